This design comes from an exercise in tuning for small area, a short achievable clock period and few clock cycles per item on the open sky130 flow, not from production work.
Where RTL was checked, it was by simulation tests only, not by an equivalence proof against the original.
The runs stand in the order in which they began. Some may have run side by side, so a run need not build on the results above it, and the first need not be the original design.
The series may have gaps, and a smaller design here may also do less where the tests do not look.
For runs 3 to 6, 9 to 17, 25, 27, 39 and 40, only the layout was checked, not whether the RTL still works.

==> flow/design.v <==
`timescale 1ns / 1ps
`default_nettype none
package fadp_pkg;
	localparam int MANT_W = 56;
	localparam int FRAC_W = 4;	 
	localparam int VALUE_W = 48;
	localparam int DIV_W = 30;	 
	localparam int DIVIDEND_W = MANT_W + 16;
	localparam int DIV_CNT_W = $clog2(DIVIDEND_W + 1);
	localparam logic [7:0] START_RESET = 8'd60;
	localparam logic [7:0] END_RESET = 8'd62;
	localparam logic [7:0] CHAR_ZERO = 8'd48;
	localparam logic [7:0] CHAR_NINE = 8'd57;
	localparam logic [7:0] CHAR_POINT = 8'd46;
	localparam logic CFG_START = 1'b0;
	localparam logic CFG_END = 1'b1;
	typedef struct packed {
		logic sat;
		logic trunc;
		logic bad;
	} flags_t;
	typedef struct packed {
		logic [MANT_W-1:0] mant;
		logic [FRAC_W-1:0] frac;
		flags_t flags;
	} job_t;
	function automatic logic [DIV_W-1:0] pow10(input logic [FRAC_W-1:0] idx);
		logic [DIV_W-1:0] p;
		begin
			case (idx)
				4'd0: p = 30'd1;
				4'd1: p = 30'd10;
				4'd2: p = 30'd100;
				4'd3: p = 30'd1000;
				4'd4: p = 30'd10000;
				4'd5: p = 30'd100000;
				4'd6: p = 30'd1000000;
				4'd7: p = 30'd10000000;
				4'd8: p = 30'd100000000;
				default: p = 30'd1000000000;
			endcase
			pow10 = p;
		end
	endfunction
endpackage
`default_nettype wire
`timescale 1ns / 1ps
`default_nettype none
module fadp_front #(
	parameter int MAX_CHARS = 63,
	parameter int MAX_FRAC_DIGITS = 6
) (
	input wire logic clk,
	input wire logic arst_n,
	input wire logic cfg_valid,
	input wire logic cfg_index,
	input wire logic [7:0] cfg_data,
	input wire logic byte_valid,
	input wire logic [7:0] rx_byte,
	output fadp_pkg::job_t job,
	output logic job_push
);
	localparam int CNT_W = $clog2(MAX_CHARS + 1);
	logic [7:0] start_q, end_q;
	logic in_frame_q, point_q;
	logic [fadp_pkg::MANT_W-1:0] mant_q;
	logic [fadp_pkg::FRAC_W-1:0] frac_q;
	logic [CNT_W-1:0] count_q;
	fadp_pkg::flags_t flags_q;
	logic is_digit;
	logic [3:0] digit;
	logic [fadp_pkg::MANT_W+3:0] wide;
	logic [fadp_pkg::MANT_W+3:0] next_mant;
	assign is_digit = (rx_byte >= fadp_pkg::CHAR_ZERO) && (rx_byte <= fadp_pkg::CHAR_NINE);
	assign digit = 4'(rx_byte - fadp_pkg::CHAR_ZERO);
	assign wide = {4'b0, mant_q};
	assign next_mant = (wide << 3) + (wide << 1) + (fadp_pkg::MANT_W+4)'(digit);
	assign job_push = byte_valid && in_frame_q && (rx_byte == end_q);
	assign job.mant = mant_q;
	assign job.frac = frac_q;
	assign job.flags = flags_q;
	always_ff @(posedge clk or negedge arst_n) begin
		if (!arst_n) begin
			start_q <= fadp_pkg::START_RESET;
			end_q <= fadp_pkg::END_RESET;
		end else if (cfg_valid) begin
			case (cfg_index)
				fadp_pkg::CFG_START: start_q <= cfg_data;
				fadp_pkg::CFG_END: end_q <= cfg_data;
				default: ;
			endcase
		end
	end
	always_ff @(posedge clk or negedge arst_n) begin
		if (!arst_n) begin
			in_frame_q <= 1'b0;
			point_q <= 1'b0;
			mant_q <= '0;
			frac_q <= '0;
			count_q <= '0;
			flags_q <= '0;
		end else if (byte_valid) begin
			if (!in_frame_q || rx_byte == end_q) begin
				if (!in_frame_q)
					in_frame_q <= (rx_byte == start_q);
				else
					in_frame_q <= 1'b0;
				point_q <= 1'b0;
				mant_q <= '0;
				frac_q <= '0;
				count_q <= '0;
				flags_q <= '0;
			end else if (count_q >= CNT_W'(MAX_CHARS)) begin
				flags_q.trunc <= 1'b1;
			end else begin
				count_q <= count_q + 1'b1;
				if (is_digit) begin
					if (point_q && frac_q >= fadp_pkg::FRAC_W'(MAX_FRAC_DIGITS)) begin
						flags_q.trunc <= 1'b1;
					end else begin
						if (next_mant[fadp_pkg::MANT_W+3:fadp_pkg::MANT_W] != 4'd0) begin
							mant_q <= '1;
							flags_q.sat <= 1'b1;
						end else begin
							mant_q <= next_mant[fadp_pkg::MANT_W-1:0];
						end
						if (point_q)
							frac_q <= frac_q + 1'b1;
					end
				end else if (rx_byte == fadp_pkg::CHAR_POINT && !point_q) begin
					point_q <= 1'b1;
				end else begin
					flags_q.bad <= 1'b1;
				end
			end
		end
	end
endmodule
`default_nettype wire
`timescale 1ns / 1ps
`default_nettype none
module fadp_queue (
	input wire logic clk,
	input wire logic arst_n,
	input wire logic push,
	input wire fadp_pkg::job_t push_job,
	input wire logic pop,
	output fadp_pkg::job_t pop_job,
	output logic full,
	output logic empty
);
	fadp_pkg::job_t slot0_q, slot1_q;
	logic wr_ptr_q, rd_ptr_q;
	logic [1:0] count_q;
	assign full = (count_q == 2'd2);
	assign empty = (count_q == 2'd0);
	assign pop_job = rd_ptr_q ? slot1_q : slot0_q;
	always_ff @(posedge clk) begin
		if (push && !full && !wr_ptr_q)
			slot0_q <= push_job;
		if (push && !full && wr_ptr_q)
			slot1_q <= push_job;
	end
	always_ff @(posedge clk or negedge arst_n) begin
		if (!arst_n) begin
			wr_ptr_q <= 1'b0;
			rd_ptr_q <= 1'b0;
			count_q <= 2'd0;
		end else begin
			if (push && !full)
				wr_ptr_q <= ~wr_ptr_q;
			if (pop && !empty)
				rd_ptr_q <= ~rd_ptr_q;
			case ({push && !full, pop && !empty})
				2'b10: count_q <= count_q + 1'b1;
				2'b01: count_q <= count_q - 1'b1;
				default: ;
			endcase
		end
	end
endmodule
`default_nettype wire
`timescale 1ns / 1ps
`default_nettype none
module fadp_back (
	input wire logic clk,
	input wire logic arst_n,
	input wire logic job_ready,
	input wire fadp_pkg::job_t job,
	output logic job_pop,
	output logic out_valid,
	input wire logic out_ready,
	output logic [fadp_pkg::VALUE_W-1:0] out_value,
	output logic [2:0] out_frac,
	output fadp_pkg::flags_t out_flags
);
	typedef enum logic [2:0] {
		ST_IDLE = 3'b001,
		ST_DIV = 3'b010,
		ST_HOLD = 3'b100
	} state_t;
	state_t state_q;
	logic [fadp_pkg::DIVIDEND_W-1:0] quo_q;	 
	logic [fadp_pkg::DIV_W-1:0] rem_q, divisor_q;
	logic [fadp_pkg::DIV_CNT_W-1:0] cnt_q;
	logic [2:0] frac_q;
	fadp_pkg::flags_t flags_q;
	logic [fadp_pkg::DIV_W:0] trial;
	logic take;
	logic [fadp_pkg::DIV_W:0] diff;
	logic over;
	assign trial = {rem_q, quo_q[fadp_pkg::DIVIDEND_W-1]};
	assign take = trial >= {1'b0, divisor_q};
	assign diff = trial - {1'b0, divisor_q};
	assign over = quo_q[fadp_pkg::DIVIDEND_W-1:fadp_pkg::VALUE_W] != '0;
	assign job_pop = (state_q == ST_IDLE) && job_ready;
	always_ff @(posedge clk) begin
		case (state_q)
			ST_IDLE: begin
				quo_q <= {job.mant, 16'd0};
				rem_q <= '0;
				divisor_q <= fadp_pkg::pow10(job.frac);
				frac_q <= job.frac[2:0];
				flags_q <= job.flags;
			end
			ST_DIV: begin
				quo_q <= {quo_q[fadp_pkg::DIVIDEND_W-2:0], take};
				rem_q <= take ? diff[fadp_pkg::DIV_W-1:0] : trial[fadp_pkg::DIV_W-1:0];
			end
			default: ;
		endcase
		if (state_q == ST_HOLD && (!out_valid || out_ready)) begin
			out_value <= over ? '1 : quo_q[fadp_pkg::VALUE_W-1:0];
			out_frac <= frac_q;
			out_flags.bad <= flags_q.bad;
			out_flags.trunc <= flags_q.trunc;
			out_flags.sat <= flags_q.sat | over;
		end
	end
	always_ff @(posedge clk or negedge arst_n) begin
		if (!arst_n) begin
			state_q <= ST_IDLE;
			cnt_q <= '0;
			out_valid <= 1'b0;
		end else begin
			if (state_q == ST_HOLD && (!out_valid || out_ready))
				out_valid <= 1'b1;
			else if (out_ready)
				out_valid <= 1'b0;
			case (state_q)
				ST_IDLE: begin
					if (job_ready) begin
						state_q <= ST_DIV;
						cnt_q <= fadp_pkg::DIV_CNT_W'(fadp_pkg::DIVIDEND_W - 1);
					end
				end
				ST_DIV: begin
					cnt_q <= cnt_q - 1'b1;
					if (cnt_q == '0)
						state_q <= ST_HOLD;
				end
				ST_HOLD: begin
					if (!out_valid || out_ready)
						state_q <= ST_IDLE;
				end
				default: state_q <= ST_IDLE;
			endcase
		end
	end
endmodule
`default_nettype wire
`timescale 1ns / 1ps
`default_nettype none
module framed_ascii_decimal_parser #(
	parameter int MAX_CHARS = 63,
	parameter int MAX_FRAC_DIGITS = 6
) (
	input wire logic clk,
	input wire logic arst_n,
	input wire logic s_tvalid,
	output logic s_tready,
	input wire logic [7:0] s_tdata,	 
	output logic m_tvalid,
	input wire logic m_tready,
	output logic [55:0] m_tdata,	 
	output logic [2:0] m_tuser,	 
	input wire logic cfg_valid,
	output logic cfg_ready,
	input wire logic cfg_index,
	input wire logic [7:0] cfg_data
);
	fadp_pkg::job_t push_job, pop_job;
	logic job_push, job_pop, q_full, q_empty;
	logic [fadp_pkg::VALUE_W-1:0] value;
	logic [2:0] frac;
	fadp_pkg::flags_t flags;
	assign s_tready = !q_full;
	assign cfg_ready = 1'b1;
	assign m_tdata = {5'd0, frac, value};
	assign m_tuser = {flags.sat, flags.trunc, flags.bad};
	fadp_front #(
		.MAX_CHARS(MAX_CHARS),
		.MAX_FRAC_DIGITS(MAX_FRAC_DIGITS)
	) u_front (
		.clk(clk),
		.arst_n(arst_n),
		.cfg_valid(cfg_valid),
		.cfg_index(cfg_index),
		.cfg_data(cfg_data),
		.byte_valid(s_tvalid && s_tready),
		.rx_byte(s_tdata),
		.job(push_job),
		.job_push(job_push)
	);
	fadp_queue u_queue (
		.clk(clk),
		.arst_n(arst_n),
		.push(job_push),
		.push_job(push_job),
		.pop(job_pop),
		.pop_job(pop_job),
		.full(q_full),
		.empty(q_empty)
	);
	fadp_back u_back (
		.clk(clk),
		.arst_n(arst_n),
		.job_ready(!q_empty),
		.job(pop_job),
		.job_pop(job_pop),
		.out_valid(m_tvalid),
		.out_ready(m_tready),
		.out_value(value),
		.out_frac(frac),
		.out_flags(flags)
	);
endmodule
`default_nettype wire
==> flow/run.sh <==
#!/bin/bash
# synth_recipe.tcl (not shown) runs the flow's synth.tcl, then flattens the netlist and writes it again
# the make line also repeats each setting of config.mk as NAME=value (left out here)
make -C /OpenROAD-flow-scripts/flow DESIGN_CONFIG=/design/flow/config.mk WORK_HOME=/design/flow/orfs CLKGATE_MAP_FILE= SYNTH_SCRIPT=/design/flow/synth_recipe.tcl finish
==> flow/config.mk <==
export PLATFORM = sky130hd
export DESIGN_NAME = framed_ascii_decimal_parser
export DESIGN_NICKNAME = framed_ascii_decimal_parser
export VERILOG_FILES = /design/flow/design.v
export SDC_FILE = /design/flow/constraint.sdc
export NUM_CORES = 4
export LEC_CHECK = 0
export CAP_MARGIN = 20
export CORE_MARGIN = 2
export CORE_UTILIZATION = 40
export SLEW_MARGIN = 20
==> flow/constraint.sdc <==
create_clock -name core_clock -period 5.5 [get_ports {clk}]
set_input_delay 1.1000 -clock core_clock [delete_from_list [all_inputs] [get_ports {clk}]]
set_output_delay 1.1000 -clock core_clock [all_outputs]
set_load 0.01 [all_outputs]
==> qor.yml, run 1 <==
synthMuxAreaShare_pct: 4.26
grt_pass1_vias: 15200
endpoint_kind: "flop"
mostFrequentLayoutCells: "edfxtp_1, o21ai_0, nand2_1"
min_from: "u_back.flags_q[0]"
cts_hold_buf: 0
hold_viol: 0
synthAdderAreaFrac_pct: 8.98
cts-root-buf: "clkbuf_16"
yosysSeqAreaShare_pct: 54.2
r2r-end: "u_front.mant_q[44]"
crit_type: "in2reg"
vias_per_cell: 5.50
ys_types: 81
hp-class: "reg2reg"
first_iter_violations: 950
final_util_pct: 46.3
fmax_ghz: 0.205
post_drt_wl_per_cell_um: 17.6
num_rows: 85
finalCritPeriodShare_pct: 88.6
path_cells: "clkdlybuf4s50_1 > fa_1 > inv_1 > fa_1 > nand2b_1 > a21oi_1 > o211ai_1 > a2111oi_2 > nor3_4 > a21oi_4 > a31oi_1 > a211o_1 > or3_1 > a221o_1"
synth_compound_area_share_pct: 14.7
rsz0062_at_grt: "false"
required_ps: 5950
nNetsFinal: 2169
finalClockSkew_ps: 25.8
worst_pin_slew_ps: 1070
boundaryPins: 84
dieArea_mm2: 0.0568
cts_buffer_depth: 3
synth-edff-count: 311
worst-r2r-cell-count: 13
critPathSlowestCell: "fa_1"
tns_ps: 0
synth_comb_area_leader: "compound AO/OA/AOI/OAI gates"
cp_slowest_stage_delay_ps: 620
place.gp.congestion: 0.875
final-setup-viol-count: 0
period_minus_slack_ps: 4870
ff2ff_setup_slack_ps: 1280
crit_path_max_fanout: 4
async_reset_ff_share_pct: 24.7
ys_ff_latch: 413
max_slew_margin_pct: 28.8
ys_warn_count: 3
cts_tree: "built"
drt-total-wl_mm: 47.9
avgSynthCellArea_um2: 11.4
cts_post_setup_buffers_inserted: 0
clk_pin_slew_ps: 60
hold_slack_ps: 427
pre_cts_slack_ps: 93.1
numPortBuffers: 77
synthesis.area_mm2: 0.0220
grt_pass1_wl_mm: 79.6
synth-xor-area-share_pct: 3.67
cp.arrival_ps: 5320
clock-sinks: 413
n_antenna_cell: 0
status: "timing/DRC/antenna clean"
start_util_pct: 40.7
grt_max_degree: 86
ctsResizeCount: 0
antenna_found_initial: 0
layout_commonest_cell: "edfxtp_1"
worstSetupStartpointType: "input pin"
final.setup.worst_slack_ps: 628
num_vias: 15000
die_w_um: 238
drc: 0
antenna_left: 0
grt-ovfl-total: 0
ys.flop_type: "edfxtp_1"
h-tree-depth: 2
numCtsBuffers: 45
max_cap_viol_count: 0
first_pass_iters: 6
drv_slew: 0
crit_top_cell: "fa_1"
dp_hpwl_mm: 33.7
r2r_start: "u_front.mant_q[0]"
synthSimpleGateAreaFrac_pct: 11.5
dieHeight_um: 238
hold_path_end: "u_back.out_flags[0]"
clkLatencyLatePin_ps: 580
grt_util_all_layers_pct: 17.1
coreArea_mm2: 0.0540
layout-drive-gt1-share_pct: 7.60
synthToLayoutAreaGrowth_pct: 13.8
postSynthCellCount: 1925
hold_path_depth: 0
## critical path, delay by kind of cell
| kind | cells | cell delay, ps |
|---|---|---|
| adders and majority gates | 2 | 1060 |
| AOI/OAI and AO/OA | 7 | 1880 |
| and+or+nand+nor | 3 | 670 |
| buffers and inverters | 2 | 610 |
## state kept, by name, summed over array words and instances, names as in the netlist, 8 cells and up
name / flops
u_back.divisor_q: 23
u_back.out_value: 48
u_back.quo_q: 72
u_back.rem_q: 30
u_front.end_q: 8
u_front.mant_q: 56
u_front.start_q: 8
u_queue.slot0_q: 63
u_queue.slot1_q: 63
## worst max path at each step
stage | startpoint | end | slack, ps | depth (start not counted)
floorplan | s_tdata[5] | u_queue.slot0_q[0] | 490 | 6
global placement | s_tdata[3] | u_front.mant_q[44] | 180 | 14
detailed placement | s_tdata[3] | u_front.mant_q[44] | 90 | 14
CTS | s_tdata[3] | u_front.mant_q[44] | 680 | 14
global route | s_tdata[3] | u_front.mant_q[38] | 420 | 14
finish | s_tdata[3] | u_front.mant_q[44] | 630 | 14
## synth_stat cells, types with 4 or more instances
cell | instances | area, µm²
a31oi_1 | 15 | 93.8
o21bai_1 | 12 | 90.1
nand4_1 | 18 | 113
ha_1 | 153 | 1910
xnor2_1 | 49 | 429
o21a_1 | 14 | 105
o211ai_1 | 12 | 90.1
dfstp_2 | 10 | 263
nor3b_1 | 4 | 30.0
nand2b_1 | 10 | 62.6
a21o_1 | 45 | 338
o21ai_0 | 167 | 836
and2_1 | 24 | 150
dfrtp_1 | 92 | 2300
a211oi_1 | 16 | 120
buf_2 | 7 | 35.0
nand3b_1 | 4 | 30.0
buf_1 | 5 | 18.8
nand3_1 | 32 | 160
and3_1 | 21 | 131
nor2_1 | 112 | 420
inv_1 | 58 | 218
nand2_1 | 155 | 582
nor4_1 | 19 | 119
mux2i_1 | 71 | 711
buf_4 | 6 | 45.0
nor2b_1 | 11 | 68.8
or3_1 | 56 | 350
clkbuf_1 | 71 | 267
or2_2 | 6 | 37.5
o41ai_1 | 7 | 61.3
xor2_1 | 43 | 377
a21oi_1 | 122 | 611
a22oi_1 | 44 | 330
nor3_1 | 21 | 105
edfxtp_1 | 311 | 9340
o31ai_1 | 5 | 37.5
mux2_2 | 20 | 225
## per-layer routing
metal	vias to the layer above	global-route usage [%]	share of wire, %
li1	7350	-	-
met1	7273	22.8	47
met2	273	29.1	47
met3	79	2.80	3.8
met4	0	4.68	2.2
met5	-	0	0
## kinds of logic after synthesis
logic type / Yosys count
AO/OA/AOI/OAI: 514
AND/OR/NAND/NOR: 509
flip-flops: 413
adder cells (fa/ha/maj): 156
buffers and inverters: 148
XOR/XNOR: 92
multiplexers: 91
other: 2
## metrics by stage
stage,cell area [µm²],instances
after CTS,25000,2722
final,25000,2723
after detailed placement,23500,2639
after floorplan,22000,1929
after global placement,23500,2639
after global routing,25000,2723
## layout make-up
cell class | instances | area, µm²
Clock buffer | 68 | 1310
Clock inverter | 15 | 136
Fill cell | 4915 | 29000
Inverter | 59 | 221
Multi-Input combinational cell | 1368 | 9550
Sequential cell | 413 | 11900
Tap cell | 696 | 871
Timing Repair Buffer | 104 | 1020
Testbench counts, summed over its fixed seeds: cycles 88,893, items 1,200.
Power of run 1 is not shown: the default activity estimate is doubtful for this run.
==> inputs of run 2 (changes only) <==
==> flow/design.v (replaced) <==
`timescale 1ns / 1ps
`default_nettype none
module framed_ascii_decimal_parser #(
	parameter int MAX_CHARS = 63,
	parameter int MAX_FRAC_DIGITS = 6
) (
	input wire logic clk,
	input wire logic arst_n,
	input wire logic s_tvalid,
	output logic s_tready,
	input wire logic [7:0] s_tdata,
	output logic m_tvalid,
	input wire logic m_tready,
	output logic [55:0] m_tdata,
	output logic [2:0] m_tuser,
	input wire logic cfg_valid,
	output logic cfg_ready,
	input wire logic cfg_index,
	input wire logic [7:0] cfg_data
);
	logic [7:0] start_q, end_q;
	always_ff @(posedge clk or negedge arst_n) begin
		if (!arst_n) begin
			start_q <= 8'd60;
			end_q <= 8'd62;
		end else if (cfg_valid) begin
			if (cfg_index) end_q <= cfg_data;
			else start_q <= cfg_data;
		end
	end
	assign cfg_ready = 1'b1;
	logic v1_q;
	logic is_start1_q, is_end1_q, is_digit1_q, is_point1_q;
	logic [3:0] d1_q;
	logic in_frame_q, point_q, bad_q, trunc_q, sat_q;
	logic [5:0] count_q;
	logic [2:0] frac_q;
	logic [31:0] int_q;
	logic [23:0] bcd_q;	 
	logic busy_q, valid_q;
	logic [1:0] steps_q;
	logic [31:0] int_b_q;
	logic [15:0] fbin_q;
	logic [2:0] frac_b_q;
	logic bad_b_q, trunc_b_q, sat_b_q;
	logic idle, close, open, body, room, fdig, stall, go, handoff;
	assign idle = !busy_q && !valid_q;
	assign open = !in_frame_q && is_start1_q;
	assign close = in_frame_q && is_end1_q;
	assign body = in_frame_q && !is_end1_q;
	assign room = (count_q != 6'd63);
	assign fdig = body && room && is_digit1_q && point_q && (frac_q != 3'd6);
	assign stall = (close && !idle) || (fdig && busy_q);
	assign go = v1_q && !stall;
	assign handoff = v1_q && close && idle;
	assign s_tready = !(v1_q && in_frame_q &&
		((is_end1_q && !idle) || (is_digit1_q && point_q && busy_q)));
	always_ff @(posedge clk or negedge arst_n) begin
		if (!arst_n)
			v1_q <= 1'b0;
		else if (s_tready)
			v1_q <= s_tvalid;
	end
	always_ff @(posedge clk) begin
		if (s_tready) begin
			is_start1_q <= (s_tdata == start_q);
			is_end1_q <= (s_tdata == end_q);
			is_digit1_q <= (s_tdata[7:4] == 4'h3) && (s_tdata[3:0] <= 4'd9);
			is_point1_q <= (s_tdata == 8'h2e);
			d1_q <= s_tdata[3:0];
		end
	end
	logic [31:0] int_x10;
	logic int_ovf;
	assign int_x10 = (int_q << 3) + (int_q << 1) + {28'd0, d1_q};
	assign int_ovf = (int_q > 32'd429496729) || ((int_q == 32'd429496729) && (d1_q > 4'd5));
	always_ff @(posedge clk or negedge arst_n) begin
		if (!arst_n)
			in_frame_q <= 1'b0;
		else if (go) begin
			if (open)
				in_frame_q <= 1'b1;
			else if (close)
				in_frame_q <= 1'b0;
		end
	end
	always_ff @(posedge clk) begin
		if (go) begin
			if (open) begin
				point_q <= 1'b0;
				bad_q <= 1'b0;
				trunc_q <= 1'b0;
				sat_q <= 1'b0;
				count_q <= 6'd0;
				frac_q <= 3'd0;
				int_q <= 32'd0;
			end else if (body) begin
				if (!room) begin
					trunc_q <= 1'b1;
				end else begin
					count_q <= count_q + 6'd1;
					if (is_digit1_q) begin
						if (point_q) begin
							if (frac_q == 3'd6)
								trunc_q <= 1'b1;
							else
								frac_q <= frac_q + 3'd1;
						end else begin
							int_q <= int_x10;
							if (int_ovf)
								sat_q <= 1'b1;
						end
					end else if (is_point1_q && !point_q) begin
						point_q <= 1'b1;
					end else begin
						bad_q <= 1'b1;
					end
				end
			end
		end
	end
	function automatic logic [23:0] dbl(input logic [23:0] f);
		logic [23:0] r;
		logic [3:0] d;
		begin
			for (int j = 0; j < 6; j++) begin
				d = f[4*j +: 4];
				r[4*j+1 +: 3] = (d >= 4'd5) ? 3'(d - 4'd5) : d[2:0];
				r[4*j] = (j > 0) ? (f[4*((j > 0) ? j - 1 : 0) +: 4] >= 4'd5) : 1'b0;
			end
			dbl = r;
		end
	endfunction
	logic [23:0] bcd0, bcd1, bcd2, bcd3, bcd4;
	logic [3:0] fbits;
	logic conv;
	assign bcd0 = bcd_q;
	assign bcd1 = dbl(bcd0);
	assign bcd2 = dbl(bcd1);
	assign bcd3 = dbl(bcd2);
	assign bcd4 = dbl(bcd3);
	assign fbits = {bcd0[23:20] >= 4'd5, bcd1[23:20] >= 4'd5, bcd2[23:20] >= 4'd5, bcd3[23:20] >= 4'd5};
	assign conv = busy_q || handoff;
	always_ff @(posedge clk) begin
		for (int j = 0; j < 6; j++) begin
			if (conv)
				bcd_q[4*(5-j) +: 4] <= bcd4[4*(5-j) +: 4];
			else if (go && fdig && frac_q == 3'(j))
				bcd_q[4*(5-j) +: 4] <= d1_q;
			else if (go && fdig && frac_q < 3'(j))
				bcd_q[4*(5-j) +: 4] <= 4'd0;
		end
	end
	logic fzero, fsat;
	assign fzero = handoff ? (frac_q == 3'd0) : (frac_b_q == 3'd0);
	assign fsat = handoff ? sat_q : sat_b_q;
	always_ff @(posedge clk) begin
		if (conv)
			fbin_q <= {fbin_q[11:0], (fbits & {4{!fzero}}) | {4{fsat}}};
		if (handoff) begin
			int_b_q <= int_q | {32{sat_q}};
			frac_b_q <= frac_q;
			bad_b_q <= bad_q;
			trunc_b_q <= trunc_q;
			sat_b_q <= sat_q;
		end
	end
	always_ff @(posedge clk or negedge arst_n) begin
		if (!arst_n) begin
			busy_q <= 1'b0;
			valid_q <= 1'b0;
			steps_q <= 2'd0;
		end else begin
			if (handoff) begin
				busy_q <= 1'b1;
				steps_q <= 2'd2;
			end else if (busy_q) begin
				steps_q <= steps_q - 2'd1;
				if (steps_q == 2'd0) begin
					busy_q <= 1'b0;
					valid_q <= 1'b1;
				end
			end else if (m_tready) begin
				valid_q <= 1'b0;
			end
		end
	end
	assign m_tvalid = valid_q;
	assign m_tdata = {5'd0, frac_b_q, int_b_q, fbin_q};
	assign m_tuser = {sat_b_q, trunc_b_q, bad_b_q};
endmodule
`default_nettype wire
==> run 2 against run 1 <==
- still clean on timing, DRC and antenna
- non-clock buffer count shrank 19
- synthesized area fell by 53%
- final area down 52%
- register-to-register slack worse by 820 ps
- global-route usage barely moved
- maximum frequency fell by 3.3%
- first-iteration DRC count fell by 49%
- sequential share of layout area decreased by 11 points
- critical path depth increased by 9
- via count is 49% lower
- clock skew is 11 ps lower
- worst hold slack gained 7.0 ps
- largest cell class is now multi-input combinational cells
- highest routed layer unchanged
==> qor.yml, run 2 <==
nNetsFinal: 1199  # was 2169
clock-sinks: 153  # was 413
place.gp.congestion: 0.831  # was 0.875
postSynthCellCount: 991  # was 1925
avgSynthCellArea_um2: 10.4  # was 11.4 µm²
cp_top_family: "compound AO/OA/AOI/OAI gates"  # unchanged
multi_input_comb_area_mm2: 0.00549  # was 0.00955 mm²
finalCritPeriodShare_pct: 91.6  # was 88.6%
cts_buffer_depth: 2  # was 3
synthesis.area_mm2: 0.0103  # was 0.0220 mm²
met2_usage_pct: 27.7  # was 29.1%
dp_hpwl_mm: 16.4  # was 33.7 mm
met1_usage_pct: 24.0  # was 22.8%
grt-ovfl-total: 0  # unchanged
dieHeight_um: 165  # was 238 µm
use_met3_pct: 2.71  # was 2.80%
drv_slew: 0  # unchanged
final_cells: 1412  # was 2723
clkLatencyLatePin_ps: 430  # was 580 ps
layout-drive-gt1-share_pct: 12.3  # was 7.60%
cts_hold_buf: 0  # unchanged
antenna_left: 0  # unchanged
num_vias: 7603  # was 15000
final_util_pct: 47.9  # was 46.3%
vias_per_cell: 5.38  # was 5.50
required_ps: 5680  # was 5950 ps
final-setup-viol-count: 0  # unchanged
fmax_ghz: 0.199  # was 0.205 GHz
dieArea_mm2: 0.0272  # was 0.0568 mm²
ys_top_cells_by_area: "edfxtp_1, ha_1, xnor2_1"  # was edfxtp_1, dfrtp_1, ha_1
antenna_found_initial: 0  # unchanged
numCtsBuffers: 17  # was 45
numPortBuffers: 77  # unchanged
worstSetupStartpointType: "flop"  # was input pin
clk_pin_slew_ps: 70  # was 60 ps
hold_viol: 0  # unchanged
ys_warn_count: 1  # was 3
max_slew_margin_pct: 46.0  # was 28.8%
tns_ps: 0  # unchanged
ys_types: 73  # was 81
start_util_pct: 40.9  # was 40.7%
post_drt_wl_per_cell_um: 16.0  # was 17.6 µm
dpl_cell_area_mm2: 0.0115  # was 0.0235 mm²
synth_top_area_share_pct: 37.5  # was 42.5%
yosys.cell_count.top_type: "edfxtp_1"  # unchanged
num_rows: 58  # was 85
status: "timing/DRC/antenna clean"  # unchanged
cp_slowest_stage_delay_ps: 380  # was 620 ps
top_regs: "int_b_q (32), int_q (32), bcd_q (24)"  # was u_back.quo_q (72), u_queue.slot0_q (63), u_queue.slot1_q (63)
drc: 0  # unchanged
fillers: 2303  # was 4915
endpoint_kind: "flop"  # unchanged
period_minus_slack_ps: 5040  # was 4870 ps
layout_commonest_cell: "edfxtp_1"  # unchanged
grt_util_all_layers_pct: 17.1  # about the same
dp_cells: 1379  # was 2639
ys.flop_type: "edfxtp_1"  # unchanged
drt-total-wl_mm: 22.5  # was 47.9 mm
cp.arrival_ps: 5220  # was 5320 ps
ff_latch_area_mm2: 0.00448  # was 0.0119 mm²
grt_pass1_wl_mm: 36.9  # was 79.6 mm
fin_area_mm2: 0.0121  # was 0.0250 mm²
finalClockSkew_ps: 14.9  # was 25.8 ps
first_iter_violations: 484  # was 950
cts_post_setup_buffers_inserted: 0  # unchanged
h-tree-depth: 4  # was 2
async_reset_ff_share_pct: 14.4  # was 24.7%
ys_ff_latch: 153  # was 413
path_cells: "inv_1 > ha_1 > nor2b_2 > o21ai_2 > inv_1 > xnor2_1 > ha_1 > nor2b_1 > nor2_1 > a211oi_2 > xnor2_2 > inv_1 > ha_1 > nor2b_1 > o21ai_2 > inv_1 > xnor2_1 > ha_1 > nand2b_1 > o2111a_1 > a311o_1 > mux2i_1 > a32o_1"  # was clkdlybuf4s50_1 > fa_1 > inv_1 > fa_1 > nand2b_1 > a21oi_1 > o211ai_1 > a2111oi_2 > nor3_4 > a21oi_4 > a31oi_1 > a211o_1 > or3_1 > a221o_1
hp-class: "reg2reg"  # unchanged
critPathSlowestCell: "a311o_1"  # was fa_1
crit_path_max_fanout: 5  # was 4
cts_tree: "built"  # unchanged
crit_type: "reg2reg"  # was in2reg
critical_path_buf_inv_count: 4  # was 2
max_cap_viol_count: 0  # unchanged
grt_pass1_vias: 7275  # was 15200
grt_max_degree: 41  # was 86
cts-root-buf: "clkbuf_16"  # unchanged
yosysSeqAreaShare_pct: 43.3  # was 54.2%
worst_pin_slew_ps: 809  # was 1070 ps
synthToLayoutAreaGrowth_pct: 16.9  # was 13.8%
synth_top_cell_by_area: "edfxtp_1"  # unchanged
first_pass_iters: 5  # was 6
boundaryPins: 84  # unchanged
n_antenna_cell: 0  # unchanged
coreArea_mm2: 0.0253  # was 0.0540 mm²
die_w_um: 165  # was 238 µm
synth_commonest_cells: "edfxtp_1, ha_1, nor2_1, inv_1, nand2_1"  # was edfxtp_1, o21ai_0, nand2_1, ha_1, a21oi_1
grt.busiest_layer: "met2"  # unchanged
mostFrequentLayoutCells: "edfxtp_1, ha_1, clkdlybuf4s50_1"  # was edfxtp_1, o21ai_0, nand2_1
synth-edff-count: 129  # was 311
run 2: path summary, 6_finish.rpt:
kind                        endpoint  slack [ps]  cells after the start     start
max                        bcd_q[10]         460                     23  bcd_q[8]
min                          bad_b_q         430                      0     bad_q
max reg2reg                bcd_q[10]         460                     23  bcd_q[8]
min reg2reg                  bad_b_q         430                      0     bad_q
max in group asynchronous   end_q[1]        4510                      1    arst_n
min in group asynchronous   end_q[6]         630                      1    arst_n
run 2: cell families (layout without fill, tap and decap cells):
kind of cell    count (synthesis)  after routing  synth area share (%)
simple gates                  304            304                  15.1
compound gates                231            231                  15.6
flops                         153            153                  43.3
fa+ha+maj                     108            108                  13.2
buf+inv                       100            187                  4.00
xor+xnor                       54             54                  4.57
mux                            39             39                  4.22
other cells                     2              6                0.0726
run 2: routing by layer:
| layer | share of wire (%) | up-vias |
|---|---|---|
| met3 | 3.5 | 12 |
| li1 | - | 3812 |
| met2 | 47 | 134 |
| met1 | 48 | 3645 |
| met5 | 0 | - |
| met4 | 1.3 | 0 |
run 2: layout make-up:
class                           instances  share of cell area [%]
Clock buffer                           17                    3.52
Clock inverter                         15                    1.54
Inverter                               70                    2.18
Multi-Input combinational cell        742                    45.4
Sequential cell                       153                    37.0
Tap cell                              330                    3.41
Timing Repair Buffer                   85                    6.89
run 2: per-stage QoR:
| stage | hold WS [ps] | setup slack, ps |
|---|---|---|
| 2_1_floorplan | 400 | 755 |
| 3_3_place_gp | 410 | 492 |
| 3_5_place_dp | 420 | 304 |
| 5_1_grt | 444 | -12.4 |
| 4_1_cts | 438 | 264 |
| 6_report | 434 | 464 |
run 2: what timing repair did:
item                       4_1_cts  5_1_grt
setup endpoints to repair        0        3
resized for setup                0        3
hold endpoints to repair         0        0
run 2: worst register-to-register path, stage by stage (launching register included):
cell      delay (ps)
edfxtp_1         350
inv_1             80
ha_1             230
nor2b_2          180
o21ai_2          220
inv_1            130
xnor2_1          270
ha_1             230
nor2b_1          210
nor2_1            70
a211oi_2         340
xnor2_2          180
inv_1             90
ha_1             220
nor2b_1          150
o21ai_2          230
inv_1            130
xnor2_1          280
ha_1             230
nand2b_1          80
o2111a_1         140
a311o_1          380
mux2i_1          150
a32o_1           210
Testbench counts for the RTL of run 2, summed over its fixed seeds: cycles 12,597, items 1,200.
Power of run 2 is not shown: the default activity estimate is doubtful for this run.
==> inputs of run 3 (changes only) <==
--- a/flow/design.v
+++ b/flow/design.v
@@ -74,5 +74,15 @@
 	logic int_ovf;
 	assign int_x10 = (int_q << 3) + (int_q << 1) + {28'd0, d1_q};
-	assign int_ovf = (int_q > 32'd429496729) || ((int_q == 32'd429496729) && (d1_q > 4'd5));
+	localparam logic [31:0] OVF_K = 32'h19999999;
+	logic [32:0] ovf_gt, ovf_eq;
+	always_comb begin
+		ovf_gt[32] = 1'b0;
+		ovf_eq[32] = 1'b1;
+		for (int i = 31; i >= 0; i--) begin
+			ovf_gt[i] = ovf_gt[i+1] | (ovf_eq[i+1] & int_q[i] & !OVF_K[i]);
+			ovf_eq[i] = ovf_eq[i+1] & (int_q[i] == OVF_K[i]);
+		end
+	end
+	assign int_ovf = ovf_gt[0] | (ovf_eq[0] & (d1_q[3] | (d1_q[2] & d1_q[1])));
 	always_ff @(posedge clk or negedge arst_n) begin
 		if (!arst_n)
@@ -120,13 +130,20 @@
 		end
 	end
+	function automatic logic ge5(input logic [3:0] d);
+		ge5 = d[3] | (d[2] & (d[1] | d[0]));
+	endfunction
 	function automatic logic [23:0] dbl(input logic [23:0] f);
 		logic [23:0] r;
-		logic [3:0] d;
+		logic b3, b2, b1, b0;
 		begin
 			for (int j = 0; j < 6; j++) begin
-				d = f[4*j +: 4];
-				r[4*j+1 +: 3] = (d >= 4'd5) ? 3'(d - 4'd5) : d[2:0];
-				r[4*j] = (j > 0) ? (f[4*((j > 0) ? j - 1 : 0) +: 4] >= 4'd5) : 1'b0;
+				{b3, b2, b1, b0} = f[4*j +: 4];
+				r[4*j+3] = (b2 & !b1 & !b0) | (b3 & b0);
+				r[4*j+2] = (b1 & (!b2 | b0)) | (b3 & !b0);
+				r[4*j+1] = (!b3 & !b2 & b0) | (b2 & b1 & !b0) | (b3 & !b0);
 			end
+			r[0] = 1'b0;
+			for (int j = 1; j < 6; j++)
+				r[4*j] = ge5(f[4*(j-1) +: 4]);
 			dbl = r;
 		end
@@ -140,5 +157,5 @@
 	assign bcd3 = dbl(bcd2);
 	assign bcd4 = dbl(bcd3);
-	assign fbits = {bcd0[23:20] >= 4'd5, bcd1[23:20] >= 4'd5, bcd2[23:20] >= 4'd5, bcd3[23:20] >= 4'd5};
+	assign fbits = {ge5(bcd0[23:20]), ge5(bcd1[23:20]), ge5(bcd2[23:20]), ge5(bcd3[23:20])};
 	assign conv = busy_q || handoff;
 	always_ff @(posedge clk) begin
--- a/flow/config.mk
+++ b/flow/config.mk
@@ -6,6 +6,8 @@
 export NUM_CORES = 4
 export LEC_CHECK = 0
+export ABC_CLOCK_PERIOD_IN_PS = 2500
 export CAP_MARGIN = 20
 export CORE_MARGIN = 2
 export CORE_UTILIZATION = 40
+export SETUP_SLACK_MARGIN = 3.0
 export SLEW_MARGIN = 20
==> run 3 against run 2 <==
- sequential share of layout area down 5.4 points
- die area increased by 0.83%
- via count is 23% higher
- routed wire length rose by 26%
- critical endpoint is now int_q[25]
==> qor.yml, run 3 <==
status: "timing/DRC/antenna clean"  # unchanged
dieArea_mm2: 0.0274  # was 0.0272 mm²
postSynthCellCount: 1086  # was 991
first_pass_iters: 7  # was 5
tns_ps: 0  # unchanged
synth-edff-count: 129  # unchanged
cts_tree: "built"  # unchanged
ys_warn_count: 1  # unchanged
coreArea_mm2: 0.0258  # was 0.0253 mm²
clock-sinks: 153  # unchanged
crit_top_cell: "a311o_1"
max_slew_margin_pct: 38.6  # was 46.0%
period_minus_slack_ps: 3460  # was 5040 ps
synth_commonest_cells: "edfxtp_1, nor2_1, a21oi_1, nand2_1, ha_1"  # was edfxtp_1, ha_1, nor2_1, inv_1, nand2_1
drt-total-wl_mm: 28.3  # was 22.5 mm
drv_slew: 0  # unchanged
grt_max_degree: 42  # was 41
crit_path_max_fanout: 4  # was 5
synth_top_area_share_pct: 37.1  # was 37.5%
num_vias: 9386  # was 7603
num_rows: 59  # was 58
synth-xor-area-share_pct: 4.11  # was 4.57%
yosysSeqAreaShare_pct: 42.9  # was 43.3%
final_cells: 1635  # was 1412
worst-r2r-cell-count: 11  # was 23
ys.flop_type: "edfxtp_1"  # unchanged
dp_hpwl_mm: 16.9  # was 16.4 mm
layout_commonest_cell: "edfxtp_1"  # unchanged
clk_pin_slew_ps: 70  # about the same
synth_compound_area_share_pct: 21.0  # was 15.6%
layout-drive-gt1-share_pct: 30.9  # was 12.3%
finalClockSkew_ps: 15.0  # was 14.9 ps
fmax_ghz: 0.289  # was 0.199 GHz
synthToLayoutAreaGrowth_pct: 36.1  # was 16.9%
h-tree-depth: 4  # unchanged
boundaryPins: 84  # unchanged
nNetsFinal: 1376  # was 1199
ys_ff_latch: 153  # unchanged
top_regs: "int_b_q (32), int_q (32), bcd_q (24)"  # unchanged
synth_comb_area_leader: "compound AO/OA/AOI/OAI gates"  # unchanged
path_cells: "fa_1 > ha_1 > a21o_1 > a21oi_2 > o21ai_2 > a311o_1 > a311o_1 > nor2b_1 > nand2b_4 > a311o_1 > and3_1"  # was inv_1 > ha_1 > nor2b_2 > o21ai_2 > inv_1 > xnor2_1 > ha_1 > nor2b_1 > nor2_1 > a211oi_2 > xnor2_2 > inv_1 > ha_1 > nor2b_1 > o21ai_2 > inv_1 > xnor2_1 > ha_1 > nand2b_1 > o2111a_1 > a311o_1 > mux2i_1 > a32o_1
yosys.cell_count.top_type: "edfxtp_1"  # unchanged
mostFrequentLayoutCells: "edfxtp_1, buf_4, nor2_1"  # was edfxtp_1, ha_1, clkdlybuf4s50_1
numCtsBuffers: 17  # unchanged
dp_cells: 1444  # was 1379
antenna_left: 0  # unchanged
cp_slowest_stage_delay_ps: 580  # was 380 ps
place.gp.congestion: 0.862  # was 0.831
synthAdderAreaFrac_pct: 8.28  # was 13.2%
cts_hold_buf: 0  # unchanged
hold_path_depth: 0  # unchanged
grt_pass1_vias: 8489  # was 7275
start_util_pct: 40.4  # was 40.9%
grt_util_all_layers_pct: 19.7  # was 17.1%
grt-ovfl-total: 0  # unchanged
clkLatencyLatePin_ps: 440  # was 430 ps
worst_pin_slew_ps: 922  # was 809 ps
worstSetupStartpointType: "flop"  # unchanged
max_cap_viol_count: 0  # unchanged
hp-class: "reg2reg"  # unchanged
finalCritPeriodShare_pct: 63.0  # was 91.6%
crit_type: "reg2reg"  # unchanged
cts-root-buf: "clkbuf_16"  # unchanged
cts_buffer_depth: 2  # unchanged
n_antenna_cell: 0  # unchanged
antenna_found_initial: 0  # unchanged
post_drt_wl_per_cell_um: 17.3  # was 16.0 µm
ff_latch_area_mm2: 0.00448  # about the same
ys_types: 86  # was 73
endpoint_kind: "flop"  # unchanged
synthSimpleGateAreaFrac_pct: 17.0  # was 15.1%
hold_viol: 0  # unchanged
required_ps: 5690  # was 5680 ps
critPathSlowestCell: "fa_1"  # was a311o_1
dieHeight_um: 165  # about the same
grt_pass1_wl_mm: 43.0  # was 36.9 mm
async_reset_ff_share_pct: 14.4  # unchanged
drc: 0  # unchanged
ys_top_cells_by_area: "edfxtp_1, ha_1, a21oi_1"  # was edfxtp_1, ha_1, xnor2_1
die_w_um: 165  # about the same
rsz0062_at_grt: "true"
synth_top_cell_by_area: "edfxtp_1"  # unchanged
synthesis.area_mm2: 0.0104  # was 0.0103 mm²
avgSynthCellArea_um2: 9.60  # was 10.4 µm²
final-setup-viol-count: 0  # unchanged
multi_input_comb_area_mm2: 0.00640  # was 0.00549 mm²
first_iter_violations: 634  # was 484
fillers: 2234  # was 2303
numPortBuffers: 77  # unchanged
vias_per_cell: 5.74  # was 5.38
cp.arrival_ps: 3650  # was 5220 ps
synthMuxAreaShare_pct: 2.53  # was 4.22%
==> run 3: cell types whose count changed after synthesis, moves of 8 or more <==
cell and change:
ha_1 -41, clkbuf_1 +21, nor2_1 +24, o21ai_1 +9, nand2b_1 -8, o21ai_0 +11
mux2i_1 -9, a31oi_1 +8, nand2_1 +29, inv_1 -31, a21oi_1 +49, buf_2 +8
==> run 3: critical path, delay by kind of cell (launching register included) <==
family	cells	cell delay (ps)
fa+ha+maj	2	810
compound gates	6	1470
simple gates	3	510
flops	1	420
==> run 3: cells by family after synthesis <==
kind of cell,after synthesis
AO/OA/AOI/OAI,330
XOR/XNOR,49
adder cells (fa/ha/maj),68
buffers and inverters,102
flip-flops,153
multiplexers,24
other,2
AND/OR/NAND/NOR,358
==> run 3: worst paths after layout <==
check | from | to | slack (ps)
worst max register to register | int_q[2] | int_q[25] | 2040
worst min register to register | trunc_q | trunc_b_q | 440
worst max-delay path | int_q[2] | int_q[25] | 2040
min in group asynchronous | arst_n | start_q[6] | 620
worst min-delay path | trunc_q | trunc_b_q | 440
max in group asynchronous | arst_n | busy_q | 4510
==> run 3: area by class of cell <==
class,instances,share of cell area (%)
clock buffers,19,3.08
clock inverters,13,0.749
inverters,40,1.27
multi-input cells,839,45.1
flip-flops and latches,153,31.6
well taps,335,2.95
repair buffers,236,15.3
==> run 3: timing repair <==
action	in CTS	in global routing
setup endpoints to repair	121	111
pin swaps	66	72
resized for setup	101	120
setup buffers	93	61
gates cloned	3	2
==> run 3: layer usage <==
layer  global-route usage (%)  up-vias  part of all wire, %
met5                        0        -                    0
met2                     31.4      319                   48
li1                         -     4480                    -
met4                     5.53        0                  1.8
met3                     3.55       45                  5.4
met1                     27.5     4542                   45
==> run 3: metrics by stage <==
stage                     hold slack, ps  cell area, µm²  worst slack (ps)  utilization, %
after global placement               400           11500              1930            44.4
after CTS                            439           13200              2060            51.0
after detailed placement             424           11500              1890            44.4
after floorplan                      400           10500              2190               -
after global routing                 442           14200              1890            54.9
final                                437           14200              2040            54.9
Power of run 3 is not shown: the default activity estimate is doubtful for this run.
==> inputs of run 4 (changes only) <==
--- a/flow/config.mk
+++ b/flow/config.mk
@@ -6,8 +6,6 @@
 export NUM_CORES = 4
 export LEC_CHECK = 0
-export ABC_CLOCK_PERIOD_IN_PS = 2500
 export CAP_MARGIN = 20
 export CORE_MARGIN = 2
 export CORE_UTILIZATION = 40
-export SETUP_SLACK_MARGIN = 3.0
 export SLEW_MARGIN = 20
==> run 4 against run 3 <==
- critical path depth is the same
- global-route usage fell by 2.1 points
- clock-buffer cell count increased by 3
- die area unchanged
- worst setup slack lost 410 ps
- routed wire length down 17%
- critical path type unchanged
- flip-flop and latch count did not move
- core utilization fell by 8.5 points
- maximum frequency is 11% lower
- synthesized cell count stayed put
- final area fell by 15%
- highest routed layer unchanged
- worst hold slack got worse by 20 ps
==> qor.yml, run 4 <==
period_minus_slack_ps: 3870  # was 3460 ps
clkLatencyLatePin_ps: 430  # was 440 ps
cp.arrival_ps: 4050  # was 3650 ps
antenna_left: 0  # unchanged
antenna_found_initial: 0  # unchanged
cts_buffer_depth: 2  # unchanged
dpl_cell_area_mm2: 0.0114  # was 0.0115 mm²
r2r_start: "d1_q[3]"  # was int_q[2]
drt-total-wl_mm: 23.7  # was 28.3 mm
numCtsBuffers: 17  # unchanged
grt_max_degree: 40  # was 42
drv_slew: 0  # unchanged
numPortBuffers: 77  # unchanged
postSynthCellCount: 1086  # unchanged
synthToLayoutAreaGrowth_pct: 15.0  # was 36.1%
yosys.cell_count.top_type: "edfxtp_1"  # unchanged
boundaryPins: 84  # unchanged
fillers: 2451  # was 2234
ys_ff_latch: 153  # unchanged
layout_commonest_cell: "edfxtp_1"  # unchanged
max_cap_viol_count: 0  # unchanged
yosysSeqAreaShare_pct: 42.9  # unchanged
nNetsFinal: 1217  # was 1376
max_slew_margin_pct: 26.5  # was 38.6%
final.setup.worst_slack_ps: 1630  # was 2040 ps
dp_hpwl_mm: 16.8  # was 16.9 mm
ys_types: 86  # unchanged
dieArea_mm2: 0.0274  # unchanged
num_rows: 59  # unchanged
pre_cts_slack_ps: 1650  # was 1890 ps
status: "timing/DRC/antenna clean"  # unchanged
grt-ovfl-total: 0  # unchanged
finalClockSkew_ps: 9.97  # was 15.0 ps
worst-r2r-cell-count: 11  # unchanged
clock-sinks: 153  # unchanged
grt_pass1_vias: 7872  # was 8489
worst_pin_slew_ps: 1100  # was 922 ps
synth_commonest_cells: "edfxtp_1, nor2_1, a21oi_1, nand2_1, ha_1"  # unchanged
cts_post_setup_buffers_inserted: 0  # was 93
ys_top_cells_by_area: "edfxtp_1, ha_1, a21oi_1"  # unchanged
vias_per_cell: 5.68  # was 5.74
ys.flop_type: "edfxtp_1"  # unchanged
hp-class: "reg2reg"  # unchanged
avgSynthCellArea_um2: 9.60  # unchanged
rsz0062_at_grt: "false"  # was true
top_regs: "int_b_q (32), int_q (32), bcd_q (24)"  # unchanged
cts_hold_buf: 0  # unchanged
post_drt_wl_per_cell_um: 16.0  # was 17.3 µm
mostFrequentLayoutCells: "edfxtp_1, nor2_1, a21oi_1"  # was edfxtp_1, buf_4, nor2_1
final_util_pct: 46.4  # was 54.9%
finalCritPeriodShare_pct: 70.4  # was 63.0%
crit_path_max_fanout: 8  # was 4
synth-edff-count: 129  # unchanged
synth_top_cell_by_area: "edfxtp_1"  # unchanged
fmax_ghz: 0.258  # was 0.289 GHz
fin_area_mm2: 0.0120  # was 0.0142 mm²
clk_pin_slew_ps: 70  # about the same
synth_top_area_share_pct: 37.1  # unchanged
ys_warn_count: 1  # unchanged
required_ps: 5680  # was 5690 ps
grt_util_all_layers_pct: 17.6  # was 19.7%
num_vias: 8384  # was 9386
hold_path_end: "bad_b_q"  # was trunc_b_q
first_iter_violations: 636  # was 634
first_pass_iters: 5  # was 7
cts_tree: "built"  # unchanged
async_reset_ff_share_pct: 14.4  # unchanged
cts-root-buf: "clkbuf_16"  # unchanged
coreArea_mm2: 0.0258  # unchanged
endpoint_kind: "flop"  # unchanged
dieHeight_um: 165  # unchanged
layout-drive-gt1-share_pct: 9.99  # was 30.9%
final-setup-viol-count: 0  # unchanged
tns_ps: 0  # unchanged
grt_pass1_wl_mm: 38.9  # was 43.0 mm
h-tree-depth: 4  # unchanged
synthesis.area_mm2: 0.0104  # unchanged
hold_viol: 0  # unchanged
ctsResizeCount: 0  # was 101
crit_type: "reg2reg"  # unchanged
place.gp.congestion: 0.854  # was 0.862
hold_path_depth: 0  # unchanged
drc: 0  # unchanged
worstSetupStartpointType: "flop"  # unchanged
ff2ff_setup_slack_ps: 1630  # was 2040 ps
n_antenna_cell: 0  # unchanged
die_w_um: 165  # unchanged
min_from: "bad_q"  # was trunc_q
start_util_pct: 40.4  # unchanged
r2r-end: "int_q[25]"  # unchanged
## run 4: critical path, cell delays in order (launching register included)
cell and delay (ps):
edfxtp_1 560, fa_1 580, ha_1 310, a21o_1 190, a21oi_2 170, o21ai_1 170
a311o_1 400, a311o_1 410, nor2b_1 160, nand2b_4 140, a311o_1 340, and3_1 170
## run 4: stage by stage
| step | hold slack, ps | instances |
|---|---|---|
| final | 417 | 1476 |
| after global routing | 439 | 1476 |
| after CTS | 419 | 1476 |
| after detailed placement | 405 | 1444 |
| after global placement | 401 | 1444 |
| after floorplan | 400 | 1090 |
## run 4: layer usage
metal  wire, µm  share of wire, %  up-vias  GRT usage, %
li1           -                 -     4173             -
met1      11300                48     3981          24.5
met2      11000                47      205          28.3
met3       1120               4.7       25          3.15
met4        269               1.1        0          4.43
met5          0                 0        -             0
## run 4: final cells by class
type	count	area (µm²)	area share, %
clock buffers	22	518	4.32
flip-flops and latches	153	4480	37.3
multi-input cells	835	5550	46.2
well taps	335	419	3.49
inverters	40	150	1.25
clock inverters	10	91.3	0.761
repair buffers	81	796	6.63
## run 4: cells by family (layout without fill, tap and decap cells)
kind of cell | after synthesis | after routing | synth area share, %
simple gates | 358 | 358 | 17.0
flops | 153 | 153 | 42.9
mux | 24 | 24 | 2.53
buf+inv | 102 | 153 | 4.16
other cells | 2 | 6 | 0.0720
xor+xnor | 49 | 49 | 4.11
compound gates | 330 | 330 | 21.0
fa+ha+maj | 68 | 68 | 8.28
## run 4: worst max path at each step
stage,slack [ps],to,from,cells after the start
after floorplan,1950,int_q[25],d1_q[3],11
after global placement,1720,int_q[25],d1_q[3],11
final,1630,int_q[25],d1_q[3],11
after global routing,1460,int_q[25],d1_q[3],11
after detailed placement,1650,int_q[25],d1_q[3],11
after CTS,1620,int_q[25],d1_q[3],11
Power of run 4 is not shown: the default activity estimate is doubtful for this run.
==> inputs of run 5 (changes only) <==
--- a/flow/design.v
+++ b/flow/design.v
@@ -73,5 +73,27 @@
 	logic [31:0] int_x10;
 	logic int_ovf;
-	assign int_x10 = (int_q << 3) + (int_q << 1) + {28'd0, d1_q};
+	logic [30:0] add_a, add_b, add_s;
+	logic add_c;
+	assign add_a = {int_q[28:0], d1_q[2] | d1_q[3], d1_q[1] | d1_q[3]};
+	assign add_b = int_q[30:0];
+	assign add_c = d1_q[3];
+	always_comb begin
+		logic [30:0] g, p, gg, pp;
+		g = add_a & add_b;
+		p = add_a ^ add_b;
+		gg = g;
+		pp = p;
+		gg[0] = g[0] | (p[0] & add_c);
+		for (int l = 0; l < 5; l++) begin
+			for (int i = 30; i >= 0; i--) begin
+				if ((i >> l) & 1) begin
+					gg[i] = gg[i] | (pp[i] & gg[((i >> l) << l) - 1]);
+					pp[i] = pp[i] & pp[((i >> l) << l) - 1];
+				end
+			end
+		end
+		add_s = p ^ {gg[29:0], add_c};
+	end
+	assign int_x10 = {add_s, d1_q[0]};
 	localparam logic [31:0] OVF_K = 32'h19999999;
 	logic [32:0] ovf_gt, ovf_eq;
--- a/flow/config.mk
+++ b/flow/config.mk
@@ -9,3 +9,4 @@
 export CORE_MARGIN = 2
 export CORE_UTILIZATION = 40
+export SETUP_SLACK_MARGIN = 2.7
 export SLEW_MARGIN = 20
==> run 5 against run 4 <==
- still clean
- synthesized cell count down 2.4%
- largest cell class unchanged
- critical endpoint is now int_q[31]
- maximum frequency grew 25%
- synthesized area down 1.8%
- sequential share of layout area shrank 1.8 points
==> qor.yml, run 5 <==
required_ps: 5740  # was 5680 ps
grt_max_degree: 41  # was 40
dp_hpwl_mm: 16.9  # was 16.8 mm
synth_commonest_cells: "edfxtp_1, nor2_1, nand2_1, a21oi_1"  # was edfxtp_1, nor2_1, a21oi_1, nand2_1, ha_1
layout_commonest_cell: "edfxtp_1"  # unchanged
critPathSlowestCell: "edfxtp_1"  # was fa_1
synth_top_area_share_pct: 37.8  # was 37.1%
dp_cells: 1411  # was 1444
critical_path_buf_inv_count: 1  # was 0
path_cells: "or2_4 > ha_4 > a21oi_2 > fa_2 > nor2b_2 > o31a_1 > o41ai_4 > or3_4 > a2111oi_4 > buf_6 > o31ai_4 > nand3_1 > o211ai_1"  # was fa_1 > ha_1 > a21o_1 > a21oi_2 > o21ai_1 > a311o_1 > a311o_1 > nor2b_1 > nand2b_4 > a311o_1 > and3_1
first_iter_violations: 702  # was 636
grt_util_all_layers_pct: 18.8  # was 17.6%
ys_top_cells_by_area: "edfxtp_1, ha_1, nor2_1"  # was edfxtp_1, ha_1, a21oi_1
finalCritPeriodShare_pct: 56.4  # was 70.4%
grt-ovfl-total: 0  # unchanged
worstSetupStartpointType: "flop"  # unchanged
place.gp.congestion: 0.849  # was 0.854
tns_ps: 0  # unchanged
synth_top_cell_by_area: "edfxtp_1"  # unchanged
cp.arrival_ps: 3340  # was 4050 ps
top_layer_used: "met4"  # unchanged
mostFrequentLayoutCells: "edfxtp_1, nor2_1, clkdlybuf4s50_1"  # was edfxtp_1, nor2_1, a21oi_1
synthToLayoutAreaGrowth_pct: 23.2  # was 15.0%
wl_met2_mm: 12.1  # was 11.0 mm
drt-total-wl_mm: 25.6  # was 23.7 mm
ys_types: 92  # was 86
cts_hold_buf: 0  # unchanged
top_regs: "int_b_q (32), int_q (32), bcd_q (24)"  # unchanged
wl_met1_mm: 12.0  # was 11.3 mm
endpoint_kind: "flop"  # unchanged
multi_input_comb_area_mm2: 0.00567  # was 0.00555 mm²
post_drt_wl_per_cell_um: 16.9  # was 16.0 µm
async_reset_ff_share_pct: 14.4  # unchanged
vias_per_cell: 5.66  # was 5.68
clock-sinks: 153  # unchanged
rsz0062_at_grt: "true"  # was false
period_minus_slack_ps: 3100  # was 3870 ps
layout-drive-gt1-share_pct: 20.7  # was 9.99%
numPortBuffers: 77  # unchanged
cts-root-buf: "clkbuf_16"  # unchanged
ys_warn_count: 1  # unchanged
status: "timing/DRC/antenna clean"  # unchanged
dieHeight_um: 164  # was 165 µm
worst_pin_slew_ps: 834  # was 1100 ps
synthesis.area_mm2: 0.0102  # was 0.0104 mm²
max_slew_margin_pct: 44.0  # was 26.5%
cts_tree: "built"  # unchanged
ys.flop_type: "edfxtp_1"  # unchanged
final_cells: 1512  # was 1476
hp-class: "reg2reg"  # unchanged
antenna_found_initial: 0  # unchanged
n_antenna_cell: 0  # unchanged
grt_pass1_vias: 7967  # was 7872
crit_type: "reg2reg"  # unchanged
max_cap_viol_count: 0  # unchanged
cp_slowest_stage_delay_ps: 400  # was 580 ps
ff_latch_area_mm2: 0.00448  # about the same
fillers: 2318  # was 2451
clkLatencyLatePin_ps: 430  # about the same
hold_viol: 0  # unchanged
ff2ff_setup_slack_ps: 2400  # was 1630 ps
numCtsBuffers: 17  # unchanged
dieArea_mm2: 0.0269  # was 0.0274 mm²
ys_ff_latch: 153  # unchanged
start_util_pct: 40.7  # was 40.4%
num_rows: 58  # was 59
crit_path_max_fanout: 6  # was 8
boundaryPins: 84  # unchanged
wl_met3_mm: 1.14  # was 1.12 mm
h-tree-depth: 4  # unchanged
yosysSeqAreaShare_pct: 43.7  # was 42.9%
synth-edff-count: 129  # unchanged
clk_pin_slew_ps: 60  # was 70 ps
grt_pass1_wl_mm: 40.6  # was 38.9 mm
cp_top_family: "compound AO/OA/AOI/OAI gates"  # unchanged
first_pass_iters: 5  # unchanged
drv_slew: 0  # unchanged
final-setup-viol-count: 0  # unchanged
finalClockSkew_ps: 16.8  # was 9.97 ps
cts_buffer_depth: 2  # unchanged
nNetsFinal: 1232  # was 1217
die_w_um: 164  # was 165 µm
avgSynthCellArea_um2: 9.66  # was 9.60 µm²
drc: 0  # unchanged
antenna_left: 0  # unchanged
num_vias: 8562  # was 8384
fmax_ghz: 0.322  # was 0.258 GHz
coreArea_mm2: 0.0252  # was 0.0258 mm²
yosys.cell_count.top_type: "edfxtp_1"  # unchanged
postSynthCellCount: 1060  # was 1086
==> run 5: changes by cell type after synthesis, sizes merged, moves of 6 or more <==
cell and delta:
and2 +8, nor2 +7, nor3 -6, a21o -6
nand3 +7, o311a -7, clkbuf +6, a21oi -34
nand2b +9, ha -29, nand2 -18, inv +6
a32oi +6
==> run 5: area by class of cell <==
cell class,instances,area share [%]
Timing Repair Buffer,151,10.4
Multi-Input combinational cell,805,45.0
Sequential cell,153,35.5
Tap cell,330,3.27
Clock buffer,20,3.46
Clock inverter,12,0.932
Inverter,41,1.45
==> run 5: logic make-up after synthesis <==
group	after synthesis	share of synthesized area (%)
compound gates	301	20.4
xor+xnor	43	3.68
fa+ha+maj	42	5.47
buf+inv	107	4.41
flops	153	43.7
mux	31	3.29
other cells	2	0.0733
simple gates	381	19.0
==> run 5: metrics by stage <==
step           hold WS, ps  setup WS, ps  instance area [µm²]  utilization (%)
5_1_grt                442          2270                12600             50.1
4_1_cts                426          2480                12200             48.4
3_5_place_dp           405          2080                11300             44.8
2_1_floorplan          400          2520                10300                -
3_3_place_gp           411          2130                11300             44.8
6_report               432          2400                12600             50.1
==> run 5: worst paths after layout <==
| kind | startpoint | endpoint | cells past startpoint |
|---|---|---|---|
| worst max register to register | d1_q[3] | int_q[31] | 13 |
| worst max-delay path | d1_q[3] | int_q[31] | 13 |
| worst min-delay path | bad_q | bad_b_q | 0 |
| max in group asynchronous | arst_n | busy_q | 1 |
| min in group asynchronous | arst_n | end_q[0] | 1 |
| worst min register to register | bad_q | bad_b_q | 0 |
==> run 5: routing by layer <==
layer	track usage (%)	vias to the layer above
met5	0	-
met4	4.31	0
met2	30.5	229
met1	26.1	4124
li1	-	4176
met3	3.54	33
==> run 5: repair_timing <==
action	4_1_cts	5_1_grt
setup buffers	31	37
pin swaps	17	11
resized for setup	27	33
gates cloned	0	1
setup endpoints to repair	68	71
==> run 5: worst register-to-register path, cell delays in order (launching register included) <==
cell and delay (ps):
edfxtp_1 400, or2_4 270, ha_4 150, a21oi_2 140, fa_2 250, nor2b_2 50, o31a_1 310, o41ai_4 310
or3_4 220, a2111oi_4 70, buf_6 170, o31ai_4 260, nand3_1 140, o211ai_1 150
Power of run 5 is not shown: the default activity estimate is doubtful for this run.
==> inputs of run 6 (changes only) <==
--- a/flow/config.mk
+++ b/flow/config.mk
@@ -9,4 +9,3 @@
 export CORE_MARGIN = 2
 export CORE_UTILIZATION = 40
-export SETUP_SLACK_MARGIN = 2.7
 export SLEW_MARGIN = 20
==> run 6 against run 5 <==
- clock-buffer cell count shrank 2
- first-iteration DRC count down 16%
- core utilization decreased by 3.3 points
- critical endpoint is now int_q[16]
- worst setup slack worse by 550 ps
- synthesized area did not move
- final cell count decreased by 4.7%
- die area is the same
- highest routed layer unchanged
- still clean
- synthesized cell count unchanged
==> qor.yml, run 6 <==
ys_types: 92  # unchanged
ys.flop_type: "edfxtp_1"  # unchanged
clock-sinks: 153  # unchanged
ctsResizeCount: 0  # was 27
startpoint: "d1_q[3]"  # unchanged
h-tree-depth: 4  # unchanged
fmax_ghz: 0.274  # was 0.322 GHz
coreArea_mm2: 0.0252  # unchanged
hold_viol: 0  # unchanged
mostFrequentLayoutCells: "edfxtp_1, nor2_1, clkdlybuf4s50_1"  # unchanged
finalClockSkew_ps: 8.25  # was 16.8 ps
drv_slew: 0  # unchanged
ff2ff_setup_slack_ps: 1850  # was 2400 ps
fin_area_mm2: 0.0118  # was 0.0126 mm²
grt_util_all_layers_pct: 17.9  # was 18.8%
max_cap_viol_count: 0  # unchanged
min_from: "trunc_q"  # was bad_q
clkLatencyLatePin_ps: 420  # was 430 ps
boundaryPins: 84  # unchanged
rsz0062_at_grt: "false"  # was true
postSynthCellCount: 1060  # unchanged
cts-root-buf: "clkbuf_16"  # unchanged
dp_hpwl_mm: 16.5  # was 16.9 mm
synthToLayoutAreaGrowth_pct: 15.1  # was 23.2%
synth-edff-count: 129  # unchanged
place.gp.congestion: 0.851  # was 0.849
post_drt_wl_per_cell_um: 16.3  # was 16.9 µm
numPortBuffers: 77  # unchanged
fillers: 2345  # was 2318
grt-ovfl-total: 0  # unchanged
num_rows: 58  # unchanged
vias_per_cell: 5.66  # about the same
cp.arrival_ps: 3820  # was 3340 ps
clk_pin_slew_ps: 60  # about the same
first_pass_iters: 5  # unchanged
start_util_pct: 40.7  # unchanged
layout_commonest_cell: "edfxtp_1"  # unchanged
die_w_um: 164  # unchanged
tns_ps: 0  # unchanged
dpl_cell_area_mm2: 0.0112  # was 0.0113 mm²
dieHeight_um: 164  # unchanged
crit_type: "reg2reg"  # unchanged
synth_commonest_cells: "edfxtp_1, nor2_1, nand2_1, a21oi_1"  # unchanged
n_antenna_cell: 0  # unchanged
crit_path_max_fanout: 11  # was 6
yosys.cell_count.top_type: "edfxtp_1"  # unchanged
max_slew_margin_pct: 31.8  # was 44.0%
ys_warn_count: 1  # unchanged
layout-drive-gt1-share_pct: 11.4  # was 20.7%
synthesis.area_mm2: 0.0102  # unchanged
synth_top_cell_by_area: "edfxtp_1"  # unchanged
cts_hold_buf: 0  # unchanged
status: "timing/DRC/antenna clean"  # unchanged
required_ps: 5680  # was 5740 ps
r2r_start: "d1_q[3]"  # unchanged
grt_max_degree: 41  # unchanged
hold_path_depth: 0  # unchanged
endpoint_kind: "flop"  # unchanged
final-setup-viol-count: 0  # unchanged
path_cells: "or2_2 > ha_1 > a21oi_1 > fa_1 > nor2b_1 > o31a_1 > o41ai_2 > o21a_1 > o21bai_1 > a2111oi_0 > or4_1 > o21ai_1"  # was or2_4 > ha_4 > a21oi_2 > fa_2 > nor2b_2 > o31a_1 > o41ai_4 > or3_4 > a2111oi_4 > buf_6 > o31ai_4 > nand3_1 > o211ai_1
antenna_left: 0  # unchanged
cts_post_setup_buffers_inserted: 0  # was 31
hp-class: "reg2reg"  # unchanged
final_cells: 1441  # was 1512
worst-r2r-cell-count: 12  # was 13
cp-endpoint: "int_q[16]"  # was int_q[31]
drt-total-wl_mm: 23.5  # was 25.6 mm
nNetsFinal: 1161  # was 1232
cts_buffer_depth: 2  # unchanged
critPathSlowestCell: "a2111oi_0"  # was edfxtp_1
finalCritPeriodShare_pct: 66.3  # was 56.4%
numCtsBuffers: 17  # unchanged
dieArea_mm2: 0.0269  # unchanged
r2r-end: "int_q[16]"  # was int_q[31]
drc: 0  # unchanged
hold_slack_ps: 436  # was 432 ps
worst_pin_slew_ps: 1020  # was 834 ps
first_iter_violations: 591  # was 702
dp_cells: 1409  # was 1411
worstSetupStartpointType: "flop"  # unchanged
multi_input_comb_area_mm2: 0.00535  # was 0.00567 mm²
top_regs: "int_b_q (32), int_q (32), bcd_q (24)"  # unchanged
period_minus_slack_ps: 3650  # was 3100 ps
ff_latch_area_mm2: 0.00448  # about the same
cts_tree: "built"  # unchanged
grt_pass1_vias: 7701  # was 7967
yosysSeqAreaShare_pct: 43.7  # unchanged
ys_ff_latch: 153  # unchanged
cp_slowest_stage_delay_ps: 580  # was 400 ps
antenna_found_initial: 0  # unchanged
grt_pass1_wl_mm: 39.0  # was 40.6 mm
async_reset_ff_share_pct: 14.4  # unchanged
synth_top_area_share_pct: 37.8  # unchanged
num_vias: 8161  # was 8562
ys_top_cells_by_area: "edfxtp_1, ha_1, nor2_1"  # unchanged
avgSynthCellArea_um2: 9.66  # unchanged
==> run 6: cell counts after synthesis <==
Identical to the previous run, type by type.
==> run 6: layout make-up <==
class | instances | share of cell area, %
Sequential cell | 153 | 38.0
Multi-Input combinational cell | 804 | 45.4
Timing Repair Buffer | 81 | 6.75
Tap cell | 330 | 3.50
Clock buffer | 18 | 3.64
Inverter | 41 | 1.31
Clock inverter | 14 | 1.46
==> run 6: worst max-delay path, delay by kind of cell, from the launching register on <==
kind / cells / cell delay, ps
DFF: 1 / 570
AOI/OAI and AO/OA: 7 / 1810
adders and majority gates: 2 / 400
and+or+nand+nor: 3 / 630
==> run 6: per-layer routing <==
layer	share of wire (%)	up-vias	global-route usage, %	wire (µm)
met5	0	-	0	0
met4	0.95	0	4.43	223
met3	3.1	16	2.93	735
met2	47	139	28.2	11100
met1	49	3976	25.7	11500
li1	-	4030	-	-
==> run 6: how the worst min path moves through the flow <==
stage	to	slack, ps
floorplan	bad_b_q	400
global placement	trunc_b_q	420
detailed placement	trunc_b_q	420
CTS	trunc_b_q	440
global route	trunc_b_q	440
finish	trunc_b_q	440
==> run 6: stage by stage <==
step / utilization [%] / setup slack (ps)
3_3_place_gp: 44.4 / 1990
6_report: 46.8 / 1850
4_1_cts: 46.8 / 1890
2_1_floorplan: - / 1900
3_5_place_dp: 44.4 / 1900
5_1_grt: 46.8 / 1580
==> run 6: cell families (layout without fill, tap and decap cells) <==
group	count (synthesis)	count (layout)	share of synthesized area [%]
muxes	31	31	3.29
buffers and inverters	107	154	4.41
xor gates and xnor gates	43	43	3.68
other	2	6	0.0733
AOI/OAI and AO/OA	301	301	20.4
adders and majority gates	42	42	5.47
and+or+nand+nor	381	381	19.0
DFF	153	153	43.7
Power of run 6 is not shown: the default activity estimate is doubtful for this run.
==> inputs of run 7 (changes only) <==
--- a/flow/design.v
+++ b/flow/design.v
@@ -32,5 +32,6 @@
 	logic v1_q;
 	logic is_start1_q, is_end1_q, is_digit1_q, is_point1_q;
-	logic [3:0] d1_q;
+	logic [3:0] e1_q;	 
+	logic [3:0] d1;
 	logic in_frame_q, point_q, bad_q, trunc_q, sat_q;
 	logic [5:0] count_q;
@@ -68,14 +69,15 @@
 			is_digit1_q <= (s_tdata[7:4] == 4'h3) && (s_tdata[3:0] <= 4'd9);
 			is_point1_q <= (s_tdata == 8'h2e);
-			d1_q <= s_tdata[3:0];
-		end
-	end
+			e1_q <= {s_tdata[3], s_tdata[2] | s_tdata[3], s_tdata[1] | s_tdata[3], s_tdata[0]};
+		end
+	end
+	assign d1 = {e1_q[3], e1_q[2] & !e1_q[3], e1_q[1] & !e1_q[3], e1_q[0]};
 	logic [31:0] int_x10;
 	logic int_ovf;
 	logic [30:0] add_a, add_b, add_s;
 	logic add_c;
-	assign add_a = {int_q[28:0], d1_q[2] | d1_q[3], d1_q[1] | d1_q[3]};
+	assign add_a = {int_q[28:0], e1_q[2], e1_q[1]};
 	assign add_b = int_q[30:0];
-	assign add_c = d1_q[3];
+	assign add_c = e1_q[3];
 	always_comb begin
 		logic [30:0] g, p, gg, pp;
@@ -95,5 +97,5 @@
 		add_s = p ^ {gg[29:0], add_c};
 	end
-	assign int_x10 = {add_s, d1_q[0]};
+	assign int_x10 = {add_s, e1_q[0]};
 	localparam logic [31:0] OVF_K = 32'h19999999;
 	logic [32:0] ovf_gt, ovf_eq;
@@ -106,5 +108,5 @@
 		end
 	end
-	assign int_ovf = ovf_gt[0] | (ovf_eq[0] & (d1_q[3] | (d1_q[2] & d1_q[1])));
+	assign int_ovf = ovf_gt[0] | (ovf_eq[0] & (e1_q[3] | (e1_q[2] & e1_q[1])));
 	always_ff @(posedge clk or negedge arst_n) begin
 		if (!arst_n)
@@ -186,5 +188,5 @@
 				bcd_q[4*(5-j) +: 4] <= bcd4[4*(5-j) +: 4];
 			else if (go && fdig && frac_q == 3'(j))
-				bcd_q[4*(5-j) +: 4] <= d1_q;
+				bcd_q[4*(5-j) +: 4] <= d1;
 			else if (go && fdig && frac_q < 3'(j))
 				bcd_q[4*(5-j) +: 4] <= 4'd0;
--- a/flow/config.mk
+++ b/flow/config.mk
@@ -9,3 +9,4 @@
 export CORE_MARGIN = 2
 export CORE_UTILIZATION = 40
+export SETUP_SLACK_MARGIN = 3.2
 export SLEW_MARGIN = 20
==> run 7 against run 6 <==
- worst setup slack gained 670 ps
- final cell count grew 13%
- routed wire length increased by 26%
- first-iteration DRC count is 90% higher
- worst hold slack improved by 7.2 ps
- core utilization up 11 points
- final area grew 23%
- critical endpoint is now int_q[22]
==> qor.yml, run 7 <==
dieHeight_um: 163  # was 164 µm
cts_hold_buf: 0  # unchanged
fmax_ghz: 0.336  # was 0.274 GHz
synth_top_cell_by_area: "edfxtp_1"  # unchanged
vias_per_cell: 5.79  # was 5.66
endpoint_kind: "flop"  # unchanged
num_rows: 58  # unchanged
cts_tree: "built"  # unchanged
dieArea_mm2: 0.0267  # was 0.0269 mm²
coreArea_mm2: 0.0250  # was 0.0252 mm²
synth_commonest_cells: "edfxtp_1, nor2_1, o21ai_0, a21oi_1, nand2_1"  # was edfxtp_1, nor2_1, nand2_1, a21oi_1
ys_top_cells_by_area: "edfxtp_1, ha_1, nor2_1"  # unchanged
first_iter_violations: 1120  # was 591
crit_type: "reg2reg"  # unchanged
post_drt_wl_per_cell_um: 18.3  # was 16.3 µm
yosys.cell_count.top_type: "edfxtp_1"  # unchanged
hp-class: "reg2reg"  # unchanged
clock-sinks: 153  # unchanged
ys_warn_count: 1  # unchanged
postSynthCellCount: 1050  # was 1060
required_ps: 5660  # was 5680 ps
grt_max_degree: 45  # was 41
ys.flop_type: "edfxtp_1"  # unchanged
synthesis.area_mm2: 0.0102  # about the same
hold_slack_ps: 443  # was 436 ps
avgSynthCellArea_um2: 9.68  # was 9.66 µm²
grt_pass1_wl_mm: 45.2  # was 39.0 mm
tns_ps: 0  # unchanged
dp_hpwl_mm: 17.1  # was 16.5 mm
dp_cells: 1401  # was 1409
crit_path_max_fanout: 5  # was 11
finalClockSkew_ps: 10.8  # was 8.25 ps
h-tree-depth: 4  # unchanged
synthToLayoutAreaGrowth_pct: 42.4  # was 15.1%
numPortBuffers: 77  # unchanged
antenna_left: 0  # unchanged
place.gp.congestion: 0.868  # was 0.851
period_minus_slack_ps: 2980  # was 3650 ps
drt-total-wl_mm: 29.7  # was 23.5 mm
max_slew_margin_pct: 31.9  # was 31.8%
first_pass_iters: 6  # was 5
clkLatencyLatePin_ps: 420  # about the same
cts_buffer_depth: 2  # unchanged
cts-root-buf: "clkbuf_16"  # unchanged
antenna_found_initial: 0  # unchanged
rsz0062_at_grt: "true"  # was false
hold_viol: 0  # unchanged
boundaryPins: 84  # unchanged
async_reset_ff_share_pct: 14.4  # unchanged
synth_top_area_share_pct: 38.1  # was 37.8%
top_regs: "int_b_q (32), int_q (32), bcd_q (24)"  # unchanged
grt-ovfl-total: 0  # unchanged
n_antenna_cell: 0  # unchanged
final-setup-viol-count: 0  # unchanged
mostFrequentLayoutCells: "buf_4, edfxtp_1, nor2_1"  # was edfxtp_1, nor2_1, clkdlybuf4s50_1
pre_cts_slack_ps: 2310  # was 1900 ps
clk_pin_slew_ps: 60  # about the same
drv_slew: 0  # unchanged
final.setup.worst_slack_ps: 2520  # was 1850 ps
drc: 0  # unchanged
status: "timing/DRC/antenna clean"  # unchanged
ys_ff_latch: 153  # unchanged
start_util_pct: 40.6  # was 40.7%
layout_commonest_cell: "buf_4"  # was edfxtp_1
worst_pin_slew_ps: 1020  # about the same
finalCritPeriodShare_pct: 54.2  # was 66.3%
die_w_um: 163  # was 164 µm
layout-drive-gt1-share_pct: 39.3  # was 11.4%
cp.arrival_ps: 3140  # was 3820 ps
synth-edff-count: 129  # unchanged
ys_types: 89  # was 92
yosysSeqAreaShare_pct: 44.0  # was 43.7%
numCtsBuffers: 17  # unchanged
final_cells: 1628  # was 1441
num_vias: 9431  # was 8161
grt_pass1_vias: 8896  # was 7701
nNetsFinal: 1348  # was 1161
grt_util_all_layers_pct: 21.0  # was 17.9%
worstSetupStartpointType: "flop"  # unchanged
max_cap_viol_count: 0  # unchanged
## run 7: cell types whose count changed in the layout (fill, tap and decap cells not counted), sizes merged, moves of 13 or more
cell and delta:
and3 -13, buf +190, clkdlybuf4s50 -56, dlygate4sd2 +53, nor2 +13, o21ai +13
## run 7: layout make-up
type                            count  area (µm²)
Clock buffer                       22         509
Clock inverter                     10        75.1
Fill cell                        2053       10600
Inverter                           39         194
Multi-Input combinational cell    802        6470
Sequential cell                   153        4480
Tap cell                          330         413
Timing Repair Buffer              271        2320
Timing Repair inverter              1        8.76
## run 7: repair_timing
item	CTS	global route
setup buffers	135	56
gates resized for setup	197	158
pin swaps	83	87
gates cloned	3	1
setup endpoints to repair	192	119
endpoints found under the hold margin	0	0
## run 7: per-stage QoR
step | utilization, % | instance area [µm²]
after global placement | 44.7 | 11200
final | 57.8 | 14500
after floorplan | - | 10300
after global routing | 57.8 | 14500
after detailed placement | 44.7 | 11200
after CTS | 53.2 | 13300
## run 7: logic make-up (layout without fill, tap and decap cells)
| group | count (synthesis) | in the layout | share of synthesized area [%] |
|---|---|---|---|
| compound gates | 317 | 318 | 21.4 |
| xor+xnor | 47 | 47 | 4.05 |
| fa+ha+maj | 41 | 41 | 5.49 |
| buf+inv | 101 | 343 | 4.33 |
| flops | 153 | 153 | 44.0 |
| mux | 25 | 25 | 2.69 |
| other cells | 2 | 6 | 0.0739 |
| simple gates | 364 | 365 | 17.9 |
## run 7: critical path: stages (launching register included)
cell,delay (ps)
edfxtp_1,470
ha_1,400
a21oi_1,240
a21boi_0,140
a311o_1,400
o21ai_4,220
buf_6,140
a21oi_4,70
o41ai_2,380
xor2_1,200
nor2_1,50
## run 7: metal layers
| layer | global-route usage, % | vias to the layer above | share of wire, % |
|---|---|---|---|
| met2 | 36.4 | 362 | 51 |
| met4 | 6.23 | 0 | 1.9 |
| met3 | 3.07 | 62 | 4.9 |
| li1 | - | 4396 | - |
| met1 | 27.3 | 4611 | 42 |
| met5 | 0 | - | 0 |
## run 7: worst paths after layout
| check | to | startpoint | slack [ps] | cells after the start |
|---|---|---|---|---|
| setup / recovery | int_q[22] | int_q[12] | 2520 | 10 |
| hold / removal | fbin_q[13] | fbin_q[9] | 440 | 0 |
| setup reg to reg | int_q[22] | int_q[12] | 2520 | 10 |
| hold reg to reg | fbin_q[13] | fbin_q[9] | 440 | 0 |
| max in group asynchronous | busy_q | arst_n | 4470 | 1 |
| min in group asynchronous | start_q[1] | arst_n | 650 | 1 |
Testbench counts for the RTL of run 7, summed over its fixed seeds: cycles 12,597, items 1,200.
Power of run 7 is not shown: the default activity estimate is doubtful for this run.
==> inputs of run 8 (changes only) <==
--- a/flow/config.mk
+++ b/flow/config.mk
@@ -6,4 +6,5 @@
 export NUM_CORES = 4
 export LEC_CHECK = 0
+export ABC_AREA = 1
 export CAP_MARGIN = 20
 export CORE_MARGIN = 2
==> run 8 against run 7 <==
- sequential share of layout area rose by 8.2 points
- register-to-register slack improved by 520 ps
- still clean on timing, DRC and antenna
- critical endpoint is now int_q[17]
- via count fell by 20%
- critical path depth rose by 3
- final area fell by 21%
- synthesized cell count rose by 6.3%
- routed wire length fell by 29%
==> qor.yml, run 8 <==
crit_path_max_fanout: 3  # was 5
use_met3_pct: 3.05  # was 3.07%
synth-edff-count: 129  # unchanged
first_pass_iters: 5  # was 6
clk_pin_slew_ps: 60  # about the same
avgSynthCellArea_um2: 8.31  # was 9.68 µm²
h-tree-depth: 4  # unchanged
drc: 0  # unchanged
ys_warn_count: 1  # unchanged
layout_commonest_cell: "nand2_1"  # was buf_4
grt.busiest_layer: "met2"  # unchanged
required_ps: 5680  # was 5660 ps
hold_viol: 0  # unchanged
multi_input_comb_area_mm2: 0.00445  # was 0.00647 mm²
mostFrequentLayoutCells: "nand2_1, edfxtp_1, nor2_1"  # was buf_4, edfxtp_1, nor2_1
grt-ovfl-total: 0  # unchanged
cts_buffer_depth: 2  # unchanged
ff_latch_area_mm2: 0.00448  # about the same
worst_pin_slew_ps: 878  # was 1020 ps
grt_util_all_layers_pct: 17.9  # was 21.0%
fmax_ghz: 0.407  # was 0.336 GHz
postSynthCellCount: 1116  # was 1050
ys_top_cells_by_area: "edfxtp_1, nand2_1, inv_1"  # was edfxtp_1, ha_1, nor2_1
synthToLayoutAreaGrowth_pct: 23.3  # was 42.4%
status: "timing/DRC/antenna clean"  # unchanged
die_w_um: 156  # was 163 µm
hp-class: "reg2reg"  # unchanged
worstSetupStartpointType: "flop"  # unchanged
critical_path_buf_inv_count: 3  # was 1
ys.flop_type: "edfxtp_1"  # unchanged
place.gp.congestion: 0.836  # was 0.868
boundaryPins: 84  # unchanged
met1_usage_pct: 24.1  # was 27.3%
post_drt_wl_per_cell_um: 13.9  # was 18.3 µm
period_minus_slack_ps: 2460  # was 2980 ps
met2_usage_pct: 29.4  # was 36.4%
synth_commonest_cells: "nand2_1, edfxtp_1, inv_1, nor2_1, nand3_1"  # was edfxtp_1, nor2_1, o21ai_0, a21oi_1, nand2_1
drt-total-wl_mm: 21.2  # was 29.7 mm
num_vias: 7551  # was 9431
first_iter_violations: 479  # was 1120
start_util_pct: 40.8  # was 40.6%
max_cap_viol_count: 0  # unchanged
clock-sinks: 153  # unchanged
top_regs: "int_b_q (32), int_q (32), bcd_q (24)"  # unchanged
antenna_left: 0  # unchanged
synth_top_area_share_pct: 41.8  # was 38.1%
antenna_found_initial: 0  # unchanged
vias_per_cell: 4.95  # was 5.79
ys_ff_latch: 153  # unchanged
cts-root-buf: "clkbuf_16"  # unchanged
drv_slew: 0  # unchanged
ys_types: 43  # was 89
grt_pass1_vias: 7199  # was 8896
dp_hpwl_mm: 15.1  # was 17.1 mm
numCtsBuffers: 17  # unchanged
n_antenna_cell: 0  # unchanged
cp_slowest_stage_delay_ps: 510  # was 470 ps
yosys.cell_count.top_type: "nand2_1"  # was edfxtp_1
fillers: 2184  # was 2053
finalClockSkew_ps: 8.09  # was 10.8 ps
clkLatencyLatePin_ps: 430  # was 420 ps
tns_ps: 0  # unchanged
dieArea_mm2: 0.0244  # was 0.0267 mm²
finalCritPeriodShare_pct: 44.7  # was 54.2%
layout-drive-gt1-share_pct: 17.2  # was 39.3%
critPathSlowestCell: "fa_2"  # was edfxtp_1
synthesis.area_mm2: 0.00928  # was 0.0102 mm²
cts_tree: "built"  # unchanged
crit_type: "reg2reg"  # unchanged
path_cells: "inv_2 > fa_2 > inv_2 > fa_2 > nand3_2 > nand2_2 > nand4_1 > nand3_2 > nand3_2 > nand2_4 > inv_2 > fa_2 > nor2_1"  # was ha_1 > a21oi_1 > a21boi_0 > a311o_1 > o21ai_4 > buf_6 > a21oi_4 > o41ai_2 > xor2_1 > nor2_1
num_rows: 55  # was 58
cp_top_family: "adder cells"  # was compound AO/OA/AOI/OAI gates
endpoint_kind: "flop"  # unchanged
numPortBuffers: 77  # unchanged
grt_pass1_wl_mm: 34.7  # was 45.2 mm
grt_max_degree: 41  # was 45
nNetsFinal: 1291  # was 1348
yosysSeqAreaShare_pct: 48.3  # was 44.0%
final-setup-viol-count: 0  # unchanged
coreArea_mm2: 0.0227  # was 0.0250 mm²
dieHeight_um: 156  # was 163 µm
synth_top_cell_by_area: "edfxtp_1"  # unchanged
cp.arrival_ps: 2640  # was 3140 ps
max_slew_margin_pct: 41.5  # was 31.9%
async_reset_ff_share_pct: 14.4  # unchanged
rsz0062_at_grt: "true"  # unchanged
run 8: cells by family after synthesis:
group	after synthesis	synth area share [%]
buf+inv	161	6.89
xor+xnor	20	1.89
simple gates	573	26.9
flops	153	48.3
other cells	2	0.0810
compound gates	166	9.94
fa+ha+maj	41	6.02
run 8: final timing paths:
path                               from          to  slack [ps]  depth (start not counted)
worst max-delay path            e1_q[1]   int_q[17]        3040                         13
worst min-delay path              bad_q     bad_b_q         420                          0
worst max register to register  e1_q[1]   int_q[17]        3040                         13
worst min register to register    bad_q     bad_b_q         420                          0
max in group asynchronous        arst_n    end_q[4]        4500                          1
min in group asynchronous        arst_n  start_q[1]         640                          1
run 8: metrics by stage:
step,instances,instance area (µm²),utilization [%],hold slack [ps],setup WS [ps]
floorplan,1120,9340,-,400,3050
global placement,1465,10400,45.7,403,2670
detailed placement,1465,10400,45.7,410,2640
CTS,1512,11100,49.0,425,2950
global route,1526,11400,50.4,427,2930
finish,1526,11400,50.4,423,3040
run 8: repair_timing:
action | in CTS | in global routing
cloned | 1 | 1
hold buffers | 0 | 0
setup buffers | 14 | 13
pin swaps | 7 | 17
setup endpoints to repair | 113 | 125
resized for setup | 82 | 58
run 8: per-layer routing:
layer  wire length (µm)  vias up
li1                   -     3921
met1              10200     3476
met2               9930      131
met3                686       23
met4                367        0
met5                  0        -
run 8: worst reg2reg max path, stage by stage (launching register included):
cell and delay, ps:
edfxtp_1 370, inv_2 70, fa_2 380, inv_2 60, fa_2 200, nand3_2 70, nand2_2 80, nand4_1 100
nand3_2 120, nand3_2 100, nand2_4 90, inv_2 40, fa_2 510, nor2_1 40
run 8: final cells by class:
type,count,area share (%)
Sequential cell,153,39.1
Multi-Input combinational cell,806,38.9
Timing Repair Buffer,108,8.69
Inverter,141,4.75
Clock buffer,23,4.68
Tap cell,285,3.12
Clock inverter,9,0.634
Timing Repair inverter,1,0.0656
Power of run 8 is not shown: the default activity estimate is doubtful for this run.
==> inputs of run 9 (changes only) <==
--- a/flow/design.v
+++ b/flow/design.v
@@ -55,11 +55,26 @@
 	assign go = v1_q && !stall;
 	assign handoff = v1_q && close && idle;
-	assign s_tready = !(v1_q && in_frame_q &&
-		((is_end1_q && !idle) || (is_digit1_q && point_q && busy_q)));
-	always_ff @(posedge clk or negedge arst_n) begin
-		if (!arst_n)
+	logic s_tready_q;
+	logic v1_n, is_end1_n, is_digit1_n, in_frame_n, point_n, busy_n, valid_n;
+	logic is_digit_in;
+	assign s_tready = s_tready_q;
+	assign is_digit_in = (s_tdata[7:4] == 4'h3) && (s_tdata[3:0] <= 4'd9);
+	assign v1_n = s_tready_q ? s_tvalid : (v1_q && !go);
+	assign is_end1_n = s_tready_q ? (s_tdata == end_q) : is_end1_q;
+	assign is_digit1_n = s_tready_q ? is_digit_in : is_digit1_q;
+	assign in_frame_n = (go && open) ? 1'b1 : (go && close) ? 1'b0 : in_frame_q;
+	assign point_n = (go && open) ? 1'b0 :
+		(go && body && room && !is_digit1_q && is_point1_q) ? 1'b1 : point_q;
+	assign busy_n = handoff || (busy_q && (steps_q != 2'd0));
+	assign valid_n = handoff ? valid_q : busy_q ? (valid_q || (steps_q == 2'd0)) : (valid_q && !m_tready);
+	always_ff @(posedge clk or negedge arst_n) begin
+		if (!arst_n) begin
 			v1_q <= 1'b0;
-		else if (s_tready)
-			v1_q <= s_tvalid;
+			s_tready_q <= 1'b1;
+		end else begin
+			v1_q <= v1_n;
+			s_tready_q <= !(v1_n && in_frame_n &&
+				((is_end1_n && (busy_n || valid_n)) || (is_digit1_n && point_n && busy_n)));
+		end
 	end
 	always_ff @(posedge clk) begin
@@ -67,5 +82,5 @@
 			is_start1_q <= (s_tdata == start_q);
 			is_end1_q <= (s_tdata == end_q);
-			is_digit1_q <= (s_tdata[7:4] == 4'h3) && (s_tdata[3:0] <= 4'd9);
+			is_digit1_q <= is_digit_in;
 			is_point1_q <= (s_tdata == 8'h2e);
 			e1_q <= {s_tdata[3], s_tdata[2] | s_tdata[3], s_tdata[1] | s_tdata[3], s_tdata[0]};
--- a/flow/config.mk
+++ b/flow/config.mk
@@ -10,4 +10,4 @@
 export CORE_MARGIN = 2
 export CORE_UTILIZATION = 40
-export SETUP_SLACK_MARGIN = 3.2
+export SETUP_SLACK_MARGIN = 3.6
 export SLEW_MARGIN = 20
==> run 9 against run 8 <==
- still clean
- register-to-register slack got worse by 30 ps
- synthesized area increased by 0.59%
- critical path depth unchanged
- global-route usage increased by 1.5 points
- core utilization increased by 7.2 points
- first-iteration DRC count decreased by 0.21%
- worst hold slack improved by 5.6 ps
- synthesized cell count increased by 1.9%
- critical path type unchanged
- largest cell class is now multi-input combinational cells
==> qor.yml, run 9 <==
status: "timing/DRC/antenna clean"  # unchanged
crit_path_max_fanout: 3  # unchanged
r2r-end: "int_q[17]"  # unchanged
layout-drive-gt1-share_pct: 42.6  # was 17.2%
yosysSeqAreaShare_pct: 48.0  # was 48.3%
finalClockSkew_ps: 9.88  # was 8.09 ps
start_util_pct: 41.0  # was 40.8%
synth-xor-area-share_pct: 1.50  # was 1.89%
top_regs: "int_b_q (32), int_q (32), bcd_q (24)"  # unchanged
required_ps: 5670  # was 5680 ps
num_rows: 55  # unchanged
layout_commonest_cell: "nand2_1"  # unchanged
fillers: 1975  # was 2184
critPathSlowestCell: "fa_2"  # unchanged
r2r_start: "e1_q[1]"  # unchanged
synthSimpleGateAreaFrac_pct: 27.0  # was 26.9%
cts_hold_buf: 0  # unchanged
crit_type: "reg2reg"  # unchanged
place.gp.congestion: 0.870  # was 0.836
tns_ps: 0  # unchanged
ys_warn_count: 1  # unchanged
boundaryPins: 84  # unchanged
h-tree-depth: 4  # unchanged
min_from: "trunc_q"  # was bad_q
ff2ff_setup_slack_ps: 3010  # was 3040 ps
dieHeight_um: 157  # was 156 µm
vias_per_cell: 5.02  # was 4.95
clkLatencyLatePin_ps: 430  # about the same
cts_buffer_depth: 2  # unchanged
post_drt_wl_per_cell_um: 14.9  # was 13.9 µm
cts-root-buf: "clkbuf_16"  # unchanged
worst-r2r-cell-count: 13  # unchanged
antenna_found_initial: 1  # was 0
avgSynthCellArea_um2: 8.21  # was 8.31 µm²
max_cap_viol_count: 0  # unchanged
hold_path_end: "trunc_b_q"  # was bad_b_q
grt-ovfl-total: 0  # unchanged
final-setup-viol-count: 0  # unchanged
postSynthCellCount: 1137  # was 1116
finalCritPeriodShare_pct: 45.3  # was 44.7%
async_reset_ff_share_pct: 14.9  # was 14.4%
drc: 0  # unchanged
synthMuxAreaShare_pct: 0  # unchanged
grt_pass1_wl_mm: 37.9  # was 34.7 mm
die_w_um: 157  # was 156 µm
fmax_ghz: 0.402  # was 0.407 GHz
ys_top_cells_by_area: "edfxtp_1, nand2_1, nor2_1"  # was edfxtp_1, nand2_1, inv_1
nNetsFinal: 1386  # was 1291
cp_slowest_stage_delay_ps: 510  # about the same
first_iter_violations: 478  # was 479
path_cells: "inv_2 > fa_2 > inv_2 > fa_2 > nand3_2 > nand2_2 > nand4_1 > nand3_2 > nand3_2 > nand2_4 > inv_2 > fa_2 > nor2_1"  # unchanged
numCtsBuffers: 17  # unchanged
mostFrequentLayoutCells: "nand2_1, edfxtp_1, inv_1"  # was nand2_1, edfxtp_1, nor2_1
dp_hpwl_mm: 15.5  # was 15.1 mm
synth-edff-count: 127  # was 129
ys.flop_type: "edfxtp_1"  # unchanged
startpoint: "e1_q[1]"  # unchanged
rsz0062_at_grt: "true"  # unchanged
worstSetupStartpointType: "flop"  # unchanged
grt_max_degree: 41  # unchanged
antenna_left: 0  # unchanged
synthAdderAreaFrac_pct: 5.98  # was 6.02%
synthesis.area_mm2: 0.00933  # was 0.00928 mm²
clk_pin_slew_ps: 60  # about the same
numPortBuffers: 77  # unchanged
synth_compound_area_share_pct: 10.3  # was 9.94%
cp.arrival_ps: 2660  # was 2640 ps
period_minus_slack_ps: 2490  # was 2460 ps
max_slew_margin_pct: 57.8  # was 41.5%
ys_ff_latch: 154  # was 153
worst_pin_slew_ps: 633  # was 878 ps
grt_util_all_layers_pct: 19.4  # was 17.9%
first_pass_iters: 4  # was 5
endpoint_kind: "flop"  # unchanged
coreArea_mm2: 0.0228  # was 0.0227 mm²
synth_top_area_share_pct: 40.9  # was 41.8%
drv_slew: 0  # unchanged
synth_comb_area_leader: "simple AND/OR/NAND/NOR gates"  # unchanged
grt_pass1_vias: 7895  # was 7199
clock-sinks: 154  # was 153
hp-class: "reg2reg"  # unchanged
synthToLayoutAreaGrowth_pct: 40.4  # was 23.3%
hold_viol: 0  # unchanged
drt-total-wl_mm: 24.5  # was 21.2 mm
synth_top_cell_by_area: "edfxtp_1"  # unchanged
synth_commonest_cells: "nand2_1, nor2_1, inv_1, edfxtp_1, nand3_1"  # was nand2_1, edfxtp_1, inv_1, nor2_1, nand3_1
cts_tree: "built"  # unchanged
dieArea_mm2: 0.0246  # was 0.0244 mm²
hold_path_depth: 0  # unchanged
ys_types: 47  # was 43
num_vias: 8276  # was 7551
yosys.cell_count.top_type: "nand2_1"  # unchanged
[run 9: cell types whose count changed in the layout (fill, tap and decap cells not counted), sizes merged, moves of 3 or more]
| cell | delta |
|---|---|
| o22ai | +3 |
| nand2 | +5 |
| a21oi | -4 |
| o21ai | +5 |
| nand3 | +5 |
| xnor2 | -6 |
| dlygate4sd2 | -51 |
| buf | +130 |
| inv | +4 |
| nor2 | +5 |
| clkdlybuf4s50 | -8 |
[run 9: what timing repair did]
item	in CTS	in global routing
endpoints found under the setup margin	264	218
cloned	4	1
pin swaps	41	109
gates resized for setup	390	243
setup buffers	51	49
[run 9: worst max-delay path, delay by kind of cell (launching register included)]
family	cells	cell delay (ps)
AND/OR/NAND/NOR	7	570
buffers and inverters	3	180
flip-flops	1	410
adder cells (fa/ha/maj)	3	1090
[run 9: layout make-up]
cell class	instances	area (µm²)	area share, %
Antenna cell	1	2.50	0.0191
Clock buffer	22	507	3.87
Clock inverter	10	78.8	0.602
Inverter	145	574	4.38
Multi-Input combinational cell	823	5650	43.1
Sequential cell	154	4490	34.3
Tap cell	313	392	2.99
Timing Repair Buffer	178	1380	10.6
Timing Repair inverter	4	27.5	0.210
[run 9: worst max path at each step]
| stage | cells after the start | end | slack (ps) |
|---|---|---|---|
| after CTS | 13 | int_q[17] | 3020 |
| after floorplan | 14 | int_q[17] | 3030 |
| after detailed placement | 8 | bcd_q[14] | 2190 |
| after global routing | 14 | int_q[18] | 2910 |
| final | 13 | int_q[17] | 3010 |
| after global placement | 8 | bcd_q[2] | 2310 |
[run 9: cell families (layout without fill, tap and decap cells)]
family          Yosys count  count (layout)
compound gates          171             171
fa+ha+maj                41              41
other cells               2               7
simple gates            588             589
xor+xnor                 16              16
flops                   154             154
buf+inv                 165             359
[run 9: stage by stage]
stage	cell area (µm²)	worst slack (ps)	hold slack [ps]	cells	utilization, %
after CTS	11800	3020	430	1599	52.0
after global routing	13100	2910	442	1650	57.5
final	13100	3010	428	1650	57.5
after floorplan	9550	3030	400	1141	-
after detailed placement	10600	2190	405	1512	46.4
after global placement	10600	2310	402	1512	46.4
[run 9: per-layer routing]
metal / vias up / part of all wire (%) / GRT usage [%]
met5: - / 0 / 0
met4: 0 / 1.8 / 6.03
met3: 36 / 3.1 / 3.49
met2: 155 / 49 / 31.7
met1: 3928 / 46 / 26.1
li1: 4157 / - / -
Power of run 9 is not shown: the default activity estimate is doubtful for this run.
==> inputs of run 10 (changes only) <==
--- a/flow/config.mk
+++ b/flow/config.mk
@@ -10,4 +10,4 @@
 export CORE_MARGIN = 2
 export CORE_UTILIZATION = 40
-export SETUP_SLACK_MARGIN = 3.6
+export SETUP_SLACK_MARGIN = 3.2
 export SLEW_MARGIN = 20
==> run 10 against run 9 <==
- flip-flop and latch count unchanged
- register-to-register slack is essentially flat
- still clean
- first-iteration DRC count rose by 2.1%
- largest cell class unchanged
==> qor.yml, run 10 <==
clock-sinks: 154  # unchanged
antenna_found_initial: 0  # was 1
fmax_ghz: 0.401  # was 0.402 GHz
mostFrequentLayoutCells: "nand2_1, edfxtp_1, nor2_1"  # was nand2_1, edfxtp_1, inv_1
top_layer_used: "met4"  # unchanged
synth-edff-count: 127  # unchanged
yosysSeqAreaShare_pct: 48.0  # unchanged
yosys.cell_count.top_type: "nand2_1"  # unchanged
cp-endpoint: "int_q[17]"  # unchanged
h-tree-depth: 4  # unchanged
post_drt_wl_per_cell_um: 13.7  # was 14.9 µm
hp-class: "reg2reg"  # unchanged
synth_commonest_cells: "nand2_1, nor2_1, inv_1, edfxtp_1, nand3_1"  # unchanged
drv_slew: 0  # unchanged
ff2ff_setup_slack_ps: 3000  # was 3010 ps
worstSetupStartpointType: "flop"  # unchanged
worst_pin_slew_ps: 533  # was 633 ps
fillers: 2141  # was 1975
synth_top_cell_by_area: "edfxtp_1"  # unchanged
boundaryPins: 84  # unchanged
period_minus_slack_ps: 2500  # was 2490 ps
synthesis.area_mm2: 0.00933  # unchanged
wl_met2_mm: 10.5  # was 12.0 mm
final-setup-viol-count: 0  # unchanged
layout-drive-gt1-share_pct: 18.1  # was 42.6%
start_util_pct: 41.0  # unchanged
dieArea_mm2: 0.0246  # unchanged
top_regs: "int_b_q (32), int_q (32), bcd_q (24)"  # unchanged
grt_pass1_wl_mm: 34.9  # was 37.9 mm
rsz0062_at_grt: "true"  # unchanged
finalClockSkew_ps: 11.2  # was 9.88 ps
ys_ff_latch: 154  # unchanged
antenna_left: 0  # unchanged
endpoint_kind: "flop"  # unchanged
postSynthCellCount: 1137  # unchanged
tns_ps: 0  # unchanged
final.setup.worst_slack_ps: 3000  # was 3010 ps
num_rows: 55  # unchanged
drt-total-wl_mm: 21.6  # was 24.5 mm
first_iter_violations: 488  # was 478
r2r_start: "e1_q[1]"  # unchanged
cp_top_family: "adder cells"  # unchanged
numCtsBuffers: 17  # unchanged
n_antenna_cell: 0  # was 1
die_w_um: 157  # unchanged
grt_max_degree: 42  # was 41
num_vias: 7786  # was 8276
first_pass_iters: 5  # was 4
pre_cts_slack_ps: 2590  # was 2190 ps
critical_path_buf_inv_count: 3  # unchanged
ff_latch_area_mm2: 0.00448  # was 0.00449 mm²
grt_util_all_layers_pct: 17.9  # was 19.4%
cts_tree: "built"  # unchanged
coreArea_mm2: 0.0228  # unchanged
place.gp.congestion: 0.882  # was 0.870
cts_buffer_depth: 2  # unchanged
synth_top_area_share_pct: 40.9  # unchanged
async_reset_ff_share_pct: 14.9  # unchanged
nNetsFinal: 1310  # was 1386
r2r-end: "int_q[17]"  # unchanged
clk_pin_slew_ps: 70  # was 60 ps
cts-root-buf: "clkbuf_16"  # unchanged
wl_met3_um: 778  # was 760 µm
vias_per_cell: 4.95  # was 5.02
wl_met1_mm: 10.1  # was 11.3 mm
status: "timing/DRC/antenna clean"  # unchanged
crit_type: "reg2reg"  # unchanged
grt-ovfl-total: 0  # unchanged
cts_hold_buf: 0  # unchanged
crit_path_max_fanout: 3  # unchanged
avgSynthCellArea_um2: 8.21  # unchanged
max_cap_viol_count: 0  # unchanged
hold_viol: 0  # unchanged
drc: 0  # unchanged
synthToLayoutAreaGrowth_pct: 23.8  # was 40.4%
multi_input_comb_area_mm2: 0.00459  # was 0.00565 mm²
required_ps: 5680  # was 5670 ps
startpoint: "e1_q[1]"  # unchanged
numPortBuffers: 77  # unchanged
dp_hpwl_mm: 15.5  # about the same
worst-r2r-cell-count: 13  # unchanged
ys.flop_type: "edfxtp_1"  # unchanged
grt_pass1_vias: 7292  # was 7895
max_slew_margin_pct: 64.2  # was 57.8%
clkLatencyLatePin_ps: 420  # was 430 ps
ys_top_cells_by_area: "edfxtp_1, nand2_1, nor2_1"  # unchanged
critPathSlowestCell: "fa_2"  # unchanged
cp_slowest_stage_delay_ps: 510  # about the same
layout_commonest_cell: "nand2_1"  # unchanged
cp.arrival_ps: 2670  # was 2660 ps
finalCritPeriodShare_pct: 45.4  # was 45.3%
ys_types: 47  # unchanged
crit_cells: 13  # unchanged
ys_warn_count: 1  # unchanged
dieHeight_um: 157  # unchanged
path_cells: "inv_2 > fa_2 > inv_2 > fa_2 > nand3_2 > nand2_2 > nand4_1 > nand3_2 > nand3_2 > nand2_4 > inv_2 > fa_2 > nor2_1"  # unchanged
==> run 10: cell counts after synthesis <==
Identical to the previous run, type by type.
==> run 10: cells by family (layout without fill, tap and decap cells) <==
group | count (synthesis) | in the layout | share of synthesized area (%)
simple gates | 588 | 589 | 27.0
compound gates | 171 | 171 | 10.3
buf+inv | 165 | 283 | 7.01
flops | 154 | 154 | 48.0
fa+ha+maj | 41 | 41 | 5.98
xor+xnor | 16 | 16 | 1.50
other cells | 2 | 6 | 0.0805
==> run 10: worst min-delay path by stage <==
stage | from | end | slack, ps | cells after the start
global route | trunc_q | trunc_b_q | 430 | 0
global placement | trunc_q | trunc_b_q | 400 | 0
floorplan | bad_q | bad_b_q | 400 | 0
CTS | trunc_q | trunc_b_q | 420 | 0
finish | trunc_q | trunc_b_q | 420 | 0
detailed placement | trunc_q | trunc_b_q | 410 | 0
==> run 10: routing by layer <==
| metal | vias up | track usage [%] |
|---|---|---|
| met5 | - | 0 |
| met4 | 0 | 3.98 |
| met3 | 30 | 3.24 |
| met2 | 127 | 30.5 |
| met1 | 3643 | 23.6 |
| li1 | 3986 | - |
==> run 10: through the flow <==
| step | utilization, % | hold slack (ps) | cells | cell area [µm²] |
|---|---|---|---|---|
| floorplan | - | 400 | 1141 | 9410 |
| global placement | 46.0 | 405 | 1515 | 10500 |
| detailed placement | 46.0 | 406 | 1515 | 10500 |
| CTS | 49.4 | 421 | 1563 | 11300 |
| global route | 50.7 | 428 | 1573 | 11600 |
| finish | 50.7 | 425 | 1573 | 11600 |
==> run 10: area by class of cell <==
| cell class | instances | share of cell area (%) |
|---|---|---|
| tap | 313 | 3.39 |
| sequential | 154 | 38.8 |
| clock inverter | 14 | 0.910 |
| clock buffer | 18 | 3.90 |
| timing repair inverter | 1 | 0.0650 |
| multi-input combinational | 823 | 39.7 |
| timing repair buffer | 105 | 8.46 |
| inverter | 145 | 4.80 |
==> run 10: what timing repair did <==
| action | CTS | global route |
|---|---|---|
| pin swaps | 12 | 20 |
| endpoints found under the setup margin | 170 | 97 |
| resized for setup | 97 | 71 |
| cloned | 2 | 0 |
| setup buffers | 14 | 10 |
Power of run 10 is not shown: the default activity estimate is doubtful for this run.
==> inputs of run 11 (changes only) <==
--- a/flow/design.v
+++ b/flow/design.v
@@ -95,21 +95,5 @@
 	assign add_b = int_q[30:0];
 	assign add_c = e1_q[3];
-	always_comb begin
-		logic [30:0] g, p, gg, pp;
-		g = add_a & add_b;
-		p = add_a ^ add_b;
-		gg = g;
-		pp = p;
-		gg[0] = g[0] | (p[0] & add_c);
-		for (int l = 0; l < 5; l++) begin
-			for (int i = 30; i >= 0; i--) begin
-				if ((i >> l) & 1) begin
-					gg[i] = gg[i] | (pp[i] & gg[((i >> l) << l) - 1]);
-					pp[i] = pp[i] & pp[((i >> l) << l) - 1];
-				end
-			end
-		end
-		add_s = p ^ {gg[29:0], add_c};
-	end
+	assign add_s = add_a + add_b + {30'd0, add_c};
 	assign int_x10 = {add_s, e1_q[0]};
 	localparam logic [31:0] OVF_K = 32'h19999999;
==> run 11 against run 10 <==
- clock skew increased by 3.2 ps
- synthesized cell count increased by 7.1%
- maximum frequency increased by 2.4%
- flip-flop and latch count unchanged
- synthesized area increased by 3.6%
- critical path depth increased by 2
- final cell count increased by 7.9%
- routed wire length increased by 17%
- sequential share of layout area decreased by 2.5 points
- non-clock buffer count increased by 37
- worst setup slack improved by 59 ps
- clock-buffer cell count decreased by 1
==> qor.yml, run 11 <==
status: "timing/DRC/antenna clean"  # unchanged
grt_max_degree: 38  # was 42
boundaryPins: 84  # unchanged
cp.arrival_ps: 2720  # was 2670 ps
endpoint_kind: "flop"  # unchanged
n_antenna_cell: 0  # unchanged
finalCritPeriodShare_pct: 44.3  # was 45.4%
cts-root-buf: "clkbuf_16"  # unchanged
yosys.cell_count.top_type: "nand2_1"  # unchanged
drt-total-wl_mm: 25.2  # was 21.6 mm
ys_ff_latch: 154  # unchanged
final-setup-viol-count: 0  # unchanged
finalClockSkew_ps: 14.3  # was 11.2 ps
cp_top_family: "compound AO/OA/AOI/OAI gates"  # was adder cells
layout-drive-gt1-share_pct: 19.9  # was 18.1%
grt_util_all_layers_pct: 19.1  # was 17.9%
dp_hpwl_mm: 17.9  # was 15.5 mm
crit_type: "reg2reg"  # unchanged
fmax_ghz: 0.411  # was 0.401 GHz
crit_top_cell: "inv_2"
post_drt_wl_per_cell_um: 14.9  # was 13.7 µm
cp_slowest_stage_delay_ps: 440  # was 510 ps
final_util_pct: 52.3  # was 50.7%
dieArea_mm2: 0.0254  # was 0.0246 mm²
mostFrequentLayoutCells: "nand2_1, inv_1, nor2_1"  # was nand2_1, edfxtp_1, nor2_1
fillers: 2176  # was 2141
nNetsFinal: 1426  # was 1310
yosysSeqAreaShare_pct: 46.4  # was 48.0%
period_minus_slack_ps: 2440  # was 2500 ps
path_cells: "inv_2 > fa_2 > inv_2 > fa_2 > nand2_2 > nand2_2 > o21ai_4 > inv_2 > a21oi_4 > inv_2 > a21oi_4 > buf_4 > buf_6 > o21ai_2 > a21oi_2"  # was inv_2 > fa_2 > inv_2 > fa_2 > nand3_2 > nand2_2 > nand4_1 > nand3_2 > nand3_2 > nand2_4 > inv_2 > fa_2 > nor2_1
hold_viol: 0  # unchanged
required_ps: 5780  # was 5680 ps
synth_commonest_cells: "nand2_1, inv_1, nor2_1, edfxtp_1, o21ai_0"  # was nand2_1, nor2_1, inv_1, edfxtp_1, nand3_1
cts_buffer_depth: 2  # unchanged
first_pass_iters: 6  # was 5
grt_pass1_vias: 7841  # was 7292
rsz0062_at_grt: "true"  # unchanged
critPathSlowestCell: "edfxtp_1"  # was fa_2
vias_per_cell: 5.15  # was 4.95
layout_commonest_cell: "nand2_1"  # unchanged
antenna_found_initial: 0  # unchanged
max_slew_margin_pct: 45.8  # was 64.2%
worst_pin_slew_ps: 813  # was 533 ps
first_iter_violations: 771  # was 488
grt-ovfl-total: 0  # unchanged
numCtsBuffers: 17  # unchanged
num_rows: 56  # was 55
crit_path_max_fanout: 3  # unchanged
antenna_left: 0  # unchanged
drc: 0  # unchanged
ys_top_cells_by_area: "edfxtp_1, nand2_1, inv_1"  # was edfxtp_1, nand2_1, nor2_1
max_cap_viol_count: 0  # unchanged
drv_slew: 0  # unchanged
worstSetupStartpointType: "flop"  # unchanged
num_vias: 8744  # was 7786
tns_ps: 0  # unchanged
critical_path_buf_inv_count: 6  # was 3
clk_pin_slew_ps: 70  # about the same
synth_top_cell_by_area: "edfxtp_1"  # unchanged
top_regs: "int_b_q (32), int_q (32), bcd_q (24)"  # unchanged
synthToLayoutAreaGrowth_pct: 27.8  # was 23.8%
avgSynthCellArea_um2: 7.94  # was 8.21 µm²
postSynthCellCount: 1218  # was 1137
dpl_cell_area_mm2: 0.0108  # was 0.0105 mm²
die_w_um: 159  # was 157 µm
async_reset_ff_share_pct: 14.9  # unchanged
synth_top_area_share_pct: 39.5  # was 40.9%
hp-class: "reg2reg"  # unchanged
start_util_pct: 40.9  # was 41.0%
numPortBuffers: 77  # unchanged
fin_area_mm2: 0.0124  # was 0.0116 mm²
h-tree-depth: 4  # unchanged
clock-sinks: 154  # unchanged
ys.flop_type: "edfxtp_1"  # unchanged
synth-edff-count: 127  # unchanged
clkLatencyLatePin_ps: 430  # was 420 ps
ys_warn_count: 1  # unchanged
dieHeight_um: 159  # was 157 µm
place.gp.congestion: 0.901  # was 0.882
grt_pass1_wl_mm: 39.1  # was 34.9 mm
synthesis.area_mm2: 0.00967  # was 0.00933 mm²
hold_slack_ps: 425  # about the same
cts_tree: "built"  # unchanged
ys_types: 51  # was 47
coreArea_mm2: 0.0236  # was 0.0228 mm²
run 11: changes by cell type after synthesis, sizes merged, moves of 5 or more:
| cell | delta |
|---|---|
| a21o | -7 |
| a21oi | +30 |
| o21a | +7 |
| nand3 | -6 |
| nand2 | +15 |
| inv | +5 |
| o21ai | +21 |
| or2 | +9 |
run 11: layout make-up:
| class | instances | area (µm²) | area share (%) |
|---|---|---|---|
| Clock buffer | 17 | 425 | 3.44 |
| Timing Repair inverter | 2 | 16.3 | 0.132 |
| Timing Repair Buffer | 142 | 1240 | 10.1 |
| Tap cell | 319 | 399 | 3.23 |
| Clock inverter | 15 | 165 | 1.34 |
| Sequential cell | 154 | 4480 | 36.3 |
| Multi-Input combinational cell | 900 | 5030 | 40.7 |
| Inverter | 149 | 592 | 4.79 |
run 11: worst paths after layout:
path	startpoint	to	slack, ps	cells after the start
setup / recovery	e1_q[1]	int_q[17]	3060	15
hold / removal	trunc_q	trunc_b_q	420	0
setup reg to reg	e1_q[1]	int_q[17]	3060	15
hold reg to reg	trunc_q	trunc_b_q	420	0
max in group asynchronous	arst_n	s_tready_q	4190	2
min in group asynchronous	arst_n	start_q[6]	1020	2
run 11: worst register-to-register path, stage by stage, from the launching register on:
cell	delay, ps
edfxtp_1	440
inv_2	110
fa_2	220
inv_2	50
fa_2	350
nand2_2	80
nand2_2	70
o21ai_4	80
inv_2	60
a21oi_4	170
inv_2	80
a21oi_4	150
buf_4	130
buf_6	90
o21ai_2	60
a21oi_2	140
run 11: routing by layer:
layer | track usage [%] | share of wire (%) | vias up
met4 | 5.99 | 1.9 | 0
li1 | - | - | 4370
met1 | 26.6 | 47 | 4076
met3 | 3.49 | 5.4 | 32
met2 | 30.4 | 46 | 266
met5 | 0 | 0 | -
run 11: cells by family (layout without fill, tap and decap cells):
family	Yosys count	in the layout	synth area share [%]
simple gates	614	615	27.3
flops	154	154	46.4
other cells	2	6	0.0777
compound gates	227	227	12.9
buf+inv	169	325	6.96
fa+ha+maj	38	38	5.07
xor+xnor	14	14	1.27
run 11: per-stage QoR:
stage | setup slack, ps | instances
2_1_floorplan | 3210 | 1222
3_3_place_gp | 2410 | 1601
3_5_place_dp | 2310 | 1601
4_1_cts | 3050 | 1657
5_1_grt | 2940 | 1698
6_report | 3060 | 1698
run 11: repair_timing:
item / 4_1_cts / 5_1_grt
endpoints found under the setup margin: 180 / 95
hold buffers: 0 / 0
gates resized for setup: 101 / 113
setup buffers: 22 / 39
gates cloned: 2 / 2
pin swaps: 11 / 29
Power of run 11 is not shown: the default activity estimate is doubtful for this run.
==> inputs of run 12 (changes only) <==
--- a/flow/config.mk
+++ b/flow/config.mk
@@ -10,4 +10,5 @@
 export CORE_MARGIN = 2
 export CORE_UTILIZATION = 40
+export CTS_BUF_LIST = sky130_fd_sc_hd__clkbuf_8
 export SETUP_SLACK_MARGIN = 3.2
 export SLEW_MARGIN = 20
==> run 12 against run 11 <==
- still clean on timing, DRC and antenna
- flip-flop and latch count is the same
- first-iteration DRC count down 2.1%
- clock-buffer cell count did not move
- via count is 1.8% lower
- core utilization shrank 1.9 points
- routed wire length down 2.4%
- clock skew rose by 9.0 ps
- worst hold slack improved by 14 ps
- synthesized area did not move
- critical path type unchanged
- non-clock buffer count down 10
==> qor.yml, run 12 <==
antenna_left: 0  # unchanged
worstSetupStartpointType: "flop"  # unchanged
dieHeight_um: 159  # unchanged
status: "timing/DRC/antenna clean"  # unchanged
clk_pin_slew_ps: 100  # was 70 ps
r2r_start: "e1_q[1]"  # unchanged
drt-total-wl_mm: 24.6  # was 25.2 mm
max_slew_margin_pct: 45.7  # was 45.8%
ff2ff_setup_slack_ps: 3070  # was 3060 ps
required_ps: 5730  # was 5780 ps
grt_pass1_vias: 7854  # was 7841
synthesis.area_mm2: 0.00967  # unchanged
cts-root-buf: "clkbuf_8"  # was clkbuf_16
antenna_found_initial: 0  # unchanged
drc: 0  # unchanged
yosysSeqAreaShare_pct: 46.4  # unchanged
rsz0062_at_grt: "true"  # unchanged
worst-r2r-cell-count: 16  # was 15
clock-sinks: 154  # unchanged
die_w_um: 159  # unchanged
cts_tree: "built"  # unchanged
layout_commonest_cell: "nand2_1"  # unchanged
finalClockSkew_ps: 23.3  # was 14.3 ps
vias_per_cell: 5.09  # was 5.15
n_antenna_cell: 0  # unchanged
dp_hpwl_mm: 17.9  # unchanged
ys_warn_count: 1  # unchanged
final-setup-viol-count: 0  # unchanged
grt_util_all_layers_pct: 19.2  # was 19.1%
cp.arrival_ps: 2670  # was 2720 ps
ys_ff_latch: 154  # unchanged
cts_hold_buf: 0  # unchanged
ys.flop_type: "edfxtp_1"  # unchanged
numPortBuffers: 77  # unchanged
synth_commonest_cells: "nand2_1, inv_1, nor2_1, edfxtp_1, o21ai_0"  # unchanged
post_drt_wl_per_cell_um: 14.6  # was 14.9 µm
r2r-end: "int_q[25]"  # was int_q[17]
ys_top_cells_by_area: "edfxtp_1, nand2_1, inv_1"  # unchanged
num_rows: 56  # unchanged
async_reset_ff_share_pct: 14.9  # unchanged
h-tree-depth: 4  # unchanged
hp-class: "reg2reg"  # unchanged
max_cap_viol_count: 0  # unchanged
cts_buffer_depth: 2  # unchanged
synth_top_cell_by_area: "edfxtp_1"  # unchanged
place.gp.congestion: 0.901  # unchanged
nNetsFinal: 1416  # was 1426
grt_pass1_wl_mm: 39.2  # was 39.1 mm
grt-ovfl-total: 0  # unchanged
clkLatencyLatePin_ps: 480  # was 430 ps
mostFrequentLayoutCells: "nand2_1, inv_1, nor2_1"  # unchanged
top_regs: "int_b_q (32), int_q (32), bcd_q (24)"  # unchanged
crit_type: "reg2reg"  # unchanged
start_util_pct: 40.9  # unchanged
hold_path_end: "trunc_b_q"  # unchanged
period_minus_slack_ps: 2430  # was 2440 ps
synth_top_area_share_pct: 39.5  # unchanged
layout-drive-gt1-share_pct: 18.3  # was 19.9%
crit_path_max_fanout: 3  # unchanged
first_pass_iters: 5  # was 6
tns_ps: 0  # unchanged
synthToLayoutAreaGrowth_pct: 23.1  # was 27.8%
finalCritPeriodShare_pct: 44.3  # about the same
yosys.cell_count.top_type: "nand2_1"  # unchanged
avgSynthCellArea_um2: 7.94  # unchanged
coreArea_mm2: 0.0236  # unchanged
hold_path_depth: 0  # unchanged
numCtsBuffers: 17  # unchanged
startpoint: "e1_q[1]"  # unchanged
drv_slew: 0  # unchanged
fmax_ghz: 0.411  # about the same
endpoint_kind: "flop"  # unchanged
min_from: "trunc_q"  # unchanged
ys_types: 51  # unchanged
postSynthCellCount: 1218  # unchanged
first_iter_violations: 755  # was 771
synth-edff-count: 127  # unchanged
grt_max_degree: 38  # unchanged
boundaryPins: 84  # unchanged
num_vias: 8584  # was 8744
dieArea_mm2: 0.0254  # unchanged
worst_pin_slew_ps: 814  # was 813 ps
hold_viol: 0  # unchanged
==> run 12: cell counts after synthesis <==
No cell type changed its count.
==> run 12: routing by layer <==
layer  global-route usage (%)  vias up  part of all wire (%)
met5                        0        -                     0
met4                     5.62        0                   1.5
met3                     3.93       26                   5.4
met2                     30.8      255                    46
met1                     26.4     3951                    47
li1                         -     4352                     -
==> run 12: critical path: stages (launching register included) <==
cell      delay [ps]
edfxtp_1         450
inv_2            100
fa_2             190
inv_2             40
fa_2             350
nand2_2           80
nand2_2           50
o21ai_2           60
inv_1             70
a21oi_2          170
inv_2             80
a21oi_4          190
nor2_1            70
nand2_1           80
nand2_2           60
nor2_1            80
nor2_1            50
==> run 12: what timing repair did <==
item	in CTS	in global routing
setup buffers	21	31
setup endpoints to repair	180	122
cloned	2	1
gates resized for setup	117	95
pin swaps	11	19
==> run 12: area by class of cell <==
class | count | area [µm²]
repair buffers | 132 | 1130
clock inverters | 15 | 165
flip-flops and latches | 154 | 4480
multi-input cells | 900 | 4870
fillers | 2235 | 11700
well taps | 319 | 399
clock buffers | 17 | 234
inverters | 149 | 594
repair inverters | 2 | 16.3
==> run 12: worst max-delay path by stage <==
stage / to / cells past startpoint / slack (ps)
after floorplan: int_q[25] / 16 / 3210
after global placement: int_q[22] / 8 / 2410
after detailed placement: int_q[22] / 8 / 2310
after CTS: int_q[23] / 16 / 3080
after global routing: int_q[27] / 15 / 2920
final: int_q[25] / 16 / 3070
==> run 12: logic make-up after synthesis <==
logic type      synth area share, %
compound gates                 12.9
xor+xnor                       1.27
fa+ha+maj                      5.07
buf+inv                        6.96
flops                          46.4
other cells                  0.0777
simple gates                   27.3
==> run 12: through the flow <==
stage | util [%] | instance area [µm²] | instances | setup WS, ps | hold slack [ps]
6_report | 50.4 | 11900 | 1688 | 3070 | 439
5_1_grt | 50.4 | 11900 | 1688 | 2920 | 450
4_1_cts | 48.3 | 11400 | 1656 | 3080 | 435
2_1_floorplan | - | 9700 | 1222 | 3210 | 400
3_3_place_gp | 45.6 | 10800 | 1601 | 2410 | 406
3_5_place_dp | 45.6 | 10800 | 1601 | 2310 | 406
Power of run 12 is not shown: the default activity estimate is doubtful for this run.
==> inputs of run 13 (changes only) <==
--- a/flow/design.v
+++ b/flow/design.v
@@ -95,5 +95,21 @@
 	assign add_b = int_q[30:0];
 	assign add_c = e1_q[3];
-	assign add_s = add_a + add_b + {30'd0, add_c};
+	always_comb begin
+		logic [30:0] g, p, gg, pp;
+		g = add_a & add_b;
+		p = add_a ^ add_b;
+		gg = g;
+		pp = p;
+		gg[0] = g[0] | (p[0] & add_c);
+		for (int l = 0; l < 5; l++) begin
+			for (int i = 30; i >= 0; i--) begin
+				if ((i >> l) & 1) begin
+					gg[i] = gg[i] | (pp[i] & gg[((i >> l) << l) - 1]);
+					pp[i] = pp[i] & pp[((i >> l) << l) - 1];
+				end
+			end
+		end
+		add_s = p ^ {gg[29:0], add_c};
+	end
 	assign int_x10 = {add_s, e1_q[0]};
 	localparam logic [31:0] OVF_K = 32'h19999999;
==> run 13 against run 12 <==
- still clean
- register-to-register slack lost 80 ps
- global-route usage decreased by 1.4 points
- non-clock buffer count fell by 15
- core utilization is 0.12 points lower
- synthesized area is 3.5% lower
- flip-flop and latch count is the same
- critical endpoint is now int_q[17]
==> qor.yml, run 13 <==
ys_warn_count: 1  # unchanged
synth-edff-count: 127  # unchanged
pre_cts_slack_ps: 2590  # was 2310 ps
num_rows: 55  # was 56
clk_pin_slew_ps: 90  # was 100 ps
startpoint: "e1_q[3]"  # was e1_q[1]
hp-class: "reg2reg"  # unchanged
synth-xor-area-share_pct: 1.50  # was 1.27%
drt-total-wl_mm: 21.8  # was 24.6 mm
mostFrequentLayoutCells: "nand2_1, edfxtp_1, nor2_1"  # was nand2_1, inv_1, nor2_1
worstSetupStartpointType: "flop"  # unchanged
n_antenna_cell: 0  # unchanged
grt_max_degree: 42  # was 38
nNetsFinal: 1322  # was 1416
synth_compound_area_share_pct: 10.3  # was 12.9%
first_iter_violations: 452  # was 755
grt_pass1_wl_mm: 34.8  # was 39.2 mm
antenna_left: 0  # unchanged
antenna_found_initial: 0  # unchanged
synthMuxAreaShare_pct: 0  # unchanged
met2_usage_pct: 30.6  # was 30.8%
finalCritPeriodShare_pct: 45.6  # was 44.3%
critical_path_buf_inv_count: 3  # was 4
grt.busiest_layer: "met2"  # unchanged
cp.arrival_ps: 2740  # was 2670 ps
dieHeight_um: 157  # was 159 µm
cp-endpoint: "int_q[17]"  # was int_q[25]
rsz0062_at_grt: "true"  # unchanged
crit_type: "reg2reg"  # unchanged
grt_pass1_vias: 7328  # was 7854
ys.flop_type: "edfxtp_1"  # unchanged
ff_latch_area_mm2: 0.00449  # was 0.00448 mm²
tns_ps: 0  # unchanged
r2r-end: "int_q[17]"  # was int_q[25]
fmax_ghz: 0.398  # was 0.411 GHz
clock-sinks: 154  # unchanged
dp_hpwl_mm: 15.5  # was 17.9 mm
grt-ovfl-total: 0  # unchanged
postSynthCellCount: 1137  # was 1218
grt_util_all_layers_pct: 17.8  # was 19.2%
synth_top_cell_by_area: "edfxtp_1"  # unchanged
cts_tree: "built"  # unchanged
path_cells: "inv_4 > fa_2 > inv_2 > fa_2 > nand3_2 > nand2_2 > nand4_1 > nand3_2 > nand3_2 > nand2_4 > inv_2 > fa_2 > nor2_1"  # was inv_2 > fa_2 > inv_2 > fa_2 > nand2_2 > nand2_2 > o21ai_2 > inv_1 > a21oi_2 > inv_2 > a21oi_4 > nor2_1 > nand2_1 > nand2_2 > nor2_1 > nor2_1
final.setup.worst_slack_ps: 2990  # was 3070 ps
layout_commonest_cell: "nand2_1"  # unchanged
synth_top_area_share_pct: 40.9  # was 39.5%
fillers: 2146  # was 2235
boundaryPins: 84  # unchanged
cts_buffer_depth: 2  # unchanged
yosys.cell_count.top_type: "nand2_1"  # unchanged
ys_types: 47  # was 51
max_cap_viol_count: 0  # unchanged
num_vias: 7768  # was 8584
drc: 0  # unchanged
cts_hold_buf: 0  # unchanged
crit_path_max_fanout: 3  # unchanged
coreArea_mm2: 0.0228  # was 0.0236 mm²
synthAdderAreaFrac_pct: 5.98  # was 5.07%
cp_slowest_stage_delay_ps: 510  # was 450 ps
synthSimpleGateAreaFrac_pct: 27.0  # was 27.3%
required_ps: 5730  # about the same
async_reset_ff_share_pct: 14.9  # unchanged
numPortBuffers: 77  # unchanged
start_util_pct: 41.0  # was 40.9%
final-setup-viol-count: 0  # unchanged
synth_comb_area_leader: "simple AND/OR/NAND/NOR gates"  # unchanged
use_met3_pct: 3.02  # was 3.93%
max_slew_margin_pct: 64.2  # was 45.7%
cts-root-buf: "clkbuf_8"  # unchanged
endpoint_kind: "flop"  # unchanged
finalClockSkew_ps: 19.7  # was 23.3 ps
crit_cells: 13  # was 16
die_w_um: 157  # was 159 µm
hold_viol: 0  # unchanged
clkLatencyLatePin_ps: 480  # about the same
period_minus_slack_ps: 2510  # was 2430 ps
multi_input_comb_area_mm2: 0.00455  # was 0.00487 mm²
post_drt_wl_per_cell_um: 13.7  # was 14.6 µm
status: "timing/DRC/antenna clean"  # unchanged
layout-drive-gt1-share_pct: 18.5  # was 18.3%
cp_top_family: "adder cells"  # unchanged
ff2ff_setup_slack_ps: 2990  # was 3070 ps
final_cells: 1585  # was 1688
dieArea_mm2: 0.0246  # was 0.0254 mm²
avgSynthCellArea_um2: 8.21  # was 7.94 µm²
drv_slew: 0  # unchanged
synthToLayoutAreaGrowth_pct: 22.7  # was 23.1%
dp_cells: 1515  # was 1601
met1_usage_pct: 23.1  # was 26.4%
worst-r2r-cell-count: 13  # was 16
synthesis.area_mm2: 0.00933  # was 0.00967 mm²
numCtsBuffers: 17  # unchanged
ys_top_cells_by_area: "edfxtp_1, nand2_1, nor2_1"  # was edfxtp_1, nand2_1, inv_1
place.gp.congestion: 0.882  # was 0.901
yosysSeqAreaShare_pct: 48.0  # was 46.4%
r2r_start: "e1_q[3]"  # was e1_q[1]
top_regs: "int_b_q (32), int_q (32), bcd_q (24)"  # unchanged
first_pass_iters: 5  # unchanged
critPathSlowestCell: "fa_2"  # was edfxtp_1
h-tree-depth: 4  # unchanged
worst_pin_slew_ps: 535  # was 814 ps
synth_commonest_cells: "nand2_1, nor2_1, inv_1, edfxtp_1, nand3_1"  # was nand2_1, inv_1, nor2_1, edfxtp_1, o21ai_0
vias_per_cell: 4.90  # was 5.09
ys_ff_latch: 154  # unchanged
## run 13: cell types whose count changed after synthesis, moves of 4 or more
| cell | previous run | this run |
|---|---|---|
| a21o_1 | 4 | 11 |
| a21oi_1 | 80 | 50 |
| fa_1 | 2 | 6 |
| inv_1 | 143 | 128 |
| inv_2 | 5 | 15 |
| nand2_1 | 316 | 298 |
| nand3_1 | 70 | 78 |
| nor2_1 | 137 | 132 |
| o21a_1 | 8 | 1 |
| o21ai_0 | 90 | 64 |
| o21ai_1 | 14 | 18 |
| or2_2 | 32 | 25 |
## run 13: stage by stage
step	hold WS (ps)	instance area, µm²	util, %
after detailed placement	406	10500	46.0
after CTS	428	11100	48.5
after global routing	435	11400	50.3
after floorplan	400	9410	-
final	427	11400	50.3
after global placement	405	10500	46.0
## run 13: cells by family after synthesis
family / after synthesis
AND/OR/NAND/NOR: 588
AO/OA/AOI/OAI: 171
buffers and inverters: 165
flip-flops: 154
adder cells (fa/ha/maj): 41
XOR/XNOR: 16
other: 2
## run 13: layer usage
| metal | wire [µm] | part of all wire [%] |
|---|---|---|
| met1 | 10100 | 47 |
| met4 | 363 | 1.7 |
| met5 | 0 | 0 |
| met2 | 10600 | 49 |
| met3 | 697 | 3.2 |
## run 13: worst register-to-register path, delay by kind of cell, from the launching register on
kind | cells | cell delay [ps]
buffers and inverters | 3 | 160
flip-flops | 1 | 430
adder cells (fa/ha/maj) | 3 | 1100
AND/OR/NAND/NOR | 7 | 580
## run 13: worst min-delay path by stage
stage	start	endpoint	slack, ps	depth (start not counted)
after floorplan	bad_q	bad_b_q	400	0
after global placement	trunc_q	trunc_b_q	400	0
after detailed placement	trunc_q	trunc_b_q	410	0
after CTS	trunc_q	trunc_b_q	430	0
after global routing	trunc_q	trunc_b_q	440	0
final	trunc_q	trunc_b_q	430	0
## run 13: final cells by class
| cell class | count | share of cell area, % |
|---|---|---|
| timing repair buffer | 117 | 9.52 |
| timing repair inverter | 1 | 0.0656 |
| clock inverter | 15 | 1.18 |
| multi-input combinational | 823 | 39.7 |
| clock buffer | 17 | 2.04 |
| tap | 313 | 3.42 |
| inverter | 145 | 4.84 |
| sequential | 154 | 39.2 |
## run 13: timing repair
item / in CTS / in global routing
setup endpoints to repair: 170 / 108
setup buffers: 14 / 21
pin swaps: 5 / 20
resized for setup: 99 / 79
cloned: 2 / 1
Power of run 13 is not shown: the default activity estimate is doubtful for this run.
==> inputs of run 14 (changes only) <==
--- a/flow/design.v
+++ b/flow/design.v
@@ -40,7 +40,7 @@
 	logic [23:0] bcd_q;	 
 	logic busy_q, valid_q;
-	logic [1:0] steps_q;
+	logic [2:0] steps_q;
 	logic [31:0] int_b_q;
-	logic [15:0] fbin_q;
+	logic [17:0] fbin_q;
 	logic [2:0] frac_b_q;
 	logic bad_b_q, trunc_b_q, sat_b_q;
@@ -66,6 +66,6 @@
 	assign point_n = (go && open) ? 1'b0 :
 		(go && body && room && !is_digit1_q && is_point1_q) ? 1'b1 : point_q;
-	assign busy_n = handoff || (busy_q && (steps_q != 2'd0));
-	assign valid_n = handoff ? valid_q : busy_q ? (valid_q || (steps_q == 2'd0)) : (valid_q && !m_tready);
+	assign busy_n = handoff || (busy_q && (steps_q != 3'd0));
+	assign valid_n = handoff ? valid_q : busy_q ? (valid_q || (steps_q == 3'd0)) : (valid_q && !m_tready);
 	always_ff @(posedge clk or negedge arst_n) begin
 		if (!arst_n) begin
@@ -189,5 +189,5 @@
 	endfunction
 	logic [23:0] bcd0, bcd1, bcd2, bcd3, bcd4;
-	logic [3:0] fbits;
+	logic [2:0] fbits;
 	logic conv;
 	assign bcd0 = bcd_q;
@@ -195,11 +195,10 @@
 	assign bcd2 = dbl(bcd1);
 	assign bcd3 = dbl(bcd2);
-	assign bcd4 = dbl(bcd3);
-	assign fbits = {ge5(bcd0[23:20]), ge5(bcd1[23:20]), ge5(bcd2[23:20]), ge5(bcd3[23:20])};
+	assign fbits = {ge5(bcd0[23:20]), ge5(bcd1[23:20]), ge5(bcd2[23:20])};
 	assign conv = busy_q || handoff;
 	always_ff @(posedge clk) begin
 		for (int j = 0; j < 6; j++) begin
 			if (conv)
-				bcd_q[4*(5-j) +: 4] <= bcd4[4*(5-j) +: 4];
+				bcd_q[4*(5-j) +: 4] <= bcd3[4*(5-j) +: 4];
 			else if (go && fdig && frac_q == 3'(j))
 				bcd_q[4*(5-j) +: 4] <= d1;
@@ -213,5 +212,5 @@
 	always_ff @(posedge clk) begin
 		if (conv)
-			fbin_q <= {fbin_q[11:0], (fbits & {4{!fzero}}) | {4{fsat}}};
+			fbin_q <= {fbin_q[14:0], (fbits & {3{!fzero}}) | {3{fsat}}};
 		if (handoff) begin
 			int_b_q <= int_q | {32{sat_q}};
@@ -226,12 +225,12 @@
 			busy_q <= 1'b0;
 			valid_q <= 1'b0;
-			steps_q <= 2'd0;
+			steps_q <= 3'd0;
 		end else begin
 			if (handoff) begin
 				busy_q <= 1'b1;
-				steps_q <= 2'd2;
+				steps_q <= 3'd4;
 			end else if (busy_q) begin
-				steps_q <= steps_q - 2'd1;
-				if (steps_q == 2'd0) begin
+				steps_q <= steps_q - 3'd1;
+				if (steps_q == 3'd0) begin
 					busy_q <= 1'b0;
 					valid_q <= 1'b1;
@@ -243,5 +242,5 @@
 	end
 	assign m_tvalid = valid_q;
-	assign m_tdata = {5'd0, frac_b_q, int_b_q, fbin_q};
+	assign m_tdata = {5'd0, frac_b_q, int_b_q, fbin_q[17:2]};
 	assign m_tuser = {sat_b_q, trunc_b_q, bad_b_q};
 endmodule
==> run 14 against run 13 <==
- final cell count shrank 9.2%
- maximum frequency grew 4.1%
- global-route usage shrank 0.70 points
- routed wire length shrank 7.9%
==> qor.yml, run 14 <==
cp.arrival_ps: 2620  # was 2740 ps
grt_max_degree: 44  # was 42
synth_top_cell_by_area: "edfxtp_1"  # unchanged
num_rows: 55  # unchanged
first_pass_iters: 5  # unchanged
first_iter_violations: 492  # was 452
required_ps: 5710  # was 5730 ps
top_regs: "int_b_q (32), int_q (32), bcd_q (24)"  # unchanged
synthAdderAreaFrac_pct: 6.30  # was 5.98%
postSynthCellCount: 1035  # was 1137
boundaryPins: 84  # unchanged
final-setup-viol-count: 0  # unchanged
grt_pass1_wl_mm: 33.0  # was 34.8 mm
yosysSeqAreaShare_pct: 50.4  # was 48.0%
num_vias: 7107  # was 7768
numCtsBuffers: 17  # unchanged
n_antenna_cell: 0  # unchanged
startpoint: "e1_q[1]"  # was e1_q[3]
cts-root-buf: "clkbuf_8"  # unchanged
min_from: "fbin_q[1]"  # was trunc_q
vias_per_cell: 4.94  # was 4.90
coreArea_mm2: 0.0224  # was 0.0228 mm²
clkLatencyLatePin_ps: 450  # was 480 ps
tns_ps: 0  # unchanged
max_slew_margin_pct: 41.2  # was 64.2%
rsz0062_at_grt: "true"  # unchanged
clk_pin_slew_ps: 90  # about the same
synth-xor-area-share_pct: 1.84  # was 1.50%
finalClockSkew_ps: 14.8  # was 19.7 ps
ys_ff_latch: 157  # was 154
antenna_left: 0  # unchanged
dieHeight_um: 155  # was 157 µm
synth_commonest_cells: "nand2_1, inv_1, edfxtp_1, nor2_1, o21ai_0"  # was nand2_1, nor2_1, inv_1, edfxtp_1, nand3_1
h-tree-depth: 4  # unchanged
ys_types: 45  # was 47
finalCritPeriodShare_pct: 43.8  # was 45.6%
avgSynthCellArea_um2: 8.75  # was 8.21 µm²
drt-total-wl_mm: 20.0  # was 21.8 mm
dp_hpwl_mm: 13.9  # was 15.5 mm
grt_pass1_vias: 6736  # was 7328
period_minus_slack_ps: 2410  # was 2510 ps
synth_compound_area_share_pct: 10.7  # was 10.3%
synth_top_area_share_pct: 42.8  # was 40.9%
clock-sinks: 157  # was 154
synthToLayoutAreaGrowth_pct: 22.7  # about the same
synthesis.area_mm2: 0.00906  # was 0.00933 mm²
layout_commonest_cell: "nand2_1"  # unchanged
place.gp.congestion: 0.817  # was 0.882
start_util_pct: 40.4  # was 41.0%
hold_viol: 0  # unchanged
drc: 0  # unchanged
synthMuxAreaShare_pct: 0  # unchanged
grt_util_all_layers_pct: 17.1  # was 17.8%
max_cap_viol_count: 0  # unchanged
grt-ovfl-total: 0  # unchanged
ys.flop_type: "edfxtp_1"  # unchanged
worstSetupStartpointType: "flop"  # unchanged
endpoint_kind: "flop"  # unchanged
status: "timing/DRC/antenna clean"  # unchanged
ys_top_cells_by_area: "edfxtp_1, nand2_1, inv_1"  # was edfxtp_1, nand2_1, nor2_1
hp-class: "reg2reg"  # unchanged
post_drt_wl_per_cell_um: 13.9  # was 13.7 µm
nNetsFinal: 1205  # was 1322
antenna_found_initial: 0  # unchanged
crit_path_max_fanout: 3  # unchanged
mostFrequentLayoutCells: "nand2_1, edfxtp_1, inv_1"  # was nand2_1, edfxtp_1, nor2_1
numPortBuffers: 77  # unchanged
ys_warn_count: 1  # unchanged
fmax_ghz: 0.415  # was 0.398 GHz
crit_type: "reg2reg"  # unchanged
yosys.cell_count.top_type: "nand2_1"  # unchanged
cts_buffer_depth: 2  # unchanged
cts_hold_buf: 0  # unchanged
layout-drive-gt1-share_pct: 18.4  # was 18.5%
worst_pin_slew_ps: 882  # was 535 ps
dieArea_mm2: 0.0239  # was 0.0246 mm²
synth_comb_area_leader: "simple AND/OR/NAND/NOR gates"  # unchanged
die_w_um: 155  # was 157 µm
async_reset_ff_share_pct: 15.3  # was 14.9%
synthSimpleGateAreaFrac_pct: 22.2  # was 27.0%
r2r_start: "e1_q[1]"  # was e1_q[3]
synth-edff-count: 129  # was 127
drv_slew: 0  # unchanged
cts_tree: "built"  # unchanged
==> run 14: changes by cell type after synthesis, sizes merged, moves of 7 or more <==
cell,previous run,this run
nor2,141,113
buf,11,30
inv,143,134
a21o,11,4
nand2,310,246
o22ai,5,12
nand3,81,56
==> run 14: cell families (layout without fill, tap and decap cells) <==
logic type,after synthesis,after routing
adders and majority gates,42,42
AOI/OAI and AO/OA,173,173
and+or+nand+nor,470,470
buffers and inverters,172,287
xor gates and xnor gates,19,19
DFF,157,157
other,2,6
==> run 14: path summary, 6_finish.rpt <==
check | to | slack [ps] | cells past startpoint
max | int_q[17] | 3090 | 13
min | fbin_q[4] | 420 | 0
max reg2reg | int_q[17] | 3090 | 13
min reg2reg | fbin_q[4] | 420 | 0
max in group asynchronous | s_tready_q | 4180 | 2
min in group asynchronous | end_q[6] | 1020 | 2
==> run 14: repair_timing <==
action / in CTS / in global routing
pin swaps: 22 / 27
gates resized for setup: 98 / 68
setup endpoints to repair: 170 / 115
setup buffers: 18 / 18
gates cloned: 2 / 1
==> run 14: cell type report <==
type                    instances  area (µm²)
well taps                     285         357
fillers                      2155       11300
clock buffers                  17         234
flip-flops and latches        157        4570
clock inverters                15         195
multi-input cells             710        4130
inverters                     135         518
repair buffers                119        1100
repair inverters                1        7.51
==> run 14: layer usage <==
metal  track usage, %  part of all wire, %
met5                0                    0
met2             28.2                   48
met1             23.6                   49
met4             4.14                  1.0
met3             3.22                  2.6
==> run 14: worst max-delay path: stages, from the launching register on <==
cell	delay (ps)
edfxtp_1	390
inv_2	70
fa_2	380
inv_2	60
fa_2	210
nand3_2	70
nand2_2	80
nand3_2	80
nand3_4	90
nand3_4	70
nand2_4	100
inv_2	40
fa_2	500
nor2_1	30
==> run 14: through the flow <==
| step | setup WS, ps | cells | instance area, µm² | hold slack [ps] | utilization [%] |
|---|---|---|---|---|---|
| detailed placement | 2030 | 1368 | 10100 | 406 | 44.9 |
| global placement | 2140 | 1368 | 10100 | 400 | 44.9 |
| global route | 2960 | 1439 | 11100 | 444 | 49.5 |
| finish | 3090 | 1439 | 11100 | 417 | 49.5 |
| floorplan | 2670 | 1039 | 9200 | 400 | - |
| CTS | 3040 | 1420 | 10800 | 421 | 48.0 |
Power of run 14 is not shown: the default activity estimate is doubtful for this run.
==> inputs of run 15 (changes only) <==
--- a/flow/design.v
+++ b/flow/design.v
@@ -169,24 +169,37 @@
 		end
 	end
-	function automatic logic ge5(input logic [3:0] d);
-		ge5 = d[3] | (d[2] & (d[1] | d[0]));
+	function automatic logic [3:0] dstep(input logic [2:0] r, input logic c);
+		logic [3:0] n;
+		begin
+			n[3] = (!r[2] & r[1]) | (r[0] & c);
+			n[2] = (!r[1] & r[0] & c) | (r[2] & !c);
+			n[1] = r[0] | (!r[1] & c) | (r[2] & !c);
+			n[0] = (!r[1] & !c) | (!r[2] & r[1] & c);
+			dstep = n;
+		end
 	endfunction
 	function automatic logic [23:0] dbl(input logic [23:0] f);
-		logic [23:0] r;
-		logic b3, b2, b1, b0;
+		logic [23:0] n;
 		begin
-			for (int j = 0; j < 6; j++) begin
-				{b3, b2, b1, b0} = f[4*j +: 4];
-				r[4*j+3] = (b2 & !b1 & !b0) | (b3 & b0);
-				r[4*j+2] = (b1 & (!b2 | b0)) | (b3 & !b0);
-				r[4*j+1] = (!b3 & !b2 & b0) | (b2 & b1 & !b0) | (b3 & !b0);
-			end
-			r[0] = 1'b0;
-			for (int j = 1; j < 6; j++)
-				r[4*j] = ge5(f[4*(j-1) +: 4]);
-			dbl = r;
+			for (int j = 0; j < 6; j++)
+				n[4*j +: 4] = dstep(f[4*j +: 3], (j > 0) ? f[4*((j > 0) ? j - 1 : 0) + 3] : 1'b0);
+			dbl = n;
 		end
 	endfunction
-	logic [23:0] bcd0, bcd1, bcd2, bcd3, bcd4;
+	function automatic logic [3:0] dcode(input logic [3:0] d);
+		case (d)
+			4'd0: dcode = 4'b0110;
+			4'd1: dcode = 4'b0000;
+			4'd2: dcode = 4'b0001;
+			4'd3: dcode = 4'b0010;
+			4'd4: dcode = 4'b0011;
+			4'd5: dcode = 4'b1110;
+			4'd6: dcode = 4'b1000;
+			4'd7: dcode = 4'b1001;
+			4'd8: dcode = 4'b1010;
+			default: dcode = 4'b1011;
+		endcase
+	endfunction
+	logic [23:0] bcd0, bcd1, bcd2, bcd3;
 	logic [2:0] fbits;
 	logic conv;
@@ -195,5 +208,5 @@
 	assign bcd2 = dbl(bcd1);
 	assign bcd3 = dbl(bcd2);
-	assign fbits = {ge5(bcd0[23:20]), ge5(bcd1[23:20]), ge5(bcd2[23:20])};
+	assign fbits = {bcd0[23], bcd1[23], bcd2[23]};
 	assign conv = busy_q || handoff;
 	always_ff @(posedge clk) begin
@@ -202,7 +215,7 @@
 				bcd_q[4*(5-j) +: 4] <= bcd3[4*(5-j) +: 4];
 			else if (go && fdig && frac_q == 3'(j))
-				bcd_q[4*(5-j) +: 4] <= d1;
+				bcd_q[4*(5-j) +: 4] <= dcode(d1);
 			else if (go && fdig && frac_q < 3'(j))
-				bcd_q[4*(5-j) +: 4] <= 4'd0;
+				bcd_q[4*(5-j) +: 4] <= 4'b0110;
 		end
 	end
==> run 15 against run 14 <==
- still clean on timing, DRC and antenna
- maximum frequency about the same
- via count decreased by 0.94%
- non-clock buffer count increased by 5
- clock-buffer cell count stayed put
- die area shrank 0.69%
- synthesized area shrank 0.70%
- register-to-register slack is essentially flat
- flip-flop and latch count unchanged
- critical path type unchanged
==> qor.yml, run 15 <==
first_iter_violations: 481  # was 492
numCtsBuffers: 17  # unchanged
die_w_um: 154  # was 155 µm
antenna_left: 0  # unchanged
synth-edff-count: 130  # was 129
drv_slew: 0  # unchanged
top_regs: "int_b_q (32), int_q (32), bcd_q (24)"  # unchanged
n_antenna_cell: 0  # unchanged
cts-root-buf: "clkbuf_8"  # unchanged
critPathSlowestCell: "fa_2"  # unchanged
rsz0062_at_grt: "true"  # unchanged
max_cap_viol_count: 0  # unchanged
fmax_ghz: 0.415  # about the same
drc: 0  # unchanged
hold_viol: 0  # unchanged
grt_pass1_vias: 6619  # was 6736
layout_commonest_cell: "nand2_1"  # unchanged
boundaryPins: 84  # unchanged
drt-total-wl_mm: 20.1  # was 20.0 mm
grt_util_all_layers_pct: 17.1  # about the same
grt_max_degree: 46  # was 44
final_util_pct: 50.3  # was 49.5%
synth_commonest_cells: "nand2_1, inv_1, edfxtp_1, nor2_1, o21ai_0"  # unchanged
synth_top_area_share_pct: 43.4  # was 42.8%
cp_slowest_stage_delay_ps: 510  # was 500 ps
synthesis.area_mm2: 0.00900  # was 0.00906 mm²
dieArea_mm2: 0.0237  # was 0.0239 mm²
grt_pass1_wl_mm: 32.5  # was 33.0 mm
worstSetupStartpointType: "flop"  # unchanged
first_pass_iters: 5  # unchanged
worst_pin_slew_ps: 853  # was 882 ps
dieHeight_um: 154  # was 155 µm
cp.arrival_ps: 2620  # about the same
layout-drive-gt1-share_pct: 18.4  # about the same
period_minus_slack_ps: 2410  # about the same
avgSynthCellArea_um2: 8.90  # was 8.75 µm²
cts_hold_buf: 0  # unchanged
required_ps: 5710  # about the same
clk_pin_slew_ps: 90  # about the same
ys_warn_count: 1  # unchanged
coreArea_mm2: 0.0220  # was 0.0224 mm²
num_rows: 54  # was 55
h-tree-depth: 4  # unchanged
max_slew_margin_pct: 43.1  # was 41.2%
cts_tree: "built"  # unchanged
finalClockSkew_ps: 14.2  # was 14.8 ps
start_util_pct: 41.0  # was 40.4%
crit_type: "reg2reg"  # unchanged
num_vias: 7040  # was 7107
postSynthCellCount: 1011  # was 1035
synthToLayoutAreaGrowth_pct: 22.7  # about the same
async_reset_ff_share_pct: 15.3  # unchanged
dp_hpwl_mm: 13.8  # was 13.9 mm
final-setup-viol-count: 0  # unchanged
yosysSeqAreaShare_pct: 50.9  # was 50.4%
endpoint_kind: "flop"  # unchanged
clock-sinks: 157  # unchanged
grt-ovfl-total: 0  # unchanged
tns_ps: 0  # unchanged
ys_types: 47  # was 45
nNetsFinal: 1188  # was 1205
numPortBuffers: 77  # unchanged
finalCritPeriodShare_pct: 43.9  # was 43.8%
vias_per_cell: 4.98  # was 4.94
place.gp.congestion: 0.812  # was 0.817
status: "timing/DRC/antenna clean"  # unchanged
cts_buffer_depth: 2  # unchanged
yosys.cell_count.top_type: "nand2_1"  # unchanged
antenna_found_initial: 0  # unchanged
path_cells: "inv_2 > fa_2 > inv_2 > fa_2 > nand3_2 > nand2_2 > nand3_2 > nand3_4 > nand3_4 > nand2_4 > inv_2 > fa_2 > nor2_1"  # unchanged
synth_top_cell_by_area: "edfxtp_1"  # unchanged
mostFrequentLayoutCells: "nand2_1, edfxtp_1, inv_1"  # unchanged
ys_top_cells_by_area: "edfxtp_1, nand2_1, ha_1"  # was edfxtp_1, nand2_1, inv_1
post_drt_wl_per_cell_um: 14.2  # was 13.9 µm
ys_ff_latch: 157  # unchanged
crit_path_max_fanout: 3  # unchanged
hp-class: "reg2reg"  # unchanged
ys.flop_type: "edfxtp_1"  # unchanged
clkLatencyLatePin_ps: 460  # was 450 ps
[run 15: cell types whose count changed after synthesis, moves of 5 or more]
cell	change
nand2_1	-15
o21ai_0	+6
nor2_1	-12
nand3_1	-6
o22ai_1	-5
o21ai_1	-9
o211ai_1	+8
[run 15: logic make-up (layout without fill, tap and decap cells)]
logic type | Yosys count | after routing | synth area share (%)
buffers and inverters | 177 | 295 | 8.65
AO/OA/AOI/OAI | 169 | 169 | 10.6
XOR/XNOR | 17 | 17 | 1.66
flip-flops | 157 | 157 | 50.9
other | 2 | 6 | 0.0835
multiplexers | 1 | 1 | 0.111
adder cells (fa/ha/maj) | 46 | 46 | 6.90
AND/OR/NAND/NOR | 442 | 442 | 21.2
[run 15: what timing repair did]
item	in CTS	in global routing
cloned	0	1
endpoints found under the setup margin	163	96
setup buffers	16	26
pin swaps	9	26
resized for setup	92	87
[run 15: final timing paths]
path / to / slack, ps / cells after the start / start
min reg2reg: bad_b_q / 430 / 0 / bad_q
max reg2reg: int_q[17] / 3090 / 13 / int_q[0]
max in group asynchronous: s_tready_q / 4210 / 2 / arst_n
max: int_q[17] / 3090 / 13 / int_q[0]
min in group asynchronous: busy_q / 1000 / 2 / arst_n
min: bad_b_q / 430 / 0 / bad_q
[run 15: worst max-delay path, delay by kind of cell (launching register included)]
family                   cells  cell delay (ps)
AND/OR/NAND/NOR              7              520
flip-flops                   1              380
adder cells (fa/ha/maj)      3             1100
buffers and inverters        3              160
[run 15: layout make-up]
type / instances / area (µm²)
clock buffer: 17 / 234
clock inverter: 15 / 196
fill: 2055 / 10900
inverter: 139 / 552
sequential: 157 / 4580
multi-input combinational: 681 / 3980
timing repair buffer: 124 / 1140
tap: 280 / 350
[run 15: routing by layer]
metal  routed length, µm  GRT usage, %  share of wire (%)
met5                   0             0                  0
met2                9720          28.1                 48
met4                 223          4.05                1.1
met1                9410          23.2                 47
met3                 736          3.55                3.7
[run 15: per-stage QoR]
stage	instance area (µm²)	setup WS, ps	std cells	hold WS (ps)
after detailed placement	9940	2400	1338	405
after CTS	10500	3100	1386	425
final	11000	3090	1413	425
after global placement	9940	2470	1338	403
after global routing	11000	2990	1413	432
after floorplan	9050	2970	1015	400
Power of run 15 is not shown: the default activity estimate is doubtful for this run.
==> inputs of run 16 (changes only) <==
--- a/flow/design.v
+++ b/flow/design.v
@@ -96,19 +96,23 @@
 	assign add_c = e1_q[3];
 	always_comb begin
-		logic [30:0] g, p, gg, pp;
+		logic [30:0] g, t, p, gg, tt;
+		logic [31:0] c;
 		g = add_a & add_b;
+		t = add_a | add_b;
 		p = add_a ^ add_b;
 		gg = g;
-		pp = p;
-		gg[0] = g[0] | (p[0] & add_c);
+		tt = t;
 		for (int l = 0; l < 5; l++) begin
 			for (int i = 30; i >= 0; i--) begin
 				if ((i >> l) & 1) begin
-					gg[i] = gg[i] | (pp[i] & gg[((i >> l) << l) - 1]);
-					pp[i] = pp[i] & pp[((i >> l) << l) - 1];
+					gg[i] = gg[i] | (tt[i] & gg[((i >> l) << l) - 1]);
+					tt[i] = tt[i] & tt[((i >> l) << l) - 1];
 				end
 			end
 		end
-		add_s = p ^ {gg[29:0], add_c};
+		c[0] = add_c;
+		for (int i = 0; i < 31; i++)
+			c[i+1] = gg[i] | (tt[i] & add_c);
+		add_s = p ^ c[30:0];
 	end
 	assign int_x10 = {add_s, e1_q[0]};
==> run 16 against run 15 <==
- still clean
- routed wire length rose by 9.4%
- die area rose by 8.2%
- worst setup slack improved by 87 ps
- core utilization fell by 1.7 points
- highest routed layer unchanged
==> qor.yml, run 16 <==
status: "timing/DRC/antenna clean"  # unchanged
hold_viol: 0  # unchanged
rsz0062_at_grt: "true"  # unchanged
max_slew_margin_pct: 29.4  # was 43.1%
multi_input_comb_area_mm2: 0.00444  # was 0.00398 mm²
dieHeight_um: 160  # was 154 µm
first_iter_violations: 502  # was 481
h-tree-depth: 4  # unchanged
grt-ovfl-total: 0  # unchanged
postSynthCellCount: 1140  # was 1011
synth_commonest_cells: "nand2_1, inv_1, edfxtp_1, nor2_1, o21ai_0"  # unchanged
crit_path_max_fanout: 2  # was 3
grt_pass1_vias: 7203  # was 6619
fillers: 2346  # was 2055
dpl_cell_area_mm2: 0.0107  # was 0.00994 mm²
ff2ff_setup_slack_ps: 3240  # was 3090 ps
final-setup-viol-count: 0  # unchanged
mostFrequentLayoutCells: "nand2_1, inv_1, edfxtp_1"  # was nand2_1, edfxtp_1, inv_1
worst_pin_slew_ps: 1060  # was 853 ps
min_from: "fbin_q[1]"  # was bad_q
synthToLayoutAreaGrowth_pct: 20.1  # was 22.7%
cp.arrival_ps: 1230  # was 2620 ps
synth-edff-count: 130  # unchanged
drt-total-wl_mm: 22.0  # was 20.1 mm
crit_type: "reg2out"  # was reg2reg
clkLatencyLatePin_ps: 470  # was 460 ps
antenna_found_initial: 0  # unchanged
synth_top_cell_by_area: "edfxtp_1"  # unchanged
drv_slew: 0  # unchanged
required_ps: 4400  # was 5710 ps
num_rows: 57  # was 54
cts-root-buf: "clkbuf_8"  # unchanged
ys.flop_type: "edfxtp_1"  # unchanged
die_w_um: 160  # was 154 µm
ys_ff_latch: 157  # unchanged
n_antenna_cell: 0  # unchanged
yosysSeqAreaShare_pct: 46.9  # was 50.9%
top_regs: "int_b_q (32), int_q (32), bcd_q (24)"  # unchanged
hp-class: "reg2reg"  # unchanged
cp_top_family: "flip-flops"  # was adder cells
ys_top_cells_by_area: "edfxtp_1, nand2_1, ha_1"  # unchanged
drc: 0  # unchanged
critical_path_buf_inv_count: 1  # was 3
post_drt_wl_per_cell_um: 13.8  # was 14.2 µm
tns_ps: 0  # unchanged
boundaryPins: 84  # unchanged
endpoint_kind: "primary output"  # was flop
grt_pass1_wl_mm: 35.5  # was 32.5 mm
numPortBuffers: 77  # unchanged
coreArea_mm2: 0.0241  # was 0.0220 mm²
ys_types: 52  # was 47
ys_warn_count: 1  # unchanged
place.gp.congestion: 0.798  # was 0.812
cts_tree: "built"  # unchanged
hold_path_end: "fbin_q[4]"  # was bad_b_q
async_reset_ff_share_pct: 15.3  # unchanged
numCtsBuffers: 17  # unchanged
yosys.cell_count.top_type: "nand2_1"  # unchanged
hold_path_depth: 0  # unchanged
dieArea_mm2: 0.0257  # was 0.0237 mm²
fin_area_mm2: 0.0117  # was 0.0110 mm²
ff_latch_area_mm2: 0.00458  # about the same
cts_buffer_depth: 2  # unchanged
period_minus_slack_ps: 2330  # was 2410 ps
fmax_ghz: 0.430  # was 0.415 GHz
r2r_start: "count_q[0]"  # was int_q[0]
critPathSlowestCell: "dfstp_4"  # was fa_2
vias_per_cell: 4.79  # was 4.98
finalClockSkew_ps: 14.2  # about the same
path_cells: "buf_6"  # was inv_2 > fa_2 > inv_2 > fa_2 > nand3_2 > nand2_2 > nand3_2 > nand3_4 > nand3_4 > nand2_4 > inv_2 > fa_2 > nor2_1
r2r-end: "int_q[25]"  # was int_q[17]
clk_pin_slew_ps: 90  # about the same
grt_max_degree: 46  # unchanged
finalCritPeriodShare_pct: 42.3  # was 43.9%
avgSynthCellArea_um2: 8.56  # was 8.90 µm²
cp_slowest_stage_delay_ps: 650  # was 510 ps
layout_commonest_cell: "nand2_1"  # unchanged
clock-sinks: 157  # unchanged
worst-r2r-cell-count: 13  # unchanged
num_vias: 7628  # was 7040
synthesis.area_mm2: 0.00975  # was 0.00900 mm²
dp_hpwl_mm: 15.6  # was 13.8 mm
layout-drive-gt1-share_pct: 15.9  # was 18.4%
max_cap_viol_count: 0  # unchanged
nNetsFinal: 1349  # was 1188
start_util_pct: 40.5  # was 41.0%
worstSetupStartpointType: "flop"  # unchanged
first_pass_iters: 5  # unchanged
synth_top_area_share_pct: 40.0  # was 43.4%
grt_util_all_layers_pct: 17.1  # about the same
antenna_left: 0  # unchanged
-- run 16: changes by cell type in the layout (fill, tap and decap cells not counted), moves of 7 or more --
| cell | change |
|---|---|
| inv_1 | +54 |
| nand2_1 | +32 |
| ha_1 | +27 |
| or2_2 | -25 |
| buf_4 | +11 |
| nor2_1 | +8 |
| a21oi_1 | +7 |
-- run 16: cell type report --
class                   count  share of cell area (%)
multi-input cells         750                    37.9
repair buffers            129                    9.54
clock inverters            14                    1.11
well taps                 324                    3.46
flip-flops and latches    157                    39.1
inverters                 198                    6.73
repair inverters            1                  0.0641
clock buffers              18                    2.11
-- run 16: layer usage --
layer	wire (µm)	vias up	part of all wire (%)	track usage [%]
met4	210	0	0.96	4.87
met2	10400	143	47	28.3
li1	-	3935	-	-
met5	0	-	0	0
met3	793	16	3.6	3.22
met1	10600	3534	48	23.0
-- run 16: worst max path at each step --
stage,startpoint,to,slack (ps),depth (start not counted)
after floorplan,count_q[0],int_q[0],3260,11
after global placement,busy_q,bcd_q[12],2330,7
after detailed placement,busy_q,bcd_q[12],2210,7
after CTS,s_tready_q,s_tready,3140,1
after global routing,count_q[0],int_q[25],3110,13
final,s_tready_q,s_tready,3170,1
-- run 16: timing repair --
item | in CTS | in global routing
setup buffers | 16 | 34
gates resized for setup | 95 | 70
cloned | 1 | 0
hold buffers | 0 | 0
pin swaps | 1 | 18
endpoints found under the setup margin | 179 | 67
-- run 16: cells by family (layout without fill, tap and decap cells) --
group,Yosys count,count (layout),share of synthesized area [%]
buf+inv,237,360,10.3
compound gates,183,183,10.3
mux,1,1,0.103
fa+ha+maj,73,73,9.44
xor+xnor,13,13,1.17
other cells,2,6,0.0770
flops,157,157,46.9
simple gates,474,474,21.7
-- run 16: metrics by stage --
stage	cells	utilization (%)	setup slack (ps)	hold slack, ps
2_1_floorplan	1144	-	3260	400
3_3_place_gp	1508	44.4	2330	404
3_5_place_dp	1508	44.4	2210	407
4_1_cts	1557	46.7	3140	429
5_1_grt	1591	48.6	3110	439
6_report	1591	48.6	3170	431
Power of run 16 is not shown: the default activity estimate is doubtful for this run.
==> inputs of run 17 (changes only) <==
--- a/flow/design.v
+++ b/flow/design.v
@@ -36,4 +36,5 @@
 	logic in_frame_q, point_q, bad_q, trunc_q, sat_q;
 	logic [5:0] count_q;
+	logic full_q;	 
 	logic [2:0] frac_q;
 	logic [31:0] int_q;
@@ -42,5 +43,5 @@
 	logic [2:0] steps_q;
 	logic [31:0] int_b_q;
-	logic [17:0] fbin_q;
+	logic [15:0] fbin_q;
 	logic [2:0] frac_b_q;
 	logic bad_b_q, trunc_b_q, sat_b_q;
@@ -50,17 +51,17 @@
 	assign close = in_frame_q && is_end1_q;
 	assign body = in_frame_q && !is_end1_q;
-	assign room = (count_q != 6'd63);
+	assign room = !full_q;
 	assign fdig = body && room && is_digit1_q && point_q && (frac_q != 3'd6);
 	assign stall = (close && !idle) || (fdig && busy_q);
 	assign go = v1_q && !stall;
 	assign handoff = v1_q && close && idle;
-	logic s_tready_q;
+	logic block_q;
 	logic v1_n, is_end1_n, is_digit1_n, in_frame_n, point_n, busy_n, valid_n;
 	logic is_digit_in;
-	assign s_tready = s_tready_q;
+	assign s_tready = !block_q;
 	assign is_digit_in = (s_tdata[7:4] == 4'h3) && (s_tdata[3:0] <= 4'd9);
-	assign v1_n = s_tready_q ? s_tvalid : (v1_q && !go);
-	assign is_end1_n = s_tready_q ? (s_tdata == end_q) : is_end1_q;
-	assign is_digit1_n = s_tready_q ? is_digit_in : is_digit1_q;
+	assign v1_n = s_tready ? s_tvalid : (v1_q && !go);
+	assign is_end1_n = s_tready ? (s_tdata == end_q) : is_end1_q;
+	assign is_digit1_n = s_tready ? is_digit_in : is_digit1_q;
 	assign in_frame_n = (go && open) ? 1'b1 : (go && close) ? 1'b0 : in_frame_q;
 	assign point_n = (go && open) ? 1'b0 :
@@ -71,8 +72,8 @@
 		if (!arst_n) begin
 			v1_q <= 1'b0;
-			s_tready_q <= 1'b1;
+			block_q <= 1'b0;
 		end else begin
 			v1_q <= v1_n;
-			s_tready_q <= !(v1_n && in_frame_n &&
+			block_q <= (v1_n && in_frame_n &&
 				((is_end1_n && (busy_n || valid_n)) || (is_digit1_n && point_n && busy_n)));
 		end
@@ -128,4 +129,12 @@
 	end
 	assign int_ovf = ovf_gt[0] | (ovf_eq[0] & (e1_q[3] | (e1_q[2] & e1_q[1])));
+	logic int_dig;
+	assign int_dig = body && room && is_digit1_q && !point_q;
+	always_ff @(posedge clk) begin
+		if (v1_q && open)
+			int_q <= 32'd0;
+		else if (v1_q && int_dig)
+			int_q <= int_x10;
+	end
 	always_ff @(posedge clk or negedge arst_n) begin
 		if (!arst_n)
@@ -146,6 +155,6 @@
 				sat_q <= 1'b0;
 				count_q <= 6'd0;
+				full_q <= 1'b0;
 				frac_q <= 3'd0;
-				int_q <= 32'd0;
 			end else if (body) begin
 				if (!room) begin
@@ -153,4 +162,5 @@
 				end else begin
 					count_q <= count_q + 6'd1;
+					full_q <= (count_q == 6'd62);
 					if (is_digit1_q) begin
 						if (point_q) begin
@@ -160,5 +170,4 @@
 								frac_q <= frac_q + 3'd1;
 						end else begin
-							int_q <= int_x10;
 							if (int_ovf)
 								sat_q <= 1'b1;
@@ -206,5 +215,5 @@
 	endfunction
 	logic [23:0] bcd0, bcd1, bcd2, bcd3;
-	logic [2:0] fbits;
+	logic [3:0] fbits;	 
 	logic conv;
 	assign bcd0 = bcd_q;
@@ -212,5 +221,5 @@
 	assign bcd2 = dbl(bcd1);
 	assign bcd3 = dbl(bcd2);
-	assign fbits = {bcd0[23], bcd1[23], bcd2[23]};
+	assign fbits = {bcd0[23], bcd1[23], bcd2[23], bcd3[23]};
 	assign conv = busy_q || handoff;
 	always_ff @(posedge clk) begin
@@ -227,7 +236,9 @@
 	assign fzero = handoff ? (frac_q == 3'd0) : (frac_b_q == 3'd0);
 	assign fsat = handoff ? sat_q : sat_b_q;
+	logic [3:0] fmask;
+	assign fmask = (fbits & {4{!fzero}}) | {4{fsat}};
 	always_ff @(posedge clk) begin
 		if (conv)
-			fbin_q <= {fbin_q[14:0], (fbits & {3{!fzero}}) | {3{fsat}}};
+			fbin_q <= {fbin_q[12:1], handoff ? fmask[3] : fbin_q[0], fmask[2:0]};
 		if (handoff) begin
 			int_b_q <= int_q | {32{sat_q}};
@@ -246,5 +257,5 @@
 			if (handoff) begin
 				busy_q <= 1'b1;
-				steps_q <= 3'd4;
+				steps_q <= 3'd3;
 			end else if (busy_q) begin
 				steps_q <= steps_q - 3'd1;
@@ -259,5 +270,5 @@
 	end
 	assign m_tvalid = valid_q;
-	assign m_tdata = {5'd0, frac_b_q, int_b_q, fbin_q[17:2]};
+	assign m_tdata = {5'd0, frac_b_q, int_b_q, fbin_q};
 	assign m_tuser = {sat_b_q, trunc_b_q, bad_b_q};
 endmodule
==> run 17 against run 16 <==
- worst setup slack gained 61 ps
- first-iteration DRC count is 14% lower
- non-clock buffer count fell by 22
- flip-flop and latch count is 1 lower
- core utilization fell by 0.56 points
- maximum frequency grew 2.7%
- synthesized cell count increased by 3.0%
- clock skew up 1.1 ps
- global-route usage up 0.64 points
- sequential share of layout area down 1.4 points
- routed wire length shrank 0.69%
- critical path type unchanged
- highest routed layer unchanged
==> qor.yml, run 17 <==
status: "timing/DRC/antenna clean"  # unchanged
finalClockSkew_ps: 15.3  # was 14.2 ps
r2r_start: "int_q[6]"  # was count_q[0]
synth_comb_area_leader: "simple AND/OR/NAND/NOR gates"  # unchanged
period_minus_slack_ps: 2260  # was 2330 ps
worst-r2r-cell-count: 13  # unchanged
startpoint: "int_b_q[4]"  # was s_tready_q
grt_util_all_layers_pct: 17.8  # was 17.1%
pre_cts_slack_ps: 2780  # was 2210 ps
drv_slew: 0  # unchanged
endpoint_kind: "primary output"  # unchanged
clock-sinks: 156  # was 157
synthAdderAreaFrac_pct: 9.65  # was 9.44%
cp-endpoint: "m_tdata[20]"  # was s_tready
final.setup.worst_slack_ps: 3240  # was 3170 ps
start_util_pct: 40.7  # was 40.5%
cp.arrival_ps: 1160  # was 1230 ps
hp-class: "reg2reg"  # unchanged
cts_tree: "built"  # unchanged
synth_top_area_share_pct: 30.5  # was 40.0%
hold_viol: 0  # unchanged
ys.flop_type: "edfxtp_1"  # unchanged
ys_types: 51  # was 52
num_vias: 7816  # was 7628
tns_ps: 0  # unchanged
antenna_found_initial: 0  # unchanged
dieArea_mm2: 0.0251  # was 0.0257 mm²
h-tree-depth: 4  # unchanged
dp_hpwl_mm: 15.7  # was 15.6 mm
mostFrequentLayoutCells: "nand2_1, inv_1, edfxtp_1"  # unchanged
yosysSeqAreaShare_pct: 44.3  # was 46.9%
vias_per_cell: 4.87  # was 4.79
worstSetupStartpointType: "flop"  # unchanged
crit_path_max_fanout: 1  # was 2
numPortBuffers: 77  # unchanged
finalCritPeriodShare_pct: 41.2  # was 42.3%
hold_slack_ps: 425  # was 431 ps
nNetsFinal: 1369  # was 1349
synthSimpleGateAreaFrac_pct: 22.6  # was 21.7%
grt_pass1_vias: 7308  # was 7203
required_ps: 4400  # about the same
grt-ovfl-total: 0  # unchanged
synth_commonest_cells: "nand2_1, inv_1, edfxtp_1, o21ai_0, nor2_1"  # was nand2_1, inv_1, edfxtp_1, nor2_1, o21ai_0
synthToLayoutAreaGrowth_pct: 18.1  # was 20.1%
synth-xor-area-share_pct: 2.11  # was 1.17%
clkLatencyLatePin_ps: 480  # was 470 ps
layout_commonest_cell: "nand2_1"  # unchanged
clk_pin_slew_ps: 100  # was 90 ps
cts_buffer_depth: 2  # unchanged
synthMuxAreaShare_pct: 0.118  # was 0.103%
layout-drive-gt1-share_pct: 12.7  # was 15.9%
boundaryPins: 84  # unchanged
ys_ff_latch: 156  # was 157
postSynthCellCount: 1174  # was 1140
min_from: "trunc_q"  # was fbin_q[1]
max_cap_viol_count: 0  # unchanged
worst_pin_slew_ps: 1000  # was 1060 ps
grt_pass1_wl_mm: 35.2  # was 35.5 mm
num_rows: 56  # was 57
ys_top_cells_by_area: "edfxtp_1, nand2_1, ha_1"  # unchanged
first_pass_iters: 6  # was 5
fin_area_mm2: 0.0113  # was 0.0117 mm²
place.gp.congestion: 0.811  # was 0.798
ff2ff_setup_slack_ps: 3330  # was 3240 ps
post_drt_wl_per_cell_um: 13.6  # was 13.8 µm
drt-total-wl_mm: 21.8  # was 22.0 mm
final-setup-viol-count: 0  # unchanged
cp_slowest_stage_delay_ps: 390  # was 650 ps
avgSynthCellArea_um2: 8.13  # was 8.56 µm²
cts-root-buf: "clkbuf_8"  # unchanged
hold_path_depth: 0  # unchanged
dieHeight_um: 158  # was 160 µm
synthesis.area_mm2: 0.00954  # was 0.00975 mm²
max_slew_margin_pct: 33.0  # was 29.4%
top_regs: "int_b_q (32), int_q (32), bcd_q (24)"  # unchanged
path_cells: "dlygate4sd2_1"  # was buf_6
coreArea_mm2: 0.0235  # was 0.0241 mm²
rsz0062_at_grt: "true"  # unchanged
r2r-end: "int_q[27]"  # was int_q[25]
yosys.cell_count.top_type: "nand2_1"  # unchanged
antenna_left: 0  # unchanged
crit_type: "reg2out"  # unchanged
critical_path_buf_inv_count: 1  # unchanged
numCtsBuffers: 17  # unchanged
synth_top_cell_by_area: "edfxtp_1"  # unchanged
drc: 0  # unchanged
dpl_cell_area_mm2: 0.0106  # was 0.0107 mm²
fmax_ghz: 0.442  # was 0.430 GHz
die_w_um: 158  # was 160 µm
cts_hold_buf: 0  # unchanged
synth_compound_area_share_pct: 11.4  # was 10.3%
grt_max_degree: 46  # unchanged
first_iter_violations: 434  # was 502
n_antenna_cell: 0  # unchanged
critPathSlowestCell: "edfxtp_1"  # was dfstp_4
async_reset_ff_share_pct: 15.4  # was 15.3%
ys_warn_count: 1  # unchanged
cp_top_family: "flip-flops"  # unchanged
synth-edff-count: 97  # was 130
crit_cells: 1  # unchanged
[run 17: cell types whose count changed in the layout (fill, tap and decap cells not counted), sizes merged, moves of 3 or more]
cell and change:
edfxtp -33, nor2 -33, dfxtp +32, nand3 +28
buf -21, nand2 +19, a21oi +16, xnor2 +8
nor3 +7, inv +6, dlygate4sd2 -4, nor3b -4
nand3b +3, o211ai -3
[run 17: what timing repair did]
item	in CTS	in global routing
pin swaps	1	6
setup endpoints to repair	114	66
resized for setup	75	71
hold endpoints to repair	0	0
setup buffers	6	21
cloned	0	1
[run 17: layout make-up]
type                    count  area [µm²]
clock buffers              17         234
well taps                 319         399
repair buffers            107         923
inverters                 199         754
clock inverters            15         126
multi-input cells         793        4590
flip-flops and latches    156        4250
fillers                  2268       12200
[run 17: worst min path at each step]
| stage | to | slack (ps) |
|---|---|---|
| floorplan | bad_b_q | 400 |
| global placement | trunc_b_q | 430 |
| finish | trunc_b_q | 430 |
| CTS | trunc_b_q | 430 |
| detailed placement | trunc_b_q | 400 |
| global route | trunc_b_q | 450 |
[run 17: layer usage]
layer / up-vias / global-route usage, % / routed length (µm)
met2: 149 / 29.9 / 10200
met3: 24 / 3.43 / 863
met5: - / 0 / 0
met1: 3619 / 23.3 / 10500
met4: 0 / 5.02 / 303
li1: 4024 / - / -
[run 17: cell families after synthesis]
kind of cell | count (synthesis)
other | 2
AOI/OAI and AO/OA | 195
adders and majority gates | 73
DFF | 156
buffers and inverters | 230
and+or+nand+nor | 494
muxes | 1
xor gates and xnor gates | 23
[run 17: per-stage QoR]
step           cells  util, %
2_1_floorplan   1178        -
3_3_place_gp    1546     45.2
3_5_place_dp    1546     45.2
4_1_cts         1584     46.7
5_1_grt         1606     48.0
6_report        1606     48.0
Power of run 17 is not shown: the default activity estimate is doubtful for this run.
==> inputs of run 18 (changes only) <==
--- a/flow/design.v
+++ b/flow/design.v
@@ -97,23 +97,19 @@
 	assign add_c = e1_q[3];
 	always_comb begin
-		logic [30:0] g, t, p, gg, tt;
-		logic [31:0] c;
+		logic [30:0] g, p, gg, pp;
 		g = add_a & add_b;
-		t = add_a | add_b;
 		p = add_a ^ add_b;
 		gg = g;
-		tt = t;
+		pp = p;
+		gg[0] = g[0] | (p[0] & add_c);
 		for (int l = 0; l < 5; l++) begin
 			for (int i = 30; i >= 0; i--) begin
 				if ((i >> l) & 1) begin
-					gg[i] = gg[i] | (tt[i] & gg[((i >> l) << l) - 1]);
-					tt[i] = tt[i] & tt[((i >> l) << l) - 1];
+					gg[i] = gg[i] | (pp[i] & gg[((i >> l) << l) - 1]);
+					pp[i] = pp[i] & pp[((i >> l) << l) - 1];
 				end
 			end
 		end
-		c[0] = add_c;
-		for (int i = 0; i < 31; i++)
-			c[i+1] = gg[i] | (tt[i] & add_c);
-		add_s = p ^ c[30:0];
+		add_s = p ^ {gg[29:0], add_c};
 	end
 	assign int_x10 = {add_s, e1_q[0]};
==> run 18 against run 17 <==
- critical path type is now reg2reg
- worst setup slack lost 59 ps
- core utilization grew 0.64 points
- synthesized area shrank 7.3%
- maximum frequency shrank 2.5%
- via count shrank 8.3%
- critical path depth grew 14
- non-clock buffer count grew 3
- first-iteration DRC count grew 5.8%
- global-route usage shrank 0.25 points
- die area shrank 7.2%
- flip-flop and latch count is the same
- still clean
==> qor.yml, run 18 <==
ff2ff_setup_slack_ps: 3180  # was 3330 ps
dieArea_mm2: 0.0233  # was 0.0251 mm²
clock-sinks: 156  # unchanged
cts_tree: "built"  # unchanged
max_cap_viol_count: 0  # unchanged
tns_ps: 0  # unchanged
antenna_found_initial: 0  # unchanged
numCtsBuffers: 17  # unchanged
ys_types: 49  # was 51
final-setup-viol-count: 0  # unchanged
ys_top_cells_by_area: "edfxtp_1, nand2_1, dfxtp_1"  # was edfxtp_1, nand2_1, ha_1
synth-edff-count: 97  # unchanged
status: "timing/DRC/antenna clean"  # unchanged
drv_slew: 0  # unchanged
period_minus_slack_ps: 2320  # was 2260 ps
fmax_ghz: 0.430  # was 0.442 GHz
hold_path_depth: 0  # unchanged
finalCritPeriodShare_pct: 42.2  # was 41.2%
synth_commonest_cells: "nand2_1, inv_1, edfxtp_1, o21ai_0, nand3_1"  # was nand2_1, inv_1, edfxtp_1, o21ai_0, nor2_1
drc: 0  # unchanged
n_antenna_cell: 0  # unchanged
cts-root-buf: "clkbuf_8"  # unchanged
layout-drive-gt1-share_pct: 11.7  # was 12.7%
worst-r2r-cell-count: 15  # was 13
mostFrequentLayoutCells: "nand2_1, inv_1, edfxtp_1"  # unchanged
dp_cells: 1411  # was 1546
fillers: 2127  # was 2268
final_cells: 1472  # was 1606
boundaryPins: 84  # unchanged
hp-class: "reg2reg"  # unchanged
die_w_um: 153  # was 158 µm
numPortBuffers: 77  # unchanged
avgSynthCellArea_um2: 8.23  # was 8.13 µm²
r2r_start: "int_q[0]"  # was int_q[6]
synthToLayoutAreaGrowth_pct: 19.8  # was 18.1%
r2r-end: "int_q[18]"  # was int_q[27]
yosysSeqAreaShare_pct: 47.8  # was 44.3%
ys_warn_count: 1  # unchanged
cts_buffer_depth: 2  # unchanged
vias_per_cell: 4.87  # about the same
grt-ovfl-total: 0  # unchanged
cp.arrival_ps: 2660  # was 1160 ps
grt_pass1_wl_mm: 33.5  # was 35.2 mm
endpoint_kind: "flop"  # was primary output
synth_top_area_share_pct: 32.9  # was 30.5%
top_regs: "int_b_q (32), int_q (32), bcd_q (24)"  # unchanged
postSynthCellCount: 1074  # was 1174
antenna_left: 0  # unchanged
first_pass_iters: 5  # was 6
min_from: "bad_q"  # was trunc_q
dp_hpwl_mm: 14.3  # was 15.7 mm
crit_type: "reg2reg"  # was reg2out
dieHeight_um: 153  # was 158 µm
startpoint: "int_q[0]"  # was int_b_q[4]
coreArea_mm2: 0.0218  # was 0.0235 mm²
synth_top_cell_by_area: "edfxtp_1"  # unchanged
h-tree-depth: 4  # unchanged
post_drt_wl_per_cell_um: 13.5  # was 13.6 µm
nNetsFinal: 1247  # was 1369
rsz0062_at_grt: "true"  # unchanged
yosys.cell_count.top_type: "nand2_1"  # unchanged
synthesis.area_mm2: 0.00884  # was 0.00954 mm²
grt_pass1_vias: 6960  # was 7308
ys_ff_latch: 156  # unchanged
layout_commonest_cell: "nand2_1"  # unchanged
ys.flop_type: "edfxtp_1"  # unchanged
first_iter_violations: 459  # was 434
clkLatencyLatePin_ps: 460  # was 480 ps
clk_pin_slew_ps: 90  # was 100 ps
worst_pin_slew_ps: 971  # was 1000 ps
required_ps: 5840  # was 4400 ps
grt_max_degree: 46  # unchanged
max_slew_margin_pct: 35.2  # was 33.0%
start_util_pct: 40.6  # was 40.7%
hold_path_end: "bad_b_q"  # was trunc_b_q
drt-total-wl_mm: 19.9  # was 21.8 mm
grt_util_all_layers_pct: 17.5  # was 17.8%
finalClockSkew_ps: 12.6  # was 15.3 ps
num_vias: 7170  # was 7816
num_rows: 54  # was 56
crit_path_max_fanout: 5  # was 1
async_reset_ff_share_pct: 15.4  # unchanged
place.gp.congestion: 0.867  # was 0.811
hold_viol: 0  # unchanged
worstSetupStartpointType: "flop"  # unchanged
## run 18: area by class of cell
cell class / instances / area (µm²) / area share (%)
clock buffers: 17 / 234 / 2.21
inverters: 183 / 703 / 6.64
clock inverters: 15 / 160 / 1.51
multi-input cells: 711 / 3950 / 37.3
repair buffers: 110 / 962 / 9.09
flip-flops and latches: 156 / 4230 / 40.0
well taps: 280 / 350 / 3.31
## run 18: cell families after synthesis
| logic type | Yosys count | synth area share [%] |
|---|---|---|
| AOI/OAI and AO/OA | 191 | 11.9 |
| adders and majority gates | 46 | 7.02 |
| and+or+nand+nor | 445 | 21.3 |
| buffers and inverters | 211 | 9.59 |
| other | 2 | 0.0849 |
| DFF | 156 | 47.8 |
| xor gates and xnor gates | 23 | 2.28 |
## run 18: worst max-delay path, cell delays in order (launching register included)
cell	delay, ps
dfxtp_4	360
inv_2	40
fa_2	370
inv_2	60
fa_2	210
nand3_2	70
nand2_2	80
nand3_2	80
nand3_4	110
nand3_4	80
nand2_4	90
inv_2	40
fa_2	330
xnor2_1	130
o21ai_1	120
a21oi_1	50
## run 18: what timing repair did
action | CTS | global route
setup buffers | 7 | 22
cloned | 0 | 0
hold buffers | 0 | 0
hold endpoints to repair | 0 | 0
pin swaps | 7 | 5
endpoints found under the setup margin | 114 | 74
gates resized for setup | 78 | 34
## run 18: routing by layer
metal  up-vias  routed length (µm)  global-route usage (%)
met4         0                 201                    4.76
met5         -                   0                       0
met3        13                 794                    3.10
met1      3293                9790                    24.4
met2       142                9130                    28.3
li1       3722                   -                       -
## run 18: worst max path at each step
stage	end	slack (ps)	cells after the start
floorplan	bcd_q[21]	2590	6
detailed placement	block_q	2840	8
CTS	s_tready	3050	2
global placement	block_q	2900	8
finish	int_q[18]	3180	15
global route	int_q[18]	3040	15
## run 18: metrics by stage
| stage | hold slack [ps] | cell area (µm²) | worst slack (ps) | utilization (%) |
|---|---|---|---|---|
| floorplan | 400 | 8960 | 2590 | - |
| global placement | 408 | 9940 | 2900 | 45.7 |
| detailed placement | 405 | 9940 | 2840 | 45.7 |
| CTS | 426 | 10400 | 3050 | 47.7 |
| global route | 442 | 10600 | 3040 | 48.7 |
| finish | 424 | 10600 | 3180 | 48.7 |
Testbench counts for the RTL of run 18, summed over its fixed seeds: cycles 12,722, items 1,200.
Power of run 18 is not shown: the default activity estimate is doubtful for this run.
==> inputs of run 19 (changes only) <==
--- a/flow/design.v
+++ b/flow/design.v
@@ -41,5 +41,5 @@
 	logic [23:0] bcd_q;	 
 	logic busy_q, valid_q;
-	logic [2:0] steps_q;
+	logic [1:0] steps_q;
 	logic [31:0] int_b_q;
 	logic [15:0] fbin_q;
@@ -67,6 +67,6 @@
 	assign point_n = (go && open) ? 1'b0 :
 		(go && body && room && !is_digit1_q && is_point1_q) ? 1'b1 : point_q;
-	assign busy_n = handoff || (busy_q && (steps_q != 3'd0));
-	assign valid_n = handoff ? valid_q : busy_q ? (valid_q || (steps_q == 3'd0)) : (valid_q && !m_tready);
+	assign busy_n = handoff || (busy_q && (steps_q != 2'd0));
+	assign valid_n = handoff ? valid_q : busy_q ? (valid_q || (steps_q == 2'd0)) : (valid_q && !m_tready);
 	always_ff @(posedge clk or negedge arst_n) begin
 		if (!arst_n) begin
@@ -249,12 +249,12 @@
 			busy_q <= 1'b0;
 			valid_q <= 1'b0;
-			steps_q <= 3'd0;
+			steps_q <= 2'd0;
 		end else begin
 			if (handoff) begin
 				busy_q <= 1'b1;
-				steps_q <= 3'd3;
+				steps_q <= 2'd3;
 			end else if (busy_q) begin
-				steps_q <= steps_q - 3'd1;
-				if (steps_q == 3'd0) begin
+				steps_q <= steps_q - 2'd1;
+				if (steps_q == 2'd0) begin
 					busy_q <= 1'b0;
 					valid_q <= 1'b1;
--- a/flow/config.mk
+++ b/flow/config.mk
@@ -11,4 +11,4 @@
 export CORE_UTILIZATION = 40
 export CTS_BUF_LIST = sky130_fd_sc_hd__clkbuf_8
-export SETUP_SLACK_MARGIN = 3.2
+export SETUP_SLACK_MARGIN = 3.0
 export SLEW_MARGIN = 20
==> run 19 against run 18 <==
- sequential share of layout area shrank 0.36 points
- final area grew 0.25%
- non-clock buffer count shrank 20
- still clean on timing, DRC and antenna
==> qor.yml, run 19 <==
critPathSlowestCell: "clkdlybuf4s50_1"  # was fa_2
numPortBuffers: 77  # unchanged
nNetsFinal: 1222  # was 1247
crit_type: "reg2out"  # was reg2reg
grt_max_degree: 46  # unchanged
grt_util_all_layers_pct: 17.1  # was 17.5%
antenna_left: 0  # unchanged
numCtsBuffers: 17  # unchanged
first_pass_iters: 5  # unchanged
grt-ovfl-total: 0  # unchanged
cts_hold_buf: 0  # unchanged
drv_slew: 0  # unchanged
path_cells: "clkdlybuf4s50_1"  # was inv_2 > fa_2 > inv_2 > fa_2 > nand3_2 > nand2_2 > nand3_2 > nand3_4 > nand3_4 > nand2_4 > inv_2 > fa_2 > xnor2_1 > o21ai_1 > a21oi_1
endpoint_kind: "primary output"  # was flop
top_regs: "int_b_q (32), int_q (32), bcd_q (24)"  # unchanged
dieHeight_um: 153  # about the same
worst_pin_slew_ps: 1010  # was 971 ps
synth-edff-count: 97  # unchanged
tns_ps: 0  # unchanged
max_cap_viol_count: 0  # unchanged
vias_per_cell: 4.87  # about the same
synth_top_cell_by_area: "edfxtp_1"  # unchanged
required_ps: 4400  # was 5840 ps
hp-class: "reg2reg"  # unchanged
coreArea_mm2: 0.0218  # about the same
ys.flop_type: "edfxtp_1"  # unchanged
dp_hpwl_mm: 13.9  # was 14.3 mm
drc: 0  # unchanged
clk_pin_slew_ps: 100  # was 90 ps
place.gp.congestion: 0.828  # was 0.867
synth_top_area_share_pct: 32.8  # was 32.9%
antenna_found_initial: 0  # unchanged
cp.arrival_ps: 1350  # was 2660 ps
postSynthCellCount: 1069  # was 1074
rsz0062_at_grt: "true"  # unchanged
num_vias: 7052  # was 7170
cts_buffer_depth: 2  # unchanged
ys_top_cells_by_area: "edfxtp_1, nand2_1, dfxtp_1"  # unchanged
ys_types: 49  # unchanged
avgSynthCellArea_um2: 8.30  # was 8.23 µm²
layout_commonest_cell: "nand2_1"  # unchanged
worstSetupStartpointType: "flop"  # unchanged
drt-total-wl_mm: 19.4  # was 19.9 mm
num_rows: 54  # unchanged
grt_pass1_wl_mm: 32.6  # was 33.5 mm
first_iter_violations: 417  # was 459
n_antenna_cell: 0  # unchanged
yosys.cell_count.top_type: "nand2_1"  # unchanged
yosysSeqAreaShare_pct: 47.4  # was 47.8%
boundaryPins: 84  # unchanged
cp_top_family: "buffers and inverters"  # was adder cells
critical_path_buf_inv_count: 1  # was 3
finalCritPeriodShare_pct: 44.5  # was 42.2%
ys_warn_count: 1  # unchanged
finalClockSkew_ps: 17.7  # was 12.6 ps
final-setup-viol-count: 0  # unchanged
dieArea_mm2: 0.0234  # was 0.0233 mm²
cp_slowest_stage_delay_ps: 540  # was 370 ps
synthesis.area_mm2: 0.00887  # was 0.00884 mm²
async_reset_ff_share_pct: 14.8  # was 15.4%
post_drt_wl_per_cell_um: 13.4  # was 13.5 µm
clkLatencyLatePin_ps: 470  # was 460 ps
h-tree-depth: 4  # unchanged
cts-root-buf: "clkbuf_8"  # unchanged
cts_tree: "built"  # unchanged
fmax_ghz: 0.408  # was 0.430 GHz
ys_ff_latch: 155  # was 156
mostFrequentLayoutCells: "nand2_1, inv_1, edfxtp_1"  # unchanged
synth_commonest_cells: "nand2_1, inv_1, edfxtp_1, nand3_1, a21oi_1"  # was nand2_1, inv_1, edfxtp_1, o21ai_0, nand3_1
grt_pass1_vias: 6783  # was 6960
period_minus_slack_ps: 2450  # was 2320 ps
max_slew_margin_pct: 32.3  # was 35.2%
status: "timing/DRC/antenna clean"  # unchanged
hold_viol: 0  # unchanged
die_w_um: 153  # about the same
layout-drive-gt1-share_pct: 11.3  # was 11.7%
crit_path_max_fanout: 1  # was 5
synthToLayoutAreaGrowth_pct: 19.7  # was 19.8%
clock-sinks: 155  # was 156
start_util_pct: 40.6  # about the same
==> run 19: routing by layer <==
layer  vias up  part of all wire, %  routed length (µm)  GRT usage, %
met1      3249                   49                9450          22.6
li1       3674                    -                   -             -
met5         -                    0                   0             0
met2       105                   47                9080          28.6
met4         0                  1.7                 325          5.25
met3        24                  2.9                 571          3.23
==> run 19: area by class of cell <==
class	instances	area, µm²
flip-flops and latches	155	4200
fillers	2070	11200
inverters	187	709
well taps	280	350
repair buffers	90	918
clock buffers	17	234
clock inverters	15	166
multi-input cells	703	4030
==> run 19: kinds of logic (layout without fill, tap and decap cells) <==
kind of cell,count (synthesis),in the layout,synth area share (%)
buffers and inverters,215,309,9.83
DFF,155,155,47.4
adders and majority gates,46,46,7.00
xor gates and xnor gates,20,20,1.97
other,2,6,0.0847
AOI/OAI and AO/OA,197,197,12.6
and+or+nand+nor,434,434,21.2
==> run 19: what timing repair did <==
item / in CTS / in global routing
setup buffers: 8 / 1
cloned: 0 / 0
pin swaps: 3 / 13
endpoints found under the setup margin: 15 / 34
resized for setup: 19 / 43
==> run 19: metrics by stage <==
stage	worst slack [ps]	instances	hold WS (ps)	instance area [µm²]	util, %
finish	3050	1447	427	10600	48.6
CTS	3000	1446	430	10500	48.0
global route	2920	1447	444	10600	48.6
global placement	2810	1406	405	10000	45.9
detailed placement	2750	1406	407	10000	45.9
floorplan	2640	1073	400	9050	-
==> run 19: final timing paths <==
kind,to,slack [ps],startpoint,depth (start not counted)
min in group asynchronous,end_q[6],1150,arst_n,1
max reg2reg,int_q[10],3050,e1_q[3],13
max in group asynchronous,block_q,3660,arst_n,1
min,bad_b_q,430,bad_q,0
max,m_tdata[35],3050,int_b_q[19],1
min reg2reg,bad_b_q,430,bad_q,0
Testbench counts for the RTL of run 19, summed over its fixed seeds: cycles 12,722, items 1,200.
Power of run 19 is not shown: the default activity estimate is doubtful for this run.
==> inputs of run 20 (changes only) <==
==> flow/flow/run.sh (new file) <==
#!/bin/bash
# The standard layout (standard.sh: ORFS synthesis to finish), with
# plain buf_2 cells instead of ORFS's default choice as the port buffers.
# Every port still gets its buffer. standard.sh's output goes to standard.log.
export BUFFER_PORTS_ARGS="-buffer_cell sky130_fd_sc_hd__buf_2"
bash standard.sh > standard.log 2>&1
==> flow/standard.sh (new file) <==
#!/bin/bash
# synth_recipe.tcl (not shown) runs the flow's synth.tcl, then flattens the netlist and writes it again
# the make line also repeats each setting of config.mk as NAME=value (left out here)
make -C /OpenROAD-flow-scripts/flow DESIGN_CONFIG=/design/flow/config.mk WORK_HOME=/design/flow/orfs CLKGATE_MAP_FILE= SYNTH_SCRIPT=/design/flow/synth_recipe.tcl "${@:-finish}"
--- a/flow/config.mk
+++ b/flow/config.mk
@@ -11,4 +11,4 @@
 export CORE_UTILIZATION = 40
 export CTS_BUF_LIST = sky130_fd_sc_hd__clkbuf_8
-export SETUP_SLACK_MARGIN = 3.0
+export SETUP_SLACK_MARGIN = 3.2
 export SLEW_MARGIN = 20
removed: flow/run.sh
==> run 20 against run 19 <==
- synthesized area unchanged
- synthesized cell count unchanged
- core utilization is 1.7 points lower
- flip-flop and latch count stayed put
- still clean
- final cell count up 0.35%
- highest routed layer unchanged
- routed wire length fell by 0.46%
- largest cell class unchanged
- worst hold slack better by 16 ps
- non-clock buffer count increased by 5
- clock skew fell by 2.0 ps
- critical path depth increased by 14
- via count fell by 0.44%
==> qor.yml, run 20 <==
status: "timing/DRC/antenna clean"  # unchanged
avgSynthCellArea_um2: 8.30  # unchanged
antenna_found_initial: 0  # unchanged
critPathSlowestCell: "edfxtp_1"  # was clkdlybuf4s50_1
cts_buffer_depth: 2  # unchanged
start_util_pct: 40.6  # unchanged
worst-r2r-cell-count: 15  # was 13
synth_top_cell_by_area: "edfxtp_1"  # unchanged
num_vias: 7021  # was 7052
place.gp.congestion: 0.831  # was 0.828
synth_top_area_share_pct: 32.8  # unchanged
fillers: 2121  # was 2070
ys_warn_count: 1  # unchanged
cp_top_family: "adder cells"  # was buffers and inverters
finalCritPeriodShare_pct: 42.8  # was 44.5%
async_reset_ff_share_pct: 14.8  # unchanged
pre_cts_slack_ps: 2830  # was 2750 ps
yosys.cell_count.top_type: "nand2_1"  # unchanged
finalClockSkew_ps: 15.8  # was 17.7 ps
tns_ps: 0  # unchanged
n_antenna_cell: 0  # unchanged
first_iter_violations: 348  # was 417
synthesis.area_mm2: 0.00887  # unchanged
nNetsFinal: 1227  # was 1222
period_minus_slack_ps: 2350  # was 2450 ps
grt_util_all_layers_pct: 17.0  # was 17.1%
first_pass_iters: 5  # unchanged
dpl_cell_area_mm2: 0.00965  # was 0.0100 mm²
ys_top_cells_by_area: "edfxtp_1, nand2_1, dfxtp_1"  # unchanged
max_slew_margin_pct: 34.1  # was 32.3%
numPortBuffers: 77  # unchanged
ff2ff_setup_slack_ps: 3150  # was 3050 ps
cp_slowest_stage_delay_ps: 400  # was 540 ps
mostFrequentLayoutCells: "nand2_1, inv_1, edfxtp_1"  # unchanged
synth-edff-count: 97  # unchanged
startpoint: "e1_q[3]"  # was int_b_q[19]
postSynthCellCount: 1069  # unchanged
layout_commonest_cell: "nand2_1"  # unchanged
required_ps: 5840  # was 4400 ps
cts_hold_buf: 0  # unchanged
critical_path_buf_inv_count: 3  # was 1
worstSetupStartpointType: "flop"  # unchanged
fin_area_mm2: 0.0102  # was 0.0106 mm²
r2r_start: "e1_q[3]"  # unchanged
synthToLayoutAreaGrowth_pct: 15.4  # was 19.7%
coreArea_mm2: 0.0218  # unchanged
num_rows: 54  # unchanged
antenna_left: 0  # unchanged
yosysSeqAreaShare_pct: 47.4  # unchanged
h-tree-depth: 4  # unchanged
rsz0062_at_grt: "true"  # unchanged
dieArea_mm2: 0.0234  # unchanged
numCtsBuffers: 17  # unchanged
max_cap_viol_count: 0  # unchanged
synth_commonest_cells: "nand2_1, inv_1, edfxtp_1, nand3_1, a21oi_1"  # unchanged
r2r-end: "int_q[18]"  # was int_q[10]
clk_pin_slew_ps: 90  # was 100 ps
worst_pin_slew_ps: 987  # was 1010 ps
clock-sinks: 155  # unchanged
hold_viol: 0  # unchanged
cp-endpoint: "int_q[18]"  # was m_tdata[35]
crit_path_max_fanout: 3  # was 1
endpoint_kind: "flop"  # was primary output
vias_per_cell: 4.84  # was 4.87
grt_pass1_wl_mm: 32.6  # about the same
dp_hpwl_mm: 13.9  # about the same
dieHeight_um: 153  # unchanged
cts_tree: "built"  # unchanged
final-setup-viol-count: 0  # unchanged
grt_max_degree: 46  # unchanged
crit_type: "reg2reg"  # was reg2out
crit_cells: 15  # was 1
fmax_ghz: 0.425  # was 0.408 GHz
ys_types: 49  # unchanged
boundaryPins: 84  # unchanged
drt-total-wl_mm: 19.3  # was 19.4 mm
ys_ff_latch: 155  # unchanged
grt_pass1_vias: 6721  # was 6783
final.setup.worst_slack_ps: 3150  # was 3050 ps
post_drt_wl_per_cell_um: 13.3  # was 13.4 µm
drv_slew: 0  # unchanged
cts-root-buf: "clkbuf_8"  # unchanged
clkLatencyLatePin_ps: 460  # was 470 ps
hold_slack_ps: 443  # was 427 ps
die_w_um: 153  # unchanged
ys.flop_type: "edfxtp_1"  # unchanged
top_regs: "int_b_q (32), int_q (32), bcd_q (24)"  # unchanged
layout-drive-gt1-share_pct: 18.5  # was 11.3%
path_cells: "inv_2 > fa_2 > inv_2 > fa_2 > nand3_2 > nand2_2 > nand3_2 > nand3_4 > nand3_4 > nand2_4 > inv_2 > fa_2 > xnor2_2 > o21ai_1 > a21oi_1"  # was clkdlybuf4s50_1
hp-class: "reg2reg"  # unchanged
drc: 0  # unchanged
grt-ovfl-total: 0  # unchanged
cp.arrival_ps: 2690  # was 1350 ps
## run 20: worst min-delay path by stage
stage,startpoint,endpoint,slack (ps),cells after the start
after floorplan,bad_q,bad_b_q,400,0
after detailed placement,trunc_q,trunc_b_q,420,0
after global placement,trunc_q,trunc_b_q,410,0
final,trunc_q,trunc_b_q,440,0
after global routing,trunc_q,trunc_b_q,460,0
after CTS,trunc_q,trunc_b_q,440,0
## run 20: kinds of logic (layout without fill, tap and decap cells)
logic type	count (synthesis)	count (layout)	share of synthesized area, %
other cells	2	6	0.0847
flops	155	155	47.4
xor+xnor	20	20	1.97
compound gates	197	197	12.6
buf+inv	215	314	9.83
fa+ha+maj	46	46	7.00
simple gates	434	434	21.2
## run 20: worst register-to-register path, stage by stage (launching register included)
cell and delay [ps]:
edfxtp_1 400, inv_2 60, fa_2 330, inv_2 60, fa_2 220, nand3_2 70, nand2_2 80, nand3_2 80
nand3_4 90, nand3_4 80, nand2_4 80, inv_2 40, fa_2 340, xnor2_2 140, o21ai_1 120, a21oi_1 50
## run 20: timing repair
| action | in CTS | in global routing |
|---|---|---|
| setup buffers | 8 | 6 |
| resized for setup | 9 | 19 |
| endpoints found under the setup margin | 24 | 49 |
| pin swaps | 4 | 6 |
## run 20: layout make-up
type                    count  area [µm²]  share of cell area, %
flip-flops and latches    155        4210                   41.1
multi-input cells         703        4040                   39.5
inverters                 187         717                   7.00
repair buffers             95         528                   5.16
well taps                 280         350                   3.42
clock buffers              18         248                   2.42
clock inverters            14         146                   1.43
## run 20: stage by stage
step                util [%]  instances
finish                  46.9       1452
global route            46.9       1452
CTS                     46.4       1446
detailed placement      44.2       1406
global placement        44.2       1406
floorplan                  -       1073
## run 20: per-layer routing
layer	part of all wire, %	global-route usage (%)	wire, µm
met5	0	0	0
met4	1.1	4.76	219
met3	3.4	3.06	662
met2	46	27.8	8940
met1	49	23.3	9520
Power of run 20 is not shown: the default activity estimate is doubtful for this run.
==> inputs of run 21 (changes only) <==
==> flow/run.sh (new file) <==
#!/bin/bash
# synth_recipe.tcl (not shown) runs the flow's synth.tcl, then flattens the netlist and writes it again
# the make line also repeats each setting of config.mk as NAME=value (left out here)
make -C /OpenROAD-flow-scripts/flow DESIGN_CONFIG=/design/flow/config.mk WORK_HOME=/design/flow/orfs CLKGATE_MAP_FILE= SYNTH_SCRIPT=/design/flow/synth_recipe.tcl finish
removed: flow/flow/run.sh
removed: flow/standard.sh
==> run 21 against run 20 <==
- first-iteration DRC count grew 25%
- synthesized cell count is the same
- critical path type unchanged
- die area is the same
- worst setup slack gained 29 ps
- clock-buffer cell count grew 1
- still clean
- synthesized area is the same
- final cell count grew 0.48%
- sequential share of layout area shrank 1.6 points
- register-to-register slack gained 30 ps
- via count grew 1.2%
- worst hold slack lost 25 ps
- clock skew grew 3.8 ps
==> qor.yml, run 21 <==
num_rows: 54  # unchanged
max_cap_viol_count: 0  # unchanged
required_ps: 5840  # about the same
rsz0062_at_grt: "true"  # unchanged
drv_slew: 0  # unchanged
dieHeight_um: 153  # unchanged
drt-total-wl_mm: 19.5  # was 19.3 mm
finalCritPeriodShare_pct: 42.3  # was 42.8%
finalClockSkew_ps: 19.6  # was 15.8 ps
r2r_start: "int_q[0]"  # was e1_q[3]
max_slew_margin_pct: 32.9  # was 34.1%
dp_hpwl_mm: 14.0  # was 13.9 mm
worst_pin_slew_ps: 1000  # was 987 ps
tns_ps: 0  # unchanged
cts_tree: "built"  # unchanged
startpoint: "int_q[0]"  # was e1_q[3]
drc: 0  # unchanged
post_drt_wl_per_cell_um: 13.3  # about the same
cp.arrival_ps: 2660  # was 2690 ps
dpl_cell_area_mm2: 0.0100  # was 0.00965 mm²
layout-drive-gt1-share_pct: 13.2  # was 18.5%
status: "timing/DRC/antenna clean"  # unchanged
boundaryPins: 84  # unchanged
ys.flop_type: "edfxtp_1"  # unchanged
ys_warn_count: 1  # unchanged
first_iter_violations: 435  # was 348
start_util_pct: 40.6  # unchanged
antenna_left: 0  # unchanged
synth_top_cell_by_area: "edfxtp_1"  # unchanged
ys_top_cells_by_area: "edfxtp_1, nand2_1, dfxtp_1"  # unchanged
crit_type: "reg2reg"  # unchanged
ys_types: 49  # unchanged
yosysSeqAreaShare_pct: 47.4  # unchanged
endpoint_kind: "flop"  # unchanged
fillers: 2124  # was 2121
grt-ovfl-total: 0  # unchanged
n_antenna_cell: 0  # unchanged
nNetsFinal: 1234  # was 1227
hp-class: "reg2reg"  # unchanged
grt_pass1_wl_mm: 32.9  # was 32.6 mm
period_minus_slack_ps: 2330  # was 2350 ps
clock-sinks: 155  # unchanged
cts_buffer_depth: 2  # unchanged
min_from: "bad_q"  # was trunc_q
clkLatencyLatePin_ps: 460  # about the same
postSynthCellCount: 1069  # unchanged
vias_per_cell: 4.87  # was 4.84
place.gp.congestion: 0.825  # was 0.831
hold_viol: 0  # unchanged
numCtsBuffers: 17  # unchanged
cts_hold_buf: 0  # unchanged
coreArea_mm2: 0.0218  # unchanged
async_reset_ff_share_pct: 14.8  # unchanged
grt_util_all_layers_pct: 17.1  # was 17.0%
num_vias: 7103  # was 7021
crit_path_max_fanout: 3  # unchanged
cts-root-buf: "clkbuf_8"  # unchanged
grt_max_degree: 46  # unchanged
synthesis.area_mm2: 0.00887  # unchanged
synth_commonest_cells: "nand2_1, inv_1, edfxtp_1, nand3_1, a21oi_1"  # unchanged
ys_ff_latch: 155  # unchanged
dieArea_mm2: 0.0234  # unchanged
numPortBuffers: 77  # unchanged
synth-edff-count: 97  # unchanged
synthToLayoutAreaGrowth_pct: 20.1  # was 15.4%
clk_pin_slew_ps: 100  # was 90 ps
avgSynthCellArea_um2: 8.30  # unchanged
mostFrequentLayoutCells: "nand2_1, inv_1, edfxtp_1"  # unchanged
final_util_pct: 48.8  # was 46.9%
h-tree-depth: 4  # unchanged
fin_area_mm2: 0.0107  # was 0.0102 mm²
yosys.cell_count.top_type: "nand2_1"  # unchanged
final-setup-viol-count: 0  # unchanged
worstSetupStartpointType: "flop"  # unchanged
first_pass_iters: 4  # was 5
synth_top_area_share_pct: 32.8  # unchanged
grt_pass1_vias: 6997  # was 6721
fmax_ghz: 0.430  # was 0.425 GHz
layout_commonest_cell: "nand2_1"  # unchanged
antenna_found_initial: 0  # unchanged
die_w_um: 153  # unchanged
top_regs: "int_b_q (32), int_q (32), bcd_q (24)"  # unchanged
-- run 21: cell counts after synthesis --
Identical to the previous run, type by type.
-- run 21: stage by stage --
step	cells	hold slack [ps]	worst slack [ps]
after CTS	1444	421	3050
after floorplan	1073	400	2640
final	1459	418	3170
after global routing	1459	426	3040
after detailed placement	1406	405	2830
after global placement	1406	407	2890
-- run 21: final cells by class --
type / count / area, µm² / area share (%)
Clock inverter: 13 / 150 / 1.41
Multi-Input combinational cell: 703 / 4050 / 38.0
Sequential cell: 155 / 4210 / 39.5
Timing Repair Buffer: 102 / 913 / 8.58
Inverter: 187 / 721 / 6.77
Tap cell: 280 / 350 / 3.29
Clock buffer: 19 / 262 / 2.46
-- run 21: worst max-delay path, stage by stage (launching register included) --
cell	delay, ps
dfxtp_4	370
inv_4	40
fa_2	370
inv_2	60
fa_2	210
nand3_2	70
nand2_2	80
nand3_2	80
nand3_4	100
nand3_4	80
nand2_4	80
inv_2	40
fa_2	340
xnor2_2	140
o21ai_1	120
a21oi_1	50
-- run 21: final timing paths --
check,slack (ps),endpoint,cells after the start
worst max-delay path,3170,int_q[18],15
worst min-delay path,420,bad_b_q,0
worst max register to register,3170,int_q[18],15
worst min register to register,420,bad_b_q,0
max in group asynchronous,3630,block_q,1
min in group asynchronous,1180,start_q[6],1
-- run 21: cells by family (layout without fill, tap and decap cells) --
kind of cell	count (synthesis)	in the layout	synth area share [%]
buffers and inverters	215	321	9.83
flip-flops	155	155	47.4
adder cells (fa/ha/maj)	46	46	7.00
XOR/XNOR	20	20	1.97
AND/OR/NAND/NOR	434	434	21.2
AO/OA/AOI/OAI	197	197	12.6
other	2	6	0.0847
-- run 21: repair_timing --
action,4_1_cts,5_1_grt
pin swaps,6,5
hold endpoints to repair,0,0
resized for setup,73,40
endpoints found under the setup margin,82,76
setup buffers,6,15
-- run 21: routing by layer --
layer | share of wire [%] | vias up | GRT usage, %
li1 | - | 3701 | -
met1 | 48 | 3266 | 22.7
met2 | 46 | 115 | 28.5
met3 | 4.0 | 21 | 3.37
met4 | 1.8 | 0 | 5.47
met5 | 0 | - | 0
Power of run 21 is not shown: the default activity estimate is doubtful for this run.
==> inputs of run 22 (changes only) <==
--- a/flow/config.mk
+++ b/flow/config.mk
@@ -11,4 +11,4 @@
 export CORE_UTILIZATION = 40
 export CTS_BUF_LIST = sky130_fd_sc_hd__clkbuf_8
-export SETUP_SLACK_MARGIN = 3.2
+export SETUP_SLACK_MARGIN = 3.4
 export SLEW_MARGIN = 20
==> run 22 against run 21 <==
- final area grew 1.3%
- clock-buffer cell count is the same
- critical path depth is the same
- worst setup slack got worse by 15 ps
- die area unchanged
- clock skew shrank 2.3 ps
- first-iteration DRC count up 2.5%
- core utilization increased by 0.64 points
- worst hold slack improved by 5.5 ps
- final cell count rose by 1.4%
==> qor.yml, run 22 <==
status: "timing/DRC/antenna clean"  # unchanged
cts_buffer_depth: 2  # unchanged
h-tree-depth: 4  # unchanged
post_drt_wl_per_cell_um: 13.5  # was 13.3 µm
dieArea_mm2: 0.0234  # unchanged
layout-drive-gt1-share_pct: 20.8  # was 13.2%
start_util_pct: 40.6  # unchanged
hold_viol: 0  # unchanged
critical_path_buf_inv_count: 3  # unchanged
synth-edff-count: 97  # unchanged
grt_max_degree: 46  # unchanged
cp.arrival_ps: 2730  # was 2660 ps
finalCritPeriodShare_pct: 42.5  # was 42.3%
boundaryPins: 84  # unchanged
synth_top_cell_by_area: "edfxtp_1"  # unchanged
final.setup.worst_slack_ps: 3160  # was 3170 ps
synthToLayoutAreaGrowth_pct: 21.7  # was 20.1%
die_w_um: 153  # unchanged
cts-root-buf: "clkbuf_8"  # unchanged
synth_top_area_share_pct: 32.8  # unchanged
rsz0062_at_grt: "true"  # unchanged
critPathSlowestCell: "edfxtp_1"  # was dfxtp_4
nNetsFinal: 1255  # was 1234
antenna_found_initial: 0  # unchanged
layout_commonest_cell: "nand2_1"  # unchanged
ys_top_cells_by_area: "edfxtp_1, nand2_1, dfxtp_1"  # unchanged
numCtsBuffers: 17  # unchanged
clk_pin_slew_ps: 90  # was 100 ps
first_pass_iters: 5  # was 4
cp_slowest_stage_delay_ps: 380  # was 370 ps
tns_ps: 0  # unchanged
ff2ff_setup_slack_ps: 3160  # was 3170 ps
drc: 0  # unchanged
postSynthCellCount: 1069  # unchanged
ys_types: 49  # unchanged
crit_cells: 15  # unchanged
coreArea_mm2: 0.0218  # unchanged
hp-class: "reg2reg"  # unchanged
async_reset_ff_share_pct: 14.8  # unchanged
place.gp.congestion: 0.816  # was 0.825
clock-sinks: 155  # unchanged
worst-r2r-cell-count: 15  # unchanged
fillers: 2097  # was 2124
numPortBuffers: 77  # unchanged
ys_ff_latch: 155  # unchanged
period_minus_slack_ps: 2340  # was 2330 ps
yosysSeqAreaShare_pct: 47.4  # unchanged
mostFrequentLayoutCells: "nand2_1, inv_1, edfxtp_1"  # unchanged
required_ps: 5890  # was 5840 ps
top_regs: "int_b_q (32), int_q (32), bcd_q (24)"  # unchanged
vias_per_cell: 4.85  # was 4.87
cts_tree: "built"  # unchanged
fmax_ghz: 0.427  # was 0.430 GHz
cts_hold_buf: 0  # unchanged
avgSynthCellArea_um2: 8.30  # unchanged
path_cells: "inv_2 > fa_2 > inv_2 > fa_2 > nand3_2 > nand2_2 > nand3_2 > nand3_4 > nand3_4 > nand2_8 > inv_2 > fa_2 > xnor2_1 > o21ai_1 > a21oi_1"  # was inv_4 > fa_2 > inv_2 > fa_2 > nand3_2 > nand2_2 > nand3_2 > nand3_4 > nand3_4 > nand2_4 > inv_2 > fa_2 > xnor2_2 > o21ai_1 > a21oi_1
worst_pin_slew_ps: 605  # was 1000 ps
crit_path_max_fanout: 2  # was 3
antenna_left: 0  # unchanged
first_iter_violations: 446  # was 435
n_antenna_cell: 0  # unchanged
final-setup-viol-count: 0  # unchanged
dp_hpwl_mm: 13.8  # was 14.0 mm
synthesis.area_mm2: 0.00887  # unchanged
yosys.cell_count.top_type: "nand2_1"  # unchanged
hold_path_depth: 0  # unchanged
grt-ovfl-total: 0  # unchanged
pre_cts_slack_ps: 2750  # was 2830 ps
grt_pass1_vias: 6855  # was 6997
crit_type: "reg2reg"  # unchanged
drt-total-wl_mm: 19.9  # was 19.5 mm
grt_pass1_wl_mm: 33.1  # was 32.9 mm
clkLatencyLatePin_ps: 470  # was 460 ps
ys_warn_count: 1  # unchanged
max_cap_viol_count: 0  # unchanged
finalClockSkew_ps: 17.3  # was 19.6 ps
num_rows: 54  # unchanged
grt_util_all_layers_pct: 17.3  # was 17.1%
drv_slew: 0  # unchanged
num_vias: 7179  # was 7103
ys.flop_type: "edfxtp_1"  # unchanged
endpoint_kind: "flop"  # unchanged
worstSetupStartpointType: "flop"  # unchanged
cp_top_family: "adder cells"  # unchanged
dieHeight_um: 153  # unchanged
max_slew_margin_pct: 59.6  # was 32.9%
synth_commonest_cells: "nand2_1, inv_1, edfxtp_1, nand3_1, a21oi_1"  # unchanged
final_util_pct: 49.4  # was 48.8%
hold_slack_ps: 423  # was 418 ps
## run 22: cell counts after synthesis
No cell type changed its count.
## run 22: kinds of logic (layout without fill, tap and decap cells)
logic type | after synthesis | in the layout | share of synthesized area (%)
DFF | 155 | 155 | 47.4
xor gates and xnor gates | 20 | 20 | 1.97
adders and majority gates | 46 | 46 | 7.00
and+or+nand+nor | 434 | 434 | 21.2
AOI/OAI and AO/OA | 197 | 197 | 12.6
other | 2 | 6 | 0.0847
buffers and inverters | 215 | 342 | 9.83
## run 22: final timing paths
path / startpoint / endpoint
min in group asynchronous: arst_n / start_q[6]
worst min-delay path: bad_q / bad_b_q
worst min register to register: bad_q / bad_b_q
max in group asynchronous: arst_n / valid_q
worst max register to register: e1_q[1] / int_q[18]
worst max-delay path: e1_q[1] / int_q[18]
## run 22: timing repair
| action | CTS | global route |
|---|---|---|
| cloned | 0 | 2 |
| pin swaps | 10 | 14 |
| setup buffers | 22 | 17 |
| setup endpoints to repair | 125 | 131 |
| gates resized for setup | 253 | 48 |
## run 22: per-stage QoR
step                      cells  instance area [µm²]
after floorplan            1073                 9090
after global placement     1406                10100
after detailed placement   1406                10100
after CTS                  1460                10500
after global routing       1480                10800
final                      1480                10800
## run 22: routing by layer
metal  wire length (µm)  vias up  GRT usage (%)  part of all wire (%)
met5                  0        -              0                     0
li1                   -     3735              -                     -
met4                278        0           5.29                   1.4
met1               9690     3302           23.2                    49
met3                649       24           3.49                   3.3
met2               9300      118           28.3                    47
## run 22: layout make-up
type | count | area, µm² | share of cell area, %
multi-input cells | 703 | 4150 | 38.4
repair buffers | 123 | 941 | 8.72
flip-flops and latches | 155 | 4210 | 39.0
clock inverters | 13 | 149 | 1.38
clock buffers | 19 | 262 | 2.42
well taps | 280 | 350 | 3.25
inverters | 187 | 733 | 6.80
## run 22: worst register-to-register path, cell delays in order (launching register included)
cell      delay [ps]
edfxtp_1         380
inv_2             60
fa_2             350
inv_2             60
fa_2             200
nand3_2           70
nand2_2           80
nand3_2           80
nand3_4          100
nand3_4          100
nand2_8           90
inv_2             30
fa_2             320
xnor2_1          140
o21ai_1           70
a21oi_1          140
Power of run 22 is not shown: the default activity estimate is doubtful for this run.
==> inputs of run 23 (changes only) <==
==> flow/flow/run.sh (new file) <==
#!/bin/bash
# The standard layout (standard.sh: ORFS synthesis to finish), with
# plain buf_1 cells instead of ORFS's default choice as the port buffers.
# Every port still gets its buffer. standard.sh's output goes to standard.log.
export BUFFER_PORTS_ARGS="-buffer_cell sky130_fd_sc_hd__buf_1"
bash standard.sh > standard.log 2>&1
==> flow/standard.sh (new file) <==
#!/bin/bash
# synth_recipe.tcl (not shown) runs the flow's synth.tcl, then flattens the netlist and writes it again
# the make line also repeats each setting of config.mk as NAME=value (left out here)
make -C /OpenROAD-flow-scripts/flow DESIGN_CONFIG=/design/flow/config.mk WORK_HOME=/design/flow/orfs CLKGATE_MAP_FILE= SYNTH_SCRIPT=/design/flow/synth_recipe.tcl "${@:-finish}"
--- a/flow/config.mk
+++ b/flow/config.mk
@@ -11,4 +11,4 @@
 export CORE_UTILIZATION = 40
 export CTS_BUF_LIST = sky130_fd_sc_hd__clkbuf_8
-export SETUP_SLACK_MARGIN = 3.4
+export SETUP_SLACK_MARGIN = 3.2
 export SLEW_MARGIN = 20
removed: flow/run.sh
==> run 23 against run 22 <==
- clock-buffer cell count did not move
- highest routed layer unchanged
- routed wire length down 2.9%
- critical path depth shrank 3
- still clean
- worst hold slack improved by 15 ps
==> qor.yml, run 23 <==
drt-total-wl_mm: 19.3  # was 19.9 mm
finalClockSkew_ps: 13.2  # was 17.3 ps
grt_max_degree: 46  # unchanged
antenna_left: 0  # unchanged
crit_path_max_fanout: 3  # was 2
layout-drive-gt1-share_pct: 11.8  # was 20.8%
cts_buffer_depth: 2  # unchanged
cp_slowest_stage_delay_ps: 510  # was 380 ps
final_cells: 1451  # was 1480
boundaryPins: 84  # unchanged
cts-root-buf: "clkbuf_8"  # unchanged
path_cells: "inv_2 > fa_2 > inv_2 > fa_2 > nand3_2 > nand2_2 > nand3_2 > nand3_4 > buf_4 > fa_2 > o21ai_0 > a21oi_1"  # was inv_2 > fa_2 > inv_2 > fa_2 > nand3_2 > nand2_2 > nand3_2 > nand3_4 > nand3_4 > nand2_8 > inv_2 > fa_2 > xnor2_1 > o21ai_1 > a21oi_1
cp.arrival_ps: 2720  # was 2730 ps
wl_met2_mm: 9.01  # was 9.30 mm
clkLatencyLatePin_ps: 460  # was 470 ps
grt_util_all_layers_pct: 16.9  # was 17.3%
period_minus_slack_ps: 2330  # was 2340 ps
max_slew_margin_pct: 30.4  # was 59.6%
async_reset_ff_share_pct: 14.8  # unchanged
first_pass_iters: 5  # unchanged
required_ps: 5890  # about the same
hold_viol: 0  # unchanged
wl_met3_um: 542  # was 649 µm
start_util_pct: 40.6  # unchanged
rsz0062_at_grt: "true"  # unchanged
postSynthCellCount: 1069  # unchanged
hp-class: "reg2reg"  # unchanged
final-setup-viol-count: 0  # unchanged
synth-edff-count: 97  # unchanged
place.gp.congestion: 0.830  # was 0.816
r2r_start: "e1_q[3]"  # was e1_q[1]
dieArea_mm2: 0.0234  # unchanged
critPathSlowestCell: "fa_2"  # was edfxtp_1
antenna_found_initial: 0  # unchanged
min_from: "bad_q"  # unchanged
ys.flop_type: "edfxtp_1"  # unchanged
finalCritPeriodShare_pct: 42.3  # was 42.5%
dp_cells: 1407  # was 1406
post_drt_wl_per_cell_um: 13.3  # was 13.5 µm
first_iter_violations: 460  # was 446
synth_top_cell_by_area: "edfxtp_1"  # unchanged
top_layer_used: "met4"  # unchanged
grt_pass1_vias: 6710  # was 6855
numCtsBuffers: 17  # unchanged
dieHeight_um: 153  # unchanged
drv_slew: 0  # unchanged
die_w_um: 153  # unchanged
dp_hpwl_mm: 13.9  # was 13.8 mm
wl_met1_mm: 9.49  # was 9.69 mm
grt-ovfl-total: 0  # unchanged
worstSetupStartpointType: "flop"  # unchanged
avgSynthCellArea_um2: 8.30  # unchanged
synth_commonest_cells: "nand2_1, inv_1, edfxtp_1, nand3_1, a21oi_1"  # unchanged
clock-sinks: 155  # unchanged
worst_pin_slew_ps: 1040  # was 605 ps
cts_tree: "built"  # unchanged
max_cap_viol_count: 0  # unchanged
endpoint_kind: "flop"  # unchanged
num_rows: 54  # unchanged
ys_top_cells_by_area: "edfxtp_1, nand2_1, dfxtp_1"  # unchanged
crit_top_cell: "fa_2"
mostFrequentLayoutCells: "nand2_1, inv_1, edfxtp_1"  # unchanged
cp_top_family: "adder cells"  # unchanged
synthesis.area_mm2: 0.00887  # unchanged
hold_slack_ps: 438  # was 423 ps
numPortBuffers: 77  # unchanged
ys_ff_latch: 155  # unchanged
ys_types: 49  # unchanged
grt_pass1_wl_mm: 32.4  # was 33.1 mm
n_antenna_cell: 0  # unchanged
startpoint: "e1_q[3]"  # was e1_q[1]
synth_top_area_share_pct: 32.8  # unchanged
layout_commonest_cell: "nand2_1"  # unchanged
crit_type: "reg2reg"  # unchanged
coreArea_mm2: 0.0218  # unchanged
synthToLayoutAreaGrowth_pct: 13.7  # was 21.7%
h-tree-depth: 4  # unchanged
status: "timing/DRC/antenna clean"  # unchanged
yosysSeqAreaShare_pct: 47.4  # unchanged
nNetsFinal: 1226  # was 1255
tns_ps: 0  # unchanged
ys_warn_count: 1  # unchanged
drc: 0  # unchanged
critical_path_buf_inv_count: 3  # unchanged
num_vias: 7000  # was 7179
yosys.cell_count.top_type: "nand2_1"  # unchanged
vias_per_cell: 4.82  # was 4.85
top_regs: "int_b_q (32), int_q (32), bcd_q (24)"  # unchanged
fmax_ghz: 0.430  # was 0.427 GHz
clk_pin_slew_ps: 90  # about the same
cts_hold_buf: 0  # unchanged
run 23: cell counts after synthesis:
No cell type changed its count.
run 23: final timing paths:
path / to / cells past startpoint / slack [ps]
worst max-delay path: int_q[9] / 12 / 3170
worst min-delay path: bad_b_q / 0 / 440
worst max register to register: int_q[9] / 12 / 3170
worst min register to register: bad_b_q / 0 / 440
max in group asynchronous: start_q[3] / 2 / 4600
min in group asynchronous: start_q[6] / 2 / 600
run 23: layout make-up:
| cell class | instances | area (µm²) |
|---|---|---|
| Timing Repair Buffer | 94 | 425 |
| Inverter | 187 | 716 |
| Tap cell | 280 | 350 |
| Sequential cell | 155 | 4210 |
| Clock inverter | 13 | 92.6 |
| Fill cell | 2185 | 11700 |
| Clock buffer | 19 | 262 |
| Multi-Input combinational cell | 703 | 4040 |
run 23: kinds of logic after synthesis:
family | count (synthesis) | share of synthesized area, %
buffers and inverters | 215 | 9.83
and+or+nand+nor | 434 | 21.2
DFF | 155 | 47.4
xor gates and xnor gates | 20 | 1.97
AOI/OAI and AO/OA | 197 | 12.6
adders and majority gates | 46 | 7.00
other | 2 | 0.0847
run 23: metal layers:
metal | vias up | track usage, %
li1 | 3687 | -
met1 | 3195 | 23.3
met2 | 99 | 27.3
met3 | 19 | 3.20
met4 | 0 | 5.11
met5 | - | 0
run 23: metrics by stage:
step / util [%] / area (µm²) / worst slack (ps)
6_report: 46.2 / 10100 / 3170
5_1_grt: 46.2 / 10100 / 3030
4_1_cts: 45.8 / 9990 / 3140
3_5_place_dp: 43.8 / 9560 / 2830
3_3_place_gp: 43.8 / 9560 / 2880
2_1_floorplan: - / 9070 / 2640
run 23: what timing repair did:
action,in CTS,in global routing
setup buffers,7,5
pin swaps,5,6
resized for setup,8,20
setup endpoints to repair,24,50
Power of run 23 is not shown: the default activity estimate is doubtful for this run.
==> inputs of run 24 (changes only) <==
==> flow/flow/run.sh (replaced) <==
#!/bin/bash
# The standard layout (standard.sh: ORFS synthesis to finish) with two
# changes: plain buf_1 cells as the port buffers (every port still gets one),
# and no adder-cell mapping in synthesis, so abc maps the adders as plain logic.
# standard.sh's output goes to standard.log.
export BUFFER_PORTS_ARGS="-buffer_cell sky130_fd_sc_hd__buf_1"
export ADDER_MAP_FILE=
bash standard.sh > standard.log 2>&1
==> run 24 against run 23 <==
- synthesized area fell by 1.7%
- global-route usage increased by 1.1 points
- via count rose by 6.7%
- clock-buffer cell count unchanged
- sequential share of layout area rose by 0.29 points
==> qor.yml, run 24 <==
yosys.cell_count.top_type: "nand2_1"  # unchanged
hp-class: "reg2reg"  # unchanged
use_met3_pct: 2.96  # was 3.20%
yosysSeqAreaShare_pct: 48.2  # was 47.4%
postSynthCellCount: 1151  # was 1069
clkLatencyLatePin_ps: 460  # about the same
grt_util_all_layers_pct: 18.0  # was 16.9%
n_antenna_cell: 0  # unchanged
num_vias: 7472  # was 7000
coreArea_mm2: 0.0216  # was 0.0218 mm²
post_drt_wl_per_cell_um: 13.2  # was 13.3 µm
synthToLayoutAreaGrowth_pct: 14.7  # was 13.7%
cp.arrival_ps: 1140  # was 2720 ps
period_minus_slack_ps: 2240  # was 2330 ps
finalClockSkew_ps: 15.1  # was 13.2 ps
dp_hpwl_mm: 14.3  # was 13.9 mm
grt.busiest_layer: "met2"  # unchanged
ys_types: 49  # unchanged
num_rows: 54  # unchanged
status: "timing/DRC/antenna clean"  # unchanged
vias_per_cell: 4.86  # was 4.82
antenna_found_initial: 0  # unchanged
numCtsBuffers: 17  # unchanged
drc: 0  # unchanged
numPortBuffers: 77  # unchanged
dieArea_mm2: 0.0230  # was 0.0234 mm²
fmax_ghz: 0.446  # was 0.430 GHz
async_reset_ff_share_pct: 14.8  # unchanged
synth_commonest_cells: "nand2_1, inv_1, nor2_1, edfxtp_1, o21ai_0"  # was nand2_1, inv_1, edfxtp_1, nand3_1, a21oi_1
hold_viol: 0  # unchanged
clk_pin_slew_ps: 80  # was 90 ps
h-tree-depth: 4  # unchanged
rsz0062_at_grt: "false"  # was true
finalCritPeriodShare_pct: 40.8  # was 42.3%
min_from: "trunc_q"  # was bad_q
final_cells: 1537  # was 1451
boundaryPins: 84  # unchanged
synth-edff-count: 97  # unchanged
layout-drive-gt1-share_pct: 9.47  # was 11.8%
clock-sinks: 155  # unchanged
final-setup-viol-count: 0  # unchanged
met2_usage_pct: 30.1  # was 27.3%
required_ps: 4400  # was 5890 ps
drt-total-wl_mm: 20.4  # was 19.3 mm
layout_commonest_cell: "nand2_1"  # unchanged
cts-root-buf: "clkbuf_8"  # unchanged
endpoint_kind: "primary output"  # was flop
synthesis.area_mm2: 0.00872  # was 0.00887 mm²
crit_path_max_fanout: 3  # unchanged
first_iter_violations: 448  # was 460
mostFrequentLayoutCells: "nand2_1, inv_1, nor2_1"  # was nand2_1, inv_1, edfxtp_1
dp_cells: 1488  # was 1407
grt_max_degree: 41  # was 46
tns_ps: 0  # unchanged
ys_warn_count: 1  # unchanged
top_regs: "int_b_q (32), int_q (32), bcd_q (24)"  # unchanged
cts_buffer_depth: 2  # unchanged
drv_slew: 0  # unchanged
max_cap_viol_count: 0  # unchanged
nNetsFinal: 1266  # was 1226
met1_usage_pct: 24.1  # was 23.3%
ys_top_cells_by_area: "edfxtp_1, nand2_1, inv_1"  # was edfxtp_1, nand2_1, dfxtp_1
dieHeight_um: 152  # was 153 µm
worstSetupStartpointType: "flop"  # unchanged
ys.flop_type: "edfxtp_1"  # unchanged
startpoint: "block_q"  # was e1_q[3]
synth_top_area_share_pct: 33.4  # was 32.8%
ys_ff_latch: 155  # unchanged
crit_type: "reg2out"  # was reg2reg
start_util_pct: 40.3  # was 40.6%
cts_tree: "built"  # unchanged
grt-ovfl-total: 0  # unchanged
grt_pass1_wl_mm: 32.6  # was 32.4 mm
antenna_left: 0  # unchanged
r2r_start: "busy_q"  # was e1_q[3]
synth_top_cell_by_area: "edfxtp_1"  # unchanged
first_pass_iters: 5  # unchanged
cts_hold_buf: 0  # unchanged
grt_pass1_vias: 6911  # was 6710
die_w_um: 152  # was 153 µm
place.gp.congestion: 0.821  # was 0.830
avgSynthCellArea_um2: 7.58  # was 8.30 µm²
[run 24: worst max-delay path, cell delays in order, from the launching register on]
cell and delay (ps):
dfrtp_1 420, clkinvlp_4 130, buf_1 140
[run 24: cell families after synthesis]
group | after synthesis | synth area share [%]
flops | 155 | 48.2
buf+inv | 220 | 10.2
other cells | 2 | 0.0861
xor+xnor | 23 | 2.31
compound gates | 202 | 12.7
simple gates | 549 | 26.5
[run 24: area by class of cell]
| type | count | area [µm²] |
|---|---|---|
| multi-input combinational | 781 | 3760 |
| tap | 280 | 350 |
| clock inverter | 13 | 199 |
| sequential | 155 | 4200 |
| fill | 2193 | 11600 |
| clock buffer | 19 | 262 |
| timing repair buffer | 97 | 494 |
| inverter | 192 | 733 |
[run 24: worst paths after layout]
| kind | cells past startpoint | end | slack (ps) |
|---|---|---|---|
| worst min-delay path | 0 | trunc_b_q | 430 |
| worst max-delay path | 2 | s_tready | 3260 |
| min in group asynchronous | 2 | start_q[6] | 610 |
| max in group asynchronous | 2 | start_q[2] | 4600 |
| worst max register to register | 8 | bcd_q[1] | 3330 |
| worst min register to register | 0 | trunc_b_q | 430 |
[run 24: stage by stage]
step | area [µm²] | util [%] | hold slack, ps | setup slack (ps)
finish | 10000 | 46.3 | 434 | 3260
floorplan | 8780 | - | 400 | 3150
CTS | 9830 | 45.5 | 437 | 3210
global route | 10000 | 46.3 | 449 | 3140
detailed placement | 9270 | 42.9 | 409 | 2830
global placement | 9270 | 42.9 | 406 | 2900
[run 24: routing by layer]
| layer | wire length [µm] | share of wire, % |
|---|---|---|
| met5 | 0 | 0 |
| met4 | 296 | 1.5 |
| met3 | 715 | 3.5 |
| met2 | 9580 | 47 |
| met1 | 9760 | 48 |
[run 24: timing repair]
item                                    CTS  global route
setup buffers                             5             9
hold endpoints to repair                  0             0
resized for setup                         6            22
endpoints found under the setup margin   45            72
pin swaps                                 1             4
cloned                                    2             1
Power of run 24 is not shown: the default activity estimate is doubtful for this run.
==> inputs of run 25 (changes only) <==
--- a/flow/design.v
+++ b/flow/design.v
@@ -105,7 +105,15 @@
 		for (int l = 0; l < 5; l++) begin
 			for (int i = 30; i >= 0; i--) begin
-				if ((i >> l) & 1) begin
-					gg[i] = gg[i] | (pp[i] & gg[((i >> l) << l) - 1]);
-					pp[i] = pp[i] & pp[((i >> l) << l) - 1];
+				if (((i + 1) % (2 << l)) == 0) begin
+					gg[i] = gg[i] | (pp[i] & gg[i - (1 << l)]);
+					pp[i] = pp[i] & pp[i - (1 << l)];
+				end
+			end
+		end
+		for (int l = 3; l >= 0; l--) begin
+			for (int i = 30; i >= 0; i--) begin
+				if (i >= 3 * (1 << l) - 1 && ((i + 1 - (1 << l)) % (2 << l)) == 0) begin
+					gg[i] = gg[i] | (pp[i] & gg[i - (1 << l)]);
+					pp[i] = pp[i] & pp[i - (1 << l)];
 				end
 			end
==> run 25 against run 24 <==
- final cell count down 4.2%
- highest routed layer unchanged
- sequential share of layout area up 0.41 points
- via count down 5.4%
- die area down 1.9%
- first-iteration DRC count up 13%
==> qor.yml, run 25 <==
n_antenna_cell: 0  # unchanged
dpl_cell_area_mm2: 0.00907  # was 0.00927 mm²
tns_ps: 0  # unchanged
top_regs: "int_b_q (32), int_q (32), bcd_q (24)"  # unchanged
antenna_found_initial: 0  # unchanged
crit_path_max_fanout: 9  # was 3
hp-class: "reg2reg"  # unchanged
dp_cells: 1409  # was 1488
max_slew_margin_pct: 55.9
grt_pass1_wl_mm: 30.6  # was 32.6 mm
fmax_ghz: 0.448  # was 0.446 GHz
mostFrequentLayoutCells: "nand2_1, inv_1, nor2_1"  # unchanged
layout-drive-gt1-share_pct: 13.6  # was 9.47%
ys_top_cells_by_area: "edfxtp_1, nand2_1, dfxtp_1"  # was edfxtp_1, nand2_1, inv_1
max_cap_viol_count: 0  # unchanged
coreArea_mm2: 0.0210  # was 0.0216 mm²
clkLatencyLatePin_ps: 470  # was 460 ps
final_cells: 1472  # was 1537
final-setup-viol-count: 0  # unchanged
rsz0062_at_grt: "true"  # was false
layout_commonest_cell: "nand2_1"  # unchanged
cts-root-buf: "clkbuf_8"  # unchanged
vias_per_cell: 4.80  # was 4.86
synth_top_area_share_pct: 34.1  # was 33.4%
dp_hpwl_mm: 13.2  # was 14.3 mm
status: "timing/DRC/antenna clean"  # unchanged
finalClockSkew_ps: 13.4  # was 15.1 ps
synth-edff-count: 97  # unchanged
cts_buffer_depth: 2  # unchanged
clock-sinks: 155  # unchanged
yosysSeqAreaShare_pct: 49.1  # was 48.2%
worstSetupStartpointType: "flop"  # unchanged
cp.arrival_ps: 1130  # was 1140 ps
endpoint_kind: "primary output"  # unchanged
boundaryPins: 84  # unchanged
num_rows: 53  # was 54
grt_pass1_vias: 6220  # was 6911
crit_type: "reg2out"  # unchanged
ys_warn_count: 1  # unchanged
clk_pin_slew_ps: 90  # was 80 ps
drt-total-wl_mm: 19.2  # was 20.4 mm
fin_area_mm2: 0.00993  # was 0.0100 mm²
synthToLayoutAreaGrowth_pct: 16.2  # was 14.7%
period_minus_slack_ps: 2230  # was 2240 ps
required_ps: 4400  # about the same
cts_hold_buf: 0  # unchanged
synth_commonest_cells: "nand2_1, inv_1, nor2_1, edfxtp_1, o21ai_0"  # unchanged
place.gp.congestion: 0.827  # was 0.821
numCtsBuffers: 17  # unchanged
grt_util_all_layers_pct: 17.2  # was 18.0%
async_reset_ff_share_pct: 14.8  # unchanged
dieArea_mm2: 0.0226  # was 0.0230 mm²
dieHeight_um: 150  # was 152 µm
finalCritPeriodShare_pct: 40.6  # was 40.8%
post_drt_wl_per_cell_um: 13.1  # was 13.2 µm
start_util_pct: 40.7  # was 40.3%
first_pass_iters: 5  # unchanged
grt_max_degree: 41  # unchanged
worst_pin_slew_ps: 661
num_vias: 7069  # was 7472
synth_top_cell_by_area: "edfxtp_1"  # unchanged
drc: 0  # unchanged
first_iter_violations: 504  # was 448
h-tree-depth: 4  # unchanged
yosys.cell_count.top_type: "nand2_1"  # unchanged
hold_viol: 0  # unchanged
ys_types: 49  # unchanged
ys_ff_latch: 155  # unchanged
ys.flop_type: "edfxtp_1"  # unchanged
die_w_um: 150  # was 152 µm
cts_tree: "built"  # unchanged
synthesis.area_mm2: 0.00855  # was 0.00872 mm²
avgSynthCellArea_um2: 7.94  # was 7.58 µm²
grt-ovfl-total: 0  # unchanged
postSynthCellCount: 1077  # was 1151
drv_slew: 0  # unchanged
numPortBuffers: 77  # unchanged
nNetsFinal: 1206  # was 1266
antenna_left: 0  # unchanged
run 25: kinds of logic (layout without fill, tap and decap cells):
family,Yosys count,count (layout),synth area share (%)
and+or+nand+nor,472,473,24.2
buffers and inverters,216,331,10.0
AOI/OAI and AO/OA,193,193,12.4
DFF,155,155,49.1
xor gates and xnor gates,39,39,4.08
other,2,6,0.0879
run 25: final timing paths:
path | from | slack, ps | endpoint | depth (start not counted)
min in group asynchronous | arst_n | 590 | start_q[7] | 2
min | bad_q | 420 | bad_b_q | 0
max in group asynchronous | arst_n | 4620 | end_q[1] | 2
max | block_q | 3270 | s_tready | 2
min reg2reg | bad_q | 420 | bad_b_q | 0
max reg2reg | is_end1_q | 3280 | bcd_q[0] | 13
run 25: routing by layer:
layer	GRT usage [%]	vias to the layer above	share of wire, %
met5	0	-	0
met4	5.57	0	1.3
met3	3.15	17	3.7
met2	27.6	123	47
met1	23.5	3244	48
li1	-	3685	-
run 25: final cells by class:
| type | count | area, µm² |
|---|---|---|
| clock inverter | 15 | 203 |
| timing repair buffer | 106 | 533 |
| sequential | 155 | 4210 |
| clock buffer | 17 | 234 |
| inverter | 189 | 753 |
| timing repair inverter | 4 | 37.5 |
| multi-input combinational | 711 | 3610 |
| fill | 2036 | 11100 |
| tap | 275 | 344 |
run 25: what timing repair did:
action	4_1_cts	5_1_grt
setup buffers	6	20
setup endpoints to repair	69	55
hold endpoints to repair	0	0
cloned	2	3
pin swaps	1	9
resized for setup	18	31
run 25: critical path: stages (launching register included):
cell,delay (ps)
dfrtp_2,440
clkinv_4,90
buf_2,140
run 25: through the flow:
stage / hold slack (ps) / utilization (%) / setup slack, ps
final: 425 / 47.2 / 3270
after global routing: 434 / 47.2 / 3080
after CTS: 426 / 45.8 / 3200
after detailed placement: 408 / 43.2 / 2450
after global placement: 404 / 43.2 / 2550
after floorplan: 400 / - / 3260
Power of run 25 is not shown: the default activity estimate is doubtful for this run.
==> inputs of run 26 (changes only) <==
--- a/flow/design.v
+++ b/flow/design.v
@@ -105,15 +105,7 @@
 		for (int l = 0; l < 5; l++) begin
 			for (int i = 30; i >= 0; i--) begin
-				if (((i + 1) % (2 << l)) == 0) begin
-					gg[i] = gg[i] | (pp[i] & gg[i - (1 << l)]);
-					pp[i] = pp[i] & pp[i - (1 << l)];
-				end
-			end
-		end
-		for (int l = 3; l >= 0; l--) begin
-			for (int i = 30; i >= 0; i--) begin
-				if (i >= 3 * (1 << l) - 1 && ((i + 1 - (1 << l)) % (2 << l)) == 0) begin
-					gg[i] = gg[i] | (pp[i] & gg[i - (1 << l)]);
-					pp[i] = pp[i] & pp[i - (1 << l)];
+				if ((i >> l) & 1) begin
+					gg[i] = gg[i] | (pp[i] & gg[((i >> l) << l) - 1]);
+					pp[i] = pp[i] & pp[((i >> l) << l) - 1];
 				end
 			end
==> flow/flow/run.sh (replaced) <==
#!/bin/bash
# The standard layout (standard.sh: ORFS synthesis to finish) with two
# changes: plain buf_2 cells as the port buffers (every port still gets one),
# and no adder-cell mapping in synthesis, so abc maps the adders as plain logic.
# standard.sh's output goes to standard.log.
export BUFFER_PORTS_ARGS="-buffer_cell sky130_fd_sc_hd__buf_2"
export ADDER_MAP_FILE=
bash standard.sh > standard.log 2>&1
==> run 26 against run 25 <==
- global-route usage up 0.90 points
- die area up 2.0%
- sequential share of layout area down 0.28 points
- synthesized area up 2.0%
- register-to-register slack better by 30 ps
- worst hold slack better by 2.8 ps
- routed wire length up 6.4%
- synthesized cell count up 6.9%
- still clean
- worst setup slack worse by 8.0 ps
- maximum frequency down 0.36%
- largest cell class unchanged
- final area up 0.48%
==> qor.yml, run 26 <==
status: "timing/DRC/antenna clean"  # unchanged
ys_types: 49  # unchanged
first_pass_iters: 4  # was 5
drt-total-wl_mm: 20.5  # was 19.2 mm
layout_commonest_cell: "nand2_1"  # unchanged
num_rows: 54  # was 53
post_drt_wl_per_cell_um: 13.3  # was 13.1 µm
cts_tree: "built"  # unchanged
top_regs: "int_b_q (32), int_q (32), bcd_q (24)"  # unchanged
synth_top_area_share_pct: 33.4  # was 34.1%
r2r-end: "bcd_q[4]"  # was bcd_q[0]
drv_slew: 0  # unchanged
worst-r2r-cell-count: 12  # was 13
final-setup-viol-count: 0  # unchanged
clock-sinks: 155  # unchanged
crit_cells: 2  # unchanged
place.gp.congestion: 0.844  # was 0.827
synth_top_cell_by_area: "edfxtp_1"  # unchanged
tns_ps: 0  # unchanged
final_util_pct: 46.1  # was 47.2%
antenna_found_initial: 0  # unchanged
ys_ff_latch: 155  # unchanged
finalClockSkew_ps: 13.5  # was 13.4 ps
cp.arrival_ps: 1140  # was 1130 ps
critical_path_buf_inv_count: 2  # unchanged
dieArea_mm2: 0.0230  # was 0.0226 mm²
cp_slowest_stage_delay_ps: 410  # was 440 ps
vias_per_cell: 4.84  # was 4.80
grt-ovfl-total: 0  # unchanged
hp-class: "reg2reg"  # unchanged
die_w_um: 152  # was 150 µm
grt_util_all_layers_pct: 18.1  # was 17.2%
start_util_pct: 40.3  # was 40.7%
postSynthCellCount: 1151  # was 1077
period_minus_slack_ps: 2240  # was 2230 ps
numPortBuffers: 77  # unchanged
met1_usage_pct: 24.3  # was 23.5%
synthToLayoutAreaGrowth_pct: 14.4  # was 16.2%
startpoint: "block_q"  # unchanged
first_iter_violations: 437  # was 504
cts-root-buf: "clkbuf_8"  # unchanged
ff2ff_setup_slack_ps: 3310  # was 3280 ps
dieHeight_um: 152  # was 150 µm
max_cap_viol_count: 0  # unchanged
grt_pass1_wl_mm: 32.6  # was 30.6 mm
grt_pass1_vias: 6839  # was 6220
synthesis.area_mm2: 0.00872  # was 0.00855 mm²
yosysSeqAreaShare_pct: 48.2  # was 49.1%
synth_commonest_cells: "nand2_1, inv_1, nor2_1, edfxtp_1, o21ai_0"  # unchanged
met2_usage_pct: 30.0  # was 27.6%
rsz0062_at_grt: "true"  # unchanged
endpoint_kind: "primary output"  # unchanged
nNetsFinal: 1263  # was 1206
n_antenna_cell: 0  # unchanged
cp_top_family: "flip-flops"  # unchanged
use_met3_pct: 3.32  # was 3.15%
h-tree-depth: 4  # unchanged
r2r_start: "frac_q[2]"  # was is_end1_q
numCtsBuffers: 17  # unchanged
cts_buffer_depth: 2  # unchanged
coreArea_mm2: 0.0216  # was 0.0210 mm²
clkLatencyLatePin_ps: 460  # was 470 ps
crit_type: "reg2out"  # unchanged
drc: 0  # unchanged
grt.busiest_layer: "met2"  # unchanged
dp_hpwl_mm: 14.3  # was 13.2 mm
path_cells: "clkinvlp_4 > buf_2"  # was clkinv_4 > buf_2
grt_max_degree: 41  # unchanged
fmax_ghz: 0.447  # was 0.448 GHz
mostFrequentLayoutCells: "nand2_1, inv_1, nor2_1"  # unchanged
required_ps: 4400  # about the same
worstSetupStartpointType: "flop"  # unchanged
crit_path_max_fanout: 2  # was 9
num_vias: 7417  # was 7069
fillers: 2164  # was 2036
hold_viol: 0  # unchanged
yosys.cell_count.top_type: "nand2_1"  # unchanged
async_reset_ff_share_pct: 14.8  # unchanged
avgSynthCellArea_um2: 7.58  # was 7.94 µm²
clk_pin_slew_ps: 80  # was 90 ps
ys.flop_type: "edfxtp_1"  # unchanged
boundaryPins: 84  # unchanged
antenna_left: 0  # unchanged
worst_pin_slew_ps: 546  # was 661 ps
layout-drive-gt1-share_pct: 15.4  # was 13.6%
finalCritPeriodShare_pct: 40.7  # was 40.6%
ys_warn_count: 1  # unchanged
critPathSlowestCell: "dfrtp_1"  # was dfrtp_2
cp-endpoint: "s_tready"  # unchanged
ys_top_cells_by_area: "edfxtp_1, nand2_1, inv_1"  # was edfxtp_1, nand2_1, dfxtp_1
max_slew_margin_pct: 63.6  # was 55.9%
synth-edff-count: 97  # unchanged
==> run 26: cell types whose count changed in the layout (fill, tap and decap cells not counted), moves of 13 or more <==
cell / previous run / this run
nand2_1: 247 / 303
buf_1: 76 / 0
buf_4: 27 / 14
xor2_1: 27 / 10
nand3_1: 44 / 64
buf_2: 1 / 77
==> run 26: timing repair <==
item	CTS	global route
pin swaps	1	2
cloned	2	0
endpoints found under the setup margin	45	67
gates resized for setup	6	16
setup buffers	6	7
hold buffers	0	0
==> run 26: final cells by class <==
type	count	area, µm²	share of cell area, %
inverters	192	733	7.35
well taps	280	350	3.51
clock inverters	15	171	1.72
clock buffers	17	234	2.35
multi-input cells	781	3720	37.3
repair buffers	94	563	5.64
flip-flops and latches	155	4200	42.1
==> run 26: worst min path at each step <==
stage	start	endpoint	slack, ps	cells after the start
after floorplan	bad_q	bad_b_q	400	0
after global placement	bad_q	bad_b_q	400	0
after detailed placement	bad_q	bad_b_q	410	0
after CTS	bad_q	bad_b_q	430	0
after global routing	bad_q	bad_b_q	440	0
final	bad_q	bad_b_q	430	0
==> run 26: metrics by stage <==
stage               instances  area (µm²)  setup slack, ps  hold slack (ps)
finish                   1534        9980             3260              428
global route             1534        9980             3110              435
CTS                      1527        9870             3210              425
detailed placement       1487        9360             2820              406
global placement         1487        9360             2910              401
floorplan                1155        8780             3150              400
==> run 26: cells by family after synthesis <==
| kind of cell | after synthesis | synth area share [%] |
|---|---|---|
| other | 2 | 0.0861 |
| XOR/XNOR | 23 | 2.31 |
| AO/OA/AOI/OAI | 202 | 12.7 |
| AND/OR/NAND/NOR | 549 | 26.5 |
| buffers and inverters | 220 | 10.2 |
| flip-flops | 155 | 48.2 |
==> run 26: per-layer routing <==
| metal | wire (µm) | part of all wire (%) | up-vias |
|---|---|---|---|
| li1 | - | - | 3899 |
| met5 | 0 | 0 | - |
| met2 | 9530 | 47 | 144 |
| met3 | 791 | 3.9 | 24 |
| met1 | 9860 | 48 | 3350 |
| met4 | 277 | 1.4 | 0 |
Testbench counts for the RTL of run 26, summed over its fixed seeds: cycles 12,722, items 1,200.
Power of run 26 is not shown: the default activity estimate is doubtful for this run.
==> inputs of run 27 (changes only) <==
--- a/flow/design.v
+++ b/flow/design.v
@@ -105,7 +105,15 @@
 		for (int l = 0; l < 5; l++) begin
 			for (int i = 30; i >= 0; i--) begin
-				if ((i >> l) & 1) begin
-					gg[i] = gg[i] | (pp[i] & gg[((i >> l) << l) - 1]);
-					pp[i] = pp[i] & pp[((i >> l) << l) - 1];
+				if (((i + 1) % (2 << l)) == 0) begin
+					gg[i] = gg[i] | (pp[i] & gg[i - (1 << l)]);
+					pp[i] = pp[i] & pp[i - (1 << l)];
+				end
+			end
+		end
+		for (int l = 3; l >= 0; l--) begin
+			for (int i = 30; i >= 0; i--) begin
+				if (i >= 3 * (1 << l) - 1 && ((i + 1 - (1 << l)) % (2 << l)) == 0) begin
+					gg[i] = gg[i] | (pp[i] & gg[i - (1 << l)]);
+					pp[i] = pp[i] & pp[i - (1 << l)];
 				end
 			end
--- a/flow/config.mk
+++ b/flow/config.mk
@@ -9,5 +9,5 @@
 export CAP_MARGIN = 20
 export CORE_MARGIN = 2
-export CORE_UTILIZATION = 40
+export CORE_UTILIZATION = 60
 export CTS_BUF_LIST = sky130_fd_sc_hd__clkbuf_8
 export SETUP_SLACK_MARGIN = 3.2
==> run 27 against run 26 <==
- first-iteration DRC count rose by 7.8%
- flip-flop and latch count did not move
- maximum frequency rose by 0.99%
- non-clock buffer count rose by 10
- worst setup slack improved by 22 ps
- register-to-register slack got worse by 20 ps
- synthesized cell count fell by 6.4%
- largest cell class unchanged
- highest routed layer unchanged
==> qor.yml, run 27 <==
cts-root-buf: "clkbuf_8"  # unchanged
rsz0062_at_grt: "false"  # was true
cp_slowest_stage_delay_ps: 410  # about the same
endpoint_kind: "primary output"  # unchanged
dieHeight_um: 123  # was 152 µm
postSynthCellCount: 1077  # was 1151
drt-total-wl_mm: 18.8  # was 20.5 mm
final_cells: 1375  # was 1534
crit_type: "reg2out"  # unchanged
critPathSlowestCell: "dfrtp_2"  # was dfrtp_1
path_cells: "clkinvlp_4 > buf_2"  # unchanged
drc: 0  # unchanged
hold_viol: 0  # unchanged
ys_warn_count: 1  # unchanged
layout-drive-gt1-share_pct: 18.6  # was 15.4%
fin_area_mm2: 0.00987  # was 0.00998 mm²
hold_path_end: "bad_b_q"  # unchanged
finalCritPeriodShare_pct: 40.3  # was 40.7%
post_drt_wl_per_cell_um: 13.7  # was 13.3 µm
period_minus_slack_ps: 2220  # was 2240 ps
antenna_left: 0  # unchanged
final-setup-viol-count: 0  # unchanged
num_vias: 7170  # was 7417
nNetsFinal: 1204  # was 1263
num_rows: 43  # was 54
max_cap_viol_count: 0  # unchanged
dp_hpwl_mm: 12.6  # was 14.3 mm
tns_ps: 0  # unchanged
drv_slew: 0  # unchanged
synth-edff-count: 97  # unchanged
cts_buffer_depth: 2  # unchanged
die_w_um: 123  # was 152 µm
cts_tree: "built"  # unchanged
first_pass_iters: 5  # was 4
crit_path_max_fanout: 3  # was 2
worst-r2r-cell-count: 15  # was 12
layout_commonest_cell: "nand2_1"  # unchanged
status: "timing/DRC/antenna clean"  # unchanged
async_reset_ff_share_pct: 14.8  # unchanged
vias_per_cell: 5.21  # was 4.84
yosysSeqAreaShare_pct: 49.1  # was 48.2%
avgSynthCellArea_um2: 7.94  # was 7.58 µm²
r2r_start: "in_frame_q"  # was frac_q[2]
ys_ff_latch: 155  # unchanged
synth_top_cell_by_area: "edfxtp_1"  # unchanged
place.gp.congestion: 0.809  # was 0.844
n_antenna_cell: 0  # unchanged
dpl_cell_area_mm2: 0.00905  # was 0.00936 mm²
fmax_ghz: 0.451  # was 0.447 GHz
ys_types: 49  # unchanged
synthesis.area_mm2: 0.00855  # was 0.00872 mm²
grt-ovfl-total: 0  # unchanged
h-tree-depth: 4  # unchanged
worst_pin_slew_ps: 617  # was 546 ps
numPortBuffers: 77  # unchanged
ys.flop_type: "edfxtp_1"  # unchanged
r2r-end: "bcd_q[15]"  # was bcd_q[4]
start_util_pct: 61.6  # was 40.3%
numCtsBuffers: 17  # unchanged
synthToLayoutAreaGrowth_pct: 15.5  # was 14.4%
dp_cells: 1314  # was 1487
worstSetupStartpointType: "flop"  # unchanged
max_slew_margin_pct: 58.6  # was 63.6%
clkLatencyLatePin_ps: 460  # about the same
grt_pass1_vias: 6216  # was 6839
required_ps: 4400  # about the same
critical_path_buf_inv_count: 2  # unchanged
hold_path_depth: 0  # unchanged
grt_util_all_layers_pct: 24.7  # was 18.1%
clk_pin_slew_ps: 70  # was 80 ps
grt_max_degree: 45  # was 41
dieArea_mm2: 0.0152  # was 0.0230 mm²
cp.arrival_ps: 1120  # was 1140 ps
first_iter_violations: 471  # was 437
top_regs: "int_b_q (32), int_q (32), bcd_q (24)"  # unchanged
ys_top_cells_by_area: "edfxtp_1, nand2_1, dfxtp_1"  # was edfxtp_1, nand2_1, inv_1
grt_pass1_wl_mm: 29.2  # was 32.6 mm
min_from: "bad_q"  # unchanged
synth_commonest_cells: "nand2_1, inv_1, nor2_1, edfxtp_1, o21ai_0"  # unchanged
clock-sinks: 155  # unchanged
hold_slack_ps: 420  # was 428 ps
hp-class: "reg2reg"  # unchanged
synth_top_area_share_pct: 34.1  # was 33.4%
ff2ff_setup_slack_ps: 3290  # was 3310 ps
antenna_found_initial: 0  # unchanged
boundaryPins: 84  # unchanged
coreArea_mm2: 0.0139  # was 0.0216 mm²
cp_top_family: "flip-flops"  # unchanged
mostFrequentLayoutCells: "nand2_1, inv_1, nor2_1"  # unchanged
yosys.cell_count.top_type: "nand2_1"  # unchanged
finalClockSkew_ps: 16.8  # was 13.5 ps
-- run 27: area by class of cell --
| class | instances | area (µm²) |
|---|---|---|
| timing repair inverter | 4 | 42.5 |
| sequential | 155 | 4210 |
| tap | 180 | 225 |
| clock buffer | 19 | 262 |
| fill | 1118 | 4010 |
| inverter | 189 | 756 |
| timing repair buffer | 104 | 601 |
| clock inverter | 13 | 183 |
| multi-input combinational | 711 | 3590 |
-- run 27: kinds of logic after synthesis --
kind of cell / after synthesis / synth area share, %
xor gates and xnor gates: 39 / 4.08
buffers and inverters: 216 / 10.0
AOI/OAI and AO/OA: 193 / 12.4
other: 2 / 0.0879
DFF: 155 / 49.1
and+or+nand+nor: 472 / 24.2
-- run 27: worst max path at each step --
| stage | endpoint | slack, ps | cells past startpoint | startpoint |
|---|---|---|---|---|
| 2_1_floorplan | bcd_q[8] | 3260 | 13 | frac_q[1] |
| 3_3_place_gp | bcd_q[17] | 2620 | 13 | frac_q[1] |
| 3_5_place_dp | bcd_q[9] | 2490 | 13 | frac_q[2] |
| 4_1_cts | bcd_q[9] | 3180 | 12 | frac_q[0] |
| 5_1_grt | fbin_q[0] | 3140 | 13 | in_frame_q |
| 6_report | s_tready | 3280 | 2 | block_q |
-- run 27: what timing repair did --
item	4_1_cts	5_1_grt
setup buffers	6	18
hold buffers	0	0
endpoints found under the hold margin	0	0
cloned	1	4
setup endpoints to repair	69	60
pin swaps	1	8
gates resized for setup	15	27
-- run 27: per-layer routing --
metal / wire length, µm / vias to the layer above / global-route usage (%)
met2: 9110 / 177 / 39.8
li1: - / 3676 / -
met3: 809 / 33 / 4.70
met4: 375 / 0 / 8.17
met5: 0 / - / 0
met1: 8490 / 3284 / 33.7
-- run 27: stage by stage --
step,util (%),setup WS (ps)
2_1_floorplan,-,3260
3_3_place_gp,65.2,2620
3_5_place_dp,65.2,2490
4_1_cts,69.2,3180
5_1_grt,71.1,3140
6_report,71.1,3280
Power of run 27 is not shown: the default activity estimate is doubtful for this run.
==> inputs of run 28 (changes only) <==
--- a/flow/design.v
+++ b/flow/design.v
@@ -92,5 +92,5 @@
 	logic int_ovf;
 	logic [30:0] add_a, add_b, add_s;
-	logic add_c;
+	logic add_c, add_co;
 	assign add_a = {int_q[28:0], e1_q[2], e1_q[1]};
 	assign add_b = int_q[30:0];
@@ -120,17 +120,8 @@
 		end
 		add_s = p ^ {gg[29:0], add_c};
-	end
+		add_co = gg[30];
+	end
+	assign int_ovf = add_co | int_q[31] | int_q[30] | int_q[29];
 	assign int_x10 = {add_s, e1_q[0]};
-	localparam logic [31:0] OVF_K = 32'h19999999;
-	logic [32:0] ovf_gt, ovf_eq;
-	always_comb begin
-		ovf_gt[32] = 1'b0;
-		ovf_eq[32] = 1'b1;
-		for (int i = 31; i >= 0; i--) begin
-			ovf_gt[i] = ovf_gt[i+1] | (ovf_eq[i+1] & int_q[i] & !OVF_K[i]);
-			ovf_eq[i] = ovf_eq[i+1] & (int_q[i] == OVF_K[i]);
-		end
-	end
-	assign int_ovf = ovf_gt[0] | (ovf_eq[0] & (e1_q[3] | (e1_q[2] & e1_q[1])));
 	logic int_dig;
 	assign int_dig = body && room && is_digit1_q && !point_q;
--- a/flow/config.mk
+++ b/flow/config.mk
@@ -9,5 +9,5 @@
 export CAP_MARGIN = 20
 export CORE_MARGIN = 2
-export CORE_UTILIZATION = 60
+export CORE_UTILIZATION = 40
 export CTS_BUF_LIST = sky130_fd_sc_hd__clkbuf_8
 export SETUP_SLACK_MARGIN = 3.2
==> run 28 against run 27 <==
- sequential share of layout area hardly changed
- synthesized area is 2.1% lower
- critical path type unchanged
- critical endpoint is now m_tdata[48]
- die area is 45% higher
- largest cell class unchanged
==> qor.yml, run 28 <==
required_ps: 4400  # about the same
grt_util_all_layers_pct: 16.8  # was 24.7%
synthesis.area_mm2: 0.00837  # was 0.00855 mm²
first_pass_iters: 6  # was 5
cp_slowest_stage_delay_ps: 490  # was 410 ps
layout-drive-gt1-share_pct: 21.0  # was 18.6%
clk_pin_slew_ps: 90  # was 70 ps
grt_max_degree: 47  # was 45
mostFrequentLayoutCells: "nand2_1, inv_1, edfxtp_1"  # was nand2_1, inv_1, nor2_1
fmax_ghz: 0.445  # was 0.451 GHz
critPathSlowestCell: "edfxtp_1"  # was dfrtp_2
num_vias: 6922  # was 7170
vias_per_cell: 4.81  # was 5.21
final_cells: 1439  # was 1375
critical_path_buf_inv_count: 1  # was 2
period_minus_slack_ps: 2250  # was 2220 ps
finalCritPeriodShare_pct: 40.8  # was 40.3%
coreArea_mm2: 0.0204  # was 0.0139 mm²
ys.flop_type: "edfxtp_1"  # unchanged
grt_pass1_wl_mm: 29.8  # was 29.2 mm
r2r_start: "int_q[10]"  # was in_frame_q
path_cells: "buf_2"  # was clkinvlp_4 > buf_2
grt-ovfl-total: 0  # unchanged
first_iter_violations: 452  # was 471
numCtsBuffers: 17  # unchanged
hold_slack_ps: 424  # was 420 ps
cts_hold_buf: 0  # unchanged
yosysSeqAreaShare_pct: 50.2  # was 49.1%
top_regs: "int_b_q (32), int_q (32), bcd_q (24)"  # unchanged
antenna_found_initial: 0  # unchanged
max_slew_margin_pct: 42.3  # was 58.6%
layout_commonest_cell: "nand2_1"  # unchanged
dp_cells: 1381  # was 1314
boundaryPins: 84  # unchanged
ys_types: 48  # was 49
final-setup-viol-count: 0  # unchanged
cp.arrival_ps: 1150  # was 1120 ps
num_rows: 52  # was 43
crit_type: "reg2out"  # unchanged
async_reset_ff_share_pct: 14.8  # unchanged
synth_top_cell_by_area: "edfxtp_1"  # unchanged
startpoint: "frac_b_q[0]"  # was block_q
clkLatencyLatePin_ps: 470  # was 460 ps
cp_top_family: "flip-flops"  # unchanged
rsz0062_at_grt: "true"  # was false
synth-edff-count: 97  # unchanged
finalClockSkew_ps: 13.6  # was 16.8 ps
ys_warn_count: 1  # unchanged
drc: 0  # unchanged
h-tree-depth: 4  # unchanged
pre_cts_slack_ps: 2780  # was 2490 ps
clock-sinks: 155  # unchanged
ff_latch_area_mm2: 0.00422  # was 0.00421 mm²
worstSetupStartpointType: "flop"  # unchanged
final.setup.worst_slack_ps: 3250  # was 3280 ps
numPortBuffers: 77  # unchanged
worst_pin_slew_ps: 860  # was 617 ps
fillers: 1975  # was 1118
cts_buffer_depth: 2  # unchanged
cts_tree: "built"  # unchanged
place.gp.congestion: 0.813  # was 0.809
start_util_pct: 41.1  # was 61.6%
crit_path_max_fanout: 2  # was 3
nNetsFinal: 1178  # was 1204
cts-root-buf: "clkbuf_8"  # unchanged
synth_top_area_share_pct: 34.8  # was 34.1%
status: "timing/DRC/antenna clean"  # unchanged
endpoint_kind: "primary output"  # unchanged
hold_viol: 0  # unchanged
dieArea_mm2: 0.0221  # was 0.0152 mm²
min_from: "trunc_q"  # was bad_q
max_cap_viol_count: 0  # unchanged
ys_top_cells_by_area: "edfxtp_1, nand2_1, dfxtp_1"  # unchanged
synth_commonest_cells: "nand2_1, inv_1, nor2_1, edfxtp_1, o21ai_0"  # unchanged
post_drt_wl_per_cell_um: 13.1  # was 13.7 µm
hp-class: "reg2reg"  # unchanged
drv_slew: 0  # unchanged
dp_hpwl_mm: 12.7  # was 12.6 mm
drt-total-wl_mm: 18.8  # about the same
postSynthCellCount: 1053  # was 1077
dieHeight_um: 149  # was 123 µm
multi_input_comb_area_mm2: 0.00354  # was 0.00359 mm²
yosys.cell_count.top_type: "nand2_1"  # unchanged
avgSynthCellArea_um2: 7.95  # was 7.94 µm²
antenna_left: 0  # unchanged
ys_ff_latch: 155  # unchanged
n_antenna_cell: 0  # unchanged
die_w_um: 149  # was 123 µm
tns_ps: 0  # unchanged
grt_pass1_vias: 6259  # was 6216
synthToLayoutAreaGrowth_pct: 18.3  # was 15.5%
-- run 28: cell types whose count changed in the layout (fill, tap and decap cells not counted), moves of 6 or more --
cell and change:
nor2_2 +8, inv_6 +6, nand3_1 -16, a21oi_1 +6
nand2_1 -21, dfxtp_1 -7, nor2_1 -18
-- run 28: what timing repair did --
action,in CTS,in global routing
setup endpoints to repair,40,53
gates cloned,1,2
setup buffers,8,15
pin swaps,1,10
gates resized for setup,8,58
-- run 28: stage by stage --
step	utilization [%]	cell area, µm²
CTS	46.9	9550
floorplan	-	8450
finish	48.6	9900
global placement	44.5	9050
detailed placement	44.5	9050
global route	48.6	9900
-- run 28: final cells by class --
type / instances / area share [%]
Tap cell: 270 / 3.41
Multi-Input combinational cell: 680 / 35.8
Clock inverter: 15 / 1.77
Inverter: 197 / 7.54
Clock buffer: 17 / 2.36
Sequential cell: 155 / 42.6
Timing Repair Buffer: 105 / 6.53
-- run 28: cell families (layout without fill, tap and decap cells) --
logic type / Yosys count / in the layout / synth area share (%)
AND/OR/NAND/NOR: 430 / 431 / 21.8
buffers and inverters: 223 / 334 / 10.4
AO/OA/AOI/OAI: 205 / 205 / 13.4
flip-flops: 155 / 155 / 50.2
XOR/XNOR: 38 / 38 / 4.07
other: 2 / 6 / 0.0897
-- run 28: final timing paths --
| path | depth (start not counted) | slack, ps | end |
|---|---|---|---|
| min in group asynchronous | 1 | 610 | start_q[7] |
| worst max-delay path | 1 | 3250 | m_tdata[48] |
| worst min register to register | 0 | 420 | trunc_b_q |
| worst min-delay path | 0 | 420 | trunc_b_q |
| max in group asynchronous | 1 | 4510 | block_q |
| worst max register to register | 17 | 3260 | sat_q |
-- run 28: per-layer routing --
metal	part of all wire [%]	up-vias	GRT usage, %
li1	-	3608	-
met1	48	3148	23.6
met2	46	150	26.3
met3	4.8	16	3.77
met4	1.5	0	4.81
met5	0	-	0
Testbench counts for the RTL of run 28, summed over its fixed seeds: cycles 12,722, items 1,200.
Power of run 28 is not shown: the default activity estimate is doubtful for this run.
==> inputs of run 29 (changes only) <==
--- a/flow/config.mk
+++ b/flow/config.mk
@@ -13,2 +13,3 @@
 export SETUP_SLACK_MARGIN = 3.2
 export SLEW_MARGIN = 20
+export TNS_END_PERCENT = 10
==> run 29 against run 28 <==
- worst hold slack improved by 19 ps
- worst setup slack got worse by 65 ps
- die area stayed put
- maximum frequency is 2.8% lower
- flip-flop and latch count unchanged
- global-route usage shrank 0.52 points
- final area shrank 2.2%
- via count down 2.1%
- clock skew is 2.6 ps higher
==> qor.yml, run 29 <==
status: "timing/DRC/antenna clean"  # unchanged
num_vias: 6780  # was 6922
hold_viol: 0  # unchanged
vias_per_cell: 4.74  # was 4.81
top_regs: "int_b_q (32), int_q (32), bcd_q (24)"  # unchanged
ys_ff_latch: 155  # unchanged
crit_type: "reg2out"  # unchanged
ff_latch_area_mm2: 0.00421  # was 0.00422 mm²
ys_types: 48  # unchanged
cts_hold_buf: 0  # unchanged
worst_pin_slew_ps: 849  # was 860 ps
nNetsFinal: 1168  # was 1178
clock-sinks: 155  # unchanged
drc: 0  # unchanged
antenna_left: 0  # unchanged
fillers: 1997  # was 1975
cp.arrival_ps: 1210  # was 1150 ps
cts-root-buf: "clkbuf_8"  # unchanged
place.gp.congestion: 0.825  # was 0.813
post_drt_wl_per_cell_um: 12.6  # was 13.1 µm
max_slew_margin_pct: 43.1  # was 42.3%
ys_top_cells_by_area: "edfxtp_1, nand2_1, dfxtp_1"  # unchanged
layout-drive-gt1-share_pct: 18.2  # was 21.0%
async_reset_ff_share_pct: 14.8  # unchanged
final-setup-viol-count: 0  # unchanged
drv_slew: 0  # unchanged
rsz0062_at_grt: "true"  # unchanged
crit_path_max_fanout: 9  # was 2
synthesis.area_mm2: 0.00837  # unchanged
grt-ovfl-total: 0  # unchanged
numPortBuffers: 77  # unchanged
clk_pin_slew_ps: 100  # was 90 ps
drt-total-wl_mm: 17.9  # was 18.8 mm
required_ps: 4400  # about the same
layout_commonest_cell: "nand2_1"  # unchanged
yosysSeqAreaShare_pct: 50.2  # unchanged
r2r_start: "e1_q[2]"  # was int_q[10]
h-tree-depth: 4  # unchanged
antenna_found_initial: 0  # unchanged
boundaryPins: 84  # unchanged
num_rows: 52  # unchanged
die_w_um: 149  # unchanged
worstSetupStartpointType: "flop"  # unchanged
coreArea_mm2: 0.0204  # unchanged
synth-edff-count: 97  # unchanged
dp_hpwl_mm: 12.7  # about the same
fmax_ghz: 0.433  # was 0.445 GHz
finalCritPeriodShare_pct: 42.0  # was 40.8%
ys_warn_count: 1  # unchanged
startpoint: "block_q"  # was frac_b_q[0]
grt_pass1_vias: 6178  # was 6259
r2r-end: "sat_q"  # unchanged
hp-class: "reg2reg"  # unchanged
grt_util_all_layers_pct: 16.3  # was 16.8%
postSynthCellCount: 1053  # unchanged
numCtsBuffers: 17  # unchanged
multi_input_comb_area_mm2: 0.00344  # was 0.00354 mm²
yosys.cell_count.top_type: "nand2_1"  # unchanged
dieHeight_um: 149  # unchanged
tns_ps: 0  # unchanged
finalClockSkew_ps: 16.2  # was 13.6 ps
start_util_pct: 41.1  # unchanged
synth_top_cell_by_area: "edfxtp_1"  # unchanged
synthToLayoutAreaGrowth_pct: 15.8  # was 18.3%
dieArea_mm2: 0.0221  # unchanged
period_minus_slack_ps: 2310  # was 2250 ps
grt_pass1_wl_mm: 29.0  # was 29.8 mm
clkLatencyLatePin_ps: 470  # about the same
grt_max_degree: 47  # unchanged
max_cap_viol_count: 0  # unchanged
cts_tree: "built"  # unchanged
n_antenna_cell: 0  # unchanged
synth_top_area_share_pct: 34.8  # unchanged
first_iter_violations: 401  # was 452
avgSynthCellArea_um2: 7.95  # unchanged
worst-r2r-cell-count: 19  # was 17
cp-endpoint: "s_tready"  # was m_tdata[48]
mostFrequentLayoutCells: "nand2_1, inv_1, edfxtp_1"  # unchanged
first_pass_iters: 5  # was 6
ys.flop_type: "edfxtp_1"  # unchanged
ff2ff_setup_slack_ps: 3300  # was 3260 ps
synth_commonest_cells: "nand2_1, inv_1, nor2_1, edfxtp_1, o21ai_0"  # unchanged
cts_buffer_depth: 2  # unchanged
endpoint_kind: "primary output"  # unchanged
run 29: cell counts after synthesis:
No cell type changed its count.
run 29: timing repair:
| action | 4_1_cts | 5_1_grt |
|---|---|---|
| setup buffers | 3 | 11 |
| setup endpoints to repair | 40 | 57 |
| pin swaps | 1 | 3 |
| cloned | 1 | 1 |
| resized for setup | 5 | 30 |
run 29: stage by stage:
| step | hold WS [ps] | setup slack [ps] | util (%) | cell area [µm²] | instances |
|---|---|---|---|---|---|
| after floorplan | 400 | 3130 | - | 8440 | 1057 |
| after global placement | 423 | 2990 | 44.4 | 9040 | 1381 |
| after detailed placement | 428 | 2870 | 44.4 | 9040 | 1381 |
| after CTS | 446 | 3080 | 46.6 | 9480 | 1417 |
| after global routing | 455 | 3080 | 47.6 | 9690 | 1429 |
| final | 443 | 3190 | 47.6 | 9690 | 1429 |
run 29: logic make-up after synthesis:
group                  Yosys count  synth area share, %
AO/OA/AOI/OAI                  205                 13.4
XOR/XNOR                        38                 4.07
buffers and inverters          223                 10.4
flip-flops                     155                 50.2
other                            2               0.0897
AND/OR/NAND/NOR                430                 21.8
run 29: final cells by class:
class	count	share of cell area, %
Multi-Input combinational cell	680	35.5
Tap cell	270	3.49
Timing Repair Buffer	95	5.68
Inverter	197	7.77
Clock inverter	15	1.76
Sequential cell	155	43.4
Clock buffer	17	2.41
run 29: worst min-delay path by stage:
stage | from | to | cells after the start | slack [ps]
4_1_cts | fbin_q[1] | fbin_q[4] | 0 | 450
5_1_grt | trunc_q | trunc_b_q | 0 | 460
6_report | trunc_q | trunc_b_q | 0 | 440
2_1_floorplan | bad_q | bad_b_q | 0 | 400
3_5_place_dp | fbin_q[7] | fbin_q[10] | 0 | 430
3_3_place_gp | fbin_q[4] | fbin_q[7] | 0 | 420
run 29: per-layer routing:
metal	wire length, µm	GRT usage [%]	up-vias
li1	-	-	3580
met1	9050	23.0	3085
met4	232	5.14	0
met2	8120	25.4	97
met3	546	3.25	18
met5	0	0	-
run 29: worst max-delay path, stage by stage, from the launching register on:
cell and delay [ps]:
dfrtp_1 460, inv_4 140, buf_2 150
Power of run 29 is not shown: the default activity estimate is doubtful for this run.
==> inputs of run 30 (changes only) <==
--- a/flow/config.mk
+++ b/flow/config.mk
@@ -11,5 +11,5 @@
 export CORE_UTILIZATION = 40
 export CTS_BUF_LIST = sky130_fd_sc_hd__clkbuf_8
-export SETUP_SLACK_MARGIN = 3.2
+export SETUP_SLACK_MARGIN = 3.35
 export SLEW_MARGIN = 20
 export TNS_END_PERCENT = 10
==> run 30 against run 29 <==
- non-clock buffer count up 12
- register-to-register slack better by 60 ps
- highest routed layer unchanged
- still clean
- worst hold slack better by 1.8 ps
==> qor.yml, run 30 <==
synth-edff-count: 97  # unchanged
cts_buffer_depth: 2  # unchanged
finalCritPeriodShare_pct: 40.3  # was 42.0%
crit_cells: 1  # was 2
ys_types: 48  # unchanged
dpl_cell_area_mm2: 0.00904  # unchanged
first_iter_violations: 414  # was 401
async_reset_ff_share_pct: 14.8  # unchanged
ys_warn_count: 1  # unchanged
status: "timing/DRC/antenna clean"  # unchanged
numCtsBuffers: 17  # unchanged
synth_commonest_cells: "nand2_1, inv_1, nor2_1, edfxtp_1, o21ai_0"  # unchanged
antenna_left: 0  # unchanged
cp-endpoint: "m_tdata[49]"  # was s_tready
rsz0062_at_grt: "true"  # unchanged
top_regs: "int_b_q (32), int_q (32), bcd_q (24)"  # unchanged
max_slew_margin_pct: 43.0  # was 43.1%
n_antenna_cell: 0  # unchanged
numPortBuffers: 77  # unchanged
dp_hpwl_mm: 12.9  # was 12.7 mm
synthesis.area_mm2: 0.00837  # unchanged
cts_tree: "built"  # unchanged
post_drt_wl_per_cell_um: 13.0  # was 12.6 µm
startpoint: "frac_b_q[1]"  # was block_q
first_pass_iters: 5  # unchanged
vias_per_cell: 4.82  # was 4.74
finalClockSkew_ps: 18.1  # was 16.2 ps
drv_slew: 0  # unchanged
fillers: 1962  # was 1997
postSynthCellCount: 1053  # unchanged
required_ps: 4400  # about the same
avgSynthCellArea_um2: 7.95  # unchanged
crit_path_max_fanout: 2  # was 9
yosysSeqAreaShare_pct: 50.2  # unchanged
dieHeight_um: 149  # unchanged
h-tree-depth: 4  # unchanged
cp.arrival_ps: 1120  # was 1210 ps
ys_top_cells_by_area: "edfxtp_1, nand2_1, dfxtp_1"  # unchanged
drc: 0  # unchanged
num_rows: 52  # unchanged
start_util_pct: 41.1  # unchanged
endpoint_kind: "primary output"  # unchanged
synthToLayoutAreaGrowth_pct: 19.2  # was 15.8%
ys_ff_latch: 155  # unchanged
fin_area_mm2: 0.00998  # was 0.00969 mm²
layout_commonest_cell: "nand2_1"  # unchanged
nNetsFinal: 1180  # was 1168
grt_pass1_vias: 6320  # was 6178
grt_pass1_wl_mm: 30.3  # was 29.0 mm
cts_hold_buf: 0  # unchanged
clk_pin_slew_ps: 100  # about the same
worst-r2r-cell-count: 19  # unchanged
ys.flop_type: "edfxtp_1"  # unchanged
final_cells: 1441  # was 1429
critical_path_buf_inv_count: 1  # was 2
synth_top_cell_by_area: "edfxtp_1"  # unchanged
antenna_found_initial: 0  # unchanged
place.gp.congestion: 0.819  # was 0.825
grt_max_degree: 47  # unchanged
yosys.cell_count.top_type: "nand2_1"  # unchanged
hp-class: "reg2reg"  # unchanged
grt-ovfl-total: 0  # unchanged
critPathSlowestCell: "edfxtp_1"  # was dfrtp_1
hold_viol: 0  # unchanged
drt-total-wl_mm: 18.8  # was 17.9 mm
ff2ff_setup_slack_ps: 3360  # was 3300 ps
coreArea_mm2: 0.0204  # unchanged
mostFrequentLayoutCells: "nand2_1, inv_1, edfxtp_1"  # unchanged
worst_pin_slew_ps: 850  # was 849 ps
crit_type: "reg2out"  # unchanged
tns_ps: 0  # unchanged
fmax_ghz: 0.451  # was 0.433 GHz
worstSetupStartpointType: "flop"  # unchanged
path_cells: "buf_2"  # was inv_4 > buf_2
cts-root-buf: "clkbuf_8"  # unchanged
dp_cells: 1381  # unchanged
cp_slowest_stage_delay_ps: 470  # was 460 ps
period_minus_slack_ps: 2220  # was 2310 ps
num_vias: 6944  # was 6780
grt_util_all_layers_pct: 17.1  # was 16.3%
r2r-end: "sat_q"  # unchanged
clkLatencyLatePin_ps: 480  # was 470 ps
dieArea_mm2: 0.0221  # unchanged
clock-sinks: 155  # unchanged
r2r_start: "e1_q[2]"  # unchanged
final-setup-viol-count: 0  # unchanged
max_cap_viol_count: 0  # unchanged
layout-drive-gt1-share_pct: 21.5  # was 18.2%
synth_top_area_share_pct: 34.8  # unchanged
ff_latch_area_mm2: 0.00423  # was 0.00421 mm²
cp_top_family: "flip-flops"  # unchanged
die_w_um: 149  # unchanged
multi_input_comb_area_mm2: 0.00356  # was 0.00344 mm²
boundaryPins: 84  # unchanged
-- run 30: cell types whose count changed in the layout (fill, tap and decap cells not counted), moves of 3 or more --
cell     change
buf_4        +8
buf_6        +3
dfxtp_1     -10
dfxtp_2      +8
inv_6        +3
inv_8        -5
nand2_1      -7
nand2_2      +4
nand2_4      +3
nor2_1       -5
nor2_4       +4
-- run 30: logic make-up (layout without fill, tap and decap cells) --
logic type             Yosys count  in the layout  share of synthesized area [%]
XOR/XNOR                        38             38                           4.07
buffers and inverters          223            336                           10.4
flip-flops                     155            155                           50.2
AND/OR/NAND/NOR                430            431                           21.8
AO/OA/AOI/OAI                  205            205                           13.4
other                            2              6                         0.0897
-- run 30: cell type report --
| cell class | instances | area share (%) |
|---|---|---|
| Sequential cell | 155 | 42.4 |
| Multi-Input combinational cell | 680 | 35.7 |
| Inverter | 197 | 7.60 |
| Timing Repair Buffer | 107 | 6.86 |
| Tap cell | 270 | 3.39 |
| Clock buffer | 17 | 2.35 |
| Clock inverter | 15 | 1.74 |
-- run 30: worst min path at each step --
stage                        from        end  slack (ps)  depth (start not counted)
after floorplan             bad_q    bad_b_q         400                          0
after global placement    trunc_q  trunc_b_q         420                          0
after detailed placement  trunc_q  trunc_b_q         420                          0
after CTS                 trunc_q  trunc_b_q         440                          0
after global routing      trunc_q  trunc_b_q         460                          0
final                     trunc_q  trunc_b_q         440                          0
-- run 30: layer usage --
layer	wire, µm	vias to the layer above	track usage, %
met2	8760	118	27.8
met1	9000	3203	23.5
met5	0	-	0
met4	319	0	5.38
met3	666	18	2.94
li1	-	3605	-
-- run 30: per-stage QoR --
stage                     hold slack (ps)  utilization (%)  worst slack [ps]
after CTS                             439             47.2              3290
after detailed placement              423             44.4              2880
after floorplan                       400                -              3130
after global routing                  458             49.0              3180
final                                 444             49.0              3280
after global placement                418             44.4              2990
-- run 30: timing repair --
item,4_1_cts,5_1_grt
setup endpoints to repair,72,93
pin swaps,1,14
resized for setup,23,64
setup buffers,13,12
gates cloned,1,2
Power of run 30 is not shown: the default activity estimate is doubtful for this run.
==> inputs of run 31 (changes only) <==
--- a/flow/config.mk
+++ b/flow/config.mk
@@ -11,5 +11,5 @@
 export CORE_UTILIZATION = 40
 export CTS_BUF_LIST = sky130_fd_sc_hd__clkbuf_8
-export SETUP_SLACK_MARGIN = 3.35
+export SETUP_SLACK_MARGIN = 3.5
 export SLEW_MARGIN = 20
 export TNS_END_PERCENT = 10
==> run 31 against run 30 <==
- global-route usage is 0.29 points higher
- synthesized cell count stayed put
- first-iteration DRC count is 0.97% higher
- die area stayed put
- critical path type unchanged
- highest routed layer unchanged
==> qor.yml, run 31 <==
crit_cells: 1  # unchanged
dp_hpwl_mm: 12.9  # unchanged
grt-ovfl-total: 0  # unchanged
hold_slack_ps: 446  # was 444 ps
drc: 0  # unchanged
worst-r2r-cell-count: 18  # was 19
worstSetupStartpointType: "flop"  # unchanged
first_iter_violations: 418  # was 414
endpoint_kind: "primary output"  # unchanged
r2r-end: "sat_q"  # unchanged
synth_comb_area_leader: "simple AND/OR/NAND/NOR gates"  # unchanged
max_slew_margin_pct: 44.1  # was 43.0%
tns_ps: 0  # unchanged
critPathSlowestCell: "edfxtp_1"  # unchanged
synthMuxAreaShare_pct: 0  # unchanged
yosysSeqAreaShare_pct: 50.2  # unchanged
fmax_ghz: 0.446  # was 0.451 GHz
final-setup-viol-count: 0  # unchanged
drv_slew: 0  # unchanged
numPortBuffers: 77  # unchanged
ys.flop_type: "edfxtp_1"  # unchanged
hold_viol: 0  # unchanged
synthToLayoutAreaGrowth_pct: 21.2  # was 19.2%
ys_top_cells_by_area: "edfxtp_1, nand2_1, dfxtp_1"  # unchanged
top_regs: "int_b_q (32), int_q (32), bcd_q (24)"  # unchanged
crit_type: "reg2out"  # unchanged
n_antenna_cell: 0  # unchanged
coreArea_mm2: 0.0204  # unchanged
dieHeight_um: 149  # unchanged
num_rows: 52  # unchanged
crit_path_max_fanout: 2  # unchanged
synth-xor-area-share_pct: 4.07  # unchanged
synth_commonest_cells: "nand2_1, inv_1, nor2_1, edfxtp_1, o21ai_0"  # unchanged
synthAdderAreaFrac_pct: 0  # unchanged
startpoint: "frac_b_q[1]"  # unchanged
finalCritPeriodShare_pct: 40.7  # was 40.3%
status: "timing/DRC/antenna clean"  # unchanged
hp-class: "reg2reg"  # unchanged
synth-edff-count: 97  # unchanged
rsz0062_at_grt: "true"  # unchanged
die_w_um: 149  # unchanged
synthSimpleGateAreaFrac_pct: 21.8  # unchanged
yosys.cell_count.top_type: "nand2_1"  # unchanged
numCtsBuffers: 17  # unchanged
path_cells: "buf_2"  # unchanged
layout_commonest_cell: "nand2_1"  # unchanged
cp_slowest_stage_delay_ps: 480  # was 470 ps
async_reset_ff_share_pct: 14.8  # unchanged
h-tree-depth: 4  # unchanged
cp_top_family: "flip-flops"  # unchanged
cts-root-buf: "clkbuf_8"  # unchanged
synthesis.area_mm2: 0.00837  # unchanged
antenna_left: 0  # unchanged
mostFrequentLayoutCells: "nand2_1, inv_1, edfxtp_1"  # unchanged
layout-drive-gt1-share_pct: 23.9  # was 21.5%
r2r_start: "int_q[8]"  # was e1_q[2]
num_vias: 6977  # was 6944
clk_pin_slew_ps: 100  # about the same
grt_max_degree: 47  # unchanged
vias_per_cell: 4.80  # was 4.82
cp-endpoint: "m_tdata[49]"  # unchanged
boundaryPins: 84  # unchanged
ff2ff_setup_slack_ps: 3360  # about the same
required_ps: 4400  # about the same
cts_buffer_depth: 2  # unchanged
cts_tree: "built"  # unchanged
grt_pass1_wl_mm: 30.7  # was 30.3 mm
cp.arrival_ps: 1140  # was 1120 ps
synth_compound_area_share_pct: 13.4  # unchanged
post_drt_wl_per_cell_um: 13.2  # was 13.0 µm
ys_types: 48  # unchanged
antenna_found_initial: 0  # unchanged
synth_top_cell_by_area: "edfxtp_1"  # unchanged
ys_warn_count: 1  # unchanged
clock-sinks: 155  # unchanged
clkLatencyLatePin_ps: 480  # about the same
first_pass_iters: 5  # unchanged
postSynthCellCount: 1053  # unchanged
max_cap_viol_count: 0  # unchanged
critical_path_buf_inv_count: 1  # unchanged
synth_top_area_share_pct: 34.8  # unchanged
nNetsFinal: 1194  # was 1180
worst_pin_slew_ps: 834  # was 850 ps
period_minus_slack_ps: 2240  # was 2220 ps
finalClockSkew_ps: 18.1  # about the same
place.gp.congestion: 0.819  # unchanged
grt_pass1_vias: 6395  # was 6320
grt_util_all_layers_pct: 17.4  # was 17.1%
ys_ff_latch: 155  # unchanged
min_from: "trunc_q"  # unchanged
dieArea_mm2: 0.0221  # unchanged
avgSynthCellArea_um2: 7.95  # unchanged
drt-total-wl_mm: 19.1  # was 18.8 mm
start_util_pct: 41.1  # unchanged
run 31: worst min-delay path by stage:
stage / endpoint / slack (ps) / cells past startpoint
floorplan: bad_b_q / 400 / 0
CTS: trunc_b_q / 440 / 0
finish: trunc_b_q / 450 / 0
global route: trunc_b_q / 460 / 0
global placement: trunc_b_q / 420 / 0
detailed placement: trunc_b_q / 420 / 0
run 31: area by class of cell:
cell class	instances	area (µm²)
fillers	1952	10200
flip-flops and latches	155	4230
multi-input cells	681	3640
repair buffers	119	773
inverters	197	751
well taps	270	338
clock buffers	17	234
clock inverters	15	174
repair inverters	1	6.26
run 31: kinds of logic after synthesis:
family	Yosys count
other	2
and+or+nand+nor	430
DFF	155
xor gates and xnor gates	38
AOI/OAI and AO/OA	205
buffers and inverters	223
run 31: metal layers:
layer / share of wire [%] / track usage, % / vias up
met3: 3.2 / 3.04 / 20
met5: 0 / 0 / -
met1: 48 / 23.8 / 3219
met2: 46 / 28.3 / 109
met4: 2.0 / 5.52 / 0
li1: - / - / 3629
run 31: per-stage QoR:
| stage | utilization, % | worst slack, ps | instances | instance area [µm²] |
|---|---|---|---|---|
| after floorplan | - | 3130 | 1057 | 8440 |
| after global placement | 44.4 | 2990 | 1381 | 9040 |
| after detailed placement | 44.4 | 2880 | 1381 | 9040 |
| after CTS | 47.8 | 3290 | 1437 | 9740 |
| after global routing | 49.8 | 3180 | 1455 | 10100 |
| final | 49.8 | 3260 | 1455 | 10100 |
run 31: worst register-to-register path, cell delays in order, from the launching register on:
cell and delay (ps):
dfxtp_4 370, nand2_2 80, inv_2 30, or2_4 240, nor2_4 120, nand2_2 80
nor3_4 200, nand2_4 70, nand2_4 90, nand2_4 50, nand2_4 70, nand2_2 50
nand2_2 80, nand2_2 60, nand2_2 60, nand2_1 50, nand2_1 50, nand2_1 40
nand2_1 60
run 31: timing repair:
item	4_1_cts	5_1_grt
pin swaps	4	26
hold buffers	0	0
gates cloned	3	2
setup buffers	21	16
endpoints found under the setup margin	188	183
resized for setup	33	74
Power of run 31 is not shown: the default activity estimate is doubtful for this run.
==> inputs of run 32 (changes only) <==
==> flow/flow/run.sh (replaced) <==
#!/bin/bash
# The standard layout (standard.sh: ORFS synthesis to finish) with three
# changes that leave the registers as the standard synthesis makes them:
#  - plain buf_2 cells as the port buffers (every port still gets one);
#  - no adder-cell mapping in synthesis, so abc maps the adders as logic;
#  - abc maps the logic with its area mapper (flow/abc_amap.script).
# The synthesis script is synth_recipe.tcl, sourced after a wrapper that only
# swaps the script abc is given. Each tool's output is in standard.log and in
# ORFS's own logs under orfs/logs.
set -euo pipefail
W=$PWD
export BUFFER_PORTS_ARGS="-buffer_cell sky130_fd_sc_hd__buf_2"
export ADDER_MAP_FILE=
export FADP_ABC_SCRIPT="$W/flow/abc_amap.script"
cat > "$W/flow_synth.tcl" <<TCL
proc abc {args} {
  set i [lsearch -exact \$args -script]
  if {\$i >= 0} { lset args [expr {\$i + 1}] \$::env(FADP_ABC_SCRIPT) }
  yosys abc {*}\$args
}
source $W/synth_recipe.tcl
TCL
sed "s#SYNTH_SCRIPT=[^ ]*#SYNTH_SCRIPT=$W/flow_synth.tcl#" standard.sh > my_standard.sh
bash my_standard.sh > standard.log 2>&1
==> flow/flow/abc_amap.script (new file) <==
strash
dch
amap
topo
stime -c
buffer -c
upsize -c
dnsize -c
--- a/flow/config.mk
+++ b/flow/config.mk
@@ -11,5 +11,5 @@
 export CORE_UTILIZATION = 40
 export CTS_BUF_LIST = sky130_fd_sc_hd__clkbuf_8
-export SETUP_SLACK_MARGIN = 3.5
+export SETUP_SLACK_MARGIN = 3.35
 export SLEW_MARGIN = 20
 export TNS_END_PERCENT = 10
==> run 32 against run 31 <==
- final area shrank 5.7%
- first-iteration DRC count shrank 10%
- maximum frequency shrank 24%
- register-to-register slack lost 830 ps
- worst setup slack lost 730 ps
==> qor.yml, run 32 <==
cts-root-buf: "clkbuf_8"  # unchanged
start_util_pct: 40.6  # was 41.1%
clkLatencyLatePin_ps: 460  # was 480 ps
hold_viol: 0  # unchanged
drc: 0  # unchanged
synth_commonest_cells: "nor2_1, inv_1, edfxtp_1, o21ai_0, nand2_1"  # was nand2_1, inv_1, nor2_1, edfxtp_1, o21ai_0
hold_slack_ps: 425  # was 446 ps
cts_tree: "built"  # unchanged
synthToLayoutAreaGrowth_pct: 22.0  # was 21.2%
finalClockSkew_ps: 10.6  # was 18.1 ps
dieArea_mm2: 0.0207  # was 0.0221 mm²
synthesis.area_mm2: 0.00784  # was 0.00837 mm²
crit_type: "reg2reg"  # was reg2out
fmax_ghz: 0.337  # was 0.446 GHz
rsz0062_at_grt: "true"  # unchanged
status: "timing/DRC/antenna clean"  # unchanged
async_reset_ff_share_pct: 14.8  # unchanged
cts_buffer_depth: 2  # unchanged
max_slew_margin_pct: 38.7  # was 44.1%
synth_top_cell_by_area: "edfxtp_1"  # unchanged
antenna_found_initial: 0  # unchanged
grt_pass1_wl_mm: 30.2  # was 30.7 mm
avgSynthCellArea_um2: 9.46  # was 7.95 µm²
dieHeight_um: 144  # was 149 µm
endpoint_kind: "flop"  # was primary output
vias_per_cell: 5.29  # was 4.80
place.gp.congestion: 0.822  # was 0.819
worstSetupStartpointType: "flop"  # unchanged
grt-ovfl-total: 0  # unchanged
numCtsBuffers: 17  # unchanged
ff_latch_area_mm2: 0.00420  # was 0.00423 mm²
crit_path_max_fanout: 4  # was 2
required_ps: 5910  # was 4400 ps
fillers: 1755  # was 1952
ys_ff_latch: 155  # unchanged
boundaryPins: 84  # unchanged
synth_top_area_share_pct: 37.1  # was 34.8%
max_cap_viol_count: 0  # unchanged
num_vias: 6517  # was 6977
nNetsFinal: 976  # was 1194
postSynthCellCount: 829  # was 1053
drt-total-wl_mm: 18.6  # was 19.1 mm
ys.flop_type: "edfxtp_1"  # unchanged
final-setup-viol-count: 0  # unchanged
cp.arrival_ps: 3380  # was 1140 ps
synth-edff-count: 97  # unchanged
coreArea_mm2: 0.0193  # was 0.0204 mm²
n_antenna_cell: 0  # unchanged
first_pass_iters: 4  # was 5
grt_max_degree: 34  # was 47
ys_types: 52  # was 48
grt_util_all_layers_pct: 18.6  # was 17.4%
num_rows: 51  # was 52
first_iter_violations: 376  # was 418
layout-drive-gt1-share_pct: 31.3  # was 23.9%
clk_pin_slew_ps: 90  # was 100 ps
yosys.cell_count.top_type: "nor2_1"  # was nand2_1
worst_pin_slew_ps: 920  # was 834 ps
clock-sinks: 155  # unchanged
numPortBuffers: 77  # unchanged
yosysSeqAreaShare_pct: 53.6  # was 50.2%
period_minus_slack_ps: 2970  # was 2240 ps
top_regs: "int_b_q (32), int_q (32), bcd_q (24)"  # unchanged
ys_top_cells_by_area: "edfxtp_1, dfxtp_1, nor2_1"  # was edfxtp_1, nand2_1, dfxtp_1
ys_warn_count: 1  # unchanged
h-tree-depth: 4  # unchanged
grt_pass1_vias: 6259  # was 6395
finalCritPeriodShare_pct: 53.9  # was 40.7%
mostFrequentLayoutCells: "edfxtp_1, inv_1, nor2_1"  # was nand2_1, inv_1, edfxtp_1
dp_hpwl_mm: 11.8  # was 12.9 mm
drv_slew: 0  # unchanged
antenna_left: 0  # unchanged
multi_input_comb_area_mm2: 0.00337  # was 0.00364 mm²
hp-class: "reg2reg"  # unchanged
die_w_um: 144  # was 149 µm
layout_commonest_cell: "edfxtp_1"  # was nand2_1
final_util_pct: 49.5  # was 49.8%
tns_ps: 0  # unchanged
post_drt_wl_per_cell_um: 15.1  # was 13.2 µm
## run 32: kinds of logic (layout without fill, tap and decap cells)
kind of cell / Yosys count / in the layout / synth area share, %
compound gates: 270 / 270 / 23.8
simple gates: 269 / 269 / 15.7
flops: 155 / 155 / 53.6
buf+inv: 133 / 267 / 6.80
other cells: 2 / 6 / 0.0958
## run 32: final timing paths
kind | from | to | slack [ps] | depth (start not counted)
setup / recovery | e1_q[1] | int_q[31] | 2530 | 19
hold / removal | trunc_q | trunc_b_q | 430 | 0
setup reg to reg | e1_q[1] | int_q[31] | 2530 | 19
hold reg to reg | trunc_q | trunc_b_q | 430 | 0
max in group asynchronous | arst_n | end_q[4] | 4520 | 1
min in group asynchronous | arst_n | block_q | 610 | 1
## run 32: routing by layer
metal  global-route usage, %  part of all wire [%]  up-vias
met1                    23.7                    45     3069
met5                       0                     0        -
li1                        -                     -     3279
met2                    30.9                    48      140
met4                    7.69                   2.8        0
met3                    4.07                   4.1       29
## run 32: final cells by class
class | instances | area share (%)
Clock buffer | 17 | 2.45
Sequential cell | 155 | 43.9
Clock inverter | 15 | 1.74
Timing Repair Buffer | 127 | 8.80
Inverter | 106 | 4.29
Tap cell | 265 | 3.47
Timing Repair inverter | 2 | 0.131
Multi-Input combinational cell | 545 | 35.2
## run 32: through the flow
step	cells	instance area, µm²	setup slack (ps)
2_1_floorplan	833	7910	2160
3_3_place_gp	1152	8510	2230
3_5_place_dp	1152	8510	2190
4_1_cts	1226	9480	2470
5_1_grt	1232	9570	2290
6_report	1232	9570	2530
## run 32: timing repair
action | in CTS | in global routing
pin swaps | 27 | 7
endpoints found under the setup margin | 161 | 174
setup buffers | 38 | 6
hold buffers | 0 | 0
gates cloned | 4 | 0
endpoints found under the hold margin | 0 | 0
resized for setup | 60 | 16
## run 32: critical path: stages (launching register included)
cell and delay, ps:
edfxtp_1 430, inv_2 60, o22ai_2 180, nor2_2 70, a21oi_2 150, nor2_2 60, a21oi_2 150, inv_2 70
a31oi_4 190, o2111ai_4 150, a31oi_4 210, inv_2 90, a31oi_4 190, o2111ai_2 140, a21oi_2 190, nor2_1 90
a21oi_2 120, nor2_1 50, a21oi_1 130, o221a_2 190
Power of run 32 is not shown: the default activity estimate is doubtful for this run.
==> inputs of run 33 (changes only) <==
--- a/flow/config.mk
+++ b/flow/config.mk
@@ -13,3 +13,2 @@
 export SETUP_SLACK_MARGIN = 3.35
 export SLEW_MARGIN = 20
-export TNS_END_PERCENT = 10
==> run 33 against run 32 <==
- die area unchanged
- sequential share of layout area down 5.5 points
- still clean
- critical path depth up 1
- clock-buffer cell count unchanged
- final area up 14%
- non-clock buffer count up 73
- clock skew up 7.8 ps
- via count up 8.9%
- core utilization up 7.1 points
- final cell count up 6.1%
- critical path type unchanged
- synthesized cell count unchanged
==> qor.yml, run 33 <==
status: "timing/DRC/antenna clean"  # unchanged
start_util_pct: 40.6  # unchanged
ys.flop_type: "edfxtp_1"  # unchanged
cts_tree: "built"  # unchanged
max_cap_viol_count: 0  # unchanged
cts_buffer_depth: 2  # unchanged
finalClockSkew_ps: 18.4  # was 10.6 ps
required_ps: 5910  # about the same
rsz0062_at_grt: "true"  # unchanged
layout-drive-gt1-share_pct: 42.8  # was 31.3%
boundaryPins: 84  # unchanged
multi_input_comb_area_mm2: 0.00383  # was 0.00337 mm²
yosys.cell_count.top_type: "nor2_1"  # unchanged
antenna_found_initial: 0  # unchanged
synth_commonest_cells: "nor2_1, inv_1, edfxtp_1, o21ai_0, nand2_1"  # unchanged
drc: 0  # unchanged
coreArea_mm2: 0.0193  # unchanged
grt_pass1_vias: 6467  # was 6259
num_rows: 51  # unchanged
dp_hpwl_mm: 11.8  # about the same
dieHeight_um: 144  # unchanged
layout_commonest_cell: "edfxtp_1"  # unchanged
numPortBuffers: 77  # unchanged
worst_pin_slew_ps: 1280  # was 920 ps
crit_path_max_fanout: 4  # unchanged
postSynthCellCount: 829  # unchanged
post_drt_wl_per_cell_um: 16.9  # was 15.1 µm
tns_ps: 0  # unchanged
ys_top_cells_by_area: "edfxtp_1, dfxtp_1, nor2_1"  # unchanged
finalCritPeriodShare_pct: 55.1  # was 53.9%
clock-sinks: 155  # unchanged
worst-r2r-cell-count: 20  # was 19
h-tree-depth: 4  # unchanged
worstSetupStartpointType: "flop"  # unchanged
n_antenna_cell: 0  # unchanged
hp-class: "reg2reg"  # unchanged
ff_latch_area_mm2: 0.00420  # about the same
clkLatencyLatePin_ps: 470  # was 460 ps
max_slew_margin_pct: 14.0  # was 38.7%
synthToLayoutAreaGrowth_pct: 39.5  # was 22.0%
grt_pass1_wl_mm: 31.3  # was 30.2 mm
die_w_um: 144  # unchanged
clk_pin_slew_ps: 100  # was 90 ps
ys_ff_latch: 155  # unchanged
r2r_start: "e1_q[1]"  # unchanged
drt-total-wl_mm: 22.1  # was 18.6 mm
place.gp.congestion: 0.821  # was 0.822
synth_top_cell_by_area: "edfxtp_1"  # unchanged
avgSynthCellArea_um2: 9.46  # unchanged
period_minus_slack_ps: 3030  # was 2970 ps
dieArea_mm2: 0.0207  # unchanged
cts_hold_buf: 0  # unchanged
fmax_ghz: 0.330  # was 0.337 GHz
grt_max_degree: 35  # was 34
min_from: "trunc_q"  # unchanged
grt-ovfl-total: 0  # unchanged
first_pass_iters: 5  # was 4
nNetsFinal: 1051  # was 976
ys_types: 52  # unchanged
grt_util_all_layers_pct: 19.2  # was 18.6%
final-setup-viol-count: 0  # unchanged
numCtsBuffers: 17  # unchanged
hold_path_depth: 0  # unchanged
mostFrequentLayoutCells: "edfxtp_1, inv_1, nor2_1"  # unchanged
num_vias: 7097  # was 6517
hold_path_end: "trunc_b_q"  # unchanged
endpoint_kind: "flop"  # unchanged
synth_top_area_share_pct: 37.1  # unchanged
fillers: 1604  # was 1755
r2r-end: "int_q[28]"  # was int_q[31]
top_regs: "int_b_q (32), int_q (32), bcd_q (24)"  # unchanged
drv_slew: 0  # unchanged
vias_per_cell: 5.43  # was 5.29
cts-root-buf: "clkbuf_8"  # unchanged
async_reset_ff_share_pct: 14.8  # unchanged
ys_warn_count: 1  # unchanged
first_iter_violations: 536  # was 376
yosysSeqAreaShare_pct: 53.6  # unchanged
cp.arrival_ps: 3440  # was 3380 ps
ff2ff_setup_slack_ps: 2470  # was 2530 ps
synth-edff-count: 97  # unchanged
synthesis.area_mm2: 0.00784  # unchanged
antenna_left: 0  # unchanged
hold_viol: 0  # unchanged
crit_type: "reg2reg"  # unchanged
[run 33: critical path, cell delays in order (launching register included)]
cell,delay (ps)
edfxtp_1,470
inv_2,70
o22ai_2,180
nor2_2,70
a21oi_2,140
nor2_2,60
a21oi_2,160
inv_2,70
a31oi_4,200
o2111ai_4,150
a31oi_4,200
inv_2,90
a31oi_4,180
buf_4,150
nor2_2,40
o21ai_2,150
nor2_1,70
nor2_1,140
nor2_1,50
a21oi_1,140
o221a_2,200
[run 33: how the worst max path moves through the flow]
stage          startpoint        end
2_1_floorplan   frac_q[0]  fbin_q[1]
3_3_place_gp      e1_q[1]      sat_q
3_5_place_dp      e1_q[1]      sat_q
4_1_cts           e1_q[1]  int_q[24]
5_1_grt           e1_q[1]  int_q[28]
6_report          e1_q[1]  int_q[28]
[run 33: metrics by stage]
stage	util, %	hold WS, ps	worst slack, ps	std cells	cell area [µm²]
after floorplan	-	400	2160	833	7980
after global placement	44.3	409	2310	1152	8560
after detailed placement	44.3	407	2190	1152	8560
after CTS	52.1	422	2430	1267	10100
after global routing	56.6	446	2310	1307	10900
final	56.6	431	2470	1307	10900
[run 33: area by class of cell]
type	instances	share of cell area, %
multi-input combinational	545	35.0
tap	265	3.03
clock buffer	17	2.14
timing repair buffer	200	15.6
sequential	155	38.4
clock inverter	15	1.43
inverter	106	3.99
timing repair inverter	4	0.423
[run 33: layer usage]
| metal | wire length [µm] | global-route usage, % |
|---|---|---|
| met1 | 9570 | 24.4 |
| met2 | 10600 | 31.6 |
| met3 | 1010 | 3.71 |
| met4 | 831 | 8.98 |
| met5 | 0 | 0 |
[run 33: cells by family (layout without fill, tap and decap cells)]
logic type,Yosys count,after routing,share of synthesized area [%]
DFF,155,155,53.6
other,2,6,0.0958
AOI/OAI and AO/OA,270,270,23.8
buffers and inverters,133,342,6.80
and+or+nand+nor,269,269,15.7
[run 33: repair_timing]
| action | CTS | global route |
|---|---|---|
| resized for setup | 123 | 111 |
| endpoints found under the setup margin | 163 | 173 |
| setup buffers | 79 | 34 |
| gates cloned | 4 | 6 |
| endpoints found under the hold margin | 0 | 0 |
| pin swaps | 44 | 39 |
Power of run 33 is not shown: the default activity estimate is doubtful for this run.
==> inputs of run 34 (changes only) <==
--- a/flow/flow/run.sh
+++ b/flow/flow/run.sh
@@ -4,5 +4,5 @@
 #  - plain buf_2 cells as the port buffers (every port still gets one);
 #  - no adder-cell mapping in synthesis, so abc maps the adders as logic;
-#  - abc maps the logic with its area mapper (flow/abc_amap.script).
+#  - abc maps the logic with its area-oriented mapping (flow/abc_amap.script).
 # The synthesis script is synth_recipe.tcl, sourced after a wrapper that only
 # swaps the script abc is given. Each tool's output is in standard.log and in
==> flow/flow/abc_amap.script (replaced) <==
strash
dch
map -a
topo
stime -c
buffer -c
upsize -c
dnsize -c
--- a/flow/config.mk
+++ b/flow/config.mk
@@ -13,2 +13,3 @@
 export SETUP_SLACK_MARGIN = 3.35
 export SLEW_MARGIN = 20
+export TNS_END_PERCENT = 10
==> run 34 against run 33 <==
- worst setup slack improved by 200 ps
- die area grew 4.0%
- synthesized cell count is 16% higher
- clock skew is 2.7 ps lower
- routed wire length down 13%
- flip-flop and latch count is the same
- core utilization fell by 6.6 points
- critical path depth shrank 6
- still clean on timing, DRC and antenna
- register-to-register slack improved by 200 ps
- final area fell by 8.1%
==> qor.yml, run 34 <==
status: "timing/DRC/antenna clean"  # unchanged
boundaryPins: 84  # unchanged
ys_top_cells_by_area: "edfxtp_1, dfxtp_1, nor2_1"  # unchanged
num_rows: 52  # was 51
clkLatencyLatePin_ps: 470  # about the same
crit_path_max_fanout: 10  # was 4
synthAdderAreaFrac_pct: 0  # unchanged
crit_top_cell: "inv_2"
required_ps: 5800  # was 5910 ps
num_vias: 6856  # was 7097
dp_hpwl_mm: 12.8  # was 11.8 mm
crit_type: "reg2reg"  # unchanged
finalClockSkew_ps: 15.7  # was 18.4 ps
cp_slowest_stage_delay_ps: 420  # was 470 ps
grt_pass1_vias: 6098  # was 6467
ys_warn_count: 1  # unchanged
dieArea_mm2: 0.0216  # was 0.0207 mm²
hp-class: "reg2reg"  # unchanged
post_drt_wl_per_cell_um: 14.0  # was 16.9 µm
ys_types: 54  # was 52
max_cap_viol_count: 0  # unchanged
fmax_ghz: 0.353  # was 0.330 GHz
drc: 0  # unchanged
synth_top_area_share_pct: 35.7  # was 37.1%
numCtsBuffers: 17  # unchanged
ff2ff_setup_slack_ps: 2670  # was 2470 ps
ys_ff_latch: 155  # unchanged
crit_cells: 14  # was 20
drt-total-wl_mm: 19.3  # was 22.1 mm
final-setup-viol-count: 0  # unchanged
first_pass_iters: 5  # unchanged
yosys.cell_count.top_type: "nor2_1"  # unchanged
cp.arrival_ps: 3130  # was 3440 ps
antenna_left: 0  # unchanged
cts_buffer_depth: 2  # unchanged
max_slew_margin_pct: 34.0  # was 14.0%
synthSimpleGateAreaFrac_pct: 18.4  # was 15.7%
postSynthCellCount: 963  # was 829
hold_path_end: "bad_b_q"  # was trunc_b_q
first_iter_violations: 476  # was 536
min_from: "bad_q"  # was trunc_q
nNetsFinal: 1111  # was 1051
tns_ps: 0  # unchanged
startpoint: "full_q"  # was e1_q[1]
r2r_start: "full_q"  # was e1_q[1]
critPathSlowestCell: "edfxtp_1"  # unchanged
critical_path_buf_inv_count: 5  # was 4
cts_tree: "built"  # unchanged
synthMuxAreaShare_pct: 0.552  # was 0%
vias_per_cell: 5.00  # was 5.43
rsz0062_at_grt: "true"  # unchanged
synth_comb_area_leader: "simple AND/OR/NAND/NOR gates"  # was compound AO/OA/AOI/OAI gates
clock-sinks: 155  # unchanged
use_met3_pct: 4.32  # was 3.71%
numPortBuffers: 77  # unchanged
mostFrequentLayoutCells: "nor2_1, inv_1, nand2_1"  # was edfxtp_1, inv_1, nor2_1
synth-edff-count: 97  # unchanged
cp_top_family: "simple AND/OR/NAND/NOR gates"  # was compound AO/OA/AOI/OAI gates
cts_hold_buf: 0  # unchanged
dieHeight_um: 147  # was 144 µm
r2r-end: "bcd_q[18]"  # was int_q[28]
cts-root-buf: "clkbuf_8"  # unchanged
layout-drive-gt1-share_pct: 25.8  # was 42.8%
synth_top_cell_by_area: "edfxtp_1"  # unchanged
worstSetupStartpointType: "flop"  # unchanged
clk_pin_slew_ps: 90  # was 100 ps
place.gp.congestion: 0.851  # was 0.821
path_cells: "nor3_2 > inv_2 > nor4_2 > inv_1 > nor2_1 > o22ai_2 > nand2_2 > inv_2 > nand2_4 > clkinvlp_4 > nor2_4 > buf_4 > nand2_1 > o211ai_1"  # was inv_2 > o22ai_2 > nor2_2 > a21oi_2 > nor2_2 > a21oi_2 > inv_2 > a31oi_4 > o2111ai_4 > a31oi_4 > inv_2 > a31oi_4 > buf_4 > nor2_2 > o21ai_2 > nor2_1 > nor2_1 > nor2_1 > a21oi_1 > o221a_2
die_w_um: 147  # was 144 µm
synth_compound_area_share_pct: 17.5  # was 23.8%
worst-r2r-cell-count: 14  # was 20
grt-ovfl-total: 0  # unchanged
synthesis.area_mm2: 0.00817  # was 0.00784 mm²
met1_usage_pct: 24.1  # was 24.4%
antenna_found_initial: 0  # unchanged
top_regs: "int_b_q (32), int_q (32), bcd_q (24)"  # unchanged
avgSynthCellArea_um2: 8.48  # was 9.46 µm²
worst_pin_slew_ps: 989  # was 1280 ps
synthToLayoutAreaGrowth_pct: 23.2  # was 39.5%
n_antenna_cell: 0  # unchanged
grt_util_all_layers_pct: 16.9  # was 19.2%
met2_usage_pct: 25.5  # was 31.6%
layout_commonest_cell: "nor2_1"  # was edfxtp_1
hold_path_depth: 0  # unchanged
grt_pass1_wl_mm: 29.2  # was 31.3 mm
grt.busiest_layer: "met2"  # unchanged
grt_max_degree: 43  # was 35
finalCritPeriodShare_pct: 51.5  # was 55.1%
synth-xor-area-share_pct: 3.86  # was 0%
yosysSeqAreaShare_pct: 51.4  # was 53.6%
synth_commonest_cells: "nor2_1, inv_1, nand2_1, edfxtp_1, o21ai_0"  # was nor2_1, inv_1, edfxtp_1, o21ai_0, nand2_1
coreArea_mm2: 0.0201  # was 0.0193 mm²
endpoint_kind: "flop"  # unchanged
hold_viol: 0  # unchanged
period_minus_slack_ps: 2830  # was 3030 ps
drv_slew: 0  # unchanged
h-tree-depth: 4  # unchanged
async_reset_ff_share_pct: 14.8  # unchanged
start_util_pct: 40.6  # about the same
ys.flop_type: "edfxtp_1"  # unchanged
## run 34: how the worst max path moves through the flow
stage                 to  slack, ps
2_1_floorplan   bcd_q[6]       2620
3_3_place_gp   bcd_q[12]       2460
3_5_place_dp   bcd_q[12]       2340
4_1_cts            sat_q       2610
5_1_grt            sat_q       2510
6_report       bcd_q[18]       2670
## run 34: per-stage QoR
step                      instances  setup slack [ps]  hold slack, ps  util (%)  instance area, µm²
after floorplan                 967              2620             400         -                8220
after global placement         1288              2460             402      43.8                8800
after detailed placement       1288              2340             406      43.8                8800
after CTS                      1333              2610             430      46.6                9370
after global routing           1372              2510             436      50.0               10100
final                          1372              2670             427      50.0               10100
## run 34: layer usage
layer	share of wire [%]	wire length (µm)
met4	1.0	198
met2	45	8680
met3	4.8	925
met5	0	0
met1	49	9450
## run 34: logic make-up (layout without fill, tap and decap cells)
logic type,Yosys count,in the layout
simple gates,359,360
buf+inv,170,304
compound gates,237,237
xor+xnor,36,36
flops,155,155
mux,4,4
other cells,2,6
## run 34: worst reg2reg max path, cell delays in order (launching register included)
cell and delay (ps):
edfxtp_1 420, nor3_2 250, inv_2 90, nor4_2 240, inv_1 90, nor2_1 180, o22ai_2 110, nand2_2 160
inv_2 60, nand2_4 70, clkinvlp_4 150, nor2_4 250, buf_4 230, nand2_1 200, o211ai_1 170
## run 34: repair_timing
action	4_1_cts	5_1_grt
resized for setup	16	104
pin swaps	10	30
setup buffers	11	37
setup endpoints to repair	157	180
gates cloned	2	2
## run 34: layout make-up
class                   instances  area (µm²)
clock buffers                  17         234
repair inverters                1        7.51
repair buffers                129         896
clock inverters                15         188
inverters                     142         553
multi-input cells             643        3620
flip-flops and latches        155        4220
well taps                     270         338
fillers                      1850       10000
Power of run 34 is not shown: the default activity estimate is doubtful for this run.
==> inputs of run 35 (changes only) <==
==> flow/flow/run.sh (replaced) <==
#!/bin/bash
# The standard layout (standard.sh: ORFS synthesis to finish) with two
# changes: plain buf_2 cells as the port buffers (every port still gets one),
# and no adder-cell mapping in synthesis, so abc maps the adders as plain logic.
# standard.sh's output goes to standard.log.
export BUFFER_PORTS_ARGS="-buffer_cell sky130_fd_sc_hd__buf_2"
export ADDER_MAP_FILE=
bash standard.sh > standard.log 2>&1
--- a/flow/config.mk
+++ b/flow/config.mk
@@ -13,3 +13,3 @@
 export SETUP_SLACK_MARGIN = 3.35
 export SLEW_MARGIN = 20
-export TNS_END_PERCENT = 10
+export TNS_END_PERCENT = 3
removed: flow/flow/abc_amap.script
==> run 35 against run 34 <==
- synthesized cell count is 9.3% higher
- flip-flop and latch count did not move
- worst hold slack better by 12 ps
- die area is 2.4% higher
==> qor.yml, run 35 <==
dieHeight_um: 149  # was 147 µm
ys_top_cells_by_area: "edfxtp_1, nand2_1, dfxtp_1"  # was edfxtp_1, dfxtp_1, nor2_1
boundaryPins: 84  # unchanged
layout-drive-gt1-share_pct: 19.9  # was 25.8%
drv_slew: 0  # unchanged
h-tree-depth: 4  # unchanged
required_ps: 4400  # was 5800 ps
num_vias: 6843  # was 6856
synthesis.area_mm2: 0.00837  # was 0.00817 mm²
first_pass_iters: 7  # was 5
cp.arrival_ps: 1140  # was 3130 ps
max_cap_viol_count: 0  # unchanged
min_from: "fbin_q[1]"  # was bad_q
grt_pass1_vias: 6266  # was 6098
die_w_um: 149  # was 147 µm
ys_ff_latch: 155  # unchanged
ys_warn_count: 1  # unchanged
cts-root-buf: "clkbuf_8"  # unchanged
cts_buffer_depth: 2  # unchanged
worstSetupStartpointType: "flop"  # unchanged
synth_top_area_share_pct: 34.8  # was 35.7%
path_cells: "buf_2"  # was nor3_2 > inv_2 > nor4_2 > inv_1 > nor2_1 > o22ai_2 > nand2_2 > inv_2 > nand2_4 > clkinvlp_4 > nor2_4 > buf_4 > nand2_1 > o211ai_1
dieArea_mm2: 0.0221  # was 0.0216 mm²
endpoint_kind: "primary output"  # was flop
ys_types: 48  # was 54
clock-sinks: 155  # unchanged
numPortBuffers: 77  # unchanged
worst_pin_slew_ps: 839  # was 989 ps
async_reset_ff_share_pct: 14.8  # unchanged
cp_top_family: "flip-flops"  # was simple AND/OR/NAND/NOR gates
ff2ff_setup_slack_ps: 3330  # was 2670 ps
grt_util_all_layers_pct: 16.6  # was 16.9%
critPathSlowestCell: "edfxtp_1"  # unchanged
hold_viol: 0  # unchanged
top_regs: "int_b_q (32), int_q (32), bcd_q (24)"  # unchanged
start_util_pct: 41.1  # was 40.6%
synth-edff-count: 97  # unchanged
rsz0062_at_grt: "true"  # unchanged
ys.flop_type: "edfxtp_1"  # unchanged
fillers: 1961  # was 1850
mostFrequentLayoutCells: "nand2_1, inv_1, edfxtp_1"  # was nor2_1, inv_1, nand2_1
hold_path_depth: 0  # unchanged
synth_commonest_cells: "nand2_1, inv_1, nor2_1, edfxtp_1, o21ai_0"  # was nor2_1, inv_1, nand2_1, edfxtp_1, o21ai_0
grt_max_degree: 47  # was 43
synthToLayoutAreaGrowth_pct: 17.2  # was 23.2%
drt-total-wl_mm: 18.1  # was 19.3 mm
max_slew_margin_pct: 43.8  # was 34.0%
num_rows: 52  # unchanged
dp_hpwl_mm: 12.7  # was 12.8 mm
grt_pass1_wl_mm: 29.3  # was 29.2 mm
postSynthCellCount: 1053  # was 963
post_drt_wl_per_cell_um: 12.6  # was 14.0 µm
finalClockSkew_ps: 19.3  # was 15.7 ps
r2r-end: "bcd_q[1]"  # was bcd_q[18]
crit_type: "reg2out"  # was reg2reg
crit_path_max_fanout: 2  # was 10
first_iter_violations: 422  # was 476
clk_pin_slew_ps: 110  # was 90 ps
numCtsBuffers: 17  # unchanged
grt-ovfl-total: 0  # unchanged
worst-r2r-cell-count: 12  # was 14
yosys.cell_count.top_type: "nand2_1"  # was nor2_1
yosysSeqAreaShare_pct: 50.2  # was 51.4%
final-setup-viol-count: 0  # unchanged
tns_ps: 0  # unchanged
nNetsFinal: 1173  # was 1111
cp_slowest_stage_delay_ps: 490  # was 420 ps
clkLatencyLatePin_ps: 480  # was 470 ps
fmax_ghz: 0.445  # was 0.353 GHz
avgSynthCellArea_um2: 7.95  # was 8.48 µm²
critical_path_buf_inv_count: 1  # was 5
vias_per_cell: 4.77  # was 5.00
hold_path_end: "fbin_q[4]"  # was bad_b_q
antenna_left: 0  # unchanged
drc: 0  # unchanged
finalCritPeriodShare_pct: 40.8  # was 51.5%
place.gp.congestion: 0.818  # was 0.851
status: "timing/DRC/antenna clean"  # unchanged
n_antenna_cell: 0  # unchanged
antenna_found_initial: 0  # unchanged
r2r_start: "is_end1_q"  # was full_q
layout_commonest_cell: "nand2_1"  # was nor2_1
cts_tree: "built"  # unchanged
synth_top_cell_by_area: "edfxtp_1"  # unchanged
period_minus_slack_ps: 2240  # was 2830 ps
hp-class: "reg2reg"  # unchanged
coreArea_mm2: 0.0204  # was 0.0201 mm²
-- run 35: changes by cell type after synthesis, moves of 9 or more --
| cell | previous run | this run |
|---|---|---|
| nand2_1 | 118 | 240 |
| nor2_1 | 174 | 104 |
| nand2_2 | 1 | 10 |
| a21oi_1 | 89 | 70 |
| nand3_1 | 18 | 29 |
| inv_1 | 139 | 186 |
-- run 35: worst max-delay path by stage --
stage                           start     endpoint  cells after the start
after floorplan             frac_q[2]     bcd_q[4]                     11
after global placement      is_end1_q     bcd_q[1]                     12
after detailed placement    is_end1_q     bcd_q[1]                     12
after CTS                 frac_b_q[0]  m_tdata[48]                      1
after global routing         int_q[8]        sat_q                     18
final                     frac_b_q[1]  m_tdata[49]                      1
-- run 35: logic make-up after synthesis --
logic type      share of synthesized area (%)
compound gates                           13.4
buf+inv                                  10.4
xor+xnor                                 4.07
other cells                            0.0897
simple gates                             21.8
flops                                    50.2
-- run 35: what timing repair did --
item | 4_1_cts | 5_1_grt
gates cloned | 2 | 0
pin swaps | 1 | 13
setup endpoints to repair | 67 | 96
hold endpoints to repair | 0 | 0
setup buffers | 12 | 7
resized for setup | 18 | 43
hold buffers | 0 | 0
-- run 35: stage by stage --
stage	area (µm²)	setup WS (ps)	std cells	hold slack, ps	utilization, %
2_1_floorplan	8440	3130	1057	400	-
3_3_place_gp	9040	3010	1381	424	44.4
3_5_place_dp	9040	2890	1381	428	44.4
4_1_cts	9610	3290	1427	448	47.2
5_1_grt	9810	3170	1434	463	48.2
6_report	9810	3260	1434	439	48.2
-- run 35: final cells by class --
class / count / area, µm² / share of cell area, %
repair buffers: 100 / 602 / 6.14
multi-input cells: 680 / 3500 / 35.7
clock buffers: 17 / 234 / 2.39
well taps: 270 / 338 / 3.44
clock inverters: 15 / 163 / 1.66
inverters: 197 / 747 / 7.61
flip-flops and latches: 155 / 4230 / 43.1
-- run 35: layer usage --
layer	share of wire, %	vias up	track usage [%]
met4	1.8	0	5.62
met1	48	3096	22.9
met3	3.8	25	3.53
li1	-	3601	-
met5	0	-	0
met2	46	121	26.2
Power of run 35 is not shown: the default activity estimate is doubtful for this run.
==> inputs of run 36 (changes only) <==
--- a/flow/config.mk
+++ b/flow/config.mk
@@ -13,3 +13,3 @@
 export SETUP_SLACK_MARGIN = 3.35
 export SLEW_MARGIN = 20
-export TNS_END_PERCENT = 3
+export TNS_END_PERCENT = 0
==> run 36 against run 35 <==
- still clean on timing, DRC and antenna
- flip-flop and latch count is the same
- critical path type unchanged
- worst setup slack gained 22 ps
- critical path depth is the same
==> qor.yml, run 36 <==
status: "timing/DRC/antenna clean"  # unchanged
grt-ovfl-total: 0  # unchanged
async_reset_ff_share_pct: 14.8  # unchanged
grt_util_all_layers_pct: 16.6  # about the same
critPathSlowestCell: "edfxtp_1"  # unchanged
dp_hpwl_mm: 12.7  # about the same
synthesis.area_mm2: 0.00837  # unchanged
first_pass_iters: 5  # was 7
crit_path_max_fanout: 2  # unchanged
finalClockSkew_ps: 19.1  # was 19.3 ps
post_drt_wl_per_cell_um: 12.8  # was 12.6 µm
numPortBuffers: 77  # unchanged
hold_viol: 0  # unchanged
final_util_pct: 48.3  # was 48.2%
rsz0062_at_grt: "true"  # unchanged
yosysSeqAreaShare_pct: 50.2  # unchanged
n_antenna_cell: 0  # unchanged
grt_max_degree: 47  # unchanged
layout_commonest_cell: "nand2_1"  # unchanged
hp-class: "reg2reg"  # unchanged
postSynthCellCount: 1053  # unchanged
required_ps: 4400  # about the same
cts_buffer_depth: 2  # unchanged
ys.flop_type: "edfxtp_1"  # unchanged
grt_pass1_wl_mm: 29.5  # was 29.3 mm
cp_slowest_stage_delay_ps: 470  # was 490 ps
final-setup-viol-count: 0  # unchanged
first_iter_violations: 392  # was 422
clock-sinks: 155  # unchanged
mostFrequentLayoutCells: "nand2_1, inv_1, edfxtp_1"  # unchanged
numCtsBuffers: 17  # unchanged
avgSynthCellArea_um2: 7.95  # unchanged
synth_top_cell_by_area: "edfxtp_1"  # unchanged
finalCritPeriodShare_pct: 40.4  # was 40.8%
critical_path_buf_inv_count: 1  # unchanged
cp.arrival_ps: 1120  # was 1140 ps
endpoint_kind: "primary output"  # unchanged
max_slew_margin_pct: 43.0  # was 43.8%
grt_pass1_vias: 6257  # was 6266
cts-root-buf: "clkbuf_8"  # unchanged
place.gp.congestion: 0.825  # was 0.818
max_cap_viol_count: 0  # unchanged
synth_commonest_cells: "nand2_1, inv_1, nor2_1, edfxtp_1, o21ai_0"  # unchanged
ys_top_cells_by_area: "edfxtp_1, nand2_1, dfxtp_1"  # unchanged
period_minus_slack_ps: 2220  # was 2240 ps
start_util_pct: 41.1  # unchanged
hold_slack_ps: 441  # was 439 ps
nNetsFinal: 1175  # was 1173
coreArea_mm2: 0.0204  # unchanged
worst_pin_slew_ps: 850  # was 839 ps
synthToLayoutAreaGrowth_pct: 17.6  # was 17.2%
antenna_found_initial: 0  # unchanged
num_rows: 52  # unchanged
h-tree-depth: 4  # unchanged
drt-total-wl_mm: 18.4  # was 18.1 mm
clk_pin_slew_ps: 100  # was 110 ps
drv_slew: 0  # unchanged
ys_ff_latch: 155  # unchanged
synth-edff-count: 97  # unchanged
crit_type: "reg2out"  # unchanged
synth_top_area_share_pct: 34.8  # unchanged
worstSetupStartpointType: "flop"  # unchanged
dieArea_mm2: 0.0221  # unchanged
cts_tree: "built"  # unchanged
boundaryPins: 84  # unchanged
vias_per_cell: 4.80  # was 4.77
ys_types: 48  # unchanged
layout-drive-gt1-share_pct: 19.7  # was 19.9%
clkLatencyLatePin_ps: 470  # was 480 ps
cp_top_family: "flip-flops"  # unchanged
yosys.cell_count.top_type: "nand2_1"  # unchanged
antenna_left: 0  # unchanged
ys_warn_count: 1  # unchanged
fmax_ghz: 0.450  # was 0.445 GHz
dieHeight_um: 149  # unchanged
top_regs: "int_b_q (32), int_q (32), bcd_q (24)"  # unchanged
die_w_um: 149  # unchanged
num_vias: 6889  # was 6843
tns_ps: 0  # unchanged
path_cells: "buf_2"  # unchanged
drc: 0  # unchanged
==> run 36: what timing repair did <==
action / in CTS / in global routing
setup endpoints to repair: 84 / 107
cloned: 2 / 1
hold buffers: 0 / 0
setup buffers: 9 / 11
resized for setup: 15 / 43
pin swaps: 2 / 7
==> run 36: per-stage QoR <==
stage                     cell area [µm²]  instances  setup WS, ps
after global placement               9040       1381          2990
after CTS                            9600       1424          3270
after floorplan                      8440       1057          3130
after detailed placement             9040       1381          2870
after global routing                 9850       1436          3090
final                                9850       1436          3280
==> run 36: routing by layer <==
| metal | wire length, µm | track usage [%] |
|---|---|---|
| met1 | 9060 | 23.3 |
| met2 | 8440 | 26.2 |
| met3 | 657 | 3.16 |
| met4 | 240 | 5.24 |
| met5 | 0 | 0 |
==> run 36: cells by family (layout without fill, tap and decap cells) <==
| family | count (synthesis) | in the layout | share of synthesized area (%) |
|---|---|---|---|
| buffers and inverters | 223 | 331 | 10.4 |
| xor gates and xnor gates | 38 | 38 | 4.07 |
| and+or+nand+nor | 430 | 431 | 21.8 |
| other | 2 | 6 | 0.0897 |
| DFF | 155 | 155 | 50.2 |
| AOI/OAI and AO/OA | 205 | 205 | 13.4 |
==> run 36: worst paths after layout <==
path / from / to / slack (ps) / cells after the start
min in group asynchronous: arst_n / end_q[0] / 590 / 1
worst max-delay path: frac_b_q[0] / m_tdata[48] / 3280 / 1
max in group asynchronous: arst_n / block_q / 4540 / 1
worst min-delay path: trunc_q / trunc_b_q / 440 / 0
worst max register to register: in_frame_q / bcd_q[3] / 3290 / 11
worst min register to register: trunc_q / trunc_b_q / 440 / 0
==> run 36: layout make-up <==
type	instances	area [µm²]
Tap cell	270	338
Multi-Input combinational cell	680	3490
Sequential cell	155	4220
Timing Repair Buffer	102	641
Inverter	197	758
Clock buffer	17	234
Fill cell	1987	10500
Clock inverter	15	170
Power of run 36 is not shown: the default activity estimate is doubtful for this run.
==> inputs of run 37 (changes only) <==
--- a/flow/config.mk
+++ b/flow/config.mk
@@ -11,5 +11,7 @@
 export CORE_UTILIZATION = 40
 export CTS_BUF_LIST = sky130_fd_sc_hd__clkbuf_8
+export CTS_CLUSTER_DIAMETER = 60
+export CTS_CLUSTER_SIZE = 30
 export SETUP_SLACK_MARGIN = 3.35
 export SLEW_MARGIN = 20
-export TNS_END_PERCENT = 0
+export TNS_END_PERCENT = 3
==> run 37 against run 36 <==
- still clean
- critical path depth unchanged
- non-clock buffer count decreased by 2
- maximum frequency decreased by 0.98%
- clock skew about the same
- clock-buffer cell count unchanged
- worst setup slack got worse by 22 ps
- register-to-register slack gained 40 ps
- final cell count shrank 0.14%
- worst hold slack lost 2.5 ps
- critical path type unchanged
- critical endpoint is now m_tdata[49]
==> qor.yml, run 37 <==
numPortBuffers: 77  # unchanged
period_minus_slack_ps: 2240  # was 2220 ps
tns_ps: 0  # unchanged
nNetsFinal: 1173  # was 1175
crit_path_max_fanout: 2  # unchanged
grt-ovfl-total: 0  # unchanged
cts_tree: "built"  # unchanged
vias_per_cell: 4.77  # was 4.80
num_rows: 52  # unchanged
cp_slowest_stage_delay_ps: 490  # was 470 ps
antenna_found_initial: 0  # unchanged
place.gp.congestion: 0.818  # was 0.825
n_antenna_cell: 0  # unchanged
hp-class: "reg2reg"  # unchanged
ys_ff_latch: 155  # unchanged
finalClockSkew_ps: 19.3  # was 19.1 ps
fmax_ghz: 0.445  # was 0.450 GHz
drv_slew: 0  # unchanged
grt_max_degree: 47  # unchanged
cp.arrival_ps: 1140  # was 1120 ps
numCtsBuffers: 17  # unchanged
finalCritPeriodShare_pct: 40.8  # was 40.4%
synth-edff-count: 97  # unchanged
ys_top_cells_by_area: "edfxtp_1, nand2_1, dfxtp_1"  # unchanged
first_iter_violations: 422  # was 392
endpoint_kind: "primary output"  # unchanged
post_drt_wl_per_cell_um: 12.6  # was 12.8 µm
yosysSeqAreaShare_pct: 50.2  # unchanged
h-tree-depth: 4  # unchanged
async_reset_ff_share_pct: 14.8  # unchanged
first_pass_iters: 7  # was 5
drc: 0  # unchanged
grt_pass1_vias: 6266  # was 6257
required_ps: 4400  # about the same
synth_top_cell_by_area: "edfxtp_1"  # unchanged
dp_hpwl_mm: 12.7  # about the same
cts_hold_buf: 0  # unchanged
top_regs: "int_b_q (32), int_q (32), bcd_q (24)"  # unchanged
ff_latch_area_mm2: 0.00423  # was 0.00422 mm²
path_cells: "buf_2"  # unchanged
drt-total-wl_mm: 18.1  # was 18.4 mm
cts_buffer_depth: 2  # unchanged
worstSetupStartpointType: "flop"  # unchanged
wl_met1_mm: 8.76  # was 9.06 mm
ys.flop_type: "edfxtp_1"  # unchanged
grt_pass1_wl_mm: 29.3  # was 29.5 mm
synthToLayoutAreaGrowth_pct: 17.2  # was 17.6%
rsz0062_at_grt: "true"  # unchanged
hold_viol: 0  # unchanged
multi_input_comb_area_mm2: 0.00350  # was 0.00349 mm²
grt_util_all_layers_pct: 16.6  # about the same
fillers: 1961  # was 1987
layout_commonest_cell: "nand2_1"  # unchanged
crit_type: "reg2out"  # unchanged
yosys.cell_count.top_type: "nand2_1"  # unchanged
start_util_pct: 41.1  # unchanged
die_w_um: 149  # unchanged
coreArea_mm2: 0.0204  # unchanged
wl_met3_um: 697  # was 657 µm
critPathSlowestCell: "edfxtp_1"  # unchanged
mostFrequentLayoutCells: "nand2_1, inv_1, edfxtp_1"  # unchanged
synth_top_area_share_pct: 34.8  # unchanged
status: "timing/DRC/antenna clean"  # unchanged
clock-sinks: 155  # unchanged
cts-root-buf: "clkbuf_8"  # unchanged
synth_commonest_cells: "nand2_1, inv_1, nor2_1, edfxtp_1, o21ai_0"  # unchanged
dieArea_mm2: 0.0221  # unchanged
max_slew_margin_pct: 43.8  # was 43.0%
antenna_left: 0  # unchanged
clkLatencyLatePin_ps: 480  # was 470 ps
ys_types: 48  # unchanged
postSynthCellCount: 1053  # unchanged
clk_pin_slew_ps: 110  # was 100 ps
ys_warn_count: 1  # unchanged
final-setup-viol-count: 0  # unchanged
synthesis.area_mm2: 0.00837  # unchanged
dieHeight_um: 149  # unchanged
num_vias: 6843  # was 6889
critical_path_buf_inv_count: 1  # unchanged
top_layer_used: "met4"  # unchanged
boundaryPins: 84  # unchanged
wl_met2_mm: 8.33  # was 8.44 mm
layout-drive-gt1-share_pct: 19.9  # was 19.7%
avgSynthCellArea_um2: 7.95  # unchanged
cp_top_family: "flip-flops"  # unchanged
worst_pin_slew_ps: 839  # was 850 ps
max_cap_viol_count: 0  # unchanged
[run 37: cell counts after synthesis]
No cell type changed its count.
[run 37: path summary, 6_finish.rpt]
| kind | cells past startpoint | slack [ps] | start | end |
|---|---|---|---|---|
| worst max-delay path | 1 | 3260 | frac_b_q[1] | m_tdata[49] |
| worst min-delay path | 0 | 440 | fbin_q[1] | fbin_q[4] |
| worst max register to register | 12 | 3330 | is_end1_q | bcd_q[1] |
| worst min register to register | 0 | 440 | fbin_q[1] | fbin_q[4] |
| max in group asynchronous | 1 | 4530 | arst_n | busy_q |
| min in group asynchronous | 1 | 590 | arst_n | start_q[7] |
[run 37: through the flow]
step                      worst slack (ps)  cell area (µm²)  util (%)  hold WS (ps)  cells
final                                 3260             9810      48.2           439   1434
after global routing                  3170             9810      48.2           463   1434
after CTS                             3290             9610      47.2           448   1427
after detailed placement              2890             9040      44.4           428   1381
after global placement                3010             9040      44.4           424   1381
after floorplan                       3130             8440         -           400   1057
[run 37: final cells by class]
| class | instances | area share, % |
|---|---|---|
| sequential | 155 | 43.1 |
| multi-input combinational | 680 | 35.7 |
| tap | 270 | 3.44 |
| clock inverter | 15 | 1.66 |
| timing repair buffer | 100 | 6.14 |
| inverter | 197 | 7.61 |
| clock buffer | 17 | 2.39 |
[run 37: cells by family (layout without fill, tap and decap cells)]
| family | count (synthesis) | in the layout | synth area share, % |
|---|---|---|---|
| xor gates and xnor gates | 38 | 38 | 4.07 |
| buffers and inverters | 223 | 329 | 10.4 |
| DFF | 155 | 155 | 50.2 |
| other | 2 | 6 | 0.0897 |
| AOI/OAI and AO/OA | 205 | 205 | 13.4 |
| and+or+nand+nor | 430 | 431 | 21.8 |
[run 37: timing repair]
item	CTS	global route
setup endpoints to repair	67	96
pin swaps	1	13
gates cloned	2	0
setup buffers	12	7
gates resized for setup	18	43
[run 37: metal layers]
metal	track usage, %	up-vias
met5	0	-
li1	-	3601
met3	3.53	25
met2	26.2	121
met4	5.62	0
met1	22.9	3096
Power of run 37 is not shown: the default activity estimate is doubtful for this run.
==> inputs of run 38 (changes only) <==
--- a/flow/config.mk
+++ b/flow/config.mk
@@ -11,7 +11,5 @@
 export CORE_UTILIZATION = 40
 export CTS_BUF_LIST = sky130_fd_sc_hd__clkbuf_8
-export CTS_CLUSTER_DIAMETER = 60
-export CTS_CLUSTER_SIZE = 30
-export SETUP_SLACK_MARGIN = 3.35
+export SETUP_SLACK_MARGIN = 3.45
 export SLEW_MARGIN = 20
 export TNS_END_PERCENT = 3
==> run 38 against run 37 <==
- flip-flop and latch count is the same
- final area is 1.2% higher
- global-route usage is 0.092 points higher
- clock skew fell by 0.70 ps
- first-iteration DRC count up 2.8%
- critical endpoint unchanged
- largest cell class unchanged
==> qor.yml, run 38 <==
layout-drive-gt1-share_pct: 21.0  # was 19.9%
synth-edff-count: 97  # unchanged
boundaryPins: 84  # unchanged
n_antenna_cell: 0  # unchanged
final-setup-viol-count: 0  # unchanged
grt_max_degree: 47  # unchanged
grt_pass1_vias: 6313  # was 6266
nNetsFinal: 1180  # was 1173
fmax_ghz: 0.448  # was 0.445 GHz
period_minus_slack_ps: 2230  # was 2240 ps
grt-ovfl-total: 0  # unchanged
mostFrequentLayoutCells: "nand2_1, inv_1, edfxtp_1"  # unchanged
ys_top_cells_by_area: "edfxtp_1, nand2_1, dfxtp_1"  # unchanged
clkLatencyLatePin_ps: 470  # was 480 ps
dieArea_mm2: 0.0221  # unchanged
cts_buffer_depth: 2  # unchanged
endpoint_kind: "primary output"  # unchanged
avgSynthCellArea_um2: 7.95  # unchanged
synth_commonest_cells: "nand2_1, inv_1, nor2_1, edfxtp_1, o21ai_0"  # unchanged
crit_path_max_fanout: 2  # unchanged
postSynthCellCount: 1053  # unchanged
worstSetupStartpointType: "flop"  # unchanged
critPathSlowestCell: "edfxtp_1"  # unchanged
ys_types: 48  # unchanged
cp_slowest_stage_delay_ps: 490  # about the same
layout_commonest_cell: "nand2_1"  # unchanged
finalClockSkew_ps: 18.6  # was 19.3 ps
dp_hpwl_mm: 12.7  # unchanged
ys_ff_latch: 155  # unchanged
dieHeight_um: 149  # unchanged
grt_pass1_wl_mm: 29.5  # was 29.3 mm
finalCritPeriodShare_pct: 40.6  # was 40.8%
synth_top_cell_by_area: "edfxtp_1"  # unchanged
die_w_um: 149  # unchanged
hold_viol: 0  # unchanged
numPortBuffers: 77  # unchanged
first_iter_violations: 434  # was 422
synthMuxAreaShare_pct: 0  # unchanged
num_rows: 52  # unchanged
numCtsBuffers: 17  # unchanged
required_ps: 4400  # about the same
yosysSeqAreaShare_pct: 50.2  # unchanged
synthAdderAreaFrac_pct: 0  # unchanged
h-tree-depth: 4  # unchanged
antenna_left: 0  # unchanged
clk_pin_slew_ps: 110  # about the same
max_cap_viol_count: 0  # unchanged
critical_path_buf_inv_count: 1  # unchanged
async_reset_ff_share_pct: 14.8  # unchanged
yosys.cell_count.top_type: "nand2_1"  # unchanged
top_regs: "int_b_q (32), int_q (32), bcd_q (24)"  # unchanged
post_drt_wl_per_cell_um: 12.8  # was 12.6 µm
cts-root-buf: "clkbuf_8"  # unchanged
vias_per_cell: 4.77  # about the same
crit_type: "reg2out"  # unchanged
place.gp.congestion: 0.818  # unchanged
status: "timing/DRC/antenna clean"  # unchanged
worst_pin_slew_ps: 854  # was 839 ps
synthSimpleGateAreaFrac_pct: 21.8  # unchanged
first_pass_iters: 5  # was 7
antenna_found_initial: 0  # unchanged
synthesis.area_mm2: 0.00837  # unchanged
max_slew_margin_pct: 42.7  # was 43.8%
tns_ps: 0  # unchanged
cp_top_family: "flip-flops"  # unchanged
clock-sinks: 155  # unchanged
synth_compound_area_share_pct: 13.4  # unchanged
synthToLayoutAreaGrowth_pct: 18.6  # was 17.2%
synth_comb_area_leader: "simple AND/OR/NAND/NOR gates"  # unchanged
drv_slew: 0  # unchanged
drt-total-wl_mm: 18.4  # was 18.1 mm
synth_top_area_share_pct: 34.8  # unchanged
hp-class: "reg2reg"  # unchanged
grt_util_all_layers_pct: 16.7  # was 16.6%
ys.flop_type: "edfxtp_1"  # unchanged
cp.arrival_ps: 1130  # was 1140 ps
num_vias: 6874  # was 6843
start_util_pct: 41.1  # unchanged
rsz0062_at_grt: "true"  # unchanged
coreArea_mm2: 0.0204  # unchanged
ys_warn_count: 1  # unchanged
cts_tree: "built"  # unchanged
cts_hold_buf: 0  # unchanged
drc: 0  # unchanged
synth-xor-area-share_pct: 4.07  # unchanged
path_cells: "buf_2"  # unchanged
fillers: 1950  # was 1961
[run 38: cell type report]
class	instances	area (µm²)	share of cell area, %
clock inverters	15	163	1.64
multi-input cells	680	3530	35.6
repair buffers	107	681	6.85
well taps	270	338	3.40
inverters	197	754	7.60
clock buffers	17	234	2.36
flip-flops and latches	155	4230	42.6
[run 38: cell families after synthesis]
| kind of cell | Yosys count |
|---|---|
| AO/OA/AOI/OAI | 205 |
| XOR/XNOR | 38 |
| buffers and inverters | 223 |
| flip-flops | 155 |
| other | 2 |
| AND/OR/NAND/NOR | 430 |
[run 38: timing repair]
action,CTS,global route
endpoints found under the setup margin,174,139
setup buffers,15,10
resized for setup,25,48
cloned,2,1
pin swaps,2,14
[run 38: path summary, 6_finish.rpt]
| path | startpoint | to | slack [ps] | depth (start not counted) |
|---|---|---|---|---|
| setup / recovery | frac_b_q[1] | m_tdata[49] | 3270 | 1 |
| hold / removal | fbin_q[1] | fbin_q[4] | 440 | 0 |
| setup reg to reg | int_q[10] | sat_q | 3330 | 18 |
| hold reg to reg | fbin_q[1] | fbin_q[4] | 440 | 0 |
| max in group asynchronous | arst_n | busy_q | 4520 | 1 |
| min in group asynchronous | arst_n | start_q[7] | 600 | 1 |
[run 38: layer usage]
layer | vias up | global-route usage (%) | share of wire (%)
met1 | 3111 | 23.0 | 49
met3 | 23 | 3.56 | 3.4
met5 | - | 0 | 0
met2 | 126 | 26.3 | 46
li1 | 3614 | - | -
met4 | 0 | 5.67 | 1.8
[run 38: per-stage QoR]
stage	hold WS (ps)	std cells	instance area [µm²]	util (%)	setup slack, ps
2_1_floorplan	400	1057	8440	-	3130
3_3_place_gp	424	1381	9040	44.4	3010
3_5_place_dp	428	1381	9040	44.4	2890
4_1_cts	448	1430	9670	47.5	3290
5_1_grt	463	1441	9930	48.8	3170
6_report	442	1441	9930	48.8	3270
Power of run 38 is not shown: the default activity estimate is doubtful for this run.
==> inputs of run 39 (changes only) <==
--- a/flow/design.v
+++ b/flow/design.v
@@ -56,4 +56,6 @@
 	assign go = v1_q && !stall;
 	assign handoff = v1_q && close && idle;
+	logic quick;
+	assign quick = (frac_q == 3'd0) || sat_q;
 	logic block_q;
 	logic v1_n, is_end1_n, is_digit1_n, in_frame_n, point_n, busy_n, valid_n;
@@ -67,6 +69,6 @@
 	assign point_n = (go && open) ? 1'b0 :
 		(go && body && room && !is_digit1_q && is_point1_q) ? 1'b1 : point_q;
-	assign busy_n = handoff || (busy_q && (steps_q != 2'd0));
-	assign valid_n = handoff ? valid_q : busy_q ? (valid_q || (steps_q == 2'd0)) : (valid_q && !m_tready);
+	assign busy_n = (handoff && !quick) || (busy_q && (steps_q != 2'd0));
+	assign valid_n = handoff ? quick : busy_q ? (valid_q || (steps_q == 2'd0)) : (valid_q && !m_tready);
 	always_ff @(posedge clk or negedge arst_n) begin
 		if (!arst_n) begin
@@ -217,5 +219,5 @@
 	assign bcd3 = dbl(bcd2);
 	assign fbits = {bcd0[23], bcd1[23], bcd2[23], bcd3[23]};
-	assign conv = busy_q || handoff;
+	assign conv = busy_q || (handoff && !quick);
 	always_ff @(posedge clk) begin
 		for (int j = 0; j < 6; j++) begin
@@ -234,5 +236,7 @@
 	assign fmask = (fbits & {4{!fzero}}) | {4{fsat}};
 	always_ff @(posedge clk) begin
-		if (conv)
+		if (handoff && quick)
+			fbin_q <= {16{sat_q}};
+		else if (conv)
 			fbin_q <= {fbin_q[12:1], handoff ? fmask[3] : fbin_q[0], fmask[2:0]};
 		if (handoff) begin
@@ -250,5 +254,7 @@
 			steps_q <= 2'd0;
 		end else begin
-			if (handoff) begin
+			if (handoff && quick) begin
+				valid_q <= 1'b1;
+			end else if (handoff) begin
 				busy_q <= 1'b1;
 				steps_q <= 2'd3;
--- a/flow/config.mk
+++ b/flow/config.mk
@@ -11,5 +11,5 @@
 export CORE_UTILIZATION = 40
 export CTS_BUF_LIST = sky130_fd_sc_hd__clkbuf_8
-export SETUP_SLACK_MARGIN = 3.45
+export SETUP_SLACK_MARGIN = 3.3
 export SLEW_MARGIN = 20
 export TNS_END_PERCENT = 3
==> run 39 against run 38 <==
- first-iteration DRC count down 7.4%
- highest routed layer unchanged
- still clean on timing, DRC and antenna
- register-to-register slack worse by 40 ps
- critical path type unchanged
- flip-flop and latch count unchanged
- via count up 2.8%
==> qor.yml, run 39 <==
status: "timing/DRC/antenna clean"  # unchanged
postSynthCellCount: 1079  # was 1053
num_rows: 53  # was 52
yosys.cell_count.top_type: "nand2_1"  # unchanged
avgSynthCellArea_um2: 7.89  # was 7.95 µm²
drc: 0  # unchanged
start_util_pct: 40.6  # was 41.1%
hold_viol: 0  # unchanged
n_antenna_cell: 0  # unchanged
die_w_um: 150  # was 149 µm
synth_top_area_share_pct: 34.2  # was 34.8%
numCtsBuffers: 17  # unchanged
met1_usage_pct: 23.5  # was 23.0%
dp_hpwl_mm: 13.3  # was 12.7 mm
ys_warn_count: 1  # unchanged
hp-class: "reg2reg"  # unchanged
drv_slew: 0  # unchanged
mostFrequentLayoutCells: "nand2_1, inv_1, nor2_1"  # was nand2_1, inv_1, edfxtp_1
first_pass_iters: 7  # was 5
critPathSlowestCell: "dfrtp_2"  # was edfxtp_1
crit_path_max_fanout: 5  # was 2
yosysSeqAreaShare_pct: 49.3  # was 50.2%
grt_util_all_layers_pct: 17.0  # was 16.7%
fillers: 2051  # was 1950
boundaryPins: 84  # unchanged
drt-total-wl_mm: 19.0  # was 18.4 mm
use_met3_pct: 3.35  # was 3.56%
clkLatencyLatePin_ps: 460  # was 470 ps
cp_slowest_stage_delay_ps: 450  # was 490 ps
num_vias: 7064  # was 6874
cts-root-buf: "clkbuf_8"  # unchanged
dieHeight_um: 150  # was 149 µm
finalClockSkew_ps: 9.68  # was 18.6 ps
clock-sinks: 155  # unchanged
async_reset_ff_share_pct: 14.8  # unchanged
layout_commonest_cell: "nand2_1"  # unchanged
period_minus_slack_ps: 2300  # was 2230 ps
first_iter_violations: 402  # was 434
nNetsFinal: 1207  # was 1180
rsz0062_at_grt: "true"  # unchanged
critical_path_buf_inv_count: 2  # was 1
coreArea_mm2: 0.0210  # was 0.0204 mm²
grt_pass1_vias: 6238  # was 6313
cp_top_family: "flip-flops"  # unchanged
h-tree-depth: 4  # unchanged
cts_buffer_depth: 2  # unchanged
post_drt_wl_per_cell_um: 12.9  # was 12.8 µm
place.gp.congestion: 0.846  # was 0.818
cp.arrival_ps: 1200  # was 1130 ps
grt_max_degree: 45  # was 47
grt_pass1_wl_mm: 30.3  # was 29.5 mm
synth_top_cell_by_area: "edfxtp_1"  # unchanged
worst_pin_slew_ps: 749  # was 854 ps
fmax_ghz: 0.435  # was 0.448 GHz
antenna_left: 0  # unchanged
endpoint_kind: "primary output"  # unchanged
antenna_found_initial: 0  # unchanged
synthesis.area_mm2: 0.00852  # was 0.00837 mm²
required_ps: 4400  # about the same
vias_per_cell: 4.80  # was 4.77
synth-edff-count: 97  # unchanged
synth_commonest_cells: "nand2_1, inv_1, nor2_1, o21ai_0, edfxtp_1"  # was nand2_1, inv_1, nor2_1, edfxtp_1, o21ai_0
final-setup-viol-count: 0  # unchanged
layout-drive-gt1-share_pct: 21.8  # was 21.0%
cts_tree: "built"  # unchanged
ys.flop_type: "edfxtp_1"  # unchanged
ys_types: 42  # was 48
hold_slack_ps: 429  # was 442 ps
grt.busiest_layer: "met2"  # unchanged
finalCritPeriodShare_pct: 41.8  # was 40.6%
synthToLayoutAreaGrowth_pct: 17.8  # was 18.6%
tns_ps: 0  # unchanged
numPortBuffers: 77  # unchanged
grt-ovfl-total: 0  # unchanged
max_slew_margin_pct: 50.0  # was 42.7%
path_cells: "clkinvlp_4 > buf_6"  # was buf_2
max_cap_viol_count: 0  # unchanged
dieArea_mm2: 0.0225  # was 0.0221 mm²
crit_type: "reg2out"  # unchanged
ys_ff_latch: 155  # unchanged
worstSetupStartpointType: "flop"  # unchanged
top_regs: "int_b_q (32), int_q (32), bcd_q (24)"  # unchanged
met2_usage_pct: 27.1  # was 26.3%
ys_top_cells_by_area: "edfxtp_1, nand2_1, dfxtp_1"  # unchanged
clk_pin_slew_ps: 90  # was 110 ps
-- run 39: cell types whose count changed in the layout (fill, tap and decap cells not counted), sizes merged, moves of 5 or more --
cell	delta
a21oi	-7
nor2	+9
nand3	+7
inv	-18
buf	+5
nor3	+5
or2	+6
o21ai	+14
nand2	+20
-- run 39: final timing paths --
kind | endpoint | slack [ps] | from | depth (start not counted)
setup / recovery | s_tready | 3200 | block_q | 2
hold / removal | bad_b_q | 430 | bad_q | 0
setup reg to reg | bcd_q[8] | 3290 | in_frame_q | 13
hold reg to reg | bad_b_q | 430 | bad_q | 0
max in group asynchronous | block_q | 4420 | arst_n | 1
min in group asynchronous | end_q[6] | 640 | arst_n | 1
-- run 39: logic make-up (layout without fill, tap and decap cells) --
kind of cell | count (synthesis) | in the layout | share of synthesized area [%]
other cells | 2 | 6 | 0.0882
compound gates | 199 | 199 | 12.6
simple gates | 474 | 474 | 24.2
xor+xnor | 39 | 39 | 4.10
buf+inv | 210 | 325 | 9.74
flops | 155 | 155 | 49.3
-- run 39: cell type report --
class / count / area [µm²] / area share, %
Clock inverter: 15 / 149 / 1.48
Inverter: 181 / 714 / 7.12
Clock buffer: 17 / 234 / 2.33
Sequential cell: 155 / 4220 / 42.1
Multi-Input combinational cell: 718 / 3680 / 36.7
Tap cell: 275 / 344 / 3.43
Timing Repair Buffer: 110 / 667 / 6.65
Timing Repair inverter: 2 / 17.5 / 0.175
-- run 39: worst reg2reg max path, delay by kind of cell, from the launching register on --
kind / cells / cell delay [ps]
flip-flops: 1 / 390
AO/OA/AOI/OAI: 1 / 240
AND/OR/NAND/NOR: 10 / 1080
buffers and inverters: 2 / 260
-- run 39: per-stage QoR --
step / cells / utilization (%) / worst slack [ps] / area [µm²]
after CTS: 1446 / 45.9 / 3170 / 9620
after floorplan: 1083 / - / 3380 / 8530
after detailed placement: 1408 / 43.6 / 2670 / 9130
final: 1473 / 47.9 / 3200 / 10000
after global placement: 1408 / 43.6 / 2770 / 9130
after global routing: 1473 / 47.9 / 3120 / 10000
-- run 39: routing by layer --
layer / part of all wire, % / vias up
met3: 4.8 / 21
met4: 1.6 / 0
met1: 48 / 3223
met2: 46 / 145
met5: 0 / -
li1: - / 3675
-- run 39: what timing repair did --
| action | 4_1_cts | 5_1_grt |
|---|---|---|
| setup buffers | 6 | 25 |
| resized for setup | 23 | 65 |
| gates cloned | 0 | 2 |
| pin swaps | 1 | 10 |
| setup endpoints to repair | 110 | 101 |
| hold buffers | 0 | 0 |
Power of run 39 is not shown: the default activity estimate is doubtful for this run.
==> inputs of run 40 (changes only) <==
--- a/flow/config.mk
+++ b/flow/config.mk
@@ -11,5 +11,5 @@
 export CORE_UTILIZATION = 40
 export CTS_BUF_LIST = sky130_fd_sc_hd__clkbuf_8
-export SETUP_SLACK_MARGIN = 3.3
+export SETUP_SLACK_MARGIN = 3.35
 export SLEW_MARGIN = 20
 export TNS_END_PERCENT = 3
==> run 40 against run 39 <==
- critical endpoint unchanged
- worst hold slack barely moved
- highest routed layer unchanged
- clock-buffer cell count did not move
- still clean on timing, DRC and antenna
- synthesized cell count did not move
==> qor.yml, run 40 <==
crit_type: "reg2out"  # unchanged
dieArea_mm2: 0.0225  # unchanged
grt_pass1_wl_mm: 30.6  # was 30.3 mm
cts-root-buf: "clkbuf_8"  # unchanged
h-tree-depth: 4  # unchanged
place.gp.congestion: 0.846  # unchanged
max_cap_viol_count: 0  # unchanged
async_reset_ff_share_pct: 14.8  # unchanged
clkLatencyLatePin_ps: 460  # about the same
clock-sinks: 155  # unchanged
yosys.cell_count.top_type: "nand2_1"  # unchanged
cts_tree: "built"  # unchanged
ys_ff_latch: 155  # unchanged
start_util_pct: 40.6  # unchanged
worstSetupStartpointType: "flop"  # unchanged
worst_pin_slew_ps: 784  # was 749 ps
drt-total-wl_mm: 18.9  # was 19.0 mm
coreArea_mm2: 0.0210  # unchanged
synth_top_cell_by_area: "edfxtp_1"  # unchanged
finalCritPeriodShare_pct: 42.3  # was 41.8%
synthesis.area_mm2: 0.00852  # unchanged
synth_commonest_cells: "nand2_1, inv_1, nor2_1, o21ai_0, edfxtp_1"  # unchanged
ys_types: 42  # unchanged
grt_pass1_vias: 6265  # was 6238
ys.flop_type: "edfxtp_1"  # unchanged
required_ps: 4400  # about the same
num_vias: 6939  # was 7064
cts_buffer_depth: 2  # unchanged
synthToLayoutAreaGrowth_pct: 15.4  # was 17.8%
numCtsBuffers: 17  # unchanged
endpoint_kind: "primary output"  # unchanged
finalClockSkew_ps: 9.70  # was 9.68 ps
mostFrequentLayoutCells: "nand2_1, inv_1, nor2_1"  # unchanged
layout_commonest_cell: "nand2_1"  # unchanged
num_rows: 53  # unchanged
grt_max_degree: 45  # unchanged
final-setup-viol-count: 0  # unchanged
cts_hold_buf: 0  # unchanged
die_w_um: 150  # unchanged
top_regs: "int_b_q (32), int_q (32), bcd_q (24)"  # unchanged
antenna_left: 0  # unchanged
dp_hpwl_mm: 13.3  # unchanged
numPortBuffers: 77  # unchanged
first_iter_violations: 404  # was 402
synth_top_area_share_pct: 34.2  # unchanged
layout-drive-gt1-share_pct: 19.0  # was 21.8%
hold_viol: 0  # unchanged
first_pass_iters: 5  # was 7
status: "timing/DRC/antenna clean"  # unchanged
vias_per_cell: 4.75  # was 4.80
ff_latch_area_mm2: 0.00421  # was 0.00422 mm²
boundaryPins: 84  # unchanged
ys_top_cells_by_area: "edfxtp_1, nand2_1, dfxtp_1"  # unchanged
crit_path_max_fanout: 5  # unchanged
fillers: 2087  # was 2051
postSynthCellCount: 1079  # unchanged
yosysSeqAreaShare_pct: 49.3  # unchanged
drc: 0  # unchanged
synth-edff-count: 97  # unchanged
nNetsFinal: 1194  # was 1207
fmax_ghz: 0.430  # was 0.435 GHz
dp_cells: 1408  # unchanged
hp-class: "reg2reg"  # unchanged
n_antenna_cell: 0  # unchanged
avgSynthCellArea_um2: 7.89  # unchanged
clk_pin_slew_ps: 90  # about the same
grt_util_all_layers_pct: 17.3  # was 17.0%
drv_slew: 0  # unchanged
ys_warn_count: 1  # unchanged
dieHeight_um: 150  # unchanged
period_minus_slack_ps: 2320  # was 2300 ps
final_cells: 1460  # was 1473
cp.arrival_ps: 1220  # was 1200 ps
multi_input_comb_area_mm2: 0.00361  # was 0.00368 mm²
antenna_found_initial: 0  # unchanged
post_drt_wl_per_cell_um: 13.0  # was 12.9 µm
rsz0062_at_grt: "true"  # unchanged
grt-ovfl-total: 0  # unchanged
max_slew_margin_pct: 47.7  # was 50.0%
tns_ps: 0  # unchanged
## run 40: cell count changes in the layout (fill, tap and decap cells not counted), moves of 2 or more
cell / change
buf_4: -11
buf_6: -3
clkinvlp_4: +2
dfxtp_1: +8
dfxtp_2: -7
inv_1: +3
inv_2: -2
nand2_1: +4
nand2_4: -4
nor2_1: +4
nor2_4: -3
o21ai_0: +3
o21ai_2: -3
## run 40: what timing repair did
action | CTS | global route
gates resized for setup | 26 | 20
cloned | 2 | 0
setup buffers | 8 | 10
pin swaps | 1 | 3
endpoints found under the setup margin | 141 | 140
## run 40: cell type report
cell class / count / area share (%)
Clock inverter: 15 / 1.52
Timing Repair Buffer: 97 / 5.70
Timing Repair inverter: 2 / 0.115
Multi-Input combinational cell: 718 / 36.8
Sequential cell: 155 / 42.8
Clock buffer: 17 / 2.38
Inverter: 181 / 7.21
Tap cell: 275 / 3.50
## run 40: cell families (layout without fill, tap and decap cells)
group / after synthesis / in the layout / synth area share (%)
AOI/OAI and AO/OA: 199 / 199 / 12.6
and+or+nand+nor: 474 / 474 / 24.2
DFF: 155 / 155 / 49.3
other: 2 / 6 / 0.0882
buffers and inverters: 210 / 312 / 9.74
xor gates and xnor gates: 39 / 39 / 4.10
## run 40: through the flow
step	instance area [µm²]	util [%]	worst slack, ps	hold WS [ps]
floorplan	8530	-	3380	400
global placement	9130	43.6	2770	404
detailed placement	9130	43.6	2670	409
CTS	9670	46.2	3170	431
global route	9830	46.9	3070	439
finish	9830	46.9	3180	428
## run 40: worst paths after layout
path / from / endpoint / slack [ps] / cells after the start
worst max-delay path: block_q / s_tready / 3180 / 2
worst min-delay path: bad_q / bad_b_q / 430 / 0
worst max register to register: in_frame_q / fbin_q[3] / 3240 / 14
worst min register to register: bad_q / bad_b_q / 430 / 0
max in group asynchronous: arst_n / block_q / 4440 / 1
min in group asynchronous: arst_n / end_q[6] / 640 / 1
## run 40: worst max-delay path, cell delays in order (launching register included)
cell and delay [ps]:
dfrtp_2 460, clkinvlp_4 140, buf_2 160
## run 40: metal layers
| metal | vias up | wire (µm) | GRT usage [%] |
|---|---|---|---|
| met2 | 124 | 8670 | 27.5 |
| met4 | 0 | 241 | 4.95 |
| met1 | 3165 | 9210 | 23.9 |
| met3 | 14 | 814 | 3.35 |
| li1 | 3636 | - | - |
| met5 | - | 0 | 0 |
Power of run 40 is not shown: the default activity estimate is doubtful for this run.
==> inputs of run 41 (changes only) <==
--- a/flow/design.v
+++ b/flow/design.v
@@ -56,6 +56,4 @@
 	assign go = v1_q && !stall;
 	assign handoff = v1_q && close && idle;
-	logic quick;
-	assign quick = (frac_q == 3'd0) || sat_q;
 	logic block_q;
 	logic v1_n, is_end1_n, is_digit1_n, in_frame_n, point_n, busy_n, valid_n;
@@ -69,6 +67,6 @@
 	assign point_n = (go && open) ? 1'b0 :
 		(go && body && room && !is_digit1_q && is_point1_q) ? 1'b1 : point_q;
-	assign busy_n = (handoff && !quick) || (busy_q && (steps_q != 2'd0));
-	assign valid_n = handoff ? quick : busy_q ? (valid_q || (steps_q == 2'd0)) : (valid_q && !m_tready);
+	assign busy_n = handoff || (busy_q && (steps_q != 2'd0));
+	assign valid_n = handoff ? valid_q : busy_q ? (valid_q || (steps_q == 2'd0)) : (valid_q && !m_tready);
 	always_ff @(posedge clk or negedge arst_n) begin
 		if (!arst_n) begin
@@ -219,5 +217,5 @@
 	assign bcd3 = dbl(bcd2);
 	assign fbits = {bcd0[23], bcd1[23], bcd2[23], bcd3[23]};
-	assign conv = busy_q || (handoff && !quick);
+	assign conv = busy_q || handoff;
 	always_ff @(posedge clk) begin
 		for (int j = 0; j < 6; j++) begin
@@ -236,7 +234,5 @@
 	assign fmask = (fbits & {4{!fzero}}) | {4{fsat}};
 	always_ff @(posedge clk) begin
-		if (handoff && quick)
-			fbin_q <= {16{sat_q}};
-		else if (conv)
+		if (conv)
 			fbin_q <= {fbin_q[12:1], handoff ? fmask[3] : fbin_q[0], fmask[2:0]};
 		if (handoff) begin
@@ -254,7 +250,5 @@
 			steps_q <= 2'd0;
 		end else begin
-			if (handoff && quick) begin
-				valid_q <= 1'b1;
-			end else if (handoff) begin
+			if (handoff) begin
 				busy_q <= 1'b1;
 				steps_q <= 2'd3;
--- a/flow/config.mk
+++ b/flow/config.mk
@@ -11,4 +11,5 @@
 export CORE_UTILIZATION = 40
 export CTS_BUF_LIST = sky130_fd_sc_hd__clkbuf_8
+export GPL_ROUTABILITY_DRIVEN = 0
 export SETUP_SLACK_MARGIN = 3.35
 export SLEW_MARGIN = 20
==> run 41 against run 40 <==
- critical endpoint is now m_tdata[49]
- clock skew is 9.6 ps higher
- synthesized area is 1.7% lower
- routed wire length is 4.3% lower
- register-to-register slack better by 90 ps
- worst hold slack better by 10 ps
- worst setup slack better by 80 ps
- die area is 1.7% lower
- largest cell class unchanged
- flip-flop and latch count stayed put
- global-route usage is 0.62 points lower
- sequential share of layout area is 0.28 points higher
- critical path depth is 1 lower
- critical path type unchanged
==> qor.yml, run 41 <==
num_rows: 52  # was 53
worst-r2r-cell-count: 12  # was 14
fillers: 1961  # was 2087
ff2ff_setup_slack_ps: 3330  # was 3240 ps
mostFrequentLayoutCells: "nand2_1, inv_1, edfxtp_1"  # was nand2_1, inv_1, nor2_1
layout-drive-gt1-share_pct: 19.9  # was 19.0%
synth_top_area_share_pct: 34.8  # was 34.2%
coreArea_mm2: 0.0204  # was 0.0210 mm²
crit_type: "reg2out"  # unchanged
die_w_um: 149  # was 150 µm
final_util_pct: 48.2  # was 46.9%
vias_per_cell: 4.77  # was 4.75
worstSetupStartpointType: "flop"  # unchanged
drv_slew: 0  # unchanged
drc: 0  # unchanged
worst_pin_slew_ps: 839  # was 784 ps
synthesis.area_mm2: 0.00837  # was 0.00852 mm²
crit_cells: 1  # was 2
cp_top_family: "flip-flops"  # unchanged
hold_viol: 0  # unchanged
ys_types: 48  # was 42
yosysSeqAreaShare_pct: 50.2  # was 49.3%
yosys.cell_count.top_type: "nand2_1"  # unchanged
required_ps: 4400  # about the same
synth-edff-count: 97  # unchanged
synthToLayoutAreaGrowth_pct: 17.2  # was 15.4%
top_regs: "int_b_q (32), int_q (32), bcd_q (24)"  # unchanged
grt_pass1_wl_mm: 29.3  # was 30.6 mm
clkLatencyLatePin_ps: 480  # was 460 ps
ys_top_cells_by_area: "edfxtp_1, nand2_1, dfxtp_1"  # unchanged
grt_max_degree: 47  # was 45
max_slew_margin_pct: 43.8  # was 47.7%
dpl_cell_area_mm2: 0.00904  # was 0.00913 mm²
antenna_left: 0  # unchanged
num_vias: 6843  # was 6939
fmax_ghz: 0.445  # was 0.430 GHz
first_pass_iters: 7  # was 5
drt-total-wl_mm: 18.1  # was 18.9 mm
r2r-end: "bcd_q[1]"  # was fbin_q[3]
crit_path_max_fanout: 2  # was 5
r2r_start: "is_end1_q"  # was in_frame_q
start_util_pct: 41.1  # was 40.6%
multi_input_comb_area_mm2: 0.00350  # was 0.00361 mm²
dieHeight_um: 149  # was 150 µm
avgSynthCellArea_um2: 7.95  # was 7.89 µm²
boundaryPins: 84  # unchanged
ys_warn_count: 1  # unchanged
cp-endpoint: "m_tdata[49]"  # was s_tready
final-setup-viol-count: 0  # unchanged
cp.arrival_ps: 1140  # was 1220 ps
nNetsFinal: 1173  # was 1194
synth_commonest_cells: "nand2_1, inv_1, nor2_1, edfxtp_1, o21ai_0"  # was nand2_1, inv_1, nor2_1, o21ai_0, edfxtp_1
synth_top_cell_by_area: "edfxtp_1"  # unchanged
post_drt_wl_per_cell_um: 12.6  # was 13.0 µm
status: "timing/DRC/antenna clean"  # unchanged
antenna_found_initial: 0  # unchanged
h-tree-depth: 4  # unchanged
ys_ff_latch: 155  # unchanged
cts_hold_buf: 0  # unchanged
postSynthCellCount: 1053  # was 1079
path_cells: "buf_2"  # was clkinvlp_4 > buf_2
ys.flop_type: "edfxtp_1"  # unchanged
final.setup.worst_slack_ps: 3260  # was 3180 ps
tns_ps: 0  # unchanged
numPortBuffers: 77  # unchanged
dp_hpwl_mm: 12.7  # was 13.3 mm
critical_path_buf_inv_count: 1  # was 2
rsz0062_at_grt: "true"  # unchanged
async_reset_ff_share_pct: 14.8  # unchanged
grt-ovfl-total: 0  # unchanged
n_antenna_cell: 0  # unchanged
numCtsBuffers: 17  # unchanged
cts-root-buf: "clkbuf_8"  # unchanged
startpoint: "frac_b_q[1]"  # was block_q
cts_tree: "built"  # unchanged
finalClockSkew_ps: 19.3  # was 9.70 ps
layout_commonest_cell: "nand2_1"  # unchanged
critPathSlowestCell: "edfxtp_1"  # was dfrtp_2
cts_buffer_depth: 2  # unchanged
finalCritPeriodShare_pct: 40.8  # was 42.3%
cp_slowest_stage_delay_ps: 490  # was 460 ps
endpoint_kind: "primary output"  # unchanged
ff_latch_area_mm2: 0.00423  # was 0.00421 mm²
dieArea_mm2: 0.0221  # was 0.0225 mm²
clock-sinks: 155  # unchanged
max_cap_viol_count: 0  # unchanged
grt_util_all_layers_pct: 16.6  # was 17.3%
hp-class: "reg2reg"  # unchanged
pre_cts_slack_ps: 2890  # was 2670 ps
clk_pin_slew_ps: 110  # was 90 ps
fin_area_mm2: 0.00981  # was 0.00983 mm²
grt_pass1_vias: 6266  # was 6265
period_minus_slack_ps: 2240  # was 2320 ps
first_iter_violations: 422  # was 404
run 41: changes by cell type in the layout (fill, tap and decap cells not counted), sizes merged, moves of 4 or more:
cell      delta
inv         +19
or2          -6
a21oi        +7
nor2         -9
nand3        -7
clkinvlp     -5
nand2       -20
nor4         +4
nor3         -5
o22ai        +4
o21ai       -14
run 41: how the worst min path moves through the flow:
stage	from	end	slack (ps)	cells after the start
6_report	fbin_q[1]	fbin_q[4]	440	0
5_1_grt	fbin_q[5]	fbin_q[8]	460	0
4_1_cts	fbin_q[1]	fbin_q[4]	450	0
3_3_place_gp	fbin_q[7]	fbin_q[10]	420	0
3_5_place_dp	fbin_q[11]	fbin_q[14]	430	0
2_1_floorplan	bad_q	bad_b_q	400	0
run 41: cell type report:
type                       count  area share, %
tap                          270           3.44
multi-input combinational    680           35.7
clock buffer                  17           2.39
clock inverter                15           1.66
inverter                     197           7.61
sequential                   155           43.1
timing repair buffer         100           6.14
run 41: routing by layer:
metal	track usage [%]	part of all wire, %	wire length, µm
met1	22.9	48	8760
met2	26.2	46	8330
met3	3.53	3.8	697
met4	5.62	1.8	334
met5	0	0	0
run 41: kinds of logic (layout without fill, tap and decap cells):
logic type / count (synthesis) / count (layout) / share of synthesized area [%]
XOR/XNOR: 38 / 38 / 4.07
buffers and inverters: 223 / 329 / 10.4
AO/OA/AOI/OAI: 205 / 205 / 13.4
flip-flops: 155 / 155 / 50.2
other: 2 / 6 / 0.0897
AND/OR/NAND/NOR: 430 / 431 / 21.8
run 41: repair_timing:
action | 4_1_cts | 5_1_grt
resized for setup | 18 | 43
gates cloned | 2 | 0
setup buffers | 12 | 7
pin swaps | 1 | 13
setup endpoints to repair | 67 | 96
run 41: through the flow:
step | hold slack (ps) | instances
6_report | 439 | 1434
5_1_grt | 463 | 1434
4_1_cts | 448 | 1427
3_5_place_dp | 428 | 1381
3_3_place_gp | 424 | 1381
2_1_floorplan | 400 | 1057
Testbench counts for the RTL of run 41, summed over its fixed seeds: cycles 12,722, items 1,200.
Power of run 41 is not shown: the default activity estimate is doubtful for this run.
==> inputs of run 42 (changes only) <==
--- a/flow/config.mk
+++ b/flow/config.mk
@@ -11,5 +11,5 @@
 export CORE_UTILIZATION = 40
 export CTS_BUF_LIST = sky130_fd_sc_hd__clkbuf_8
-export GPL_ROUTABILITY_DRIVEN = 0
+export PLACE_DENSITY = 0.75
 export SETUP_SLACK_MARGIN = 3.35
 export SLEW_MARGIN = 20
==> run 42 against run 41 <==
- still clean
- core utilization hardly changed
- final area is 0.10% higher
- worst hold slack worse by 16 ps
==> qor.yml, run 42 <==
cp.arrival_ps: 1130  # was 1140 ps
min_from: "trunc_q"  # was fbin_q[1]
mostFrequentLayoutCells: "nand2_1, inv_1, edfxtp_1"  # unchanged
grt-ovfl-total: 0  # unchanged
cp_slowest_stage_delay_ps: 470  # was 490 ps
rsz0062_at_grt: "true"  # unchanged
yosys.cell_count.top_type: "nand2_1"  # unchanged
critical_path_buf_inv_count: 1  # unchanged
hp-class: "reg2reg"  # unchanged
synth_commonest_cells: "nand2_1, inv_1, nor2_1, edfxtp_1, o21ai_0"  # unchanged
dieHeight_um: 149  # unchanged
numCtsBuffers: 17  # unchanged
hold_path_end: "trunc_b_q"  # was fbin_q[4]
async_reset_ff_share_pct: 14.8  # unchanged
grt_pass1_wl_mm: 28.7  # was 29.3 mm
cp_top_family: "flip-flops"  # unchanged
vias_per_cell: 4.89  # was 4.77
num_rows: 52  # unchanged
cts_tree: "built"  # unchanged
antenna_left: 0  # unchanged
clock-sinks: 155  # unchanged
post_drt_wl_per_cell_um: 12.6  # about the same
tns_ps: 0  # unchanged
met2_usage_pct: 27.2  # was 26.2%
grt.busiest_layer: "met2"  # unchanged
worst-r2r-cell-count: 12  # unchanged
ys_warn_count: 1  # unchanged
synth_top_area_share_pct: 34.8  # unchanged
status: "timing/DRC/antenna clean"  # unchanged
use_met3_pct: 3.53  # unchanged
boundaryPins: 84  # unchanged
drt-total-wl_mm: 18.1  # about the same
hold_viol: 0  # unchanged
yosysSeqAreaShare_pct: 50.2  # unchanged
synth-edff-count: 97  # unchanged
numPortBuffers: 77  # unchanged
postSynthCellCount: 1053  # unchanged
cts_hold_buf: 0  # unchanged
n_antenna_cell: 0  # unchanged
num_vias: 7021  # was 6843
top_regs: "int_b_q (32), int_q (32), bcd_q (24)"  # unchanged
cts-root-buf: "clkbuf_8"  # unchanged
finalClockSkew_ps: 10.3  # was 19.3 ps
max_slew_margin_pct: 46.0  # was 43.8%
crit_type: "reg2out"  # unchanged
final-setup-viol-count: 0  # unchanged
clk_pin_slew_ps: 90  # was 110 ps
synth_top_cell_by_area: "edfxtp_1"  # unchanged
start_util_pct: 41.1  # unchanged
synthToLayoutAreaGrowth_pct: 17.3  # was 17.2%
met1_usage_pct: 20.7  # was 22.9%
fmax_ghz: 0.448  # was 0.445 GHz
drv_slew: 0  # unchanged
first_iter_violations: 566  # was 422
ff_latch_area_mm2: 0.00422  # was 0.00423 mm²
ys_top_cells_by_area: "edfxtp_1, nand2_1, dfxtp_1"  # unchanged
layout-drive-gt1-share_pct: 19.7  # was 19.9%
crit_cells: 1  # unchanged
first_pass_iters: 5  # was 7
dieArea_mm2: 0.0221  # unchanged
layout_commonest_cell: "nand2_1"  # unchanged
r2r_start: "full_q"  # was is_end1_q
clkLatencyLatePin_ps: 480  # about the same
grt_util_all_layers_pct: 16.1  # was 16.6%
ys.flop_type: "edfxtp_1"  # unchanged
ys_ff_latch: 155  # unchanged
grt_max_degree: 47  # unchanged
multi_input_comb_area_mm2: 0.00347  # was 0.00350 mm²
period_minus_slack_ps: 2230  # was 2240 ps
critPathSlowestCell: "edfxtp_1"  # unchanged
drc: 0  # unchanged
worst_pin_slew_ps: 805  # was 839 ps
cts_buffer_depth: 2  # unchanged
h-tree-depth: 4  # unchanged
die_w_um: 149  # unchanged
finalCritPeriodShare_pct: 40.6  # was 40.8%
place.gp.congestion: 0.830
dp_hpwl_mm: 12.7  # about the same
crit_path_max_fanout: 2  # unchanged
endpoint_kind: "primary output"  # unchanged
coreArea_mm2: 0.0204  # unchanged
max_cap_viol_count: 0  # unchanged
worstSetupStartpointType: "flop"  # unchanged
required_ps: 4400  # about the same
synthesis.area_mm2: 0.00837  # unchanged
fillers: 1867  # was 1961
grt_pass1_vias: 6282  # was 6266
avgSynthCellArea_um2: 7.95  # unchanged
ff2ff_setup_slack_ps: 3340  # was 3330 ps
antenna_found_initial: 0  # unchanged
path_cells: "buf_2"  # unchanged
nNetsFinal: 1176  # was 1173
r2r-end: "fbin_q[3]"  # was bcd_q[1]
ys_types: 48  # unchanged
hold_path_depth: 0  # unchanged
-- run 42: cell counts after synthesis --
Identical to the previous run, type by type.
-- run 42: worst max-delay path by stage --
stage | endpoint | from
floorplan | bcd_q[4] | frac_q[2]
detailed placement | bcd_q[1] | full_q
global placement | bcd_q[1] | is_end1_q
finish | m_tdata[48] | frac_b_q[0]
CTS | m_tdata[48] | frac_b_q[0]
global route | sat_q | int_q[8]
-- run 42: layout make-up --
| class | count | share of cell area (%) |
|---|---|---|
| clock buffers | 18 | 2.52 |
| clock inverters | 14 | 1.66 |
| inverters | 197 | 7.68 |
| multi-input cells | 680 | 35.4 |
| flip-flops and latches | 155 | 43.0 |
| well taps | 270 | 3.44 |
| repair buffers | 102 | 6.27 |
| repair inverters | 1 | 0.0892 |
-- run 42: metal layers --
layer  vias to the layer above  share of wire (%)  wire, µm
met4                         0                1.9       342
met3                        30                5.1       933
met2                       166                 48      8680
met5                         -                  0         0
met1                      3226                 45      8170
li1                       3599                  -         -
-- run 42: metrics by stage --
stage	setup WS, ps	instances	instance area (µm²)	hold slack (ps)	utilization (%)
CTS	3280	1428	9610	424	47.2
floorplan	3130	1057	8440	400	-
global placement	3030	1381	9040	403	44.4
finish	3270	1437	9820	422	48.2
detailed placement	2910	1381	9040	413	44.4
global route	3210	1437	9820	437	48.2
-- run 42: repair_timing --
item / CTS / global route
setup endpoints to repair: 68 / 94
gates cloned: 1 / 2
setup buffers: 14 / 7
resized for setup: 16 / 39
pin swaps: 3 / 7
-- run 42: kinds of logic after synthesis --
kind of cell,after synthesis,synth area share [%]
other,2,0.0897
AND/OR/NAND/NOR,430,21.8
flip-flops,155,50.2
buffers and inverters,223,10.4
XOR/XNOR,38,4.07
AO/OA/AOI/OAI,205,13.4
Power of run 42 is not shown: the default activity estimate is doubtful for this run.

[afterwards: timing with drivers on the ports]
The results above use ideal ports. As a check the final layouts listed here were re-extracted and re-timed, cells and wires unchanged.
Step 1 assumes that a clkbuf_16 drives the clock port and a buf_2 every other input.
Step 2 adds t to the input delays and takes it off the output delays; t is the mean of the earliest and latest rising clock arrival at the registers after step 1. Input paths then give back, and output paths get back, about the clock's delay inside the block.
a / b / c = no drivers / after step 1 / after step 2; a / b = the first two.
run | t (ns) | setup WS [ns] | clock arrival spread, ns | slew at the worst register clock pin (ns)
run 1 | 0.621 | 0.628 / 0.664 / 0.043 | 0.028 / 0.028 | 0.06 / 0.06
run 2 | 0.471 | 0.464 / 0.464 / 0.464 | 0.015 / 0.015 | 0.07 / 0.07
run 3 | 0.476 | 2.036 / 2.036 / 2.036 | 0.016 / 0.016 | 0.07 / 0.07
run 4 | 0.471 | 1.630 / 1.630 / 1.630 | 0.011 / 0.011 | 0.07 / 0.07
run 5 | 0.461 | 2.399 / 2.399 / 2.399 | 0.017 / 0.018 | 0.07 / 0.07
run 6 | 0.463 | 1.853 / 1.853 / 1.853 | 0.009 / 0.009 | 0.06 / 0.06
run 7 | 0.466 | 2.521 / 2.521 / 2.521 | 0.012 / 0.012 | 0.07 / 0.07
run 8 | 0.471 | 3.040 / 3.037 / 3.040 | 0.010 / 0.009 | 0.07 / 0.07
run 9 | 0.470 | 3.011 / 3.011 / 3.011 | 0.010 / 0.010 | 0.07 / 0.07
run 10 | 0.464 | 3.005 / 3.005 / 2.912 | 0.013 / 0.014 | 0.07 / 0.07
run 11 | 0.475 | 3.064 / 3.064 / 2.811 | 0.016 / 0.015 | 0.07 / 0.07
run 12 | 0.508 | 3.066 / 3.066 / 2.829 | 0.024 / 0.023 | 0.11 / 0.11
run 13 | 0.512 | 2.990 / 2.990 / 2.900 | 0.021 / 0.021 | 0.10 / 0.10
run 14 | 0.483 | 3.090 / 3.090 / 2.899 | 0.016 / 0.016 | 0.09 / 0.09
run 15 | 0.488 | 3.088 / 3.088 / 2.883 | 0.015 / 0.014 | 0.09 / 0.09
run 16 | 0.502 | 3.174 / 3.135 / 2.818 | 0.017 / 0.017 | 0.09 / 0.09
run 17 | 0.506 | 3.235 / 3.197 / 2.787 | 0.019 / 0.019 | 0.10 / 0.10
run 18 | 0.488 | 3.176 / 3.176 / 2.936 | 0.013 / 0.013 | 0.10 / 0.10
run 19 | 0.503 | 3.050 / 3.010 / 2.830 | 0.020 / 0.020 | 0.11 / 0.11
run 20 | 0.496 | 3.146 / 3.146 / 3.146 | 0.016 / 0.016 | 0.09 / 0.09
run 21 | 0.491 | 3.175 / 3.175 / 2.803 | 0.020 / 0.020 | 0.10 / 0.10
run 22 | 0.498 | 3.160 / 3.160 / 3.053 | 0.017 / 0.017 | 0.10 / 0.10
run 23 | 0.494 | 3.175 / 3.175 / 3.175 | 0.013 / 0.013 | 0.09 / 0.09
run 24 | 0.486 | 3.257 / 3.220 / 3.099 | 0.017 / 0.017 | 0.09 / 0.09
run 25 | 0.500 | 3.269 / 3.230 / 3.096 | 0.014 / 0.015 | 0.10 / 0.10
run 26 | 0.490 | 3.261 / 3.225 / 3.169 | 0.018 / 0.019 | 0.09 / 0.09
run 27 | 0.489 | 3.283 / 3.247 / 3.162 | 0.017 / 0.017 | 0.09 / 0.09
run 28 | 0.506 | 3.255 / 3.214 / 3.258 | 0.014 / 0.014 | 0.10 / 0.10
run 29 | 0.495 | 3.190 / 3.152 / 3.296 | 0.017 / 0.018 | 0.10 / 0.10
run 30 | 0.504 | 3.281 / 3.245 / 3.227 | 0.019 / 0.019 | 0.10 / 0.10
run 31 | 0.506 | 3.260 / 3.224 / 3.233 | 0.018 / 0.018 | 0.10 / 0.10
run 32 | 0.498 | 2.534 / 2.534 / 2.534 | 0.012 / 0.012 | 0.09 / 0.09
run 33 | 0.508 | 2.468 / 2.468 / 2.468 | 0.019 / 0.019 | 0.10 / 0.10
run 34 | 0.504 | 2.666 / 2.666 / 2.666 | 0.016 / 0.016 | 0.10 / 0.10
run 35 | 0.503 | 3.255 / 3.217 / 3.328 | 0.025 / 0.024 | 0.11 / 0.11
run 36 | 0.502 | 3.277 / 3.239 / 3.285 | 0.020 / 0.019 | 0.11 / 0.11
run 37 | 0.503 | 3.255 / 3.217 / 3.328 | 0.025 / 0.024 | 0.11 / 0.11
run 38 | 0.498 | 3.269 / 3.231 / 3.327 | 0.024 / 0.023 | 0.11 / 0.11
run 39 | 0.491 | 3.200 / 3.163 / 2.969 | 0.010 / 0.010 | 0.09 / 0.09
run 40 | 0.489 | 3.175 / 3.140 / 2.960 | 0.010 / 0.010 | 0.09 / 0.09
run 41 | 0.503 | 3.255 / 3.217 / 3.328 | 0.025 / 0.024 | 0.11 / 0.11
run 42 | 0.513 | 3.266 / 3.229 / 3.279 | 0.011 / 0.012 | 0.09 / 0.09
After both steps every run listed still meets setup and hold. For run 1, which loses most, drivers alone change the setup slack by +0.036 ns; drivers and shift together by -0.585 ns.
